Context: an optimization exercise on an open-source flow, tuned for small area, a short achievable clock period and few clock cycles. The choices shown serve that exercise and are no tape-out recipe.
At most, simulation tests tie the RTL to the original design; equivalence was not proved.
The runs stand in the order in which they began. Some may have run side by side, so a run need not build on the results above it, and the first need not be the original design.
Some runs may be left out. An edit can pass the tests and still lose a function that they never use.
Only the layout flow was run in runs 1 to 5, 9, 10, 13 to 15, 17 to 21, 25 and 28; the RTL was not checked for function there.
Power and IR drop assume default switching activity.

`constraint.sdc`:
```
create_clock -name core_clock -period 10.0 [get_ports {clk}]
set_input_delay 2.0000 -clock core_clock [delete_from_list [all_inputs] [get_ports {clk}]]
set_output_delay 2.0000 -clock core_clock [all_outputs]
set_load 0.01 [all_outputs]
```
`config.mk`:
```
export PLATFORM = sky130hd
export DESIGN_NAME = ntwrk_size_tracker
export DESIGN_NICKNAME = ntwrk_size_tracker
export VERILOG_FILES = /design/flow/design.v
export SDC_FILE = /design/flow/constraint.sdc
export NUM_CORES = 4
export LEC_CHECK = 0
export CAP_MARGIN = 20
export CORE_MARGIN = 2
export CORE_UTILIZATION = 40
export SLEW_MARGIN = 20
```
`run.sh`:
```
#!/bin/bash
# synth_recipe.tcl (not shown) runs the flow's synth.tcl, then flattens the netlist and writes it again
# the make line also repeats each setting of config.mk as NAME=value (left out here)
make -C /OpenROAD-flow-scripts/flow DESIGN_CONFIG=/design/flow/config.mk WORK_HOME=/design/flow/orfs CLKGATE_MAP_FILE= SYNTH_SCRIPT=/design/flow/synth_recipe.tcl finish
```
`design.v`:
```
package ntwrk_size_pkg;
    localparam int NTWRK_ID_W = 4;
    typedef enum logic [2:0] {
        CMD_IGNORE = 3'd0,
        CMD_NEW    = 3'd1,
        CMD_WR_A   = 3'd2,
        CMD_WR_B   = 3'd3,
        CMD_MERGE  = 3'd4,
        CMD_LOOKUP = 3'd5,
        CMD_UPDATE = 3'd6,
        CMD_RSVD   = 3'd7
    } ntwrk_cmd_id_e;
    typedef struct packed {
        logic [NTWRK_ID_W-1:0] ntwrkb;
        logic [NTWRK_ID_W-1:0] ntwrka;
        ntwrk_cmd_id_e         id;
    } ntwrk_size_cmd_t;
endpackage
import ntwrk_size_pkg::*;
module ntwrk_size_tracker
#(
    parameter int NUM_CONNS  = 8,
    parameter int NUM_POINTS = 1000,
    parameter int SIZE_W     = $clog2(NUM_POINTS) + 1,
    parameter int TOP_K      = 3,
    parameter int PROD_W     = SIZE_W * TOP_K
) (
    input  logic              clk,
    input  logic              rst,
    input  logic              cmd_vld,
    output logic              cmd_rdy,
    input  ntwrk_size_pkg::ntwrk_size_cmd_t cmd,
    output logic              rsp_vld,
    input  logic              rsp_rdy,
    output logic [PROD_W-1:0] rsp_data,
    output logic              rsp_is_prod,
    output logic              busy,
    output logic              err
);
    localparam int N  = 8;
    localparam int W  = 11;
    localparam int R  = 3;                
    localparam int ND = (W + R - 1) / R;  
    localparam int PW = 33;
    typedef enum logic [1:0] {E_IDLE, E_P2, E_P3, E_MUL} eng_e;
    logic [W-1:0] size_q [N];
    logic [N-1:0] vld;
    logic         err_q;
    logic         rdy_q;
    logic         pend_q, pend_upd_q;
    logic [3:0]   pend_a_q;
    eng_e         eng_q;
    logic [W-1:0] t0_q, t1_q, t2_q;
    logic [2:0]   i0_q, i1_q;
    logic         ph2_q, first_q;
    logic [1:0]   k_q;
    logic         rsp_vld_q, rsp_prod_q;
    logic [PW-1:0] acc_q;
    always_comb for (int i = 0; i < N; i++) vld[i] = |size_q[i];
    assign cmd_rdy     = rdy_q;
    assign busy        = !rdy_q;
    assign err         = err_q;
    assign rsp_vld     = rsp_vld_q;
    assign rsp_is_prod = rsp_prod_q;
    assign rsp_data    = acc_q;
    logic [2:0] op;
    logic [3:0] ca, cb, ra, la;
    logic       acc_cmd;
    assign op      = cmd.id;
    assign ca      = cmd.ntwrka;
    assign cb      = cmd.ntwrkb;
    assign acc_cmd = cmd_vld && rdy_q;
    logic is_new, is_wr, is_mrg, is_lkp, is_upd, is_rsv;
    assign is_new = (op == CMD_NEW);
    assign is_wr  = (op == CMD_WR_A) || (op == CMD_WR_B);
    assign is_mrg = (op == CMD_MERGE);
    assign is_lkp = (op == CMD_LOOKUP);
    assign is_upd = (op == CMD_UPDATE);
    assign is_rsv = (op == CMD_RSVD);
    assign ra = (op == CMD_WR_B) ? cb : ca;
    logic [W-1:0] sa, sb, addend, wdata;
    logic [W:0]   sum;
    assign sa     = size_q[ra[2:0]];
    assign sb     = size_q[cb[2:0]];
    assign addend = is_mrg ? sb : W'(1);
    assign sum    = {1'b0, sa} + {1'b0, addend};
    assign wdata  = sum[W] ? {W{1'b1}} : sum[W-1:0];
    logic ra_ok, a_in, b_in, va, vb, ab_eq, mrg_ok;
    assign a_in   = !ca[3];
    assign b_in   = !cb[3];
    assign ra_ok  = !ra[3] && vld[ra[2:0]];
    assign va     = vld[ca[2:0]];
    assign vb     = vld[cb[2:0]];
    assign ab_eq  = (ca == cb);
    assign mrg_ok = a_in && b_in && va && vb;
    logic cmd_err;
    always_comb begin
        cmd_err = 1'b0;
        if (is_new) cmd_err = !a_in || va;
        if (is_wr)  cmd_err = !ra_ok || sum[W];
        if (is_mrg) cmd_err = !ab_eq && (!mrg_ok || sum[W]);
        if (is_rsv) cmd_err = 1'b1;
    end
    logic [N-1:0] we_new, we_w, we_clr;
    always_comb begin
        for (int i = 0; i < N; i++) begin
            we_new[i] = acc_cmd && is_new && a_in && (ca[2:0] == 3'(i));
            we_w[i]   = acc_cmd && ((is_wr && ra_ok) || (is_mrg && !ab_eq && mrg_ok))
                        && (ra[2:0] == 3'(i));
            we_clr[i] = acc_cmd && is_mrg && !ab_eq && mrg_ok && (cb[2:0] == 3'(i));
        end
    end
    logic [3:0]   lk_a;
    logic [W-1:0] lk_val;
    assign lk_a   = pend_q ? pend_a_q : ca;
    assign lk_val = lk_a[3] ? '0 : size_q[lk_a[2:0]];
    logic [N-1:0] excl;
    always_comb begin
        excl = '0;
        if (eng_q == E_P2 || eng_q == E_P3) excl[i0_q] = 1'b1;
        if (eng_q == E_P3)                  excl[i1_q] = 1'b1;
    end
    logic [W:0]   k1 [4];
    logic [2:0]   x1 [4];
    logic [W:0]   k2 [2];
    logic [2:0]   x2 [2];
    logic [W:0]   k3;
    logic [2:0]   x3;
    always_comb begin
        for (int p = 0; p < 4; p++) begin
            logic [W:0] kl, kr;
            kl = {!excl[2*p],   size_q[2*p]};
            kr = {!excl[2*p+1], size_q[2*p+1]};
            if (kr > kl) begin k1[p] = kr; x1[p] = 3'(2*p+1); end
            else         begin k1[p] = kl; x1[p] = 3'(2*p);   end
        end
        for (int p = 0; p < 2; p++) begin
            if (k1[2*p+1] > k1[2*p]) begin k2[p] = k1[2*p+1]; x2[p] = x1[2*p+1]; end
            else                     begin k2[p] = k1[2*p];   x2[p] = x1[2*p];   end
        end
        if (k2[1] > k2[0]) begin k3 = k2[1]; x3 = x2[1]; end
        else               begin k3 = k2[0]; x3 = x2[0]; end
    end
    logic [W-1:0]    x_lo, y_op;
    logic [2*W-1:0]  x_op;
    logic [ND*R-1:0] y_pad;
    logic [1:0]      msd, k_eff;
    logic [R-1:0]    dig;
    logic [PW-1:0]   acc_next;
    logic            mul_go, mul_last;
    assign x_lo  = {t0_q[W-1:1], t0_q[0] | ~|t0_q};
    assign x_op  = ph2_q ? {t1_q, t0_q} : {{W{1'b0}}, x_lo};
    assign y_op  = ph2_q ? {t2_q[W-1:1], t2_q[0] | ~|t2_q}
                         : {t1_q[W-1:1], t1_q[0] | ~|t1_q};
    assign y_pad = (ND*R)'(y_op);
    always_comb begin
        msd = '0;
        for (int d = 1; d < ND; d++) if (|y_pad[d*R +: R]) msd = 2'(d);
    end
    assign k_eff    = first_q ? msd : k_q;
    assign dig      = y_pad[k_eff*R +: R];
    assign acc_next = (first_q ? '0 : (acc_q << R)) + PW'(x_op * dig);
    assign mul_go   = (eng_q == E_P3 || eng_q == E_MUL) && (!rsp_vld_q || rsp_rdy);
    assign mul_last = (k_eff == 2'd0);
    logic rsp_free;
    assign rsp_free = !rsp_vld_q || rsp_rdy;
    logic lk_direct, lk_hold, up_direct, up_hold, pend_lk_go, pend_up_go;
    assign lk_direct  = acc_cmd && is_lkp && (eng_q == E_IDLE) && rsp_free;
    assign lk_hold    = acc_cmd && is_lkp && !((eng_q == E_IDLE) && rsp_free);
    assign up_direct  = acc_cmd && is_upd && (eng_q == E_IDLE);
    assign up_hold    = acc_cmd && is_upd && (eng_q != E_IDLE);
    assign pend_lk_go = pend_q && !pend_upd_q && (eng_q == E_IDLE) && rsp_free;
    assign pend_up_go = pend_q &&  pend_upd_q && (eng_q == E_IDLE);
    eng_e eng_d;
    logic pend_d;
    always_comb begin
        eng_d = eng_q;
        case (eng_q)
            E_IDLE: if (up_direct || pend_up_go) eng_d = E_P2;
            E_P2:   eng_d = E_P3;
            E_P3:   eng_d = (mul_go && mul_last && ph2_q) ? E_IDLE : E_MUL;
            E_MUL:  if (mul_go && mul_last && ph2_q) eng_d = E_IDLE;
            default: eng_d = E_IDLE;
        endcase
        pend_d = pend_q;
        if (lk_hold || up_hold)         pend_d = 1'b1;
        else if (pend_lk_go || pend_up_go) pend_d = 1'b0;
    end
    always_ff @(posedge clk or posedge rst) begin
        if (rst) begin
            for (int i = 0; i < N; i++) size_q[i] <= '0;
            err_q      <= 1'b0;
            rdy_q      <= 1'b1;
            pend_q     <= 1'b0;
            pend_upd_q <= 1'b0;
            pend_a_q   <= '0;
            eng_q      <= E_IDLE;
            t0_q       <= '0;
            t1_q       <= '0;
            t2_q       <= '0;
            i0_q       <= '0;
            i1_q       <= '0;
            ph2_q      <= 1'b0;
            first_q    <= 1'b1;
            k_q        <= '0;
            rsp_vld_q  <= 1'b0;
            rsp_prod_q <= 1'b0;
            acc_q      <= '0;
        end else begin
            for (int i = 0; i < N; i++) begin
                if (we_new[i])      size_q[i] <= W'(2);
                else if (we_w[i])   size_q[i] <= wdata;
                else if (we_clr[i]) size_q[i] <= '0;
            end
            if (acc_cmd && cmd_err) err_q <= 1'b1;
            pend_q <= pend_d;
            if (lk_hold || up_hold) begin
                pend_upd_q <= is_upd;
                pend_a_q   <= ca;
            end
            rdy_q <= !pend_d && (eng_d != E_P2);
            eng_q <= eng_d;
            case (eng_q)
                E_IDLE: begin
                    t0_q <= k3[W-1:0];
                    i0_q <= x3;
                end
                E_P2: begin
                    t1_q <= k3[W-1:0];
                    i1_q <= x3;
                end
                E_P3: t2_q <= k3[W-1:0];
                default: ;
            endcase
            if (mul_go) begin
                acc_q   <= acc_next;
                k_q     <= k_eff - 2'd1;
                first_q <= mul_last;
                if (mul_last) begin
                    if (!ph2_q) begin
                        t0_q  <= acc_next[W-1:0];
                        t1_q  <= acc_next[2*W-1:W];
                        ph2_q <= 1'b1;
                    end else begin
                        ph2_q <= 1'b0;
                    end
                end
            end
            if (lk_direct || pend_lk_go) begin
                acc_q      <= PW'(lk_val);
                rsp_prod_q <= 1'b0;
                rsp_vld_q  <= 1'b1;
            end else if (mul_go && mul_last && ph2_q) begin
                rsp_prod_q <= 1'b1;
                rsp_vld_q  <= 1'b1;
            end else if (rsp_rdy) begin
                rsp_vld_q  <= 1'b0;
            end
        end
    end
endmodule
```
==> impl_metrics.toml, run 1 <==
[status]
run_status = "no timing/DRC/antenna violations"

[hold_path]
min_delay_path_depth = 2
hp-class = "register to register"
min_to = "pend_a_q[3]$_DFFE_PP0P_"
min_from = "pend_a_q[3]$_DFFE_PP0P_"

[clock_tree]
cts_resized = 0
cts_setup_buffers = 0
cts_buffers = 17
htree_levels = 4
clock-sinks = 176
cts_hold_buf = 0
clk_pin_slew_ps = 70
cts_tree = "built"
clockBufferDepth = 2
clk_latency_ps = 480
cts_root_buf = "clkbuf_16"

[critical_path]
end_kind = "register"
crit_fanout = 31
r2r_cells = 29
reg2reg_from = "eng_q[0]$_DFF_PP0_"
arrival_ps = 8520
worstPathBufferInverterCount = 3
worst_path_max_delay_cell = "a211oi_2"
cpMostUsedCell = "o21ai_0"
critPathRequiredTime_ps = 10340
cp_top_family = "compound AO/OA/AOI/OAI gates"
cp-start-kind = "register"
reg2reg_slack_ps = 1820
cp_slowest_stage_delay_ps = 900
critPathKind = "register to register"
r2r_end = "t1_q[5]$_DFF_PP0_"
setup.worst_path.start = "eng_q[0]$_DFF_PP0_"

[floorplanning]
start_util_pct = 40.8
rows = 74
coreArea_sq_um = 41100
die-area_sq_um = 43500
die_h_microns = 209
die_x_microns = 209
io_pins = 53

[routing]
wl_per_cell_microns = 25.7
drc = 0
drt_first_pass_iters = 5
via_per_inst = 6.29
vias = 16300
postRouteAntennaNets = 0
drtIter0Drc = 1871
wl_microns = 66600

[grt]
grt.busiest_layer = "met2"
grt_pass1_vias = 15900
antenna_found_initial = 0
grt_overflow = 0
use_met2_pct = 49.9
grt_max_degree = 115
grt_pass1_wl_microns = 99900
grtUsageMet3_pct = 3.86
grt_usage_pct = 30.7
grt.met1_usage_pct = 37.9

[logic_synthesis]
synth_cells = 2067
syn-num-nets = 2256
synth_ff_type = "dfrtp_1"
async_reset_ff_share_pct = 100
ys_warn_count = 6
yosysSeqAreaShare_pct = 26.3
syn_area_sq_um = 16800
synth_edf_count = 0
avgSynthCellArea_sq_um = 8.11
ys_types = 81
synth.ff_latch_count = 176

[final_layout]
mostFrequentLayoutCells = "nand2_1, o21ai_0, dfrtp_1"
nets = 2234
drive_gt1_share_pct = 7.09
area_growth_pct = 9.33
final_common_cell = "nand2_1"

[timing]
worst-slew-pin-transition_ps = 1080
whs_ps = 489
clock.fmax_mhz = 122
rsz0062_at_grt = "no"
finalHoldViolCount = 0
relSlewSlack_pct = 27.8
drv_slew = 0
clock_skew_ps = 11.2
period_minus_slack_ps = 8180
tns_ps = 0
setup_viol = 0
layout_worst_path_cycle_share_pct = 81.8

[placement]
gp_congestion = 0.991
hpwl_microns = 49500
io_buffers = 52

[flow_run]
maxCapViolCount = 0
registers in the layout (all words and copies together), names as in the netlist, 2 cells and up:
signal and flops:
eng_q 2, size_q 88, i1_q 3, t0_q 11, t2_q 11, t1_q 11, i0_q 3, acc_q 33
pend_a_q 4, k_q 2
synthesized netlist by cell type (all sizes together) (22+ instances only):
library cell | instances | area, sq um
dfrtp | 174 | 4350
mux2 | 27 | 312
nor3 | 34 | 175
a31oi | 57 | 390
ha | 131 | 1640
or3 | 30 | 188
clkbuf | 89 | 343
a21o | 26 | 195
xnor2 | 26 | 228
nand2 | 240 | 901
nand2b | 22 | 138
fa | 43 | 861
mux4 | 25 | 563
a21oi | 142 | 714
nor2b | 44 | 275
inv | 120 | 450
nor4 | 23 | 144
buf | 32 | 184
nor2 | 140 | 528
o21ai | 215 | 1080
mux2i | 44 | 440
nand3 | 151 | 761
area by class of cell:
class / instances / area (sq um)
fillers: 4075 / 22800
multi-input cells: 1650 / 11400
flip-flops and latches: 176 / 4410
repair buffers: 80 / 726
well taps: 532 / 666
inverters: 120 / 458
clock buffers: 18 / 429
clock inverters: 14 / 226
diodes: 1 / 2.50
cell families after synthesis:
family | Yosys count | synth area share (%)
xor gates and xnor gates | 40 | 2.09
adders and majority gates | 174 | 14.9
muxes | 96 | 7.85
DFF | 176 | 26.3
and+or+nand+nor | 748 | 21.2
buffers and inverters | 241 | 5.83
AOI/OAI and AO/OA | 592 | 21.8
per-stage QoR:
step                std cells  setup WS, ps  utilization (%)  instance area (sq um)
floorplan                2067          3230                -                  16800
global placement         2556          2070             42.9                  17600
detailed placement       2557          1900             42.9                  17700
CTS                      2589          1880             44.5                  18300
global route             2590          1270             44.5                  18300
finish                   2591          1820             44.6                  18300
how the worst max path moves through the flow:
stage / end / cells after the start
6_report: t1_q[5]$_DFF_PP0_ / 29
5_1_grt: t1_q[5]$_DFF_PP0_ / 29
2_1_floorplan: acc_q[0]$_DFFE_PP0P_ / 1
3_3_place_gp: t1_q[5]$_DFF_PP0_ / 29
3_5_place_dp: t1_q[5]$_DFF_PP0_ / 29
4_1_cts: t1_q[5]$_DFF_PP0_ / 29
tightest hold or removal path, delay by kind of cell (launching register included):
family	cells	cell delay, ps
AOI/OAI and AO/OA	1	60
and+or+nand+nor	1	50
DFF	1	350
metal layers:
layer  vias to the layer above  share of wire [%]
met3                       227                6.1
met2                       678                 46
met5                         -                  0
li1                       7453                  -
met4                         0                7.8
met1                      7947                 40
Power of run 1 is left out: the tool's default activity adds up to more than one toggle a clock period on the data nets, which glitch-free logic cannot reach.
==> run 2, diff against run 1 <==
--- a/config.mk
+++ b/config.mk
@@ -5,7 +5,9 @@
 export SDC_FILE = /design/flow/constraint.sdc
 export NUM_CORES = 4
 export LEC_CHECK = 0
+export ABC_CLOCK_PERIOD_IN_PS = 4000
 export CAP_MARGIN = 20
 export CORE_MARGIN = 2
 export CORE_UTILIZATION = 40
+export SETUP_SLACK_MARGIN = 5
 export SLEW_MARGIN = 20
==> impl_metrics.toml, run 2 <==
[status]
run_status = "no timing/DRC/antenna violations"

[clock_tree]
cts_hold_buf = 0
clk_pin_slew_ps = 70
cts_buffers = 17
clock-sinks = 176
cts_tree = "built"
htree_levels = 4
cts_root_buf = "clkbuf_16"
clockBufferDepth = 2
clk_latency_ps = 480

[logic_synthesis]
syn_area_sq_um = 16800
synth_top_area_cell = "dfrtp_1"
synth_ff_type = "dfrtp_1"
yosysSeqAreaShare_pct = 26.3
synth_edf_count = 0
syn-num-nets = 2256
ys_types = 81
yosysTopAreaCellShare_pct = 26.0
synth.most_common_cell = "nand2_1"
synth_xor_area_share_pct = 2.09
synth_mux_area_share_pct = 7.85
ys_warn_count = 6
yosys.area_share.simple_pct = 21.2
yosys-top-cells-area = "dfrtp_1, ha_1, o21ai_0, nand2_1, fa_1"
synth_cells = 2067
async_reset_ff_share_pct = 100
synth-compound-area-share_pct = 21.8
avgSynthCellArea_sq_um = 8.11
synth.ff_latch_count = 176
synth_comb_area_leader = "compound AO/OA/AOI/OAI gates"
synthTopCellsByCount = "nand2_1, o21ai_0, dfrtp_1, nand3_1, a21oi_1"
synth-adder-area-share_pct = 14.9

[critical_path]
end_kind = "register"
critPathRequiredTime_ps = 10350
cp-start-kind = "register"
arrival_ps = 6680
reg2reg_slack_ps = 3670
r2r_end = "t0_q[5]$_DFF_PP0_"
crit_fanout = 8
reg2reg_from = "eng_q[1]$_DFF_PP0_"
r2r_cells = 26
critPathKind = "register to register"

[hold_path]
min_to = "pend_a_q[3]$_DFFE_PP0P_"
min_from = "pend_a_q[3]$_DFFE_PP0P_"
min_delay_path_depth = 2
hp-class = "register to register"

[floorplanning]
die-area_sq_um = 43500
start_util_pct = 40.8
die_h_microns = 209
io_pins = 53
die_x_microns = 209
coreArea_sq_um = 41100
rows = 74

[flow_run]
maxCapViolCount = 0

[placement]
io_buffers = 52
gp_congestion = 1.05
dp_cells = 2552
hpwl_microns = 50200

[grt]
grt_usage_pct = 35.2
grt_overflow = 0
grt_max_degree = 169
antenna_found_initial = 2
grt_pass1_vias = 18000
grt_pass1_wl_microns = 115000

[timing]
rsz0062_at_grt = "yes"
clock.fmax_mhz = 158
clock_skew_ps = 17.6
drv_slew = 0
finalHoldViolCount = 0
worst-slew-pin-transition_ps = 1300
setup_viol = 0
tns_ps = 0
period_minus_slack_ps = 6330
layout_worst_path_cycle_share_pct = 63.3
relSlewSlack_pct = 13.4

[routing]
drt_first_pass_iters = 5
vias = 18400
wl_per_cell_microns = 27.5
drc = 0
postRouteAntennaNets = 0
via_per_inst = 6.47
wl_microns = 78400
drtIter0Drc = 1877

[final_layout]
nets = 2488
drive_gt1_share_pct = 34.4
largest_reg_flops = 88
top_register = "size_q"
area_growth_pct = 41.3
reg.largest.list = "size_q: 88 flops, acc_q: 33 flops"
finalNonFillerCells = 2845
mostFrequentLayoutCells = "nand2_1, buf_4, dfrtp_1"
final_common_cell = "nand2_1"
## run 2: changes by cell type in the layout (fill, tap and decap cells not counted), sizes merged, moves of 2 or more
cell,delta
buf,+241
clkdlybuf4s50,-8
bufbuf,+6
bufinv,-5
clkinvlp,+5
a31oi,+3
clkdlybuf4s15,+3
mux2,+3
a211o,+2
a211oi,+2
a21oi,+2
## run 2: cell type report
class | instances | area, sq um
Antenna cell | 1 | 2.50
Fill cell | 3532 | 17400
Timing Repair inverter | 1 | 7.51
Timing Repair Buffer | 321 | 3280
Inverter | 120 | 459
Multi-Input combinational cell | 1662 | 14300
Tap cell | 532 | 666
Clock inverter | 12 | 100
Clock buffer | 20 | 457
Sequential cell | 176 | 4420
## run 2: routing by layer
layer  track usage, %  wire (microns)  vias up
met1             43.0           29600     9041
met4             24.0            6630        2
li1                 -               -     8050
met5                0              13        -
met3             6.72            6130      352
met2             56.7           36000      965
## run 2: repair_timing
item	4_1_cts	5_1_grt
setup endpoints to repair	155	154
gates resized for setup	473	146
hold endpoints to repair	0	0
pin swaps	157	108
cloned	23	1
setup buffers	180	56
## run 2: critical path, cell delays in order (launching register included)
cell,delay [ps]
dfrtp_1,430
buf_6,150
ha_4,190
nor3b_4,160
a22o_1,280
ha_4,290
nand4_1,120
nor2_2,150
o211a_1,210
a211oi_4,60
a21oi_4,180
buf_12,140
buf_4,120
mux2i_1,410
ha_4,210
nand4_1,120
or3_4,430
a21oi_4,340
clkinvlp_4,240
buf_6,160
o21a_1,200
ha_4,270
nand4_1,120
buf_6,160
o31ai_4,460
mux2i_4,480
o31ai_1,100
## run 2: worst max path at each step
stage | start | endpoint | slack (ps) | depth (start not counted)
after floorplan | eng_q[1]$_DFF_PP0_ | t2_q[1]$_DFFE_PP0N_ | 4260 | 33
after global routing | eng_q[1]$_DFF_PP0_ | t1_q[5]$_DFF_PP0_ | 3520 | 26
final | eng_q[1]$_DFF_PP0_ | t0_q[5]$_DFF_PP0_ | 3670 | 26
after detailed placement | eng_q[0]$_DFF_PP0_ | i1_q[1]$_DFFE_PP0N_ | 2110 | 28
after CTS | i0_q[1]$_DFFE_PP0P_ | t2_q[5]$_DFFE_PP0N_ | 4030 | 30
after global placement | eng_q[0]$_DFF_PP0_ | i1_q[1]$_DFFE_PP0N_ | 2310 | 28
## run 2: stage by stage
| step | setup WS [ps] | instance area [sq um] | hold slack (ps) | util, % |
|---|---|---|---|---|
| after floorplan | 4260 | 17300 | 450 | - |
| after global placement | 2310 | 18000 | 463 | 43.8 |
| after detailed placement | 2110 | 18000 | 471 | 43.8 |
| after CTS | 4030 | 22500 | 487 | 54.8 |
| after global routing | 3520 | 23700 | 535 | 57.6 |
| final | 3670 | 23700 | 484 | 57.6 |
## run 2: cells by family (layout without fill, tap and decap cells)
| group | count (synthesis) | after routing |
|---|---|---|
| AND/OR/NAND/NOR | 748 | 748 |
| AO/OA/AOI/OAI | 592 | 601 |
| buffers and inverters | 241 | 474 |
| flip-flops | 176 | 176 |
| adder cells (fa/ha/maj) | 174 | 174 |
| multiplexers | 96 | 99 |
| XOR/XNOR | 40 | 40 |
| other | 0 | 1 |
Power of run 2 is left out for the same reason.
==> run 3, diff against run 2 <==
--- a/config.mk
+++ b/config.mk
@@ -5,7 +5,7 @@
 export SDC_FILE = /design/flow/constraint.sdc
 export NUM_CORES = 4
 export LEC_CHECK = 0
-export ABC_CLOCK_PERIOD_IN_PS = 4000
+export ABC_CLOCK_PERIOD_IN_PS = 2500
 export CAP_MARGIN = 20
 export CORE_MARGIN = 2
 export CORE_UTILIZATION = 40
==> impl_metrics.toml, run 3 <==
[routing]
drtIter0Drc = 1877
postRouteAntennaNets = 0
wl_microns = 78400
drt_first_pass_iters = 5
drc = 0
wl_per_cell_microns = 27.5
via_per_inst = 6.47
vias = 18400

[logic_synthesis]
yosys-top-cells-area = "dfrtp_1, ha_1, o21ai_0, nand2_1, fa_1"
syn_area_sq_um = 16800
synth_top_area_cell = "dfrtp_1"
synth_cells = 2067
yosysSeqAreaShare_pct = 26.3
async_reset_ff_share_pct = 100
yosysTopAreaCellShare_pct = 26.0
synth.most_common_cell = "nand2_1"
synth.ff_latch_count = 176
synthTopCellsByCount = "nand2_1, o21ai_0, dfrtp_1, nand3_1, a21oi_1"
avgSynthCellArea_sq_um = 8.11
synth_ff_type = "dfrtp_1"
ys_warn_count = 6
ys_types = 81
synth_edf_count = 0
syn-num-nets = 2256

[critical_path]
arrival_ps = 6680
cp-start-kind = "register"
critPathKind = "register to register"
worstPathBufferInverterCount = 6
r2r_cells = 26
cpMostUsedCell = "ha_4"
end_kind = "register"
critPathRequiredTime_ps = 10350
cp_top_family = "compound AO/OA/AOI/OAI gates"
setup.worst_path.start = "eng_q[1]$_DFF_PP0_"
r2r_end = "t0_q[5]$_DFF_PP0_"
worst_path_max_delay_cell = "mux2i_4"
reg2reg_from = "eng_q[1]$_DFF_PP0_"
cp_slowest_stage_delay_ps = 480
crit_fanout = 8
reg2reg_slack_ps = 3670

[clock_tree]
htree_levels = 4
clk_pin_slew_ps = 70
cts_root_buf = "clkbuf_16"
cts_tree = "built"
clk_latency_ps = 480
clock-sinks = 176
cts_buffers = 17
clockBufferDepth = 2

[placement]
io_buffers = 52
gp_congestion = 1.05
pre_cts_ws_ps = 2110
hpwl_microns = 50200
dp_cells = 2552
dpl-instance-area_sq_um = 18000

[grt]
grtUsageMet3_pct = 6.72
grt_pass1_wl_microns = 115000
grt_overflow = 0
grt_usage_pct = 35.2
grt_max_degree = 169
grt.met1_usage_pct = 43.0
use_met2_pct = 56.7
antenna_found_initial = 2
grt.busiest_layer = "met2"
grt_pass1_vias = 18000

[final_layout]
largest_reg_flops = 88
top_register = "size_q"
postLayoutCellArea_sq_um = 23700
area_growth_pct = 41.3
final_common_cell = "nand2_1"
finalNonFillerCells = 2845
fillers = 3532
drive_gt1_share_pct = 34.4
mostFrequentLayoutCells = "nand2_1, buf_4, dfrtp_1"
reg.largest.list = "size_q: 88 flops, acc_q: 33 flops"
nets = 2488

[timing]
layout_worst_path_cycle_share_pct = 63.3
tns_ps = 0
worst-slew-pin-transition_ps = 1300
drv_slew = 0
clock.fmax_mhz = 158
setup_viol = 0
clock_skew_ps = 17.6
finalHoldViolCount = 0
period_minus_slack_ps = 6330
rsz0062_at_grt = "yes"
setup_ws_ps = 3670
relSlewSlack_pct = 13.4

[flow_run]
maxCapViolCount = 0

[hold_path]
min_delay_path_depth = 2
min_to = "pend_a_q[3]$_DFFE_PP0P_"
min_from = "pend_a_q[3]$_DFFE_PP0P_"
hp-class = "register to register"

[floorplanning]
die_x_microns = 209
coreArea_sq_um = 41100
start_util_pct = 40.8
die-area_sq_um = 43500
die_h_microns = 209
io_pins = 53
rows = 74

[status]
run_status = "no timing/DRC/antenna violations"
-- run 3: how the worst max path moves through the flow --
stage | endpoint | slack [ps] | cells past startpoint
floorplan | t2_q[1]$_DFFE_PP0N_ | 4260 | 33
global placement | i1_q[1]$_DFFE_PP0N_ | 2310 | 28
detailed placement | i1_q[1]$_DFFE_PP0N_ | 2110 | 28
CTS | t2_q[5]$_DFFE_PP0N_ | 4030 | 30
global route | t1_q[5]$_DFF_PP0_ | 3520 | 26
finish | t0_q[5]$_DFF_PP0_ | 3670 | 26
-- run 3: cells by family after synthesis --
group	after synthesis	synth area share [%]
adders and majority gates	174	14.9
muxes	96	7.85
DFF	176	26.3
and+or+nand+nor	748	21.2
xor gates and xnor gates	40	2.09
buffers and inverters	241	5.83
AOI/OAI and AO/OA	592	21.8
-- run 3: final cells by class --
type	instances	area (sq um)	share of cell area, %
inverter	120	459	1.94
antenna	1	2.50	0.0106
timing repair inverter	1	7.51	0.0317
sequential	176	4420	18.7
tap	532	666	2.81
clock buffer	20	457	1.93
timing repair buffer	321	3280	13.9
multi-input combinational	1662	14300	60.3
clock inverter	12	100	0.423
-- run 3: what timing repair did --
item | CTS | global route
pin swaps | 157 | 108
setup buffers | 180 | 56
cloned | 23 | 1
resized for setup | 473 | 146
endpoints found under the setup margin | 155 | 154
endpoints found under the hold margin | 0 | 0
hold buffers | 0 | 0
-- run 3: through the flow --
stage               utilization (%)  hold WS, ps
global route                   57.6          535
detailed placement             43.8          471
floorplan                         -          450
CTS                            54.8          487
finish                         57.6          484
global placement               43.8          463
-- run 3: worst register-to-register path: cells and delay by family, from the launching register on --
family                   cells  cell delay [ps]
flip-flops                   1              430
AO/OA/AOI/OAI                8             1840
AND/OR/NAND/NOR              6             1110
buffers and inverters        6              980
adder cells (fa/ha/maj)      4              960
multiplexers                 2              890
-- run 3: layer usage --
layer / share of wire [%] / vias to the layer above
met5: 0.017 / -
met4: 8.5 / 2
met3: 7.8 / 352
met2: 46 / 965
met1: 38 / 9041
li1: - / 8050
Power of run 3 is left out for the same reason.
==> run 4, diff against run 3 <==
--- a/design.v
+++ b/design.v
@@ -51,12 +51,15 @@
     logic [3:0]   pend_a_q;
     eng_e         eng_q;
     logic [W-1:0] t0_q, t1_q, t2_q;
-    logic [2:0]   i0_q, i1_q;
+    logic [N-1:0] excl_q;
+    logic         ebusy_q, dirty_q, pia_q;
     logic         ph2_q, first_q;
     logic [1:0]   k_q;
     logic         rsp_vld_q, rsp_prod_q;
     logic [PW-1:0] acc_q;
     always_comb for (int i = 0; i < N; i++) vld[i] = |size_q[i];
+    logic rsp_free;
+    assign rsp_free = !rsp_vld_q || rsp_rdy;
     assign cmd_rdy     = rdy_q;
     assign busy        = !rdy_q;
     assign err         = err_q;
@@ -77,7 +80,7 @@
     assign is_lkp = (op == CMD_LOOKUP);
     assign is_upd = (op == CMD_UPDATE);
     assign is_rsv = (op == CMD_RSVD);
-    assign ra = (op == CMD_WR_B) ? cb : ca;
+    assign ra = pend_q ? pend_a_q : ((op == CMD_WR_B) ? cb : ca);
     logic [W-1:0] sa, sb, addend, wdata;
     logic [W:0]   sum;
     assign sa     = size_q[ra[2:0]];
@@ -110,16 +113,10 @@
             we_clr[i] = acc_cmd && is_mrg && !ab_eq && mrg_ok && (cb[2:0] == 3'(i));
         end
     end
-    logic [3:0]   lk_a;
     logic [W-1:0] lk_val;
-    assign lk_a   = pend_q ? pend_a_q : ca;
-    assign lk_val = lk_a[3] ? '0 : size_q[lk_a[2:0]];
-    logic [N-1:0] excl;
-    always_comb begin
-        excl = '0;
-        if (eng_q == E_P2 || eng_q == E_P3) excl[i0_q] = 1'b1;
-        if (eng_q == E_P3)                  excl[i1_q] = 1'b1;
-    end
+    assign lk_val = ra[3] ? '0 : sa;
+    logic [N-1:0] excl, win;
+    assign excl = excl_q & {N{ebusy_q}};
     logic [W:0]   k1 [4];
     logic [2:0]   x1 [4];
     logic [W:0]   k2 [2];
@@ -140,6 +137,8 @@
         end
         if (k2[1] > k2[0]) begin k3 = k2[1]; x3 = x2[1]; end
         else               begin k3 = k2[0]; x3 = x2[0]; end
+        win = '0;
+        win[x3] = 1'b1;
     end
     logic [W-1:0]    x_lo, y_op;
     logic [2*W-1:0]  x_op;
@@ -162,29 +161,33 @@
     assign acc_next = (first_q ? '0 : (acc_q << R)) + PW'(x_op * dig);
     assign mul_go   = (eng_q == E_P3 || eng_q == E_MUL) && (!rsp_vld_q || rsp_rdy);
     assign mul_last = (k_eff == 2'd0);
-    logic rsp_free;
-    assign rsp_free = !rsp_vld_q || rsp_rdy;
-    logic lk_direct, lk_hold, up_direct, up_hold, pend_lk_go, pend_up_go;
-    assign lk_direct  = acc_cmd && is_lkp && (eng_q == E_IDLE) && rsp_free;
-    assign lk_hold    = acc_cmd && is_lkp && !((eng_q == E_IDLE) && rsp_free);
-    assign up_direct  = acc_cmd && is_upd && (eng_q == E_IDLE);
-    assign up_hold    = acc_cmd && is_upd && (eng_q != E_IDLE);
-    assign pend_lk_go = pend_q && !pend_upd_q && (eng_q == E_IDLE) && rsp_free;
-    assign pend_up_go = pend_q &&  pend_upd_q && (eng_q == E_IDLE);
+    logic chg, cache_ok;
+    assign chg      = |{we_new, we_w, we_clr};
+    assign cache_ok = pia_q && !dirty_q;
+    logic idle, lk_direct, up_direct, up_start, cmd_hold, pend_lk_go, pend_up_go, pend_up_start;
+    assign idle          = (eng_q == E_IDLE);
+    assign lk_direct     = acc_cmd && is_lkp && idle && rsp_free;
+    assign up_direct     = acc_cmd && is_upd && idle && cache_ok && rsp_free;
+    assign up_start      = acc_cmd && is_upd && idle && !cache_ok;
+    assign cmd_hold      = acc_cmd && ((is_lkp && !(idle && rsp_free)) ||
+                                       (is_upd && !(idle && (rsp_free || !cache_ok))));
+    assign pend_lk_go    = pend_q && !pend_upd_q && idle && rsp_free;
+    assign pend_up_go    = pend_q &&  pend_upd_q && idle && cache_ok && rsp_free;
+    assign pend_up_start = pend_q &&  pend_upd_q && idle && !cache_ok;
     eng_e eng_d;
     logic pend_d;
     always_comb begin
         eng_d = eng_q;
         case (eng_q)
-            E_IDLE: if (up_direct || pend_up_go) eng_d = E_P2;
+            E_IDLE: if (up_start || pend_up_start) eng_d = E_P2;
             E_P2:   eng_d = E_P3;
             E_P3:   eng_d = (mul_go && mul_last && ph2_q) ? E_IDLE : E_MUL;
             E_MUL:  if (mul_go && mul_last && ph2_q) eng_d = E_IDLE;
             default: eng_d = E_IDLE;
         endcase
         pend_d = pend_q;
-        if (lk_hold || up_hold)         pend_d = 1'b1;
-        else if (pend_lk_go || pend_up_go) pend_d = 1'b0;
+        if (cmd_hold) pend_d = 1'b1;
+        else if (pend_lk_go || pend_up_go || pend_up_start) pend_d = 1'b0;
     end
     always_ff @(posedge clk or posedge rst) begin
         if (rst) begin
@@ -193,19 +196,14 @@
             rdy_q      <= 1'b1;
             pend_q     <= 1'b0;
             pend_upd_q <= 1'b0;
-            pend_a_q   <= '0;
             eng_q      <= E_IDLE;
-            t0_q       <= '0;
-            t1_q       <= '0;
-            t2_q       <= '0;
-            i0_q       <= '0;
-            i1_q       <= '0;
+            ebusy_q    <= 1'b0;
             ph2_q      <= 1'b0;
             first_q    <= 1'b1;
-            k_q        <= '0;
+            dirty_q    <= 1'b1;
+            pia_q      <= 1'b0;
             rsp_vld_q  <= 1'b0;
             rsp_prod_q <= 1'b0;
-            acc_q      <= '0;
         end else begin
             for (int i = 0; i < N; i++) begin
                 if (we_new[i])      size_q[i] <= W'(2);
@@ -214,48 +212,51 @@
             end
             if (acc_cmd && cmd_err) err_q <= 1'b1;
             pend_q <= pend_d;
-            if (lk_hold || up_hold) begin
-                pend_upd_q <= is_upd;
-                pend_a_q   <= ca;
-            end
-            rdy_q <= !pend_d && (eng_d != E_P2);
-            eng_q <= eng_d;
-            case (eng_q)
-                E_IDLE: begin
-                    t0_q <= k3[W-1:0];
-                    i0_q <= x3;
-                end
-                E_P2: begin
-                    t1_q <= k3[W-1:0];
-                    i1_q <= x3;
-                end
-                E_P3: t2_q <= k3[W-1:0];
-                default: ;
-            endcase
+            if (cmd_hold) pend_upd_q <= is_upd;
+            rdy_q  <= !pend_d && (eng_d != E_P2);
+            eng_q   <= eng_d;
+            ebusy_q <= (eng_d != E_IDLE);
+            if (chg) dirty_q <= 1'b1;
+            else if (eng_d == E_P2 && idle) dirty_q <= 1'b0;
             if (mul_go) begin
-                acc_q   <= acc_next;
-                k_q     <= k_eff - 2'd1;
                 first_q <= mul_last;
-                if (mul_last) begin
-                    if (!ph2_q) begin
-                        t0_q  <= acc_next[W-1:0];
-                        t1_q  <= acc_next[2*W-1:W];
-                        ph2_q <= 1'b1;
-                    end else begin
-                        ph2_q <= 1'b0;
-                    end
-                end
+                if (mul_last) ph2_q <= !ph2_q;
             end
             if (lk_direct || pend_lk_go) begin
-                acc_q      <= PW'(lk_val);
                 rsp_prod_q <= 1'b0;
                 rsp_vld_q  <= 1'b1;
-            end else if (mul_go && mul_last && ph2_q) begin
+                pia_q      <= 1'b0;
+            end else if ((mul_go && mul_last && ph2_q) || up_direct || pend_up_go) begin
                 rsp_prod_q <= 1'b1;
                 rsp_vld_q  <= 1'b1;
+                pia_q      <= 1'b1;
             end else if (rsp_rdy) begin
                 rsp_vld_q  <= 1'b0;
             end
         end
     end
+    always_ff @(posedge clk) begin
+        if (cmd_hold) pend_a_q <= ca;
+        case (eng_q)
+            E_IDLE: begin
+                t0_q   <= k3[W-1:0];
+                excl_q <= win;
+            end
+            E_P2: begin
+                t1_q   <= k3[W-1:0];
+                excl_q <= excl_q | win;
+            end
+            E_P3: t2_q <= k3[W-1:0];
+            default: ;
+        endcase
+        if (mul_go) begin
+            acc_q <= acc_next;
+            k_q   <= k_eff - 2'd1;
+            if (mul_last && !ph2_q) begin
+                t0_q <= acc_next[W-1:0];
+                t1_q <= acc_next[2*W-1:W];
+            end
+        end
+        if (lk_direct || pend_lk_go) acc_q <= PW'(lk_val);
+    end
 endmodule
--- a/config.mk
+++ b/config.mk
@@ -5,9 +5,7 @@
 export SDC_FILE = /design/flow/constraint.sdc
 export NUM_CORES = 4
 export LEC_CHECK = 0
-export ABC_CLOCK_PERIOD_IN_PS = 2500
 export CAP_MARGIN = 20
 export CORE_MARGIN = 2
 export CORE_UTILIZATION = 40
-export SETUP_SLACK_MARGIN = 5
 export SLEW_MARGIN = 20
==> impl_metrics.toml, run 4 <==
[placement]
gp_congestion = 1.07
hpwl_microns = 50100
io_buffers = 52

[floorplanning]
start_util_pct = 40.5
io_pins = 53
rows = 73
coreArea_sq_um = 39700
die-area_sq_um = 41800
die_x_microns = 205
die_h_microns = 205

[routing]
met3_length_microns = 5400
drtIter0Drc = 1459
wl_met2_microns = 29600
wl_microns = 65900
postRouteAntennaNets = 0
wl_per_cell_microns = 27.5
wirelength_met1_microns = 26700
routed.top_layer = "met5"
drc = 0
vias = 15700
drt_first_pass_iters = 6
via_per_inst = 6.52

[logic_synthesis]
syn-num-nets = 2040
synth.most_common_cell = "nand2_1"
avgSynthCellArea_sq_um = 8.66
async_reset_ff_share_pct = 55.6
ys_types = 88
synth_edf_count = 36
yosysTopAreaCellShare_pct = 15.1
ys_warn_count = 6
synth_top_area_cell = "dfrtp_1"
synth_cells = 1857
synth.ff_latch_count = 180
syn_area_sq_um = 16100
yosys-top-cells-area = "dfrtp_1, ha_1, edfxtp_1, dfxtp_1, fa_1"
synthTopCellsByCount = "nand2_1, inv_1, ha_1, nand3_1, nor2_1"
synth_ff_type = "dfrtp_1"
yosysSeqAreaShare_pct = 27.8

[grt]
grt_pass1_vias = 15200
grt_pass1_wl_microns = 98700
grt_overflow = 0
antenna_found_initial = 2
grt_usage_pct = 31.9
grt_max_degree = 66

[critical_path]
critPathKind = "register to register"
worst_path_max_delay_cell = "a2111oi_0"
cpMostUsedCell = "ha_1"
arrival_ps = 8770
cp-start-kind = "register"
critPathRequiredTime_ps = 10330
cp_slowest_stage_delay_ps = 1000
cp_top_family = "compound AO/OA/AOI/OAI gates"
worstPathBufferInverterCount = 4
crit_fanout = 16
end_kind = "register"
path_cells = "inv_1 -> ha_1 -> and3_1 -> nand4_1 -> a21o_1 -> a31oi_2 -> buf_4 -> mux2i_1 -> inv_1 -> ha_1 -> nand4_1 -> a21oi_1 -> o31a_1 -> mux2_2 -> ha_1 -> nand3_1 -> or4_1 -> a21oi_1 -> a2111oi_0 -> o21ai_1 -> buf_4 -> o22ai_1 -> a2111oi_0 -> o2bb2ai_1"

[timing]
setup_viol = 0
relSlewSlack_pct = 20.7
rsz0062_at_grt = "no"
tns_ps = 0
worst-slew-pin-transition_ps = 1160
finalHoldViolCount = 0
clock_skew_ps = 22.5
clock.fmax_mhz = 118
drv_slew = 0
period_minus_slack_ps = 8440
layout_worst_path_cycle_share_pct = 84.4

[clock_tree]
clockBufferDepth = 2
cts_resized = 0
cts_tree = "built"
cts_buffers = 17
cts_root_buf = "clkbuf_16"
cts_setup_buffers = 0
htree_levels = 4
cts_hold_buf = 0
clk_latency_ps = 490
clk_pin_slew_ps = 90
clock-sinks = 180

[final_layout]
largest_reg_flops = 88
mostFrequentLayoutCells = "nand2_1, inv_1, ha_1"
fillers = 3960
regArea_sq_um = 4470
multi_input_area_sq_um = 10700
area_growth_pct = 10.0
final_common_cell = "nand2_1"
drive_gt1_share_pct = 7.47
top_register = "size_q"
nets = 2045
reg.largest.list = "size_q: 88 flops, acc_q: 33 flops"

[flow_run]
maxCapViolCount = 0

[hold_path]
hp-class = "register to register"

[status]
run_status = "no timing/DRC/antenna violations"
==> run 4: per-layer routing <==
layer / GRT usage, % / up-vias
li1: - / 6899
met1: 39.8 / 7711
met2: 50.2 / 786
met3: 7.97 / 266
met4: 18.6 / 2
met5: 0 / -
==> run 4: worst min-delay path: stages (launching register included) <==
cell and delay, ps:
dfxtp_1 330, nand2_1 60, nand2_1 40
==> run 4: cell type report <==
cell class	count	area share, %
multi-input cells	1424	60.2
flip-flops and latches	180	25.2
repair buffers	80	4.13
well taps	525	3.71
inverters	159	3.39
clock buffers	18	2.54
clock inverters	14	0.785
diodes	1	0.0141
==> run 4: stage by stage <==
stage          hold WS, ps  util (%)  instances  setup slack (ps)  instance area, sq um
3_5_place_dp           457      43.1       2368              1790                 17100
6_report               464      44.6       2401              1560                 17700
3_3_place_gp           446      43.0       2368              1140                 17100
2_1_floorplan          470         -       1857              3000                 16100
4_1_cts                467      44.5       2400              1910                 17700
5_1_grt                485      44.5       2400              1310                 17700
==> run 4: cell families (layout without fill, tap and decap cells) <==
kind of cell / count (synthesis) / in the layout / synth area share (%)
compound gates: 520 / 520 / 23.5
buf+inv: 253 / 271 / 6.19
flops: 180 / 180 / 27.8
other cells: 0 / 1 / 0
simple gates: 613 / 613 / 18.9
xor+xnor: 32 / 32 / 1.74
mux: 91 / 91 / 6.74
fa+ha+maj: 168 / 168 / 15.1
==> run 4: path summary, 6_finish.rpt <==
kind / start / to / slack [ps] / depth (start not counted)
worst max-delay path: size_q[2][10]$_DFFE_PP0P_ / t1_q[9]$_DFF_P_ / 1560 / 24
worst min-delay path: acc_q[19]$_SDFFE_PN0P_ / acc_q[19]$_SDFFE_PN0P_ / 460 / 2
worst max register to register: size_q[2][10]$_DFFE_PP0P_ / t1_q[9]$_DFF_P_ / 1560 / 24
worst min register to register: acc_q[19]$_SDFFE_PN0P_ / acc_q[19]$_SDFFE_PN0P_ / 460 / 2
max in group asynchronous: rst / size_q[0][9]$_DFFE_PP0P_ / 6730 / 3
min in group asynchronous: rst / size_q[4][3]$_DFFE_PP0P_ / 1890 / 2
Power of run 4 is left out for the same reason.
==> run 5, diff against run 4 <==
--- a/config.mk
+++ b/config.mk
@@ -8,4 +8,5 @@
 export CAP_MARGIN = 20
 export CORE_MARGIN = 2
 export CORE_UTILIZATION = 40
+export SETUP_SLACK_MARGIN = 3
 export SLEW_MARGIN = 20
==> impl_metrics.toml, run 5 <==
[clock_tree]
cts_root_buf = "clkbuf_16"
clk_latency_ps = 500
clock-sinks = 180
clk_pin_slew_ps = 80
clockBufferDepth = 2
cts_tree = "built"
cts_buffers = 17
htree_levels = 4

[hold_path]
min_delay_path_depth = 2
min_from = "acc_q[19]$_SDFFE_PN0P_"
min_to = "acc_q[19]$_SDFFE_PN0P_"
hp-class = "register to register"

[logic_synthesis]
synth_edf_count = 36
synth_ff_type = "dfrtp_1"
syn-num-nets = 2040
synth_cells = 1857
ys_warn_count = 6
syn_area_sq_um = 16100
synth_comb_area_leader = "compound AO/OA/AOI/OAI gates"
yosys-top-cells-area = "dfrtp_1, ha_1, edfxtp_1, dfxtp_1, fa_1"
synth.most_common_cell = "nand2_1"
synth_mux_area_share_pct = 6.74
synth-adder-area-share_pct = 15.1
avgSynthCellArea_sq_um = 8.66
synth.ff_latch_count = 180
yosysTopAreaCellShare_pct = 15.1
ys_types = 88
synth-compound-area-share_pct = 23.5
yosysSeqAreaShare_pct = 27.8
synthTopCellsByCount = "nand2_1, inv_1, ha_1, nand3_1, nor2_1"
async_reset_ff_share_pct = 55.6
synth_xor_area_share_pct = 1.74
yosys.area_share.simple_pct = 18.9
synth_top_area_cell = "dfrtp_1"

[floorplanning]
io_pins = 53
rows = 73
start_util_pct = 40.5
die_x_microns = 205
die_h_microns = 205
die-area_sq_um = 41800
coreArea_sq_um = 39700

[routing]
wl_per_cell_microns = 27.8
wl_microns = 67200
vias = 15800
postRouteAntennaNets = 0
drc = 0
drtIter0Drc = 1408
drt_first_pass_iters = 7
via_per_inst = 6.54

[final_layout]
finalNonFillerCells = 2421
drive_gt1_share_pct = 11.2
fillers = 3920
reg.largest.list = "size_q: 88 flops, acc_q: 33 flops"
antenna_cells = 0
final_common_cell = "nand2_1"
nets = 2066
largest_reg_flops = 88
mostFrequentLayoutCells = "nand2_1, inv_1, ha_1"
area_growth_pct = 13.1
top_register = "size_q"

[timing]
worst-slew-pin-transition_ps = 1060
tns_ps = 0
setup_viol = 0
layout_worst_path_cycle_share_pct = 69.1
relSlewSlack_pct = 29.0
clock.fmax_mhz = 145
period_minus_slack_ps = 6910
clock_skew_ps = 28.7
rsz0062_at_grt = "yes"
drv_slew = 0
finalHoldViolCount = 0

[placement]
dp_cells = 2368
gp_congestion = 1.07
io_buffers = 52
hpwl_microns = 50100

[critical_path]
arrival_ps = 7140
r2r_end = "excl_q[4]$_DFFE_PP_"
reg2reg_slack_ps = 3090
cp-start-kind = "register"
cp_slowest_stage_delay_ps = 530
critPathRequiredTime_ps = 10230
critPathKind = "register to register"
r2r_cells = 26
worst_path_max_delay_cell = "a2111oi_2"
crit_fanout = 14
end_kind = "register"
reg2reg_from = "size_q[2][8]$_DFFE_PP0P_"
cpMostUsedCell = "ha_1"

[grt]
grt_overflow = 0
grt_max_degree = 66
grt_usage_pct = 32.3
antenna_found_initial = 1
grt_pass1_wl_microns = 99700
grt_pass1_vias = 15300

[status]
run_status = "no timing/DRC/antenna violations"

[flow_run]
maxCapViolCount = 0
-- run 5: kinds of logic after synthesis --
logic type | after synthesis
mux | 91
simple gates | 613
xor+xnor | 32
flops | 180
compound gates | 520
buf+inv | 253
fa+ha+maj | 168
-- run 5: what timing repair did --
item                       in CTS  in global routing
setup buffers                   8                  9
resized for setup              45                 39
setup endpoints to repair     132                143
hold buffers                    0                  0
gates cloned                    2                  2
pin swaps                       5                  5
-- run 5: metal layers --
layer | GRT usage, % | part of all wire [%] | routed length (microns) | vias to the layer above
li1 | - | - | - | 6963
met1 | 40.3 | 40 | 26700 | 7711
met2 | 50.7 | 44 | 29900 | 887
met3 | 7.81 | 8.9 | 5970 | 274
met4 | 19.4 | 6.9 | 4640 | 2
met5 | 0 | 0.025 | 17 | -
-- run 5: stage by stage --
step / setup WS [ps] / util, % / hold WS [ps] / area (sq um)
floorplan: 3000 / - / 470 / 16100
global placement: 1140 / 43.0 / 446 / 17100
detailed placement: 1790 / 43.1 / 457 / 17100
CTS: 2990 / 45.1 / 467 / 17900
global route: 2880 / 45.8 / 485 / 18200
finish: 3090 / 45.8 / 466 / 18200
-- run 5: final cells by class --
type | count | area (sq um) | share of cell area, %
clock buffer | 18 | 450 | 2.47
tap | 525 | 657 | 3.61
clock inverter | 14 | 139 | 0.763
timing repair buffer | 98 | 913 | 5.02
multi-input combinational | 1427 | 11000 | 60.2
inverter | 159 | 603 | 3.31
sequential | 180 | 4480 | 24.6
-- run 5: worst max-delay path by stage --
| stage | from | endpoint | depth (start not counted) |
|---|---|---|---|
| 2_1_floorplan | ebusy_q$_DFF_PP0_ | excl_q[4]$_DFFE_PP_ | 29 |
| 3_3_place_gp | cmd[2] | size_q[1][9]$_DFFE_PP0P_ | 16 |
| 3_5_place_dp | cmd[2] | size_q[1][2]$_DFFE_PP0P_ | 16 |
| 4_1_cts | ebusy_q$_DFF_PP0_ | excl_q[4]$_DFFE_PP_ | 28 |
| 5_1_grt | excl_q[2]$_DFFE_PP_ | excl_q[4]$_DFFE_PP_ | 28 |
| 6_report | size_q[2][8]$_DFFE_PP0P_ | excl_q[4]$_DFFE_PP_ | 26 |
-- run 5: critical path, delay by kind of cell (launching register included) --
family	cells	cell delay (ps)
buffers and inverters	5	730
adder cells (fa/ha/maj)	4	1250
flip-flops	1	490
AND/OR/NAND/NOR	6	1250
XOR/XNOR	1	190
AO/OA/AOI/OAI	8	2030
multiplexers	2	710
Power of run 5 is left out for the same reason.
==> run 6, diff against run 5 <==
--- a/design.v
+++ b/design.v
@@ -48,7 +48,7 @@
     logic         err_q;
     logic         rdy_q;
     logic         pend_q, pend_upd_q;
-    logic [3:0]   pend_a_q;
+    logic [W-1:0] pend_v_q;
     eng_e         eng_q;
     logic [W-1:0] t0_q, t1_q, t2_q;
     logic [N-1:0] excl_q;
@@ -67,7 +67,7 @@
     assign rsp_is_prod = rsp_prod_q;
     assign rsp_data    = acc_q;
     logic [2:0] op;
-    logic [3:0] ca, cb, ra, la;
+    logic [3:0] ca, cb;
     logic       acc_cmd;
     assign op      = cmd.id;
     assign ca      = cmd.ntwrka;
@@ -80,18 +80,21 @@
     assign is_lkp = (op == CMD_LOOKUP);
     assign is_upd = (op == CMD_UPDATE);
     assign is_rsv = (op == CMD_RSVD);
-    assign ra = pend_q ? pend_a_q : ((op == CMD_WR_B) ? cb : ca);
+    logic is_wrb;
+    assign is_wrb = (op == CMD_WR_B);
     logic [W-1:0] sa, sb, addend, wdata;
     logic [W:0]   sum;
-    assign sa     = size_q[ra[2:0]];
+    logic [W-1:0] opnd;
+    assign sa     = size_q[ca[2:0]];
     assign sb     = size_q[cb[2:0]];
+    assign opnd   = is_wrb ? sb : sa;
     assign addend = is_mrg ? sb : W'(1);
-    assign sum    = {1'b0, sa} + {1'b0, addend};
+    assign sum    = {1'b0, opnd} + {1'b0, addend};
     assign wdata  = sum[W] ? {W{1'b1}} : sum[W-1:0];
     logic ra_ok, a_in, b_in, va, vb, ab_eq, mrg_ok;
     assign a_in   = !ca[3];
     assign b_in   = !cb[3];
-    assign ra_ok  = !ra[3] && vld[ra[2:0]];
+    assign ra_ok  = is_wrb ? (b_in && vb) : (a_in && va);
     assign va     = vld[ca[2:0]];
     assign vb     = vld[cb[2:0]];
     assign ab_eq  = (ca == cb);
@@ -109,12 +112,12 @@
         for (int i = 0; i < N; i++) begin
             we_new[i] = acc_cmd && is_new && a_in && (ca[2:0] == 3'(i));
             we_w[i]   = acc_cmd && ((is_wr && ra_ok) || (is_mrg && !ab_eq && mrg_ok))
-                        && (ra[2:0] == 3'(i));
+                        && (is_wrb ? (cb[2:0] == 3'(i)) : (ca[2:0] == 3'(i)));
             we_clr[i] = acc_cmd && is_mrg && !ab_eq && mrg_ok && (cb[2:0] == 3'(i));
         end
     end
     logic [W-1:0] lk_val;
-    assign lk_val = ra[3] ? '0 : sa;
+    assign lk_val = ca[3] ? '0 : sa;
     logic [N-1:0] excl, win;
     assign excl = excl_q & {N{ebusy_q}};
     logic [W:0]   k1 [4];
@@ -236,7 +239,7 @@
         end
     end
     always_ff @(posedge clk) begin
-        if (cmd_hold) pend_a_q <= ca;
+        if (cmd_hold) pend_v_q <= lk_val;
         case (eng_q)
             E_IDLE: begin
                 t0_q   <= k3[W-1:0];
@@ -257,6 +260,7 @@
                 t1_q <= acc_next[2*W-1:W];
             end
         end
-        if (lk_direct || pend_lk_go) acc_q <= PW'(lk_val);
+        if (lk_direct)  acc_q <= PW'(lk_val);
+        if (pend_lk_go) acc_q <= PW'(pend_v_q);
     end
 endmodule
--- a/config.mk
+++ b/config.mk
@@ -8,5 +8,5 @@
 export CAP_MARGIN = 20
 export CORE_MARGIN = 2
 export CORE_UTILIZATION = 40
-export SETUP_SLACK_MARGIN = 3
+export SETUP_SLACK_MARGIN = 4
 export SLEW_MARGIN = 20
==> impl_metrics.toml, run 6 <==
[clock_tree]
clock-sinks = 187
cts_hold_buf = 0
clk_pin_slew_ps = 80
htree_levels = 4
clockBufferDepth = 2
cts_tree = "built"
cts_root_buf = "clkbuf_16"
cts_buffers = 17
clk_latency_ps = 510

[timing]
clock_skew_ps = 15.1
whs_ps = 472
period_minus_slack_ps = 6400
tns_ps = 0
setup_viol = 0
layout_worst_path_cycle_share_pct = 64.0
clock.fmax_mhz = 156
rsz0062_at_grt = "yes"
worst-slew-pin-transition_ps = 992
finalHoldViolCount = 0
drv_slew = 0
relSlewSlack_pct = 33.9

[critical_path]
critPathRequiredTime_ps = 10250
cp_slowest_stage_delay_ps = 540
worst_path_max_delay_cell = "dfrtp_1"
crit_fanout = 6
end_kind = "register"
critPathKind = "register to register"
arrival_ps = 6650
cp-start-kind = "register"

[placement]
hpwl_microns = 45600
gp_congestion = 0.998
io_buffers = 52

[grt]
grt_usage_pct = 30.5
antenna_found_initial = 0
grt_max_degree = 55
grt_pass1_vias = 15200
grt_pass1_wl_microns = 95000
grt_overflow = 0

[final_layout]
regArea_sq_um = 4740
drive_gt1_share_pct = 26.2
nets = 2171
fillers = 3635
antenna_cells = 0
area_growth_pct = 28.7
final_common_cell = "nand2_1"
reg.largest.list = "size_q: 88 flops, acc_q: 33 flops"
mostFrequentLayoutCells = "nand2_1, inv_1, buf_4"
multi_input_area_sq_um = 12000
largest_reg_flops = 88
top_register = "size_q"

[floorplanning]
die_x_microns = 204
die_h_microns = 204
io_pins = 53
coreArea_sq_um = 39600
die-area_sq_um = 41700
rows = 73
start_util_pct = 40.5

[logic_synthesis]
syn-num-nets = 2015
syn_area_sq_um = 16000
ys_types = 81
synthTopCellsByCount = "nand2_1, inv_1, nor2_1, ha_1, o21ai_0"
yosysSeqAreaShare_pct = 29.2
synth.most_common_cell = "nand2_1"
synth_ff_type = "dfrtp_1"
synth_top_area_cell = "dfrtp_1"
avgSynthCellArea_sq_um = 8.75
synth_edf_count = 43
yosys-top-cells-area = "dfrtp_1, ha_1, edfxtp_1, dfxtp_1, fa_1"
yosysTopAreaCellShare_pct = 15.1
ys_warn_count = 6
synth_cells = 1833
async_reset_ff_share_pct = 53.5
synth.ff_latch_count = 187

[routing]
vias = 16000
wl_microns = 65000
via_per_inst = 6.33
wl_per_cell_microns = 25.7
drt_first_pass_iters = 8
drc = 0
postRouteAntennaNets = 0
drtIter0Drc = 1810

[status]
run_status = "no timing/DRC/antenna violations"

[hold_path]
hp-class = "register to register"

[flow_run]
maxCapViolCount = 0
==> run 6: final cells by class <==
class / instances / share of cell area [%]
Timing Repair Buffer: 220 / 9.94
Clock buffer: 18 / 2.09
Multi-Input combinational cell: 1402 / 58.1
Tap cell: 525 / 3.18
Clock inverter: 14 / 0.764
Sequential cell: 187 / 23.0
Inverter: 161 / 3.01
==> run 6: repair_timing <==
action / in CTS / in global routing
resized for setup: 205 / 155
pin swaps: 37 / 75
endpoints found under the hold margin: 0 / 0
setup buffers: 66 / 77
cloned: 9 / 7
setup endpoints to repair: 149 / 142
==> run 6: worst paths after layout <==
path | start | slack [ps] | endpoint | cells after the start
max | size_q[3][7]$_DFFE_PP0P_ | 3600 | excl_q[2]$_DFFE_PP_ | 30
min | acc_q[31]$_SDFFE_PN0P_ | 470 | acc_q[31]$_SDFFE_PN0P_ | 2
max reg2reg | size_q[3][7]$_DFFE_PP0P_ | 3600 | excl_q[2]$_DFFE_PP_ | 30
min reg2reg | acc_q[31]$_SDFFE_PN0P_ | 470 | acc_q[31]$_SDFFE_PN0P_ | 2
max in group asynchronous | rst | 6800 | size_q[6][5]$_DFFE_PP0P_ | 3
min in group asynchronous | rst | 1930 | pend_upd_q$_DFFE_PP0P_ | 2
==> run 6: logic make-up (layout without fill, tap and decap cells) <==
family	count (synthesis)	count (layout)	share of synthesized area, %
compound gates	506	514	22.3
fa+ha+maj	168	168	15.1
flops	187	187	29.2
mux	100	100	7.85
simple gates	581	583	17.5
buf+inv	254	413	6.09
xor+xnor	37	37	2.02
==> run 6: routing by layer <==
metal / up-vias / wire length, microns / share of wire (%) / track usage [%]
met5: - / 0 / 0 / 0
met4: 0 / 3050 / 4.7 / 14.6
met3: 165 / 5110 / 7.9 / 5.61
met2: 836 / 29500 / 45 / 47.6
met1: 7924 / 27300 / 42 / 40.7
li1: 7077 / - / - / -
==> run 6: stage by stage <==
| step | instances | area (sq um) | utilization (%) | worst slack, ps |
|---|---|---|---|---|
| 5_1_grt | 2527 | 20600 | 52.1 | 3430 |
| 3_5_place_dp | 2336 | 17200 | 43.4 | 2180 |
| 3_3_place_gp | 2336 | 17200 | 43.4 | 2280 |
| 2_1_floorplan | 1833 | 16300 | - | 3910 |
| 6_report | 2527 | 20600 | 52.1 | 3600 |
| 4_1_cts | 2443 | 19300 | 48.6 | 3750 |
==> run 6: critical path, delay by kind of cell (launching register included) <==
family	cells	cell delay [ps]
buf+inv	7	790
simple gates	6	1010
fa+ha+maj	4	1180
mux	2	580
compound gates	11	2030
flops	1	540
Testbench counts for the RTL of run 6, summed over its fixed seeds: cycles 6,298.
Power of run 6 is not shown: the default activity estimate is doubtful for this run.
==> run 7, diff against run 6 <==
--- a/config.mk
+++ b/config.mk
@@ -7,6 +7,6 @@
 export LEC_CHECK = 0
 export CAP_MARGIN = 20
 export CORE_MARGIN = 2
-export CORE_UTILIZATION = 40
-export SETUP_SLACK_MARGIN = 4
+export CORE_UTILIZATION = 55
+export SETUP_SLACK_MARGIN = 3
 export SLEW_MARGIN = 20
==> impl_metrics.toml, run 7 <==
[status]
run_status = "no timing/DRC/antenna violations"

[final_layout]
area_growth_pct = 12.7
top_register = "size_q"
mostFrequentLayoutCells = "nand2_1, inv_1, ha_1"
final_common_cell = "nand2_1"
antenna_cells = 0
regArea_sq_um = 4690
nets = 2051
reg.largest.list = "size_q: 88 flops, acc_q: 33 flops"
drive_gt1_share_pct = 11.7
largest_reg_flops = 88
multi_input_area_sq_um = 10800
fillers = 2536

[logic_synthesis]
avgSynthCellArea_sq_um = 8.75
synth_edf_count = 43
synth_ff_type = "dfrtp_1"
ys_warn_count = 6
yosys.area_share.simple_pct = 17.5
synth_cells = 1833
async_reset_ff_share_pct = 53.5
synth_mux_area_share_pct = 7.85
synth.ff_latch_count = 187
syn_area_sq_um = 16000
syn-num-nets = 2015
synth.most_common_cell = "nand2_1"
yosysTopAreaCellShare_pct = 15.1
synth_top_area_cell = "dfrtp_1"
synth-compound-area-share_pct = 22.3
synth-adder-area-share_pct = 15.1
yosys-top-cells-area = "dfrtp_1, ha_1, edfxtp_1, dfxtp_1, fa_1"
ys_types = 81
synth_comb_area_leader = "compound AO/OA/AOI/OAI gates"
synth_xor_area_share_pct = 2.02
yosysSeqAreaShare_pct = 29.2
synthTopCellsByCount = "nand2_1, inv_1, nor2_1, ha_1, o21ai_0"

[critical_path]
end_kind = "register"
crit_fanout = 19
worst_path_max_delay_cell = "mux2i_1"
cp_slowest_stage_delay_ps = 640
setup.worst_path.start = "size_q[4][9]$_DFFE_PP0P_"
critical_path_depth = 23
cp-start-kind = "register"
critPathKind = "register to register"
cpMostUsedCell = "ha_1"
arrival_ps = 7180
cp_top_family = "compound AO/OA/AOI/OAI gates"
cp-endpoint = "t0_q[2]$_DFF_P_"
worstPathBufferInverterCount = 4
critPathRequiredTime_ps = 10410
reg2reg_slack_ps = 3230
reg2reg_from = "size_q[4][9]$_DFFE_PP0P_"
r2r_end = "t0_q[2]$_DFF_P_"
path_cells = "inv_1 -> ha_1 -> nand3_2 -> a2111oi_4 -> nor3_1 -> nor2b_1 -> buf_6 -> mux2i_1 -> ha_1 -> and2_1 -> a22o_1 -> a211oi_4 -> a22oi_4 -> buf_4 -> mux2i_1 -> ha_1 -> a21oi_1 -> o21ai_2 -> o22a_2 -> buf_4 -> nor2_1 -> a222oi_1 -> a21bo_2"
r2r_cells = 23

[clock_tree]
cts_hold_buf = 0
clock-sinks = 187
clk_pin_slew_ps = 80
clockBufferDepth = 2
htree_levels = 4
cts_root_buf = "clkbuf_16"
clk_latency_ps = 470
cts_buffers = 17
cts_tree = "built"

[floorplanning]
coreArea_sq_um = 28700
start_util_pct = 55.9
die_h_microns = 175
rows = 62
die_x_microns = 175
io_pins = 53
die-area_sq_um = 30500

[timing]
period_minus_slack_ps = 6770
worst-slew-pin-transition_ps = 1090
clock.fmax_mhz = 148
drv_slew = 0
finalHoldViolCount = 0
layout_worst_path_cycle_share_pct = 67.7
clock_skew_ps = 13.5
setup_viol = 0
relSlewSlack_pct = 27.6
whs_ps = 454
rsz0062_at_grt = "no"
tns_ps = 0

[routing]
drtIter0Drc = 1776
vias = 15400
via_per_inst = 6.78
wl_met2_microns = 28100
routed.top_layer = "met4"
met3_length_microns = 4950
postRouteAntennaNets = 0
drt_first_pass_iters = 6
wl_per_cell_microns = 26.9
drc = 0
wirelength_met1_microns = 24400
wl_microns = 61000

[grt]
grt_usage_pct = 39.6
grt_max_degree = 55
grt_overflow = 0
grt_pass1_wl_microns = 90800
grt_pass1_vias = 14700
antenna_found_initial = 0

[flow_run]
maxCapViolCount = 0

[placement]
hpwl_microns = 45500
gp_congestion = 1.05
io_buffers = 52

[hold_path]
hp-class = "register to register"
[run 7: changes by cell type in the layout (fill, tap and decap cells not counted), moves of 18 or more]
cell | before | now
buf_4 | 130 | 45
dfrtp_2 | 43 | 7
dfrtp_1 | 54 | 90
ha_4 | 19 | 1
a21oi_1 | 64 | 83
[run 7: worst min path at each step]
| stage | from | endpoint | slack (ps) | cells after the start |
|---|---|---|---|---|
| after floorplan | t0_q[0]$_DFF_P_ | t0_q[0]$_DFF_P_ | 480 | 2 |
| after global placement | acc_q[31]$_SDFFE_PN0P_ | acc_q[31]$_SDFFE_PN0P_ | 440 | 2 |
| after detailed placement | acc_q[32]$_SDFFE_PN0P_ | acc_q[32]$_SDFFE_PN0P_ | 450 | 2 |
| after CTS | acc_q[31]$_SDFFE_PN0P_ | acc_q[31]$_SDFFE_PN0P_ | 460 | 2 |
| after global routing | acc_q[31]$_SDFFE_PN0P_ | acc_q[31]$_SDFFE_PN0P_ | 480 | 2 |
| final | acc_q[31]$_SDFFE_PN0P_ | acc_q[31]$_SDFFE_PN0P_ | 450 | 2 |
[run 7: cells by family (layout without fill, tap and decap cells)]
group                    count (synthesis)  in the layout
AND/OR/NAND/NOR                        581            581
buffers and inverters                  254            297
AO/OA/AOI/OAI                          506            512
adder cells (fa/ha/maj)                168            168
flip-flops                             187            187
multiplexers                           100            100
XOR/XNOR                                37             37
[run 7: routing by layer]
layer,vias to the layer above,track usage [%]
li1,6791,-
met1,7511,51.5
met2,870,64.3
met3,200,6.72
met4,0,18.7
met5,-,0
[run 7: area by class of cell]
| type | instances | area share (%) |
|---|---|---|
| clock buffers | 17 | 2.35 |
| clock inverters | 15 | 0.734 |
| inverters | 161 | 3.36 |
| multi-input cells | 1398 | 59.8 |
| flip-flops and latches | 187 | 25.9 |
| well taps | 384 | 2.66 |
| repair buffers | 104 | 5.18 |
[run 7: what timing repair did]
action / 4_1_cts / 5_1_grt
gates cloned: 0 / 6
gates resized for setup: 16 / 67
setup buffers: 9 / 24
pin swaps: 2 / 9
endpoints found under the setup margin: 65 / 115
[run 7: worst register-to-register path, stage by stage (launching register included)]
cell       delay [ps]
dfrtp_1           610
inv_1              90
ha_1              310
nand3_2           140
a2111oi_4         370
nor3_1             90
nor2b_1           150
buf_6             250
mux2i_1           560
ha_1              330
and2_1            160
a22o_1            210
a211oi_4          290
a22oi_4           170
buf_4             160
mux2i_1           640
ha_1              400
a21oi_1           180
o21ai_2            80
o22a_2            260
buf_4             240
nor2_1            570
a222oi_1          190
a21bo_2           240
[run 7: metrics by stage]
stage | area (sq um) | util (%) | instances | setup WS [ps]
6_report | 18100 | 63.0 | 2266 | 3230
4_1_cts | 17500 | 61.1 | 2236 | 2880
3_5_place_dp | 16800 | 58.6 | 2195 | 1960
5_1_grt | 18100 | 63.0 | 2266 | 2920
3_3_place_gp | 16800 | 58.6 | 2195 | 2220
2_1_floorplan | 16100 | - | 1833 | 3000
Power of run 7 is not shown: the default activity estimate is doubtful for this run.
==> run 8, diff against run 7 <==
--- a/config.mk
+++ b/config.mk
@@ -7,6 +7,6 @@
 export LEC_CHECK = 0
 export CAP_MARGIN = 20
 export CORE_MARGIN = 2
-export CORE_UTILIZATION = 55
+export CORE_UTILIZATION = 70
 export SETUP_SLACK_MARGIN = 3
 export SLEW_MARGIN = 20
==> impl_metrics.toml, run 8 <==
[timing]
relSlewSlack_pct = 30.5
finalHoldViolCount = 0
layout_worst_path_cycle_share_pct = 71.5
worst-slew-pin-transition_ps = 1040
tns_ps = 0
clock_skew_ps = 13.5
setup_viol = 0
clock.fmax_mhz = 140
period_minus_slack_ps = 7150
rsz0062_at_grt = "yes"
drv_slew = 0

[grt]
grtUsageMet3_pct = 14.9
grt_usage_pct = 49.7
grt_pass1_vias = 15800
grt_max_degree = 66
antenna_found_initial = 0
grt.busiest_layer = "met2"
grt_overflow = 0
grt_pass1_wl_microns = 91200
grt.met1_usage_pct = 59.9
use_met2_pct = 76.2

[floorplanning]
io_pins = 53
die-area_sq_um = 24100
coreArea_sq_um = 22600
die_x_microns = 155
die_h_microns = 155
rows = 55
start_util_pct = 71.1

[routing]
drtIter0Drc = 2694
via_per_inst = 7.55
wl_per_cell_microns = 28.0
wl_microns = 60800
postRouteAntennaNets = 0
drc = 0
drt_first_pass_iters = 7
vias = 16400

[critical_path]
end_kind = "register"
crit_fanout = 8
critPathRequiredTime_ps = 10210
critPathKind = "register to register"
arrival_ps = 7370
cp-start-kind = "register"
worst_path_max_delay_cell = "mux2i_1"
cp_slowest_stage_delay_ps = 800

[final_layout]
mostFrequentLayoutCells = "nand2_1, inv_1, ha_1"
drive_gt1_share_pct = 11.9
antenna_cells = 0
fillers = 1436
largest_reg_flops = 88
area_growth_pct = 12.8
top_register = "size_q"
final_common_cell = "nand2_1"
reg.largest.list = "size_q: 88 flops, acc_q: 33 flops"
nets = 2050

[logic_synthesis]
syn_area_sq_um = 16000
synthTopCellsByCount = "nand2_1, inv_1, nor2_1, ha_1, o21ai_0"
yosys-top-cells-area = "dfrtp_1, ha_1, edfxtp_1, dfxtp_1, fa_1"
synth_top_area_cell = "dfrtp_1"
yosysSeqAreaShare_pct = 29.2
ys_types = 81
synth_ff_type = "dfrtp_1"
yosysTopAreaCellShare_pct = 15.1
synth.most_common_cell = "nand2_1"
synth_edf_count = 43
synth.ff_latch_count = 187
synth_cells = 1833
syn-num-nets = 2015
async_reset_ff_share_pct = 53.5
avgSynthCellArea_sq_um = 8.75
ys_warn_count = 6

[clock_tree]
clockBufferDepth = 2
cts_tree = "built"
clk_pin_slew_ps = 80
htree_levels = 4
cts_root_buf = "clkbuf_16"
clk_latency_ps = 460
clock-sinks = 187
cts_buffers = 17

[placement]
hpwl_microns = 42800
gp_congestion = 1.11
io_buffers = 52

[hold_path]
hp-class = "register to register"

[flow_run]
maxCapViolCount = 0

[status]
run_status = "no timing/DRC/antenna violations"
## run 8: cell type report
class,instances,area (sq um),area share [%]
tap,285,357,1.97
sequential,187,4690,25.9
timing repair buffer,103,955,5.28
multi-input combinational,1398,10900,60.1
clock buffer,18,439,2.43
clock inverter,14,170,0.940
inverter,161,607,3.35
## run 8: kinds of logic (layout without fill, tap and decap cells)
logic type	count (synthesis)	count (layout)	share of synthesized area [%]
AOI/OAI and AO/OA	506	512	22.3
DFF	187	187	29.2
xor gates and xnor gates	37	37	2.02
adders and majority gates	168	168	15.1
buffers and inverters	254	296	6.09
muxes	100	100	7.85
and+or+nand+nor	581	581	17.5
## run 8: worst paths after layout
path / from / end / slack [ps] / depth (start not counted)
min: acc_q[31]$_SDFFE_PN0P_ / acc_q[31]$_SDFFE_PN0P_ / 470 / 2
min reg2reg: acc_q[31]$_SDFFE_PN0P_ / acc_q[31]$_SDFFE_PN0P_ / 470 / 2
max in group asynchronous: rst / size_q[4][1]$_DFFE_PP0P_ / 6700 / 3
max reg2reg: ebusy_q$_DFF_PP0_ / excl_q[4]$_DFFE_PP_ / 2850 / 28
min in group asynchronous: rst / err_q$_DFFE_PP0P_ / 1950 / 2
max: ebusy_q$_DFF_PP0_ / excl_q[4]$_DFFE_PP_ / 2850 / 28
## run 8: what timing repair did
action / in CTS / in global routing
setup buffers: 8 / 19
cloned: 3 / 3
endpoints found under the setup margin: 41 / 69
hold endpoints to repair: 0 / 0
resized for setup: 20 / 63
hold buffers: 0 / 0
pin swaps: 5 / 12
## run 8: layer usage
metal / vias up / share of wire (%) / wire, microns
li1: 6787 / - / -
met1: 7645 / 34 / 20600
met2: 1437 / 43 / 26000
met3: 491 / 13 / 8070
met4: 0 / 10 / 6080
met5: - / 0 / 0
## run 8: worst max-delay path: cells and delay by family (launching register included)
kind	cells	cell delay, ps
AO/OA/AOI/OAI	10	2390
flip-flops	1	430
AND/OR/NAND/NOR	8	1270
multiplexers	1	800
XOR/XNOR	1	170
buffers and inverters	4	640
adder cells (fa/ha/maj)	4	1200
## run 8: through the flow
step / hold slack [ps] / utilization (%) / setup WS (ps) / instances / instance area, sq um
final: 466 / 80.2 / 2850 / 2166 / 18100
after global routing: 506 / 80.2 / 2700 / 2166 / 18100
after CTS: 472 / 77.9 / 3030 / 2144 / 17600
after detailed placement: 453 / 74.2 / 1890 / 2101 / 16700
after global placement: 436 / 74.2 / 2240 / 2101 / 16700
after floorplan: 478 / - / 3000 / 1833 / 16100
Power of run 8 is not shown: the default activity estimate is doubtful for this run.
==> run 9, diff against run 8 <==
--- a/design.v
+++ b/design.v
@@ -42,9 +42,8 @@
     localparam int R  = 3;                
     localparam int ND = (W + R - 1) / R;  
     localparam int PW = 33;
-    typedef enum logic [1:0] {E_IDLE, E_P2, E_P3, E_MUL} eng_e;
+    typedef enum logic [2:0] {E_IDLE, E_P1, E_P2, E_P3, E_MUL} eng_e;
     logic [W-1:0] size_q [N];
-    logic [N-1:0] vld;
     logic         err_q;
     logic         rdy_q;
     logic         pend_q, pend_upd_q;
@@ -57,15 +56,25 @@
     logic [1:0]   k_q;
     logic         rsp_vld_q, rsp_prod_q;
     logic [PW-1:0] acc_q;
-    always_comb for (int i = 0; i < N; i++) vld[i] = |size_q[i];
+    logic         mx_q;
+    logic [2:0]   mxa_q, mxb_q;
+    logic [W-1:0] pa_q, pb_q;
     logic rsp_free;
     assign rsp_free = !rsp_vld_q || rsp_rdy;
     assign cmd_rdy     = rdy_q;
     assign busy        = !rdy_q;
-    assign err         = err_q;
     assign rsp_vld     = rsp_vld_q;
     assign rsp_is_prod = rsp_prod_q;
     assign rsp_data    = acc_q;
+    logic [W:0]   m_sum;
+    logic [W-1:0] m_val;
+    logic         m_err;
+    assign m_sum = {1'b0, pa_q} + {1'b0, pb_q};
+    assign m_val = m_sum[W] ? {W{1'b1}} : m_sum[W-1:0];
+    assign m_err = mx_q && m_sum[W];
+    assign err   = err_q || m_err;
+    logic [N-1:0] vld;
+    always_comb for (int i = 0; i < N; i++) vld[i] = |size_q[i];
     logic [2:0] op;
     logic [3:0] ca, cb;
     logic       acc_cmd;
@@ -73,75 +82,85 @@
     assign ca      = cmd.ntwrka;
     assign cb      = cmd.ntwrkb;
     assign acc_cmd = cmd_vld && rdy_q;
-    logic is_new, is_wr, is_mrg, is_lkp, is_upd, is_rsv;
+    logic is_new, is_wr, is_wrb, is_mrg, is_lkp, is_upd, is_rsv;
     assign is_new = (op == CMD_NEW);
     assign is_wr  = (op == CMD_WR_A) || (op == CMD_WR_B);
+    assign is_wrb = (op == CMD_WR_B);
     assign is_mrg = (op == CMD_MERGE);
     assign is_lkp = (op == CMD_LOOKUP);
     assign is_upd = (op == CMD_UPDATE);
     assign is_rsv = (op == CMD_RSVD);
-    logic is_wrb;
-    assign is_wrb = (op == CMD_WR_B);
-    logic [W-1:0] sa, sb, addend, wdata;
-    logic [W:0]   sum;
-    logic [W-1:0] opnd;
-    assign sa     = size_q[ca[2:0]];
-    assign sb     = size_q[cb[2:0]];
-    assign opnd   = is_wrb ? sb : sa;
-    assign addend = is_mrg ? sb : W'(1);
-    assign sum    = {1'b0, opnd} + {1'b0, addend};
-    assign wdata  = sum[W] ? {W{1'b1}} : sum[W-1:0];
-    logic ra_ok, a_in, b_in, va, vb, ab_eq, mrg_ok;
+    logic         fa_m, fa_c, fb_m, fb_c;
+    assign fa_m = mx_q && (mxa_q == ca[2:0]);
+    assign fa_c = mx_q && (mxb_q == ca[2:0]);
+    assign fb_m = mx_q && (mxa_q == cb[2:0]);
+    assign fb_c = mx_q && (mxb_q == cb[2:0]);
+    logic [W-1:0] sa, sb, opnd, wdata;
+    logic [W:0]   inc;
+    assign sa    = fa_m ? m_val : fa_c ? '0 : size_q[ca[2:0]];
+    assign sb    = fb_m ? m_val : fb_c ? '0 : size_q[cb[2:0]];
+    assign opnd  = is_wrb ? sb : sa;
+    assign inc   = {1'b0, opnd} + 1'b1;
+    assign wdata = inc[W] ? opnd : inc[W-1:0];
+    logic a_in, b_in, va, vb, ab_eq, wr_ok, mrg_ok;
     assign a_in   = !ca[3];
     assign b_in   = !cb[3];
-    assign ra_ok  = is_wrb ? (b_in && vb) : (a_in && va);
-    assign va     = vld[ca[2:0]];
-    assign vb     = vld[cb[2:0]];
+    assign va     = a_in && (fa_m || (!fa_c && vld[ca[2:0]]));
+    assign vb     = b_in && (fb_m || (!fb_c && vld[cb[2:0]]));
     assign ab_eq  = (ca == cb);
-    assign mrg_ok = a_in && b_in && va && vb;
+    assign wr_ok  = is_wrb ? vb : va;
+    assign mrg_ok = va && vb;
     logic cmd_err;
     always_comb begin
         cmd_err = 1'b0;
         if (is_new) cmd_err = !a_in || va;
-        if (is_wr)  cmd_err = !ra_ok || sum[W];
-        if (is_mrg) cmd_err = !ab_eq && (!mrg_ok || sum[W]);
+        if (is_wr)  cmd_err = !wr_ok || inc[W];
+        if (is_mrg) cmd_err = !ab_eq && !mrg_ok;
         if (is_rsv) cmd_err = 1'b1;
     end
-    logic [N-1:0] we_new, we_w, we_clr;
+    logic mrg_go;
+    assign mrg_go = acc_cmd && is_mrg && !ab_eq && mrg_ok;
+    logic [N-1:0] we_new, we_w, we_ma, we_mb;
     always_comb begin
         for (int i = 0; i < N; i++) begin
             we_new[i] = acc_cmd && is_new && a_in && (ca[2:0] == 3'(i));
-            we_w[i]   = acc_cmd && ((is_wr && ra_ok) || (is_mrg && !ab_eq && mrg_ok))
-                        && (is_wrb ? (cb[2:0] == 3'(i)) : (ca[2:0] == 3'(i)));
-            we_clr[i] = acc_cmd && is_mrg && !ab_eq && mrg_ok && (cb[2:0] == 3'(i));
+            we_w[i]   = acc_cmd && is_wr && wr_ok &&
+                        (is_wrb ? (cb[2:0] == 3'(i)) : (ca[2:0] == 3'(i)));
+            we_ma[i]  = mx_q && (mxa_q == 3'(i));
+            we_mb[i]  = mx_q && (mxb_q == 3'(i));
         end
     end
     logic [W-1:0] lk_val;
-    assign lk_val = ca[3] ? '0 : sa;
-    logic [N-1:0] excl, win;
-    assign excl = excl_q & {N{ebusy_q}};
-    logic [W:0]   k1 [4];
-    logic [2:0]   x1 [4];
-    logic [W:0]   k2 [2];
-    logic [2:0]   x2 [2];
+    assign lk_val = a_in ? sa : '0;
+    logic [W:0]   key [N];
+    logic [N-1:0] win;
+    logic [W:0]   gk [2];
+    logic [3:0]   gw [2];
     logic [W:0]   k3;
-    logic [2:0]   x3;
-    always_comb begin
-        for (int p = 0; p < 4; p++) begin
-            logic [W:0] kl, kr;
-            kl = {!excl[2*p],   size_q[2*p]};
-            kr = {!excl[2*p+1], size_q[2*p+1]};
-            if (kr > kl) begin k1[p] = kr; x1[p] = 3'(2*p+1); end
-            else         begin k1[p] = kl; x1[p] = 3'(2*p);   end
-        end
-        for (int p = 0; p < 2; p++) begin
-            if (k1[2*p+1] > k1[2*p]) begin k2[p] = k1[2*p+1]; x2[p] = x1[2*p+1]; end
-            else                     begin k2[p] = k1[2*p];   x2[p] = x1[2*p];   end
-        end
-        if (k2[1] > k2[0]) begin k3 = k2[1]; x3 = x2[1]; end
-        else               begin k3 = k2[0]; x3 = x2[0]; end
-        win = '0;
-        win[x3] = 1'b1;
+    always_comb begin
+        for (int i = 0; i < N; i++) key[i] = {!(excl_q[i] && ebusy_q), size_q[i]};
+        for (int g = 0; g < 2; g++) begin
+            logic c01, c02, c03, c12, c13, c23;
+            c01 = key[4*g+1] > key[4*g];
+            c02 = key[4*g+2] > key[4*g];
+            c03 = key[4*g+3] > key[4*g];
+            c12 = key[4*g+2] > key[4*g+1];
+            c13 = key[4*g+3] > key[4*g+1];
+            c23 = key[4*g+3] > key[4*g+2];
+            gw[g][0] = !c01 && !c02 && !c03;
+            gw[g][1] =  c01 && !c12 && !c13;
+            gw[g][2] =  c02 &&  c12 && !c23;
+            gw[g][3] =  c03 &&  c13 &&  c23;
+            gk[g] = '0;
+            for (int j = 0; j < 4; j++) gk[g] = gk[g] | (key[4*g+j] & {(W+1){gw[g][j]}});
+        end
+        if (gk[1] > gk[0]) begin
+            k3  = gk[1];
+            win = {gw[1], 4'b0};
+        end else begin
+            k3  = gk[0];
+            win = {4'b0, gw[0]};
+        end
     end
     logic [W-1:0]    x_lo, y_op;
     logic [2*W-1:0]  x_op;
@@ -162,11 +181,11 @@
     assign k_eff    = first_q ? msd : k_q;
     assign dig      = y_pad[k_eff*R +: R];
     assign acc_next = (first_q ? '0 : (acc_q << R)) + PW'(x_op * dig);
-    assign mul_go   = (eng_q == E_P3 || eng_q == E_MUL) && (!rsp_vld_q || rsp_rdy);
+    assign mul_go   = (eng_q == E_P3 || eng_q == E_MUL) && rsp_free;
     assign mul_last = (k_eff == 2'd0);
     logic chg, cache_ok;
-    assign chg      = |{we_new, we_w, we_clr};
-    assign cache_ok = pia_q && !dirty_q;
+    assign chg      = |{we_new, we_w, we_ma, we_mb};
+    assign cache_ok = pia_q && !dirty_q && !mx_q;
     logic idle, lk_direct, up_direct, up_start, cmd_hold, pend_lk_go, pend_up_go, pend_up_start;
     assign idle          = (eng_q == E_IDLE);
     assign lk_direct     = acc_cmd && is_lkp && idle && rsp_free;
@@ -182,7 +201,9 @@
     always_comb begin
         eng_d = eng_q;
         case (eng_q)
-            E_IDLE: if (up_start || pend_up_start) eng_d = E_P2;
+            E_IDLE: if (up_start) eng_d = mx_q ? E_P1 : E_P2;
+                    else if (pend_up_start) eng_d = E_P2;
+            E_P1:   eng_d = E_P2;
             E_P2:   eng_d = E_P3;
             E_P3:   eng_d = (mul_go && mul_last && ph2_q) ? E_IDLE : E_MUL;
             E_MUL:  if (mul_go && mul_last && ph2_q) eng_d = E_IDLE;
@@ -207,20 +228,23 @@
             pia_q      <= 1'b0;
             rsp_vld_q  <= 1'b0;
             rsp_prod_q <= 1'b0;
+            mx_q       <= 1'b0;
         end else begin
             for (int i = 0; i < N; i++) begin
-                if (we_new[i])      size_q[i] <= W'(2);
-                else if (we_w[i])   size_q[i] <= wdata;
-                else if (we_clr[i]) size_q[i] <= '0;
-            end
-            if (acc_cmd && cmd_err) err_q <= 1'b1;
+                if (we_new[i])     size_q[i] <= W'(2);
+                else if (we_w[i])  size_q[i] <= wdata;
+                else if (we_ma[i]) size_q[i] <= m_val;
+                else if (we_mb[i]) size_q[i] <= '0;
+            end
+            if ((acc_cmd && cmd_err) || m_err) err_q <= 1'b1;
+            mx_q <= mrg_go;
             pend_q <= pend_d;
             if (cmd_hold) pend_upd_q <= is_upd;
-            rdy_q  <= !pend_d && (eng_d != E_P2);
+            rdy_q  <= !pend_d && (eng_d != E_P1) && (eng_d != E_P2);
             eng_q   <= eng_d;
-            ebusy_q <= (eng_d != E_IDLE);
-            if (chg) dirty_q <= 1'b1;
-            else if (eng_d == E_P2 && idle) dirty_q <= 1'b0;
+            ebusy_q <= (eng_d != E_IDLE) && (eng_d != E_P1);
+            if (eng_d != E_IDLE && idle) dirty_q <= 1'b0;
+            else if (chg) dirty_q <= 1'b1;
             if (mul_go) begin
                 first_q <= mul_last;
                 if (mul_last) ph2_q <= !ph2_q;
@@ -240,8 +264,12 @@
     end
     always_ff @(posedge clk) begin
         if (cmd_hold) pend_v_q <= lk_val;
+        mxa_q <= ca[2:0];
+        mxb_q <= cb[2:0];
+        pa_q  <= sa;
+        pb_q  <= sb;
         case (eng_q)
-            E_IDLE: begin
+            E_IDLE, E_P1: begin
                 t0_q   <= k3[W-1:0];
                 excl_q <= win;
             end
--- a/config.mk
+++ b/config.mk
@@ -7,6 +7,6 @@
 export LEC_CHECK = 0
 export CAP_MARGIN = 20
 export CORE_MARGIN = 2
-export CORE_UTILIZATION = 70
+export CORE_UTILIZATION = 40
 export SETUP_SLACK_MARGIN = 3
 export SLEW_MARGIN = 20
==> impl_metrics.toml, run 9 <==
[status]
run_status = "no timing/DRC/antenna violations"

[timing]
clock_skew_ps = 32.6
drv_slew = 0
tns_ps = 0
setup_viol = 0
layout_worst_path_cycle_share_pct = 66.1
finalHoldViolCount = 0
period_minus_slack_ps = 6610
worst-slew-pin-transition_ps = 1200
rsz0062_at_grt = "no"
whs_ps = 462
clock.fmax_mhz = 151
relSlewSlack_pct = 19.5

[logic_synthesis]
async_reset_ff_share_pct = 47.0
synth_cells = 2355
syn_area_sq_um = 20100
synth_top_area_cell = "dfrtp_1"
ys_warn_count = 5
synth.ff_latch_count = 217
yosysTopAreaCellShare_pct = 12.3
syn-num-nets = 2603
ys_types = 111
synthTopCellsByCount = "inv_1, nor2_1, ha_1, nand2_1, o21ai_0"
synth_edf_count = 43
yosys-top-cells-area = "dfrtp_1, ha_1, dfxtp_1, edfxtp_1, fa_1"
avgSynthCellArea_sq_um = 8.54
synth_ff_type = "dfrtp_1"
synth.most_common_cell = "inv_1"
yosysSeqAreaShare_pct = 26.3

[clock_tree]
cts_buffers = 26
cts_hold_buf = 0
clk_latency_ps = 580
cts_root_buf = "clkbuf_16"
htree_levels = 1
clk_pin_slew_ps = 60
clock-sinks = 217
clockBufferDepth = 3
cts_tree = "built"

[critical_path]
arrival_ps = 7050
worst_path_max_delay_cell = "dfstp_4"
r2r_end = "acc_q[29]$_SDFFE_PN0P_"
reg2reg_from = "first_q$_DFFE_PP1P_"
cp_slowest_stage_delay_ps = 820
path_cells = "o21ai_0 -> o22ai_4 -> mux4_2 -> mux2_2 -> and2_1 -> fa_1 -> inv_1 -> fa_1 -> inv_1 -> ha_1 -> inv_1 -> fa_1 -> nor2b_1 -> o21a_1 -> o21ai_0 -> a21oi_1 -> a21oi_1 -> o21ai_1 -> o21a_1 -> nand3_1 -> xnor2_1 -> a22o_1"
crit_fanout = 33
cp-start-kind = "register"
setup.worst_path.start = "first_q$_DFFE_PP1P_"
critPathRequiredTime_ps = 10450
reg2reg_slack_ps = 3390
critPathKind = "register to register"
r2r_cells = 22
end_kind = "register"

[final_layout]
top_register = "size_q"
mostFrequentLayoutCells = "inv_1, nor2_1, ha_1"
area_growth_pct = 9.38
reg.largest.list = "size_q: 88 flops, acc_q: 33 flops"
nets = 2598
final_common_cell = "inv_1"
fillers = 5022
drive_gt1_share_pct = 7.38
largest_reg_flops = 88

[grt]
grt_pass1_vias = 19000
grt_max_degree = 57
antenna_found_initial = 0
grt_usage_pct = 30.9
grt_overflow = 0
grt_pass1_wl_microns = 123000

[routing]
wl_microns = 82500
via_per_inst = 6.48
drtIter0Drc = 2364
vias = 19700
drt_first_pass_iters = 6
postRouteAntennaNets = 0
wl_per_cell_microns = 27.1
drc = 0

[floorplanning]
coreArea_sq_um = 49900
die_h_microns = 228
start_util_pct = 40.3
die_x_microns = 228
die-area_sq_um = 52100
io_pins = 53
rows = 82

[flow_run]
maxCapViolCount = 0

[placement]
hpwl_microns = 62700
io_buffers = 52
gp_congestion = 1.03

[hold_path]
min_delay_path_depth = 2
hp-class = "register to register"
min_from = "acc_q[32]$_SDFFE_PN0P_"
min_to = "acc_q[32]$_SDFFE_PN0P_"
[run 9: kinds of logic (layout without fill, tap and decap cells)]
| logic type | count (synthesis) | in the layout | share of synthesized area [%] |
|---|---|---|---|
| muxes | 56 | 56 | 3.38 |
| buffers and inverters | 322 | 337 | 6.78 |
| AOI/OAI and AO/OA | 721 | 721 | 25.9 |
| DFF | 217 | 217 | 26.3 |
| xor gates and xnor gates | 49 | 49 | 2.13 |
| adders and majority gates | 233 | 233 | 16.1 |
| other | 0 | 1 | 0 |
| and+or+nand+nor | 757 | 757 | 19.4 |
[run 9: final cells by class]
class / instances / area, sq um / share of cell area [%]
Sequential cell: 217 / 5300 / 24.1
Inverter: 206 / 778 / 3.54
Tap cell: 672 / 841 / 3.82
Clock buffer: 38 / 727 / 3.30
Timing Repair Buffer: 83 / 743 / 3.38
Antenna cell: 1 / 2.50 / 0.0114
Clock inverter: 10 / 105 / 0.478
Multi-Input combinational cell: 1816 / 13500 / 61.4
[run 9: what timing repair did]
item | CTS | global route
setup buffers | 0 | 0
pin swaps | 0 | 0
resized for setup | 2 | 3
endpoints found under the setup margin | 3 | 10
[run 9: worst max path at each step]
stage,endpoint,slack (ps),cells after the start
floorplan,acc_q[27]$_SDFFE_PN0P_,4290,24
global placement,acc_q[29]$_SDFFE_PN0P_,2990,23
detailed placement,acc_q[29]$_SDFFE_PN0P_,2860,23
CTS,acc_q[29]$_SDFFE_PN0P_,3130,23
global route,acc_q[29]$_SDFFE_PN0P_,3060,22
finish,acc_q[29]$_SDFFE_PN0P_,3390,22
[run 9: layer usage]
metal  vias up  GRT usage (%)  share of wire (%)
met5         -              0                  0
met4         0           19.4                7.5
met3       338           6.89                9.6
met1      9536           39.6                 40
met2      1126           47.2                 43
li1       8725              -                  -
[run 9: worst max-delay path: cells and delay by family, from the launching register on]
kind / cells / cell delay [ps]
simple gates: 3 / 460
mux: 2 / 930
flops: 1 / 820
buf+inv: 3 / 190
compound gates: 9 / 2370
fa+ha+maj: 4 / 1580
xor+xnor: 1 / 140
[run 9: through the flow]
step	util [%]	setup WS, ps	cells	cell area, sq um
floorplan	-	4290	2355	20100
global placement	42.4	2990	2993	21100
detailed placement	42.4	2860	2993	21100
CTS	44.1	3130	3041	22000
global route	44.1	3060	3042	22000
finish	44.1	3390	3043	22000
Power of run 9 is not shown: the default activity estimate is doubtful for this run.
==> run 10, diff against run 9 <==
--- a/design.v
+++ b/design.v
@@ -132,35 +132,30 @@
     end
     logic [W-1:0] lk_val;
     assign lk_val = a_in ? sa : '0;
-    logic [W:0]   key [N];
-    logic [N-1:0] win;
-    logic [W:0]   gk [2];
-    logic [3:0]   gw [2];
+    logic [N-1:0] excl, win;
+    assign excl = excl_q & {N{ebusy_q}};
+    logic [W:0]   k1 [4];
+    logic [2:0]   x1 [4];
+    logic [W:0]   k2 [2];
+    logic [2:0]   x2 [2];
     logic [W:0]   k3;
-    always_comb begin
-        for (int i = 0; i < N; i++) key[i] = {!(excl_q[i] && ebusy_q), size_q[i]};
-        for (int g = 0; g < 2; g++) begin
-            logic c01, c02, c03, c12, c13, c23;
-            c01 = key[4*g+1] > key[4*g];
-            c02 = key[4*g+2] > key[4*g];
-            c03 = key[4*g+3] > key[4*g];
-            c12 = key[4*g+2] > key[4*g+1];
-            c13 = key[4*g+3] > key[4*g+1];
-            c23 = key[4*g+3] > key[4*g+2];
-            gw[g][0] = !c01 && !c02 && !c03;
-            gw[g][1] =  c01 && !c12 && !c13;
-            gw[g][2] =  c02 &&  c12 && !c23;
-            gw[g][3] =  c03 &&  c13 &&  c23;
-            gk[g] = '0;
-            for (int j = 0; j < 4; j++) gk[g] = gk[g] | (key[4*g+j] & {(W+1){gw[g][j]}});
-        end
-        if (gk[1] > gk[0]) begin
-            k3  = gk[1];
-            win = {gw[1], 4'b0};
-        end else begin
-            k3  = gk[0];
-            win = {4'b0, gw[0]};
-        end
+    logic [2:0]   x3;
+    always_comb begin
+        for (int p = 0; p < 4; p++) begin
+            logic [W:0] kl, kr;
+            kl = {!excl[2*p],   size_q[2*p]};
+            kr = {!excl[2*p+1], size_q[2*p+1]};
+            if (kr > kl) begin k1[p] = kr; x1[p] = 3'(2*p+1); end
+            else         begin k1[p] = kl; x1[p] = 3'(2*p);   end
+        end
+        for (int p = 0; p < 2; p++) begin
+            if (k1[2*p+1] > k1[2*p]) begin k2[p] = k1[2*p+1]; x2[p] = x1[2*p+1]; end
+            else                     begin k2[p] = k1[2*p];   x2[p] = x1[2*p];   end
+        end
+        if (k2[1] > k2[0]) begin k3 = k2[1]; x3 = x2[1]; end
+        else               begin k3 = k2[0]; x3 = x2[0]; end
+        win = '0;
+        win[x3] = 1'b1;
     end
     logic [W-1:0]    x_lo, y_op;
     logic [2*W-1:0]  x_op;
==> impl_metrics.toml, run 10 <==
[floorplanning]
die_x_microns = 221
die-area_sq_um = 48600
rows = 79
die_h_microns = 221
start_util_pct = 40.4
coreArea_sq_um = 46500
io_pins = 53

[final_layout]
nets = 2405
mostFrequentLayoutCells = "inv_1, nand2_1, nor2_1"
area_growth_pct = 12.0
antenna_cells = 0
finalNonFillerCells = 2850
reg.largest.list = "size_q: 88 flops, acc_q: 33 flops"
drive_gt1_share_pct = 10.3
fillers = 4624
largest_reg_flops = 88
postLayoutCellArea_sq_um = 21000
final_common_cell = "inv_1"
top_register = "size_q"

[status]
run_status = "no timing/DRC/antenna violations"

[logic_synthesis]
yosysTopAreaCellShare_pct = 13.2
yosysSeqAreaShare_pct = 28.2
yosys-top-cells-area = "dfrtp_1, ha_1, dfxtp_1, edfxtp_1, fa_1"
synth.ff_latch_count = 217
async_reset_ff_share_pct = 47.0
synth_cells = 2224
syn-num-nets = 2407
synth_ff_type = "dfrtp_1"
synth-adder-area-share_pct = 12.9
ys_types = 88
synth_edf_count = 43
ys_warn_count = 6
avgSynthCellArea_sq_um = 8.43
synthTopCellsByCount = "inv_1, nand2_1, nor2_1, a21oi_1, ha_1"
synth-compound-area-share_pct = 23.4
synth_mux_area_share_pct = 6.77
syn_area_sq_um = 18800
synth.most_common_cell = "inv_1"
synth_xor_area_share_pct = 2.24
synth_comb_area_leader = "compound AO/OA/AOI/OAI gates"
synth_top_area_cell = "dfrtp_1"
yosys.area_share.simple_pct = 20.0

[clock_tree]
clk_pin_slew_ps = 60
cts_tree = "built"
cts_root_buf = "clkbuf_16"
clk_latency_ps = 590
htree_levels = 1
cts_buffers = 27
clock-sinks = 217
cts_hold_buf = 0
clockBufferDepth = 3

[grt]
grt_pass1_vias = 17700
grt_usage_pct = 31.2
antenna_found_initial = 1
grt_overflow = 0
grt_max_degree = 64
grt_pass1_wl_microns = 114000

[critical_path]
cp_slowest_stage_delay_ps = 690
r2r_end = "excl_q[6]$_DFFE_PP_"
critPathKind = "register to register"
reg2reg_slack_ps = 3220
end_kind = "register"
arrival_ps = 7120
crit_fanout = 11
cp-start-kind = "register"
reg2reg_from = "size_q[6][1]$_DFFE_PP0P_"
cpMostUsedCell = "ha_1"
critPathRequiredTime_ps = 10340
r2r_cells = 30
setup.worst_path.start = "size_q[6][1]$_DFFE_PP0P_"
worst_path_max_delay_cell = "dfrtp_1"
cp-endpoint = "excl_q[6]$_DFFE_PP_"

[placement]
io_buffers = 52
gp_congestion = 1.03
hpwl_microns = 56000
pre_cts_ws_ps = 1830
dpl-instance-area_sq_um = 19700
dp_cells = 2775

[timing]
layout_worst_path_cycle_share_pct = 67.8
setup_ws_ps = 3220
setup_viol = 0
relSlewSlack_pct = 14.9
clock.fmax_mhz = 147
tns_ps = 0
rsz0062_at_grt = "yes"
period_minus_slack_ps = 6780
worst-slew-pin-transition_ps = 1270
clock_skew_ps = 43.3
drv_slew = 0
finalHoldViolCount = 0

[routing]
drc = 0
wl_microns = 76400
wl_per_cell_microns = 26.8
postRouteAntennaNets = 0
drtIter0Drc = 1831
via_per_inst = 6.47
drt_first_pass_iters = 6
vias = 18400

[hold_path]
hp-class = "register to register"
min_delay_path_depth = 2

[flow_run]
maxCapViolCount = 0
[run 10: cell types whose count changed after synthesis, sizes merged, moves of 22 or more]
cell / change
a21oi: +29
nor2: -44
a221o: -34
inv: -35
nand3: +64
mux2: +22
ha: -65
[run 10: how the worst min path moves through the flow]
stage / from / end / slack, ps
after global placement: acc_q[31]$_SDFFE_PN0P_ / acc_q[31]$_SDFFE_PN0P_ / 440
after global routing: acc_q[18]$_SDFFE_PN0P_ / acc_q[18]$_SDFFE_PN0P_ / 490
after detailed placement: acc_q[32]$_SDFFE_PN0P_ / acc_q[32]$_SDFFE_PN0P_ / 450
after floorplan: acc_q[31]$_SDFFE_PN0P_ / acc_q[31]$_SDFFE_PN0P_ / 480
final: acc_q[32]$_SDFFE_PN0P_ / acc_q[32]$_SDFFE_PN0P_ / 460
after CTS: acc_q[32]$_SDFFE_PN0P_ / acc_q[32]$_SDFFE_PN0P_ / 460
[run 10: kinds of logic after synthesis]
group,Yosys count
AND/OR/NAND/NOR,748
AO/OA/AOI/OAI,639
buffers and inverters,299
flip-flops,217
adder cells (fa/ha/maj),168
multiplexers,105
XOR/XNOR,48
[run 10: metal layers]
layer  wire, microns  GRT usage, %
met1           30400          39.5
met2           33500          48.8
met3            6590          6.08
met4            5870          19.6
met5               0             0
[run 10: timing repair]
action | 4_1_cts | 5_1_grt
setup buffers | 4 | 17
resized for setup | 18 | 40
setup endpoints to repair | 42 | 33
pin swaps | 2 | 5
gates cloned | 1 | 3
[run 10: critical path: cells and delay by family (launching register included)]
family	cells	cell delay (ps)
simple gates	7	990
mux	2	510
xor+xnor	1	290
flops	1	690
buf+inv	5	680
fa+ha+maj	4	1070
compound gates	11	2300
[run 10: final cells by class]
type / instances / area (sq um) / share of cell area (%)
Inverter: 170 / 641 / 3.05
Clock inverter: 20 / 199 / 0.947
Timing Repair Buffer: 94 / 845 / 4.02
Sequential cell: 217 / 5300 / 25.2
Clock buffer: 30 / 687 / 3.27
Multi-Input combinational cell: 1712 / 12600 / 59.9
Tap cell: 607 / 759 / 3.62
[run 10: per-stage QoR]
step | utilization, % | hold slack [ps]
2_1_floorplan | - | 483
4_1_cts | 44.5 | 460
5_1_grt | 45.2 | 488
3_3_place_gp | 42.3 | 442
6_report | 45.2 | 456
3_5_place_dp | 42.3 | 447
Power of run 10 is not shown: the default activity estimate is doubtful for this run.
==> run 11, diff against run 10 <==
==> design.v: back to that of run 6 <==
==> impl_metrics.toml, run 11 <==
[critical_path]
arrival_ps = 7020
end_kind = "register"
critPathRequiredTime_ps = 10240
reg2reg_from = "size_q[2][1]$_DFFE_PP0P_"
critPathKind = "register to register"
setup.worst_path.start = "size_q[2][1]$_DFFE_PP0P_"
cp_slowest_stage_delay_ps = 480
crit_fanout = 10
cp-start-kind = "register"
worst_path_max_delay_cell = "dfrtp_2"
reg2reg_slack_ps = 3220

[clock_tree]
cts_buffers = 17
clk_latency_ps = 510
cts_hold_buf = 0
cts_root_buf = "clkbuf_16"
htree_levels = 4
cts_tree = "built"
clock-sinks = 187
clockBufferDepth = 2
clk_pin_slew_ps = 80

[timing]
clock.fmax_mhz = 147
worst-slew-pin-transition_ps = 1060
period_minus_slack_ps = 6780
finalHoldViolCount = 0
layout_worst_path_cycle_share_pct = 67.8
tns_ps = 0
relSlewSlack_pct = 28.6
clock_skew_ps = 26.1
rsz0062_at_grt = "yes"
setup_viol = 0
whs_ps = 461
drv_slew = 0

[floorplanning]
rows = 73
start_util_pct = 40.5
io_pins = 53
die_x_microns = 204
die_h_microns = 204
die-area_sq_um = 41700
coreArea_sq_um = 39600

[hold_path]
min_from = "acc_q[31]$_SDFFE_PN0P_"
hp-class = "register to register"

[final_layout]
drive_gt1_share_pct = 11.7
utilization_pct = 46.0
largest_reg_flops = 88
final_common_cell = "nand2_1"
antenna_cells = 0
mostFrequentLayoutCells = "nand2_1, inv_1, ha_1"
area_growth_pct = 13.6
top_register = "size_q"
reg.largest.list = "size_q: 88 flops, acc_q: 33 flops"
nets = 2047

[routing]
wl_per_cell_microns = 25.6
vias = 15200
drt_first_pass_iters = 8
drc = 0
via_per_inst = 6.31
postRouteAntennaNets = 0
wl_microns = 61500
drtIter0Drc = 1485

[placement]
gp_congestion = 1.01
hpwl_microns = 45600
io_buffers = 52

[grt]
grt_pass1_vias = 14500
antenna_found_initial = 0
grt_usage_pct = 29.8
grt_pass1_wl_microns = 92500
grt_overflow = 0
grt_max_degree = 56

[logic_synthesis]
syn_area_sq_um = 16000
synth_ff_type = "dfrtp_1"
async_reset_ff_share_pct = 53.5
synth.most_common_cell = "nand2_1"
yosysTopAreaCellShare_pct = 15.1
ys_types = 81
yosysSeqAreaShare_pct = 29.2
synth_top_area_cell = "dfrtp_1"
synth_cells = 1833
synthTopCellsByCount = "nand2_1, inv_1, nor2_1, ha_1, o21ai_0"
syn-num-nets = 2015
ys_warn_count = 6
yosys-top-cells-area = "dfrtp_1, ha_1, edfxtp_1, dfxtp_1, fa_1"
synth.ff_latch_count = 187
avgSynthCellArea_sq_um = 8.75
synth_edf_count = 43

[flow_run]
maxCapViolCount = 0

[status]
run_status = "no timing/DRC/antenna violations"
[run 11: worst paths after layout]
kind / end / cells after the start
min: acc_q[31]$_SDFFE_PN0P_ / 2
max in group asynchronous: ebusy_q$_DFF_PP0_ / 3
max reg2reg: excl_q[6]$_DFFE_PP_ / 28
min reg2reg: acc_q[31]$_SDFFE_PN0P_ / 2
max: excl_q[6]$_DFFE_PP_ / 28
min in group asynchronous: size_q[1][4]$_DFFE_PP0P_ / 2
[run 11: critical path, delay by kind of cell (launching register included)]
family          cells  cell delay [ps]
compound gates     11             2320
fa+ha+maj           4             1140
simple gates        6             1090
mux                 2              700
buf+inv             4              610
flops               1              480
xor+xnor            1              160
[run 11: cell type report]
| type | instances | area (sq um) |
|---|---|---|
| clock buffers | 17 | 425 |
| clock inverters | 15 | 181 |
| fillers | 3905 | 21400 |
| inverters | 161 | 607 |
| multi-input cells | 1396 | 10800 |
| flip-flops and latches | 187 | 4700 |
| well taps | 525 | 657 |
| repair buffers | 102 | 895 |
[run 11: per-stage QoR]
step,setup WS (ps),cells,area [sq um]
after CTS,2880,2381,17800
final,3220,2403,18200
after global placement,2210,2337,17000
after detailed placement,2050,2337,17000
after global routing,2870,2403,18200
after floorplan,3000,1833,16100
[run 11: cell families after synthesis]
family | Yosys count | share of synthesized area (%)
flops | 187 | 29.2
fa+ha+maj | 168 | 15.1
simple gates | 581 | 17.5
buf+inv | 254 | 6.09
compound gates | 506 | 22.3
mux | 100 | 7.85
xor+xnor | 37 | 2.02
[run 11: layer usage]
metal | vias to the layer above | track usage, % | share of wire (%)
met5 | - | 0 | 0
met4 | 0 | 12.9 | 3.9
met3 | 129 | 5.44 | 7.4
met2 | 707 | 46.4 | 46
met1 | 7543 | 40.4 | 43
li1 | 6792 | - | -
[run 11: repair_timing]
item | CTS | global route
setup buffers | 11 | 18
pin swaps | 3 | 11
setup endpoints to repair | 61 | 77
cloned | 1 | 4
resized for setup | 17 | 63
Testbench counts for the RTL of run 11, summed over its fixed seeds: cycles 6,298.
Power of run 11 is not shown: the default activity estimate is doubtful for this run.
==> run 12, diff against run 11 <==
--- a/config.mk
+++ b/config.mk
@@ -8,5 +8,5 @@
 export CAP_MARGIN = 20
 export CORE_MARGIN = 2
 export CORE_UTILIZATION = 40
-export SETUP_SLACK_MARGIN = 3
+export SETUP_SLACK_MARGIN = 3.5
 export SLEW_MARGIN = 20
==> impl_metrics.toml, run 12 <==
[hold_path]
hp-class = "register to register"
min_from = "acc_q[31]$_SDFFE_PN0P_"
min_to = "acc_q[31]$_SDFFE_PN0P_"
min_delay_path_depth = 2

[logic_synthesis]
synth_edf_count = 43
syn-num-nets = 2015
synth_cells = 1833
async_reset_ff_share_pct = 53.5
yosys-top-cells-area = "dfrtp_1, ha_1, edfxtp_1, dfxtp_1, fa_1"
syn_area_sq_um = 16000
synth.most_common_cell = "nand2_1"
synth_ff_type = "dfrtp_1"
yosysSeqAreaShare_pct = 29.2
avgSynthCellArea_sq_um = 8.75
synth_top_area_cell = "dfrtp_1"
synth.ff_latch_count = 187
ys_types = 81
yosysTopAreaCellShare_pct = 15.1
synthTopCellsByCount = "nand2_1, inv_1, nor2_1, ha_1, o21ai_0"
ys_warn_count = 6

[critical_path]
r2r_cells = 32
worst_path_max_delay_cell = "dfrtp_1"
arrival_ps = 6660
reg2reg_from = "size_q[0][10]$_DFFE_PP0P_"
crit_fanout = 7
critPathRequiredTime_ps = 10220
critPathKind = "register to register"
cp-start-kind = "register"
end_kind = "register"
r2r_end = "excl_q[6]$_DFFE_PP_"
cp_slowest_stage_delay_ps = 510
reg2reg_slack_ps = 3570

[final_layout]
reg.largest.list = "size_q: 88 flops, acc_q: 33 flops"
mostFrequentLayoutCells = "nand2_1, inv_1, ha_1"
largest_reg_flops = 88
antenna_cells = 0
drive_gt1_share_pct = 16.1
nets = 2073
final_common_cell = "nand2_1"
top_register = "size_q"
area_growth_pct = 18.3
finalNonFillerCells = 2429

[timing]
relSlewSlack_pct = 34.1
drv_slew = 0
clock_skew_ps = 17.5
finalHoldViolCount = 0
setup_viol = 0
period_minus_slack_ps = 6430
rsz0062_at_grt = "yes"
tns_ps = 0
whs_ps = 461
layout_worst_path_cycle_share_pct = 64.3
worst-slew-pin-transition_ps = 988
clock.fmax_mhz = 155

[floorplanning]
io_pins = 53
die-area_sq_um = 41700
start_util_pct = 40.5
die_h_microns = 204
die_x_microns = 204
rows = 73
coreArea_sq_um = 39600

[clock_tree]
clockBufferDepth = 2
clk_latency_ps = 480
cts_buffers = 17
cts_tree = "built"
clk_pin_slew_ps = 80
htree_levels = 4
cts_root_buf = "clkbuf_16"
clock-sinks = 187

[grt]
grt_usage_pct = 29.9
grt_pass1_vias = 14800
antenna_found_initial = 0
grt_max_degree = 62
grt_pass1_wl_microns = 92900
grt_overflow = 0

[placement]
gp_congestion = 0.933
io_buffers = 52
hpwl_microns = 46600
dp_cells = 2338

[routing]
via_per_inst = 6.32
vias = 15400
wl_per_cell_microns = 25.9
drtIter0Drc = 1659
drt_first_pass_iters = 7
postRouteAntennaNets = 0
wl_microns = 62800
drc = 0

[status]
run_status = "no timing/DRC/antenna violations"

[flow_run]
maxCapViolCount = 0
==> run 12: timing repair <==
item / in CTS / in global routing
setup buffers: 14 / 36
pin swaps: 7 / 27
gates cloned: 3 / 6
hold buffers: 0 / 0
gates resized for setup: 78 / 109
endpoints found under the setup margin: 121 / 134
==> run 12: metal layers <==
layer  part of all wire (%)  track usage [%]  vias up
met3                    7.0             4.70      146
met4                    4.8             14.5        0
met5                      0                0        -
li1                       -                -     6843
met1                     42             39.7     7671
met2                     46             47.5      692
==> run 12: cell type report <==
class                           instances  area, sq um
Inverter                              161          618
Sequential cell                       187         4700
Clock buffer                           18          439
Clock inverter                         14          134
Fill cell                            3797        20700
Multi-Input combinational cell       1399        11300
Timing Repair Buffer                  125         1160
Tap cell                              525          657
==> run 12: worst max-delay path by stage <==
stage,startpoint,end,slack (ps),cells past startpoint
after floorplan,ebusy_q$_DFF_PP0_,excl_q[6]$_DFFE_PP_,3500,38
after global placement,cmd[5],size_q[0][5]$_DFFE_PP0P_,2240,18
after detailed placement,cmd[5],size_q[0][10]$_DFFE_PP0P_,2340,20
after CTS,ebusy_q$_DFF_PP0_,excl_q[6]$_DFFE_PP_,3500,31
after global routing,size_q[2][4]$_DFFE_PP0P_,excl_q[6]$_DFFE_PP_,3230,33
final,size_q[0][10]$_DFFE_PP0P_,excl_q[6]$_DFFE_PP_,3570,32
==> run 12: per-stage QoR <==
step | worst slack (ps) | util, % | instance area, sq um
after floorplan | 3500 | - | 16100
after global placement | 2240 | 43.0 | 17100
after detailed placement | 2340 | 43.0 | 17100
after CTS | 3500 | 45.8 | 18200
after global routing | 3230 | 47.9 | 19000
final | 3570 | 47.9 | 19000
==> run 12: critical path: cells and delay by family (launching register included) <==
kind	cells	cell delay (ps)
flip-flops	1	510
multiplexers	1	300
XOR/XNOR	1	230
AO/OA/AOI/OAI	17	2790
adder cells (fa/ha/maj)	4	1080
buffers and inverters	3	380
AND/OR/NAND/NOR	6	860
==> run 12: cells by family (layout without fill, tap and decap cells) <==
group	count (synthesis)	in the layout	synth area share, %
simple gates	581	581	17.5
mux	100	100	7.85
fa+ha+maj	168	168	15.1
buf+inv	254	318	6.09
flops	187	187	29.2
xor+xnor	37	37	2.02
compound gates	506	513	22.3
Power of run 12 is not shown: the default activity estimate is doubtful for this run.
==> run 13, diff against run 12 <==
--- a/design.v
+++ b/design.v
@@ -118,30 +118,35 @@
     end
     logic [W-1:0] lk_val;
     assign lk_val = ca[3] ? '0 : sa;
-    logic [N-1:0] excl, win;
-    assign excl = excl_q & {N{ebusy_q}};
-    logic [W:0]   k1 [4];
-    logic [2:0]   x1 [4];
-    logic [W:0]   k2 [2];
-    logic [2:0]   x2 [2];
+    logic [W:0]   key [N];
+    logic [N-1:0] win;
+    logic [W:0]   gk [2];
+    logic [3:0]   gw [2];
     logic [W:0]   k3;
-    logic [2:0]   x3;
-    always_comb begin
-        for (int p = 0; p < 4; p++) begin
-            logic [W:0] kl, kr;
-            kl = {!excl[2*p],   size_q[2*p]};
-            kr = {!excl[2*p+1], size_q[2*p+1]};
-            if (kr > kl) begin k1[p] = kr; x1[p] = 3'(2*p+1); end
-            else         begin k1[p] = kl; x1[p] = 3'(2*p);   end
-        end
-        for (int p = 0; p < 2; p++) begin
-            if (k1[2*p+1] > k1[2*p]) begin k2[p] = k1[2*p+1]; x2[p] = x1[2*p+1]; end
-            else                     begin k2[p] = k1[2*p];   x2[p] = x1[2*p];   end
-        end
-        if (k2[1] > k2[0]) begin k3 = k2[1]; x3 = x2[1]; end
-        else               begin k3 = k2[0]; x3 = x2[0]; end
-        win = '0;
-        win[x3] = 1'b1;
+    always_comb begin
+        for (int i = 0; i < N; i++) key[i] = {!(excl_q[i] && ebusy_q), size_q[i]};
+        for (int g = 0; g < 2; g++) begin
+            logic c01, c02, c03, c12, c13, c23;
+            c01 = key[4*g+1] > key[4*g];
+            c02 = key[4*g+2] > key[4*g];
+            c03 = key[4*g+3] > key[4*g];
+            c12 = key[4*g+2] > key[4*g+1];
+            c13 = key[4*g+3] > key[4*g+1];
+            c23 = key[4*g+3] > key[4*g+2];
+            gw[g][0] = !c01 && !c02 && !c03;
+            gw[g][1] =  c01 && !c12 && !c13;
+            gw[g][2] =  c02 &&  c12 && !c23;
+            gw[g][3] =  c03 &&  c13 &&  c23;
+            gk[g] = '0;
+            for (int j = 0; j < 4; j++) gk[g] = gk[g] | (key[4*g+j] & {(W+1){gw[g][j]}});
+        end
+        if (gk[1] > gk[0]) begin
+            k3  = gk[1];
+            win = {gw[1], 4'b0};
+        end else begin
+            k3  = gk[0];
+            win = {4'b0, gw[0]};
+        end
     end
     logic [W-1:0]    x_lo, y_op;
     logic [2*W-1:0]  x_op;
==> impl_metrics.toml, run 13 <==
[status]
run_status = "no timing/DRC/antenna violations"

[grt]
grt_pass1_vias = 16900
grt_overflow = 0
antenna_found_initial = 0
grt_max_degree = 59
grt_pass1_wl_microns = 106000
grt_usage_pct = 30.7

[routing]
drc = 0
wl_microns = 71000
wl_per_cell_microns = 26.0
postRouteAntennaNets = 0
via_per_inst = 6.40
vias = 17500
drt_first_pass_iters = 6
drtIter0Drc = 2121

[timing]
clock.fmax_mhz = 161
drv_slew = 0
relSlewSlack_pct = 28.7
rsz0062_at_grt = "no"
setup_viol = 0
worst-slew-pin-transition_ps = 1070
period_minus_slack_ps = 6200
clock_skew_ps = 15.8
tns_ps = 0
finalHoldViolCount = 0
layout_worst_path_cycle_share_pct = 62.0

[final_layout]
drive_gt1_share_pct = 6.72
fillers = 4375
postLayoutCellArea_sq_um = 19400
regArea_sq_um = 4680
mostFrequentLayoutCells = "ha_1, o21ai_0, nand2_1"
antenna_cells = 0
largest_reg_flops = 88
final_common_cell = "ha_1"
utilization_pct = 44.9
top_register = "size_q"
nets = 2379
multi_input_area_sq_um = 12000
reg.largest.list = "size_q: 88 flops, acc_q: 33 flops"
area_growth_pct = 10.1
finalNonFillerCells = 2729

[clock_tree]
htree_levels = 4
clk_latency_ps = 510
cts_hold_buf = 0
cts_root_buf = "clkbuf_16"
cts_buffers = 17
clk_pin_slew_ps = 80
clock-sinks = 187
clockBufferDepth = 2
cts_tree = "built"

[critical_path]
arrival_ps = 6600
crit_fanout = 13
reg2reg_from = "t2_q[6]$_DFFE_PP_"
cp-start-kind = "register"
r2r_end = "acc_q[32]$_SDFFE_PN0P_"
end_kind = "register"
critPathRequiredTime_ps = 10400
reg2reg_slack_ps = 3800
critPathKind = "register to register"
r2r_cells = 24

[floorplanning]
die_x_microns = 214
rows = 76
coreArea_sq_um = 43300
die_h_microns = 214
io_pins = 53
die-area_sq_um = 45800
start_util_pct = 40.7

[hold_path]
min_delay_path_depth = 2
min_from = "acc_q[31]$_SDFFE_PN0P_"
hp-class = "register to register"
min_to = "acc_q[31]$_SDFFE_PN0P_"

[logic_synthesis]
synth.most_common_cell = "ha_1"
synth_cells = 2129
yosys-top-cells-area = "dfrtp_1, ha_1, edfxtp_1, dfxtp_1, fa_1"
ys_warn_count = 5
synth.ff_latch_count = 187
yosysTopAreaCellShare_pct = 13.8
synth_top_area_cell = "dfrtp_1"
async_reset_ff_share_pct = 53.5
yosysSeqAreaShare_pct = 26.5
ys_types = 87
syn_area_sq_um = 17600
syn-num-nets = 2377
synth_edf_count = 43
avgSynthCellArea_sq_um = 8.28
synth_ff_type = "dfrtp_1"
synthTopCellsByCount = "ha_1, o21ai_0, nand2_1, nor2_1, nand3_1"

[placement]
dpl-instance-area_sq_um = 18600
hpwl_microns = 53400
dp_cells = 2686
io_buffers = 52
gp_congestion = 0.992

[flow_run]
maxCapViolCount = 0
## run 13: changes by cell type after synthesis, moves of 29 or more
cell | previous run | this run
ha_1 | 124 | 190
nand3_1 | 73 | 151
o21ai_0 | 101 | 170
nor2_1 | 126 | 155
a22oi_1 | 24 | 61
o2bb2ai_1 | 73 | 0
a21oi_1 | 93 | 147
mux2i_1 | 59 | 20
## run 13: critical path, stage by stage (launching register included)
cell,delay (ps)
edfxtp_1,400
nor3_1,280
mux2i_1,170
a211oi_1,270
o22ai_2,210
buf_4,180
mux4_2,310
nor2_1,100
nor2_1,50
buf_4,180
and2_1,180
fa_1,480
inv_1,60
fa_1,590
inv_1,60
ha_1,290
a21oi_1,240
nor2_1,110
o41a_1,410
o211ai_1,290
a21oi_1,180
a2111oi_1,490
o21ai_0,270
mux2i_1,210
nor2_1,70
## run 13: per-layer routing
| layer | routed length (microns) | vias to the layer above | global-route usage (%) |
|---|---|---|---|
| li1 | - | 7893 | - |
| met1 | 29300 | 8585 | 39.8 |
| met2 | 32600 | 798 | 48.7 |
| met3 | 5710 | 185 | 6.26 |
| met4 | 3440 | 0 | 15.4 |
| met5 | 0 | - | 0 |
## run 13: stage by stage
step           worst slack, ps  hold slack [ps]
2_1_floorplan             4010              490
3_3_place_gp              2710              443
3_5_place_dp              2690              457
4_1_cts                   3480              482
5_1_grt                   3450              511
6_report                  3800              480
## run 13: timing repair
| action | 4_1_cts | 5_1_grt |
|---|---|---|
| setup buffers | 0 | 11 |
| pin swaps | 1 | 3 |
| setup endpoints to repair | 56 | 96 |
| resized for setup | 9 | 22 |
## run 13: cell type report
| type | instances | area share [%] |
|---|---|---|
| Multi-Input combinational cell | 1688 | 62.0 |
| Sequential cell | 187 | 24.1 |
| Timing Repair Buffer | 89 | 4.18 |
| Tap cell | 585 | 3.77 |
| Inverter | 148 | 2.89 |
| Clock buffer | 17 | 2.19 |
| Clock inverter | 15 | 0.793 |
## run 13: worst max-delay path by stage
stage,slack (ps),to,cells past startpoint,start
after floorplan,4010,size_q[0][10]$_DFFE_PP0P_,18,cmd[8]
after global placement,2710,size_q[3][10]$_DFFE_PP0P_,20,cmd[4]
after detailed placement,2690,size_q[3][10]$_DFFE_PP0P_,20,cmd[4]
after CTS,3480,size_q[5][0]$_DFFE_PP0P_,20,cmd[4]
after global routing,3450,acc_q[32]$_SDFFE_PN0P_,24,t2_q[6]$_DFFE_PP_
final,3800,acc_q[32]$_SDFFE_PN0P_,24,t2_q[6]$_DFFE_PP_
## run 13: logic make-up (layout without fill, tap and decap cells)
family | Yosys count | after routing | synth area share (%)
and+or+nand+nor | 748 | 748 | 21.1
AOI/OAI and AO/OA | 639 | 639 | 23.9
buffers and inverters | 254 | 269 | 5.74
adders and majority gates | 233 | 233 | 18.4
DFF | 187 | 187 | 26.5
xor gates and xnor gates | 34 | 34 | 1.69
muxes | 34 | 34 | 2.68
Power of run 13 is not shown: the default activity estimate is doubtful for this run.
==> run 14, diff against run 13 <==
--- a/config.mk
+++ b/config.mk
@@ -8,5 +8,5 @@
 export CAP_MARGIN = 20
 export CORE_MARGIN = 2
 export CORE_UTILIZATION = 40
-export SETUP_SLACK_MARGIN = 3.5
+export SETUP_SLACK_MARGIN = 4.5
 export SLEW_MARGIN = 20
==> impl_metrics.toml, run 14 <==
[clock_tree]
clk_pin_slew_ps = 80
cts_buffers = 17
clk_latency_ps = 520
cts_root_buf = "clkbuf_16"
clockBufferDepth = 2
cts_tree = "built"
clock-sinks = 187
htree_levels = 4

[logic_synthesis]
syn-num-nets = 2377
synth_edf_count = 43
async_reset_ff_share_pct = 53.5
ys_warn_count = 5
yosys-top-cells-area = "dfrtp_1, ha_1, edfxtp_1, dfxtp_1, fa_1"
synth_cells = 2129
synth_ff_type = "dfrtp_1"
yosysSeqAreaShare_pct = 26.5
synthTopCellsByCount = "ha_1, o21ai_0, nand2_1, nor2_1, nand3_1"
synth.ff_latch_count = 187
avgSynthCellArea_sq_um = 8.28
synth.most_common_cell = "ha_1"
syn_area_sq_um = 17600
yosysTopAreaCellShare_pct = 13.8
synth_top_area_cell = "dfrtp_1"
ys_types = 87

[floorplanning]
die-area_sq_um = 45800
coreArea_sq_um = 43300
rows = 76
die_x_microns = 214
die_h_microns = 214
io_pins = 53
start_util_pct = 40.7

[critical_path]
crit_fanout = 7
path_cells = "nor3_2 -> mux2i_2 -> a211oi_2 -> o22ai_4 -> mux4_2 -> nor2_2 -> nor2_1 -> buf_6 -> and2_1 -> fa_1 -> inv_1 -> fa_1 -> buf_6 -> fa_2 -> nor2b_4 -> o31a_1 -> o22a_4 -> a2111oi_4 -> o31ai_1 -> and2_1 -> o41a_4 -> a31o_1 -> nand3_2"
arrival_ps = 6190
worst_path_max_delay_cell = "fa_1"
cp_slowest_stage_delay_ps = 580
cp-start-kind = "register"
end_kind = "register"
worstPathBufferInverterCount = 3
critPathKind = "register to register"
critPathRequiredTime_ps = 10450
cp_top_family = "compound AO/OA/AOI/OAI gates"

[timing]
finalHoldViolCount = 0
tns_ps = 0
period_minus_slack_ps = 5730
relSlewSlack_pct = 37.7
worst-slew-pin-transition_ps = 932
clock.fmax_mhz = 174
setup_viol = 0
rsz0062_at_grt = "yes"
layout_worst_path_cycle_share_pct = 57.3
clock_skew_ps = 33.1
drv_slew = 0
setup_ws_ps = 4270

[routing]
wl_per_cell_microns = 26.2
postRouteAntennaNets = 0
drt_first_pass_iters = 8
via_per_inst = 6.48
drtIter0Drc = 1929
drc = 0
vias = 18100
wl_microns = 72900

[final_layout]
final_common_cell = "ha_1"
nets = 2435
reg.largest.list = "size_q: 88 flops, acc_q: 33 flops"
mostFrequentLayoutCells = "ha_1, nand2_1, o21ai_0"
largest_reg_flops = 88
area_growth_pct = 18.0
top_register = "size_q"
drive_gt1_share_pct = 13.9

[grt]
grt_overflow = 0
grt_usage_pct = 31.1
grt_max_degree = 64
grt_pass1_vias = 17400
grt_pass1_wl_microns = 108000
antenna_found_initial = 0

[flow_run]
maxCapViolCount = 0

[hold_path]
hp-class = "register to register"

[placement]
io_buffers = 52
pre_cts_ws_ps = 2680
hpwl_microns = 51500
gp_congestion = 0.992

[status]
run_status = "no timing/DRC/antenna violations"
==> run 14: cell counts after synthesis <==
No cell type changed its count.
==> run 14: metal layers <==
layer  part of all wire [%]  routed length, microns  global-route usage [%]
met5                      0                       0                       0
met4                    6.3                    4590                    18.2
met3                    9.7                    7090                    7.11
met2                     44                   32300                    48.3
met1                     40                   29000                    39.6
==> run 14: kinds of logic (layout without fill, tap and decap cells) <==
group / after synthesis / count (layout) / synth area share (%)
buffers and inverters: 254 / 325 / 5.74
DFF: 187 / 187 / 26.5
muxes: 34 / 34 / 2.68
other: 0 / 1 / 0
adders and majority gates: 233 / 233 / 18.4
xor gates and xnor gates: 34 / 34 / 1.69
and+or+nand+nor: 748 / 748 / 21.1
AOI/OAI and AO/OA: 639 / 639 / 23.9
==> run 14: final cells by class <==
class,instances,area (sq um)
antenna,1,2.50
clock buffer,18,429
clock inverter,14,144
fill,4236,22500
inverter,148,569
multi-input combinational,1688,12700
sequential,187,4690
tap,585,732
timing repair buffer,144,1480
timing repair inverter,1,5.00
==> run 14: through the flow <==
stage                     std cells  utilization [%]  hold slack (ps)  instance area [sq um]
after floorplan                2129                -              490                  17700
after global placement         2682             43.1              443                  18700
after detailed placement       2682             43.2              455                  18700
after CTS                      2760             46.3              475                  20000
after global routing           2785             48.1              516                  20800
final                          2786             48.1              480                  20800
==> run 14: final timing paths <==
path                                        start                       end  slack, ps  depth (start not counted)
worst max-delay path            t2_q[6]$_DFFE_PP_    acc_q[31]$_SDFFE_PN0P_       4270                         23
worst min-delay path            err_q$_DFFE_PP0P_         err_q$_DFFE_PP0P_        480                          1
worst max register to register  t2_q[6]$_DFFE_PP_    acc_q[31]$_SDFFE_PN0P_       4270                         23
worst min register to register  err_q$_DFFE_PP0P_         err_q$_DFFE_PP0P_        480                          1
max in group asynchronous                     rst         ebusy_q$_DFF_PP0_       6720                          3
min in group asynchronous                     rst  size_q[5][0]$_DFFE_PP0P_       1840                          2
==> run 14: what timing repair did <==
action | in CTS | in global routing
endpoints found under the setup margin | 154 | 151
setup buffers | 41 | 21
gates resized for setup | 92 | 126
hold buffers | 0 | 0
pin swaps | 34 | 42
cloned | 5 | 4
Power of run 14 is not shown: the default activity estimate is doubtful for this run.
==> run 15, diff against run 14 <==
--- a/config.mk
+++ b/config.mk
@@ -8,5 +8,5 @@
 export CAP_MARGIN = 20
 export CORE_MARGIN = 2
 export CORE_UTILIZATION = 40
-export SETUP_SLACK_MARGIN = 4.5
+export SETUP_SLACK_MARGIN = 5
 export SLEW_MARGIN = 20
==> impl_metrics.toml, run 15 <==
[critical_path]
end_kind = "register"
cpMostUsedCell = "buf_4"
worst_path_max_delay_cell = "dfrtp_2"
cp_top_family = "compound AO/OA/AOI/OAI gates"
critPathKind = "register to register"
crit_fanout = 6
worstPathBufferInverterCount = 9
critPathRequiredTime_ps = 10430
arrival_ps = 6050
cp_slowest_stage_delay_ps = 470
cp-start-kind = "register"

[clock_tree]
clk_latency_ps = 510
cts_tree = "built"
htree_levels = 4
clockBufferDepth = 2
clk_pin_slew_ps = 80
cts_root_buf = "clkbuf_16"
cts_buffers = 17
clock-sinks = 187

[final_layout]
utilization_pct = 53.7
drive_gt1_share_pct = 25.5
reg.largest.list = "size_q: 88 flops, acc_q: 33 flops"
final_common_cell = "ha_1"
fillers = 3881
largest_reg_flops = 88
top_register = "size_q"
area_growth_pct = 31.7
nets = 2565
mostFrequentLayoutCells = "ha_1, nand2_1, nand3_1"

[grt]
grt_pass1_vias = 18000
grt_usage_pct = 32.4
grtUsageMet3_pct = 6.73
grt_overflow = 0
antenna_found_initial = 0
grt.busiest_layer = "met2"
grt_pass1_wl_microns = 112000
grt.met1_usage_pct = 42.0
grt_max_degree = 59
use_met2_pct = 49.2

[floorplanning]
rows = 76
die_x_microns = 214
die_h_microns = 214
coreArea_sq_um = 43300
die-area_sq_um = 45800
io_pins = 53
start_util_pct = 40.7

[timing]
rsz0062_at_grt = "yes"
clock_skew_ps = 15.9
worst-slew-pin-transition_ps = 953
setup_viol = 0
finalHoldViolCount = 0
period_minus_slack_ps = 5620
relSlewSlack_pct = 36.3
layout_worst_path_cycle_share_pct = 56.2
tns_ps = 0
clock.fmax_mhz = 178
drv_slew = 0

[logic_synthesis]
ys_warn_count = 5
syn-num-nets = 2377
yosys-top-cells-area = "dfrtp_1, ha_1, edfxtp_1, dfxtp_1, fa_1"
yosysTopAreaCellShare_pct = 13.8
ys_types = 87
synth_edf_count = 43
yosysSeqAreaShare_pct = 26.5
synth_ff_type = "dfrtp_1"
async_reset_ff_share_pct = 53.5
synth_cells = 2129
syn_area_sq_um = 17600
synth.most_common_cell = "ha_1"
avgSynthCellArea_sq_um = 8.28
synth_top_area_cell = "dfrtp_1"
synthTopCellsByCount = "ha_1, o21ai_0, nand2_1, nor2_1, nand3_1"
synth.ff_latch_count = 187

[status]
run_status = "no timing/DRC/antenna violations"

[routing]
drtIter0Drc = 2268
wl_per_cell_microns = 26.3
postRouteAntennaNets = 0
via_per_inst = 6.48
wl_microns = 76600
vias = 18900
drc = 0
drt_first_pass_iters = 6

[placement]
io_buffers = 52
gp_congestion = 1.02
hpwl_microns = 51200

[hold_path]
hp-class = "register to register"

[flow_run]
maxCapViolCount = 0
[run 15: changes by cell type in the layout (fill, tap and decap cells not counted), moves of 13 or more]
cell | before | now
o21ai_0 | 151 | 64
o21ai_2 | 7 | 79
dfrtp_2 | 3 | 19
o21ai_1 | 15 | 28
buf_6 | 12 | 44
dfrtp_1 | 93 | 77
buf_12 | 9 | 30
buf_4 | 65 | 133
[run 15: worst register-to-register path: cells and delay by family, from the launching register on]
kind	cells	cell delay, ps
AOI/OAI and AO/OA	8	1880
adders and majority gates	4	1210
buffers and inverters	9	1140
DFF	1	470
muxes	2	440
and+or+nand+nor	3	410
[run 15: cell families (layout without fill, tap and decap cells)]
group	Yosys count	after routing	synth area share, %
AND/OR/NAND/NOR	748	748	21.1
XOR/XNOR	34	34	1.69
other	0	1	0
buffers and inverters	254	451	5.74
flip-flops	187	187	26.5
multiplexers	34	35	2.68
adder cells (fa/ha/maj)	233	233	18.4
AO/OA/AOI/OAI	639	642	23.9
[run 15: area by class of cell]
cell class / instances / area [sq um] / share of cell area [%]
multi-input combinational: 1692 / 13600 / 58.4
clock buffer: 17 / 425 / 1.83
clock inverter: 15 / 189 / 0.814
sequential: 187 / 4710 / 20.3
inverter: 148 / 577 / 2.48
antenna: 1 / 2.50 / 0.0108
timing repair inverter: 1 / 5.00 / 0.0216
timing repair buffer: 270 / 3010 / 13.0
tap: 585 / 732 / 3.15
[run 15: timing repair]
action / CTS / global route
pin swaps: 62 / 72
cloned: 18 / 1
endpoints found under the setup margin: 159 / 156
hold buffers: 0 / 0
resized for setup: 255 / 194
setup buffers: 129 / 56
[run 15: final timing paths]
path                                            end  slack [ps]                   start  cells past startpoint
setup / recovery             acc_q[29]$_SDFFE_PN0P_        4380       ph2_q$_DFFE_PP0P_                     26
hold / removal               acc_q[31]$_SDFFE_PN0P_         470  acc_q[31]$_SDFFE_PN0P_                      2
setup reg to reg             acc_q[29]$_SDFFE_PN0P_        4380       ph2_q$_DFFE_PP0P_                     26
hold reg to reg              acc_q[31]$_SDFFE_PN0P_         470  acc_q[31]$_SDFFE_PN0P_                      2
max in group asynchronous         ebusy_q$_DFF_PP0_        6760                     rst                      3
min in group asynchronous  size_q[7][6]$_DFFE_PP0P_        1900                     rst                      2
[run 15: layer usage]
layer	part of all wire, %	up-vias
li1	-	8303
met4	7.3	0
met5	0	-
met1	40	9124
met2	43	1155
met3	9.5	321
[run 15: metrics by stage]
step	std cells	hold slack, ps	area [sq um]	setup slack (ps)
2_1_floorplan	2129	499	18000	4710
4_1_cts	2858	476	21900	4440
5_1_grt	2915	493	23200	4190
3_3_place_gp	2679	454	18800	2970
6_report	2916	471	23200	4380
3_5_place_dp	2679	457	18800	2910
Power of run 15 is not shown: the default activity estimate is doubtful for this run.
==> run 16, diff against run 15 <==
--- a/design.v
+++ b/design.v
@@ -166,7 +166,10 @@
     end
     assign k_eff    = first_q ? msd : k_q;
     assign dig      = y_pad[k_eff*R +: R];
-    assign acc_next = (first_q ? '0 : (acc_q << R)) + PW'(x_op * dig);
+    assign acc_next = (first_q ? '0 : (acc_q << R))
+                    + PW'(x_op & {(2*W){dig[0]}})
+                    + (PW'(x_op & {(2*W){dig[1]}}) << 1)
+                    + (PW'(x_op & {(2*W){dig[2]}}) << 2);
     assign mul_go   = (eng_q == E_P3 || eng_q == E_MUL) && (!rsp_vld_q || rsp_rdy);
     assign mul_last = (k_eff == 2'd0);
     logic chg, cache_ok;
--- a/config.mk
+++ b/config.mk
@@ -8,5 +8,5 @@
 export CAP_MARGIN = 20
 export CORE_MARGIN = 2
 export CORE_UTILIZATION = 40
-export SETUP_SLACK_MARGIN = 5
+export SETUP_SLACK_MARGIN = 4.5
 export SLEW_MARGIN = 20
==> impl_metrics.toml, run 16 <==
[critical_path]
path_cells = "clkbuf_4 -> buf_12 -> clkinvlp_4 -> and3_2 -> a221oi_4 -> nor2_2 -> nand2_1 -> o21ai_0 -> ha_1 -> nand2_1 -> o21ai_2 -> o41a_1 -> a211o_1 -> a21oi_4 -> o21bai_4 -> buf_12 -> buf_4 -> a21oi_1 -> o211ai_1"
critPathRequiredTime_ps = 10340
r2r_cells = 24
critPathKind = "input port to register"
reg2reg_slack_ps = 4490
crit_fanout = 8
arrival_ps = 5840
cp_top_family = "compound AO/OA/AOI/OAI gates"
r2r_end = "t1_q[6]$_DFF_P_"
cp-start-kind = "input port"
reg2reg_from = "ph2_q$_DFFE_PP0P_"
cp_slowest_stage_delay_ps = 410
worst_path_max_delay_cell = "o41a_1"
worstPathBufferInverterCount = 5
end_kind = "register"

[logic_synthesis]
yosys.area_share.simple_pct = 19.8
syn-num-nets = 2348
synth_edf_count = 43
yosysTopAreaCellShare_pct = 13.8
synth.ff_latch_count = 187
synth_xor_area_share_pct = 2.10
synth-adder-area-share_pct = 18.6
yosysSeqAreaShare_pct = 26.6
ys_types = 83
synth_ff_type = "dfrtp_1"
async_reset_ff_share_pct = 53.5
synth-compound-area-share_pct = 21.7
syn_area_sq_um = 17600
synth_top_area_cell = "dfrtp_1"
avgSynthCellArea_sq_um = 8.37
yosys-top-cells-area = "dfrtp_1, ha_1, edfxtp_1, dfxtp_1, fa_1"
synth_comb_area_leader = "compound AO/OA/AOI/OAI gates"
synth.most_common_cell = "nand2_1"
synth_mux_area_share_pct = 4.80
synthTopCellsByCount = "nand2_1, ha_1, inv_1, o21ai_0, nand3_1"
synth_cells = 2097
ys_warn_count = 5

[grt]
grt_max_degree = 64
grt_usage_pct = 33.5
grt_overflow = 0
grt_pass1_wl_microns = 111000
grt_pass1_vias = 17100
antenna_found_initial = 5

[clock_tree]
clk_pin_slew_ps = 70
cts_root_buf = "clkbuf_16"
clockBufferDepth = 2
cts_buffers = 17
cts_tree = "built"
clk_latency_ps = 490
htree_levels = 4
cts_hold_buf = 0
clock-sinks = 187

[timing]
drv_slew = 0
period_minus_slack_ps = 5510
setup_viol = 0
finalHoldViolCount = 0
relSlewSlack_pct = 24.2
tns_ps = 0
clock_skew_ps = 16.5
clock.fmax_mhz = 182
layout_worst_path_cycle_share_pct = 55.1
rsz0062_at_grt = "yes"
setup_ws_ps = 4490
worst-slew-pin-transition_ps = 1130

[final_layout]
reg.largest.list = "size_q: 88 flops, acc_q: 33 flops"
largest_reg_flops = 88
drive_gt1_share_pct = 14.7
postLayoutCellArea_sq_um = 21000
mostFrequentLayoutCells = "nand2_1, ha_1, inv_1"
area_growth_pct = 19.4
top_register = "size_q"
nets = 2417
final_common_cell = "nand2_1"

[routing]
drt_first_pass_iters = 7
wl_per_cell_microns = 27.3
vias = 18000
via_per_inst = 6.50
wl_microns = 75500
postRouteAntennaNets = 0
drtIter0Drc = 2313
drc = 0

[flow_run]
maxCapViolCount = 0

[hold_path]
min_delay_path_depth = 2
min_from = "acc_q[31]$_SDFFE_PN0P_"
hp-class = "register to register"
min_to = "acc_q[31]$_SDFFE_PN0P_"

[floorplanning]
coreArea_sq_um = 43200
die_h_microns = 214
rows = 76
die_x_microns = 214
io_pins = 53
start_util_pct = 40.7
die-area_sq_um = 45600

[placement]
dpl-instance-area_sq_um = 18700
hpwl_microns = 55100
gp_congestion = 1.07
io_buffers = 52
pre_cts_ws_ps = 2780

[status]
run_status = "no timing/DRC/antenna violations"
[run 16: how the worst max path moves through the flow]
stage / end / startpoint / cells after the start / slack, ps
6_report: err_q$_DFFE_PP0P_ / cmd[3] / 19 / 4490
2_1_floorplan: size_q[3][1]$_DFFE_PP0P_ / cmd[3] / 19 / 4520
3_3_place_gp: size_q[0][4]$_DFFE_PP0P_ / cmd[4] / 18 / 2860
5_1_grt: acc_q[31]$_SDFFE_PN0P_ / ph2_q$_DFFE_PP0P_ / 24 / 4280
4_1_cts: acc_q[29]$_SDFFE_PN0P_ / ph2_q$_DFFE_PP0P_ / 24 / 4450
3_5_place_dp: size_q[1][4]$_DFFE_PP0P_ / cmd[4] / 18 / 2780
[run 16: per-stage QoR]
stage / utilization [%] / hold slack, ps / instances
floorplan: - / 471 / 2097
global placement: 43.2 / 441 / 2659
detailed placement: 43.2 / 446 / 2659
CTS: 46.6 / 463 / 2734
global route: 48.6 / 481 / 2765
finish: 48.6 / 444 / 2767
[run 16: metal layers]
layer,part of all wire [%],vias to the layer above,global-route usage [%]
met5,0.066,-,0
met4,6.3,2,17.1
met2,43,1035,50.6
li1,-,7843,-
met1,40,8796,43.3
met3,10,306,10.2
[run 16: cell families after synthesis]
| logic type | after synthesis |
|---|---|
| flip-flops | 187 |
| AND/OR/NAND/NOR | 712 |
| adder cells (fa/ha/maj) | 236 |
| multiplexers | 64 |
| AO/OA/AOI/OAI | 565 |
| buffers and inverters | 291 |
| XOR/XNOR | 42 |
[run 16: timing repair]
action / 4_1_cts / 5_1_grt
pin swaps: 28 / 54
setup buffers: 36 / 28
cloned: 7 / 2
endpoints found under the setup margin: 157 / 148
gates resized for setup: 101 / 135
[run 16: tightest hold or removal path, stage by stage, from the launching register on]
cell     delay, ps
dfxtp_1        310
nand2_1         50
o21ai_1         50
[run 16: layout make-up]
| cell class | count | area (sq um) |
|---|---|---|
| Multi-Input combinational cell | 1620 | 12700 |
| Fill cell | 4251 | 22200 |
| Antenna cell | 3 | 7.51 |
| Sequential cell | 187 | 4690 |
| Clock buffer | 21 | 460 |
| Clock inverter | 11 | 100 |
| Inverter | 184 | 708 |
| Tap cell | 585 | 732 |
| Timing Repair Buffer | 156 | 1610 |
Testbench counts for the RTL of run 16, summed over its fixed seeds: cycles 6,298.
Power of run 16 is left out: the tool's default activity adds up to more than one toggle a clock period on the data nets, which glitch-free logic cannot reach.
==> run 17, diff against run 16 <==
--- a/design.v
+++ b/design.v
@@ -148,24 +148,31 @@
             win = {4'b0, gw[0]};
         end
     end
-    logic [W-1:0]    x_lo, y_op;
+    logic [W-1:0]    x_lo;
     logic [2*W-1:0]  x_op;
-    logic [ND*R-1:0] y_pad;
-    logic [1:0]      msd, k_eff;
-    logic [R-1:0]    dig;
+    logic [ND*R-1:0] p1, p2;
+    logic [1:0]      msd1, msd2, k_eff;
+    logic [R-1:0]    d1f, d1n, d2f, d2n, dig;
     logic [PW-1:0]   acc_next;
     logic            mul_go, mul_last;
-    assign x_lo  = {t0_q[W-1:1], t0_q[0] | ~|t0_q};
-    assign x_op  = ph2_q ? {t1_q, t0_q} : {{W{1'b0}}, x_lo};
-    assign y_op  = ph2_q ? {t2_q[W-1:1], t2_q[0] | ~|t2_q}
-                         : {t1_q[W-1:1], t1_q[0] | ~|t1_q};
-    assign y_pad = (ND*R)'(y_op);
-    always_comb begin
-        msd = '0;
-        for (int d = 1; d < ND; d++) if (|y_pad[d*R +: R]) msd = 2'(d);
-    end
-    assign k_eff    = first_q ? msd : k_q;
-    assign dig      = y_pad[k_eff*R +: R];
+    assign x_lo = {t0_q[W-1:1], t0_q[0] | ~|t0_q};
+    assign x_op = ph2_q ? {t1_q, t0_q} : {{W{1'b0}}, x_lo};
+    assign p1   = (ND*R)'({t1_q[W-1:1], t1_q[0] | ~|t1_q});
+    assign p2   = (ND*R)'({t2_q[W-1:1], t2_q[0] | ~|t2_q});
+    always_comb begin
+        msd1 = '0;
+        msd2 = '0;
+        for (int d = 1; d < ND; d++) begin
+            if (|p1[d*R +: R]) msd1 = 2'(d);
+            if (|p2[d*R +: R]) msd2 = 2'(d);
+        end
+    end
+    assign d1f   = p1[msd1*R +: R];
+    assign d1n   = p1[k_q*R +: R];
+    assign d2f   = p2[msd2*R +: R];
+    assign d2n   = p2[k_q*R +: R];
+    assign dig   = ph2_q ? (first_q ? d2f : d2n) : (first_q ? d1f : d1n);
+    assign k_eff = first_q ? (ph2_q ? msd2 : msd1) : k_q;
     assign acc_next = (first_q ? '0 : (acc_q << R))
                     + PW'(x_op & {(2*W){dig[0]}})
                     + (PW'(x_op & {(2*W){dig[1]}}) << 1)
==> impl_metrics.toml, run 17 <==
[status]
run_status = "no timing/DRC/antenna violations"

[floorplanning]
die-area_sq_um = 47300
die_h_microns = 218
die_x_microns = 218
coreArea_sq_um = 45200
rows = 78
io_pins = 53
start_util_pct = 40.4

[logic_synthesis]
ys_types = 96
synth.ff_latch_count = 187
synth_xor_area_share_pct = 1.87
synth-adder-area-share_pct = 17.9
yosysTopAreaCellShare_pct = 13.3
synth_comb_area_leader = "compound AO/OA/AOI/OAI gates"
synthTopCellsByCount = "nand2_1, ha_1, inv_1, nor2_1, o21ai_0"
yosys-top-cells-area = "dfrtp_1, ha_1, edfxtp_1, nand2_1, dfxtp_1"
synth.most_common_cell = "nand2_1"
ys_warn_count = 5
async_reset_ff_share_pct = 53.5
synth_edf_count = 43
syn_area_sq_um = 18200
yosysSeqAreaShare_pct = 25.7
syn-num-nets = 2371
synth_top_area_cell = "dfrtp_1"
avgSynthCellArea_sq_um = 8.60
synth_cells = 2120
synth-compound-area-share_pct = 21.9
synth_ff_type = "dfrtp_1"
yosys.area_share.simple_pct = 20.7
synth_mux_area_share_pct = 6.58

[timing]
worst-slew-pin-transition_ps = 1100
clock.fmax_mhz = 180
tns_ps = 0
drv_slew = 0
layout_worst_path_cycle_share_pct = 55.4
finalHoldViolCount = 0
rsz0062_at_grt = "yes"
period_minus_slack_ps = 5540
clock_skew_ps = 25.4
setup_viol = 0
relSlewSlack_pct = 26.2

[critical_path]
end_kind = "register"
cp_slowest_stage_delay_ps = 550
critPathRequiredTime_ps = 10390
cp-start-kind = "register"
worst_path_max_delay_cell = "fa_1"
arrival_ps = 5930
crit_fanout = 5
critPathKind = "register to register"
path_cells = "or3_4 -> o21ai_2 -> a21o_1 -> mux2_4 -> a21oi_4 -> inv_2 -> mux2i_1 -> buf_4 -> nor2b_4 -> fa_1 -> fa_1 -> ha_2 -> inv_2 -> fa_2 -> nor2b_2 -> o31a_1 -> o311ai_2 -> nand2_2 -> a211oi_4 -> o31ai_4 -> o211ai_1 -> xnor2_1 -> a22o_1"

[final_layout]
utilization_pct = 47.4
area_growth_pct = 17.5
mostFrequentLayoutCells = "nand2_1, ha_1, inv_1"
final_common_cell = "nand2_1"
drive_gt1_share_pct = 16.6
nets = 2439
antenna_cells = 0
top_register = "size_q"
largest_reg_flops = 88
reg.largest.list = "size_q: 88 flops, acc_q: 33 flops"
fillers = 4320

[routing]
drtIter0Drc = 2289
drt_first_pass_iters = 6
drc = 0
postRouteAntennaNets = 0
wl_per_cell_microns = 26.9
via_per_inst = 6.47
wl_microns = 75500
vias = 18100

[clock_tree]
clk_latency_ps = 510
cts_buffers = 17
clock-sinks = 187
clockBufferDepth = 2
cts_root_buf = "clkbuf_16"
clk_pin_slew_ps = 80
cts_tree = "built"
htree_levels = 4

[grt]
grt_max_degree = 64
grt_overflow = 0
grt_pass1_vias = 17300
grt_pass1_wl_microns = 109000
antenna_found_initial = 1
grt_usage_pct = 31.2

[placement]
hpwl_microns = 55200
io_buffers = 52
gp_congestion = 1.03

[hold_path]
hp-class = "register to register"

[flow_run]
maxCapViolCount = 0
## run 17: cell types whose count changed in the layout (fill, tap and decap cells not counted), sizes merged, moves of 13 or more
cell	delta
nand4	-13
or3	+17
nand2	+17
nor3	+22
a21o	-34
a22o	+20
nand3	-74
nor2	+15
mux2i	+30
inv	-24
nor2b	+18
## run 17: critical path, delay by kind of cell (launching register included)
family,cells,cell delay [ps]
simple gates,4,720
flops,1,390
buf+inv,3,320
fa+ha+maj,4,1400
mux,2,480
compound gates,9,2030
xor+xnor,1,110
## run 17: cell families after synthesis
group           Yosys count
xor+xnor                 39
flops                   187
fa+ha+maj               236
buf+inv                 248
mux                      98
compound gates          564
simple gates            748
## run 17: routing by layer
layer / vias to the layer above / routed length (microns) / global-route usage (%)
met3: 267 / 8240 / 8.33
met2: 1038 / 32800 / 46.8
li1: 7947 / - / -
met5: - / 10 / 0
met1: 8867 / 30600 / 41.4
met4: 2 / 3830 / 15.3
## run 17: metrics by stage
step	instances	hold WS, ps	worst slack (ps)	cell area, sq um
4_1_cts	2777	474	4390	20600
3_3_place_gp	2711	453	2870	19400
5_1_grt	2801	492	4200	21400
2_1_floorplan	2120	486	4500	18400
6_report	2801	471	4460	21400
3_5_place_dp	2711	456	2870	19400
## run 17: area by class of cell
| cell class | instances | area (sq um) | area share (%) |
|---|---|---|---|
| multi-input combinational | 1685 | 13400 | 62.7 |
| timing repair buffer | 142 | 1360 | 6.34 |
| sequential | 187 | 4710 | 22.0 |
| clock buffer | 17 | 425 | 1.98 |
| inverter | 155 | 592 | 2.76 |
| clock inverter | 15 | 165 | 0.770 |
| tap | 600 | 751 | 3.50 |
## run 17: final timing paths
kind | endpoint | slack (ps) | from | cells after the start
worst min register to register | acc_q[13]$_SDFFE_PN0P_ | 470 | acc_q[13]$_SDFFE_PN0P_ | 2
worst max register to register | acc_q[31]$_SDFFE_PN0P_ | 4460 | t2_q[6]$_DFFE_PP_ | 23
worst min-delay path | acc_q[13]$_SDFFE_PN0P_ | 470 | acc_q[13]$_SDFFE_PN0P_ | 2
min in group asynchronous | size_q[4][7]$_DFFE_PP0P_ | 1890 | rst | 2
max in group asynchronous | size_q[1][8]$_DFFE_PP0P_ | 6830 | rst | 3
worst max-delay path | acc_q[31]$_SDFFE_PN0P_ | 4460 | t2_q[6]$_DFFE_PP_ | 23
## run 17: what timing repair did
item / 4_1_cts / 5_1_grt
endpoints found under the setup margin: 160 / 138
setup buffers: 33 / 21
hold buffers: 0 / 0
pin swaps: 30 / 46
resized for setup: 106 / 125
gates cloned: 1 / 3
Power of run 17 is left out for the same reason.
==> run 18, diff against run 17 <==
--- a/design.v
+++ b/design.v
@@ -42,7 +42,7 @@
     localparam int R  = 3;                
     localparam int ND = (W + R - 1) / R;  
     localparam int PW = 33;
-    typedef enum logic [1:0] {E_IDLE, E_P2, E_P3, E_MUL} eng_e;
+    typedef enum logic [1:0] {E_IDLE, E_P3, E_MUL} eng_e;
     logic [W-1:0] size_q [N];
     logic [N-1:0] vld;
     logic         err_q;
@@ -119,10 +119,11 @@
     logic [W-1:0] lk_val;
     assign lk_val = ca[3] ? '0 : sa;
     logic [W:0]   key [N];
-    logic [N-1:0] win;
-    logic [W:0]   gk [2];
-    logic [3:0]   gw [2];
-    logic [W:0]   k3;
+    logic [N-1:0] win, win2;
+    logic [W:0]   gk [2], gs [2];
+    logic [3:0]   gw [2], gsw [2];
+    logic [W:0]   k3, k3b;
+    logic         cf, c1s, c0s;
     always_comb begin
         for (int i = 0; i < N; i++) key[i] = {!(excl_q[i] && ebusy_q), size_q[i]};
         for (int g = 0; g < 2; g++) begin
@@ -137,42 +138,50 @@
             gw[g][1] =  c01 && !c12 && !c13;
             gw[g][2] =  c02 &&  c12 && !c23;
             gw[g][3] =  c03 &&  c13 &&  c23;
+            gsw[g][0] = (c01 ^ c02 ^ c03) && !(c01 && c02 && c03);
+            gsw[g][1] = (!c01 ^ c12 ^ c13) && !(!c01 && c12 && c13);
+            gsw[g][2] = (!c02 ^ !c12 ^ c23) && !(!c02 && !c12 && c23);
+            gsw[g][3] = (!c03 ^ !c13 ^ !c23) && !(!c03 && !c13 && !c23);
             gk[g] = '0;
-            for (int j = 0; j < 4; j++) gk[g] = gk[g] | (key[4*g+j] & {(W+1){gw[g][j]}});
-        end
-        if (gk[1] > gk[0]) begin
+            gs[g] = '0;
+            for (int j = 0; j < 4; j++) begin
+                gk[g] = gk[g] | (key[4*g+j] & {(W+1){gw[g][j]}});
+                gs[g] = gs[g] | (key[4*g+j] & {(W+1){gsw[g][j]}});
+            end
+        end
+        cf  = gk[1] > gk[0];
+        c1s = gs[1] > gk[0];
+        c0s = gs[0] > gk[1];
+        if (cf) begin
             k3  = gk[1];
             win = {gw[1], 4'b0};
+            if (c1s) begin k3b = gs[1]; win2 = {gsw[1], 4'b0}; end
+            else     begin k3b = gk[0]; win2 = {4'b0, gw[0]};  end
         end else begin
             k3  = gk[0];
             win = {4'b0, gw[0]};
-        end
-    end
-    logic [W-1:0]    x_lo;
+            if (c0s) begin k3b = gs[0]; win2 = {4'b0, gsw[0]}; end
+            else     begin k3b = gk[1]; win2 = {gw[1], 4'b0};  end
+        end
+    end
+    logic [W-1:0]    x_lo, y_op;
     logic [2*W-1:0]  x_op;
-    logic [ND*R-1:0] p1, p2;
-    logic [1:0]      msd1, msd2, k_eff;
-    logic [R-1:0]    d1f, d1n, d2f, d2n, dig;
+    logic [ND*R-1:0] y_pad;
+    logic [1:0]      msd, k_eff;
+    logic [R-1:0]    dig;
     logic [PW-1:0]   acc_next;
     logic            mul_go, mul_last;
-    assign x_lo = {t0_q[W-1:1], t0_q[0] | ~|t0_q};
-    assign x_op = ph2_q ? {t1_q, t0_q} : {{W{1'b0}}, x_lo};
-    assign p1   = (ND*R)'({t1_q[W-1:1], t1_q[0] | ~|t1_q});
-    assign p2   = (ND*R)'({t2_q[W-1:1], t2_q[0] | ~|t2_q});
-    always_comb begin
-        msd1 = '0;
-        msd2 = '0;
-        for (int d = 1; d < ND; d++) begin
-            if (|p1[d*R +: R]) msd1 = 2'(d);
-            if (|p2[d*R +: R]) msd2 = 2'(d);
-        end
-    end
-    assign d1f   = p1[msd1*R +: R];
-    assign d1n   = p1[k_q*R +: R];
-    assign d2f   = p2[msd2*R +: R];
-    assign d2n   = p2[k_q*R +: R];
-    assign dig   = ph2_q ? (first_q ? d2f : d2n) : (first_q ? d1f : d1n);
-    assign k_eff = first_q ? (ph2_q ? msd2 : msd1) : k_q;
+    assign x_lo  = {t0_q[W-1:1], t0_q[0] | ~|t0_q};
+    assign x_op  = ph2_q ? {t1_q, t0_q} : {{W{1'b0}}, x_lo};
+    assign y_op  = ph2_q ? {t2_q[W-1:1], t2_q[0] | ~|t2_q}
+                         : {t1_q[W-1:1], t1_q[0] | ~|t1_q};
+    assign y_pad = (ND*R)'(y_op);
+    always_comb begin
+        msd = '0;
+        for (int d = 1; d < ND; d++) if (|y_pad[d*R +: R]) msd = 2'(d);
+    end
+    assign k_eff    = first_q ? msd : k_q;
+    assign dig      = y_pad[k_eff*R +: R];
     assign acc_next = (first_q ? '0 : (acc_q << R))
                     + PW'(x_op & {(2*W){dig[0]}})
                     + (PW'(x_op & {(2*W){dig[1]}}) << 1)
@@ -197,8 +206,7 @@
     always_comb begin
         eng_d = eng_q;
         case (eng_q)
-            E_IDLE: if (up_start || pend_up_start) eng_d = E_P2;
-            E_P2:   eng_d = E_P3;
+            E_IDLE: if (up_start || pend_up_start) eng_d = E_P3;
             E_P3:   eng_d = (mul_go && mul_last && ph2_q) ? E_IDLE : E_MUL;
             E_MUL:  if (mul_go && mul_last && ph2_q) eng_d = E_IDLE;
             default: eng_d = E_IDLE;
@@ -231,11 +239,11 @@
             if (acc_cmd && cmd_err) err_q <= 1'b1;
             pend_q <= pend_d;
             if (cmd_hold) pend_upd_q <= is_upd;
-            rdy_q  <= !pend_d && (eng_d != E_P2);
+            rdy_q  <= !pend_d;
             eng_q   <= eng_d;
             ebusy_q <= (eng_d != E_IDLE);
             if (chg) dirty_q <= 1'b1;
-            else if (eng_d == E_P2 && idle) dirty_q <= 1'b0;
+            else if (eng_d == E_P3 && idle) dirty_q <= 1'b0;
             if (mul_go) begin
                 first_q <= mul_last;
                 if (mul_last) ph2_q <= !ph2_q;
@@ -258,11 +266,8 @@
         case (eng_q)
             E_IDLE: begin
                 t0_q   <= k3[W-1:0];
-                excl_q <= win;
-            end
-            E_P2: begin
-                t1_q   <= k3[W-1:0];
-                excl_q <= excl_q | win;
+                t1_q   <= k3b[W-1:0];
+                excl_q <= win | win2;
             end
             E_P3: t2_q <= k3[W-1:0];
             default: ;
==> impl_metrics.toml, run 18 <==
[routing]
drtIter0Drc = 2507
postRouteAntennaNets = 0
wl_per_cell_microns = 26.9
wl_met2_microns = 37500
wl_microns = 83900
routed.top_layer = "met4"
met3_length_microns = 8360
via_per_inst = 6.54
drc = 0
vias = 20400
wirelength_met1_microns = 33000
drt_first_pass_iters = 12

[logic_synthesis]
synthTopCellsByCount = "nand2_1, ha_1, inv_1, a21oi_1, o21ai_0"
synth.ff_latch_count = 187
async_reset_ff_share_pct = 53.5
ys_types = 105
syn-num-nets = 2627
yosys-top-cells-area = "ha_1, dfrtp_1, edfxtp_1, nand2_1, dfxtp_1"
yosysTopAreaCellShare_pct = 14.7
yosysSeqAreaShare_pct = 23.9
avgSynthCellArea_sq_um = 8.36
syn_area_sq_um = 19600
synth_ff_type = "dfrtp_1"
synth_top_area_cell = "ha_1"
synth.most_common_cell = "nand2_1"
synth_cells = 2340
ys_warn_count = 7
synth_edf_count = 43

[timing]
layout_worst_path_cycle_share_pct = 55.7
period_minus_slack_ps = 5570
tns_ps = 0
rsz0062_at_grt = "yes"
drv_slew = 0
clock_skew_ps = 17.9
clock.fmax_mhz = 180
setup_viol = 0
worst-slew-pin-transition_ps = 1140
relSlewSlack_pct = 23.8
finalHoldViolCount = 0

[grt]
grt_max_degree = 77
antenna_found_initial = 0
grt_pass1_vias = 19200
grt_pass1_wl_microns = 121000
grt_usage_pct = 32.1
grt_overflow = 0

[floorplanning]
coreArea_sq_um = 48500
die_h_microns = 225
start_util_pct = 40.3
io_pins = 53
die-area_sq_um = 50700
rows = 81
die_x_microns = 225

[critical_path]
critPathKind = "input port to register"
cp-start-kind = "input port"
cpMostUsedCell = "a21oi_1"
critPathRequiredTime_ps = 10320
path_cells = "clkbuf_4 -> buf_12 -> buf_4 -> mux4_2 -> mux2i_1 -> a21oi_1 -> ha_1 -> or2_2 -> a21oi_1 -> a21oi_4 -> nor2_2 -> o21ai_0"
worst_path_max_delay_cell = "mux2i_1"
arrival_ps = 5890
cp_slowest_stage_delay_ps = 700
crit_fanout = 8
end_kind = "register"

[final_layout]
largest_reg_flops = 88
drive_gt1_share_pct = 23.1
final_common_cell = "nand2_1"
top_register = "size_q"
regArea_sq_um = 4760
reg.largest.list = "size_q: 88 flops, acc_q: 33 flops"
multi_input_area_sq_um = 15100
nets = 2770
utilization_pct = 49.7
antenna_cells = 0
area_growth_pct = 23.5
fillers = 4503
mostFrequentLayoutCells = "nand2_1, ha_1, inv_1"

[clock_tree]
clockBufferDepth = 2
htree_levels = 4
cts_hold_buf = 0
clock-sinks = 187
clk_pin_slew_ps = 80
cts_tree = "built"
cts_root_buf = "clkbuf_16"
cts_buffers = 17
clk_latency_ps = 500

[placement]
hpwl_microns = 59000
gp_congestion = 1.03
io_buffers = 52

[flow_run]
maxCapViolCount = 0

[status]
run_status = "no timing/DRC/antenna violations"

[hold_path]
hp-class = "register to register"
run 18: cell count changes after synthesis, sizes merged, moves of 34 or more:
cell	change
o2bb2ai	+39
inv	+34
ha	+36
a21oi	+39
nand2	+34
mux2i	-35
nand3	+42
run 18: what timing repair did:
item | 4_1_cts | 5_1_grt
endpoints found under the setup margin | 157 | 145
resized for setup | 169 | 226
gates cloned | 7 | 6
setup buffers | 56 | 95
pin swaps | 39 | 70
run 18: path summary, 6_finish.rpt:
path / slack, ps / startpoint / to / depth (start not counted)
worst max register to register: 4490 / ph2_q$_DFFE_PP0P_ / t1_q[9]$_DFF_P_ / 26
worst min register to register: 460 / acc_q[30]$_SDFFE_PN0P_ / acc_q[30]$_SDFFE_PN0P_ / 2
min in group asynchronous: 1870 / rst / ebusy_q$_DFF_PP0_ / 2
worst max-delay path: 4430 / cmd[3] / size_q[2][6]$_DFFE_PP0P_ / 12
worst min-delay path: 460 / acc_q[30]$_SDFFE_PN0P_ / acc_q[30]$_SDFFE_PN0P_ / 2
max in group asynchronous: 6760 / rst / size_q[4][8]$_DFFE_PP0P_ / 3
run 18: layer usage:
metal  track usage [%]  vias to the layer above
li1                  -                     8931
met1              41.6                     9879
met2              50.5                     1273
met3              6.31                      304
met4              17.0                        0
met5                 0                        -
run 18: final cells by class:
cell class / instances / share of cell area [%]
timing repair buffer: 233 / 8.94
clock inverter: 11 / 0.420
inverter: 191 / 3.12
clock buffer: 21 / 1.91
sequential: 187 / 19.7
tap: 622 / 3.22
multi-input combinational: 1853 / 62.7
run 18: stage by stage:
stage / instance area [sq um] / setup WS, ps / instances / hold slack, ps
CTS: 22300 / 4500 / 3017 / 466
global route: 24100 / 4240 / 3118 / 479
detailed placement: 20500 / 2510 / 2922 / 448
floorplan: 19700 / 4500 / 2340 / 484
finish: 24100 / 4430 / 3118 / 455
global placement: 20500 / 2590 / 2922 / 444
run 18: logic make-up (layout without fill, tap and decap cells):
group / after synthesis / count (layout) / share of synthesized area, %
buffers and inverters: 305 / 456 / 6.21
and+or+nand+nor: 778 / 779 / 19.5
muxes: 65 / 67 / 4.68
AOI/OAI and AO/OA: 687 / 689 / 24.6
xor gates and xnor gates: 46 / 46 / 2.06
adders and majority gates: 272 / 272 / 19.0
DFF: 187 / 187 / 23.9
run 18: critical path, delay by kind of cell:
family / cells / cell delay, ps
simple gates: 2 / 930
compound gates: 4 / 910
mux: 2 / 1180
buf+inv: 3 / 480
fa+ha+maj: 1 / 370
Power of run 18 is left out for the same reason.
==> run 19, diff against run 18 <==
--- a/design.v
+++ b/design.v
@@ -42,7 +42,7 @@
     localparam int R  = 3;                
     localparam int ND = (W + R - 1) / R;  
     localparam int PW = 33;
-    typedef enum logic [1:0] {E_IDLE, E_P3, E_MUL} eng_e;
+    typedef enum logic [1:0] {E_IDLE, E_P2, E_P3, E_MUL} eng_e;
     logic [W-1:0] size_q [N];
     logic [N-1:0] vld;
     logic         err_q;
@@ -119,49 +119,32 @@
     logic [W-1:0] lk_val;
     assign lk_val = ca[3] ? '0 : sa;
     logic [W:0]   key [N];
-    logic [N-1:0] win, win2;
-    logic [W:0]   gk [2], gs [2];
-    logic [3:0]   gw [2], gsw [2];
-    logic [W:0]   k3, k3b;
-    logic         cf, c1s, c0s;
-    always_comb begin
+    logic [W:0]   pk [4];
+    logic [3:0]   pc, gw;
+    logic [N-1:0] win;
+    logic [W:0]   k3;
+    always_comb begin
+        logic c01, c02, c03, c12, c13, c23;
         for (int i = 0; i < N; i++) key[i] = {!(excl_q[i] && ebusy_q), size_q[i]};
-        for (int g = 0; g < 2; g++) begin
-            logic c01, c02, c03, c12, c13, c23;
-            c01 = key[4*g+1] > key[4*g];
-            c02 = key[4*g+2] > key[4*g];
-            c03 = key[4*g+3] > key[4*g];
-            c12 = key[4*g+2] > key[4*g+1];
-            c13 = key[4*g+3] > key[4*g+1];
-            c23 = key[4*g+3] > key[4*g+2];
-            gw[g][0] = !c01 && !c02 && !c03;
-            gw[g][1] =  c01 && !c12 && !c13;
-            gw[g][2] =  c02 &&  c12 && !c23;
-            gw[g][3] =  c03 &&  c13 &&  c23;
-            gsw[g][0] = (c01 ^ c02 ^ c03) && !(c01 && c02 && c03);
-            gsw[g][1] = (!c01 ^ c12 ^ c13) && !(!c01 && c12 && c13);
-            gsw[g][2] = (!c02 ^ !c12 ^ c23) && !(!c02 && !c12 && c23);
-            gsw[g][3] = (!c03 ^ !c13 ^ !c23) && !(!c03 && !c13 && !c23);
-            gk[g] = '0;
-            gs[g] = '0;
-            for (int j = 0; j < 4; j++) begin
-                gk[g] = gk[g] | (key[4*g+j] & {(W+1){gw[g][j]}});
-                gs[g] = gs[g] | (key[4*g+j] & {(W+1){gsw[g][j]}});
-            end
-        end
-        cf  = gk[1] > gk[0];
-        c1s = gs[1] > gk[0];
-        c0s = gs[0] > gk[1];
-        if (cf) begin
-            k3  = gk[1];
-            win = {gw[1], 4'b0};
-            if (c1s) begin k3b = gs[1]; win2 = {gsw[1], 4'b0}; end
-            else     begin k3b = gk[0]; win2 = {4'b0, gw[0]};  end
-        end else begin
-            k3  = gk[0];
-            win = {4'b0, gw[0]};
-            if (c0s) begin k3b = gs[0]; win2 = {4'b0, gsw[0]}; end
-            else     begin k3b = gk[1]; win2 = {gw[1], 4'b0};  end
+        for (int p = 0; p < 4; p++) begin
+            pc[p] = key[2*p+1] > key[2*p];
+            pk[p] = pc[p] ? key[2*p+1] : key[2*p];
+        end
+        c01 = pk[1] > pk[0];
+        c02 = pk[2] > pk[0];
+        c03 = pk[3] > pk[0];
+        c12 = pk[2] > pk[1];
+        c13 = pk[3] > pk[1];
+        c23 = pk[3] > pk[2];
+        gw[0] = !c01 && !c02 && !c03;
+        gw[1] =  c01 && !c12 && !c13;
+        gw[2] =  c02 &&  c12 && !c23;
+        gw[3] =  c03 &&  c13 &&  c23;
+        k3 = '0;
+        for (int p = 0; p < 4; p++) begin
+            k3 = k3 | (pk[p] & {(W+1){gw[p]}});
+            win[2*p]   = gw[p] && !pc[p];
+            win[2*p+1] = gw[p] &&  pc[p];
         end
     end
     logic [W-1:0]    x_lo, y_op;
@@ -206,7 +189,8 @@
     always_comb begin
         eng_d = eng_q;
         case (eng_q)
-            E_IDLE: if (up_start || pend_up_start) eng_d = E_P3;
+            E_IDLE: if (up_start || pend_up_start) eng_d = E_P2;
+            E_P2:   eng_d = E_P3;
             E_P3:   eng_d = (mul_go && mul_last && ph2_q) ? E_IDLE : E_MUL;
             E_MUL:  if (mul_go && mul_last && ph2_q) eng_d = E_IDLE;
             default: eng_d = E_IDLE;
@@ -239,11 +223,11 @@
             if (acc_cmd && cmd_err) err_q <= 1'b1;
             pend_q <= pend_d;
             if (cmd_hold) pend_upd_q <= is_upd;
-            rdy_q  <= !pend_d;
+            rdy_q  <= !pend_d && (eng_d != E_P2);
             eng_q   <= eng_d;
             ebusy_q <= (eng_d != E_IDLE);
             if (chg) dirty_q <= 1'b1;
-            else if (eng_d == E_P3 && idle) dirty_q <= 1'b0;
+            else if (eng_d == E_P2 && idle) dirty_q <= 1'b0;
             if (mul_go) begin
                 first_q <= mul_last;
                 if (mul_last) ph2_q <= !ph2_q;
@@ -266,8 +250,11 @@
         case (eng_q)
             E_IDLE: begin
                 t0_q   <= k3[W-1:0];
-                t1_q   <= k3b[W-1:0];
-                excl_q <= win | win2;
+                excl_q <= win;
+            end
+            E_P2: begin
+                t1_q   <= k3[W-1:0];
+                excl_q <= excl_q | win;
             end
             E_P3: t2_q <= k3[W-1:0];
             default: ;
==> impl_metrics.toml, run 19 <==
[clock_tree]
cts_tree = "built"
cts_hold_buf = 0
htree_levels = 4
cts_root_buf = "clkbuf_16"
cts_buffers = 17
clockBufferDepth = 2
clk_pin_slew_ps = 80
clk_latency_ps = 480
clock-sinks = 187

[final_layout]
largest_reg_flops = 88
reg.largest.list = "size_q: 88 flops, acc_q: 33 flops"
area_growth_pct = 23.1
antenna_cells = 0
mostFrequentLayoutCells = "nand2_1, inv_1, o21ai_0"
finalNonFillerCells = 2647
drive_gt1_share_pct = 18.2
final_common_cell = "nand2_1"
nets = 2311
fillers = 3831
utilization_pct = 49.8
top_register = "size_q"

[grt]
grt_max_degree = 62
antenna_found_initial = 1
grt_usage_pct = 30.0
grt_overflow = 0
grt_pass1_wl_microns = 98100
grt_pass1_vias = 16000

[timing]
worst-slew-pin-transition_ps = 946
finalHoldViolCount = 0
layout_worst_path_cycle_share_pct = 59.5
rsz0062_at_grt = "yes"
relSlewSlack_pct = 37.0
whs_ps = 453
period_minus_slack_ps = 5950
setup_viol = 0
clock_skew_ps = 21.8
tns_ps = 0
clock.fmax_mhz = 168
drv_slew = 0

[status]
run_status = "no timing/DRC/antenna violations"

[critical_path]
critPathKind = "register to register"
worst_path_max_delay_cell = "fa_1"
cp_slowest_stage_delay_ps = 530
cp-start-kind = "register"
arrival_ps = 6350
crit_fanout = 5
critPathRequiredTime_ps = 10400
end_kind = "register"

[floorplanning]
die_h_microns = 207
coreArea_sq_um = 40800
io_pins = 53
die-area_sq_um = 42900
die_x_microns = 207
start_util_pct = 40.4
rows = 74

[logic_synthesis]
synth_edf_count = 43
synth_top_area_cell = "dfrtp_1"
avgSynthCellArea_sq_um = 8.25
yosysTopAreaCellShare_pct = 14.7
syn-num-nets = 2211
syn_area_sq_um = 16500
async_reset_ff_share_pct = 53.5
synth_ff_type = "dfrtp_1"
synth.ff_latch_count = 187
ys_warn_count = 4
synthTopCellsByCount = "nand2_1, inv_1, o21ai_0, ha_1, nor2_1"
yosysSeqAreaShare_pct = 28.3
yosys-top-cells-area = "dfrtp_1, ha_1, edfxtp_1, o21ai_0, dfxtp_1"
ys_types = 76
synth.most_common_cell = "nand2_1"
synth_cells = 2002

[routing]
drtIter0Drc = 1800
postRouteAntennaNets = 0
vias = 16500
wl_per_cell_microns = 25.0
wl_microns = 66100
drc = 0
drt_first_pass_iters = 6
via_per_inst = 6.24

[placement]
gp_congestion = 1.02
dp_cells = 2516
io_buffers = 52
hpwl_microns = 46600

[hold_path]
hp-class = "register to register"

[flow_run]
maxCapViolCount = 0
==> run 19: cell types whose count changed after synthesis, sizes merged, moves of 21 or more <==
cell,previous run,this run
nand2,273,222
a21oi,154,129
nand3,96,55
o21ai,160,196
o2bb2ai,39,1
a221o,24,3
buf,38,15
or3,9,32
ha,230,152
a221oi,37,12
==> run 19: what timing repair did <==
item / in CTS / in global routing
gates cloned: 8 / 4
setup endpoints to repair: 154 / 144
pin swaps: 50 / 57
setup buffers: 51 / 36
gates resized for setup: 177 / 117
==> run 19: cell families after synthesis <==
family          Yosys count  share of synthesized area [%]
flops                   187                           28.3
compound gates          543                           20.5
xor+xnor                 46                           2.44
fa+ha+maj               197                           16.8
buf+inv                 294                           6.74
simple gates            657                           19.0
mux                      78                           6.26
==> run 19: worst max-delay path: cells and delay by family, from the launching register on <==
family / cells / cell delay, ps
DFF: 1 / 400
muxes: 3 / 880
adders and majority gates: 4 / 1510
AOI/OAI and AO/OA: 9 / 1790
xor gates and xnor gates: 1 / 130
buffers and inverters: 2 / 330
and+or+nand+nor: 6 / 820
==> run 19: path summary, 6_finish.rpt <==
kind | start | endpoint | slack (ps) | cells past startpoint
worst max register to register | t1_q[8]$_DFF_P_ | t1_q[10]$_DFF_P_ | 4050 | 25
worst max-delay path | t1_q[8]$_DFF_P_ | t1_q[10]$_DFF_P_ | 4050 | 25
worst min register to register | acc_q[32]$_SDFFE_PN0P_ | acc_q[32]$_SDFFE_PN0P_ | 450 | 2
worst min-delay path | acc_q[32]$_SDFFE_PN0P_ | acc_q[32]$_SDFFE_PN0P_ | 450 | 2
min in group asynchronous | rst | size_q[7][1]$_DFFE_PP0P_ | 1940 | 2
max in group asynchronous | rst | size_q[6][9]$_DFFE_PP0P_ | 6800 | 3
==> run 19: area by class of cell <==
type	count	area, sq um	share of cell area [%]
clock buffer	17	425	2.09
tap	532	666	3.28
timing repair buffer	170	1700	8.37
timing repair inverter	1	8.76	0.0431
sequential	187	4690	23.1
multi-input combinational	1523	11800	58.2
clock inverter	15	209	1.03
inverter	202	783	3.85
==> run 19: per-stage QoR <==
step / worst slack [ps] / cell area [sq um]
2_1_floorplan: 4440 / 16700
3_3_place_gp: 2920 / 17600
3_5_place_dp: 2800 / 17600
4_1_cts: 4040 / 19500
5_1_grt: 3820 / 20300
6_report: 4050 / 20300
==> run 19: per-layer routing <==
metal	share of wire [%]	vias up	track usage [%]
met4	4.8	2	13.9
li1	-	7332	-
met3	9.6	213	5.87
met2	46	925	47.2
met5	0.020	-	0
met1	40	8050	39.8
Power of run 19 is not shown: the default activity estimate is doubtful for this run.
==> run 20, diff against run 19 <==
--- a/config.mk
+++ b/config.mk
@@ -8,5 +8,5 @@
 export CAP_MARGIN = 20
 export CORE_MARGIN = 2
 export CORE_UTILIZATION = 40
-export SETUP_SLACK_MARGIN = 4.5
+export SETUP_SLACK_MARGIN = 4
 export SLEW_MARGIN = 20
==> impl_metrics.toml, run 20 <==
[placement]
dp_cells = 2518
gp_congestion = 1.01
pre_cts_ws_ps = 2770
hpwl_microns = 47800
io_buffers = 52

[final_layout]
largest_reg_flops = 88
drive_gt1_share_pct = 11.6
area_growth_pct = 15.6
top_register = "size_q"
nets = 2261
finalNonFillerCells = 2597
antenna_cells = 0
final_common_cell = "nand2_1"
mostFrequentLayoutCells = "nand2_1, inv_1, o21ai_0"
reg.largest.list = "size_q: 88 flops, acc_q: 33 flops"

[critical_path]
arrival_ps = 6370
end_kind = "register"
crit_fanout = 5
critPathRequiredTime_ps = 10370
reg2reg_from = "t2_q[9]$_DFFE_PP_"
critPathKind = "register to register"
path_cells = "nor3b_1 -> o21ai_1 -> o22ai_4 -> mux4_2 -> nor2_4 -> nor2_4 -> buf_6 -> and2_4 -> fa_1 -> fa_1 -> ha_2 -> fa_2 -> a21oi_2 -> nor2_1 -> nor2_1 -> o21bai_1 -> a21oi_2 -> o21bai_1 -> a221o_1 -> a221o_1 -> a211oi_2 -> nor2b_1 -> xnor2_1 -> o21ai_1"
cp_slowest_stage_delay_ps = 580
setup.worst_path.start = "t2_q[9]$_DFFE_PP_"
cp-start-kind = "register"
worst_path_max_delay_cell = "mux4_2"

[timing]
setup_viol = 0
worst-slew-pin-transition_ps = 1030
finalHoldViolCount = 0
rsz0062_at_grt = "yes"
drv_slew = 0
setup_ws_ps = 4000
period_minus_slack_ps = 6000
whs_ps = 475
relSlewSlack_pct = 31.0
tns_ps = 0
layout_worst_path_cycle_share_pct = 60.0
clock_skew_ps = 22.4
clock.fmax_mhz = 167

[floorplanning]
coreArea_sq_um = 40800
start_util_pct = 40.4
io_pins = 53
die-area_sq_um = 42900
die_x_microns = 207
rows = 74
die_h_microns = 207

[logic_synthesis]
yosys-top-cells-area = "dfrtp_1, ha_1, edfxtp_1, o21ai_0, dfxtp_1"
ys_types = 76
synth_edf_count = 43
synth_ff_type = "dfrtp_1"
yosysSeqAreaShare_pct = 28.3
syn-num-nets = 2211
async_reset_ff_share_pct = 53.5
synth.ff_latch_count = 187
yosysTopAreaCellShare_pct = 14.7
avgSynthCellArea_sq_um = 8.25
ys_warn_count = 4
synth_cells = 2002
synth_top_area_cell = "dfrtp_1"
syn_area_sq_um = 16500
synthTopCellsByCount = "nand2_1, inv_1, o21ai_0, ha_1, nor2_1"
synth.most_common_cell = "nand2_1"

[routing]
vias = 16100
drc = 0
wl_per_cell_microns = 24.5
drtIter0Drc = 1679
postRouteAntennaNets = 0
drt_first_pass_iters = 6
via_per_inst = 6.19
wl_microns = 63500

[clock_tree]
cts_hold_buf = 0
htree_levels = 4
clk_pin_slew_ps = 90
cts_buffers = 17
cts_tree = "built"
clock-sinks = 187
clk_latency_ps = 480
cts_root_buf = "clkbuf_16"
clockBufferDepth = 2

[hold_path]
min_from = "acc_q[21]$_SDFFE_PN0P_"
hp-class = "register to register"

[status]
run_status = "no timing/DRC/antenna violations"

[grt]
grt_max_degree = 62
grt_pass1_wl_microns = 96600
antenna_found_initial = 0
grt_usage_pct = 29.4
grt_overflow = 0
grt_pass1_vias = 15600

[flow_run]
maxCapViolCount = 0
-- run 20: final cells by class --
| type | count | area (sq um) |
|---|---|---|
| Fill cell | 3951 | 21700 |
| Multi-Input combinational cell | 1521 | 11200 |
| Sequential cell | 187 | 4690 |
| Timing Repair Buffer | 123 | 1140 |
| Inverter | 202 | 776 |
| Tap cell | 532 | 666 |
| Clock buffer | 17 | 425 |
| Clock inverter | 15 | 214 |
-- run 20: critical path, delay by kind of cell (launching register included) --
family                   cells  cell delay [ps]
AO/OA/AOI/OAI               10             2170
XOR/XNOR                     1              140
adder cells (fa/ha/maj)      4             1580
buffers and inverters        1              130
flip-flops                   1              460
multiplexers                 1              580
AND/OR/NAND/NOR              7              840
-- run 20: per-layer routing --
layer	wire, microns	vias to the layer above	share of wire, %	global-route usage (%)
li1	-	7231	-	-
met2	28300	783	45	46.2
met1	27000	7879	42	39.5
met5	0	-	0	0
met4	3340	0	5.2	13.6
met3	4950	194	7.8	4.94
-- run 20: cells by family (layout without fill, tap and decap cells) --
kind of cell | count (synthesis) | count (layout) | synth area share [%]
flip-flops | 187 | 187 | 28.3
AND/OR/NAND/NOR | 657 | 657 | 19.0
multiplexers | 78 | 78 | 6.26
adder cells (fa/ha/maj) | 197 | 197 | 16.8
AO/OA/AOI/OAI | 543 | 543 | 20.5
buffers and inverters | 294 | 357 | 6.74
XOR/XNOR | 46 | 46 | 2.44
-- run 20: final timing paths --
kind	end	slack (ps)	cells past startpoint
max in group asynchronous	size_q[4][6]$_DFFE_PP0P_	6870	3
max	acc_q[27]$_SDFFE_PN0P_	4000	24
max reg2reg	acc_q[27]$_SDFFE_PN0P_	4000	24
min	acc_q[21]$_SDFFE_PN0P_	480	2
min reg2reg	acc_q[21]$_SDFFE_PN0P_	480	2
min in group asynchronous	size_q[2][1]$_DFFE_PP0P_	1920	2
-- run 20: per-stage QoR --
step	cell area, sq um	util (%)
floorplan	16500	-
global placement	17500	43.0
detailed placement	17500	43.0
CTS	18700	45.7
global route	19100	46.8
finish	19100	46.8
-- run 20: what timing repair did --
| action | in CTS | in global routing |
|---|---|---|
| pin swaps | 16 | 22 |
| setup buffers | 25 | 20 |
| cloned | 2 | 0 |
| gates resized for setup | 67 | 68 |
| endpoints found under the setup margin | 148 | 138 |
Power of run 20 is not shown: the default activity estimate is doubtful for this run.
==> run 21, diff against run 20 <==
--- a/design.v
+++ b/design.v
@@ -165,10 +165,16 @@
     end
     assign k_eff    = first_q ? msd : k_q;
     assign dig      = y_pad[k_eff*R +: R];
-    assign acc_next = (first_q ? '0 : (acc_q << R))
-                    + PW'(x_op & {(2*W){dig[0]}})
-                    + (PW'(x_op & {(2*W){dig[1]}}) << 1)
-                    + (PW'(x_op & {(2*W){dig[2]}}) << 2);
+    logic [PW-1:0] ah, q0, q1, q2, s1, c1, s2, c2;
+    assign ah = first_q ? '0 : (acc_q << R);
+    assign q0 = PW'(x_op & {(2*W){dig[0]}});
+    assign q1 = PW'(x_op & {(2*W){dig[1]}}) << 1;
+    assign q2 = PW'(x_op & {(2*W){dig[2]}}) << 2;
+    assign s1 = ah ^ q0 ^ q1;
+    assign c1 = ((ah & q0) | (ah & q1) | (q0 & q1)) << 1;
+    assign s2 = s1 ^ c1 ^ q2;
+    assign c2 = ((s1 & c1) | (s1 & q2) | (c1 & q2)) << 1;
+    assign acc_next = s2 + c2;
     assign mul_go   = (eng_q == E_P3 || eng_q == E_MUL) && (!rsp_vld_q || rsp_rdy);
     assign mul_last = (k_eff == 2'd0);
     logic chg, cache_ok;
--- a/config.mk
+++ b/config.mk
@@ -8,5 +8,5 @@
 export CAP_MARGIN = 20
 export CORE_MARGIN = 2
 export CORE_UTILIZATION = 40
-export SETUP_SLACK_MARGIN = 4
+export SETUP_SLACK_MARGIN = 4.5
 export SLEW_MARGIN = 20
==> impl_metrics.toml, run 21 <==
[routing]
via_per_inst = 6.27
drc = 0
postRouteAntennaNets = 0
vias = 16400
drt_first_pass_iters = 6
drtIter0Drc = 1597
wl_per_cell_microns = 24.0
wl_microns = 62800

[final_layout]
reg.largest.list = "size_q: 88 flops, acc_q: 33 flops"
finalNonFillerCells = 2617
nets = 2277
largest_reg_flops = 88
mostFrequentLayoutCells = "nand2_1, inv_1, o21ai_0"
area_growth_pct = 20.8
final_common_cell = "nand2_1"
drive_gt1_share_pct = 18.2
antenna_cells = 0
top_register = "size_q"
fillers = 3805

[timing]
drv_slew = 0
whs_ps = 445
layout_worst_path_cycle_share_pct = 57.4
rsz0062_at_grt = "yes"
tns_ps = 0
worst-slew-pin-transition_ps = 1170
period_minus_slack_ps = 5740
clock.fmax_mhz = 174
setup_ws_ps = 4260
relSlewSlack_pct = 21.5
clock_skew_ps = 18.7
setup_viol = 0
finalHoldViolCount = 0

[critical_path]
critPathRequiredTime_ps = 10360
cp-start-kind = "register"
critPathKind = "register to register"
arrival_ps = 6100
cp_slowest_stage_delay_ps = 610
end_kind = "register"
cp_top_family = "compound AO/OA/AOI/OAI gates"
crit_fanout = 6
cpMostUsedCell = "o21ai_1"
worst_path_max_delay_cell = "fa_1"
worstPathBufferInverterCount = 4

[logic_synthesis]
yosysTopAreaCellShare_pct = 14.5
synth_edf_count = 43
syn-num-nets = 2194
ys_warn_count = 4
yosys-top-cells-area = "dfrtp_1, ha_1, edfxtp_1, o21ai_0, dfxtp_1"
async_reset_ff_share_pct = 53.5
synth.ff_latch_count = 187
yosysSeqAreaShare_pct = 28.0
avgSynthCellArea_sq_um = 8.40
synth_top_area_cell = "dfrtp_1"
synth.most_common_cell = "nand2_1"
synthTopCellsByCount = "nand2_1, o21ai_0, inv_1, ha_1, a21oi_1"
synth_cells = 1989
ys_types = 81
syn_area_sq_um = 16700
synth_ff_type = "dfrtp_1"

[grt]
grt.busiest_layer = "met2"
grt_usage_pct = 28.2
grt_overflow = 0
antenna_found_initial = 0
grt.met1_usage_pct = 36.5
grtUsageMet3_pct = 5.10
grt_pass1_wl_microns = 94100
grt_max_degree = 52
grt_pass1_vias = 15700
use_met2_pct = 45.7

[placement]
pre_cts_ws_ps = 2920
hpwl_microns = 44300
dp_cells = 2493
io_buffers = 52
gp_congestion = 0.961

[clock_tree]
clk_pin_slew_ps = 80
cts_tree = "built"
clockBufferDepth = 2
cts_root_buf = "clkbuf_16"
htree_levels = 4
clock-sinks = 187
clk_latency_ps = 470
cts_hold_buf = 0
cts_buffers = 17

[hold_path]
hp-class = "register to register"

[floorplanning]
coreArea_sq_um = 41000
start_util_pct = 40.7
die_h_microns = 208
rows = 74
die-area_sq_um = 43400
io_pins = 53
die_x_microns = 208

[status]
run_status = "no timing/DRC/antenna violations"

[flow_run]
maxCapViolCount = 0
[run 21: cell count changes after synthesis, moves of 13 or more]
cell,change
nand3_1,+31
inv_1,-25
o22ai_1,-20
nor2_1,-19
a21o_1,-16
mux2i_1,-13
[run 21: per-stage QoR]
step	utilization (%)	cell area, sq um
detailed placement	43.2	17700
floorplan	-	16900
global route	49.2	20200
global placement	43.2	17700
finish	49.2	20200
CTS	47.1	19300
[run 21: cell type report]
cell class / count / area, sq um / area share [%]
Multi-Input combinational cell: 1531 / 12000 / 59.2
Timing Repair Buffer: 160 / 1610 / 7.97
Clock inverter: 14 / 156 / 0.775
Sequential cell: 187 / 4690 / 23.2
Inverter: 175 / 671 / 3.32
Tap cell: 532 / 666 / 3.30
Clock buffer: 18 / 439 / 2.17
[run 21: what timing repair did]
item | in CTS | in global routing
setup endpoints to repair | 157 | 146
setup buffers | 41 | 37
gates resized for setup | 121 | 135
pin swaps | 49 | 50
gates cloned | 10 | 4
[run 21: logic make-up after synthesis]
group | after synthesis | synth area share, %
fa+ha+maj | 195 | 16.5
mux | 76 | 6.89
buf+inv | 275 | 6.43
simple gates | 692 | 20.2
xor+xnor | 49 | 2.57
flops | 187 | 28.0
compound gates | 515 | 19.5
[run 21: worst paths after layout]
kind | end | startpoint | cells after the start | slack [ps]
setup / recovery | acc_q[30]$_SDFFE_PN0P_ | t1_q[10]$_DFF_P_ | 25 | 4260
hold reg to reg | acc_q[32]$_SDFFE_PN0P_ | acc_q[32]$_SDFFE_PN0P_ | 2 | 440
hold / removal | acc_q[32]$_SDFFE_PN0P_ | acc_q[32]$_SDFFE_PN0P_ | 2 | 440
min in group asynchronous | size_q[2][2]$_DFFE_PP0P_ | rst | 2 | 1970
max in group asynchronous | ph2_q$_DFFE_PP0P_ | rst | 3 | 6810
setup reg to reg | acc_q[30]$_SDFFE_PN0P_ | t1_q[10]$_DFF_P_ | 25 | 4260
[run 21: worst reg2reg max path, stage by stage, from the launching register on]
cell and delay [ps]:
dfxtp_1 530, nor3_2 100, o21ai_2 220, o22ai_4 130
inv_2 110, mux4_2 550, mux2i_4 180, buf_12 150
buf_6 100, buf_6 110, nor2b_4 40, fa_1 480
fa_1 610, ha_4 220, o21a_1 110, o21ai_1 140
nand2b_1 100, a311oi_2 320, o21ai_1 120, a31oi_2 250
o21ai_2 110, a221o_1 360, a41oi_4 270, nor2_2 60
xnor2_1 170, o21ai_1 90
[run 21: metal layers]
layer / routed length (microns) / part of all wire [%]
met5: 0 / 0
met2: 28800 / 46
met4: 3450 / 5.5
met3: 5320 / 8.5
met1: 25200 / 40
Power of run 21 is not shown: the default activity estimate is doubtful for this run.
==> run 22, diff against run 21 <==
--- a/design.v
+++ b/design.v
@@ -54,7 +54,8 @@
     logic [N-1:0] excl_q;
     logic         ebusy_q, dirty_q, pia_q;
     logic         ph2_q, first_q;
-    logic [1:0]   k_q;
+    logic [1:0]   k_q, msd2_q;
+    logic         z0_q, z1_q, z2_q;
     logic         rsp_vld_q, rsp_prod_q;
     logic [PW-1:0] acc_q;
     always_comb for (int i = 0; i < N; i++) vld[i] = |size_q[i];
@@ -147,24 +148,32 @@
             win[2*p+1] = gw[p] &&  pc[p];
         end
     end
-    logic [W-1:0]    x_lo, y_op;
+    logic [2:0] anyd;
+    logic [1:0] msd_t;
+    logic       zero_t;
+    always_comb begin
+        anyd   = '0;
+        zero_t = 1'b1;
+        for (int i = 0; i < N; i++) begin
+            if (key[i][W]) begin
+                anyd[2] = anyd[2] | (|size_q[i][W-1:3*R]);
+                anyd[1] = anyd[1] | (|size_q[i][3*R-1:2*R]);
+                anyd[0] = anyd[0] | (|size_q[i][2*R-1:R]);
+                zero_t  = zero_t & ~|size_q[i];
+            end
+        end
+        msd_t = anyd[2] ? 2'd3 : anyd[1] ? 2'd2 : anyd[0] ? 2'd1 : 2'd0;
+    end
+    logic [W-1:0]    x_lo;
     logic [2*W-1:0]  x_op;
     logic [ND*R-1:0] y_pad;
-    logic [1:0]      msd, k_eff;
     logic [R-1:0]    dig;
     logic [PW-1:0]   acc_next;
     logic            mul_go, mul_last;
-    assign x_lo  = {t0_q[W-1:1], t0_q[0] | ~|t0_q};
+    assign x_lo  = {t0_q[W-1:1], t0_q[0] | z0_q};
     assign x_op  = ph2_q ? {t1_q, t0_q} : {{W{1'b0}}, x_lo};
-    assign y_op  = ph2_q ? {t2_q[W-1:1], t2_q[0] | ~|t2_q}
-                         : {t1_q[W-1:1], t1_q[0] | ~|t1_q};
-    assign y_pad = (ND*R)'(y_op);
-    always_comb begin
-        msd = '0;
-        for (int d = 1; d < ND; d++) if (|y_pad[d*R +: R]) msd = 2'(d);
-    end
-    assign k_eff    = first_q ? msd : k_q;
-    assign dig      = y_pad[k_eff*R +: R];
+    assign y_pad = (ND*R)'(ph2_q ? t2_q : t1_q);
+    assign dig   = y_pad[k_q*R +: R] | {{(R-1){1'b0}}, (k_q == 2'd0) && (ph2_q ? z2_q : z1_q)};
     logic [PW-1:0] ah, q0, q1, q2, s1, c1, s2, c2;
     assign ah = first_q ? '0 : (acc_q << R);
     assign q0 = PW'(x_op & {(2*W){dig[0]}});
@@ -176,7 +185,7 @@
     assign c2 = ((s1 & c1) | (s1 & q2) | (c1 & q2)) << 1;
     assign acc_next = s2 + c2;
     assign mul_go   = (eng_q == E_P3 || eng_q == E_MUL) && (!rsp_vld_q || rsp_rdy);
-    assign mul_last = (k_eff == 2'd0);
+    assign mul_last = (k_q == 2'd0);
     logic chg, cache_ok;
     assign chg      = |{we_new, we_w, we_clr};
     assign cache_ok = pia_q && !dirty_q;
@@ -256,21 +265,29 @@
         case (eng_q)
             E_IDLE: begin
                 t0_q   <= k3[W-1:0];
+                z0_q   <= zero_t;
                 excl_q <= win;
             end
             E_P2: begin
                 t1_q   <= k3[W-1:0];
+                z1_q   <= zero_t;
+                k_q    <= msd_t;
                 excl_q <= excl_q | win;
             end
-            E_P3: t2_q <= k3[W-1:0];
+            E_P3: begin
+                t2_q   <= k3[W-1:0];
+                z2_q   <= zero_t;
+                msd2_q <= msd_t;
+            end
             default: ;
         endcase
         if (mul_go) begin
             acc_q <= acc_next;
-            k_q   <= k_eff - 2'd1;
+            k_q   <= k_q - 2'd1;
             if (mul_last && !ph2_q) begin
                 t0_q <= acc_next[W-1:0];
                 t1_q <= acc_next[2*W-1:W];
+                k_q  <= (eng_q == E_P3) ? msd_t : msd2_q;
             end
         end
         if (lk_direct)  acc_q <= PW'(lk_val);
--- a/config.mk
+++ b/config.mk
@@ -8,5 +8,5 @@
 export CAP_MARGIN = 20
 export CORE_MARGIN = 2
 export CORE_UTILIZATION = 40
-export SETUP_SLACK_MARGIN = 4.5
+export SETUP_SLACK_MARGIN = 4
 export SLEW_MARGIN = 20
==> impl_metrics.toml, run 22 <==
[status]
run_status = "no timing/DRC/antenna violations"

[hold_path]
min_from = "acc_q[30]$_SDFFE_PN0P_"
hp-class = "register to register"
min_delay_path_depth = 2
min_to = "acc_q[30]$_SDFFE_PN0P_"

[routing]
drc = 0
drtIter0Drc = 1883
vias = 16600
postRouteAntennaNets = 0
wl_microns = 70800
drt_first_pass_iters = 6
wl_per_cell_microns = 27.1
via_per_inst = 6.36

[critical_path]
worst_path_max_delay_cell = "clkinvlp_4"
critPathRequiredTime_ps = 10360
critPathKind = "input port to register"
end_kind = "register"
arrival_ps = 6200
crit_fanout = 15
reg2reg_slack_ps = 4280
cp_slowest_stage_delay_ps = 440
r2r_end = "t0_q[3]$_DFF_P_"
cp-start-kind = "input port"
cpMostUsedCell = "o21bai_1"
r2r_cells = 20
reg2reg_from = "ebusy_q$_DFF_PP0_"
path_cells = "clkbuf_2 -> clkinvlp_4 -> a21oi_1 -> nor2_1 -> a311oi_2 -> nor2_1 -> nand2_1 -> o21ai_1 -> ha_1 -> a21o_1 -> a21oi_2 -> o21bai_1 -> a21oi_2 -> o21bai_1 -> a21oi_1 -> o21bai_1 -> a21oi_4 -> o21a_4 -> buf_4 -> o21ai_2 -> a22o_1"

[final_layout]
finalNonFillerCells = 2611
fillers = 4155
reg.largest.list = "size_q: 88 flops, acc_q: 33 flops"
largest_reg_flops = 88
nets = 2263
top_register = "size_q"
antenna_cells = 0
utilization_pct = 45.8
drive_gt1_share_pct = 9.46
final_common_cell = "inv_1"
mostFrequentLayoutCells = "inv_1, nand2_1, nor2_1, ha_1, o21ai_0"
regArea_sq_um = 4810
area_growth_pct = 13.3
multi_input_area_sq_um = 11200

[clock_tree]
clk_pin_slew_ps = 80
clock-sinks = 192
cts_root_buf = "clkbuf_16"
clockBufferDepth = 2
cts_tree = "built"
clk_latency_ps = 470
htree_levels = 4
cts_buffers = 17

[logic_synthesis]
yosysTopAreaCellShare_pct = 14.4
synthTopCellsByCount = "inv_1, nand2_1, nor2_1, o21ai_0, ha_1"
synth_ff_type = "dfrtp_1"
ys_types = 81
yosys-top-cells-area = "dfrtp_1, ha_1, edfxtp_1, dfxtp_1, fa_1"
synth_edf_count = 46
syn_area_sq_um = 16900
ys_warn_count = 4
syn-num-nets = 2233
avgSynthCellArea_sq_um = 8.34
synth.most_common_cell = "inv_1"
synth_cells = 2029
async_reset_ff_share_pct = 52.1
synth_top_area_cell = "dfrtp_1"
yosysSeqAreaShare_pct = 28.4
synth.ff_latch_count = 192

[timing]
rsz0062_at_grt = "yes"
clock.fmax_mhz = 171
finalHoldViolCount = 0
relSlewSlack_pct = 22.1
clock_skew_ps = 9.31
period_minus_slack_ps = 5840
setup_viol = 0
drv_slew = 0
tns_ps = 0
layout_worst_path_cycle_share_pct = 58.4
worst-slew-pin-transition_ps = 1160

[floorplanning]
die-area_sq_um = 43900
die_x_microns = 210
coreArea_sq_um = 41900
io_pins = 53
start_util_pct = 40.4
rows = 75
die_h_microns = 210

[grt]
grt_usage_pct = 31.8
grt_overflow = 0
antenna_found_initial = 1
grt.met1_usage_pct = 40.4
grt_max_degree = 81
grtUsageMet3_pct = 6.13
grt.busiest_layer = "met2"
grt_pass1_wl_microns = 103000
use_met2_pct = 51.3
grt_pass1_vias = 15900

[placement]
hpwl_microns = 53000
dp_cells = 2555
io_buffers = 52
gp_congestion = 1.05

[flow_run]
maxCapViolCount = 0
==> run 22: changes by cell type in the layout (fill, tap and decap cells not counted), sizes merged, moves of 31 or more <==
cell,before,now
inv,179,212
buf,101,52
o21ai,199,149
nand3,86,55
nor2,116,154
a22o,13,73
==> run 22: worst max-delay path by stage <==
| stage | startpoint | end | slack, ps | cells past startpoint |
|---|---|---|---|---|
| 2_1_floorplan | cmd[9] | size_q[0][10]$_DFFE_PP0P_ | 4040 | 22 |
| 3_3_place_gp | cmd[4] | size_q[6][6]$_DFFE_PP0P_ | 2500 | 21 |
| 3_5_place_dp | cmd[4] | size_q[1][6]$_DFFE_PP0P_ | 2280 | 21 |
| 4_1_cts | cmd[4] | size_q[4][3]$_DFFE_PP0P_ | 4000 | 20 |
| 5_1_grt | cmd[9] | size_q[3][10]$_DFFE_PP0P_ | 3970 | 22 |
| 6_report | cmd[3] | size_q[0][6]$_DFFE_PP0P_ | 4160 | 21 |
==> run 22: per-stage QoR <==
stage / setup slack, ps / area, sq um / hold slack [ps]
after floorplan: 4040 / 16900 / 434
after global placement: 2500 / 18000 / 438
after detailed placement: 2280 / 18000 / 441
after CTS: 4000 / 18800 / 459
after global routing: 3970 / 19200 / 496
final: 4160 / 19200 / 454
==> run 22: timing repair <==
action	CTS	global route
pin swaps	3	8
gates cloned	1	5
setup buffers	5	13
gates resized for setup	43	53
hold buffers	0	0
endpoints found under the setup margin	134	134
==> run 22: worst max-delay path, delay by kind of cell <==
| family | cells | cell delay, ps |
|---|---|---|
| adder cells (fa/ha/maj) | 1 | 300 |
| buffers and inverters | 3 | 820 |
| AND/OR/NAND/NOR | 3 | 300 |
| AO/OA/AOI/OAI | 14 | 2760 |
==> run 22: final cells by class <==
type | count | area share, %
Clock inverter | 15 | 1.06
Timing Repair Buffer | 106 | 5.55
Inverter | 210 | 4.19
Multi-Input combinational cell | 1532 | 58.4
Clock buffer | 17 | 2.22
Sequential cell | 192 | 25.1
Tap cell | 539 | 3.52
==> run 22: kinds of logic (layout without fill, tap and decap cells) <==
kind of cell	Yosys count	count (layout)	share of synthesized area, %
muxes	64	64	4.69
DFF	192	192	28.4
AOI/OAI and AO/OA	562	563	22.6
xor gates and xnor gates	47	47	2.43
adders and majority gates	193	193	16.1
buffers and inverters	307	348	6.92
and+or+nand+nor	664	665	18.8
==> run 22: per-layer routing <==
metal | vias up | part of all wire [%]
li1 | 7348 | -
met1 | 8094 | 40
met2 | 954 | 45
met3 | 205 | 9.1
met4 | 0 | 6.3
met5 | - | 0
Testbench counts for the RTL of run 22, summed over its fixed seeds: cycles 6,298.
Power of run 22 is not shown: the default activity estimate is doubtful for this run.
==> run 23, diff against run 22 <==
--- a/config.mk
+++ b/config.mk
@@ -8,5 +8,5 @@
 export CAP_MARGIN = 20
 export CORE_MARGIN = 2
 export CORE_UTILIZATION = 40
-export SETUP_SLACK_MARGIN = 4
+export SETUP_SLACK_MARGIN = 4.5
 export SLEW_MARGIN = 20
==> impl_metrics.toml, run 23 <==
[timing]
period_minus_slack_ps = 5470
layout_worst_path_cycle_share_pct = 54.7
finalHoldViolCount = 0
relSlewSlack_pct = 30.6
setup_ws_ps = 4530
tns_ps = 0
worst-slew-pin-transition_ps = 1040
clock_skew_ps = 17.6
clock.fmax_mhz = 183
setup_viol = 0
rsz0062_at_grt = "yes"
drv_slew = 0

[hold_path]
min_from = "acc_q[32]$_SDFFE_PN0P_"
hp-class = "register to register"
min_delay_path_depth = 2

[final_layout]
top_register = "size_q"
nets = 2300
postLayoutCellArea_sq_um = 19900
mostFrequentLayoutCells = "inv_1, nand2_1, ha_1"
reg.largest.list = "size_q: 88 flops, acc_q: 33 flops"
area_growth_pct = 17.5
largest_reg_flops = 88
final_common_cell = "inv_1"
antenna_cells = 0
drive_gt1_share_pct = 13.9
utilization_pct = 47.5

[logic_synthesis]
synth_ff_type = "dfrtp_1"
synth_top_area_cell = "dfrtp_1"
avgSynthCellArea_sq_um = 8.34
synth.most_common_cell = "inv_1"
synthTopCellsByCount = "inv_1, nand2_1, nor2_1, o21ai_0, ha_1"
synth_cells = 2029
synth-adder-area-share_pct = 16.1
yosys.area_share.simple_pct = 18.8
synth_edf_count = 46
synth_comb_area_leader = "compound AO/OA/AOI/OAI gates"
syn_area_sq_um = 16900
synth_xor_area_share_pct = 2.43
yosys-top-cells-area = "dfrtp_1, ha_1, edfxtp_1, dfxtp_1, fa_1"
synth.ff_latch_count = 192
yosysSeqAreaShare_pct = 28.4
syn-num-nets = 2233
ys_warn_count = 4
async_reset_ff_share_pct = 52.1
synth_mux_area_share_pct = 4.69
synth-compound-area-share_pct = 22.6
yosysTopAreaCellShare_pct = 14.4
ys_types = 81

[clock_tree]
cts_buffers = 17
clk_pin_slew_ps = 70
clk_latency_ps = 480
htree_levels = 4
cts_root_buf = "clkbuf_16"
cts_tree = "built"
clockBufferDepth = 2
clock-sinks = 192

[routing]
met3_length_microns = 7760
drt_first_pass_iters = 7
drtIter0Drc = 2125
wl_per_cell_microns = 26.7
wl_microns = 70600
vias = 16900
drc = 0
via_per_inst = 6.38
wirelength_met1_microns = 27100
postRouteAntennaNets = 0
routed.top_layer = "met4"
wl_met2_microns = 30900

[critical_path]
end_kind = "register"
arrival_ps = 5830
critPathKind = "input port to register"
reg2reg_from = "size_q[0][7]$_DFFE_PP0P_"
critPathRequiredTime_ps = 10360
r2r_cells = 20
setup.worst_path.start = "cmd[4]"
cp-start-kind = "input port"
crit_fanout = 16

[status]
run_status = "no timing/DRC/antenna violations"

[grt]
grt_max_degree = 59
grt_pass1_vias = 15900
antenna_found_initial = 1
grt_overflow = 0
grt_usage_pct = 31.6
grt_pass1_wl_microns = 103000

[placement]
gp_congestion = 1.10
io_buffers = 52
pre_cts_ws_ps = 2830
dpl-instance-area_sq_um = 18000
hpwl_microns = 52000

[floorplanning]
start_util_pct = 40.4
rows = 75
io_pins = 53
die_x_microns = 210
die_h_microns = 210
coreArea_sq_um = 41900
die-area_sq_um = 43900

[flow_run]
maxCapViolCount = 0
==> run 23: cell counts after synthesis <==
No cell type changed its count.
==> run 23: through the flow <==
step / cells / hold WS [ps]
detailed placement: 2551 / 446
floorplan: 2029 / 434
global placement: 2550 / 442
global route: 2648 / 493
finish: 2648 / 457
CTS: 2619 / 464
==> run 23: timing repair <==
item | 4_1_cts | 5_1_grt
gates cloned | 7 | 7
setup buffers | 29 | 22
pin swaps | 15 | 37
hold buffers | 0 | 0
resized for setup | 98 | 96
endpoints found under the setup margin | 147 | 137
==> run 23: kinds of logic after synthesis <==
family	after synthesis
and+or+nand+nor	664
muxes	64
buffers and inverters	307
xor gates and xnor gates	47
DFF	192
adders and majority gates	193
AOI/OAI and AO/OA	562
==> run 23: worst paths after layout <==
check / slack, ps / to
worst max-delay path: 4530 / size_q[7][2]$_DFFE_PP0P_
worst max register to register: 4610 / t0_q[10]$_DFF_P_
worst min register to register: 460 / acc_q[32]$_SDFFE_PN0P_
max in group asynchronous: 6840 / size_q[0][6]$_DFFE_PP0P_
min in group asynchronous: 1940 / size_q[4][0]$_DFFE_PP0P_
worst min-delay path: 460 / acc_q[32]$_SDFFE_PN0P_
==> run 23: cell type report <==
class / count / area, sq um
Inverter: 210 / 802
Tap cell: 539 / 674
Timing Repair Buffer: 141 / 1460
Sequential cell: 192 / 4810
Fill cell: 4000 / 22000
Clock inverter: 11 / 154
Multi-Input combinational cell: 1534 / 11500
Clock buffer: 21 / 473
==> run 23: per-layer routing <==
| layer | vias to the layer above | track usage (%) |
|---|---|---|
| met4 | 0 | 19.4 |
| met5 | - | 0 |
| met3 | 264 | 6.81 |
| li1 | 7412 | - |
| met2 | 1091 | 48.7 |
| met1 | 8136 | 40.6 |
==> run 23: worst max-delay path, stage by stage <==
cell and delay [ps]:
clkbuf_2 180, buf_12 200, clkinvlp_4 210, buf_4 190, nor2_1 360, inv_1 110
o21ai_0 290, a221o_1 210, o21ai_0 320, mux2i_1 350, ha_1 320, a21oi_2 310
o21a_4 270, nand2_1 220, a22o_1 270
Power of run 23 is not shown: the default activity estimate is doubtful for this run.
==> run 24, diff against run 23 <==
--- a/config.mk
+++ b/config.mk
@@ -8,5 +8,5 @@
 export CAP_MARGIN = 20
 export CORE_MARGIN = 2
 export CORE_UTILIZATION = 40
-export SETUP_SLACK_MARGIN = 4.5
+export SETUP_SLACK_MARGIN = 5
 export SLEW_MARGIN = 20
==> impl_metrics.toml, run 24 <==
[logic_synthesis]
synth_ff_type = "dfrtp_1"
syn-num-nets = 2233
yosysSeqAreaShare_pct = 28.4
yosysTopAreaCellShare_pct = 14.4
synthTopCellsByCount = "inv_1, nand2_1, nor2_1, o21ai_0, ha_1"
synth_comb_area_leader = "compound AO/OA/AOI/OAI gates"
yosys.area_share.simple_pct = 18.8
synth.ff_latch_count = 192
synth_xor_area_share_pct = 2.43
synth-compound-area-share_pct = 22.6
async_reset_ff_share_pct = 52.1
synth.most_common_cell = "inv_1"
synth-adder-area-share_pct = 16.1
ys_warn_count = 4
syn_area_sq_um = 16900
ys_types = 81
synth_edf_count = 46
yosys-top-cells-area = "dfrtp_1, ha_1, edfxtp_1, dfxtp_1, fa_1"
synth_top_area_cell = "dfrtp_1"
synth_cells = 2029
avgSynthCellArea_sq_um = 8.34
synth_mux_area_share_pct = 4.69

[critical_path]
cpMostUsedCell = "buf_4"
path_cells = "buf_6 -> mux4_2 -> and2_4 -> a221oi_4 -> buf_6 -> buf_4 -> buf_4 -> nor2b_1 -> fa_1 -> inv_1 -> fa_1 -> inv_1 -> ha_1 -> a21o_1 -> a21oi_2 -> o21bai_1 -> a21oi_2 -> nor3b_4 -> a211oi_2 -> nor4b_2 -> o31a_1 -> buf_4 -> xor2_1 -> o21ai_1"
critPathRequiredTime_ps = 10340
worst_path_max_delay_cell = "fa_1"
cp_slowest_stage_delay_ps = 500
critPathKind = "register to register"
cp-start-kind = "register"
reg2reg_slack_ps = 4630
arrival_ps = 5710
crit_fanout = 5
end_kind = "register"
r2r_cells = 24

[clock_tree]
cts_root_buf = "clkbuf_16"
clk_latency_ps = 480
cts_tree = "built"
clk_pin_slew_ps = 80
clock-sinks = 192
clockBufferDepth = 2
cts_buffers = 17
htree_levels = 4

[routing]
drt_first_pass_iters = 6
wl_microns = 74700
drtIter0Drc = 1859
postRouteAntennaNets = 0
vias = 17400
via_per_inst = 6.31
wl_per_cell_microns = 27.0
drc = 0

[hold_path]
hp-class = "register to register"
min_delay_path_depth = 2

[timing]
clock.fmax_mhz = 186
worst-slew-pin-transition_ps = 901
relSlewSlack_pct = 39.9
layout_worst_path_cycle_share_pct = 53.7
drv_slew = 0
rsz0062_at_grt = "yes"
clock_skew_ps = 13.2
period_minus_slack_ps = 5370
tns_ps = 0
setup_viol = 0
finalHoldViolCount = 0

[grt]
grt_max_degree = 66
use_met2_pct = 53.3
grt_overflow = 0
grt.busiest_layer = "met2"
grt_pass1_vias = 16400
grtUsageMet3_pct = 6.91
antenna_found_initial = 2
grt_usage_pct = 33.7
grt.met1_usage_pct = 42.5
grt_pass1_wl_microns = 109000

[final_layout]
drive_gt1_share_pct = 25.5
final_common_cell = "inv_1"
largest_reg_flops = 88
top_register = "size_q"
reg.largest.list = "size_q: 88 flops, acc_q: 33 flops"
nets = 2413
area_growth_pct = 29.6
mostFrequentLayoutCells = "inv_1, nand2_1, buf_4"

[placement]
io_buffers = 52
gp_congestion = 1.01
hpwl_microns = 53000

[floorplanning]
die-area_sq_um = 43900
die_x_microns = 210
start_util_pct = 40.4
die_h_microns = 210
coreArea_sq_um = 41900
rows = 75
io_pins = 53

[flow_run]
maxCapViolCount = 0

[status]
run_status = "no timing/DRC/antenna violations"
## run 24: path summary, 6_finish.rpt
kind	from	endpoint
worst min register to register	acc_q[31]$_SDFFE_PN0P_	acc_q[31]$_SDFFE_PN0P_
worst max-delay path	ph2_q$_DFFE_PP0P_	acc_q[25]$_SDFFE_PN0P_
worst min-delay path	acc_q[31]$_SDFFE_PN0P_	acc_q[31]$_SDFFE_PN0P_
min in group asynchronous	rst	size_q[6][0]$_DFFE_PP0P_
max in group asynchronous	rst	ebusy_q$_DFF_PP0_
worst max register to register	ph2_q$_DFFE_PP0P_	acc_q[25]$_SDFFE_PN0P_
## run 24: what timing repair did
item	in CTS	in global routing
setup endpoints to repair	157	147
hold buffers	0	0
hold endpoints to repair	0	0
pin swaps	87	110
cloned	16	1
setup buffers	94	69
resized for setup	270	170
## run 24: routing by layer
| layer | vias to the layer above | part of all wire, % |
|---|---|---|
| met3 | 272 | 9.0 |
| met5 | - | 0.068 |
| met2 | 1026 | 45 |
| li1 | 7682 | - |
| met4 | 2 | 7.4 |
| met1 | 8434 | 39 |
## run 24: cell type report
type | count | area [sq um]
Clock buffer | 19 | 454
Tap cell | 539 | 674
Clock inverter | 13 | 150
Sequential cell | 192 | 4840
Antenna cell | 1 | 2.50
Timing Repair Buffer | 251 | 2580
Inverter | 210 | 820
Fill cell | 3907 | 19900
Multi-Input combinational cell | 1537 | 12400
## run 24: kinds of logic after synthesis
logic type,count (synthesis)
AND/OR/NAND/NOR,664
AO/OA/AOI/OAI,562
buffers and inverters,307
adder cells (fa/ha/maj),193
flip-flops,192
multiplexers,64
XOR/XNOR,47
## run 24: stage by stage
| stage | hold WS, ps | worst slack, ps | instance area (sq um) | utilization (%) | instances |
|---|---|---|---|---|---|
| floorplan | 434 | 4680 | 17300 | - | 2029 |
| global placement | 439 | 2650 | 18100 | 43.2 | 2548 |
| detailed placement | 447 | 2630 | 18100 | 43.2 | 2549 |
| CTS | 451 | 4720 | 20800 | 49.6 | 2691 |
| global route | 479 | 4350 | 21900 | 52.4 | 2761 |
| finish | 446 | 4630 | 21900 | 52.4 | 2762 |
## run 24: critical path, delay by kind of cell, from the launching register on
family / cells / cell delay, ps
buffers and inverters: 7 / 800
adders and majority gates: 3 / 1210
xor gates and xnor gates: 1 / 140
and+or+nand+nor: 4 / 800
DFF: 1 / 430
AOI/OAI and AO/OA: 8 / 1370
muxes: 1 / 480
Power of run 24 is not shown: the default activity estimate is doubtful for this run.
==> run 25, diff against run 24 <==
--- a/design.v
+++ b/design.v
@@ -119,6 +119,13 @@
     end
     logic [W-1:0] lk_val;
     assign lk_val = ca[3] ? '0 : sa;
+    function automatic logic gtk(input logic [W:0] a, input logic [W:0] b);
+        logic g;
+        integer i;
+        g = 1'b0;
+        for (i = 0; i <= W; i = i + 1) g = (a[i] & ~b[i]) | ((a[i] | ~b[i]) & g);
+        gtk = g;
+    endfunction
     logic [W:0]   key [N];
     logic [W:0]   pk [4];
     logic [3:0]   pc, gw;
@@ -128,15 +135,15 @@
         logic c01, c02, c03, c12, c13, c23;
         for (int i = 0; i < N; i++) key[i] = {!(excl_q[i] && ebusy_q), size_q[i]};
         for (int p = 0; p < 4; p++) begin
-            pc[p] = key[2*p+1] > key[2*p];
+            pc[p] = gtk(key[2*p+1], key[2*p]);
             pk[p] = pc[p] ? key[2*p+1] : key[2*p];
         end
-        c01 = pk[1] > pk[0];
-        c02 = pk[2] > pk[0];
-        c03 = pk[3] > pk[0];
-        c12 = pk[2] > pk[1];
-        c13 = pk[3] > pk[1];
-        c23 = pk[3] > pk[2];
+        c01 = gtk(pk[1], pk[0]);
+        c02 = gtk(pk[2], pk[0]);
+        c03 = gtk(pk[3], pk[0]);
+        c12 = gtk(pk[2], pk[1]);
+        c13 = gtk(pk[3], pk[1]);
+        c23 = gtk(pk[3], pk[2]);
         gw[0] = !c01 && !c02 && !c03;
         gw[1] =  c01 && !c12 && !c13;
         gw[2] =  c02 &&  c12 && !c23;
--- a/config.mk
+++ b/config.mk
@@ -8,5 +8,5 @@
 export CAP_MARGIN = 20
 export CORE_MARGIN = 2
 export CORE_UTILIZATION = 40
-export SETUP_SLACK_MARGIN = 5
+export SETUP_SLACK_MARGIN = 4.5
 export SLEW_MARGIN = 20
==> impl_metrics.toml, run 25 <==
[placement]
gp_congestion = 1.02
hpwl_microns = 50300
io_buffers = 52

[logic_synthesis]
synth_cells = 2079
synth_top_area_cell = "dfrtp_1"
synth.ff_latch_count = 192
yosys-top-cells-area = "dfrtp_1, edfxtp_1, dfxtp_1, fa_1, o21ai_0"
yosysTopAreaCellShare_pct = 14.5
synthTopCellsByCount = "nand2_1, o21ai_0, inv_1, nor2_1, a21oi_1"
syn-num-nets = 2175
ys_warn_count = 4
ys_types = 94
async_reset_ff_share_pct = 52.1
synth_edf_count = 46
yosysSeqAreaShare_pct = 28.7
synth.most_common_cell = "nand2_1"
avgSynthCellArea_sq_um = 8.05
syn_area_sq_um = 16700
synth_ff_type = "dfrtp_1"

[final_layout]
multi_input_area_sq_um = 11500
reg.largest.list = "size_q: 88 flops, acc_q: 33 flops"
mostFrequentLayoutCells = "nand2_1, inv_1, nor2_1"
antenna_cells = 0
area_growth_pct = 18.3
regArea_sq_um = 4810
drive_gt1_share_pct = 16.2
nets = 2227
final_common_cell = "nand2_1"
fillers = 3934
top_register = "size_q"
largest_reg_flops = 88
utilization_pct = 48.2

[timing]
drv_slew = 0
finalHoldViolCount = 0
clock.fmax_mhz = 170
relSlewSlack_pct = 27.1
period_minus_slack_ps = 5870
rsz0062_at_grt = "yes"
tns_ps = 0
layout_worst_path_cycle_share_pct = 58.7
worst-slew-pin-transition_ps = 1060
clock_skew_ps = 12.0
setup_viol = 0

[clock_tree]
clk_latency_ps = 470
clock-sinks = 192
cts_hold_buf = 0
clk_pin_slew_ps = 70
cts_tree = "built"
cts_buffers = 17
htree_levels = 4
cts_root_buf = "clkbuf_16"
clockBufferDepth = 2

[critical_path]
critPathKind = "register to register"
crit_fanout = 5
cp-start-kind = "register"
cp_slowest_stage_delay_ps = 560
worstPathBufferInverterCount = 3
worst_path_max_delay_cell = "mux4_2"
cp_top_family = "compound AO/OA/AOI/OAI gates"
arrival_ps = 6230
critPathRequiredTime_ps = 10360
cpMostUsedCell = "o21ai_2"
end_kind = "register"

[grt]
antenna_found_initial = 1
grt_usage_pct = 31.2
grt_pass1_vias = 16500
grt_max_degree = 68
grt_pass1_wl_microns = 103000
grt_overflow = 0

[routing]
drt_first_pass_iters = 9
drtIter0Drc = 2383
vias = 17600
postRouteAntennaNets = 0
wl_microns = 69700
drc = 0
wl_per_cell_microns = 26.1
via_per_inst = 6.56

[power_and_ir_drop]
powerDensity_nw_per_um2 = 344
seq_power_share_pct = 20.6
swShare_pct = 50.2
power_leakage_nw = 7.98
internal_power_mw = 3.39
ir_drop_mv = 0.277
power_frac_clock_pct = 10.1
p_sw_mw = 3.42
power_frac_comb_pct = 69.3

[floorplanning]
die_h_microns = 209
die-area_sq_um = 43500
rows = 74
io_pins = 53
coreArea_sq_um = 41000
start_util_pct = 40.8
die_x_microns = 209

[hold_path]
hp-class = "register to register"

[status]
run_status = "no timing/DRC/antenna violations"

[flow_run]
maxCapViolCount = 0
==> run 25: metal layers <==
metal	GRT usage, %	share of wire (%)	vias up
met2	49.1	45	1034
met3	5.51	9.0	261
met4	19.1	7.0	2
met1	40.1	39	8580
met5	0	0.019	-
li1	-	-	7679
==> run 25: worst reg2reg max path, stage by stage, from the launching register on <==
cell and delay (ps):
dfrtp_2 480, mux4_2 570, and2_4 170, a221oi_4 240, buf_12 170, nor2b_4 40, fa_1 480, inv_2 40
fa_1 500, inv_1 50, ha_1 270, a21o_1 170, a21oi_2 180, o21ai_2 70, a21oi_2 160, o21ai_2 70
a21oi_2 180, o21ai_2 100, a2111oi_4 390, o31ai_2 150, a41oi_2 190, o21ai_2 110, o41ai_4 480, nor2_1 130
xor2_1 170, a22o_1 200
==> run 25: metrics by stage <==
stage	cells	worst slack [ps]	hold slack, ps	cell area, sq um	total power [mW]
6_report	2676	4130	464	19800	6.81
2_1_floorplan	2079	4220	434	16900	4.19
3_3_place_gp	2561	2580	448	17700	5.33
4_1_cts	2647	4150	465	19200	6.47
3_5_place_dp	2561	2390	453	17700	5.39
5_1_grt	2676	3860	490	19800	7.27
==> run 25: repair_timing <==
item / 4_1_cts / 5_1_grt
gates resized for setup: 138 / 72
endpoints found under the setup margin: 145 / 142
setup buffers: 49 / 27
cloned: 5 / 2
pin swaps: 47 / 49
==> run 25: cell type report <==
| class | instances | share of cell area (%) |
|---|---|---|
| Tap cell | 532 | 3.36 |
| Inverter | 169 | 3.28 |
| Multi-Input combinational cell | 1594 | 58.2 |
| Clock inverter | 15 | 0.746 |
| Sequential cell | 192 | 24.3 |
| Clock buffer | 17 | 2.15 |
| Timing Repair Buffer | 157 | 7.99 |
==> run 25: power by group through the flow <==
stage	sequential (mW)	combinational, mW	clock, mW
floorplan	1.28	2.91	0
global placement	1.40	3.93	0
detailed placement	1.41	3.98	0
CTS	1.39	4.38	0.696
global route	1.42	5.12	0.729
finish	1.40	4.71	0.689
==> run 25: kinds of logic (layout without fill, tap and decap cells) <==
kind of cell	count (synthesis)	after routing	synth area share [%]
adders and majority gates	98	98	9.04
muxes	89	89	6.82
DFF	192	192	28.7
buffers and inverters	293	358	6.76
and+or+nand+nor	757	757	21.7
xor gates and xnor gates	34	34	1.78
AOI/OAI and AO/OA	616	616	25.2
==> run 25: worst paths after layout <==
kind                                             start  slack [ps]  cells after the start                        to
worst max-delay path                 ph2_q$_DFFE_PP0P_        4130                     25    acc_q[28]$_SDFFE_PN0P_
worst min-delay path            acc_q[32]$_SDFFE_PN0P_         460                      2    acc_q[32]$_SDFFE_PN0P_
worst max register to register       ph2_q$_DFFE_PP0P_        4130                     25    acc_q[28]$_SDFFE_PN0P_
worst min register to register  acc_q[32]$_SDFFE_PN0P_         460                      2    acc_q[32]$_SDFFE_PN0P_
max in group asynchronous                          rst        6710                      3         ph2_q$_DFFE_PP0P_
min in group asynchronous                          rst        1890                      2  size_q[6][5]$_DFFE_PP0P_
==> run 26, diff against run 25 <==
--- a/design.v
+++ b/design.v
@@ -48,7 +48,6 @@
     logic         err_q;
     logic         rdy_q;
     logic         pend_q, pend_upd_q;
-    logic [W-1:0] pend_v_q;
     eng_e         eng_q;
     logic [W-1:0] t0_q, t1_q, t2_q;
     logic [N-1:0] excl_q;
@@ -119,13 +118,11 @@
     end
     logic [W-1:0] lk_val;
     assign lk_val = ca[3] ? '0 : sa;
-    function automatic logic gtk(input logic [W:0] a, input logic [W:0] b);
-        logic g;
-        integer i;
-        g = 1'b0;
-        for (i = 0; i <= W; i = i + 1) g = (a[i] & ~b[i]) | ((a[i] | ~b[i]) & g);
-        gtk = g;
-    endfunction
+    logic [N-1:0] lk_mask;
+    always_comb begin
+        lk_mask = '1;
+        if (!ca[3]) lk_mask[ca[2:0]] = 1'b0;
+    end
     logic [W:0]   key [N];
     logic [W:0]   pk [4];
     logic [3:0]   pc, gw;
@@ -135,15 +132,15 @@
         logic c01, c02, c03, c12, c13, c23;
         for (int i = 0; i < N; i++) key[i] = {!(excl_q[i] && ebusy_q), size_q[i]};
         for (int p = 0; p < 4; p++) begin
-            pc[p] = gtk(key[2*p+1], key[2*p]);
+            pc[p] = key[2*p+1] > key[2*p];
             pk[p] = pc[p] ? key[2*p+1] : key[2*p];
         end
-        c01 = gtk(pk[1], pk[0]);
-        c02 = gtk(pk[2], pk[0]);
-        c03 = gtk(pk[3], pk[0]);
-        c12 = gtk(pk[2], pk[1]);
-        c13 = gtk(pk[3], pk[1]);
-        c23 = gtk(pk[3], pk[2]);
+        c01 = pk[1] > pk[0];
+        c02 = pk[2] > pk[0];
+        c03 = pk[3] > pk[0];
+        c12 = pk[2] > pk[1];
+        c13 = pk[3] > pk[1];
+        c23 = pk[3] > pk[2];
         gw[0] = !c01 && !c02 && !c03;
         gw[1] =  c01 && !c12 && !c13;
         gw[2] =  c02 &&  c12 && !c23;
@@ -247,7 +244,7 @@
             if (cmd_hold) pend_upd_q <= is_upd;
             rdy_q  <= !pend_d && (eng_d != E_P2);
             eng_q   <= eng_d;
-            ebusy_q <= (eng_d != E_IDLE);
+            ebusy_q <= (eng_d != E_IDLE) || (pend_d && !(cmd_hold ? is_upd : pend_upd_q));
             if (chg) dirty_q <= 1'b1;
             else if (eng_d == E_P2 && idle) dirty_q <= 1'b0;
             if (mul_go) begin
@@ -268,18 +265,15 @@
         end
     end
     always_ff @(posedge clk) begin
-        if (cmd_hold) pend_v_q <= lk_val;
         case (eng_q)
             E_IDLE: begin
                 t0_q   <= k3[W-1:0];
                 z0_q   <= zero_t;
-                excl_q <= win;
             end
             E_P2: begin
                 t1_q   <= k3[W-1:0];
                 z1_q   <= zero_t;
                 k_q    <= msd_t;
-                excl_q <= excl_q | win;
             end
             E_P3: begin
                 t2_q   <= k3[W-1:0];
@@ -288,6 +282,10 @@
             end
             default: ;
         endcase
+        if (cmd_hold && is_lkp)         excl_q <= lk_mask;
+        else if (pend_q && !pend_upd_q) excl_q <= excl_q;
+        else if (eng_q == E_IDLE)       excl_q <= win;
+        else if (eng_q == E_P2)         excl_q <= excl_q | win;
         if (mul_go) begin
             acc_q <= acc_next;
             k_q   <= k_q - 2'd1;
@@ -298,6 +296,6 @@
             end
         end
         if (lk_direct)  acc_q <= PW'(lk_val);
-        if (pend_lk_go) acc_q <= PW'(pend_v_q);
+        if (pend_lk_go) acc_q <= PW'(k3[W] ? k3[W-1:0] : '0);
     end
 endmodule
==> impl_metrics.toml, run 26 <==
[routing]
drc = 0
wl_microns = 69800
wl_per_cell_microns = 26.2
via_per_inst = 6.31
postRouteAntennaNets = 0
drt_first_pass_iters = 6
drtIter0Drc = 1858
vias = 16800

[logic_synthesis]
syn-num-nets = 2251
synth_cells = 2041
synthTopCellsByCount = "nand2_1, inv_1, o21ai_0, ha_1, nor2_1"
syn_area_sq_um = 16700
ys_warn_count = 4
yosys-top-cells-area = "dfrtp_1, ha_1, edfxtp_1, fa_1, nand2_1"
yosysTopAreaCellShare_pct = 14.5
synth_top_area_cell = "dfrtp_1"
yosysSeqAreaShare_pct = 28.1
synth_edf_count = 57
async_reset_ff_share_pct = 55.2
avgSynthCellArea_sq_um = 8.18
ys_types = 78
synth.ff_latch_count = 181
synth.most_common_cell = "nand2_1"
synth_ff_type = "dfrtp_1"

[final_layout]
drive_gt1_share_pct = 16.6
area_growth_pct = 19.5
reg.largest.list = "size_q: 88 flops, acc_q: 33 flops"
postLayoutCellArea_sq_um = 20000
final_common_cell = "nand2_1"
largest_reg_flops = 88
top_register = "size_q"
regArea_sq_um = 4710
mostFrequentLayoutCells = "nand2_1, inv_1, nor2_1"
multi_input_area_sq_um = 11700
nets = 2326
finalNonFillerCells = 2662
fillers = 3945

[floorplanning]
die_x_microns = 208
die-area_sq_um = 43400
io_pins = 53
coreArea_sq_um = 41000
start_util_pct = 40.7
rows = 74
die_h_microns = 208

[placement]
gp_congestion = 1.02
dp_cells = 2555
dpl-instance-area_sq_um = 17800
io_buffers = 52
hpwl_microns = 50900

[timing]
drv_slew = 0
layout_worst_path_cycle_share_pct = 54.4
clock_skew_ps = 11.3
rsz0062_at_grt = "yes"
worst-slew-pin-transition_ps = 1080
setup_viol = 0
period_minus_slack_ps = 5440
relSlewSlack_pct = 28.3
finalHoldViolCount = 0
clock.fmax_mhz = 184
tns_ps = 0
whs_ps = 489

[power_and_ir_drop]
ir_drop_mv = 0.394
power_leakage_nw = 8.60
power_mw = 6.60
powerDensity_nw_per_um2 = 330

[status]
run_status = "no timing/DRC/antenna violations"

[grt]
grt_max_degree = 77
grt_overflow = 0
grt_pass1_vias = 16000
grt_pass1_wl_microns = 102000
antenna_found_initial = 2
grt_usage_pct = 31.2

[clock_tree]
clk_latency_ps = 460
cts_tree = "built"
clk_pin_slew_ps = 80
cts_root_buf = "clkbuf_16"
cts_buffers = 17
clock-sinks = 181
clockBufferDepth = 2
htree_levels = 4
cts_hold_buf = 0

[flow_run]
maxCapViolCount = 0

[hold_path]
hp-class = "register to register"

[critical_path]
end_kind = "register"
critPathKind = "register to register"
cp-start-kind = "register"
crit_fanout = 8
critPathRequiredTime_ps = 10220
arrival_ps = 5660
-- run 26: cell count changes after synthesis, moves of 13 or more --
cell      previous run  this run
nand4_1             15        33
mux2i_1             50        20
buf_2               18         4
a22oi_1              7        40
inv_1              168       203
o22ai_1             40        17
nand3_1            102        62
ha_1                38       152
o2111a_1            17         0
a22o_1              22         2
nor2_1             168       152
dfxtp_1             46        24
o211ai_1            46        24
nor2b_1             84        71
-- run 26: path summary, 6_finish.rpt --
check | from | endpoint | slack (ps) | cells after the start
min | msd2_q[1]$_DFF_P_ | msd2_q[1]$_DFF_P_ | 490 | 2
min reg2reg | msd2_q[1]$_DFF_P_ | msd2_q[1]$_DFF_P_ | 490 | 2
max reg2reg | ph2_q$_DFFE_PP0P_ | acc_q[29]$_SDFFCE_PN0P_ | 4560 | 25
max | ph2_q$_DFFE_PP0P_ | acc_q[29]$_SDFFCE_PN0P_ | 4560 | 25
max in group asynchronous | rst | size_q[6][5]$_DFFE_PP0P_ | 6700 | 3
min in group asynchronous | rst | size_q[1][0]$_DFFE_PP0P_ | 1850 | 2
-- run 26: what timing repair did --
action / CTS / global route
endpoints found under the setup margin: 162 / 151
hold endpoints to repair: 0 / 0
cloned: 4 / 6
pin swaps: 25 / 54
gates resized for setup: 114 / 113
setup buffers: 34 / 30
-- run 26: routing by layer --
| layer | up-vias | GRT usage (%) | part of all wire, % |
|---|---|---|---|
| met1 | 8098 | 39.0 | 38 |
| met5 | - | 0 | 0.023 |
| li1 | 7418 | - | - |
| met3 | 285 | 5.92 | 9.7 |
| met2 | 992 | 49.0 | 45 |
| met4 | 2 | 20.9 | 7.5 |
-- run 26: metrics by stage --
step,utilization (%),setup slack (ps)
3_5_place_dp,43.5,2470
3_3_place_gp,43.5,2630
4_1_cts,46.8,4450
5_1_grt,48.7,4330
6_report,48.7,4560
2_1_floorplan,-,4510
-- run 26: area by class of cell --
class	instances	share of cell area, %
Antenna cell	1	0.0125
Clock buffer	19	2.32
Clock inverter	13	0.721
Inverter	206	3.90
Multi-Input combinational cell	1560	58.7
Sequential cell	181	23.6
Tap cell	532	3.33
Timing Repair Buffer	150	7.47
-- run 26: cell families (layout without fill, tap and decap cells) --
logic type	after synthesis	count (layout)	share of synthesized area (%)
flip-flops	181	181	28.1
AO/OA/AOI/OAI	524	528	19.8
buffers and inverters	306	388	6.95
XOR/XNOR	47	47	2.46
multiplexers	63	63	4.96
adder cells (fa/ha/maj)	202	202	17.0
other	0	1	0
AND/OR/NAND/NOR	718	720	20.7
-- run 26: worst max-delay path, stage by stage, from the launching register on --
cell      delay [ps]
dfrtp_2          390
buf_12           130
buf_6             90
mux4_2           520
a221oi_4         300
buf_6            180
nand2b_4         130
fa_1             430
fa_1             440
inv_1             70
ha_2             180
inv_2             40
fa_2             370
nor2b_2          140
o21ai_2           80
a21boi_2         210
o21ai_2           90
a21boi_2         170
o21ai_2           90
a211oi_2         320
nor3_2           110
o41ai_2          210
buf_4            180
nor2b_4          130
xnor2_1          110
nor2_1            70
-- run 26: power breakdown --
| group | internal (mW) | switching (mW) | leakage [nW] | total [mW] |
|---|---|---|---|---|
| registers | 1.05 | 0.245 | 2.11 | 1.30 |
| logic | 1.81 | 2.78 | 6.18 | 4.58 |
| clock network | 0.393 | 0.318 | 0.305 | 0.711 |
| total | 3.25 | 3.34 | 8.60 | 6.60 |
Testbench counts for the RTL of run 26, summed over its fixed seeds: cycles 6,298.
==> run 27, diff against run 26 <==
--- a/config.mk
+++ b/config.mk
@@ -5,8 +5,8 @@
 export SDC_FILE = /design/flow/constraint.sdc
 export NUM_CORES = 4
 export LEC_CHECK = 0
-export CAP_MARGIN = 20
+export CAP_MARGIN = 0
 export CORE_MARGIN = 2
 export CORE_UTILIZATION = 40
 export SETUP_SLACK_MARGIN = 4.5
-export SLEW_MARGIN = 20
+export SLEW_MARGIN = 0
==> impl_metrics.toml, run 27 <==
[critical_path]
cp-endpoint = "acc_q[29]$_SDFFCE_PN0P_"
cp_slowest_stage_delay_ps = 520
cpMostUsedCell = "o21ai_2"
reg2reg_from = "ph2_q$_DFFE_PP0P_"
worstPathBufferInverterCount = 6
r2r_end = "acc_q[29]$_SDFFCE_PN0P_"
worst_path_max_delay_cell = "mux4_2"
cp-start-kind = "register"
reg2reg_slack_ps = 4560
critical_path_depth = 25
crit_fanout = 8
r2r_cells = 25
setup.worst_path.start = "ph2_q$_DFFE_PP0P_"
critPathRequiredTime_ps = 10220
critPathKind = "register to register"
end_kind = "register"
arrival_ps = 5660
cp_top_family = "compound AO/OA/AOI/OAI gates"

[final_layout]
regArea_sq_um = 4710
reg.largest.list = "size_q: 88 flops, acc_q: 33 flops"
largest_reg_flops = 88
fillers = 3945
multi_input_area_sq_um = 11700
final_common_cell = "nand2_1"
nets = 2326
mostFrequentLayoutCells = "nand2_1, inv_1, nor2_1"
drive_gt1_share_pct = 16.6
top_register = "size_q"
area_growth_pct = 19.5

[grt]
grt_pass1_vias = 16000
antenna_found_initial = 2
grt_max_degree = 77
grt_overflow = 0
grt_usage_pct = 31.2
grt_pass1_wl_microns = 102000

[logic_synthesis]
syn-num-nets = 2251
synth_ff_type = "dfrtp_1"
async_reset_ff_share_pct = 55.2
synthTopCellsByCount = "nand2_1, inv_1, o21ai_0, ha_1, nor2_1"
syn_area_sq_um = 16700
synth_edf_count = 57
yosys-top-cells-area = "dfrtp_1, ha_1, edfxtp_1, fa_1, nand2_1"
synth_top_area_cell = "dfrtp_1"
ys_types = 78
synth_cells = 2041
yosysSeqAreaShare_pct = 28.1
synth.ff_latch_count = 181
yosysTopAreaCellShare_pct = 14.5
avgSynthCellArea_sq_um = 8.18
ys_warn_count = 4
synth.most_common_cell = "nand2_1"

[floorplanning]
coreArea_sq_um = 41000
die_x_microns = 208
start_util_pct = 40.7
rows = 74
io_pins = 53
die-area_sq_um = 43400
die_h_microns = 208

[routing]
drt_first_pass_iters = 6
via_per_inst = 6.29
wl_per_cell_microns = 26.2
postRouteAntennaNets = 0
drtIter0Drc = 1854
wl_microns = 69800
vias = 16800
drc = 0

[placement]
hpwl_microns = 50900
gp_congestion = 1.02
pre_cts_ws_ps = 2470
io_buffers = 52

[hold_path]
hp-class = "register to register"

[timing]
finalHoldViolCount = 0
setup_ws_ps = 4560
tns_ps = 0
period_minus_slack_ps = 5440
setup_viol = 0
clock_skew_ps = 11.3
relSlewSlack_pct = 15.7
worst-slew-pin-transition_ps = 1250
drv_slew = 0
rsz0062_at_grt = "yes"
clock.fmax_mhz = 184
layout_worst_path_cycle_share_pct = 54.4

[clock_tree]
cts_tree = "built"
cts_root_buf = "clkbuf_16"
htree_levels = 4
cts_buffers = 17
clock-sinks = 181
cts_hold_buf = 0
clk_latency_ps = 460
clockBufferDepth = 2
clk_pin_slew_ps = 80

[power_and_ir_drop]
ir_drop_mv = 0.386
power_leakage_nw = 8.60
powerDensity_nw_per_um2 = 330

[status]
run_status = "no timing/DRC/antenna violations"

[flow_run]
maxCapViolCount = 0
## run 27: worst register-to-register path, cell delays in order, from the launching register on
cell and delay, ps:
dfrtp_2 390, buf_12 130, buf_6 90, mux4_2 520
a221oi_4 310, buf_6 180, nand2b_4 130, fa_1 430
fa_1 450, inv_1 70, ha_2 180, inv_2 40
fa_2 370, nor2b_2 140, o21ai_2 80, a21boi_2 210
o21ai_2 90, a21boi_2 170, o21ai_2 90, a211oi_2 320
nor3_2 110, o41ai_2 210, buf_4 180, nor2b_4 130
xnor2_1 110, nor2_1 70
## run 27: metrics by stage
step           hold slack, ps  total power [mW]  utilization, %  std cells  instance area [sq um]
3_5_place_dp              476              4.94            43.5       2555                  17800
6_report                  489              6.59            48.7       2662                  20000
4_1_cts                   497              5.98            46.8       2625                  19200
2_1_floorplan             434              3.77               -       2041                  16800
5_1_grt                   534              6.98            48.7       2662                  20000
3_3_place_gp              463              4.88            43.5       2555                  17800
## run 27: routing by layer
metal  vias up  routed length (microns)  track usage [%]
met5         -                       16                0
met4         2                     5200             20.9
met3       284                     6710             5.92
met2       976                    31200             49.0
met1      8073                    26700             39.0
li1       7415                        -                -
## run 27: how the worst min path moves through the flow
stage	startpoint	to	slack, ps	cells past startpoint
finish	msd2_q[1]$_DFF_P_	msd2_q[1]$_DFF_P_	490	2
global route	msd2_q[1]$_DFF_P_	msd2_q[1]$_DFF_P_	530	2
CTS	msd2_q[1]$_DFF_P_	msd2_q[1]$_DFF_P_	500	2
detailed placement	msd2_q[1]$_DFF_P_	msd2_q[1]$_DFF_P_	480	2
global placement	msd2_q[0]$_DFF_P_	msd2_q[0]$_DFF_P_	460	2
floorplan	msd2_q[1]$_DFF_P_	msd2_q[1]$_DFF_P_	430	2
## run 27: kinds of logic (layout without fill, tap and decap cells)
family                   count (synthesis)  after routing  share of synthesized area [%]
AND/OR/NAND/NOR                        718            720                           20.7
XOR/XNOR                                47             47                           2.46
adder cells (fa/ha/maj)                202            202                           17.0
buffers and inverters                  306            388                           6.95
multiplexers                            63             63                           4.96
other                                    0              1                              0
flip-flops                             181            181                           28.1
AO/OA/AOI/OAI                          524            528                           19.8
## run 27: power by group
part	internal [mW]	total, mW	leakage, nW	switching, mW
clock	0.393	0.711	0.305	0.318
combinational	1.81	4.58	6.18	2.77
sequential	1.05	1.30	2.11	0.245
total	3.25	6.59	8.60	3.33
## run 27: timing repair
action,4_1_cts,5_1_grt
cloned,4,6
gates resized for setup,114,113
setup buffers,34,30
pin swaps,25,54
setup endpoints to repair,162,151
## run 27: area by class of cell
| class | count | area share, % |
|---|---|---|
| Inverter | 206 | 3.90 |
| Antenna cell | 1 | 0.0125 |
| Sequential cell | 181 | 23.6 |
| Clock inverter | 13 | 0.721 |
| Clock buffer | 19 | 2.32 |
| Timing Repair Buffer | 150 | 7.47 |
| Tap cell | 532 | 3.33 |
| Multi-Input combinational cell | 1560 | 58.7 |
==> run 28, diff against run 27 <==
--- a/design.v
+++ b/design.v
@@ -51,7 +51,7 @@
     eng_e         eng_q;
     logic [W-1:0] t0_q, t1_q, t2_q;
     logic [N-1:0] excl_q;
-    logic         ebusy_q, dirty_q, pia_q;
+    logic         ebusy_q, dirty_q, pia_q, dup_q;
     logic         ph2_q, first_q;
     logic [1:0]   k_q, msd2_q;
     logic         z0_q, z1_q, z2_q;
@@ -193,16 +193,21 @@
     logic chg, cache_ok;
     assign chg      = |{we_new, we_w, we_clr};
     assign cache_ok = pia_q && !dirty_q;
-    logic idle, lk_direct, up_direct, up_start, cmd_hold, pend_lk_go, pend_up_go, pend_up_start;
+    logic idle, free_eng, lk_direct, up_direct, up_start, up_dup, dup_go, cmd_hold;
+    logic pend_lk_go, pend_up_go, pend_up_start;
     assign idle          = (eng_q == E_IDLE);
-    assign lk_direct     = acc_cmd && is_lkp && idle && rsp_free;
-    assign up_direct     = acc_cmd && is_upd && idle && cache_ok && rsp_free;
-    assign up_start      = acc_cmd && is_upd && idle && !cache_ok;
-    assign cmd_hold      = acc_cmd && ((is_lkp && !(idle && rsp_free)) ||
-                                       (is_upd && !(idle && (rsp_free || !cache_ok))));
-    assign pend_lk_go    = pend_q && !pend_upd_q && idle && rsp_free;
-    assign pend_up_go    = pend_q &&  pend_upd_q && idle && cache_ok && rsp_free;
-    assign pend_up_start = pend_q &&  pend_upd_q && idle && !cache_ok;
+    assign free_eng      = idle && !dup_q;
+    assign dup_go        = idle && dup_q && rsp_free;
+    assign lk_direct     = acc_cmd && is_lkp && free_eng && rsp_free;
+    assign up_direct     = acc_cmd && is_upd && free_eng && cache_ok && rsp_free;
+    assign up_start      = acc_cmd && is_upd && free_eng && !cache_ok;
+    assign up_dup        = acc_cmd && is_upd && !idle && !dirty_q && !dup_q;
+    assign cmd_hold      = acc_cmd && ((is_lkp && !(free_eng && rsp_free)) ||
+                                       (is_upd && !up_dup &&
+                                        !(free_eng && (rsp_free || !cache_ok))));
+    assign pend_lk_go    = pend_q && !pend_upd_q && free_eng && rsp_free;
+    assign pend_up_go    = pend_q &&  pend_upd_q && free_eng && cache_ok && rsp_free;
+    assign pend_up_start = pend_q &&  pend_upd_q && free_eng && !cache_ok;
     eng_e eng_d;
     logic pend_d;
     always_comb begin
@@ -231,6 +236,7 @@
             first_q    <= 1'b1;
             dirty_q    <= 1'b1;
             pia_q      <= 1'b0;
+            dup_q      <= 1'b0;
             rsp_vld_q  <= 1'b0;
             rsp_prod_q <= 1'b0;
         end else begin
@@ -241,6 +247,8 @@
             end
             if (acc_cmd && cmd_err) err_q <= 1'b1;
             pend_q <= pend_d;
+            if (up_dup) dup_q <= 1'b1;
+            else if (dup_go) dup_q <= 1'b0;
             if (cmd_hold) pend_upd_q <= is_upd;
             rdy_q  <= !pend_d && (eng_d != E_P2);
             eng_q   <= eng_d;
@@ -255,7 +263,8 @@
                 rsp_prod_q <= 1'b0;
                 rsp_vld_q  <= 1'b1;
                 pia_q      <= 1'b0;
-            end else if ((mul_go && mul_last && ph2_q) || up_direct || pend_up_go) begin
+            dup_q      <= 1'b0;
+            end else if ((mul_go && mul_last && ph2_q) || up_direct || pend_up_go || dup_go) begin
                 rsp_prod_q <= 1'b1;
                 rsp_vld_q  <= 1'b1;
                 pia_q      <= 1'b1;
--- a/config.mk
+++ b/config.mk
@@ -5,8 +5,8 @@
 export SDC_FILE = /design/flow/constraint.sdc
 export NUM_CORES = 4
 export LEC_CHECK = 0
-export CAP_MARGIN = 0
+export CAP_MARGIN = 20
 export CORE_MARGIN = 2
 export CORE_UTILIZATION = 40
 export SETUP_SLACK_MARGIN = 4.5
-export SLEW_MARGIN = 0
+export SLEW_MARGIN = 20
==> impl_metrics.toml, run 28 <==
[hold_path]
hp-class = "register to register"

[timing]
tns_ps = 0
clock.fmax_mhz = 181
layout_worst_path_cycle_share_pct = 55.3
period_minus_slack_ps = 5530
rsz0062_at_grt = "yes"
whs_ps = 482
clock_skew_ps = 14.3
relSlewSlack_pct = 18.4
setup_viol = 0
drv_slew = 0
worst-slew-pin-transition_ps = 1220
setup_ws_ps = 4470
finalHoldViolCount = 0

[placement]
pre_cts_ws_ps = 2780
gp_congestion = 1.07
hpwl_microns = 52000
io_buffers = 52

[final_layout]
final_common_cell = "nand2_1"
antenna_cells = 0
drive_gt1_share_pct = 17.7
area_growth_pct = 22.3
utilization_pct = 49.3
largest_reg_flops = 88
reg.largest.list = "size_q: 88 flops, acc_q: 33 flops"
mostFrequentLayoutCells = "nand2_1, inv_1, nor2_1"
top_register = "size_q"
nets = 2396

[logic_synthesis]
synth.ff_latch_count = 182
synth_cells = 2069
synth_top_area_cell = "dfrtp_1"
yosysTopAreaCellShare_pct = 14.6
async_reset_ff_share_pct = 55.5
yosys-top-cells-area = "dfrtp_1, ha_1, edfxtp_1, o21ai_0, nand2_1"
synth_edf_count = 57
ys_types = 92
synth.most_common_cell = "nand2_1"
avgSynthCellArea_sq_um = 8.13
yosysSeqAreaShare_pct = 28.1
synthTopCellsByCount = "nand2_1, o21ai_0, nor2_1, inv_1, ha_1"
syn_area_sq_um = 16800
synth_ff_type = "dfrtp_1"
ys_warn_count = 4
syn-num-nets = 2280

[floorplanning]
start_util_pct = 40.3
io_pins = 53
die_x_microns = 209
die-area_sq_um = 43700
rows = 75
die_h_microns = 209
coreArea_sq_um = 41800

[routing]
wl_microns = 69700
postRouteAntennaNets = 0
drtIter0Drc = 1994
drc = 0
drt_first_pass_iters = 6
wl_per_cell_microns = 25.5
via_per_inst = 6.21
vias = 17000

[power_and_ir_drop]
ir_drop_mv = 0.172
power_leakage_nw = 8.81
powerDensity_nw_per_um2 = 345

[grt]
grt_usage_pct = 31.6
antenna_found_initial = 0
grt_max_degree = 83
grt_pass1_wl_microns = 104000
grt_pass1_vias = 16400
grt_overflow = 0

[critical_path]
critPathRequiredTime_ps = 10330
cp-start-kind = "input port"
end_kind = "register"
arrival_ps = 5860
crit_fanout = 8
critPathKind = "input port to register"

[clock_tree]
cts_tree = "built"
clk_pin_slew_ps = 70
cts_hold_buf = 0
cts_buffers = 17
cts_root_buf = "clkbuf_16"
clk_latency_ps = 470
clock-sinks = 182
clockBufferDepth = 2
htree_levels = 4

[flow_run]
maxCapViolCount = 0

[status]
run_status = "no timing/DRC/antenna violations"
-- run 28: cell types whose count changed in the layout (fill, tap and decap cells not counted), sizes merged, moves of 9 or more --
| cell | previous run | this run |
|---|---|---|
| inv | 210 | 200 |
| nand3 | 62 | 53 |
| nor2 | 153 | 195 |
| o32ai | 12 | 0 |
| o21ai | 182 | 210 |
| a22oi | 40 | 17 |
| nand2 | 222 | 254 |
| buf | 99 | 128 |
| o22ai | 17 | 28 |
| nor3b | 13 | 3 |
-- run 28: power by group --
part / total, mW / internal (mW) / switching (mW)
sequential: 1.34 / 1.10 / 0.248
clock: 0.704 / 0.360 / 0.344
combinational: 5.05 / 2.01 / 3.05
total: 7.10 / 3.46 / 3.64
-- run 28: what timing repair did --
item                                    CTS  global route
gates cloned                             11             4
gates resized for setup                 140           126
pin swaps                                35            53
setup buffers                            45            49
endpoints found under the setup margin  163           147
-- run 28: routing by layer --
metal	GRT usage (%)	part of all wire (%)
met4	20.1	7.8
met3	5.37	8.0
met1	39.4	39
met5	0	0
met2	50.7	45
-- run 28: area by class of cell --
type                    count  area, sq um
multi-input cells        1606        11900
clock inverters            13          125
fillers                  3933        21200
repair buffers            184         1910
well taps                 539          674
inverters                 194          754
flip-flops and latches    182         4740
clock buffers              19          475
-- run 28: kinds of logic (layout without fill, tap and decap cells) --
logic type / count (synthesis) / after routing / synth area share [%]
and+or+nand+nor: 750 / 751 / 20.8
AOI/OAI and AO/OA: 549 / 553 / 21.1
buffers and inverters: 286 / 410 / 6.45
adders and majority gates: 203 / 203 / 16.9
DFF: 182 / 182 / 28.1
muxes: 56 / 56 / 4.42
xor gates and xnor gates: 43 / 43 / 2.24
-- run 28: path summary, 6_finish.rpt --
path / startpoint / end / slack (ps) / cells after the start
min in group asynchronous: rst / ebusy_q$_DFF_PP0_ / 1830 / 2
worst max-delay path: cmd[4] / size_q[7][10]$_DFFE_PP0P_ / 4470 / 17
worst min-delay path: msd2_q[1]$_DFF_P_ / msd2_q[1]$_DFF_P_ / 480 / 2
worst min register to register: msd2_q[1]$_DFF_P_ / msd2_q[1]$_DFF_P_ / 480 / 2
worst max register to register: ph2_q$_DFFE_PP0P_ / acc_q[32]$_SDFFCE_PN0P_ / 4550 / 23
max in group asynchronous: rst / size_q[5][5]$_DFFE_PP0P_ / 7180 / 4
-- run 28: critical path: stages --
cell	delay, ps
buf_12	110
inv_8	50
ha_4	160
ha_4	170
buf_4	150
buf_4	160
a222oi_1	430
a21oi_1	110
o21ai_0	740
o21ai_0	200
ha_1	380
o21a_1	140
o41a_1	340
buf_4	190
buf_12	160
nor2_4	240
o21ai_1	90
-- run 28: stage by stage --
stage / instance area [sq um] / instances / power, mW
6_report: 20600 / 2737 / 7.10
5_1_grt: 20600 / 2737 / 7.56
4_1_cts: 19700 / 2683 / 6.71
3_3_place_gp: 18000 / 2595 / 5.51
3_5_place_dp: 18000 / 2595 / 5.57
2_1_floorplan: 17100 / 2069 / 4.22
==> run 29, diff against run 28 <==
--- a/design.v
+++ b/design.v
@@ -52,6 +52,8 @@
     logic [W-1:0] t0_q, t1_q, t2_q;
     logic [N-1:0] excl_q;
     logic         ebusy_q, dirty_q, pia_q, dup_q;
+    logic         lvv_q;                
+    logic [W-1:0] lv_q;
     logic         ph2_q, first_q;
     logic [1:0]   k_q, msd2_q;
     logic         z0_q, z1_q, z2_q;
@@ -193,16 +195,18 @@
     logic chg, cache_ok;
     assign chg      = |{we_new, we_w, we_clr};
     assign cache_ok = pia_q && !dirty_q;
-    logic idle, free_eng, lk_direct, up_direct, up_start, up_dup, dup_go, cmd_hold;
+    logic idle, free_eng, lk_direct, up_direct, up_start, up_dup, dup_go, lv_go, lv_put, cmd_hold;
     logic pend_lk_go, pend_up_go, pend_up_start;
     assign idle          = (eng_q == E_IDLE);
-    assign free_eng      = idle && !dup_q;
+    assign free_eng      = idle && !dup_q && !lvv_q;
     assign dup_go        = idle && dup_q && rsp_free;
+    assign lv_go         = idle && !dup_q && lvv_q && rsp_free;
     assign lk_direct     = acc_cmd && is_lkp && free_eng && rsp_free;
+    assign lv_put        = acc_cmd && is_lkp && !(free_eng && rsp_free) && !lvv_q;
     assign up_direct     = acc_cmd && is_upd && free_eng && cache_ok && rsp_free;
     assign up_start      = acc_cmd && is_upd && free_eng && !cache_ok;
-    assign up_dup        = acc_cmd && is_upd && !idle && !dirty_q && !dup_q;
-    assign cmd_hold      = acc_cmd && ((is_lkp && !(free_eng && rsp_free)) ||
+    assign up_dup        = acc_cmd && is_upd && !idle && !dirty_q && !dup_q && !lvv_q;
+    assign cmd_hold      = acc_cmd && ((is_lkp && !(free_eng && rsp_free) && lvv_q) ||
                                        (is_upd && !up_dup &&
                                         !(free_eng && (rsp_free || !cache_ok))));
     assign pend_lk_go    = pend_q && !pend_upd_q && free_eng && rsp_free;
@@ -237,6 +241,7 @@
             dirty_q    <= 1'b1;
             pia_q      <= 1'b0;
             dup_q      <= 1'b0;
+            lvv_q      <= 1'b0;
             rsp_vld_q  <= 1'b0;
             rsp_prod_q <= 1'b0;
         end else begin
@@ -249,6 +254,8 @@
             pend_q <= pend_d;
             if (up_dup) dup_q <= 1'b1;
             else if (dup_go) dup_q <= 1'b0;
+            if (lv_put) lvv_q <= 1'b1;
+            else if (lv_go) lvv_q <= 1'b0;
             if (cmd_hold) pend_upd_q <= is_upd;
             rdy_q  <= !pend_d && (eng_d != E_P2);
             eng_q   <= eng_d;
@@ -259,11 +266,12 @@
                 first_q <= mul_last;
                 if (mul_last) ph2_q <= !ph2_q;
             end
-            if (lk_direct || pend_lk_go) begin
+            if (lk_direct || pend_lk_go || lv_go) begin
                 rsp_prod_q <= 1'b0;
                 rsp_vld_q  <= 1'b1;
                 pia_q      <= 1'b0;
             dup_q      <= 1'b0;
+            lvv_q      <= 1'b0;
             end else if ((mul_go && mul_last && ph2_q) || up_direct || pend_up_go || dup_go) begin
                 rsp_prod_q <= 1'b1;
                 rsp_vld_q  <= 1'b1;
@@ -304,7 +312,9 @@
                 k_q  <= (eng_q == E_P3) ? msd_t : msd2_q;
             end
         end
+        if (lv_put)     lv_q  <= lk_val;
         if (lk_direct)  acc_q <= PW'(lk_val);
+        if (lv_go)      acc_q <= PW'(lv_q);
         if (pend_lk_go) acc_q <= PW'(k3[W] ? k3[W-1:0] : '0);
     end
 endmodule
==> impl_metrics.toml, run 29 <==
[grt]
antenna_found_initial = 0
grt_pass1_wl_microns = 106000
grt_max_degree = 67
grt_pass1_vias = 16500
grt_usage_pct = 32.5
grt_overflow = 0

[routing]
drc = 0
wl_microns = 73000
drt_first_pass_iters = 10
drtIter0Drc = 1889
via_per_inst = 6.34
vias = 17100
postRouteAntennaNets = 0
wl_per_cell_microns = 27.1

[floorplanning]
die-area_sq_um = 44500
coreArea_sq_um = 42100
rows = 75
die_h_microns = 211
start_util_pct = 40.7
io_pins = 53
die_x_microns = 211

[final_layout]
final_common_cell = "nand2_1"
top_register = "size_q"
reg.largest.list = "size_q: 88 flops, acc_q: 33 flops"
mostFrequentLayoutCells = "nand2_1, inv_1, o21ai_0, nor2_1, ha_1"
nets = 2349
area_growth_pct = 19.7
largest_reg_flops = 88
postLayoutCellArea_sq_um = 20500
drive_gt1_share_pct = 16.4

[critical_path]
crit_fanout = 6
cp-start-kind = "register"
critPathKind = "register to register"
critPathRequiredTime_ps = 10200
arrival_ps = 5700
end_kind = "register"

[logic_synthesis]
synth_edf_count = 68
yosys-top-cells-area = "dfrtp_1, edfxtp_1, ha_1, nand2_1, fa_1"
synth_top_area_cell = "dfrtp_1"
syn_area_sq_um = 17100
yosysSeqAreaShare_pct = 29.6
ys_warn_count = 4
synthTopCellsByCount = "nand2_1, inv_1, o21ai_0, nor2_1, ha_1"
ys_types = 78
synth_cells = 2045
async_reset_ff_share_pct = 52.6
synth_ff_type = "dfrtp_1"
synth.most_common_cell = "nand2_1"
yosysTopAreaCellShare_pct = 14.5
avgSynthCellArea_sq_um = 8.38
synth.ff_latch_count = 194
syn-num-nets = 2259

[clock_tree]
clock-sinks = 194
cts_buffers = 17
cts_tree = "built"
clk_pin_slew_ps = 80
cts_hold_buf = 0
htree_levels = 4
cts_root_buf = "clkbuf_16"
clk_latency_ps = 510
clockBufferDepth = 2

[placement]
pre_cts_ws_ps = 2510
hpwl_microns = 52700
gp_congestion = 1.04
io_buffers = 52
dpl-instance-area_sq_um = 18300

[timing]
relSlewSlack_pct = 31.2
tns_ps = 0
clock_skew_ps = 15.8
drv_slew = 0
setup_viol = 0
period_minus_slack_ps = 5490
setup_ws_ps = 4510
layout_worst_path_cycle_share_pct = 54.9
rsz0062_at_grt = "yes"
worst-slew-pin-transition_ps = 1030
finalHoldViolCount = 0
clock.fmax_mhz = 182

[hold_path]
hp-class = "register to register"

[power_and_ir_drop]
power_leakage_nw = 8.85
ir_drop_mv = 0.385
powerDensity_nw_per_um2 = 361
power_mw = 7.40

[status]
run_status = "no timing/DRC/antenna violations"

[flow_run]
maxCapViolCount = 0
## run 29: logic make-up after synthesis
logic type,after synthesis,synth area share [%]
simple gates,698,19.2
mux,57,4.46
fa+ha+maj,203,16.7
flops,194,29.6
compound gates,552,21.2
buf+inv,296,6.58
xor+xnor,45,2.30
## run 29: power breakdown
group          switching, mW  internal (mW)  total, mW
combinational           3.17           2.12       5.29
sequential             0.238           1.15       1.39
clock                  0.364          0.356      0.720
## run 29: path summary, 6_finish.rpt
kind | start | end | slack (ps) | cells past startpoint
worst max-delay path | ph2_q$_DFFE_PP0P_ | acc_q[31]$_SDFFCE_PP0P_ | 4510 | 23
worst min-delay path | msd2_q[1]$_DFF_P_ | msd2_q[1]$_DFF_P_ | 480 | 2
worst max register to register | ph2_q$_DFFE_PP0P_ | acc_q[31]$_SDFFCE_PP0P_ | 4510 | 23
worst min register to register | msd2_q[1]$_DFF_P_ | msd2_q[1]$_DFF_P_ | 480 | 2
max in group asynchronous | rst | size_q[4][6]$_DFFE_PP0P_ | 6810 | 3
min in group asynchronous | rst | size_q[3][1]$_DFFE_PP0P_ | 1860 | 2
## run 29: what timing repair did
item | 4_1_cts | 5_1_grt
setup endpoints to repair | 161 | 143
pin swaps | 20 | 35
resized for setup | 149 | 81
gates cloned | 4 | 5
setup buffers | 29 | 46
## run 29: layout make-up
cell class / count / area [sq um]
sequential: 194 / 5090
multi-input combinational: 1559 / 11800
fill: 4058 / 21600
timing repair buffer: 164 / 1600
inverter: 199 / 756
tap: 539 / 674
clock inverter: 14 / 165
antenna: 1 / 2.50
clock buffer: 18 / 429
## run 29: per-layer routing
layer  up-vias  share of wire [%]  track usage (%)
met4         0                6.7             19.5
li1       7559                  -                -
met2       937                 45             51.8
met5         -                  0                0
met3       241                8.5             6.05
met1      8316                 39             41.1
## run 29: metrics by stage
step	hold WS (ps)	util (%)	cells
2_1_floorplan	434	-	2045
3_3_place_gp	449	43.4	2571
3_5_place_dp	460	43.4	2571
4_1_cts	481	46.8	2636
5_1_grt	518	48.7	2687
6_report	480	48.7	2688
## run 29: worst max-delay path, cell delays in order (launching register included)
cell	delay (ps)
dfrtp_4	500
buf_6	140
mux4_2	480
and2_4	190
a221o_4	380
nand2_2	80
fa_1	450
fa_1	480
inv_1	70
ha_2	180
inv_2	40
fa_2	360
nor2b_2	130
o21ai_2	80
a21boi_2	180
o21ai_2	90
a31oi_4	210
a41o_1	240
a211o_1	200
a41oi_2	150
nand2b_4	190
nor4_4	140
xnor2_1	140
nor3_1	70
Testbench counts for the RTL of run 29, summed over its fixed seeds: cycles 5,894.
==> run 30, diff against run 29 <==
--- a/config.mk
+++ b/config.mk
@@ -8,5 +8,5 @@
 export CAP_MARGIN = 20
 export CORE_MARGIN = 2
 export CORE_UTILIZATION = 40
-export SETUP_SLACK_MARGIN = 4.5
+export SETUP_SLACK_MARGIN = 4.25
 export SLEW_MARGIN = 20
==> impl_metrics.toml, run 30 <==
[clock_tree]
cts_root_buf = "clkbuf_16"
clk_pin_slew_ps = 80
cts_tree = "built"
clk_latency_ps = 480
cts_buffers = 17
clock-sinks = 194
htree_levels = 4
clockBufferDepth = 2

[placement]
pre_cts_ws_ps = 2530
hpwl_microns = 51600
gp_congestion = 1.04
dp_cells = 2565
io_buffers = 52

[critical_path]
arrival_ps = 5990
reg2reg_from = "size_q[2][7]$_DFFE_PP0P_"
worst_path_max_delay_cell = "dfrtp_1"
r2r_cells = 18
critPathRequiredTime_ps = 10280
path_cells = "inv_1 -> ha_1 -> nand2_1 -> o21ai_0 -> a221oi_2 -> a21oi_4 -> buf_4 -> nor2_1 -> a21oi_4 -> ha_1 -> a21o_1 -> maj3_2 -> a221o_1 -> a221oi_2 -> o22ai_2 -> or2_4 -> o221a_2 -> o31ai_2"
critPathKind = "register to register"
crit_fanout = 15
cp_slowest_stage_delay_ps = 540
r2r_end = "acc_q[1]$_DFFE_PP_"
setup.worst_path.start = "size_q[2][7]$_DFFE_PP0P_"
end_kind = "register"
reg2reg_slack_ps = 4290
cp-start-kind = "register"
cp-endpoint = "acc_q[1]$_DFFE_PP_"

[final_layout]
area_growth_pct = 14.7
finalNonFillerCells = 2629
mostFrequentLayoutCells = "nand2_1, inv_1, ha_1"
fillers = 4108
drive_gt1_share_pct = 11.8
top_register = "size_q"
final_common_cell = "nand2_1"
reg.largest.list = "size_q: 88 flops, acc_q: 33 flops"
nets = 2291
antenna_cells = 0
largest_reg_flops = 88

[floorplanning]
die_h_microns = 211
start_util_pct = 40.7
die-area_sq_um = 44500
io_pins = 53
die_x_microns = 211
rows = 75
coreArea_sq_um = 42100

[timing]
relSlewSlack_pct = 29.9
period_minus_slack_ps = 5710
worst-slew-pin-transition_ps = 1050
setup_viol = 0
clock_skew_ps = 15.6
setup_ws_ps = 4290
clock.fmax_mhz = 175
tns_ps = 0
layout_worst_path_cycle_share_pct = 57.1
rsz0062_at_grt = "yes"
finalHoldViolCount = 0
drv_slew = 0

[logic_synthesis]
syn-num-nets = 2259
synth_top_area_cell = "dfrtp_1"
synth.most_common_cell = "nand2_1"
ys_warn_count = 4
yosysTopAreaCellShare_pct = 14.5
yosysSeqAreaShare_pct = 29.6
synth.ff_latch_count = 194
async_reset_ff_share_pct = 52.6
syn_area_sq_um = 17100
synth_edf_count = 68
yosys-top-cells-area = "dfrtp_1, edfxtp_1, ha_1, nand2_1, fa_1"
synthTopCellsByCount = "nand2_1, inv_1, o21ai_0, nor2_1, ha_1"
ys_types = 78
avgSynthCellArea_sq_um = 8.38
synth_cells = 2045
synth_ff_type = "dfrtp_1"

[hold_path]
hp-class = "register to register"

[flow_run]
maxCapViolCount = 0

[grt]
antenna_found_initial = 0
grt_overflow = 0
grt_max_degree = 65
grt_pass1_vias = 16300
grt_usage_pct = 31.0
grt_pass1_wl_microns = 102000

[routing]
vias = 16900
drc = 0
wl_per_cell_microns = 26.4
drt_first_pass_iters = 7
postRouteAntennaNets = 0
via_per_inst = 6.41
drtIter0Drc = 1895
wl_microns = 69300

[status]
run_status = "no timing/DRC/antenna violations"

[power_and_ir_drop]
power_leakage_nw = 8.50
powerDensity_nw_per_um2 = 346
ir_drop_mv = 0.260
run 30: cell types whose count changed in the layout (fill, tap and decap cells not counted), moves of 5 or more:
| cell | delta |
|---|---|
| nor2_2 | -9 |
| buf_12 | -6 |
| ha_1 | +8 |
| a21oi_1 | +7 |
| ha_4 | -7 |
| nor2_4 | +6 |
| dfrtp_1 | +6 |
| buf_6 | -5 |
| dfrtp_2 | -6 |
| buf_4 | -45 |
run 30: cells by family after synthesis:
| family | Yosys count | share of synthesized area (%) |
|---|---|---|
| and+or+nand+nor | 698 | 19.2 |
| AOI/OAI and AO/OA | 552 | 21.2 |
| adders and majority gates | 203 | 16.7 |
| buffers and inverters | 296 | 6.58 |
| muxes | 57 | 4.46 |
| DFF | 194 | 29.6 |
| xor gates and xnor gates | 45 | 2.30 |
run 30: timing repair:
item / CTS / global route
setup buffers: 21 / 7
gates cloned: 0 / 4
endpoints found under the setup margin: 156 / 117
pin swaps: 9 / 12
hold buffers: 0 / 0
gates resized for setup: 94 / 76
run 30: critical path, delay by kind of cell (launching register included):
kind,cells,cell delay (ps)
and+or+nand+nor,3,510
buffers and inverters,2,370
adders and majority gates,3,950
AOI/OAI and AO/OA,10,3120
DFF,1,540
run 30: worst min path at each step:
stage / cells after the start / from / endpoint / slack, ps
final: 2 / msd2_q[0]$_DFF_P_ / msd2_q[0]$_DFF_P_ / 480
after global routing: 2 / msd2_q[1]$_DFF_P_ / msd2_q[1]$_DFF_P_ / 510
after CTS: 2 / msd2_q[0]$_DFF_P_ / msd2_q[0]$_DFF_P_ / 480
after detailed placement: 2 / msd2_q[0]$_DFF_P_ / msd2_q[0]$_DFF_P_ / 460
after global placement: 2 / msd2_q[0]$_DFF_P_ / msd2_q[0]$_DFF_P_ / 450
after floorplan: 2 / msd2_q[0]$_DFF_P_ / msd2_q[0]$_DFF_P_ / 430
run 30: where the power goes:
part	internal (mW)	total [mW]	switching, mW	leakage, nW
Clock	0.383	0.742	0.359	0.298
Combinational	1.74	4.67	2.93	5.95
Sequential	1.15	1.39	0.240	2.25
run 30: through the flow:
step / instance area [sq um] / total power [mW] / util (%) / hold WS [ps]
detailed placement: 18200 / 5.58 / 43.2 / 461
global route: 19700 / 7.25 / 46.7 / 514
floorplan: 17200 / 4.23 / - / 434
finish: 19700 / 6.79 / 46.7 / 484
global placement: 18200 / 5.51 / 43.2 / 448
CTS: 19300 / 6.52 / 45.7 / 481
run 30: final cells by class:
class / count / area, sq um / area share (%)
sequential: 194 / 5080 / 25.9
clock inverter: 14 / 186 / 0.948
inverter: 199 / 756 / 3.84
tap: 539 / 674 / 3.43
multi-input combinational: 1557 / 11500 / 58.5
timing repair buffer: 108 / 1030 / 5.24
clock buffer: 18 / 429 / 2.18
run 30: metal layers:
metal  global-route usage [%]  wire length [microns]  vias to the layer above
li1                         -                      -                     7422
met1                     38.6                  27100                     8272
met2                     49.3                  31200                      902
met3                     6.30                   5930                      256
met4                     19.2                   5050                        0
met5                        0                      0                        -
==> run 31, diff against run 30 <==
--- a/config.mk
+++ b/config.mk
@@ -8,5 +8,5 @@
 export CAP_MARGIN = 20
 export CORE_MARGIN = 2
 export CORE_UTILIZATION = 40
-export SETUP_SLACK_MARGIN = 4.25
+export SETUP_SLACK_MARGIN = 4.75
 export SLEW_MARGIN = 20
==> impl_metrics.toml, run 31 <==
[status]
run_status = "no timing/DRC/antenna violations"

[logic_synthesis]
synth_cells = 2045
yosysTopAreaCellShare_pct = 14.5
syn_area_sq_um = 17100
syn-num-nets = 2259
synthTopCellsByCount = "nand2_1, inv_1, o21ai_0, nor2_1, ha_1"
yosysSeqAreaShare_pct = 29.6
avgSynthCellArea_sq_um = 8.38
synth_ff_type = "dfrtp_1"
synth_comb_area_leader = "compound AO/OA/AOI/OAI gates"
synth_xor_area_share_pct = 2.30
synth-compound-area-share_pct = 21.2
synth-adder-area-share_pct = 16.7
yosys.area_share.simple_pct = 19.2
synth_mux_area_share_pct = 4.46
synth.ff_latch_count = 194
ys_warn_count = 4
synth.most_common_cell = "nand2_1"
yosys-top-cells-area = "dfrtp_1, edfxtp_1, ha_1, nand2_1, fa_1"
synth_top_area_cell = "dfrtp_1"
ys_types = 78
synth_edf_count = 68
async_reset_ff_share_pct = 52.6

[critical_path]
path_cells = "buf_12 -> mux4_2 -> mux2i_4 -> buf_6 -> buf_6 -> buf_4 -> nor2b_1 -> fa_1 -> fa_1 -> ha_4 -> nor2b_2 -> o21ai_2 -> a21boi_2 -> o21ai_4 -> a31oi_4 -> a41o_1 -> a211o_1 -> a41oi_2 -> nand2b_4 -> nor4_4 -> xnor2_1 -> nor3_1"
r2r_end = "acc_q[31]$_SDFFCE_PP0P_"
critPathKind = "register to register"
worst_path_max_delay_cell = "dfrtp_4"
cp-start-kind = "register"
reg2reg_from = "ph2_q$_DFFE_PP0P_"
critPathRequiredTime_ps = 10180
setup.worst_path.start = "ph2_q$_DFFE_PP0P_"
crit_fanout = 7
end_kind = "register"
cp-endpoint = "acc_q[31]$_SDFFCE_PP0P_"
r2r_cells = 22
cp_slowest_stage_delay_ps = 540
reg2reg_slack_ps = 4690
arrival_ps = 5490

[routing]
vias = 17400
drtIter0Drc = 2164
postRouteAntennaNets = 0
drc = 0
drt_first_pass_iters = 9
wl_per_cell_microns = 26.5
via_per_inst = 6.38
wl_microns = 72100

[placement]
io_buffers = 52
gp_congestion = 1.07
hpwl_microns = 51200

[final_layout]
antenna_cells = 0
final_common_cell = "nand2_1"
area_growth_pct = 24.3
nets = 2383
largest_reg_flops = 88
top_register = "size_q"
mostFrequentLayoutCells = "nand2_1, inv_1, nor2_1"
drive_gt1_share_pct = 21.2
reg.largest.list = "size_q: 88 flops, acc_q: 33 flops"

[grt]
grt_max_degree = 75
grt_pass1_wl_microns = 104000
grt_pass1_vias = 16500
antenna_found_initial = 0
grt_usage_pct = 31.6
grt_overflow = 0

[clock_tree]
cts_root_buf = "clkbuf_16"
clk_latency_ps = 470
clockBufferDepth = 2
htree_levels = 4
cts_hold_buf = 0
clock-sinks = 194
cts_tree = "built"
clk_pin_slew_ps = 80
cts_buffers = 17

[floorplanning]
die-area_sq_um = 44500
rows = 75
coreArea_sq_um = 42100
die_x_microns = 211
start_util_pct = 40.7
die_h_microns = 211
io_pins = 53

[flow_run]
maxCapViolCount = 0

[timing]
setup_viol = 0
drv_slew = 0
layout_worst_path_cycle_share_pct = 53.1
relSlewSlack_pct = 24.7
rsz0062_at_grt = "yes"
finalHoldViolCount = 0
period_minus_slack_ps = 5310
clock.fmax_mhz = 188
tns_ps = 0
worst-slew-pin-transition_ps = 1130
clock_skew_ps = 12.4

[hold_path]
hp-class = "register to register"
[run 31: cell counts after synthesis]
No cell type changed its count.
[run 31: layout make-up]
cell class	count	area, sq um
clock buffer	18	429
multi-input combinational	1562	12300
sequential	194	5100
inverter	199	767
clock inverter	14	188
fill	3968	20800
tap	539	674
timing repair buffer	195	1840
[run 31: kinds of logic (layout without fill, tap and decap cells)]
family	Yosys count	after routing
compound gates	552	558
xor+xnor	45	45
mux	57	57
fa+ha+maj	203	203
simple gates	698	699
buf+inv	296	426
flops	194	194
[run 31: critical path, delay by kind of cell, from the launching register on]
family                   cells  cell delay (ps)
flip-flops                   1              540
multiplexers                 2              660
AO/OA/AOI/OAI                7             1350
AND/OR/NAND/NOR              5              510
adder cells (fa/ha/maj)      3             1190
XOR/XNOR                     1              180
buffers and inverters        4              580
[run 31: worst min-delay path by stage]
stage	from	end	cells after the start
6_report	msd2_q[1]$_DFF_P_	msd2_q[1]$_DFF_P_	2
5_1_grt	msd2_q[1]$_DFF_P_	msd2_q[1]$_DFF_P_	2
4_1_cts	msd2_q[1]$_DFF_P_	msd2_q[1]$_DFF_P_	2
3_5_place_dp	msd2_q[1]$_DFF_P_	msd2_q[1]$_DFF_P_	2
3_3_place_gp	msd2_q[0]$_DFF_P_	msd2_q[0]$_DFF_P_	2
2_1_floorplan	msd2_q[0]$_DFF_P_	msd2_q[0]$_DFF_P_	2
[run 31: metrics by stage]
stage / utilization [%] / setup slack, ps / cells / hold slack, ps / area, sq um
final: 50.6 / 4690 / 2721 / 481 / 21300
after global routing: 50.6 / 4520 / 2721 / 514 / 21300
after CTS: 48.0 / 4590 / 2655 / 479 / 20200
after detailed placement: 43.5 / 2630 / 2570 / 460 / 18300
after global placement: 43.5 / 2750 / 2570 / 455 / 18300
after floorplan: - / 4690 / 2045 / 434 / 17300
[run 31: timing repair]
item,4_1_cts,5_1_grt
setup endpoints to repair,163,147
hold endpoints to repair,0,0
setup buffers,44,60
pin swaps,43,80
cloned,9,6
gates resized for setup,192,159
[run 31: metal layers]
layer,vias up,global-route usage (%),share of wire (%)
li1,7639,-,-
met2,976,52.3,47
met5,-,0,0
met1,8459,38.4,38
met3,286,6.90,9.0
met4,0,17.1,6.7
Power of run 31 is not shown: the default activity estimate is doubtful for this run.
==> run 32, diff against run 31 <==
--- a/config.mk
+++ b/config.mk
@@ -8,5 +8,6 @@
 export CAP_MARGIN = 20
 export CORE_MARGIN = 2
 export CORE_UTILIZATION = 40
-export SETUP_SLACK_MARGIN = 4.75
+export CTS_BUF_LIST = sky130_fd_sc_hd__clkbuf_4 sky130_fd_sc_hd__clkbuf_8
+export SETUP_SLACK_MARGIN = 4.5
 export SLEW_MARGIN = 20
==> impl_metrics.toml, run 32 <==
[logic_synthesis]
async_reset_ff_share_pct = 52.6
synth.most_common_cell = "nand2_1"
yosysSeqAreaShare_pct = 29.6
yosysTopAreaCellShare_pct = 14.5
synth_edf_count = 68
synth_xor_area_share_pct = 2.30
synth-compound-area-share_pct = 21.2
avgSynthCellArea_sq_um = 8.38
yosys.area_share.simple_pct = 19.2
synth_comb_area_leader = "compound AO/OA/AOI/OAI gates"
yosys-top-cells-area = "dfrtp_1, edfxtp_1, ha_1, nand2_1, fa_1"
ys_types = 78
synth-adder-area-share_pct = 16.7
synth_ff_type = "dfrtp_1"
synth_cells = 2045
syn-num-nets = 2259
synthTopCellsByCount = "nand2_1, inv_1, o21ai_0, nor2_1, ha_1"
synth_top_area_cell = "dfrtp_1"
ys_warn_count = 4
synth_mux_area_share_pct = 4.46
synth.ff_latch_count = 194
syn_area_sq_um = 17100

[clock_tree]
clock-sinks = 194
cts_tree = "built"
cts_root_buf = "clkbuf_8"
clk_pin_slew_ps = 110
htree_levels = 4
clockBufferDepth = 2
cts_hold_buf = 0
cts_buffers = 17
clk_latency_ps = 600

[grt]
grt_pass1_vias = 16300
antenna_found_initial = 2
grt_overflow = 0
grt_max_degree = 67
grt_usage_pct = 32.3
grt_pass1_wl_microns = 105000

[status]
run_status = "no timing/DRC/antenna violations"

[routing]
drt_first_pass_iters = 6
wl_microns = 72400
vias = 16900
drtIter0Drc = 1724
drc = 0
wl_per_cell_microns = 27.0
postRouteAntennaNets = 0
via_per_inst = 6.28

[final_layout]
final_common_cell = "nand2_1"
utilization_pct = 48.2
nets = 2348
mostFrequentLayoutCells = "nand2_1, inv_1, o21ai_0"
postLayoutCellArea_sq_um = 20300
reg.largest.list = "size_q: 88 flops, acc_q: 33 flops"
area_growth_pct = 18.5
drive_gt1_share_pct = 16.3
antenna_cells = 0
top_register = "size_q"
largest_reg_flops = 88

[timing]
period_minus_slack_ps = 5480
setup_viol = 0
relSlewSlack_pct = 25.7
layout_worst_path_cycle_share_pct = 54.8
drv_slew = 0
clock_skew_ps = 26.8
worst-slew-pin-transition_ps = 1110
tns_ps = 0
finalHoldViolCount = 0
clock.fmax_mhz = 183
rsz0062_at_grt = "yes"
whs_ps = 489

[critical_path]
arrival_ps = 5780
cp_slowest_stage_delay_ps = 510
reg2reg_from = "ph2_q$_DFFE_PP0P_"
path_cells = "buf_6 -> mux4_2 -> and2_4 -> a221o_4 -> nand2_2 -> fa_1 -> fa_1 -> inv_1 -> ha_2 -> inv_2 -> fa_2 -> nor2b_4 -> o21ai_2 -> a21boi_2 -> o21ai_2 -> a31oi_4 -> a41o_1 -> a211o_1 -> a41oi_2 -> nand2b_4 -> nor4_4 -> xnor2_1 -> nor3_1"
worst_path_max_delay_cell = "dfrtp_4"
critical_path_depth = 23
cp_top_family = "compound AO/OA/AOI/OAI gates"
critPathKind = "register to register"
crit_fanout = 6
cp-start-kind = "register"
r2r_end = "acc_q[31]$_SDFFCE_PP0P_"
r2r_cells = 23
critPathRequiredTime_ps = 10310
end_kind = "register"
worstPathBufferInverterCount = 3
reg2reg_slack_ps = 4520

[hold_path]
min_delay_path_depth = 2
hp-class = "register to register"
min_to = "msd2_q[1]$_DFF_P_"
min_from = "msd2_q[1]$_DFF_P_"

[placement]
dpl-instance-area_sq_um = 18300
io_buffers = 52
gp_congestion = 1.04
hpwl_microns = 52700

[floorplanning]
coreArea_sq_um = 42100
io_pins = 53
die_h_microns = 211
rows = 75
die-area_sq_um = 44500
die_x_microns = 211
start_util_pct = 40.7

[flow_run]
maxCapViolCount = 0
run 32: through the flow:
stage | setup WS, ps | cells
after global placement | 2610 | 2571
final | 4520 | 2686
after CTS | 4450 | 2635
after floorplan | 4460 | 2045
after detailed placement | 2510 | 2571
after global routing | 4320 | 2686
run 32: per-layer routing:
layer | share of wire, % | track usage [%] | routed length [microns]
met1 | 40 | 40.6 | 28700
met2 | 45 | 51.5 | 32700
met3 | 7.9 | 6.69 | 5750
met4 | 7.1 | 19.0 | 5140
met5 | 0.041 | 0 | 30
run 32: layout make-up:
class / instances / area (sq um)
multi-input cells: 1559 / 11800
flip-flops and latches: 194 / 5090
clock buffers: 18 / 241
fillers: 4082 / 21800
repair buffers: 163 / 1590
inverters: 199 / 756
clock inverters: 14 / 165
well taps: 539 / 674
run 32: how the worst max path moves through the flow:
stage | from | endpoint
5_1_grt | ph2_q$_DFFE_PP0P_ | acc_q[31]$_SDFFCE_PP0P_
3_5_place_dp | cmd[4] | size_q[3][1]$_DFFE_PP0P_
4_1_cts | size_q[4][5]$_DFFE_PP0P_ | acc_q[2]$_DFFE_PP_
2_1_floorplan | cmd[3] | size_q[0][2]$_DFFE_PP0P_
3_3_place_gp | cmd[4] | size_q[5][1]$_DFFE_PP0P_
6_report | ph2_q$_DFFE_PP0P_ | acc_q[31]$_SDFFCE_PP0P_
run 32: cell families (layout without fill, tap and decap cells):
kind of cell	count (synthesis)	in the layout
muxes	57	57
buffers and inverters	296	394
xor gates and xnor gates	45	45
adders and majority gates	203	203
DFF	194	194
AOI/OAI and AO/OA	552	556
and+or+nand+nor	698	698
run 32: timing repair:
item	in CTS	in global routing
endpoints found under the setup margin	161	148
cloned	3	6
gates resized for setup	130	95
hold endpoints to repair	0	0
pin swaps	19	42
setup buffers	29	45
run 32: worst reg2reg max path: stages (launching register included):
cell,delay (ps)
dfrtp_4,510
buf_6,150
mux4_2,490
and2_4,190
a221o_4,380
nand2_2,80
fa_1,440
fa_1,480
inv_1,70
ha_2,180
inv_2,40
fa_2,380
nor2b_4,120
o21ai_2,70
a21boi_2,180
o21ai_2,90
a31oi_4,210
a41o_1,240
a211o_1,200
a41oi_2,150
nand2b_4,190
nor4_4,140
xnor2_1,140
nor3_1,60
Power of run 32 is not shown: the default activity estimate is doubtful for this run.
==> run 33, diff against run 32 <==
--- a/config.mk
+++ b/config.mk
@@ -8,6 +8,6 @@
 export CAP_MARGIN = 20
 export CORE_MARGIN = 2
 export CORE_UTILIZATION = 40
-export CTS_BUF_LIST = sky130_fd_sc_hd__clkbuf_4 sky130_fd_sc_hd__clkbuf_8
+export CTS_BUF_LIST = sky130_fd_sc_hd__clkbuf_8
 export SETUP_SLACK_MARGIN = 4.5
 export SLEW_MARGIN = 20
==> impl_metrics.toml, run 33 <==
[critical_path]
arrival_ps = 5780
reg2reg_slack_ps = 4530
critPathKind = "register to register"
cp-endpoint = "acc_q[28]$_SDFFCE_PP0P_"
end_kind = "register"
r2r_cells = 22
r2r_end = "acc_q[28]$_SDFFCE_PP0P_"
reg2reg_from = "ph2_q$_DFFE_PP0P_"
cp-start-kind = "register"
setup.worst_path.start = "ph2_q$_DFFE_PP0P_"
crit_fanout = 6
critPathRequiredTime_ps = 10310

[placement]
io_buffers = 52
hpwl_microns = 52700
gp_congestion = 1.04
pre_cts_ws_ps = 2510
dpl-instance-area_sq_um = 18300

[routing]
vias = 16900
wl_per_cell_microns = 27.0
drc = 0
drt_first_pass_iters = 10
via_per_inst = 6.28
postRouteAntennaNets = 0
wl_microns = 72400
drtIter0Drc = 1837

[logic_synthesis]
syn_area_sq_um = 17100
yosysTopAreaCellShare_pct = 14.5
avgSynthCellArea_sq_um = 8.38
synth_top_area_cell = "dfrtp_1"
synth.ff_latch_count = 194
syn-num-nets = 2259
synth.most_common_cell = "nand2_1"
yosys-top-cells-area = "dfrtp_1, edfxtp_1, ha_1, nand2_1, fa_1"
synth_cells = 2045
ys_types = 78
yosysSeqAreaShare_pct = 29.6
synthTopCellsByCount = "nand2_1, inv_1, o21ai_0, nor2_1, ha_1"
synth_ff_type = "dfrtp_1"
ys_warn_count = 4
synth_edf_count = 68
async_reset_ff_share_pct = 52.6

[timing]
clock_skew_ps = 25.9
setup_ws_ps = 4530
rsz0062_at_grt = "yes"
clock.fmax_mhz = 183
layout_worst_path_cycle_share_pct = 54.7
relSlewSlack_pct = 25.6
finalHoldViolCount = 0
period_minus_slack_ps = 5470
worst-slew-pin-transition_ps = 1120
tns_ps = 0
setup_viol = 0
drv_slew = 0

[clock_tree]
cts_root_buf = "clkbuf_8"
cts_tree = "built"
clock-sinks = 194
clk_pin_slew_ps = 110
clockBufferDepth = 2
clk_latency_ps = 600
htree_levels = 4
cts_buffers = 17

[final_layout]
largest_reg_flops = 88
postLayoutCellArea_sq_um = 20300
antenna_cells = 0
final_common_cell = "nand2_1"
reg.largest.list = "size_q: 88 flops, acc_q: 33 flops"
fillers = 4082
utilization_pct = 48.2
mostFrequentLayoutCells = "nand2_1, inv_1, o21ai_0"
top_register = "size_q"
nets = 2348
drive_gt1_share_pct = 16.3
area_growth_pct = 18.4

[floorplanning]
start_util_pct = 40.7
io_pins = 53
rows = 75
die-area_sq_um = 44500
coreArea_sq_um = 42100
die_h_microns = 211
die_x_microns = 211

[status]
run_status = "no timing/DRC/antenna violations"

[grt]
grt_max_degree = 67
grt_pass1_wl_microns = 105000
antenna_found_initial = 2
grt_overflow = 0
grt_pass1_vias = 16300
grt_usage_pct = 32.3

[hold_path]
hp-class = "register to register"

[flow_run]
maxCapViolCount = 0
==> run 33: how the worst min path moves through the flow <==
| stage | from | endpoint | slack, ps | cells after the start |
|---|---|---|---|---|
| floorplan | msd2_q[0]$_DFF_P_ | msd2_q[0]$_DFF_P_ | 430 | 2 |
| detailed placement | msd2_q[1]$_DFF_P_ | msd2_q[1]$_DFF_P_ | 460 | 2 |
| global placement | msd2_q[0]$_DFF_P_ | msd2_q[0]$_DFF_P_ | 450 | 2 |
| global route | err_q$_DFFE_PP0P_ | err_q$_DFFE_PP0P_ | 530 | 1 |
| finish | msd2_q[1]$_DFF_P_ | msd2_q[1]$_DFF_P_ | 490 | 2 |
| CTS | msd2_q[1]$_DFF_P_ | msd2_q[1]$_DFF_P_ | 490 | 2 |
==> run 33: per-stage QoR <==
step           hold slack, ps  cells
2_1_floorplan             434   2045
3_5_place_dp              460   2571
5_1_grt                   527   2686
3_3_place_gp              449   2571
4_1_cts                   490   2635
6_report                  487   2686
==> run 33: cells by family (layout without fill, tap and decap cells) <==
kind of cell,Yosys count,after routing,share of synthesized area (%)
xor+xnor,45,45,2.30
compound gates,552,556,21.2
fa+ha+maj,203,203,16.7
buf+inv,296,394,6.58
simple gates,698,698,19.2
mux,57,57,4.46
flops,194,194,29.6
==> run 33: final cells by class <==
type                       instances  area [sq um]  share of cell area (%)
inverter                         199           756                    3.72
timing repair buffer             163          1590                    7.82
clock buffer                      17           234                    1.15
clock inverter                    15           169                   0.832
multi-input combinational       1559         11800                    58.1
tap                              539           674                    3.32
sequential                       194          5090                    25.1
==> run 33: timing repair <==
item / CTS / global route
hold endpoints to repair: 0 / 0
gates resized for setup: 130 / 95
setup buffers: 29 / 45
cloned: 3 / 6
pin swaps: 19 / 42
setup endpoints to repair: 161 / 147
hold buffers: 0 / 0
==> run 33: routing by layer <==
layer  track usage [%]  vias up  routed length, microns
li1                  -     7543                       -
met1              40.6     8189                   28700
met2              51.5      874                   32600
met3              6.69      246                    5750
met4              19.0        4                    5240
met5                 0        -                      30
==> run 33: critical path: stages, from the launching register on <==
cell and delay, ps:
dfrtp_4 510, buf_6 140, mux4_2 490, and2_4 190, a221o_4 380, and2_1 190, fa_1 500, inv_1 60
fa_1 530, inv_1 40, ha_1 300, inv_1 90, o21ai_2 170, a31oi_2 100, buf_4 170, a2111oi_4 380
o21ai_2 110, a21oi_2 150, a21o_1 180, a21oi_4 100, nor3_2 190, xnor2_1 160, nor3_1 60
Power of run 33 is not shown: the default activity estimate is doubtful for this run.
==> run 34, diff against run 33 <==
--- a/config.mk
+++ b/config.mk
@@ -7,7 +7,6 @@
 export LEC_CHECK = 0
 export CAP_MARGIN = 20
 export CORE_MARGIN = 2
-export CORE_UTILIZATION = 40
-export CTS_BUF_LIST = sky130_fd_sc_hd__clkbuf_8
+export CORE_UTILIZATION = 60
 export SETUP_SLACK_MARGIN = 4.5
 export SLEW_MARGIN = 20
==> impl_metrics.toml, run 34 <==
[logic_synthesis]
synth.most_common_cell = "nand2_1"
yosysTopAreaCellShare_pct = 14.5
synth_edf_count = 68
synth_ff_type = "dfrtp_1"
ys_types = 78
yosysSeqAreaShare_pct = 29.6
syn_area_sq_um = 17100
avgSynthCellArea_sq_um = 8.38
yosys-top-cells-area = "dfrtp_1, edfxtp_1, ha_1, nand2_1, fa_1"
async_reset_ff_share_pct = 52.6
synth.ff_latch_count = 194
syn-num-nets = 2259
synth_top_area_cell = "dfrtp_1"
ys_warn_count = 4
synth_cells = 2045
synthTopCellsByCount = "nand2_1, inv_1, o21ai_0, nor2_1, ha_1"

[placement]
hpwl_microns = 48900
dp_cells = 2411
gp_congestion = 1.07
io_buffers = 52
dpl-instance-area_sq_um = 18100
pre_cts_ws_ps = 2610

[power_and_ir_drop]
ir_drop_mv = 0.365
power_leakage_nw = 8.64
powerDensity_nw_per_um2 = 345
power_mw = 6.83

[flow_run]
maxCapViolCount = 0

[floorplanning]
coreArea_sq_um = 27900
die_h_microns = 173
die_x_microns = 173
io_pins = 53
die-area_sq_um = 29900
rows = 61
start_util_pct = 61.4

[timing]
finalHoldViolCount = 0
worst-slew-pin-transition_ps = 971
tns_ps = 0
drv_slew = 0
setup_viol = 0
layout_worst_path_cycle_share_pct = 55.6
relSlewSlack_pct = 35.2
period_minus_slack_ps = 5560
clock_skew_ps = 15.8
setup_ws_ps = 4440
rsz0062_at_grt = "yes"
clock.fmax_mhz = 180

[clock_tree]
clockBufferDepth = 2
htree_levels = 4
clk_latency_ps = 460
cts_buffers = 17
clock-sinks = 194
cts_root_buf = "clkbuf_16"
cts_hold_buf = 0
cts_tree = "built"
clk_pin_slew_ps = 90

[final_layout]
finalNonFillerCells = 2495
mostFrequentLayoutCells = "nand2_1, inv_1, ha_1"
largest_reg_flops = 88
drive_gt1_share_pct = 14.3
nets = 2317
reg.largest.list = "size_q: 88 flops, acc_q: 33 flops"
top_register = "size_q"
area_growth_pct = 15.5
postLayoutCellArea_sq_um = 19800
final_common_cell = "nand2_1"

[routing]
drt_first_pass_iters = 10
postRouteAntennaNets = 0
wl_per_cell_microns = 27.7
via_per_inst = 7.03
wl_microns = 69100
drtIter0Drc = 2651
vias = 17500
drc = 0

[critical_path]
r2r_end = "acc_q[31]$_SDFFCE_PP0P_"
cp-endpoint = "acc_q[31]$_SDFFCE_PP0P_"
arrival_ps = 5730
crit_fanout = 8
end_kind = "register"
reg2reg_from = "ph2_q$_DFFE_PP0P_"
critPathRequiredTime_ps = 10170
reg2reg_slack_ps = 4440
critPathKind = "register to register"
cp-start-kind = "register"
setup.worst_path.start = "ph2_q$_DFFE_PP0P_"
r2r_cells = 22

[grt]
grt_overflow = 0
grt_pass1_wl_microns = 102000
antenna_found_initial = 0
grt_pass1_vias = 16600
grt_max_degree = 71
grt_usage_pct = 44.5

[hold_path]
hp-class = "register to register"

[status]
run_status = "no timing/DRC/antenna violations"
==> run 34: power breakdown <==
part	internal, mW	total (mW)	switching, mW
Combinational	1.79	4.72	2.94
Sequential	1.15	1.39	0.242
Clock	0.340	0.719	0.379
Total	3.27	6.83	3.56
==> run 34: cells by family after synthesis <==
| family | after synthesis | share of synthesized area [%] |
|---|---|---|
| multiplexers | 57 | 4.46 |
| adder cells (fa/ha/maj) | 203 | 16.7 |
| XOR/XNOR | 45 | 2.30 |
| flip-flops | 194 | 29.6 |
| AO/OA/AOI/OAI | 552 | 21.2 |
| buffers and inverters | 296 | 6.58 |
| AND/OR/NAND/NOR | 698 | 19.2 |
==> run 34: what timing repair did <==
action | CTS | global route
pin swaps | 13 | 27
gates cloned | 3 | 3
endpoints found under the hold margin | 0 | 0
setup buffers | 24 | 21
endpoints found under the setup margin | 152 | 135
gates resized for setup | 124 | 83
==> run 34: metrics by stage <==
stage / utilization (%) / hold WS (ps)
finish: 70.9 / 477
global route: 70.9 / 529
CTS: 69.1 / 482
detailed placement: 64.7 / 460
global placement: 64.7 / 448
floorplan: - / 434
==> run 34: cell type report <==
class,count,area (sq um)
fill,2146,8130
inverter,199,754
timing repair buffer,135,1300
sequential,194,5090
tap,378,473
multi-input combinational,1556,11600
antenna,1,2.50
clock inverter,15,179
clock buffer,17,425
==> run 34: worst min path at each step <==
stage,from,endpoint,slack [ps],cells past startpoint
after floorplan,msd2_q[0]$_DFF_P_,msd2_q[0]$_DFF_P_,430,2
after global placement,msd2_q[0]$_DFF_P_,msd2_q[0]$_DFF_P_,450,2
after detailed placement,msd2_q[1]$_DFF_P_,msd2_q[1]$_DFF_P_,460,2
after CTS,msd2_q[1]$_DFF_P_,msd2_q[1]$_DFF_P_,480,2
after global routing,err_q$_DFFE_PP0P_,err_q$_DFFE_PP0P_,530,1
final,msd2_q[1]$_DFF_P_,msd2_q[1]$_DFF_P_,480,2
==> run 34: per-layer routing <==
metal	global-route usage, %	wire (microns)
met1	53.9	24300
met2	70.4	30700
met3	10.6	7800
met4	30.9	6270
met5	0	0
==> run 34: worst max-delay path, cell delays in order, from the launching register on <==
cell and delay (ps):
dfrtp_2 480, mux4_2 530, and2_4 190, a221o_2 430, nand2_2 110, fa_1 440
fa_1 500, inv_1 70, ha_2 190, inv_2 40, fa_2 360, nor2b_2 140
o21ai_2 80, a21boi_2 180, o21ai_2 90, a31oi_4 210, a41o_1 280, a211o_1 210
a41oi_2 140, nand2b_4 210, nor4_4 160, xnor2_1 150, nor3_1 70
==> run 35, diff against run 34 <==
--- a/config.mk
+++ b/config.mk
@@ -7,6 +7,6 @@
 export LEC_CHECK = 0
 export CAP_MARGIN = 20
 export CORE_MARGIN = 2
-export CORE_UTILIZATION = 60
+export CORE_UTILIZATION = 50
 export SETUP_SLACK_MARGIN = 4.5
 export SLEW_MARGIN = 20
==> impl_metrics.toml, run 35 <==
[logic_synthesis]
synth_mux_area_share_pct = 4.46
yosys-top-cells-area = "dfrtp_1, edfxtp_1, ha_1, nand2_1, fa_1"
synth-adder-area-share_pct = 16.7
synthTopCellsByCount = "nand2_1, inv_1, o21ai_0, nor2_1, ha_1"
ys_types = 78
yosysSeqAreaShare_pct = 29.6
synth_comb_area_leader = "compound AO/OA/AOI/OAI gates"
async_reset_ff_share_pct = 52.6
synth.most_common_cell = "nand2_1"
synth_xor_area_share_pct = 2.30
yosysTopAreaCellShare_pct = 14.5
yosys.area_share.simple_pct = 19.2
synth-compound-area-share_pct = 21.2
synth_top_area_cell = "dfrtp_1"
synth_cells = 2045
ys_warn_count = 4
synth_edf_count = 68
syn-num-nets = 2259
synth_ff_type = "dfrtp_1"
avgSynthCellArea_sq_um = 8.38
synth.ff_latch_count = 194
syn_area_sq_um = 17100

[floorplanning]
start_util_pct = 51.0
rows = 67
coreArea_sq_um = 33600
die_x_microns = 189
io_pins = 53
die_h_microns = 189
die-area_sq_um = 35800

[flow_run]
maxCapViolCount = 0

[routing]
wirelength_met1_microns = 27300
routed.top_layer = "met4"
wl_met2_microns = 31500
wl_microns = 71000
via_per_inst = 6.59
drtIter0Drc = 2155
drt_first_pass_iters = 8
postRouteAntennaNets = 0
drc = 0
met3_length_microns = 7140
vias = 17000
wl_per_cell_microns = 27.5

[timing]
clock.fmax_mhz = 183
period_minus_slack_ps = 5480
rsz0062_at_grt = "yes"
layout_worst_path_cycle_share_pct = 54.8
worst-slew-pin-transition_ps = 993
finalHoldViolCount = 0
setup_viol = 0
relSlewSlack_pct = 33.8
clock_skew_ps = 15.8
tns_ps = 0
drv_slew = 0

[clock_tree]
clk_pin_slew_ps = 80
cts_hold_buf = 0
cts_root_buf = "clkbuf_16"
cts_tree = "built"
cts_buffers = 17
clockBufferDepth = 2
htree_levels = 4
clock-sinks = 194
clk_latency_ps = 480

[grt]
grt_pass1_vias = 16200
grt_usage_pct = 39.3
grt_pass1_wl_microns = 104000
grt_overflow = 0
grt_max_degree = 64
antenna_found_initial = 1

[final_layout]
final_common_cell = "nand2_1"
largest_reg_flops = 88
area_growth_pct = 18.5
top_register = "size_q"
reg.largest.list = "size_q: 88 flops, acc_q: 33 flops"
antenna_cells = 0
nets = 2337
finalNonFillerCells = 2584
mostFrequentLayoutCells = "nand2_1, inv_1, nor2_1"
drive_gt1_share_pct = 16.7
fillers = 2995

[critical_path]
crit_fanout = 5
setup.worst_path.start = "ph2_q$_DFFE_PP0P_"
reg2reg_from = "ph2_q$_DFFE_PP0P_"
critPathKind = "register to register"
end_kind = "register"
arrival_ps = 5660
cp-start-kind = "register"
critPathRequiredTime_ps = 10180
r2r_cells = 23

[hold_path]
min_delay_path_depth = 2
min_from = "msd2_q[1]$_DFF_P_"
hp-class = "register to register"

[status]
run_status = "no timing/DRC/antenna violations"

[placement]
gp_congestion = 1.04
io_buffers = 52
dp_cells = 2477
hpwl_microns = 51000
[run 35: cell counts after synthesis]
No cell type changed its count.
[run 35: critical path, stage by stage (launching register included)]
cell and delay (ps):
dfrtp_2 480, buf_6 130, mux4_2 550, buf_6 160
a221o_2 450, nand2_2 90, fa_1 400, inv_1 90
fa_1 450, buf_4 160, inv_2 40, fa_2 200
nor2b_1 50, o21ai_2 150, a21boi_2 90, o21ai_2 190
a31oi_4 140, a41o_1 300, a211o_1 310, a41oi_2 240
nand2b_4 180, nor4_2 50, xnor2_1 200, nor3_1 80
[run 35: final cells by class]
type / count / area [sq um] / area share, %
flip-flops and latches: 194 / 5090 / 25.1
multi-input cells: 1560 / 11900 / 58.4
inverters: 199 / 753 / 3.71
clock inverters: 12 / 130 / 0.641
well taps: 448 / 561 / 2.76
repair buffers: 151 / 1460 / 7.17
clock buffers: 20 / 458 / 2.25
[run 35: worst paths after layout]
check | to | slack (ps)
setup / recovery | acc_q[31]$_SDFFCE_PP0P_ | 4520
hold / removal | msd2_q[1]$_DFF_P_ | 480
setup reg to reg | acc_q[31]$_SDFFCE_PP0P_ | 4520
hold reg to reg | msd2_q[1]$_DFF_P_ | 480
max in group asynchronous | size_q[5][5]$_DFFE_PP0P_ | 6820
min in group asynchronous | size_q[2][0]$_DFFE_PP0P_ | 1910
[run 35: through the flow]
step	cell area [sq um]	hold slack [ps]	util, %	setup slack, ps
2_1_floorplan	17200	434	-	4460
3_3_place_gp	18100	450	53.9	2790
3_5_place_dp	18100	461	53.9	2640
4_1_cts	19500	482	57.9	4410
5_1_grt	20300	521	60.4	4340
6_report	20300	478	60.4	4520
[run 35: timing repair]
| action | CTS | global route |
|---|---|---|
| resized for setup | 138 | 133 |
| pin swaps | 19 | 67 |
| setup buffers | 26 | 38 |
| endpoints found under the setup margin | 158 | 145 |
| gates cloned | 5 | 6 |
[run 35: layer usage]
metal  vias to the layer above  GRT usage (%)
met5                         -              0
met4                         0           23.1
met3                       255           8.34
met2                      1010           61.5
met1                      8212           50.3
li1                       7539              -
[run 35: cell families (layout without fill, tap and decap cells)]
| kind of cell | after synthesis | after routing |
|---|---|---|
| DFF | 194 | 194 |
| AOI/OAI and AO/OA | 552 | 557 |
| adders and majority gates | 203 | 203 |
| buffers and inverters | 296 | 382 |
| xor gates and xnor gates | 45 | 45 |
| muxes | 57 | 57 |
| and+or+nand+nor | 698 | 698 |
Power of run 35 is not shown: the default activity estimate is doubtful for this run.
==> run 36, diff against run 35 <==
--- a/config.mk
+++ b/config.mk
@@ -7,6 +7,6 @@
 export LEC_CHECK = 0
 export CAP_MARGIN = 20
 export CORE_MARGIN = 2
-export CORE_UTILIZATION = 50
-export SETUP_SLACK_MARGIN = 4.5
+export CORE_UTILIZATION = 60
+export SETUP_SLACK_MARGIN = 4.25
 export SLEW_MARGIN = 20
==> impl_metrics.toml, run 36 <==
[critical_path]
end_kind = "register"
crit_fanout = 12
critPathRequiredTime_ps = 10180
path_cells = "and2_2 -> clkinvlp_4 -> ha_1 -> nand4_1 -> a211o_4 -> a21oi_4 -> buf_4 -> mux2i_2 -> inv_1 -> ha_1 -> nor2b_1 -> o21ai_0 -> nand2b_1 -> a21oi_1 -> or2_2 -> o211ai_1 -> a221oi_2 -> o22ai_2 -> or2_4 -> o221a_4 -> o31ai_1"
r2r_end = "acc_q[0]$_DFFE_PP_"
critPathKind = "register to register"
reg2reg_slack_ps = 4290
worstPathBufferInverterCount = 3
worst_path_max_delay_cell = "dfrtp_2"
arrival_ps = 5890
reg2reg_from = "ebusy_q$_DFF_PP0_"
r2r_cells = 21
setup.worst_path.start = "ebusy_q$_DFF_PP0_"
cpMostUsedCell = "ha_1"
cp-start-kind = "register"
cp_top_family = "compound AO/OA/AOI/OAI gates"
cp_slowest_stage_delay_ps = 480

[power_and_ir_drop]
internal_power_mw = 3.21
seq_power_share_pct = 20.4
power_frac_comb_pct = 68.8
powerDensity_nw_per_um2 = 345
p_sw_mw = 3.49
power_leakage_nw = 8.50
ir_drop_mv = 0.289
swShare_pct = 52.1
power_frac_clock_pct = 10.8

[floorplanning]
io_pins = 53
die-area_sq_um = 29900
rows = 61
coreArea_sq_um = 27900
die_h_microns = 173
start_util_pct = 61.4
die_x_microns = 173

[hold_path]
min_delay_path_depth = 2
hp-class = "register to register"
min_to = "msd2_q[0]$_DFF_P_"
min_from = "msd2_q[0]$_DFF_P_"

[status]
run_status = "no timing/DRC/antenna violations"

[logic_synthesis]
yosysSeqAreaShare_pct = 29.6
syn-num-nets = 2259
synth_edf_count = 68
synth.most_common_cell = "nand2_1"
syn_area_sq_um = 17100
ys_warn_count = 4
synthTopCellsByCount = "nand2_1, inv_1, o21ai_0, nor2_1, ha_1"
ys_types = 78
avgSynthCellArea_sq_um = 8.38
synth.ff_latch_count = 194
synth_ff_type = "dfrtp_1"
yosysTopAreaCellShare_pct = 14.5
async_reset_ff_share_pct = 52.6
synth_top_area_cell = "dfrtp_1"
yosys-top-cells-area = "dfrtp_1, edfxtp_1, ha_1, nand2_1, fa_1"
synth_cells = 2045

[timing]
setup_ws_ps = 4290
clock_skew_ps = 19.7
rsz0062_at_grt = "yes"
worst-slew-pin-transition_ps = 1160
setup_viol = 0
period_minus_slack_ps = 5710
finalHoldViolCount = 0
drv_slew = 0
clock.fmax_mhz = 175
tns_ps = 0
layout_worst_path_cycle_share_pct = 57.1
relSlewSlack_pct = 22.9

[final_layout]
nets = 2302
postLayoutCellArea_sq_um = 19400
largest_reg_flops = 88
mostFrequentLayoutCells = "nand2_1, inv_1, nor2_1"
antenna_cells = 0
drive_gt1_share_pct = 11.3
area_growth_pct = 13.4
top_register = "size_q"
final_common_cell = "nand2_1"
reg.largest.list = "size_q: 88 flops, acc_q: 33 flops"

[grt]
grt_pass1_wl_microns = 101000
grt_pass1_vias = 16500
antenna_found_initial = 1
grt_overflow = 0
grt_max_degree = 69
grt_usage_pct = 44.4

[placement]
io_buffers = 52
dpl-instance-area_sq_um = 18100
pre_cts_ws_ps = 2640
gp_congestion = 1.19
hpwl_microns = 48900

[routing]
wl_microns = 67500
drc = 0
wl_per_cell_microns = 27.2
vias = 17300
postRouteAntennaNets = 0
drtIter0Drc = 2379
via_per_inst = 6.97
drt_first_pass_iters = 9

[clock_tree]
clk_latency_ps = 450
cts_root_buf = "clkbuf_16"
cts_tree = "built"
cts_buffers = 17
clockBufferDepth = 2
cts_hold_buf = 0
htree_levels = 4
clock-sinks = 194
clk_pin_slew_ps = 90

[flow_run]
maxCapViolCount = 0
[run 36: repair_timing]
item | CTS | global route
setup buffers | 15 | 14
gates resized for setup | 64 | 78
cloned | 4 | 1
endpoints found under the setup margin | 151 | 135
pin swaps | 5 | 11
[run 36: layout make-up]
type / count / area (sq um)
inverter: 199 / 757
clock buffer: 18 / 439
sequential: 194 / 5080
timing repair buffer: 119 / 1120
clock inverter: 14 / 155
multi-input combinational: 1557 / 11400
fill: 2280 / 8500
tap: 378 / 473
[run 36: power by group through the flow]
stage                     logic, mW  clock network, mW  registers, mW
after floorplan                2.93                  0           1.30
after global placement         3.94                  0           1.36
after detailed placement       4.07                  0           1.36
after CTS                      4.27              0.717           1.34
after global routing           4.97              0.752           1.38
final                          4.61              0.724           1.36
[run 36: kinds of logic (layout without fill, tap and decap cells)]
logic type	count (synthesis)	in the layout	share of synthesized area, %
flip-flops	194	194	29.6
adder cells (fa/ha/maj)	203	203	16.7
AO/OA/AOI/OAI	552	554	21.2
buffers and inverters	296	350	6.58
multiplexers	57	57	4.46
AND/OR/NAND/NOR	698	698	19.2
XOR/XNOR	45	45	2.30
[run 36: worst max-delay path by stage]
stage / endpoint / cells after the start
finish: acc_q[0]$_DFFE_PP_ / 21
global route: acc_q[6]$_DFFE_PP_ / 22
CTS: size_q[1][10]$_DFFE_PP0P_ / 23
detailed placement: size_q[2][1]$_DFFE_PP0P_ / 17
global placement: size_q[0][1]$_DFFE_PP0P_ / 17
floorplan: size_q[0][10]$_DFFE_PP0P_ / 22
[run 36: per-layer routing]
metal  routed length (microns)  part of all wire (%)  GRT usage (%)  vias up
met5                         0                     0              0        -
met4                      6160                   9.1           31.4        0
met3                      8900                    13           13.9      384
met2                     28900                    43           67.4     1292
met1                     23500                    35           53.6     8141
li1                          -                     -              -     7452
[run 36: stage by stage]
stage          hold WS, ps  instances  utilization, %  power, mW
2_1_floorplan          434       2045               -       4.23
3_3_place_gp           450       2413            64.7       5.30
3_5_place_dp           469       2413            64.7       5.42
4_1_cts                494       2464            68.1       6.33
5_1_grt                563       2479            69.6       7.10
6_report               501       2479            69.6       6.70
[run 36: tightest hold or removal path, stage by stage, from the launching register on]
cell     delay (ps)
dfxtp_1         310
nand2_1          40
o21ai_0         100
==> run 37, diff against run 36 <==
--- a/config.mk
+++ b/config.mk
@@ -8,5 +8,5 @@
 export CAP_MARGIN = 20
 export CORE_MARGIN = 2
 export CORE_UTILIZATION = 60
-export SETUP_SLACK_MARGIN = 4.25
+export SETUP_SLACK_MARGIN = 4.75
 export SLEW_MARGIN = 20
==> impl_metrics.toml, run 37 <==
[status]
run_status = "no timing/DRC/antenna violations"

[floorplanning]
die_h_microns = 173
rows = 61
coreArea_sq_um = 27900
die_x_microns = 173
die-area_sq_um = 29900
io_pins = 53
start_util_pct = 61.4

[critical_path]
reg2reg_from = "ph2_q$_DFFE_PP0P_"
arrival_ps = 5730
setup.worst_path.start = "ph2_q$_DFFE_PP0P_"
cp-start-kind = "register"
critPathRequiredTime_ps = 10180
critPathKind = "register to register"
end_kind = "register"
crit_fanout = 8

[final_layout]
area_growth_pct = 22.7
final_common_cell = "nand2_1"
fillers = 2007
drive_gt1_share_pct = 21.0
reg.largest.list = "size_q: 88 flops, acc_q: 33 flops"
top_register = "size_q"
nets = 2381
mostFrequentLayoutCells = "nand2_1, inv_1, nor2_1"
largest_reg_flops = 88

[logic_synthesis]
synthTopCellsByCount = "nand2_1, inv_1, o21ai_0, nor2_1, ha_1"
synth-adder-area-share_pct = 16.7
synth_cells = 2045
synth_comb_area_leader = "compound AO/OA/AOI/OAI gates"
syn-num-nets = 2259
yosysTopAreaCellShare_pct = 14.5
yosys-top-cells-area = "dfrtp_1, edfxtp_1, ha_1, nand2_1, fa_1"
ys_types = 78
synth-compound-area-share_pct = 21.2
synth_mux_area_share_pct = 4.46
synth_edf_count = 68
ys_warn_count = 4
yosysSeqAreaShare_pct = 29.6
yosys.area_share.simple_pct = 19.2
synth_top_area_cell = "dfrtp_1"
async_reset_ff_share_pct = 52.6
synth.most_common_cell = "nand2_1"
avgSynthCellArea_sq_um = 8.38
synth_xor_area_share_pct = 2.30
synth_ff_type = "dfrtp_1"
synth.ff_latch_count = 194
syn_area_sq_um = 17100

[clock_tree]
cts_buffers = 17
cts_root_buf = "clkbuf_16"
clock-sinks = 194
clk_pin_slew_ps = 90
htree_levels = 4
cts_tree = "built"
clk_latency_ps = 450
clockBufferDepth = 2

[routing]
vias = 18000
drt_first_pass_iters = 12
wl_microns = 71600
drtIter0Drc = 2423
via_per_inst = 7.04
wl_per_cell_microns = 28.0
drc = 0
postRouteAntennaNets = 0

[placement]
gp_congestion = 1.06
io_buffers = 52
hpwl_microns = 48600

[timing]
layout_worst_path_cycle_share_pct = 55.5
period_minus_slack_ps = 5550
rsz0062_at_grt = "yes"
finalHoldViolCount = 0
worst-slew-pin-transition_ps = 959
drv_slew = 0
clock.fmax_mhz = 180
setup_viol = 0
tns_ps = 0
clock_skew_ps = 21.4
relSlewSlack_pct = 35.9

[grt]
grt_overflow = 0
grt_usage_pct = 45.6
grt_pass1_wl_microns = 104000
antenna_found_initial = 4
grt_max_degree = 70
grt_pass1_vias = 17200

[hold_path]
hp-class = "register to register"
min_from = "err_q$_DFFE_PP0P_"

[flow_run]
maxCapViolCount = 0
run 37: cell counts after synthesis:
Identical to the previous run, type by type.
run 37: final timing paths:
kind | depth (start not counted) | slack [ps] | endpoint
worst max-delay path | 19 | 4450 | acc_q[31]$_SDFFCE_PP0P_
worst min-delay path | 1 | 480 | err_q$_DFFE_PP0P_
worst max register to register | 19 | 4450 | acc_q[31]$_SDFFCE_PP0P_
worst min register to register | 1 | 480 | err_q$_DFFE_PP0P_
max in group asynchronous | 3 | 6800 | size_q[5][5]$_DFFE_PP0P_
min in group asynchronous | 2 | 1900 | size_q[7][2]$_DFFE_PP0P_
run 37: area by class of cell:
cell class                      instances  area, sq um  share of cell area (%)
Antenna cell                            3         7.51                  0.0357
Clock buffer                           18          429                    2.04
Sequential cell                       194         5090                    24.2
Tap cell                              378          473                    2.25
Multi-Input combinational cell       1562        12300                    58.3
Clock inverter                         14          169                   0.803
Inverter                              199          764                    3.64
Timing Repair Buffer                  193         1830                    8.69
run 37: critical path, cell delays in order (launching register included):
cell and delay (ps):
dfrtp_2 500, buf_6 130, mux4_2 500, a221o_2 490, buf_6 170, nand2_1 80, fa_1 450, fa_1 550
inv_1 50, ha_1 380, nor2_1 280, o21a_1 230, a31oi_4 60, a41o_1 310, a211o_1 310, a41oi_2 250
nand2b_4 220, nor4_4 50, xnor2_1 190, nor3_1 70
run 37: cell families after synthesis:
logic type / count (synthesis)
and+or+nand+nor: 698
xor gates and xnor gates: 45
buffers and inverters: 296
muxes: 57
adders and majority gates: 203
AOI/OAI and AO/OA: 552
DFF: 194
run 37: through the flow:
| step | hold slack, ps | cells | cell area, sq um | utilization [%] | setup slack, ps |
|---|---|---|---|---|---|
| 6_report | 483 | 2561 | 21000 | 75.3 | 4450 |
| 5_1_grt | 495 | 2560 | 21000 | 75.2 | 4280 |
| 4_1_cts | 486 | 2497 | 20000 | 71.5 | 4680 |
| 3_5_place_dp | 462 | 2407 | 18100 | 64.8 | 2960 |
| 3_3_place_gp | 452 | 2406 | 18100 | 64.8 | 3050 |
| 2_1_floorplan | 434 | 2045 | 17300 | - | 4690 |
run 37: metal layers:
metal	vias up	track usage, %	part of all wire [%]
met3	459	13.3	13
li1	7626	-	-
met4	4	34.6	9.5
met5	-	0	0.10
met1	8474	53.9	34
met2	1478	70.4	43
run 37: what timing repair did:
action / in CTS / in global routing
setup buffers: 50 / 56
cloned: 8 / 5
hold buffers: 0 / 0
endpoints found under the setup margin: 160 / 147
pin swaps: 53 / 87
resized for setup: 205 / 141
Power of run 37 is not shown: the default activity estimate is doubtful for this run.

## separate check: timing with driven ports
Ports are ideal in the flow. The routed layouts listed here were re-timed in OpenROAD.
Step 1 (the two cells are an assumption about what drives the block):
set clk [get_ports {clk}]
set_driving_cell -lib_cell sky130_fd_sc_hd__clkbuf_16 $clk
set_driving_cell -lib_cell sky130_fd_sc_hd__buf_2 [delete_from_list [all_inputs] $clk]
Step 2 times the ports against the registers' clock, not the clock port: input delays grow and output delays shrink by t, the midpoint of the rising clock arrivals with the driver on.
Three values: ideal ports, drivers, drivers and shift; two values: the first two.
run	t, ns	setup WS [ns]	worst register clock-pin slew, ns
run 1	0.536	1.821 / 1.821 / 1.821	0.07 / 0.07
run 2	0.527	3.666 / 3.666 / 3.666	0.08 / 0.08
run 3	0.527	3.666 / 3.666 / 3.666	0.08 / 0.08
run 4	0.542	1.561 / 1.561 / 1.561	0.09 / 0.09
run 5	0.548	3.090 / 3.090 / 2.582	0.09 / 0.09
run 6	0.561	3.600 / 3.600 / 3.600	0.08 / 0.08
run 7	0.514	3.235 / 3.235 / 2.756	0.08 / 0.08
run 8	0.507	2.846 / 2.846 / 2.660	0.09 / 0.09
run 9	0.623	3.392 / 3.392 / 3.392	0.07 / 0.07
run 10	0.625	3.219 / 3.219 / 2.974	0.07 / 0.07
run 11	0.556	3.220 / 3.220 / 2.789	0.09 / 0.09
run 12	0.534	3.566 / 3.566 / 3.282	0.08 / 0.08
run 13	0.557	3.799 / 3.799 / 3.359	0.08 / 0.08
run 14	0.565	4.267 / 4.267 / 4.124	0.08 / 0.08
run 15	0.562	4.379 / 4.379 / 4.159	0.09 / 0.09
run 16	0.540	4.495 / 4.498 / 3.987	0.08 / 0.08
run 17	0.554	4.457 / 4.457 / 4.050	0.09 / 0.09
run 18	0.546	4.434 / 4.471 / 3.925	0.09 / 0.09
run 19	0.520	4.052 / 4.052 / 4.052	0.09 / 0.09
run 20	0.524	3.998 / 3.998 / 3.756	0.09 / 0.09
run 21	0.512	4.260 / 4.260 / 4.138	0.08 / 0.08
run 22	0.524	4.160 / 4.190 / 3.666	0.08 / 0.08
run 23	0.525	4.534 / 4.561 / 4.036	0.08 / 0.08
run 24	0.528	4.628 / 4.628 / 4.157	0.08 / 0.08
run 25	0.524	4.131 / 4.131 / 3.927	0.08 / 0.08
run 26	0.512	4.558 / 4.558 / 4.092	0.08 / 0.08
run 27	0.512	4.558 / 4.558 / 4.096	0.08 / 0.08
run 28	0.518	4.473 / 4.465 / 3.947	0.08 / 0.08
run 29	0.559	4.507 / 4.507 / 4.064	0.08 / 0.08
run 30	0.526	4.287 / 4.287 / 3.908	0.08 / 0.08
run 31	0.524	4.687 / 4.687 / 4.253	0.08 / 0.08
run 32	0.637	4.522 / 4.522 / 4.102	0.12 / 0.12
run 33	0.638	4.529 / 4.529 / 4.103	0.12 / 0.12
run 34	0.499	4.436 / 4.436 / 4.065	0.09 / 0.09
run 35	0.524	4.521 / 4.521 / 4.187	0.09 / 0.09
run 36	0.495	4.292 / 4.292 / 3.920	0.09 / 0.09
run 37	0.496	4.450 / 4.450 / 4.293	0.09 / 0.09
After both steps setup and hold are still met in every run listed. For run 28, which loses most, drivers alone change the setup slack by -0.008 ns; drivers and shift together by -0.526 ns.
